This is an optimization exercise on Yosys and OpenROAD, whose aim is small area, a short achievable clock period and few clock cycles per item, not a production implementation.
RTL that was checked went through simulation tests only; none was proved equivalent to the original.
The runs stand in the order in which they began. Some may have run side by side, so a run need not build on the results above it, and the first need not be the original design.
Not every run is shown, and edits may drop behaviour that the tests do not exercise.
Only the layout flow was run in run 2; the RTL was not checked for function there.

### design/flow/config.mk
export PLATFORM = sky130hd
export DESIGN_NAME = turntable_scan_point_converter_unit
export DESIGN_NICKNAME = turntable_scan_point_converter_unit
export VERILOG_FILES = /design/flow/design.v
export SDC_FILE = /design/flow/constraint.sdc
export NUM_CORES = 4
export LEC_CHECK = 0
export CAP_MARGIN = 20
export CORE_MARGIN = 2
export CORE_UTILIZATION = 40
export SLEW_MARGIN = 20
### design/flow/constraint.sdc
create_clock -name core_clock -period 11.0 [get_ports {clk}]
set_input_delay 2.2000 -clock core_clock [delete_from_list [all_inputs] [get_ports {clk}]]
set_output_delay 2.2000 -clock core_clock [all_outputs]
set_load 0.01 [all_outputs]
### design/flow/design.v
`timescale 1ns / 1ps
package tsp_pkg;
	localparam int TRIG_ENTRIES_DEF = 128;
	localparam int SAMPLE_BITS_DEF  = 12;
	localparam int SAMPLE_MAX_BITS  = 16;
	localparam int MUL_A_W = 33;
	localparam int MUL_B_W = 18;
	localparam int MUL_P_W = MUL_A_W + MUL_B_W;
	localparam int WIDE_W  = MUL_P_W + 2;
	localparam int CFG_IDX_W   = 3;
	localparam int CFG_DATA_W  = 32;
	localparam int OUT_TDATA_W = 104;
	typedef enum logic [CFG_IDX_W-1:0] {
		CFG_LINE_SLOPE,
		CFG_LINE_OFFSET,
		CFG_CENTER_DISTANCE,
		CFG_MIN_VALID_SAMPLE,
		CFG_MM_PER_TURN,
		CFG_TOWER_STEPS_PER_TURN,
		CFG_MAX_TOWER_STEPS
	} cfg_idx_t;
	typedef enum logic [2:0] {
		ST_IDLE,
		ST_DIST,
		ST_ACC,
		ST_RAD,
		ST_MX,
		ST_MY,
		ST_FIN,
		ST_DONE
	} seq_state_t;
	typedef enum logic [1:0] {
		OP_DIST,
		OP_Z,
		OP_X,
		OP_Y
	} op_sel_t;
	typedef struct packed {
		logic    idle;
		op_sel_t op;
		logic    ld_dist;
		logic    ld_z;
		logic    ld_rad;
		logic    ld_x;
		logic    ld_y;
		logic    load_out;
	} ctrl_t;
	localparam logic [63:0] Q30_ONE     = 64'd1073741824;
	localparam logic [63:0] PI_HALF_Q30 = 64'd1686629713;
	function automatic logic [63:0] series_div(input int k, input logic odd_terms);
		logic [63:0] d;
		case (k)
			0: d = odd_terms ? 64'd210 : 64'd182;
			1: d = odd_terms ? 64'd156 : 64'd132;
			2: d = odd_terms ? 64'd110 : 64'd90;
			3: d = odd_terms ? 64'd72  : 64'd56;
			4: d = odd_terms ? 64'd42  : 64'd30;
			5: d = odd_terms ? 64'd20  : 64'd12;
			default: d = odd_terms ? 64'd6 : 64'd2;
		endcase
		series_div = d;
	endfunction
	function automatic logic [63:0] horner_q30(input logic [63:0] x2, input logic odd_terms);
		logic [63:0] t;
		logic [63:0] sub;
		t = Q30_ONE;
		for (int k = 0; k < 7; k++) begin
			sub = ((x2 * t) >> 30) / series_div(k, odd_terms);
			t = (sub >= Q30_ONE) ? 64'd0 : Q30_ONE - sub;
		end
		horner_q30 = t;
	endfunction
	function automatic logic signed [15:0] trig_q15(input logic [63:0] th,
		input logic want_sin);
		logic [63:0] x2;
		logic [63:0] v;
		logic [63:0] r;
		x2 = (th * th) >> 30;
		if (want_sin)
			v = (th * horner_q30(x2, 1'b1)) >> 30;
		else
			v = horner_q30(x2, 1'b0);
		r = (v + 64'd16384) >> 15;
		if (r > 64'd32767)
			r = 64'd32767;
		trig_q15 = 16'(r);
	endfunction
	function automatic logic signed [31:0] sat_s32(input logic signed [WIDE_W-1:0] v);
		logic signed [31:0] res;
		if (v > WIDE_W'(64'sd2147483647))
			res = 32'sh7FFF_FFFF;
		else if (v < WIDE_W'(-64'sd2147483648))
			res = 32'sh8000_0000;
		else
			res = v[31:0];
		sat_s32 = res;
	endfunction
endpackage
`timescale 1ns / 1ps
module tsp_trig_rom #(
	parameter int TRIG_ENTRIES = tsp_pkg::TRIG_ENTRIES_DEF,
	parameter int IDX_W        = $clog2(TRIG_ENTRIES)
) (
	input  logic [IDX_W-1:0]  idx,
	output logic signed [15:0] sin_val,
	output logic signed [15:0] cos_val
);
	logic signed [15:0] sin_tab [TRIG_ENTRIES];
	logic signed [15:0] cos_tab [TRIG_ENTRIES];
	for (genvar i = 0; i < TRIG_ENTRIES; i++) begin : g_entry
		localparam int unsigned QD = (4 * i) / TRIG_ENTRIES;
		localparam int unsigned RM = (4 * i) % TRIG_ENTRIES;
		localparam logic [63:0] TH = (tsp_pkg::PI_HALF_Q30 * 64'(RM)) / 64'(TRIG_ENTRIES);
		localparam logic signed [15:0] S15 = tsp_pkg::trig_q15(TH, 1'b1);
		localparam logic signed [15:0] C15 = tsp_pkg::trig_q15(TH, 1'b0);
		if (QD == 0) begin : g_q0
			assign sin_tab[i] = S15;
			assign cos_tab[i] = C15;
		end else if (QD == 1) begin : g_q1
			assign sin_tab[i] = C15;
			assign cos_tab[i] = -S15;
		end else if (QD == 2) begin : g_q2
			assign sin_tab[i] = -S15;
			assign cos_tab[i] = -C15;
		end else begin : g_q3
			assign sin_tab[i] = -C15;
			assign cos_tab[i] = S15;
		end
	end
	assign sin_val = sin_tab[idx];
	assign cos_val = cos_tab[idx];
endmodule
`timescale 1ns / 1ps
module tsp_mul #(
	parameter int SAMPLE_BITS = tsp_pkg::SAMPLE_BITS_DEF
) (
	input  logic                                 clk,
	input  tsp_pkg::op_sel_t                     op,
	input  logic signed [31:0]                   slope,
	input  logic [SAMPLE_BITS-1:0]               smp,
	input  logic [30:0]                          mm_turn,
	input  logic [15:0]                          turns,
	input  logic signed [31:0]                   rad,
	input  logic signed [15:0]                   sin_val,
	input  logic signed [15:0]                   cos_val,
	output logic signed [tsp_pkg::MUL_P_W-1:0]   prod_q
);
	logic signed [tsp_pkg::MUL_A_W-1:0] a;
	logic signed [tsp_pkg::MUL_B_W-1:0] b;
	always_comb begin
		case (op)
			tsp_pkg::OP_DIST: begin
				a = tsp_pkg::MUL_A_W'(slope);
				b = signed'(tsp_pkg::MUL_B_W'(smp));
			end
			tsp_pkg::OP_Z: begin
				a = signed'(tsp_pkg::MUL_A_W'(mm_turn));
				b = signed'(tsp_pkg::MUL_B_W'(turns));
			end
			tsp_pkg::OP_X: begin
				a = tsp_pkg::MUL_A_W'(rad);
				b = tsp_pkg::MUL_B_W'(sin_val);
			end
			default: begin
				a = tsp_pkg::MUL_A_W'(rad);
				b = tsp_pkg::MUL_B_W'(cos_val);
			end
		endcase
	end
	always_ff @(posedge clk) begin
		prod_q <= tsp_pkg::MUL_P_W'(a) * tsp_pkg::MUL_P_W'(b);
	end
endmodule
`timescale 1ns / 1ps
module tsp_seq (
	input  logic           clk,
	input  logic           arst_n,
	input  logic           accept,
	input  logic           skip,
	input  logic           out_free,
	output tsp_pkg::ctrl_t ctrl
);
	tsp_pkg::seq_state_t state_q;
	tsp_pkg::seq_state_t state_nxt;
	always_ff @(posedge clk or negedge arst_n) begin
		if (!arst_n) begin
			state_q <= tsp_pkg::ST_IDLE;
		end else begin
			state_q <= state_nxt;
		end
	end
	always_comb begin
		state_nxt     = state_q;
		ctrl          = '0;
		ctrl.op       = tsp_pkg::OP_DIST;
		case (state_q)
			tsp_pkg::ST_IDLE: begin
				ctrl.idle = 1'b1;
				if (accept)
					state_nxt = skip ? tsp_pkg::ST_DONE : tsp_pkg::ST_DIST;
			end
			tsp_pkg::ST_DIST: begin
				ctrl.op   = tsp_pkg::OP_DIST;
				state_nxt = tsp_pkg::ST_ACC;
			end
			tsp_pkg::ST_ACC: begin
				ctrl.ld_dist = 1'b1;
				ctrl.op      = tsp_pkg::OP_Z;
				state_nxt    = tsp_pkg::ST_RAD;
			end
			tsp_pkg::ST_RAD: begin
				ctrl.ld_z   = 1'b1;
				ctrl.ld_rad = 1'b1;
				state_nxt   = tsp_pkg::ST_MX;
			end
			tsp_pkg::ST_MX: begin
				ctrl.op   = tsp_pkg::OP_X;
				state_nxt = tsp_pkg::ST_MY;
			end
			tsp_pkg::ST_MY: begin
				ctrl.ld_x = 1'b1;
				ctrl.op   = tsp_pkg::OP_Y;
				state_nxt = tsp_pkg::ST_FIN;
			end
			tsp_pkg::ST_FIN: begin
				ctrl.ld_y = 1'b1;
				state_nxt = tsp_pkg::ST_DONE;
			end
			tsp_pkg::ST_DONE: begin
				if (out_free) begin
					ctrl.load_out = 1'b1;
					state_nxt     = tsp_pkg::ST_IDLE;
				end
			end
			default: begin
				state_nxt = tsp_pkg::ST_IDLE;
			end
		endcase
	end
endmodule
`timescale 1ns / 1ps
module turntable_scan_point_converter_unit #(
	parameter int TRIG_ENTRIES = tsp_pkg::TRIG_ENTRIES_DEF,
	parameter int SAMPLE_BITS  = tsp_pkg::SAMPLE_BITS_DEF
) (
	input  logic                                clk,
	input  logic                                arst_n,
	input  logic                                s_tvalid,
	output logic                                s_tready,
	input  logic [((SAMPLE_BITS+7)/8)*8-1:0]    s_tdata,   
	input  logic                                s_tuser,   
	output logic                                m_tvalid,
	input  logic                                m_tready,
	output logic [tsp_pkg::OUT_TDATA_W-1:0]     m_tdata,
	output logic                                m_tuser,   
	input  logic                                cfg_valid,
	output logic                                cfg_ready,
	input  logic [tsp_pkg::CFG_IDX_W-1:0]       cfg_index,
	input  logic [tsp_pkg::CFG_DATA_W-1:0]      cfg_data
);
	localparam int IDX_W = $clog2(TRIG_ENTRIES);
	logic signed [31:0] slope_q;
	logic signed [31:0] offset_q;
	logic [30:0]        center_q;
	logic [11:0]        min_q;
	logic [30:0]        mm_turn_q;
	logic [15:0]        tsteps_q;
	logic [31:0]        max_steps_q;
	logic [IDX_W-1:0]   angle_q;
	logic [15:0]        turn_q;
	logic [31:0]        total_q;
	logic                       cmd_q;
	logic                       pv_q;
	logic [SAMPLE_BITS-1:0]     smp_q;
	logic signed [31:0]         dist_q;
	logic signed [31:0]         rad_q;
	logic signed [31:0]         x_q;
	logic signed [31:0]         y_q;
	logic [30:0]                z_q;
	logic                       m_tvalid_q;
	logic                       pv_out_q;
	logic signed [31:0]         x_out_q;
	logic signed [31:0]         y_out_q;
	logic [30:0]                z_out_q;
	logic                       adv_out_q;
	logic                       done_out_q;
	tsp_pkg::ctrl_t                       ctrl;
	logic                                 accept;
	logic                                 smp_ok;
	logic [SAMPLE_BITS-1:0]               smp_in;
	logic signed [15:0]                   sin_val;
	logic signed [15:0]                   cos_val;
	logic signed [tsp_pkg::MUL_P_W-1:0]   prod_q;
	logic signed [tsp_pkg::WIDE_W-1:0]    dist_sum;
	logic signed [tsp_pkg::WIDE_W-1:0]    rad_sum;
	logic signed [tsp_pkg::WIDE_W-1:0]    trig_sum;
	logic signed [tsp_pkg::WIDE_W-1:0]    trig_shift;
	logic [32:0]                          total_sum;
	logic                                 wrap;
	logic [IDX_W-1:0]                     angle_nxt;
	logic [15:0]                          turn_nxt;
	logic [31:0]                          total_nxt;
	assign accept    = s_tvalid && s_tready;
	assign s_tready  = ctrl.idle;
	assign cfg_ready = 1'b1;
	assign smp_in    = s_tdata[SAMPLE_BITS-1:0];
	assign smp_ok    = tsp_pkg::SAMPLE_MAX_BITS'(smp_in) > tsp_pkg::SAMPLE_MAX_BITS'(min_q);
	tsp_seq u_seq (
		.clk      (clk),
		.arst_n   (arst_n),
		.accept   (accept),
		.skip     (s_tuser || !smp_ok),
		.out_free (!m_tvalid_q || m_tready),
		.ctrl     (ctrl)
	);
	tsp_trig_rom #(
		.TRIG_ENTRIES (TRIG_ENTRIES),
		.IDX_W        (IDX_W)
	) u_rom (
		.idx     (angle_q),
		.sin_val (sin_val),
		.cos_val (cos_val)
	);
	tsp_mul #(
		.SAMPLE_BITS (SAMPLE_BITS)
	) u_mul (
		.clk     (clk),
		.op      (ctrl.op),
		.slope   (slope_q),
		.smp     (smp_q),
		.mm_turn (mm_turn_q),
		.turns   (turn_q),
		.rad     (rad_q),
		.sin_val (sin_val),
		.cos_val (cos_val),
		.prod_q  (prod_q)
	);
	always_ff @(posedge clk or negedge arst_n) begin
		if (!arst_n) begin
			slope_q     <= '0;
			offset_q    <= '0;
			center_q    <= '0;
			min_q       <= '0;
			mm_turn_q   <= '0;
			tsteps_q    <= '0;
			max_steps_q <= '0;
		end else if (cfg_valid && cfg_ready) begin
			case (cfg_index)
				tsp_pkg::CFG_LINE_SLOPE:           slope_q     <= cfg_data;
				tsp_pkg::CFG_LINE_OFFSET:          offset_q    <= cfg_data;
				tsp_pkg::CFG_CENTER_DISTANCE:      center_q    <= cfg_data[30:0];
				tsp_pkg::CFG_MIN_VALID_SAMPLE:     min_q       <= cfg_data[11:0];
				tsp_pkg::CFG_MM_PER_TURN:          mm_turn_q   <= cfg_data[30:0];
				tsp_pkg::CFG_TOWER_STEPS_PER_TURN: tsteps_q    <= cfg_data[15:0];
				tsp_pkg::CFG_MAX_TOWER_STEPS:      max_steps_q <= cfg_data;
				default: begin
				end
			endcase
		end
	end
	assign dist_sum   = tsp_pkg::WIDE_W'(prod_q) + tsp_pkg::WIDE_W'(offset_q);
	assign rad_sum    = signed'(tsp_pkg::WIDE_W'(center_q)) - tsp_pkg::WIDE_W'(dist_q);
	assign trig_sum   = tsp_pkg::WIDE_W'(prod_q) + tsp_pkg::WIDE_W'(17'sd16384);
	assign trig_shift = trig_sum >>> 15;
	always_ff @(posedge clk) begin
		if (accept) begin
			cmd_q <= s_tuser;
			pv_q  <= !s_tuser && smp_ok;
			smp_q <= smp_in;
		end
		if (ctrl.ld_dist)
			dist_q <= tsp_pkg::sat_s32(dist_sum);
		if (ctrl.ld_rad)
			rad_q <= tsp_pkg::sat_s32(rad_sum);
		if (ctrl.ld_z)
			z_q <= (prod_q > tsp_pkg::MUL_P_W'(64'sd2147483647)) ? 31'h7FFF_FFFF : prod_q[30:0];
		if (ctrl.ld_x)
			x_q <= tsp_pkg::sat_s32(trig_shift);
		if (ctrl.ld_y)
			y_q <= tsp_pkg::sat_s32(trig_shift);
	end
	assign wrap      = (angle_q == IDX_W'(TRIG_ENTRIES - 1));
	assign total_sum = {1'b0, total_q} + 33'(tsteps_q);
	always_comb begin
		angle_nxt = angle_q;
		turn_nxt  = turn_q;
		total_nxt = total_q;
		if (cmd_q) begin
			angle_nxt = '0;
			turn_nxt  = '0;
			total_nxt = '0;
		end else if (wrap) begin
			angle_nxt = '0;
			turn_nxt  = (turn_q == 16'hFFFF) ? turn_q : turn_q + 16'd1;
			total_nxt = total_sum[32] ? 32'hFFFF_FFFF : total_sum[31:0];
		end else begin
			angle_nxt = angle_q + IDX_W'(1);
		end
	end
	always_ff @(posedge clk or negedge arst_n) begin
		if (!arst_n) begin
			angle_q <= '0;
			turn_q  <= '0;
			total_q <= '0;
		end else if (ctrl.load_out) begin
			angle_q <= angle_nxt;
			turn_q  <= turn_nxt;
			total_q <= total_nxt;
		end
	end
	always_ff @(posedge clk or negedge arst_n) begin
		if (!arst_n) begin
			m_tvalid_q <= 1'b0;
		end else if (ctrl.load_out) begin
			m_tvalid_q <= 1'b1;
		end else if (m_tready) begin
			m_tvalid_q <= 1'b0;
		end
	end
	always_ff @(posedge clk) begin
		if (ctrl.load_out) begin
			pv_out_q   <= pv_q;
			x_out_q    <= pv_q ? x_q : '0;
			y_out_q    <= pv_q ? y_q : '0;
			z_out_q    <= pv_q ? z_q : '0;
			adv_out_q  <= !cmd_q && wrap;
			done_out_q <= total_nxt >= max_steps_q;
		end
	end
	assign m_tvalid = m_tvalid_q;
	assign m_tuser  = pv_out_q;
	assign m_tdata  = {7'd0, done_out_q, adv_out_q, z_out_q, y_out_q, x_out_q};
endmodule
### design/flow/run.sh
#!/bin/bash
# synth_recipe.tcl (not shown) runs the flow's synth.tcl, then flattens the netlist and writes it again
# the make line also repeats each setting of config.mk as NAME=value (left out here)
make -C /OpenROAD-flow-scripts/flow DESIGN_CONFIG=/design/flow/config.mk WORK_HOME=/design/flow/orfs CLKGATE_MAP_FILE= SYNTH_SCRIPT=/design/flow/synth_recipe.tcl finish
==> metrics.yaml, run 1 <==
status: "complete, no violations"
wire_per_inst_um: 22.9
worst_setup_path_end_kind: "register"
worst_path_max_delay_cell: "o41ai_4"
synth_top_area_frac: 0.211
layout-drive-gt1-share: 0.134
io_buffers: 152
fp-row-count: 133
via_per_inst: 5.54
tightest_slew_ns: 1.09
yosysSeqAreaShare: 0.287
initial_core_util: 0.404
cts_buffers: 69
worst_setup_path_start_kind: "register"
fin_worst_skew_ns: 0.0348
ys_types: 122
yosys.area.top_type: "fa_1"
post-cts-setup-buffers: 0
grt_usage: 0.263
drc: 0
path_buf_inv: 9
grt_max_degree: 113
die_y_um: 369
drt_pre_antenna_iters: 5
cts_max_path_buffers: 3
grt_busiest_layer: "met2"
syn_area_per_cell_sq_um: 9.59
hold_viol_final: 0
rsz0062_at_grt: "no"
dieArea_sq_mm: 0.136
cpMostUsedCell: "fa_1"
fin_nets: 6761
dpl.cell_count: 7555
ys_ff_latch: 567
first_iter_violations: 3908
synthTopCellsByArea: "fa_1 21%, edfxtp_1 15%, dfrtp_1 12%, ha_1 6.4%, inv_1 5.4%"
hpwl_um: 140000
setup_tns_ns: 0
setup_violations: 0
slew_headroom: 0.263
grt-ovfl-total: 0
cts_hold_buffers: 0
cts-root-buf: "clkbuf_16"
maxCapViolations: 0
layoutNonFillerInstCount: 7684
synthToLayoutAreaGrowth_pct: 14.8
fmax_mhz: 95.5
drv_slew: 0
post-route-period-util: 0.952
num_io_pins: 165
area.sequential_sq_mm: 0.0153
path_class: "register to register"
fin_crit_ns: 10.47
die_w_um: 369
ant_nets: 0
crit_family: "adder cells"
antenna_found_initial: 1
yosysWarnings: 6
multi_input_area_sq_mm: 0.0340
ys_dominant_reg_cell: "edfxtp_1"
use_met2: 0.415
wl_um: 176000
tritoncts: "built"
htree_levels: 3
met3_usage: 0.0446
use_met1: 0.357
path_max_fanout: 12
syn-cell-area_sq_mm: 0.0533
slowest_delay_ns: 0.84
syn_inst: 5556
core_area_sq_mm: 0.132
hold_class: "register to register"
synth-edff-count: 271
grt_pass1_vias: 43761
synthArstFlopShare: 0.432
insertion_delay_ns: 0.69
fillCellCount: 12571
finalWeightedCongestion: 0.993
cts.sinks: 567
path_clk_slew_ns: 0.06
grt_pass1_wl_um: 271000
vias: 42593
required_ns: 11.61
crit_arrival_ns: 11.07
metal layers:
layer,vias to the layer above,part of all wire
met4,0,0.046
met2,1539,0.45
li1,19322,-
met5,-,0
met3,319,0.068
met1,21413,0.43
cell families after synthesis:
kind of cell,after synthesis,synth area share
compound gates,1007,0.126
other cells,2,0.000141
fa+ha+maj,833,0.275
buf+inv,1040,0.0787
simple gates,1733,0.163
mux,204,0.0429
flops,567,0.287
xor+xnor,170,0.0279
layout by cell type, fill, tap and decap left out, types with 23 or more instances in the layout:
master           synthesis  routed
and3_1                  44      43
o22ai_1                 63      63
xor2_1                  69      69
o22a_1                  41      41
edfxtp_1               271     271
buf_4                   25     346
inv_1                  761     761
fa_1                   562     562
dfxtp_1                 51      51
ha_1                   271     270
nor2_2                  32      32
nand2b_1                71      71
clkbuf_16                0      70
nand4_1                 64      64
mux2_2                 197     197
o21ai_1                 39      41
nor2_1                 358     357
nor3_1                  68      65
nor4_1                  38      37
nand2_1                587     586
o211ai_1                23      23
and2_1                 185     185
nand3_1                 87      87
clkdlybuf4s50_1          0     151
a21o_1                  85      85
a31oi_1                 32      31
nor2b_1                 39      38
dfrtp_1                245     242
o21ai_0                190     187
a211oi_1                30      29
o21a_1                  62      62
a21oi_1                240     237
xnor2_1                101     101
worst register-to-register path: cells and delay by family (launching register included):
family | cells | cell delay [ns]
adders and majority gates | 8 | 3.87
AOI/OAI and AO/OA | 14 | 3.68
and+or+nand+nor | 6 | 1.27
buffers and inverters | 9 | 0.96
DFF | 1 | 0.48
xor gates and xnor gates | 1 | 0.15
repair_timing:
action                                 in CTS  in global routing
setup endpoints to repair                   0                 13
endpoints found under the hold margin       0                  0
resized for setup                           0                 13
cell type report:
class	count	share of cell area
antenna	1	0.0000409
sequential	567	0.250
tap	1755	0.0359
timing repair buffer	514	0.0727
clock inverter	37	0.00826
multi-input combinational	3955	0.556
clock buffer	91	0.0304
inverter	764	0.0469
state kept, by name (all words and copies together) (netlist names), 3 cells and up:
register       cells
rad_q             32
total_q           32
y_out_q           32
z_out_q           31
u_seq.state_q      3
z_q               31
dist_q            32
x_out_q           32
mm_turn_q         31
u_mul.prod_q      51
angle_q            7
x_q               32
turn_q            16
max_steps_q       32
center_q          31
y_q               32
min_q             12
offset_q          32
smp_q             12
slope_q           32
tsteps_q          16
worst paths after layout:
check	startpoint	to	slack [ns]	cells past startpoint
setup / recovery	angle_q[0]$_DFFE_PN0P_	u_mul.prod_q[44]$_DFF_P_	0.53	38
hold / removal	max_steps_q[31]$_DFFE_PN0P_	max_steps_q[31]$_DFFE_PN0P_	0.50	1
setup reg to reg	angle_q[0]$_DFFE_PN0P_	u_mul.prod_q[44]$_DFF_P_	0.53	38
hold reg to reg	max_steps_q[31]$_DFFE_PN0P_	max_steps_q[31]$_DFFE_PN0P_	0.50	1
max in group asynchronous	arst_n	offset_q[10]$_DFFE_PN0P_	8.07	2
min in group asynchronous	arst_n	max_steps_q[12]$_DFFE_PN0P_	1.47	1
through the flow:
stage	hold slack, ns	cell area (sq um)	utilization	setup slack [ns]
global route	0.514	61200	0.464	0.00216
detailed placement	0.493	58700	0.446	0.323
finish	0.504	61200	0.464	0.532
global placement	0.487	58700	0.446	0.262
CTS	0.505	61100	0.464	0.282
floorplan	0.470	53300	-	1.89
Yosys cell counts, types with 41 or more instances:
cell type and instances:
a21o_1 85, a21oi_1 240, and2_1 185, and3_1 44, buf_2 58, clkbuf_1 169, dfrtp_1 245, dfxtp_1 51
edfxtp_1 271, fa_1 562, ha_1 271, inv_1 761, mux2_2 197, nand2_1 587, nand2b_1 71, nand3_1 87
nand4_1 64, nor2_1 358, nor3_1 68, o21a_1 62, o21ai_0 190, o22a_1 41, o22ai_1 63, xnor2_1 101
xor2_1 69
Testbench counts, summed over its fixed seeds: cycles 86,636, items 12,000.
Power of run 1 is left out: the tool's default activity adds up to more than one toggle a clock period on the data nets, which glitch-free logic cannot reach.
--- run 2: outline of the changes from run 1 ---
design/flow/design.v: 433 -> 5647 lines; modules unchanged: 0
  tsp_trig_rom: edited, 33 -> 36 lines
  tsp_mul_dist: new, 1460 lines, not shown
  tsp_mul: edited, 40 -> 1529 lines, shown in part
  tsp_add47: new, 736 lines, not shown
  tsp_add45: new, 694 lines, not shown
  tsp_add32: new, 397 lines
  tsp_add33: new, 406 lines
  tsp_seq: edited, 66 -> 75 lines
  turntable_scan_point_converter_unit: edited, 192 -> 239 lines
  code outside the modules changed too, not shown
==> module tsp_trig_rom as of run 2 <==
module tsp_trig_rom #(
	parameter int IDX_W = 7
) (
	input  logic [IDX_W-1:0]        idx,
	input  logic                    zero,
	output logic [23:0]             sin_d,   
	output logic [23:0]             cos_d
);
	logic [14:0] mag_tab [33];
	logic [1:0]  quad;
	logic [IDX_W-3:0] rem;
	logic [IDX_W-2:0] k_s, k_c;
	logic [14:0] m_s, m_c;
	logic        f_s, f_c;
	for (genvar r = 0; r <= 32; r++) begin : g_tab
		assign mag_tab[r] = tsp_pkg::quarter_mag(r);
	end
	assign quad = idx[IDX_W-1:IDX_W-2];
	assign rem  = idx[IDX_W-3:0];
	assign k_s  = quad[0] ? (IDX_W-1)'(32) - (IDX_W-1)'(rem) : (IDX_W-1)'(rem);
	assign k_c  = quad[0] ? (IDX_W-1)'(rem) : (IDX_W-1)'(32) - (IDX_W-1)'(rem);
	assign m_s  = zero ? '0 : mag_tab[k_s];
	assign m_c  = zero ? '0 : mag_tab[k_c];
	assign f_s  = quad[1];
	assign f_c  = quad[1] ^ quad[0];
	for (genvar i = 0; i < 8; i++) begin : g_dig
		logic [17:0] bs, bc;
		logic [2:0]  ds, dc;
		assign bs = {2'b00, m_s, 1'b0};
		assign bc = {2'b00, m_c, 1'b0};
		assign ds = tsp_pkg::booth_digit(bs[2*i+2:2*i]);
		assign dc = tsp_pkg::booth_digit(bc[2*i+2:2*i]);
		assign sin_d[3*i +: 3] = {ds[2] ^ f_s, ds[1:0]};
		assign cos_d[3*i +: 3] = {dc[2] ^ f_c, dc[1:0]};
	end
endmodule
==> module tsp_mul, changes in run 2, first 68 of 1568 lines <==
@@ -1,40 +1,1529 @@
-module tsp_mul #(
-	parameter int SAMPLE_BITS = tsp_pkg::SAMPLE_BITS_DEF
-) (
-	input  logic                                 clk,
-	input  tsp_pkg::op_sel_t                     op,
-	input  logic signed [31:0]                   slope,
-	input  logic [SAMPLE_BITS-1:0]               smp,
-	input  logic [30:0]                          mm_turn,
-	input  logic [15:0]                          turns,
-	input  logic signed [31:0]                   rad,
-	input  logic signed [15:0]                   sin_val,
-	input  logic signed [15:0]                   cos_val,
-	output logic signed [tsp_pkg::MUL_P_W-1:0]   prod_q
+module tsp_mul (
+	input  logic [31:0] a,
+	input  logic [23:0] d,    
+	output logic [46:0] s,
+	output logic [46:0] c
 );
-	logic signed [tsp_pkg::MUL_A_W-1:0] a;
-	logic signed [tsp_pkg::MUL_B_W-1:0] b;
-	always_comb begin
-		case (op)
-			tsp_pkg::OP_DIST: begin
-				a = tsp_pkg::MUL_A_W'(slope);
-				b = signed'(tsp_pkg::MUL_B_W'(smp));
-			end
-			tsp_pkg::OP_Z: begin
-				a = signed'(tsp_pkg::MUL_A_W'(mm_turn));
-				b = signed'(tsp_pkg::MUL_B_W'(turns));
-			end
-			tsp_pkg::OP_X: begin
-				a = tsp_pkg::MUL_A_W'(rad);
-				b = tsp_pkg::MUL_B_W'(sin_val);
-			end
-			default: begin
-				a = tsp_pkg::MUL_A_W'(rad);
-				b = tsp_pkg::MUL_B_W'(cos_val);
-			end
-		endcase
-	end
-	always_ff @(posedge clk) begin
-		prod_q <= tsp_pkg::MUL_P_W'(a) * tsp_pkg::MUL_P_W'(b);
-	end
+	logic pp0_0;
+	logic pp0_1;
+	logic pp0_2;
+	logic pp0_3;
+	logic pp0_4;
+	logic pp0_5;
+	logic pp0_6;
+	logic pp0_7;
+	logic pp0_8;
+	logic pp0_9;
+	logic pp0_10;
+	logic pp0_11;
+	logic pp0_12;
+	logic pp0_13;
+	logic pp0_14;
+	logic pp0_15;
+	logic pp0_16;
+	logic pp0_17;
+	logic pp0_18;
+	logic pp0_19;
+	logic pp0_20;
+	logic pp0_21;
+	logic pp0_22;
==> module tsp_add32 as of run 2 <==
module tsp_add32 (
	input  logic [31:0] a,
	input  logic [31:0] b,
	input  logic ci,
	output logic [31:0] sum,
	output logic co
);
	logic g0;
	logic p0;
	logic g1;
	logic p1;
	logic g2;
	logic p2;
	logic g3;
	logic p3;
	logic g4;
	logic p4;
	logic g5;
	logic p5;
	logic g6;
	logic p6;
	logic g7;
	logic p7;
	logic g8;
	logic p8;
	logic g9;
	logic p9;
	logic g10;
	logic p10;
	logic g11;
	logic p11;
	logic g12;
	logic p12;
	logic g13;
	logic p13;
	logic g14;
	logic p14;
	logic g15;
	logic p15;
	logic g16;
	logic p16;
	logic g17;
	logic p17;
	logic g18;
	logic p18;
	logic g19;
	logic p19;
	logic g20;
	logic p20;
	logic g21;
	logic p21;
	logic g22;
	logic p22;
	logic g23;
	logic p23;
	logic g24;
	logic p24;
	logic g25;
	logic p25;
	logic g26;
	logic p26;
	logic g27;
	logic p27;
	logic g28;
	logic p28;
	logic g29;
	logic p29;
	logic g30;
	logic p30;
	logic g31;
	logic p31;
	logic G0;
	logic P0;
	logic G1;
	logic P1;
	logic G2;
	logic P2;
	logic G3;
	logic P3;
	logic G4;
	logic P4;
	logic G5;
	logic P5;
	logic G6;
	logic P6;
	logic G7;
	logic P7;
	logic G8;
	logic P8;
	logic G9;
	logic P9;
	logic G10;
	logic P10;
	logic G11;
	logic P11;
	logic G12;
	logic P12;
	logic G13;
	logic P13;
	logic G14;
	logic P14;
	logic G15;
	logic P15;
	logic G16;
	logic P16;
	logic G17;
	logic P17;
	logic G18;
	logic P18;
	logic G19;
	logic P19;
	logic G20;
	logic P20;
	logic G21;
	logic P21;
	logic G22;
	logic P22;
	logic G23;
	logic P23;
	logic G24;
	logic P24;
	logic G25;
	logic P25;
	logic G26;
	logic P26;
	logic G27;
	logic P27;
	logic G28;
	logic P28;
	logic G29;
	logic P29;
	logic G30;
	logic P30;
	logic G31;
	logic P31;
	logic G32;
	logic P32;
	logic G33;
	logic P33;
	logic G34;
	logic P34;
	logic G35;
	logic P35;
	logic G36;
	logic P36;
	logic G37;
	logic P37;
	logic G38;
	logic P38;
	logic G39;
	logic P39;
	logic G40;
	logic P40;
	logic G41;
	logic P41;
	logic G42;
	logic P42;
	logic G43;
	logic P43;
	logic G44;
	logic P44;
	logic G45;
	logic P45;
	logic G46;
	logic P46;
	logic G47;
	logic P47;
	logic G48;
	logic P48;
	logic G49;
	logic P49;
	logic G50;
	logic P50;
	logic G51;
	logic P51;
	logic G52;
	logic P52;
	logic G53;
	logic P53;
	logic G54;
	logic P54;
	logic G55;
	logic P55;
	logic G56;
	logic P56;
	assign g0 = (a[0] & b[0]) | (ci & (a[0] ^ b[0]));
	assign p0 = a[0] ^ b[0];
	assign g1 = a[1] & b[1];
	assign p1 = a[1] ^ b[1];
	assign g2 = a[2] & b[2];
	assign p2 = a[2] ^ b[2];
	assign g3 = a[3] & b[3];
	assign p3 = a[3] ^ b[3];
	assign g4 = a[4] & b[4];
	assign p4 = a[4] ^ b[4];
	assign g5 = a[5] & b[5];
	assign p5 = a[5] ^ b[5];
	assign g6 = a[6] & b[6];
	assign p6 = a[6] ^ b[6];
	assign g7 = a[7] & b[7];
	assign p7 = a[7] ^ b[7];
	assign g8 = a[8] & b[8];
	assign p8 = a[8] ^ b[8];
	assign g9 = a[9] & b[9];
	assign p9 = a[9] ^ b[9];
	assign g10 = a[10] & b[10];
	assign p10 = a[10] ^ b[10];
	assign g11 = a[11] & b[11];
	assign p11 = a[11] ^ b[11];
	assign g12 = a[12] & b[12];
	assign p12 = a[12] ^ b[12];
	assign g13 = a[13] & b[13];
	assign p13 = a[13] ^ b[13];
	assign g14 = a[14] & b[14];
	assign p14 = a[14] ^ b[14];
	assign g15 = a[15] & b[15];
	assign p15 = a[15] ^ b[15];
	assign g16 = a[16] & b[16];
	assign p16 = a[16] ^ b[16];
	assign g17 = a[17] & b[17];
	assign p17 = a[17] ^ b[17];
	assign g18 = a[18] & b[18];
	assign p18 = a[18] ^ b[18];
	assign g19 = a[19] & b[19];
	assign p19 = a[19] ^ b[19];
	assign g20 = a[20] & b[20];
	assign p20 = a[20] ^ b[20];
	assign g21 = a[21] & b[21];
	assign p21 = a[21] ^ b[21];
	assign g22 = a[22] & b[22];
	assign p22 = a[22] ^ b[22];
	assign g23 = a[23] & b[23];
	assign p23 = a[23] ^ b[23];
	assign g24 = a[24] & b[24];
	assign p24 = a[24] ^ b[24];
	assign g25 = a[25] & b[25];
	assign p25 = a[25] ^ b[25];
	assign g26 = a[26] & b[26];
	assign p26 = a[26] ^ b[26];
	assign g27 = a[27] & b[27];
	assign p27 = a[27] ^ b[27];
	assign g28 = a[28] & b[28];
	assign p28 = a[28] ^ b[28];
	assign g29 = a[29] & b[29];
	assign p29 = a[29] ^ b[29];
	assign g30 = a[30] & b[30];
	assign p30 = a[30] ^ b[30];
	assign g31 = a[31] & b[31];
	assign p31 = a[31] ^ b[31];
	assign G0 = g1 | (p1 & g0);
	assign P0 = p1 & p0;
	assign G1 = g3 | (p3 & g2);
	assign P1 = p3 & p2;
	assign G2 = g5 | (p5 & g4);
	assign P2 = p5 & p4;
	assign G3 = g7 | (p7 & g6);
	assign P3 = p7 & p6;
	assign G4 = g9 | (p9 & g8);
	assign P4 = p9 & p8;
	assign G5 = g11 | (p11 & g10);
	assign P5 = p11 & p10;
	assign G6 = g13 | (p13 & g12);
	assign P6 = p13 & p12;
	assign G7 = g15 | (p15 & g14);
	assign P7 = p15 & p14;
	assign G8 = g17 | (p17 & g16);
	assign P8 = p17 & p16;
	assign G9 = g19 | (p19 & g18);
	assign P9 = p19 & p18;
	assign G10 = g21 | (p21 & g20);
	assign P10 = p21 & p20;
	assign G11 = g23 | (p23 & g22);
	assign P11 = p23 & p22;
	assign G12 = g25 | (p25 & g24);
	assign P12 = p25 & p24;
	assign G13 = g27 | (p27 & g26);
	assign P13 = p27 & p26;
	assign G14 = g29 | (p29 & g28);
	assign P14 = p29 & p28;
	assign G15 = g31 | (p31 & g30);
	assign P15 = p31 & p30;
	assign G16 = G1 | (P1 & G0);
	assign P16 = P1 & P0;
	assign G17 = G3 | (P3 & G2);
	assign P17 = P3 & P2;
	assign G18 = G5 | (P5 & G4);
	assign P18 = P5 & P4;
	assign G19 = G7 | (P7 & G6);
	assign P19 = P7 & P6;
	assign G20 = G9 | (P9 & G8);
	assign P20 = P9 & P8;
	assign G21 = G11 | (P11 & G10);
	assign P21 = P11 & P10;
	assign G22 = G13 | (P13 & G12);
	assign P22 = P13 & P12;
	assign G23 = G15 | (P15 & G14);
	assign P23 = P15 & P14;
	assign G24 = G17 | (P17 & G16);
	assign P24 = P17 & P16;
	assign G25 = G19 | (P19 & G18);
	assign P25 = P19 & P18;
	assign G26 = G21 | (P21 & G20);
	assign P26 = P21 & P20;
	assign G27 = G23 | (P23 & G22);
	assign P27 = P23 & P22;
	assign G28 = G25 | (P25 & G24);
	assign P28 = P25 & P24;
	assign G29 = G27 | (P27 & G26);
	assign P29 = P27 & P26;
	assign G30 = G29 | (P29 & G28);
	assign P30 = P29 & P28;
	assign G31 = G26 | (P26 & G28);
	assign P31 = P26 & P28;
	assign G32 = G18 | (P18 & G24);
	assign P32 = P18 & P24;
	assign G33 = G20 | (P20 & G28);
	assign P33 = P20 & P28;
	assign G34 = G22 | (P22 & G31);
	assign P34 = P22 & P31;
	assign G35 = G2 | (P2 & G16);
	assign P35 = P2 & P16;
	assign G36 = G4 | (P4 & G24);
	assign P36 = P4 & P24;
	assign G37 = G6 | (P6 & G32);
	assign P37 = P6 & P32;
	assign G38 = G8 | (P8 & G28);
	assign P38 = P8 & P28;
	assign G39 = G10 | (P10 & G33);
	assign P39 = P10 & P33;
	assign G40 = G12 | (P12 & G31);
	assign P40 = P12 & P31;
	assign G41 = G14 | (P14 & G34);
	assign P41 = P14 & P34;
	assign G42 = g2 | (p2 & G0);
	assign P42 = p2 & P0;
	assign G43 = g4 | (p4 & G16);
	assign P43 = p4 & P16;
	assign G44 = g6 | (p6 & G35);
	assign P44 = p6 & P35;
	assign G45 = g8 | (p8 & G24);
	assign P45 = p8 & P24;
	assign G46 = g10 | (p10 & G36);
	assign P46 = p10 & P36;
	assign G47 = g12 | (p12 & G32);
	assign P47 = p12 & P32;
	assign G48 = g14 | (p14 & G37);
	assign P48 = p14 & P37;
	assign G49 = g16 | (p16 & G28);
	assign P49 = p16 & P28;
	assign G50 = g18 | (p18 & G38);
	assign P50 = p18 & P38;
	assign G51 = g20 | (p20 & G33);
	assign P51 = p20 & P33;
	assign G52 = g22 | (p22 & G39);
	assign P52 = p22 & P39;
	assign G53 = g24 | (p24 & G31);
	assign P53 = p24 & P31;
	assign G54 = g26 | (p26 & G40);
	assign P54 = p26 & P40;
	assign G55 = g28 | (p28 & G34);
	assign P55 = p28 & P34;
	assign G56 = g30 | (p30 & G41);
	assign P56 = p30 & P41;
	assign sum[0] = p0 ^ ci;
	assign sum[1] = p1 ^ g0;
	assign sum[2] = p2 ^ G0;
	assign sum[3] = p3 ^ G42;
	assign sum[4] = p4 ^ G16;
	assign sum[5] = p5 ^ G43;
	assign sum[6] = p6 ^ G35;
	assign sum[7] = p7 ^ G44;
	assign sum[8] = p8 ^ G24;
	assign sum[9] = p9 ^ G45;
	assign sum[10] = p10 ^ G36;
	assign sum[11] = p11 ^ G46;
	assign sum[12] = p12 ^ G32;
	assign sum[13] = p13 ^ G47;
	assign sum[14] = p14 ^ G37;
	assign sum[15] = p15 ^ G48;
	assign sum[16] = p16 ^ G28;
	assign sum[17] = p17 ^ G49;
	assign sum[18] = p18 ^ G38;
	assign sum[19] = p19 ^ G50;
	assign sum[20] = p20 ^ G33;
	assign sum[21] = p21 ^ G51;
	assign sum[22] = p22 ^ G39;
	assign sum[23] = p23 ^ G52;
	assign sum[24] = p24 ^ G31;
	assign sum[25] = p25 ^ G53;
	assign sum[26] = p26 ^ G40;
	assign sum[27] = p27 ^ G54;
	assign sum[28] = p28 ^ G34;
	assign sum[29] = p29 ^ G55;
	assign sum[30] = p30 ^ G41;
	assign sum[31] = p31 ^ G56;
	assign co = G30;
endmodule
==> module tsp_add33 as of run 2 <==
module tsp_add33 (
	input  logic [32:0] a,
	input  logic [32:0] b,
	input  logic ci,
	output logic [32:0] sum,
	output logic co
);
	logic g0;
	logic p0;
	logic g1;
	logic p1;
	logic g2;
	logic p2;
	logic g3;
	logic p3;
	logic g4;
	logic p4;
	logic g5;
	logic p5;
	logic g6;
	logic p6;
	logic g7;
	logic p7;
	logic g8;
	logic p8;
	logic g9;
	logic p9;
	logic g10;
	logic p10;
	logic g11;
	logic p11;
	logic g12;
	logic p12;
	logic g13;
	logic p13;
	logic g14;
	logic p14;
	logic g15;
	logic p15;
	logic g16;
	logic p16;
	logic g17;
	logic p17;
	logic g18;
	logic p18;
	logic g19;
	logic p19;
	logic g20;
	logic p20;
	logic g21;
	logic p21;
	logic g22;
	logic p22;
	logic g23;
	logic p23;
	logic g24;
	logic p24;
	logic g25;
	logic p25;
	logic g26;
	logic p26;
	logic g27;
	logic p27;
	logic g28;
	logic p28;
	logic g29;
	logic p29;
	logic g30;
	logic p30;
	logic g31;
	logic p31;
	logic g32;
	logic p32;
	logic G0;
	logic P0;
	logic G1;
	logic P1;
	logic G2;
	logic P2;
	logic G3;
	logic P3;
	logic G4;
	logic P4;
	logic G5;
	logic P5;
	logic G6;
	logic P6;
	logic G7;
	logic P7;
	logic G8;
	logic P8;
	logic G9;
	logic P9;
	logic G10;
	logic P10;
	logic G11;
	logic P11;
	logic G12;
	logic P12;
	logic G13;
	logic P13;
	logic G14;
	logic P14;
	logic G15;
	logic P15;
	logic G16;
	logic P16;
	logic G17;
	logic P17;
	logic G18;
	logic P18;
	logic G19;
	logic P19;
	logic G20;
	logic P20;
	logic G21;
	logic P21;
	logic G22;
	logic P22;
	logic G23;
	logic P23;
	logic G24;
	logic P24;
	logic G25;
	logic P25;
	logic G26;
	logic P26;
	logic G27;
	logic P27;
	logic G28;
	logic P28;
	logic G29;
	logic P29;
	logic G30;
	logic P30;
	logic G31;
	logic P31;
	logic G32;
	logic P32;
	logic G33;
	logic P33;
	logic G34;
	logic P34;
	logic G35;
	logic P35;
	logic G36;
	logic P36;
	logic G37;
	logic P37;
	logic G38;
	logic P38;
	logic G39;
	logic P39;
	logic G40;
	logic P40;
	logic G41;
	logic P41;
	logic G42;
	logic P42;
	logic G43;
	logic P43;
	logic G44;
	logic P44;
	logic G45;
	logic P45;
	logic G46;
	logic P46;
	logic G47;
	logic P47;
	logic G48;
	logic P48;
	logic G49;
	logic P49;
	logic G50;
	logic P50;
	logic G51;
	logic P51;
	logic G52;
	logic P52;
	logic G53;
	logic P53;
	logic G54;
	logic P54;
	logic G55;
	logic P55;
	logic G56;
	logic P56;
	logic G57;
	logic P57;
	assign g0 = (a[0] & b[0]) | (ci & (a[0] ^ b[0]));
	assign p0 = a[0] ^ b[0];
	assign g1 = a[1] & b[1];
	assign p1 = a[1] ^ b[1];
	assign g2 = a[2] & b[2];
	assign p2 = a[2] ^ b[2];
	assign g3 = a[3] & b[3];
	assign p3 = a[3] ^ b[3];
	assign g4 = a[4] & b[4];
	assign p4 = a[4] ^ b[4];
	assign g5 = a[5] & b[5];
	assign p5 = a[5] ^ b[5];
	assign g6 = a[6] & b[6];
	assign p6 = a[6] ^ b[6];
	assign g7 = a[7] & b[7];
	assign p7 = a[7] ^ b[7];
	assign g8 = a[8] & b[8];
	assign p8 = a[8] ^ b[8];
	assign g9 = a[9] & b[9];
	assign p9 = a[9] ^ b[9];
	assign g10 = a[10] & b[10];
	assign p10 = a[10] ^ b[10];
	assign g11 = a[11] & b[11];
	assign p11 = a[11] ^ b[11];
	assign g12 = a[12] & b[12];
	assign p12 = a[12] ^ b[12];
	assign g13 = a[13] & b[13];
	assign p13 = a[13] ^ b[13];
	assign g14 = a[14] & b[14];
	assign p14 = a[14] ^ b[14];
	assign g15 = a[15] & b[15];
	assign p15 = a[15] ^ b[15];
	assign g16 = a[16] & b[16];
	assign p16 = a[16] ^ b[16];
	assign g17 = a[17] & b[17];
	assign p17 = a[17] ^ b[17];
	assign g18 = a[18] & b[18];
	assign p18 = a[18] ^ b[18];
	assign g19 = a[19] & b[19];
	assign p19 = a[19] ^ b[19];
	assign g20 = a[20] & b[20];
	assign p20 = a[20] ^ b[20];
	assign g21 = a[21] & b[21];
	assign p21 = a[21] ^ b[21];
	assign g22 = a[22] & b[22];
	assign p22 = a[22] ^ b[22];
	assign g23 = a[23] & b[23];
	assign p23 = a[23] ^ b[23];
	assign g24 = a[24] & b[24];
	assign p24 = a[24] ^ b[24];
	assign g25 = a[25] & b[25];
	assign p25 = a[25] ^ b[25];
	assign g26 = a[26] & b[26];
	assign p26 = a[26] ^ b[26];
	assign g27 = a[27] & b[27];
	assign p27 = a[27] ^ b[27];
	assign g28 = a[28] & b[28];
	assign p28 = a[28] ^ b[28];
	assign g29 = a[29] & b[29];
	assign p29 = a[29] ^ b[29];
	assign g30 = a[30] & b[30];
	assign p30 = a[30] ^ b[30];
	assign g31 = a[31] & b[31];
	assign p31 = a[31] ^ b[31];
	assign g32 = a[32] & b[32];
	assign p32 = a[32] ^ b[32];
	assign G0 = g1 | (p1 & g0);
	assign P0 = p1 & p0;
	assign G1 = g3 | (p3 & g2);
	assign P1 = p3 & p2;
	assign G2 = g5 | (p5 & g4);
	assign P2 = p5 & p4;
	assign G3 = g7 | (p7 & g6);
	assign P3 = p7 & p6;
	assign G4 = g9 | (p9 & g8);
	assign P4 = p9 & p8;
	assign G5 = g11 | (p11 & g10);
	assign P5 = p11 & p10;
	assign G6 = g13 | (p13 & g12);
	assign P6 = p13 & p12;
	assign G7 = g15 | (p15 & g14);
	assign P7 = p15 & p14;
	assign G8 = g17 | (p17 & g16);
	assign P8 = p17 & p16;
	assign G9 = g19 | (p19 & g18);
	assign P9 = p19 & p18;
	assign G10 = g21 | (p21 & g20);
	assign P10 = p21 & p20;
	assign G11 = g23 | (p23 & g22);
	assign P11 = p23 & p22;
	assign G12 = g25 | (p25 & g24);
	assign P12 = p25 & p24;
	assign G13 = g27 | (p27 & g26);
	assign P13 = p27 & p26;
	assign G14 = g29 | (p29 & g28);
	assign P14 = p29 & p28;
	assign G15 = g31 | (p31 & g30);
	assign P15 = p31 & p30;
	assign G16 = G1 | (P1 & G0);
	assign P16 = P1 & P0;
	assign G17 = G3 | (P3 & G2);
	assign P17 = P3 & P2;
	assign G18 = G5 | (P5 & G4);
	assign P18 = P5 & P4;
	assign G19 = G7 | (P7 & G6);
	assign P19 = P7 & P6;
	assign G20 = G9 | (P9 & G8);
	assign P20 = P9 & P8;
	assign G21 = G11 | (P11 & G10);
	assign P21 = P11 & P10;
	assign G22 = G13 | (P13 & G12);
	assign P22 = P13 & P12;
	assign G23 = G15 | (P15 & G14);
	assign P23 = P15 & P14;
	assign G24 = G17 | (P17 & G16);
	assign P24 = P17 & P16;
	assign G25 = G19 | (P19 & G18);
	assign P25 = P19 & P18;
	assign G26 = G21 | (P21 & G20);
	assign P26 = P21 & P20;
	assign G27 = G23 | (P23 & G22);
	assign P27 = P23 & P22;
	assign G28 = G25 | (P25 & G24);
	assign P28 = P25 & P24;
	assign G29 = G27 | (P27 & G26);
	assign P29 = P27 & P26;
	assign G30 = G29 | (P29 & G28);
	assign P30 = P29 & P28;
	assign G31 = G26 | (P26 & G28);
	assign P31 = P26 & P28;
	assign G32 = G18 | (P18 & G24);
	assign P32 = P18 & P24;
	assign G33 = G20 | (P20 & G28);
	assign P33 = P20 & P28;
	assign G34 = G22 | (P22 & G31);
	assign P34 = P22 & P31;
	assign G35 = G2 | (P2 & G16);
	assign P35 = P2 & P16;
	assign G36 = G4 | (P4 & G24);
	assign P36 = P4 & P24;
	assign G37 = G6 | (P6 & G32);
	assign P37 = P6 & P32;
	assign G38 = G8 | (P8 & G28);
	assign P38 = P8 & P28;
	assign G39 = G10 | (P10 & G33);
	assign P39 = P10 & P33;
	assign G40 = G12 | (P12 & G31);
	assign P40 = P12 & P31;
	assign G41 = G14 | (P14 & G34);
	assign P41 = P14 & P34;
	assign G42 = g2 | (p2 & G0);
	assign P42 = p2 & P0;
	assign G43 = g4 | (p4 & G16);
	assign P43 = p4 & P16;
	assign G44 = g6 | (p6 & G35);
	assign P44 = p6 & P35;
	assign G45 = g8 | (p8 & G24);
	assign P45 = p8 & P24;
	assign G46 = g10 | (p10 & G36);
	assign P46 = p10 & P36;
	assign G47 = g12 | (p12 & G32);
	assign P47 = p12 & P32;
	assign G48 = g14 | (p14 & G37);
	assign P48 = p14 & P37;
	assign G49 = g16 | (p16 & G28);
	assign P49 = p16 & P28;
	assign G50 = g18 | (p18 & G38);
	assign P50 = p18 & P38;
	assign G51 = g20 | (p20 & G33);
	assign P51 = p20 & P33;
	assign G52 = g22 | (p22 & G39);
	assign P52 = p22 & P39;
	assign G53 = g24 | (p24 & G31);
	assign P53 = p24 & P31;
	assign G54 = g26 | (p26 & G40);
	assign P54 = p26 & P40;
	assign G55 = g28 | (p28 & G34);
	assign P55 = p28 & P34;
	assign G56 = g30 | (p30 & G41);
	assign P56 = p30 & P41;
	assign G57 = g32 | (p32 & G30);
	assign P57 = p32 & P30;
	assign sum[0] = p0 ^ ci;
	assign sum[1] = p1 ^ g0;
	assign sum[2] = p2 ^ G0;
	assign sum[3] = p3 ^ G42;
	assign sum[4] = p4 ^ G16;
	assign sum[5] = p5 ^ G43;
	assign sum[6] = p6 ^ G35;
	assign sum[7] = p7 ^ G44;
	assign sum[8] = p8 ^ G24;
	assign sum[9] = p9 ^ G45;
	assign sum[10] = p10 ^ G36;
	assign sum[11] = p11 ^ G46;
	assign sum[12] = p12 ^ G32;
	assign sum[13] = p13 ^ G47;
	assign sum[14] = p14 ^ G37;
	assign sum[15] = p15 ^ G48;
	assign sum[16] = p16 ^ G28;
	assign sum[17] = p17 ^ G49;
	assign sum[18] = p18 ^ G38;
	assign sum[19] = p19 ^ G50;
	assign sum[20] = p20 ^ G33;
	assign sum[21] = p21 ^ G51;
	assign sum[22] = p22 ^ G39;
	assign sum[23] = p23 ^ G52;
	assign sum[24] = p24 ^ G31;
	assign sum[25] = p25 ^ G53;
	assign sum[26] = p26 ^ G40;
	assign sum[27] = p27 ^ G54;
	assign sum[28] = p28 ^ G34;
	assign sum[29] = p29 ^ G55;
	assign sum[30] = p30 ^ G41;
	assign sum[31] = p31 ^ G56;
	assign sum[32] = p32 ^ G30;
	assign co = G57;
endmodule
==> module tsp_seq as of run 2 <==
module tsp_seq (
	input  logic        clk,
	input  logic        arst_n,
	input  logic        step,        
	input  logic        cmd,         
	input  logic        adv,         
	input  logic        lift_wr,     
	input  logic [30:0] lift,
	input  logic [15:0] tsteps,
	input  logic [31:0] limit,
	output logic        busy,        
	output logic [30:0] z,           
	output logic        done         
);
	logic [15:0] turn_q;
	logic [31:0] total_q;
	logic [30:0] z_q;
	logic        busy_q;
	logic [3:0]  bit_q;
	logic [31:0] tsum;
	logic        tco;
	logic [31:0] nlimit;
	logic        dt, da, d0;
	logic [32:0] as, ac, asum;
	logic        aco;
	logic [31:0] za, zb, zs;
	logic        zco;
	logic [30:0] zsat;
	logic        turn_max;
	assign turn_max = &turn_q;
	assign busy     = busy_q;
	assign z        = z_q;
	tsp_add32 u_tadd (.a(total_q), .b({16'd0, tsteps}), .ci(1'b0), .sum(tsum), .co(tco));
	assign nlimit = ~limit;
	tsp_add32 u_cmp (.a(total_q), .b(nlimit), .ci(1'b1), .sum(), .co(dt));
	assign as = {1'b0, total_q ^ {16'd0, tsteps} ^ nlimit};
	assign ac = {(total_q & {16'd0, tsteps}) | (total_q & nlimit) | ({16'd0, tsteps} & nlimit), 1'b0};
	tsp_add33 u_acmp (.a(as), .b(ac), .ci(1'b1), .sum(asum), .co(aco));
	assign da   = aco | asum[32];
	assign d0   = (limit == 32'd0);
	assign done = cmd ? d0 : (adv ? da : dt);
	assign za   = busy_q ? {z_q, 1'b0} : {1'b0, z_q};
	assign zb   = (!busy_q || turn_q[bit_q]) ? {1'b0, lift} : 32'd0;
	tsp_add32 u_zadd (.a(za), .b(zb), .ci(1'b0), .sum(zs), .co(zco));
	assign zsat = (zs[31] || (busy_q && z_q[30])) ? 31'h7FFF_FFFF : zs[30:0];
	always_ff @(posedge clk or negedge arst_n) begin
		if (!arst_n) begin
			turn_q  <= '0;
			total_q <= '0;
			z_q     <= '0;
			busy_q  <= 1'b0;
			bit_q   <= '0;
		end else if (lift_wr) begin
			z_q    <= '0;
			busy_q <= (turn_q != 16'd0);
			bit_q  <= 4'd15;
		end else if (busy_q) begin
			z_q    <= zsat;
			bit_q  <= bit_q - 4'd1;
			busy_q <= (bit_q != 4'd0);
		end else if (step) begin
			if (cmd) begin
				total_q <= '0;
				turn_q  <= '0;
				z_q     <= '0;
			end else if (adv) begin
				total_q <= tco ? 32'hFFFF_FFFF : tsum;
				if (!turn_max) begin
					turn_q <= turn_q + 16'd1;
					z_q    <= zsat;
				end
			end
		end
	end
endmodule
==> module turntable_scan_point_converter_unit as of run 2 <==
module turntable_scan_point_converter_unit #(
	parameter int TRIG_ENTRIES = tsp_pkg::TRIG_ENTRIES_DEF,
	parameter int SAMPLE_BITS  = tsp_pkg::SAMPLE_BITS_DEF
) (
	input  logic                                clk,
	input  logic                                arst_n,
	input  logic                                s_tvalid,
	output logic                                s_tready,
	input  logic [((SAMPLE_BITS+7)/8)*8-1:0]    s_tdata,   
	input  logic                                s_tuser,   
	output logic                                m_tvalid,
	input  logic                                m_tready,
	output logic [tsp_pkg::OUT_TDATA_W-1:0]     m_tdata,
	output logic                                m_tuser,   
	input  logic                                cfg_valid,
	output logic                                cfg_ready,
	input  logic [tsp_pkg::CFG_IDX_W-1:0]       cfg_index,
	input  logic [tsp_pkg::CFG_DATA_W-1:0]      cfg_data
);
	localparam int IDX_W = $clog2(TRIG_ENTRIES);
	localparam int DW    = 45;     
	logic signed [31:0] slope_q;
	logic signed [31:0] offset_q;
	logic [30:0]        center_q;
	logic [11:0]        min_q;
	logic [30:0]        mm_turn_q;
	logic [15:0]        tsteps_q;
	logic [31:0]        max_steps_q;
	logic [32:0]        co_q;        
	logic [32:0]        co_sum;
	logic               en;
	logic               accept;
	logic               busy;
	logic               sk_full_q;
	logic [SAMPLE_BITS-1:0] sk_smp_q;
	logic               sk_cmd_q;
	logic               v0_q, v1_q, v2_q, v3_q;
	logic               cmd0_q, cmd1_q, cmd2_q, cmd3_q;
	logic               pv0_q, pv1_q, pv2_q, pv3_q;
	logic               adv2_q, adv3_q;
	logic [20:0]        sd0_q;
	logic [DW-1:0]      vs1_q, vc1_q;
	logic signed [31:0] rad2_q;
	logic [23:0]        sin2_q, cos2_q;
	logic [46:0]        xs3_q, xc3_q, ys3_q, yc3_q;
	logic [IDX_W-1:0]   angle_q;
	logic               m_tvalid_q;
	logic               pv_out_q;
	logic [31:0]        x_out_q;
	logic [31:0]        y_out_q;
	logic [30:0]        z_out_q;
	logic               adv_out_q;
	logic               done_out_q;
	logic [SAMPLE_BITS-1:0] smp_sel;
	logic               cmd_sel;
	logic [13:0]        smp_ext;
	logic [20:0]        sd_neg;
	logic [DW-1:0]      vs0, vc0;
	logic [DW-1:0]      v1;
	logic [DW-1:0]      g1;
	logic [30:0]        ncen;
	logic [DW-1:0]      ncen_w;
	logic [DW-1:0]      gs1, gc1;
	logic [DW-1:0]      hs1, hc1;
	logic [DW-1:0]      h1;
	logic [31:0]        low1;
	logic signed [31:0] rad1;
	logic [23:0]        sin_d, cos_d;
	logic [46:0]        xs2, xc2, ys2, yc2;
	logic [46:0]        px3, py3;
	logic [30:0]        z3;
	logic               done3;
	assign cfg_ready = 1'b1;
	assign en        = !m_tvalid_q || m_tready;
	assign s_tready  = !sk_full_q && !busy;
	assign accept    = s_tvalid && s_tready;
	always_ff @(posedge clk or negedge arst_n) begin
		if (!arst_n) begin
			slope_q     <= '0;
			offset_q    <= '0;
			center_q    <= '0;
			min_q       <= '0;
			mm_turn_q   <= '0;
			tsteps_q    <= '0;
			max_steps_q <= '0;
		end else if (cfg_valid && cfg_ready) begin
			case (cfg_index)
				tsp_pkg::CFG_LINE_SLOPE:           slope_q     <= cfg_data;
				tsp_pkg::CFG_LINE_OFFSET:          offset_q    <= cfg_data;
				tsp_pkg::CFG_CENTER_DISTANCE:      center_q    <= cfg_data[30:0];
				tsp_pkg::CFG_MIN_VALID_SAMPLE:     min_q       <= cfg_data[11:0];
				tsp_pkg::CFG_MM_PER_TURN:          mm_turn_q   <= cfg_data[30:0];
				tsp_pkg::CFG_TOWER_STEPS_PER_TURN: tsteps_q    <= cfg_data[15:0];
				tsp_pkg::CFG_MAX_TOWER_STEPS:      max_steps_q <= cfg_data;
				default: begin
				end
			endcase
		end
	end
	tsp_add33 u_aco (.a({2'b00, center_q}), .b({~offset_q[31], ~offset_q}), .ci(1'b1), .sum(co_sum), .co());
	always_ff @(posedge clk or negedge arst_n) begin
		if (!arst_n)
			co_q <= '0;
		else
			co_q <= co_sum;
	end
	always_ff @(posedge clk or negedge arst_n) begin
		if (!arst_n) begin
			sk_full_q  <= 1'b0;
			v0_q       <= 1'b0;
			v1_q       <= 1'b0;
			v2_q       <= 1'b0;
			v3_q       <= 1'b0;
			m_tvalid_q <= 1'b0;
			angle_q    <= '0;
		end else if (en) begin
			sk_full_q  <= 1'b0;
			v0_q       <= sk_full_q || accept;
			v1_q       <= v0_q;
			v2_q       <= v1_q;
			v3_q       <= v2_q;
			m_tvalid_q <= v3_q;
			if (v1_q)
				angle_q <= cmd1_q ? '0 : angle_q + IDX_W'(1);
		end else if (accept) begin
			sk_full_q <= 1'b1;
		end
	end
	always_ff @(posedge clk) begin
		if (!en && accept) begin
			sk_smp_q <= s_tdata[SAMPLE_BITS-1:0];
			sk_cmd_q <= s_tuser;
		end
	end
	assign smp_sel = sk_full_q ? sk_smp_q : s_tdata[SAMPLE_BITS-1:0];
	assign cmd_sel = sk_full_q ? sk_cmd_q : s_tuser;
	assign smp_ext = {2'b00, smp_sel};
	always_comb begin
		for (int i = 0; i < 7; i++) begin
			sd_neg[3*i +: 3] = tsp_pkg::booth_digit((i == 0) ? {smp_ext[1:0], 1'b0} : smp_ext[2*i+1 -: 3]);
			sd_neg[3*i+2] = !sd_neg[3*i+2];
		end
	end
	always_ff @(posedge clk) begin
		if (en) begin
			sd0_q  <= sd_neg;
			pv0_q  <= !cmd_sel && (smp_sel > min_q);
			cmd0_q <= cmd_sel;
		end
	end
	tsp_mul_dist u_md (
		.a      (slope_q),
		.d      (sd0_q),
		.cox    ({~co_q[32], co_q[31:0]}),
		.s      (vs0),
		.c      (vc0)
	);
	always_ff @(posedge clk) begin
		if (en) begin
			vs1_q  <= vs0;
			vc1_q  <= vc0;
			pv1_q  <= pv0_q;
			cmd1_q <= cmd0_q;
		end
	end
	tsp_add45 u_av (.a(vs1_q), .b(vc1_q), .ci(1'b0), .sum(v1), .co());
	assign hs1 = {~(vs1_q[DW-1:31] ^ vc1_q[DW-1:31]), vs1_q[30:0] ^ vc1_q[30:0]};
	assign hc1 = {vs1_q[DW-2:31] | vc1_q[DW-2:31], vs1_q[30:0] & vc1_q[30:0], 1'b0};
	tsp_add45 u_ah (.a(hs1), .b(hc1), .ci(1'b0), .sum(h1), .co());
	assign ncen   = ~center_q;
	assign ncen_w = DW'(ncen);
	assign gs1    = vs1_q ^ vc1_q ^ ncen_w;
	assign gc1    = {(vs1_q[DW-2:0] & vc1_q[DW-2:0]) | (vs1_q[DW-2:0] & ncen_w[DW-2:0]) |
		(vc1_q[DW-2:0] & ncen_w[DW-2:0]), 1'b0};
	tsp_add45 u_ag (.a(gs1), .b(gc1), .ci(1'b0), .sum(g1), .co());
	tsp_add32 u_al (.a({1'b1, center_q}), .b(32'd0), .ci(1'b1), .sum(low1), .co());
	assign rad1 = g1[DW-1] ? signed'(low1) :
		(!h1[DW-1] ? 32'sh7FFF_FFFF : signed'(v1[31:0]));
	tsp_trig_rom #(
		.IDX_W (IDX_W)
	) u_rom (
		.idx   (angle_q),
		.zero  (!pv1_q),
		.sin_d (sin_d),
		.cos_d (cos_d)
	);
	always_ff @(posedge clk) begin
		if (en) begin
			rad2_q <= rad1;
			sin2_q <= sin_d;
			cos2_q <= cos_d;
			pv2_q  <= pv1_q;
			cmd2_q <= cmd1_q;
			adv2_q <= !cmd1_q && (angle_q == IDX_W'(TRIG_ENTRIES - 1));
		end
	end
	tsp_mul u_mx (.a(rad2_q), .d(sin2_q), .s(xs2), .c(xc2));
	tsp_mul u_my (.a(rad2_q), .d(cos2_q), .s(ys2), .c(yc2));
	always_ff @(posedge clk) begin
		if (en) begin
			xs3_q  <= xs2;
			xc3_q  <= xc2;
			ys3_q  <= ys2;
			yc3_q  <= yc2;
			pv3_q  <= pv2_q;
			cmd3_q <= cmd2_q;
			adv3_q <= adv2_q;
		end
	end
	tsp_add47 u_ax (.a(xs3_q), .b(xc3_q), .ci(1'b0), .sum(px3), .co());
	tsp_add47 u_ay (.a(ys3_q), .b(yc3_q), .ci(1'b0), .sum(py3), .co());
	tsp_seq u_seq (
		.clk     (clk),
		.arst_n  (arst_n),
		.step    (en && v3_q),
		.cmd     (cmd3_q),
		.adv     (adv3_q),
		.lift_wr (cfg_valid && cfg_index == tsp_pkg::CFG_MM_PER_TURN),
		.lift    (mm_turn_q),
		.tsteps  (tsteps_q),
		.limit   (max_steps_q),
		.busy    (busy),
		.z       (z3),
		.done    (done3)
	);
	always_ff @(posedge clk) begin
		if (en) begin
			pv_out_q   <= pv3_q;
			x_out_q    <= px3[46:15];
			y_out_q    <= py3[46:15];
			z_out_q    <= pv3_q ? z3 : '0;
			adv_out_q  <= adv3_q;
			done_out_q <= done3;
		end
	end
	assign m_tvalid = m_tvalid_q;
	assign m_tuser  = pv_out_q;
	assign m_tdata  = {7'd0, done_out_q, adv_out_q, z_out_q, y_out_q, x_out_q};
endmodule
removed: design/flow/run.sh
==> design/flow/flow/run.sh (new file) <==
#!/bin/bash
set -euo pipefail
MARGIN=$(sed -n 's/^SETUP_MARGIN=//p' flow/margin.txt)
bash standard.sh SETUP_SLACK_MARGIN=$MARGIN finish > make.log 2>&1
==> design/flow/flow/margin.txt (new file) <==
SETUP_MARGIN=7.3
==> design/flow/standard.sh (new file) <==
#!/bin/bash
# synth_recipe.tcl (not shown) runs the flow's synth.tcl, then flattens the netlist and writes it again
# the make line also repeats each setting of config.mk as NAME=value (left out here)
make -C /OpenROAD-flow-scripts/flow DESIGN_CONFIG=/design/flow/config.mk WORK_HOME=/design/flow/orfs CLKGATE_MAP_FILE= SYNTH_SCRIPT=/design/flow/synth_recipe.tcl "${@:-finish}"
--- a/design/flow/config.mk
+++ b/design/flow/config.mk
@@ -5,7 +5,10 @@
 export SDC_FILE = /design/flow/constraint.sdc
 export NUM_CORES = 4
 export LEC_CHECK = 0
+export ABC_AREA = 1
 export CAP_MARGIN = 20
 export CORE_MARGIN = 2
-export CORE_UTILIZATION = 40
+export CORE_UTILIZATION = 55
+export PLACE_DENSITY = 0.7
+export SETUP_SLACK_MARGIN = 5
 export SLEW_MARGIN = 20
==> run 2 against run 1 <==
Against the previous run:
- worst hold slack worse by 0.087 ns
- count of clock-buffer cells in the layout up 39
- final cell count up 36%
- global-route usage up 3.4 points
- clock skew up 0.0015 ns
- critical endpoint is now u_seq.z_q[29]$_DFFE_PN0P_
- largest cell class unchanged
==> metrics.yaml, run 2 <==
cts.sinks: 811  # +43%
worst_setup_path_end_kind: "register"
area.sequential_sq_mm: 0.0228  # +49%
cts-root-buf: "clkbuf_16"
ant_nets: 0  # unchanged
hp-start: "cmd0_q$_DFFE_PN_"
synth-edff-count: 495  # +83%
first_iter_violations: 5526  # +41%
finalWeightedCongestion: 0.947  # -4.7%
tritoncts: "built"
rsz0062_at_grt: "yes"
syn_area_per_cell_sq_um: 8.92  # -7.0%
synth_comb_area_leader: "adder cells"
yosysSeqAreaShare: 0.301  # +0.0137
htree_levels: 3  # unchanged
worst_path_max_delay_cell: "dfrtp_2"
fin_nets: 9783  # +45%
ys_dominant_reg_cell: "edfxtp_1"
drv_slew: 0  # unchanged
cts_max_path_buffers: 3  # unchanged
core_area_sq_mm: 0.137  # +4.1%
hold_viol_final: 0  # unchanged
cp-startpoint: "u_seq.bit_q[0]$_DFFE_PN0N_"
reg_top3: "xs3_q: 47 flops, ys3_q: 47 flops"
hold_class: "register to register"
num_io_pins: 165  # unchanged
mostFrequentLayoutCell: "inv_1"
insertion_delay_ns: 0.73  # +0.04 ns
fin_crit_ns: 3.96  # -6.51 ns
synthTopCellsByArea: "edfxtp_1 20%, fa_1 17%, dfrtp_1 10%, xor2_1 9.2%, ha_1 8.5%"
layout_common_cells: "1631 x inv_1, 1101 x nand2_1, 792 x xor2_1, 664 x o22ai_1, 645 x fa_1"
initial_core_util: 0.552  # +0.148
cts_hold_buffers: 0  # unchanged
drc: 0  # unchanged
synthMostInstantiatedCell: "inv_1"
path_class: "register to register"
multi_input_area_sq_mm: 0.0454  # +34%
synthToLayoutAreaGrowth_pct: 11.4
path_buf_inv: 8  # -1
cpMostUsedCell: "nand2_2"
grt_pass1_wl_um: 331000  # +22%
fmax_mhz: 253  # +160%
required_ns: 11.61  # about the same
syn-cell-area_sq_mm: 0.0758  # +42%
cts_buffers: 94  # +36%
fp-row-count: 136  # +2.3%
fin_worst_skew_ns: 0.0362  # +0.00146 ns
path_max_fanout: 8  # -4
tightest_slew_ns: 1.08  # -0.0171 ns
vias: 60245  # +41%
layout-drive-gt1-share: 0.0882  # -0.0454
yosysWarnings: 4  # -2
synth_top_area_frac: 0.196  # -0.0149
fillCellCount: 11477  # -8.7%
synthMuxAreaShare: 0.000446  # -0.0425
via_per_inst: 5.78  # +4.3%
hpwl_um: 147000  # +5.2%
grt_pass1_vias: 61038  # +39%
antenna_found_initial: 0  # -1
wire_per_inst_um: 20.2  # -12%
path_clk_slew_ns: 0.06  # about the same
crit_arrival_ns: 4.56  # -6.51 ns
worst_setup_path_start_kind: "register"
ys_ff_latch: 811  # +43%
grt-ovfl-total: 0  # unchanged
yosys.area_share.simple: 0.122  # -0.0409
grt_usage: 0.297  # +0.0342
synthArstFlopShare: 0.390  # -0.0425
wl_um: 211000  # +20%
reg2reg_from: "u_seq.bit_q[0]$_DFFE_PN0N_"
post-route-period-util: 0.360  # -0.592
dieArea_sq_mm: 0.141  # +3.4%
die_y_um: 375  # +1.7%
synth_xor_area_frac: 0.0974  # +0.0695
die_w_um: 375  # +1.7%
synth_compound_area_frac: 0.111  # -0.0149
drt_pre_antenna_iters: 6  # +1
synthAdderAreaFrac: 0.260  # -0.0149
ys_types: 66  # -46%
setup_violations: 0  # unchanged
antenna_cells: 0  # -1
slew_headroom: 0.279  # +0.0161
setup_tns_ns: 0  # unchanged
slowest_delay_ns: 0.45  # -0.39 ns
synth_common_cells: "1659 x inv_1, 1132 x nand2_1, 793 x xor2_1, 684 x o22ai_1, 661 x fa_1"
status: "complete, no violations"
crit_family: "compound AO/OA/AOI/OAI gates"
maxCapViolations: 0  # unchanged
syn_inst: 8492  # +53%
io_buffers: 152  # unchanged
grt_max_degree: 97  # -14%
yosys.area.top_type: "edfxtp_1"
## run 2: path summary, 6_finish.rpt
kind                                             end  slack [ns]  cells after the start
max in group asynchronous    slope_q[28]$_DFFE_PN0P_        7.67                      3
min in group asynchronous    center_q[5]$_DFFE_PN0P_        1.50                      1
min reg2reg                         cmd1_q$_DFFE_PN_        0.42                      0
max reg2reg                u_seq.z_q[29]$_DFFE_PN0P_        7.04                     27
max                        u_seq.z_q[29]$_DFFE_PN0P_        7.04                     27
min                                 cmd1_q$_DFFE_PN_        0.42                      0
## run 2: cells by family after synthesis
family,count (synthesis)
buffers and inverters,2150
AND/OR/NAND/NOR,2080
AO/OA/AOI/OAI,1426
adder cells (fa/ha/maj),1177
XOR/XNOR,843
flip-flops,811
multiplexers,3
other,2
## run 2: layout make-up
cell class                      count  area share
Tap cell                         1794      0.0266
Timing Repair inverter             10     0.00104
Inverter                         1691      0.0771
Sequential cell                   811       0.270
Clock buffer                      130      0.0319
Multi-Input combinational cell   5537       0.538
Clock inverter                     48     0.00851
Timing Repair Buffer              404      0.0466
## run 2: stage by stage
stage	util	hold WS, ns	std cells	instance area [sq um]	setup slack (ns)
CTS	0.607	0.418	10368	83300	7.05
global route	0.616	0.421	10425	84400	6.77
floorplan	-	0.400	8498	75900	6.78
global placement	0.574	0.405	10109	78700	5.48
detailed placement	0.574	0.409	10109	78700	5.47
finish	0.616	0.417	10425	84400	7.04
## run 2: timing repair
item,CTS,global route
setup buffers,65,54
resized for setup,282,182
cloned,16,3
pin swaps,25,44
setup endpoints to repair,802,457
hold endpoints to repair,0,0
## run 2: metal layers
| layer | track usage | wire length [um] | vias up |
|---|---|---|---|
| met1 | 0.376 | 83300 | 29222 |
| met3 | 0.0554 | 18000 | 744 |
| met5 | 0 | 0 | - |
| met2 | 0.495 | 99100 | 2745 |
| met4 | 0.138 | 10600 | 0 |
| li1 | - | - | 27534 |
Power of run 2 is left out for the same reason.
==> run 3: changes to the inputs <==
--- a/design/flow/design.v
+++ b/design/flow/design.v
@@ -5329,6 +5329,495 @@
 	assign sum[32] = p32 ^ G30;
 	assign co = G57;
 endmodule
+module tsp_add32s (
+	input  logic [31:0] a,
+	input  logic [31:0] b,
+	input  logic ci,
+	output logic [31:0] sum,
+	output logic co
+);
+	logic g0;
+	logic p0;
+	logic g1;
+	logic p1;
+	logic g2;
+	logic p2;
+	logic g3;
+	logic p3;
+	logic g4;
+	logic p4;
+	logic g5;
+	logic p5;
+	logic g6;
+	logic p6;
+	logic g7;
+	logic p7;
+	logic g8;
+	logic p8;
+	logic g9;
+	logic p9;
+	logic g10;
+	logic p10;
+	logic g11;
+	logic p11;
+	logic g12;
+	logic p12;
+	logic g13;
+	logic p13;
+	logic g14;
+	logic p14;
+	logic g15;
+	logic p15;
+	logic g16;
+	logic p16;
+	logic g17;
+	logic p17;
+	logic g18;
+	logic p18;
+	logic g19;
+	logic p19;
+	logic g20;
+	logic p20;
+	logic g21;
+	logic p21;
+	logic g22;
+	logic p22;
+	logic g23;
+	logic p23;
+	logic g24;
+	logic p24;
+	logic g25;
+	logic p25;
+	logic g26;
+	logic p26;
+	logic g27;
+	logic p27;
+	logic g28;
+	logic p28;
+	logic g29;
+	logic p29;
+	logic g30;
+	logic p30;
+	logic g31;
+	logic p31;
+	logic G0;
+	logic P0;
+	logic G1;
+	logic P1;
+	logic G2;
+	logic P2;
+	logic G3;
+	logic P3;
+	logic G4;
+	logic P4;
+	logic G5;
+	logic P5;
+	logic G6;
+	logic P6;
+	logic G7;
+	logic P7;
+	logic G8;
+	logic P8;
+	logic G9;
+	logic P9;
+	logic G10;
+	logic P10;
+	logic G11;
+	logic P11;
+	logic G12;
+	logic P12;
+	logic G13;
+	logic P13;
+	logic G14;
+	logic P14;
+	logic G15;
+	logic P15;
+	logic G16;
+	logic P16;
+	logic G17;
+	logic P17;
+	logic G18;
+	logic P18;
+	logic G19;
+	logic P19;
+	logic G20;
+	logic P20;
+	logic G21;
+	logic P21;
+	logic G22;
+	logic P22;
+	logic G23;
+	logic P23;
+	logic G24;
+	logic P24;
+	logic G25;
+	logic P25;
+	logic G26;
+	logic P26;
+	logic G27;
+	logic P27;
+	logic G28;
+	logic P28;
+	logic G29;
+	logic P29;
+	logic G30;
+	logic P30;
+	logic G31;
+	logic P31;
+	logic G32;
+	logic P32;
+	logic G33;
+	logic P33;
+	logic G34;
+	logic P34;
+	logic G35;
+	logic P35;
+	logic G36;
+	logic P36;
+	logic G37;
+	logic P37;
+	logic G38;
+	logic P38;
+	logic G39;
+	logic P39;
+	logic G40;
+	logic P40;
+	logic G41;
+	logic P41;
+	logic G42;
+	logic P42;
+	logic G43;
+	logic P43;
+	logic G44;
+	logic P44;
+	logic G45;
+	logic P45;
+	logic G46;
+	logic P46;
+	logic G47;
+	logic P47;
+	logic G48;
+	logic P48;
+	logic G49;
+	logic P49;
+	logic G50;
+	logic P50;
+	logic G51;
+	logic P51;
+	logic G52;
+	logic P52;
+	logic G53;
+	logic P53;
+	logic G54;
+	logic P54;
+	logic G55;
+	logic P55;
+	logic G56;
+	logic P56;
+	logic G57;
+	logic P57;
+	logic G58;
+	logic P58;
+	logic G59;
+	logic P59;
+	logic G60;
+	logic P60;
+	logic G61;
+	logic P61;
+	logic G62;
+	logic P62;
+	logic G63;
+	logic P63;
+	logic G64;
+	logic P64;
+	logic G65;
+	logic P65;
+	logic G66;
+	logic P66;
+	logic G67;
+	logic P67;
+	logic G68;
+	logic P68;
+	logic G69;
+	logic P69;
+	logic G70;
+	logic P70;
+	logic G71;
+	logic P71;
+	logic G72;
+	logic P72;
+	logic G73;
+	logic P73;
+	logic G74;
+	logic P74;
+	logic G75;
+	logic P75;
+	logic G76;
+	logic P76;
+	logic G77;
+	logic P77;
+	logic G78;
+	logic P78;
+	logic G79;
+	logic P79;
+	assign g0 = (a[0] & b[0]) | (ci & (a[0] ^ b[0]));
+	assign p0 = a[0] ^ b[0];
+	assign g1 = a[1] & b[1];
+	assign p1 = a[1] ^ b[1];
+	assign g2 = a[2] & b[2];
+	assign p2 = a[2] ^ b[2];
+	assign g3 = a[3] & b[3];
+	assign p3 = a[3] ^ b[3];
+	assign g4 = a[4] & b[4];
+	assign p4 = a[4] ^ b[4];
+	assign g5 = a[5] & b[5];
+	assign p5 = a[5] ^ b[5];
+	assign g6 = a[6] & b[6];
+	assign p6 = a[6] ^ b[6];
+	assign g7 = a[7] & b[7];
+	assign p7 = a[7] ^ b[7];
+	assign g8 = a[8] & b[8];
+	assign p8 = a[8] ^ b[8];
+	assign g9 = a[9] & b[9];
+	assign p9 = a[9] ^ b[9];
+	assign g10 = a[10] & b[10];
+	assign p10 = a[10] ^ b[10];
+	assign g11 = a[11] & b[11];
+	assign p11 = a[11] ^ b[11];
+	assign g12 = a[12] & b[12];
+	assign p12 = a[12] ^ b[12];
+	assign g13 = a[13] & b[13];
+	assign p13 = a[13] ^ b[13];
+	assign g14 = a[14] & b[14];
+	assign p14 = a[14] ^ b[14];
+	assign g15 = a[15] & b[15];
+	assign p15 = a[15] ^ b[15];
+	assign g16 = a[16] & b[16];
+	assign p16 = a[16] ^ b[16];
+	assign g17 = a[17] & b[17];
+	assign p17 = a[17] ^ b[17];
+	assign g18 = a[18] & b[18];
+	assign p18 = a[18] ^ b[18];
+	assign g19 = a[19] & b[19];
+	assign p19 = a[19] ^ b[19];
+	assign g20 = a[20] & b[20];
+	assign p20 = a[20] ^ b[20];
+	assign g21 = a[21] & b[21];
+	assign p21 = a[21] ^ b[21];
+	assign g22 = a[22] & b[22];
+	assign p22 = a[22] ^ b[22];
+	assign g23 = a[23] & b[23];
+	assign p23 = a[23] ^ b[23];
+	assign g24 = a[24] & b[24];
+	assign p24 = a[24] ^ b[24];
+	assign g25 = a[25] & b[25];
+	assign p25 = a[25] ^ b[25];
+	assign g26 = a[26] & b[26];
+	assign p26 = a[26] ^ b[26];
+	assign g27 = a[27] & b[27];
+	assign p27 = a[27] ^ b[27];
+	assign g28 = a[28] & b[28];
+	assign p28 = a[28] ^ b[28];
+	assign g29 = a[29] & b[29];
+	assign p29 = a[29] ^ b[29];
+	assign g30 = a[30] & b[30];
+	assign p30 = a[30] ^ b[30];
+	assign g31 = a[31] & b[31];
+	assign p31 = a[31] ^ b[31];
+	assign G0 = g1 | (p1 & g0);
+	assign P0 = p1 & p0;
+	assign G1 = g3 | (p3 & g2);
+	assign P1 = p3 & p2;
+	assign G2 = g5 | (p5 & g4);
+	assign P2 = p5 & p4;
+	assign G3 = g7 | (p7 & g6);
+	assign P3 = p7 & p6;
+	assign G4 = g9 | (p9 & g8);
+	assign P4 = p9 & p8;
+	assign G5 = g11 | (p11 & g10);
+	assign P5 = p11 & p10;
+	assign G6 = g13 | (p13 & g12);
+	assign P6 = p13 & p12;
+	assign G7 = g15 | (p15 & g14);
+	assign P7 = p15 & p14;
+	assign G8 = g17 | (p17 & g16);
+	assign P8 = p17 & p16;
+	assign G9 = g19 | (p19 & g18);
+	assign P9 = p19 & p18;
+	assign G10 = g21 | (p21 & g20);
+	assign P10 = p21 & p20;
+	assign G11 = g23 | (p23 & g22);
+	assign P11 = p23 & p22;
+	assign G12 = g25 | (p25 & g24);
+	assign P12 = p25 & p24;
+	assign G13 = g27 | (p27 & g26);
+	assign P13 = p27 & p26;
+	assign G14 = g29 | (p29 & g28);
+	assign P14 = p29 & p28;
+	assign G15 = g31 | (p31 & g30);
+	assign P15 = p31 & p30;
+	assign G16 = g2 | (p2 & G0);
+	assign P16 = p2 & P0;
+	assign G17 = G1 | (P1 & G0);
+	assign P17 = P1 & P0;
+	assign G18 = g6 | (p6 & G2);
+	assign P18 = p6 & P2;
+	assign G19 = G3 | (P3 & G2);
+	assign P19 = P3 & P2;
+	assign G20 = g10 | (p10 & G4);
+	assign P20 = p10 & P4;
+	assign G21 = G5 | (P5 & G4);
+	assign P21 = P5 & P4;
+	assign G22 = g14 | (p14 & G6);
+	assign P22 = p14 & P6;
+	assign G23 = G7 | (P7 & G6);
+	assign P23 = P7 & P6;
+	assign G24 = g18 | (p18 & G8);
+	assign P24 = p18 & P8;
+	assign G25 = G9 | (P9 & G8);
+	assign P25 = P9 & P8;
+	assign G26 = g22 | (p22 & G10);
+	assign P26 = p22 & P10;
+	assign G27 = G11 | (P11 & G10);
+	assign P27 = P11 & P10;
+	assign G28 = g26 | (p26 & G12);
+	assign P28 = p26 & P12;
+	assign G29 = G13 | (P13 & G12);
+	assign P29 = P13 & P12;
+	assign G30 = g30 | (p30 & G14);
+	assign P30 = p30 & P14;
+	assign G31 = G15 | (P15 & G14);
+	assign P31 = P15 & P14;
+	assign G32 = g4 | (p4 & G17);
+	assign P32 = p4 & P17;
+	assign G33 = G2 | (P2 & G17);
+	assign P33 = P2 & P17;
+	assign G34 = G18 | (P18 & G17);
+	assign P34 = P18 & P17;
+	assign G35 = G19 | (P19 & G17);
+	assign P35 = P19 & P17;
+	assign G36 = g12 | (p12 & G21);
+	assign P36 = p12 & P21;
+	assign G37 = G6 | (P6 & G21);
+	assign P37 = P6 & P21;
+	assign G38 = G22 | (P22 & G21);
+	assign P38 = P22 & P21;
+	assign G39 = G23 | (P23 & G21);
+	assign P39 = P23 & P21;
+	assign G40 = g20 | (p20 & G25);
+	assign P40 = p20 & P25;
+	assign G41 = G10 | (P10 & G25);
+	assign P41 = P10 & P25;
+	assign G42 = G26 | (P26 & G25);
+	assign P42 = P26 & P25;
+	assign G43 = G27 | (P27 & G25);
+	assign P43 = P27 & P25;
+	assign G44 = g28 | (p28 & G29);
+	assign P44 = p28 & P29;
+	assign G45 = G14 | (P14 & G29);
+	assign P45 = P14 & P29;
+	assign G46 = G30 | (P30 & G29);
+	assign P46 = P30 & P29;
+	assign G47 = G31 | (P31 & G29);
+	assign P47 = P31 & P29;
+	assign G48 = g8 | (p8 & G35);
+	assign P48 = p8 & P35;
+	assign G49 = G4 | (P4 & G35);
+	assign P49 = P4 & P35;
+	assign G50 = G20 | (P20 & G35);
+	assign P50 = P20 & P35;
+	assign G51 = G21 | (P21 & G35);
+	assign P51 = P21 & P35;
+	assign G52 = G36 | (P36 & G35);
+	assign P52 = P36 & P35;
+	assign G53 = G37 | (P37 & G35);
+	assign P53 = P37 & P35;
+	assign G54 = G38 | (P38 & G35);
+	assign P54 = P38 & P35;
+	assign G55 = G39 | (P39 & G35);
+	assign P55 = P39 & P35;
+	assign G56 = g24 | (p24 & G43);
+	assign P56 = p24 & P43;
+	assign G57 = G12 | (P12 & G43);
+	assign P57 = P12 & P43;
+	assign G58 = G28 | (P28 & G43);
+	assign P58 = P28 & P43;
+	assign G59 = G29 | (P29 & G43);
+	assign P59 = P29 & P43;
+	assign G60 = G44 | (P44 & G43);
+	assign P60 = P44 & P43;
+	assign G61 = G45 | (P45 & G43);
+	assign P61 = P45 & P43;
+	assign G62 = G46 | (P46 & G43);
+	assign P62 = P46 & P43;
+	assign G63 = G47 | (P47 & G43);
+	assign P63 = P47 & P43;
+	assign G64 = g16 | (p16 & G55);
+	assign P64 = p16 & P55;
+	assign G65 = G8 | (P8 & G55);
+	assign P65 = P8 & P55;
+	assign G66 = G24 | (P24 & G55);
+	assign P66 = P24 & P55;
+	assign G67 = G25 | (P25 & G55);
+	assign P67 = P25 & P55;
+	assign G68 = G40 | (P40 & G55);
+	assign P68 = P40 & P55;
+	assign G69 = G41 | (P41 & G55);
+	assign P69 = P41 & P55;
+	assign G70 = G42 | (P42 & G55);
+	assign P70 = P42 & P55;
+	assign G71 = G43 | (P43 & G55);
+	assign P71 = P43 & P55;
+	assign G72 = G56 | (P56 & G55);
+	assign P72 = P56 & P55;
+	assign G73 = G57 | (P57 & G55);
+	assign P73 = P57 & P55;
+	assign G74 = G58 | (P58 & G55);
+	assign P74 = P58 & P55;
+	assign G75 = G59 | (P59 & G55);
+	assign P75 = P59 & P55;
+	assign G76 = G60 | (P60 & G55);
+	assign P76 = P60 & P55;
+	assign G77 = G61 | (P61 & G55);
+	assign P77 = P61 & P55;
+	assign G78 = G62 | (P62 & G55);
+	assign P78 = P62 & P55;
+	assign G79 = G63 | (P63 & G55);
+	assign P79 = P63 & P55;
+	assign sum[0] = p0 ^ ci;
+	assign sum[1] = p1 ^ g0;
+	assign sum[2] = p2 ^ G0;
+	assign sum[3] = p3 ^ G16;
+	assign sum[4] = p4 ^ G17;
+	assign sum[5] = p5 ^ G32;
+	assign sum[6] = p6 ^ G33;
+	assign sum[7] = p7 ^ G34;
+	assign sum[8] = p8 ^ G35;
+	assign sum[9] = p9 ^ G48;
+	assign sum[10] = p10 ^ G49;
+	assign sum[11] = p11 ^ G50;
+	assign sum[12] = p12 ^ G51;
+	assign sum[13] = p13 ^ G52;
+	assign sum[14] = p14 ^ G53;
+	assign sum[15] = p15 ^ G54;
+	assign sum[16] = p16 ^ G55;
+	assign sum[17] = p17 ^ G64;
+	assign sum[18] = p18 ^ G65;
+	assign sum[19] = p19 ^ G66;
+	assign sum[20] = p20 ^ G67;
+	assign sum[21] = p21 ^ G68;
+	assign sum[22] = p22 ^ G69;
+	assign sum[23] = p23 ^ G70;
+	assign sum[24] = p24 ^ G71;
+	assign sum[25] = p25 ^ G72;
+	assign sum[26] = p26 ^ G73;
+	assign sum[27] = p27 ^ G74;
+	assign sum[28] = p28 ^ G75;
+	assign sum[29] = p29 ^ G76;
+	assign sum[30] = p30 ^ G77;
+	assign sum[31] = p31 ^ G78;
+	assign co = G79;
+endmodule
 `timescale 1ns / 1ps
 module tsp_seq (
 	input  logic        clk,
@@ -5340,7 +5829,7 @@
 	input  logic [30:0] lift,
 	input  logic [15:0] tsteps,
 	input  logic [31:0] limit,
-	output logic        busy,        
+	output logic        ready_d,     
 	output logic [30:0] z,           
 	output logic        done         
 );
@@ -5360,7 +5849,7 @@
 	logic [30:0] zsat;
 	logic        turn_max;
 	assign turn_max = &turn_q;
-	assign busy     = busy_q;
+	assign ready_d  = lift_wr ? (turn_q == 16'd0) : (busy_q ? (bit_q == 4'd0) : 1'b1);
 	assign z        = z_q;
 	tsp_add32 u_tadd (.a(total_q), .b({16'd0, tsteps}), .ci(1'b0), .sum(tsum), .co(tco));
 	assign nlimit = ~limit;
@@ -5372,8 +5861,8 @@
 	assign d0   = (limit == 32'd0);
 	assign done = cmd ? d0 : (adv ? da : dt);
 	assign za   = busy_q ? {z_q, 1'b0} : {1'b0, z_q};
-	assign zb   = (!busy_q || turn_q[bit_q]) ? {1'b0, lift} : 32'd0;
-	tsp_add32 u_zadd (.a(za), .b(zb), .ci(1'b0), .sum(zs), .co(zco));
+	assign zb   = (!busy_q || turn_q[15]) ? {1'b0, lift} : 32'd0;
+	tsp_add32s u_zadd (.a(za), .b(zb), .ci(1'b0), .sum(zs), .co(zco));
 	assign zsat = (zs[31] || (busy_q && z_q[30])) ? 31'h7FFF_FFFF : zs[30:0];
 	always_ff @(posedge clk or negedge arst_n) begin
 		if (!arst_n) begin
@@ -5383,13 +5872,14 @@
 			busy_q  <= 1'b0;
 			bit_q   <= '0;
 		end else if (lift_wr) begin
-			z_q    <= '0;
-			busy_q <= (turn_q != 16'd0);
-			bit_q  <= 4'd15;
+			z_q     <= '0;
+			busy_q  <= (turn_q != 16'd0);
+			bit_q   <= 4'd15;
 		end else if (busy_q) begin
-			z_q    <= zsat;
-			bit_q  <= bit_q - 4'd1;
-			busy_q <= (bit_q != 4'd0);
+			z_q     <= zsat;
+			turn_q  <= {turn_q[14:0], turn_q[15]};
+			bit_q   <= bit_q - 4'd1;
+			busy_q  <= (bit_q != 4'd0);
 		end else if (step) begin
 			if (cmd) begin
 				total_q <= '0;
@@ -5438,7 +5928,9 @@
 	logic [32:0]        co_sum;
 	logic               en;
 	logic               accept;
-	logic               busy;
+	logic               seq_ready_d;
+	logic               sk_full_d;
+	logic               rdy_q;       
 	logic               sk_full_q;
 	logic [SAMPLE_BITS-1:0] sk_smp_q;
 	logic               sk_cmd_q;
@@ -5480,8 +5972,9 @@
 	logic               done3;
 	assign cfg_ready = 1'b1;
 	assign en        = !m_tvalid_q || m_tready;
-	assign s_tready  = !sk_full_q && !busy;
+	assign s_tready  = rdy_q;
 	assign accept    = s_tvalid && s_tready;
+	assign sk_full_d = en ? 1'b0 : (accept || sk_full_q);
 	always_ff @(posedge clk or negedge arst_n) begin
 		if (!arst_n) begin
 			slope_q     <= '0;
@@ -5515,6 +6008,7 @@
 	always_ff @(posedge clk or negedge arst_n) begin
 		if (!arst_n) begin
 			sk_full_q  <= 1'b0;
+			rdy_q      <= 1'b0;
 			v0_q       <= 1'b0;
 			v1_q       <= 1'b0;
 			v2_q       <= 1'b0;
@@ -5522,7 +6016,8 @@
 			m_tvalid_q <= 1'b0;
 			angle_q    <= '0;
 		end else if (en) begin
-			sk_full_q  <= 1'b0;
+			sk_full_q  <= sk_full_d;
+			rdy_q      <= !sk_full_d && seq_ready_d;
 			v0_q       <= sk_full_q || accept;
 			v1_q       <= v0_q;
 			v2_q       <= v1_q;
@@ -5530,8 +6025,9 @@
 			m_tvalid_q <= v3_q;
 			if (v1_q)
 				angle_q <= cmd1_q ? '0 : angle_q + IDX_W'(1);
-		end else if (accept) begin
-			sk_full_q <= 1'b1;
+		end else begin
+			sk_full_q <= sk_full_d;
+			rdy_q     <= !sk_full_d && seq_ready_d;
 		end
 	end
 	always_ff @(posedge clk) begin
@@ -5627,7 +6123,7 @@
 		.lift    (mm_turn_q),
 		.tsteps  (tsteps_q),
 		.limit   (max_steps_q),
-		.busy    (busy),
+		.ready_d (seq_ready_d),
 		.z       (z3),
 		.done    (done3)
 	);
==> design/flow/flow/margin.txt (replaced) <==
SETUP_MARGIN=7.0
==> run 3 against run 2 <==
Against the previous run:
- first-iteration DRC count down 0.87%
- synthesized area down 0.50%
- final cell count down 1.3%
- die area down 0.49%
- utilization down 1.2 points
- register-to-register slack better by 0.03 ns
- final area down 2.9%
- non-clock buffer count down 115
- routed wire length down 1.8%
- critical path type is now input port to register
- largest cell class unchanged
==> metrics.yaml, run 3 <==
core_area_sq_mm: 0.136  # -0.98%
reg2reg_depth: 7  # -74%
synth-edff-count: 495  # unchanged
wl_um: 207000  # -1.8%
synthMuxAreaShare: 0.000448  # +0.00000223
hpwl_um: 146000  # -0.41%
hp-start: "cmd0_q$_DFFE_PN_"
tritoncts: "built"
wire_per_inst_um: 20.1  # -0.54%
drv_slew: 0  # unchanged
path_class: "input port to register"
synthTopCellsByArea: "edfxtp_1 20%, fa_1 17%, dfrtp_1 11%, xor2_1 9.3%, ha_1 8.6%"
post-route-period-util: 0.359  # about the same
drc: 0  # unchanged
synth_xor_area_frac: 0.0986  # +0.00118
multi_input_area_sq_mm: 0.0447  # -1.6%
grt_busiest_layer: "met2"
via_per_inst: 5.79  # +0.11%
rsz0062_at_grt: "yes"
grt_pass1_vias: 60544  # -0.81%
finalWeightedCongestion: 0.926  # -2.2%
slew_headroom: 0.176  # -0.103
vias: 59538  # -1.2%
met3_usage: 0.0547  # -0.000692
insertion_delay_ns: 0.73  # about the same
crit_arrival_ns: 4.51  # -0.05 ns
fin_crit_ns: 3.95  # -0.00331 ns
layout_common_cells: "1580 x inv_1, 1152 x nand2_1, 801 x xor2_1, 697 x o22ai_1, 650 x fa_1"
ys_ff_latch: 812  # +0.12%
initial_core_util: 0.555  # +0.00270
path_max_fanout: 67  # +59
cts-root-buf: "clkbuf_16"
ys_types: 65  # -1.5%
fp-row-count: 135  # -0.74%
slowest_delay_ns: 1.02  # +0.57 ns
cp-startpoint: "cfg_index[1]"
cts_buffers: 93  # -1.1%
fin_worst_skew_ns: 0.0538  # +0.0176 ns
yosysWarnings: 4  # unchanged
tightest_slew_ns: 1.23  # +0.148 ns
synthMostInstantiatedCell: "inv_1"
fin_nets: 9658  # -1.3%
fillCellCount: 11587  # +0.96%
die_w_um: 374  # -0.25%
fmax_mhz: 253  # about the same
path_clk_slew_ns: 0.06  # about the same
die_y_um: 374  # -0.25%
layout-drive-gt1-share: 0.0509  # -0.0373
drt_pre_antenna_iters: 6  # unchanged
worst_path_max_delay_cell: "o31ai_1"
worst_setup_path_end_kind: "register"
crit_chain: "clkdlybuf4s50_1 > nor2_1 > nand2_2 > buf_12 > inv_1 > o31ai_1 > nor2_1"
io_buffers: 152  # unchanged
yosysSeqAreaShare: 0.302  # +0.00183
synthToLayoutAreaGrowth_pct: 8.78
setup_violations: 0  # unchanged
maxCapViolations: 0  # unchanged
use_met1: 0.375  # -0.00102
grt-ovfl-total: 0  # unchanged
grt_max_degree: 159  # +64%
area.sequential_sq_mm: 0.0228  # about the same
htree_levels: 3  # unchanged
first_iter_violations: 5478  # -0.87%
yosys.area_share.simple: 0.122  # +0.000707
synth_top_area_frac: 0.197  # +0.000980
worst_setup_path_start_kind: "input port"
cpMostUsedCell: "nor2_1"
required_ns: 11.56  # -0.05 ns
ant_nets: 0  # unchanged
holdPathStages: 0  # unchanged
hold_class: "register to register"
synth_common_cells: "1599 x inv_1, 1163 x nand2_1, 801 x xor2_1, 697 x o22ai_1, 650 x fa_1"
cts_max_path_buffers: 3  # unchanged
fin_util: 0.604  # -0.0116
dieArea_sq_mm: 0.140  # -0.49%
hold_viol_final: 0  # unchanged
synthArstFlopShare: 0.390  # +0.000752
synth_comb_area_leader: "adder cells"
syn_inst: 8502  # +0.12%
syn-cell-area_sq_mm: 0.0754  # -0.50%
antenna_found_initial: 3  # +3
syn_area_per_cell_sq_um: 8.87  # -0.61%
status: "complete, no violations"
grt_usage: 0.293  # -0.00376
num_io_pins: 165  # unchanged
cts.sinks: 812  # +0.12%
reg_top3: "xs3_q: 47 flops, ys3_q: 47 flops"
placed_cell_area_sq_mm: 0.0783  # -0.49%
ys_dominant_reg_cell: "edfxtp_1"
grt_pass1_wl_um: 327000  # -1.1%
use_met2: 0.485  # -0.00906
synthAdderAreaFrac: 0.259  # -0.00112
synth_compound_area_frac: 0.111  # about the same
reg2reg_from: "sd0_q[14]$_DFFE_PN_"
yosys.area.top_type: "edfxtp_1"
mostFrequentLayoutCell: "inv_1"
design_area_sq_mm: 0.0820  # -2.9%
run 3: logic make-up (layout without fill, tap and decap cells):
| kind of cell | count (synthesis) | after routing |
|---|---|---|
| AND/OR/NAND/NOR | 2147 | 2147 |
| buffers and inverters | 2094 | 2094 |
| AO/OA/AOI/OAI | 1426 | 1426 |
| adder cells (fa/ha/maj) | 1169 | 1169 |
| XOR/XNOR | 849 | 849 |
| flip-flops | 812 | 812 |
| multiplexers | 3 | 3 |
| other | 2 | 10 |
run 3: cell type report:
class | count | share of cell area
antenna | 2 | 0.0000610
clock buffer | 128 | 0.0323
clock inverter | 43 | 0.00720
inverter | 1625 | 0.0753
multi-input combinational | 5602 | 0.545
sequential | 812 | 0.278
tap | 1781 | 0.0272
timing repair buffer | 289 | 0.0340
timing repair inverter | 9 | 0.000793
run 3: per-stage QoR:
step	setup slack, ns	hold WS [ns]	std cells	setup TNS (ns)
3_5_place_dp	5.71	0.406	10089	0
6_report	7.05	0.421	10291	0
3_3_place_gp	5.77	0.405	10085	0
5_1_grt	6.95	0.423	10289	0
2_1_floorplan	-0.115	0.400	8508	-1.50
4_1_cts	6.96	0.420	10266	0
run 3: worst max-delay path, delay by kind of cell:
| kind | cells | cell delay (ns) |
|---|---|---|
| AOI/OAI and AO/OA | 1 | 1.02 |
| buffers and inverters | 3 | 0.89 |
| and+or+nand+nor | 3 | 0.33 |
run 3: what timing repair did:
item | 4_1_cts | 5_1_grt
pin swaps | 0 | 0
setup endpoints to repair | 510 | 420
endpoints found under the hold margin | 0 | 0
gates cloned | 2 | 8
setup buffers | 4 | 13
resized for setup | 22 | 36
hold buffers | 0 | 0
run 3: per-layer routing:
metal  part of all wire  wire length [um]  up-vias
li1                   -                 -    27385
met1               0.40             82400    28846
met2               0.47             97800     2675
met3              0.082             17000      632
met4              0.048             10000        0
met5                  0                 0        -
run 3: worst paths after layout:
path	end	slack, ns
max reg2reg	vc1_q[22]$_DFFE_PN_	7.07
min in group asynchronous	u_seq.turn_q[8]$_DFFE_PN0P_	1.44
min reg2reg	cmd1_q$_DFFE_PN_	0.42
min	cmd1_q$_DFFE_PN_	0.42
max	rdy_q$_DFF_PN0_	7.05
max in group asynchronous	offset_q[2]$_DFFE_PN0P_	8.05
Testbench counts for the RTL of run 3, summed over its fixed seeds: cycles 12,040, items 12,000.
Power of run 3 is left out for the same reason.
==> run 4: changes to the inputs <==
--- a/design/flow/design.v
+++ b/design/flow/design.v
@@ -3363,86 +3363,6 @@
 	logic P81;
 	logic G82;
 	logic P82;
-	logic G83;
-	logic P83;
-	logic G84;
-	logic P84;
-	logic G85;
-	logic P85;
-	logic G86;
-	logic P86;
-	logic G87;
-	logic P87;
-	logic G88;
-	logic P88;
-	logic G89;
-	logic P89;
-	logic G90;
-	logic P90;
-	logic G91;
-	logic P91;
-	logic G92;
-	logic P92;
-	logic G93;
-	logic P93;
-	logic G94;
-	logic P94;
-	logic G95;
-	logic P95;
-	logic G96;
-	logic P96;
-	logic G97;
-	logic P97;
-	logic G98;
-	logic P98;
-	logic G99;
-	logic P99;
-	logic G100;
-	logic P100;
-	logic G101;
-	logic P101;
-	logic G102;
-	logic P102;
-	logic G103;
-	logic P103;
-	logic G104;
-	logic P104;
-	logic G105;
-	logic P105;
-	logic G106;
-	logic P106;
-	logic G107;
-	logic P107;
-	logic G108;
-	logic P108;
-	logic G109;
-	logic P109;
-	logic G110;
-	logic P110;
-	logic G111;
-	logic P111;
-	logic G112;
-	logic P112;
-	logic G113;
-	logic P113;
-	logic G114;
-	logic P114;
-	logic G115;
-	logic P115;
-	logic G116;
-	logic P116;
-	logic G117;
-	logic P117;
-	logic G118;
-	logic P118;
-	logic G119;
-	logic P119;
-	logic G120;
-	logic P120;
-	logic G121;
-	logic P121;
-	logic G122;
-	logic P122;
 	assign g0 = (a[0] & b[0]) | (ci & (a[0] ^ b[0]));
 	assign p0 = a[0] ^ b[0];
 	assign g1 = a[1] & b[1];
@@ -3583,254 +3503,174 @@
 	assign P21 = p43 & p42;
 	assign G22 = g45 | (p45 & g44);
 	assign P22 = p45 & p44;
-	assign G23 = g2 | (p2 & G0);
-	assign P23 = p2 & P0;
-	assign G24 = G1 | (P1 & G0);
-	assign P24 = P1 & P0;
-	assign G25 = g6 | (p6 & G2);
-	assign P25 = p6 & P2;
-	assign G26 = G3 | (P3 & G2);
-	assign P26 = P3 & P2;
-	assign G27 = g10 | (p10 & G4);
-	assign P27 = p10 & P4;
-	assign G28 = G5 | (P5 & G4);
-	assign P28 = P5 & P4;
-	assign G29 = g14 | (p14 & G6);
-	assign P29 = p14 & P6;
-	assign G30 = G7 | (P7 & G6);
-	assign P30 = P7 & P6;
-	assign G31 = g18 | (p18 & G8);
-	assign P31 = p18 & P8;
-	assign G32 = G9 | (P9 & G8);
-	assign P32 = P9 & P8;
-	assign G33 = g22 | (p22 & G10);
-	assign P33 = p22 & P10;
-	assign G34 = G11 | (P11 & G10);
-	assign P34 = P11 & P10;
-	assign G35 = g26 | (p26 & G12);
-	assign P35 = p26 & P12;
-	assign G36 = G13 | (P13 & G12);
-	assign P36 = P13 & P12;
-	assign G37 = g30 | (p30 & G14);
-	assign P37 = p30 & P14;
-	assign G38 = G15 | (P15 & G14);
-	assign P38 = P15 & P14;
-	assign G39 = g34 | (p34 & G16);
-	assign P39 = p34 & P16;
-	assign G40 = G17 | (P17 & G16);
-	assign P40 = P17 & P16;
-	assign G41 = g38 | (p38 & G18);
-	assign P41 = p38 & P18;
-	assign G42 = G19 | (P19 & G18);
-	assign P42 = P19 & P18;
-	assign G43 = g42 | (p42 & G20);
-	assign P43 = p42 & P20;
-	assign G44 = G21 | (P21 & G20);
-	assign P44 = P21 & P20;
-	assign G45 = g46 | (p46 & G22);
-	assign P45 = p46 & P22;
-	assign G46 = g4 | (p4 & G24);
-	assign P46 = p4 & P24;
-	assign G47 = G2 | (P2 & G24);
-	assign P47 = P2 & P24;
-	assign G48 = G25 | (P25 & G24);
-	assign P48 = P25 & P24;
-	assign G49 = G26 | (P26 & G24);
-	assign P49 = P26 & P24;
-	assign G50 = g12 | (p12 & G28);
-	assign P50 = p12 & P28;
-	assign G51 = G6 | (P6 & G28);
-	assign P51 = P6 & P28;
-	assign G52 = G29 | (P29 & G28);
-	assign P52 = P29 & P28;
-	assign G53 = G30 | (P30 & G28);
-	assign P53 = P30 & P28;
-	assign G54 = g20 | (p20 & G32);
-	assign P54 = p20 & P32;
-	assign G55 = G10 | (P10 & G32);
-	assign P55 = P10 & P32;
-	assign G56 = G33 | (P33 & G32);
-	assign P56 = P33 & P32;
-	assign G57 = G34 | (P34 & G32);
-	assign P57 = P34 & P32;
-	assign G58 = g28 | (p28 & G36);
-	assign P58 = p28 & P36;
-	assign G59 = G14 | (P14 & G36);
-	assign P59 = P14 & P36;
-	assign G60 = G37 | (P37 & G36);
-	assign P60 = P37 & P36;
-	assign G61 = G38 | (P38 & G36);
-	assign P61 = P38 & P36;
-	assign G62 = g36 | (p36 & G40);
-	assign P62 = p36 & P40;
-	assign G63 = G18 | (P18 & G40);
-	assign P63 = P18 & P40;
-	assign G64 = G41 | (P41 & G40);
-	assign P64 = P41 & P40;
-	assign G65 = G42 | (P42 & G40);
-	assign P65 = P42 & P40;
-	assign G66 = g44 | (p44 & G44);
-	assign P66 = p44 & P44;
-	assign G67 = G22 | (P22 & G44);
-	assign P67 = P22 & P44;
-	assign G68 = G45 | (P45 & G44);
-	assign P68 = P45 & P44;
-	assign G69 = g8 | (p8 & G49);
-	assign P69 = p8 & P49;
-	assign G70 = G4 | (P4 & G49);
-	assign P70 = P4 & P49;
-	assign G71 = G27 | (P27 & G49);
-	assign P71 = P27 & P49;
-	assign G72 = G28 | (P28 & G49);
-	assign P72 = P28 & P49;
-	assign G73 = G50 | (P50 & G49);
-	assign P73 = P50 & P49;
-	assign G74 = G51 | (P51 & G49);
-	assign P74 = P51 & P49;
-	assign G75 = G52 | (P52 & G49);
-	assign P75 = P52 & P49;
-	assign G76 = G53 | (P53 & G49);
-	assign P76 = P53 & P49;
-	assign G77 = g24 | (p24 & G57);
-	assign P77 = p24 & P57;
-	assign G78 = G12 | (P12 & G57);
-	assign P78 = P12 & P57;
-	assign G79 = G35 | (P35 & G57);
-	assign P79 = P35 & P57;
-	assign G80 = G36 | (P36 & G57);
-	assign P80 = P36 & P57;
-	assign G81 = G58 | (P58 & G57);
-	assign P81 = P58 & P57;
-	assign G82 = G59 | (P59 & G57);
-	assign P82 = P59 & P57;
-	assign G83 = G60 | (P60 & G57);
-	assign P83 = P60 & P57;
-	assign G84 = G61 | (P61 & G57);
-	assign P84 = P61 & P57;
-	assign G85 = g40 | (p40 & G65);
-	assign P85 = p40 & P65;
-	assign G86 = G20 | (P20 & G65);
-	assign P86 = P20 & P65;
-	assign G87 = G43 | (P43 & G65);
-	assign P87 = P43 & P65;
-	assign G88 = G44 | (P44 & G65);
-	assign P88 = P44 & P65;
-	assign G89 = G66 | (P66 & G65);
-	assign P89 = P66 & P65;
-	assign G90 = G67 | (P67 & G65);
-	assign P90 = P67 & P65;
-	assign G91 = G68 | (P68 & G65);
-	assign P91 = P68 & P65;
-	assign G92 = g16 | (p16 & G76);
-	assign P92 = p16 & P76;
-	assign G93 = G8 | (P8 & G76);
-	assign P93 = P8 & P76;
-	assign G94 = G31 | (P31 & G76);
-	assign P94 = P31 & P76;
-	assign G95 = G32 | (P32 & G76);
-	assign P95 = P32 & P76;
-	assign G96 = G54 | (P54 & G76);
-	assign P96 = P54 & P76;
-	assign G97 = G55 | (P55 & G76);
-	assign P97 = P55 & P76;
-	assign G98 = G56 | (P56 & G76);
-	assign P98 = P56 & P76;
-	assign G99 = G57 | (P57 & G76);
-	assign P99 = P57 & P76;
-	assign G100 = G77 | (P77 & G76);
-	assign P100 = P77 & P76;
-	assign G101 = G78 | (P78 & G76);
-	assign P101 = P78 & P76;
-	assign G102 = G79 | (P79 & G76);
-	assign P102 = P79 & P76;
-	assign G103 = G80 | (P80 & G76);
-	assign P103 = P80 & P76;
-	assign G104 = G81 | (P81 & G76);
-	assign P104 = P81 & P76;
-	assign G105 = G82 | (P82 & G76);
-	assign P105 = P82 & P76;
-	assign G106 = G83 | (P83 & G76);
-	assign P106 = P83 & P76;
-	assign G107 = G84 | (P84 & G76);
-	assign P107 = P84 & P76;
-	assign G108 = g32 | (p32 & G107);
-	assign P108 = p32 & P107;
-	assign G109 = G16 | (P16 & G107);
-	assign P109 = P16 & P107;
-	assign G110 = G39 | (P39 & G107);
-	assign P110 = P39 & P107;
-	assign G111 = G40 | (P40 & G107);
-	assign P111 = P40 & P107;
-	assign G112 = G62 | (P62 & G107);
-	assign P112 = P62 & P107;
-	assign G113 = G63 | (P63 & G107);
-	assign P113 = P63 & P107;
-	assign G114 = G64 | (P64 & G107);
-	assign P114 = P64 & P107;
-	assign G115 = G65 | (P65 & G107);
-	assign P115 = P65 & P107;
-	assign G116 = G85 | (P85 & G107);
-	assign P116 = P85 & P107;
-	assign G117 = G86 | (P86 & G107);
-	assign P117 = P86 & P107;
-	assign G118 = G87 | (P87 & G107);
-	assign P118 = P87 & P107;
-	assign G119 = G88 | (P88 & G107);
-	assign P119 = P88 & P107;
-	assign G120 = G89 | (P89 & G107);
-	assign P120 = P89 & P107;
-	assign G121 = G90 | (P90 & G107);
-	assign P121 = P90 & P107;
-	assign G122 = G91 | (P91 & G107);
-	assign P122 = P91 & P107;
+	assign G23 = G1 | (P1 & G0);
+	assign P23 = P1 & P0;
+	assign G24 = G3 | (P3 & G2);
+	assign P24 = P3 & P2;
+	assign G25 = G5 | (P5 & G4);
+	assign P25 = P5 & P4;
+	assign G26 = G7 | (P7 & G6);
+	assign P26 = P7 & P6;
+	assign G27 = G9 | (P9 & G8);
+	assign P27 = P9 & P8;
+	assign G28 = G11 | (P11 & G10);
+	assign P28 = P11 & P10;
+	assign G29 = G13 | (P13 & G12);
+	assign P29 = P13 & P12;
+	assign G30 = G15 | (P15 & G14);
+	assign P30 = P15 & P14;
+	assign G31 = G17 | (P17 & G16);
+	assign P31 = P17 & P16;
+	assign G32 = G19 | (P19 & G18);
+	assign P32 = P19 & P18;
+	assign G33 = G21 | (P21 & G20);
+	assign P33 = P21 & P20;
+	assign G34 = G24 | (P24 & G23);
+	assign P34 = P24 & P23;
+	assign G35 = G26 | (P26 & G25);
+	assign P35 = P26 & P25;
+	assign G36 = G28 | (P28 & G27);
+	assign P36 = P28 & P27;
+	assign G37 = G30 | (P30 & G29);
+	assign P37 = P30 & P29;
+	assign G38 = G32 | (P32 & G31);
+	assign P38 = P32 & P31;
+	assign G39 = G35 | (P35 & G34);
+	assign P39 = P35 & P34;
+	assign G40 = G37 | (P37 & G36);
+	assign P40 = P37 & P36;
+	assign G41 = G40 | (P40 & G39);
+	assign P41 = P40 & P39;
+	assign G42 = G36 | (P36 & G39);
+	assign P42 = P36 & P39;
+	assign G43 = G38 | (P38 & G41);
+	assign P43 = P38 & P41;
+	assign G44 = G25 | (P25 & G34);
+	assign P44 = P25 & P34;
+	assign G45 = G27 | (P27 & G39);
+	assign P45 = P27 & P39;
+	assign G46 = G29 | (P29 & G42);
+	assign P46 = P29 & P42;
+	assign G47 = G31 | (P31 & G41);
+	assign P47 = P31 & P41;
+	assign G48 = G33 | (P33 & G43);
+	assign P48 = P33 & P43;
+	assign G49 = G2 | (P2 & G23);
+	assign P49 = P2 & P23;
+	assign G50 = G4 | (P4 & G34);
+	assign P50 = P4 & P34;
+	assign G51 = G6 | (P6 & G44);
+	assign P51 = P6 & P44;
+	assign G52 = G8 | (P8 & G39);
+	assign P52 = P8 & P39;
+	assign G53 = G10 | (P10 & G45);
+	assign P53 = P10 & P45;
+	assign G54 = G12 | (P12 & G42);
+	assign P54 = P12 & P42;
+	assign G55 = G14 | (P14 & G46);
+	assign P55 = P14 & P46;
+	assign G56 = G16 | (P16 & G41);
+	assign P56 = P16 & P41;
+	assign G57 = G18 | (P18 & G47);
+	assign P57 = P18 & P47;
+	assign G58 = G20 | (P20 & G43);
+	assign P58 = P20 & P43;
+	assign G59 = G22 | (P22 & G48);
+	assign P59 = P22 & P48;
+	assign G60 = g2 | (p2 & G0);
+	assign P60 = p2 & P0;
+	assign G61 = g4 | (p4 & G23);
+	assign P61 = p4 & P23;
+	assign G62 = g6 | (p6 & G49);
+	assign P62 = p6 & P49;
+	assign G63 = g8 | (p8 & G34);
+	assign P63 = p8 & P34;
+	assign G64 = g10 | (p10 & G50);
+	assign P64 = p10 & P50;
+	assign G65 = g12 | (p12 & G44);
+	assign P65 = p12 & P44;
+	assign G66 = g14 | (p14 & G51);
+	assign P66 = p14 & P51;
+	assign G67 = g16 | (p16 & G39);
+	assign P67 = p16 & P39;
+	assign G68 = g18 | (p18 & G52);
+	assign P68 = p18 & P52;
+	assign G69 = g20 | (p20 & G45);
+	assign P69 = p20 & P45;
+	assign G70 = g22 | (p22 & G53);
+	assign P70 = p22 & P53;
+	assign G71 = g24 | (p24 & G42);
+	assign P71 = p24 & P42;
+	assign G72 = g26 | (p26 & G54);
+	assign P72 = p26 & P54;
+	assign G73 = g28 | (p28 & G46);
+	assign P73 = p28 & P46;
+	assign G74 = g30 | (p30 & G55);
+	assign P74 = p30 & P55;
+	assign G75 = g32 | (p32 & G41);
+	assign P75 = p32 & P41;
+	assign G76 = g34 | (p34 & G56);
+	assign P76 = p34 & P56;
+	assign G77 = g36 | (p36 & G47);
+	assign P77 = p36 & P47;
+	assign G78 = g38 | (p38 & G57);
+	assign P78 = p38 & P57;
+	assign G79 = g40 | (p40 & G43);
+	assign P79 = p40 & P43;
+	assign G80 = g42 | (p42 & G58);
+	assign P80 = p42 & P58;
+	assign G81 = g44 | (p44 & G48);
+	assign P81 = p44 & P48;
+	assign G82 = g46 | (p46 & G59);
+	assign P82 = p46 & P59;
 	assign sum[0] = p0 ^ ci;
 	assign sum[1] = p1 ^ g0;
 	assign sum[2] = p2 ^ G0;
-	assign sum[3] = p3 ^ G23;
-	assign sum[4] = p4 ^ G24;
-	assign sum[5] = p5 ^ G46;
-	assign sum[6] = p6 ^ G47;
-	assign sum[7] = p7 ^ G48;
-	assign sum[8] = p8 ^ G49;
-	assign sum[9] = p9 ^ G69;
-	assign sum[10] = p10 ^ G70;
-	assign sum[11] = p11 ^ G71;
-	assign sum[12] = p12 ^ G72;
-	assign sum[13] = p13 ^ G73;
-	assign sum[14] = p14 ^ G74;
-	assign sum[15] = p15 ^ G75;
-	assign sum[16] = p16 ^ G76;
-	assign sum[17] = p17 ^ G92;
-	assign sum[18] = p18 ^ G93;
-	assign sum[19] = p19 ^ G94;
-	assign sum[20] = p20 ^ G95;
-	assign sum[21] = p21 ^ G96;
-	assign sum[22] = p22 ^ G97;
-	assign sum[23] = p23 ^ G98;
-	assign sum[24] = p24 ^ G99;
-	assign sum[25] = p25 ^ G100;
-	assign sum[26] = p26 ^ G101;
-	assign sum[27] = p27 ^ G102;
-	assign sum[28] = p28 ^ G103;
-	assign sum[29] = p29 ^ G104;
-	assign sum[30] = p30 ^ G105;
-	assign sum[31] = p31 ^ G106;
-	assign sum[32] = p32 ^ G107;
-	assign sum[33] = p33 ^ G108;
-	assign sum[34] = p34 ^ G109;
-	assign sum[35] = p35 ^ G110;
-	assign sum[36] = p36 ^ G111;
-	assign sum[37] = p37 ^ G112;
-	assign sum[38] = p38 ^ G113;
-	assign sum[39] = p39 ^ G114;
-	assign sum[40] = p40 ^ G115;
-	assign sum[41] = p41 ^ G116;
-	assign sum[42] = p42 ^ G117;
-	assign sum[43] = p43 ^ G118;
-	assign sum[44] = p44 ^ G119;
-	assign sum[45] = p45 ^ G120;
-	assign sum[46] = p46 ^ G121;
-	assign co = G122;
+	assign sum[3] = p3 ^ G60;
+	assign sum[4] = p4 ^ G23;
+	assign sum[5] = p5 ^ G61;
+	assign sum[6] = p6 ^ G49;
+	assign sum[7] = p7 ^ G62;
+	assign sum[8] = p8 ^ G34;
+	assign sum[9] = p9 ^ G63;
+	assign sum[10] = p10 ^ G50;
+	assign sum[11] = p11 ^ G64;
+	assign sum[12] = p12 ^ G44;
+	assign sum[13] = p13 ^ G65;
+	assign sum[14] = p14 ^ G51;
+	assign sum[15] = p15 ^ G66;
+	assign sum[16] = p16 ^ G39;
+	assign sum[17] = p17 ^ G67;
+	assign sum[18] = p18 ^ G52;
+	assign sum[19] = p19 ^ G68;
+	assign sum[20] = p20 ^ G45;
+	assign sum[21] = p21 ^ G69;
+	assign sum[22] = p22 ^ G53;
+	assign sum[23] = p23 ^ G70;
+	assign sum[24] = p24 ^ G42;
+	assign sum[25] = p25 ^ G71;
+	assign sum[26] = p26 ^ G54;
+	assign sum[27] = p27 ^ G72;
+	assign sum[28] = p28 ^ G46;
+	assign sum[29] = p29 ^ G73;
+	assign sum[30] = p30 ^ G55;
+	assign sum[31] = p31 ^ G74;
+	assign sum[32] = p32 ^ G41;
+	assign sum[33] = p33 ^ G75;
+	assign sum[34] = p34 ^ G56;
+	assign sum[35] = p35 ^ G76;
+	assign sum[36] = p36 ^ G47;
+	assign sum[37] = p37 ^ G77;
+	assign sum[38] = p38 ^ G57;
+	assign sum[39] = p39 ^ G78;
+	assign sum[40] = p40 ^ G43;
+	assign sum[41] = p41 ^ G79;
+	assign sum[42] = p42 ^ G58;
+	assign sum[43] = p43 ^ G80;
+	assign sum[44] = p44 ^ G48;
+	assign sum[45] = p45 ^ G81;
+	assign sum[46] = p46 ^ G59;
+	assign co = G82;
 endmodule
 module tsp_add45 (
 	input  logic [44:0] a,
--- a/design/flow/config.mk
+++ b/design/flow/config.mk
@@ -7,8 +7,9 @@
 export LEC_CHECK = 0
 export ABC_AREA = 1
 export CAP_MARGIN = 20
+export CELL_PAD_IN_SITES_DETAIL_PLACEMENT = 1
 export CORE_MARGIN = 2
-export CORE_UTILIZATION = 55
-export PLACE_DENSITY = 0.7
+export CORE_UTILIZATION = 45
+export PLACE_DENSITY = 0.6
 export SETUP_SLACK_MARGIN = 5
 export SLEW_MARGIN = 20
==> run 4 against run 3 <==
Against the previous run:
- critical path depth is 1 higher
- synthesized cell count fell by 2.7%
- first-iteration DRC count down 18%
- global-route usage fell by 1.9 points
- non-clock buffer count up 5
- final area is 0.11% higher
- worst hold slack worse by 0.0017 ns
- synthesized area is 0.72% lower
- still clean on timing, DRC and antenna
==> metrics.yaml, run 4 <==
syn_area_per_cell_sq_um: 9.05  # +2.0%
wire_per_inst_um: 22.3  # +11%
fin_worst_skew_ns: 0.0623  # +0.00851 ns
rsz0062_at_grt: "yes"
yosys.area.top_type: "edfxtp_1"
r2r_end: "vc1_q[15]$_DFFE_PN_"
placed_cell_area_sq_mm: 0.0781  # -0.16%
fp-row-count: 149  # +10%
first_iter_violations: 4489  # -18%
mostFrequentLayoutCell: "inv_1"
grt_max_degree: 150  # -5.7%
hpwl_um: 164000  # +12%
cp-startpoint: "sd0_q[13]$_DFFE_PN_"
ys_ff_latch: 812  # unchanged
reg2reg_depth: 8  # +1
synthMostInstantiatedCell: "inv_1"
area.sequential_sq_mm: 0.0228  # about the same
die_w_um: 412  # +10%
multi_input_area_sq_mm: 0.0445  # -0.58%
worst_setup_path_end_kind: "register"
cts_buffers: 96  # +3.2%
finalWeightedCongestion: 0.904  # -2.3%
tritoncts: "built"
tightest_slew_ns: 1.09  # -0.140 ns
reg2reg_from: "sd0_q[13]$_DFFE_PN_"
required_ns: 11.49  # -0.07 ns
num_io_pins: 165  # unchanged
reg_top3: "xs3_q: 47 flops, ys3_q: 47 flops"
path_clk_slew_ns: 0.06  # about the same
dpl_worst_slack_ns: 5.40  # -0.309 ns
grt-ovfl-total: 0  # unchanged
yosysWarnings: 4  # unchanged
synth_common_cells: "1539 x inv_1, 1194 x nand2_1, 805 x xor2_1, 689 x o22ai_1, 676 x fa_1"
synth_top_area_frac: 0.199  # +0.00142
worst_path_max_delay_cell: "clkinvlp_4"
hold_viol_final: 0  # unchanged
ant_nets: 0  # unchanged
fillCellCount: 18995  # +64%
cpMostUsedCell: "fa_1"
vias: 59972  # +0.73%
hold_class: "register to register"
crit_arrival_ns: 4.49  # -0.02 ns
ys_types: 64  # -1.5%
path_max_fanout: 31  # -54%
post-route-period-util: 0.364  # +0.00464
layout-drive-gt1-share: 0.0563  # +0.00536
syn_inst: 8274  # -2.7%
antenna_found_initial: 11  # +8
r2r_setup_slack_ns: 7.00  # -0.07 ns
drt_pre_antenna_iters: 7  # +1
synthArstFlopShare: 0.390  # unchanged
fin_crit_ns: 4.00  # +0.0510 ns
cts_max_path_buffers: 3  # unchanged
grt_pass1_wl_um: 366000  # +12%
io_buffers: 152  # unchanged
setup_violations: 0  # unchanged
endpoint: "vc1_q[15]$_DFFE_PN_"
layout_common_cells: "1525 x inv_1, 1188 x nand2_1, 805 x xor2_1, 689 x o22ai_1, 676 x fa_1"
cts.sinks: 812  # unchanged
drc: 0  # unchanged
ys_dominant_reg_cell: "edfxtp_1"
initial_core_util: 0.454  # -0.101
design_area_sq_mm: 0.0821  # +0.11%
path_class: "register to register"
grt_pass1_vias: 65496  # +8.2%
slowest_delay_ns: 0.56  # -0.46 ns
syn-cell-area_sq_mm: 0.0749  # -0.72%
cts_hold_buffers: 0  # unchanged
yosysSeqAreaShare: 0.305  # +0.00218
synthTopCellsByArea: "edfxtp_1 20%, fa_1 18%, dfrtp_1 11%, xor2_1 9.4%, ha_1 8.7%"
slew_headroom: 0.270  # +0.0941
htree_levels: 3  # unchanged
core_area_sq_mm: 0.165  # +21%
fmax_mhz: 250  # -1.3%
cts-root-buf: "clkbuf_16"
grt_usage: 0.274  # -0.0191
insertion_delay_ns: 0.78  # +0.05 ns
drv_slew: 0  # unchanged
setup_ws_ns: 7.00  # -0.0510 ns
maxCapViolations: 0  # unchanged
fin_nets: 9473  # -1.9%
die_y_um: 412  # +10%
wl_um: 234000  # +13%
worst_setup_path_start_kind: "register"
via_per_inst: 5.71  # -1.3%
dieArea_sq_mm: 0.170  # +21%
synth-edff-count: 495  # unchanged
crit_chain: "clkinvlp_4 > o22ai_1 > xor2_1 > fa_1 > fa_1 > fa_1 > inv_1 > fa_1"
status: "complete, no violations"
synthToLayoutAreaGrowth_pct: 9.69
==> run 4: critical path: cells and delay by family (launching register included) <==
| family | cells | cell delay (ns) |
|---|---|---|
| compound gates | 1 | 0.45 |
| xor+xnor | 1 | 0.24 |
| fa+ha+maj | 4 | 1.98 |
| buf+inv | 2 | 0.62 |
| flops | 1 | 0.40 |
==> run 4: what timing repair did <==
| item | 4_1_cts | 5_1_grt |
|---|---|---|
| gates resized for setup | 36 | 24 |
| setup buffers | 19 | 9 |
| setup endpoints to repair | 390 | 237 |
| gates cloned | 3 | 8 |
| hold endpoints to repair | 0 | 0 |
| pin swaps | 2 | 0 |
==> run 4: logic make-up (layout without fill, tap and decap cells) <==
| family | count (synthesis) | count (layout) | share of synthesized area |
|---|---|---|---|
| compound gates | 1353 | 1353 | 0.107 |
| simple gates | 2028 | 2030 | 0.117 |
| flops | 812 | 812 | 0.305 |
| fa+ha+maj | 1195 | 1195 | 0.268 |
| buf+inv | 2025 | 2045 | 0.104 |
| xor+xnor | 857 | 857 | 0.100 |
| mux | 2 | 2 | 0.000301 |
| other cells | 2 | 19 | 0.000100 |
==> run 4: layout make-up <==
class                           instances  share of cell area
Antenna cell                           11            0.000335
Clock buffer                          114              0.0308
Clock inverter                         65             0.00968
Inverter                             1566              0.0724
Multi-Input combinational cell       5445               0.541
Sequential cell                       812               0.278
Tap cell                             2189              0.0334
Timing Repair Buffer                  294              0.0338
Timing Repair inverter                  6            0.000549
==> run 4: metal layers <==
layer	track usage	share of wire	vias to the layer above
li1	-	-	26589
met1	0.342	0.40	30319
met2	0.471	0.49	2314
met3	0.0402	0.064	732
met4	0.122	0.048	18
met5	0	0.00064	-
==> run 4: how the worst min path moves through the flow <==
stage / start / endpoint / slack (ns) / cells after the start
final: co_q[0]$_DFF_PN0_ / vc1_q[0]$_DFFE_PN_ / 0.42 / 0
after global routing: pv2_q$_DFFE_PN_ / pv3_q$_DFFE_PN_ / 0.43 / 0
after CTS: co_q[0]$_DFF_PN0_ / vc1_q[0]$_DFFE_PN_ / 0.42 / 0
after detailed placement: co_q[0]$_DFF_PN0_ / vc1_q[0]$_DFFE_PN_ / 0.41 / 0
after global placement: co_q[0]$_DFF_PN0_ / vc1_q[0]$_DFFE_PN_ / 0.40 / 0
after floorplan: adv2_q$_DFFE_PN_ / adv3_q$_DFFE_PN_ / 0.40 / 0
==> run 4: per-stage QoR <==
stage | utilization | instances | TNS [ns] | hold WS, ns
detailed placement | 0.474 | 10271 | 0 | 0.409
CTS | 0.496 | 10472 | 0 | 0.423
floorplan | - | 8280 | -1.50 | 0.400
global route | 0.497 | 10491 | 0 | 0.429
global placement | 0.474 | 10271 | 0 | 0.404
finish | 0.498 | 10502 | 0 | 0.420
Testbench counts for the RTL of run 4, summed over its fixed seeds: cycles 12,040, items 12,000.
Power of run 4 is left out for the same reason.
==> run 5: changes to the inputs <==
==> design/flow/flow/margin.txt (replaced) <==
SETUP_MARGIN=7.4
--- a/design/flow/config.mk
+++ b/design/flow/config.mk
@@ -7,9 +7,8 @@
 export LEC_CHECK = 0
 export ABC_AREA = 1
 export CAP_MARGIN = 20
-export CELL_PAD_IN_SITES_DETAIL_PLACEMENT = 1
 export CORE_MARGIN = 2
-export CORE_UTILIZATION = 45
-export PLACE_DENSITY = 0.6
+export CORE_UTILIZATION = 55
+export PLACE_DENSITY = 0.7
 export SETUP_SLACK_MARGIN = 5
 export SLEW_MARGIN = 20
==> run 5 against run 4 <==
Against the previous run:
- still clean on timing, DRC and antenna
- register-to-register slack gained 0.17 ns
- critical path depth grew 3
- synthesized area is the same
- worst setup slack gained 0.17 ns
- count of clock-buffer cells in the layout grew 13
- sequential share of layout area shrank 0.78 points
- global-route usage grew 2.6 points
- first-iteration DRC count grew 39%
- final cell count shrank 2.5%
- utilization grew 13 points
==> metrics.yaml, run 5 <==
status: "complete, no violations"
cts.sinks: 812  # unchanged
insertion_delay_ns: 0.74  # -0.04 ns
drv_slew: 0  # unchanged
ys_dominant_reg_cell: "edfxtp_1"
maxCapViolations: 0  # unchanged
synth_xor_area_frac: 0.100  # unchanged
reg_top3: "xs3_q: 47 flops, ys3_q: 47 flops"
tightest_slew_ns: 1.19  # +0.107 ns
hp-start: "cmd2_q$_DFFE_PN_"
crit_arrival_ns: 4.28  # -0.21 ns
tritoncts: "built"
wl_um: 217000  # -7.5%
hpwl_um: 146000  # -11%
yosysSeqAreaShare: 0.305  # unchanged
die_w_um: 373  # -9.5%
slew_headroom: 0.205  # -0.0651
antenna_found_initial: 8  # -3
fillCellCount: 10913  # -43%
required_ns: 11.44  # -0.05 ns
via_per_inst: 5.87  # +2.7%
cts_max_path_buffers: 3  # unchanged
grt_max_degree: 174  # +16%
hold_end: "cmd3_q$_DFFE_PN_"
holdPathStages: 0  # unchanged
fin_crit_ns: 3.83  # -0.173 ns
hold_class: "register to register"
r2r_setup_slack_ns: 7.17  # +0.17 ns
synth_top_area_frac: 0.199  # unchanged
fin_worst_skew_ns: 0.0505  # -0.0118 ns
dieArea_sq_mm: 0.139  # -18%
fin_nets: 9627  # +1.6%
syn-cell-area_sq_mm: 0.0749  # unchanged
rsz0062_at_grt: "yes"
path_clk_slew_ns: 0.06  # about the same
initial_core_util: 0.553  # +0.0996
synthAdderAreaFrac: 0.268  # unchanged
syn_area_per_cell_sq_um: 9.05  # unchanged
layoutNonFillerInstCount: 10241  # -2.5%
finalWeightedCongestion: 0.950  # +5.1%
htree_levels: 3  # unchanged
io_buffers: 152  # unchanged
syn_inst: 8274  # unchanged
synth_comb_area_leader: "adder cells"
num_io_pins: 165  # unchanged
path_max_fanout: 7  # -77%
core_area_sq_mm: 0.135  # -18%
synthMuxAreaShare: 0.000301  # unchanged
grt-ovfl-total: 0  # unchanged
ys_types: 64  # unchanged
worst_setup_path_start_kind: "register"
ant_nets: 0  # unchanged
ys_ff_latch: 812  # unchanged
yosys.area.top_type: "edfxtp_1"
cts-root-buf: "clkbuf_16"
cts_hold_buffers: 0  # unchanged
synthToLayoutAreaGrowth_pct: 12.9
hold_viol_final: 0  # unchanged
setup_violations: 0  # unchanged
first_iter_violations: 6238  # +39%
fin_util: 0.625  # +0.127
worst_setup_path_end_kind: "register"
fp-row-count: 135  # -9.4%
path_class: "register to register"
drt_pre_antenna_iters: 19  # +12
yosysWarnings: 4  # unchanged
grt_usage: 0.300  # +0.0261
grt_pass1_vias: 60455  # -7.7%
area.sequential_sq_mm: 0.0228  # about the same
cts_buffers: 93  # -3.1%
grt_pass1_wl_um: 331000  # -9.5%
die_y_um: 373  # -9.5%
vias: 60078  # +0.18%
synthTopCellsByArea: "edfxtp_1 20%, fa_1 18%, dfrtp_1 11%, xor2_1 9.4%, ha_1 8.7%"
synth_compound_area_frac: 0.107  # unchanged
layout-drive-gt1-share: 0.0923  # +0.0360
fmax_mhz: 261  # +4.5%
layout_common_cells: "1489 x inv_1, 1185 x nand2_1, 789 x xor2_1, 642 x o22ai_1, 642 x fa_1"
dpl.cell_count: 9871  # -3.9%
r2r_end: "vc1_q[18]$_DFFE_PN_"
synthMostInstantiatedCell: "inv_1"
synth-edff-count: 495  # unchanged
synthArstFlopShare: 0.390  # unchanged
synth_common_cells: "1539 x inv_1, 1194 x nand2_1, 805 x xor2_1, 689 x o22ai_1, 676 x fa_1"
setup_tns_ns: 0  # unchanged
multi_input_area_sq_mm: 0.0452  # +1.6%
wire_per_inst_um: 21.2  # -5.1%
mostFrequentLayoutCell: "inv_1"
reg2reg_depth: 11  # +3
post-route-period-util: 0.348  # -0.0158
drc: 0  # unchanged
reg2reg_from: "sd0_q[3]$_DFFE_PN_"
yosys.area_share.simple: 0.117  # unchanged
==> run 5: cell types whose count changed in the layout (fill, tap and decap cells not counted), sizes merged, moves of 10 or more <==
cell,change
buf,+134
clkdlybuf4s50,-101
clkdlybuf4s15,+81
clkbuf,+32
clkinvlp,+27
inv,-27
dlygate4sd2,+10
==> run 5: final cells by class <==
type / instances / share of cell area
flip-flops and latches: 812 / 0.270
well taps: 1781 / 0.0264
multi-input cells: 5444 / 0.535
repair buffers: 441 / 0.0595
repair inverters: 17 / 0.00139
inverters: 1566 / 0.0718
diodes: 7 / 0.000207
clock buffers: 127 / 0.0306
clock inverters: 46 / 0.00566
==> run 5: through the flow <==
stage	hold WS (ns)	setup slack, ns	area [sq um]
floorplan	0.400	-0.115	74900
finish	0.416	7.17	84500
global route	0.424	7.16	84500
detailed placement	0.405	5.36	77700
CTS	0.416	7.32	82100
global placement	0.403	5.47	77700
==> run 5: repair_timing <==
item                                    4_1_cts  5_1_grt
cloned                                       17       18
setup buffers                                79       76
resized for setup                           335      316
pin swaps                                     9       51
endpoints found under the setup margin      862      603
==> run 5: per-layer routing <==
metal / wire [um] / up-vias / GRT usage
met5: 97 / - / 0
met4: 12900 / 6 / 0.146
met3: 20800 / 941 / 0.0558
met2: 101000 / 3262 / 0.497
met1: 81600 / 28955 / 0.379
li1: - / 26914 / -
==> run 5: how the worst max path moves through the flow <==
| stage | from | slack [ns] | to |
|---|---|---|---|
| 3_5_place_dp | m_tready | 5.36 | x_out_q[26]$_DFFE_PN_ |
| 6_report | sd0_q[3]$_DFFE_PN_ | 7.17 | vc1_q[18]$_DFFE_PN_ |
| 2_1_floorplan | m_tready | -0.12 | sk_cmd_q$_DFFE_PP_ |
| 4_1_cts | cfg_valid | 7.32 | slope_q[3]$_DFFE_PN0P_ |
| 5_1_grt | sd0_q[3]$_DFFE_PN_ | 7.16 | vc1_q[18]$_DFFE_PN_ |
| 3_3_place_gp | m_tready | 5.47 | x_out_q[25]$_DFFE_PN_ |
==> run 5: worst max-delay path, stage by stage (launching register included) <==
cell and delay, ns:
edfxtp_1 0.41, buf_4 0.15, clkinvlp_4 0.20, clkbuf_16 0.25, o22ai_4 0.19, xor2_2 0.10
fa_2 0.56, inv_1 0.06, fa_2 0.41, fa_1 0.57, inv_1 0.08, fa_1 0.54
==> run 5: cells by family (layout without fill, tap and decap cells) <==
logic type / count (synthesis) / in the layout
flops: 812 / 812
fa+ha+maj: 1195 / 1195
mux: 2 / 2
xor+xnor: 857 / 857
simple gates: 2028 / 2029
other cells: 2 / 15
buf+inv: 2025 / 2197
compound gates: 1353 / 1353
Power of run 5 is left out for the same reason.
==> run 6: changes to the inputs <==
--- a/design/flow/design.v
+++ b/design/flow/design.v
@@ -2287,6 +2287,32 @@
 	logic t223c;
 	logic t224s;
 	logic t224c;
+	logic t225s;
+	logic t225c;
+	logic t226s;
+	logic t226c;
+	logic t227s;
+	logic t227c;
+	logic t228s;
+	logic t228c;
+	logic t229s;
+	logic t229c;
+	logic t230s;
+	logic t230c;
+	logic t231s;
+	logic t231c;
+	logic t232s;
+	logic t232c;
+	logic t233s;
+	logic t233c;
+	logic t234s;
+	logic t234c;
+	logic t235s;
+	logic t235c;
+	logic t236s;
+	logic t236c;
+	logic t237s;
+	logic t237c;
 	assign pp0_0 = ((d[0] & a[0])) ^ d[2];
 	assign pp0_1 = ((d[0] & a[1]) | (d[1] & a[0])) ^ d[2];
 	assign pp0_2 = ((d[0] & a[2]) | (d[1] & a[1])) ^ d[2];
@@ -2551,549 +2577,575 @@
 	assign pp7_30 = ((d[21] & a[30]) | (d[22] & a[29])) ^ d[23];
 	assign pp7_31 = ((d[21] & a[31]) | (d[22] & a[30])) ^ d[23];
 	assign pp7_32 = ~(((d[21] & a[31]) | (d[22] & a[31])) ^ d[23]);
-	assign t0s = ~pp0_14;
-	assign t0c = pp0_14;
-	assign t1s = pp0_10 ^ pp1_8;
-	assign t1c = pp0_10 & pp1_8;
-	assign t2s = pp0_11 ^ pp1_9;
-	assign t2c = pp0_11 & pp1_9;
-	assign t3s = pp0_12 ^ pp1_10 ^ pp2_8;
-	assign t3c = (pp0_12 & pp1_10) | (pp0_12 & pp2_8) | (pp1_10 & pp2_8);
-	assign t4s = pp3_6 ^ pp4_4;
-	assign t4c = pp3_6 & pp4_4;
-	assign t5s = pp0_13 ^ pp1_11 ^ pp2_9;
-	assign t5c = (pp0_13 & pp1_11) | (pp0_13 & pp2_9) | (pp1_11 & pp2_9);
-	assign t6s = pp3_7 ^ pp4_5;
-	assign t6c = pp3_7 & pp4_5;
-	assign t7s = t0s ^ pp1_12 ^ pp2_10;
-	assign t7c = (t0s & pp1_12) | (t0s & pp2_10) | (pp1_12 & pp2_10);
-	assign t8s = pp3_8 ^ pp4_6 ^ pp5_4;
-	assign t8c = (pp3_8 & pp4_6) | (pp3_8 & pp5_4) | (pp4_6 & pp5_4);
-	assign t9s = pp6_2 ^ pp7_0;
-	assign t9c = pp6_2 & pp7_0;
-	assign t10s = t0c ^ pp0_15 ^ pp1_13;
-	assign t10c = (t0c & pp0_15) | (t0c & pp1_13) | (pp0_15 & pp1_13);
-	assign t11s = pp2_11 ^ pp3_9 ^ pp4_7;
-	assign t11c = (pp2_11 & pp3_9) | (pp2_11 & pp4_7) | (pp3_9 & pp4_7);
-	assign t12s = pp5_5 ^ pp6_3 ^ pp7_1;
-	assign t12c = (pp5_5 & pp6_3) | (pp5_5 & pp7_1) | (pp6_3 & pp7_1);
-	assign t13s = pp0_16 ^ pp1_14 ^ pp2_12;
-	assign t13c = (pp0_16 & pp1_14) | (pp0_16 & pp2_12) | (pp1_14 & pp2_12);
-	assign t14s = pp3_10 ^ pp4_8 ^ pp5_6;
-	assign t14c = (pp3_10 & pp4_8) | (pp3_10 & pp5_6) | (pp4_8 & pp5_6);
-	assign t15s = pp6_4 ^ pp7_2;
-	assign t15c = pp6_4 & pp7_2;
-	assign t16s = pp0_17 ^ pp1_15 ^ pp2_13;
-	assign t16c = (pp0_17 & pp1_15) | (pp0_17 & pp2_13) | (pp1_15 & pp2_13);
-	assign t17s = pp3_11 ^ pp4_9 ^ pp5_7;
-	assign t17c = (pp3_11 & pp4_9) | (pp3_11 & pp5_7) | (pp4_9 & pp5_7);
-	assign t18s = pp6_5 ^ pp7_3;
-	assign t18c = pp6_5 & pp7_3;
-	assign t19s = pp0_18 ^ pp1_16 ^ pp2_14;
-	assign t19c = (pp0_18 & pp1_16) | (pp0_18 & pp2_14) | (pp1_16 & pp2_14);
-	assign t20s = pp3_12 ^ pp4_10 ^ pp5_8;
-	assign t20c = (pp3_12 & pp4_10) | (pp3_12 & pp5_8) | (pp4_10 & pp5_8);
-	assign t21s = pp6_6 ^ pp7_4;
-	assign t21c = pp6_6 & pp7_4;
-	assign t22s = pp0_19 ^ pp1_17 ^ pp2_15;
-	assign t22c = (pp0_19 & pp1_17) | (pp0_19 & pp2_15) | (pp1_17 & pp2_15);
-	assign t23s = pp3_13 ^ pp4_11 ^ pp5_9;
-	assign t23c = (pp3_13 & pp4_11) | (pp3_13 & pp5_9) | (pp4_11 & pp5_9);
-	assign t24s = pp6_7 ^ pp7_5;
-	assign t24c = pp6_7 & pp7_5;
-	assign t25s = pp0_20 ^ pp1_18 ^ pp2_16;
-	assign t25c = (pp0_20 & pp1_18) | (pp0_20 & pp2_16) | (pp1_18 & pp2_16);
-	assign t26s = pp3_14 ^ pp4_12 ^ pp5_10;
-	assign t26c = (pp3_14 & pp4_12) | (pp3_14 & pp5_10) | (pp4_12 & pp5_10);
-	assign t27s = pp6_8 ^ pp7_6;
-	assign t27c = pp6_8 & pp7_6;
-	assign t28s = pp0_21 ^ pp1_19 ^ pp2_17;
-	assign t28c = (pp0_21 & pp1_19) | (pp0_21 & pp2_17) | (pp1_19 & pp2_17);
-	assign t29s = pp3_15 ^ pp4_13 ^ pp5_11;
-	assign t29c = (pp3_15 & pp4_13) | (pp3_15 & pp5_11) | (pp4_13 & pp5_11);
-	assign t30s = pp6_9 ^ pp7_7;
-	assign t30c = pp6_9 & pp7_7;
-	assign t31s = pp0_22 ^ pp1_20 ^ pp2_18;
-	assign t31c = (pp0_22 & pp1_20) | (pp0_22 & pp2_18) | (pp1_20 & pp2_18);
-	assign t32s = pp3_16 ^ pp4_14 ^ pp5_12;
-	assign t32c = (pp3_16 & pp4_14) | (pp3_16 & pp5_12) | (pp4_14 & pp5_12);
-	assign t33s = pp6_10 ^ pp7_8;
-	assign t33c = pp6_10 & pp7_8;
-	assign t34s = pp0_23 ^ pp1_21 ^ pp2_19;
-	assign t34c = (pp0_23 & pp1_21) | (pp0_23 & pp2_19) | (pp1_21 & pp2_19);
-	assign t35s = pp3_17 ^ pp4_15 ^ pp5_13;
-	assign t35c = (pp3_17 & pp4_15) | (pp3_17 & pp5_13) | (pp4_15 & pp5_13);
-	assign t36s = pp6_11 ^ pp7_9;
-	assign t36c = pp6_11 & pp7_9;
-	assign t37s = pp0_24 ^ pp1_22 ^ pp2_20;
-	assign t37c = (pp0_24 & pp1_22) | (pp0_24 & pp2_20) | (pp1_22 & pp2_20);
-	assign t38s = pp3_18 ^ pp4_16 ^ pp5_14;
-	assign t38c = (pp3_18 & pp4_16) | (pp3_18 & pp5_14) | (pp4_16 & pp5_14);
-	assign t39s = pp6_12 ^ pp7_10;
-	assign t39c = pp6_12 & pp7_10;
-	assign t40s = pp0_25 ^ pp1_23 ^ pp2_21;
-	assign t40c = (pp0_25 & pp1_23) | (pp0_25 & pp2_21) | (pp1_23 & pp2_21);
-	assign t41s = pp3_19 ^ pp4_17 ^ pp5_15;
-	assign t41c = (pp3_19 & pp4_17) | (pp3_19 & pp5_15) | (pp4_17 & pp5_15);
-	assign t42s = pp6_13 ^ pp7_11;
-	assign t42c = pp6_13 & pp7_11;
-	assign t43s = pp0_26 ^ pp1_24 ^ pp2_22;
-	assign t43c = (pp0_26 & pp1_24) | (pp0_26 & pp2_22) | (pp1_24 & pp2_22);
-	assign t44s = pp3_20 ^ pp4_18 ^ pp5_16;
-	assign t44c = (pp3_20 & pp4_18) | (pp3_20 & pp5_16) | (pp4_18 & pp5_16);
-	assign t45s = pp6_14 ^ pp7_12;
-	assign t45c = pp6_14 & pp7_12;
-	assign t46s = pp0_27 ^ pp1_25 ^ pp2_23;
-	assign t46c = (pp0_27 & pp1_25) | (pp0_27 & pp2_23) | (pp1_25 & pp2_23);
-	assign t47s = pp3_21 ^ pp4_19 ^ pp5_17;
-	assign t47c = (pp3_21 & pp4_19) | (pp3_21 & pp5_17) | (pp4_19 & pp5_17);
-	assign t48s = pp6_15 ^ pp7_13;
-	assign t48c = pp6_15 & pp7_13;
-	assign t49s = pp0_28 ^ pp1_26 ^ pp2_24;
-	assign t49c = (pp0_28 & pp1_26) | (pp0_28 & pp2_24) | (pp1_26 & pp2_24);
-	assign t50s = pp3_22 ^ pp4_20 ^ pp5_18;
-	assign t50c = (pp3_22 & pp4_20) | (pp3_22 & pp5_18) | (pp4_20 & pp5_18);
-	assign t51s = pp6_16 ^ pp7_14;
-	assign t51c = pp6_16 & pp7_14;
-	assign t52s = pp0_29 ^ pp1_27 ^ pp2_25;
-	assign t52c = (pp0_29 & pp1_27) | (pp0_29 & pp2_25) | (pp1_27 & pp2_25);
-	assign t53s = pp3_23 ^ pp4_21 ^ pp5_19;
-	assign t53c = (pp3_23 & pp4_21) | (pp3_23 & pp5_19) | (pp4_21 & pp5_19);
-	assign t54s = pp6_17 ^ pp7_15;
-	assign t54c = pp6_17 & pp7_15;
-	assign t55s = pp0_30 ^ pp1_28 ^ pp2_26;
-	assign t55c = (pp0_30 & pp1_28) | (pp0_30 & pp2_26) | (pp1_28 & pp2_26);
-	assign t56s = pp3_24 ^ pp4_22 ^ pp5_20;
-	assign t56c = (pp3_24 & pp4_22) | (pp3_24 & pp5_20) | (pp4_22 & pp5_20);
-	assign t57s = pp6_18 ^ pp7_16;
-	assign t57c = pp6_18 & pp7_16;
-	assign t58s = pp0_31 ^ pp1_29 ^ pp2_27;
-	assign t58c = (pp0_31 & pp1_29) | (pp0_31 & pp2_27) | (pp1_29 & pp2_27);
-	assign t59s = pp3_25 ^ pp4_23 ^ pp5_21;
-	assign t59c = (pp3_25 & pp4_23) | (pp3_25 & pp5_21) | (pp4_23 & pp5_21);
-	assign t60s = pp6_19 ^ pp7_17;
-	assign t60c = pp6_19 & pp7_17;
-	assign t61s = ~(pp0_32 ^ pp1_30);
-	assign t61c = pp0_32 | pp1_30;
-	assign t62s = pp2_28 ^ pp3_26 ^ pp4_24;
-	assign t62c = (pp2_28 & pp3_26) | (pp2_28 & pp4_24) | (pp3_26 & pp4_24);
-	assign t63s = pp5_22 ^ pp6_20 ^ pp7_18;
-	assign t63c = (pp5_22 & pp6_20) | (pp5_22 & pp7_18) | (pp6_20 & pp7_18);
-	assign t64s = ~(pp1_31 ^ pp2_29);
-	assign t64c = pp1_31 | pp2_29;
-	assign t65s = pp3_27 ^ pp4_25 ^ pp5_23;
-	assign t65c = (pp3_27 & pp4_25) | (pp3_27 & pp5_23) | (pp4_25 & pp5_23);
-	assign t66s = pp6_21 ^ pp7_19;
-	assign t66c = pp6_21 & pp7_19;
-	assign t67s = pp1_32 ^ pp2_30 ^ pp3_28;
-	assign t67c = (pp1_32 & pp2_30) | (pp1_32 & pp3_28) | (pp2_30 & pp3_28);
-	assign t68s = pp4_26 ^ pp5_24 ^ pp6_22;
-	assign t68c = (pp4_26 & pp5_24) | (pp4_26 & pp6_22) | (pp5_24 & pp6_22);
-	assign t69s = ~(pp2_31 ^ pp3_29);
-	assign t69c = pp2_31 | pp3_29;
-	assign t70s = pp4_27 ^ pp5_25;
-	assign t70c = pp4_27 & pp5_25;
-	assign t71s = pp2_32 ^ pp3_30 ^ pp4_28;
-	assign t71c = (pp2_32 & pp3_30) | (pp2_32 & pp4_28) | (pp3_30 & pp4_28);
-	assign t72s = ~pp3_31;
-	assign t72c = pp3_31;
-	assign t73s = pp0_6 ^ pp1_4;
-	assign t73c = pp0_6 & pp1_4;
-	assign t74s = pp0_7 ^ pp1_5;
-	assign t74c = pp0_7 & pp1_5;
-	assign t75s = pp0_8 ^ pp1_6 ^ pp2_4;
-	assign t75c = (pp0_8 & pp1_6) | (pp0_8 & pp2_4) | (pp1_6 & pp2_4);
-	assign t76s = pp3_2 ^ pp4_0;
-	assign t76c = pp3_2 & pp4_0;
-	assign t77s = pp0_9 ^ pp1_7 ^ pp2_5;
-	assign t77c = (pp0_9 & pp1_7) | (pp0_9 & pp2_5) | (pp1_7 & pp2_5);
-	assign t78s = pp3_3 ^ pp4_1;
-	assign t78c = pp3_3 & pp4_1;
-	assign t79s = t1s ^ pp2_6 ^ pp3_4;
-	assign t79c = (t1s & pp2_6) | (t1s & pp3_4) | (pp2_6 & pp3_4);
-	assign t80s = pp4_2 ^ pp5_0 ^ d[17];
-	assign t80c = (pp4_2 & pp5_0) | (pp4_2 & d[17]) | (pp5_0 & d[17]);
-	assign t81s = t1c ^ t2s ^ pp2_7;
-	assign t81c = (t1c & t2s) | (t1c & pp2_7) | (t2s & pp2_7);
-	assign t82s = pp3_5 ^ pp4_3 ^ pp5_1;
-	assign t82c = (pp3_5 & pp4_3) | (pp3_5 & pp5_1) | (pp4_3 & pp5_1);
-	assign t83s = t2c ^ t3s ^ t4s;
-	assign t83c = (t2c & t3s) | (t2c & t4s) | (t3s & t4s);
-	assign t84s = pp5_2 ^ pp6_0 ^ d[20];
-	assign t84c = (pp5_2 & pp6_0) | (pp5_2 & d[20]) | (pp6_0 & d[20]);
-	assign t85s = t3c ^ t4c ^ t5s;
-	assign t85c = (t3c & t4c) | (t3c & t5s) | (t4c & t5s);
-	assign t86s = t6s ^ pp5_3 ^ pp6_1;
-	assign t86c = (t6s & pp5_3) | (t6s & pp6_1) | (pp5_3 & pp6_1);
-	assign t87s = t5c ^ t6c ^ t7s;
-	assign t87c = (t5c & t6c) | (t5c & t7s) | (t6c & t7s);
-	assign t88s = t8s ^ t9s ^ d[23];
-	assign t88c = (t8s & t9s) | (t8s & d[23]) | (t9s & d[23]);
-	assign t89s = t7c ^ t8c ^ t9c;
-	assign t89c = (t7c & t8c) | (t7c & t9c) | (t8c & t9c);
-	assign t90s = t10s ^ t11s ^ t12s;
-	assign t90c = (t10s & t11s) | (t10s & t12s) | (t11s & t12s);
-	assign t91s = t10c ^ t11c ^ t12c;
-	assign t91c = (t10c & t11c) | (t10c & t12c) | (t11c & t12c);
-	assign t92s = t13s ^ t14s ^ t15s;
-	assign t92c = (t13s & t14s) | (t13s & t15s) | (t14s & t15s);
-	assign t93s = t13c ^ t14c ^ t15c;
-	assign t93c = (t13c & t14c) | (t13c & t15c) | (t14c & t15c);
-	assign t94s = t16s ^ t17s ^ t18s;
-	assign t94c = (t16s & t17s) | (t16s & t18s) | (t17s & t18s);
-	assign t95s = t16c ^ t17c ^ t18c;
-	assign t95c = (t16c & t17c) | (t16c & t18c) | (t17c & t18c);
-	assign t96s = t19s ^ t20s ^ t21s;
-	assign t96c = (t19s & t20s) | (t19s & t21s) | (t20s & t21s);
-	assign t97s = t19c ^ t20c ^ t21c;
-	assign t97c = (t19c & t20c) | (t19c & t21c) | (t20c & t21c);
-	assign t98s = t22s ^ t23s ^ t24s;
-	assign t98c = (t22s & t23s) | (t22s & t24s) | (t23s & t24s);
-	assign t99s = t22c ^ t23c ^ t24c;
-	assign t99c = (t22c & t23c) | (t22c & t24c) | (t23c & t24c);
-	assign t100s = t25s ^ t26s ^ t27s;
-	assign t100c = (t25s & t26s) | (t25s & t27s) | (t26s & t27s);
-	assign t101s = t25c ^ t26c ^ t27c;
-	assign t101c = (t25c & t26c) | (t25c & t27c) | (t26c & t27c);
-	assign t102s = t28s ^ t29s ^ t30s;
-	assign t102c = (t28s & t29s) | (t28s & t30s) | (t29s & t30s);
-	assign t103s = t28c ^ t29c ^ t30c;
-	assign t103c = (t28c & t29c) | (t28c & t30c) | (t29c & t30c);
-	assign t104s = t31s ^ t32s ^ t33s;
-	assign t104c = (t31s & t32s) | (t31s & t33s) | (t32s & t33s);
-	assign t105s = t31c ^ t32c ^ t33c;
-	assign t105c = (t31c & t32c) | (t31c & t33c) | (t32c & t33c);
-	assign t106s = t34s ^ t35s ^ t36s;
-	assign t106c = (t34s & t35s) | (t34s & t36s) | (t35s & t36s);
-	assign t107s = t34c ^ t35c ^ t36c;
-	assign t107c = (t34c & t35c) | (t34c & t36c) | (t35c & t36c);
-	assign t108s = t37s ^ t38s ^ t39s;
-	assign t108c = (t37s & t38s) | (t37s & t39s) | (t38s & t39s);
-	assign t109s = t37c ^ t38c ^ t39c;
-	assign t109c = (t37c & t38c) | (t37c & t39c) | (t38c & t39c);
-	assign t110s = t40s ^ t41s ^ t42s;
-	assign t110c = (t40s & t41s) | (t40s & t42s) | (t41s & t42s);
-	assign t111s = t40c ^ t41c ^ t42c;
-	assign t111c = (t40c & t41c) | (t40c & t42c) | (t41c & t42c);
-	assign t112s = t43s ^ t44s ^ t45s;
-	assign t112c = (t43s & t44s) | (t43s & t45s) | (t44s & t45s);
-	assign t113s = t43c ^ t44c ^ t45c;
-	assign t113c = (t43c & t44c) | (t43c & t45c) | (t44c & t45c);
-	assign t114s = t46s ^ t47s ^ t48s;
-	assign t114c = (t46s & t47s) | (t46s & t48s) | (t47s & t48s);
-	assign t115s = t46c ^ t47c ^ t48c;
-	assign t115c = (t46c & t47c) | (t46c & t48c) | (t47c & t48c);
-	assign t116s = t49s ^ t50s ^ t51s;
-	assign t116c = (t49s & t50s) | (t49s & t51s) | (t50s & t51s);
-	assign t117s = t49c ^ t50c ^ t51c;
-	assign t117c = (t49c & t50c) | (t49c & t51c) | (t50c & t51c);
-	assign t118s = t52s ^ t53s ^ t54s;
-	assign t118c = (t52s & t53s) | (t52s & t54s) | (t53s & t54s);
-	assign t119s = t52c ^ t53c ^ t54c;
-	assign t119c = (t52c & t53c) | (t52c & t54c) | (t53c & t54c);
-	assign t120s = t55s ^ t56s ^ t57s;
-	assign t120c = (t55s & t56s) | (t55s & t57s) | (t56s & t57s);
-	assign t121s = t55c ^ t56c ^ t57c;
-	assign t121c = (t55c & t56c) | (t55c & t57c) | (t56c & t57c);
-	assign t122s = t58s ^ t59s ^ t60s;
-	assign t122c = (t58s & t59s) | (t58s & t60s) | (t59s & t60s);
-	assign t123s = t58c ^ t59c ^ t60c;
-	assign t123c = (t58c & t59c) | (t58c & t60c) | (t59c & t60c);
-	assign t124s = t61s ^ t62s ^ t63s;
-	assign t124c = (t61s & t62s) | (t61s & t63s) | (t62s & t63s);
-	assign t125s = t61c ^ t62c ^ t63c;
-	assign t125c = (t61c & t62c) | (t61c & t63c) | (t62c & t63c);
-	assign t126s = t64s ^ t65s ^ t66s;
-	assign t126c = (t64s & t65s) | (t64s & t66s) | (t65s & t66s);
-	assign t127s = t64c ^ t65c ^ t66c;
-	assign t127c = (t64c & t65c) | (t64c & t66c) | (t65c & t66c);
-	assign t128s = t67s ^ t68s ^ pp7_20;
-	assign t128c = (t67s & t68s) | (t67s & pp7_20) | (t68s & pp7_20);
-	assign t129s = t67c ^ t68c ^ t69s;
-	assign t129c = (t67c & t68c) | (t67c & t69s) | (t68c & t69s);
-	assign t130s = t70s ^ pp6_23 ^ pp7_21;
-	assign t130c = (t70s & pp6_23) | (t70s & pp7_21) | (pp6_23 & pp7_21);
-	assign t131s = t69c ^ t70c ^ t71s;
-	assign t131c = (t69c & t70c) | (t69c & t71s) | (t70c & t71s);
-	assign t132s = pp5_26 ^ pp6_24 ^ pp7_22;
-	assign t132c = (pp5_26 & pp6_24) | (pp5_26 & pp7_22) | (pp6_24 & pp7_22);
-	assign t133s = t71c ^ t72s ^ pp4_29;
-	assign t133c = (t71c & t72s) | (t71c & pp4_29) | (t72s & pp4_29);
-	assign t134s = pp5_27 ^ pp6_25 ^ pp7_23;
-	assign t134c = (pp5_27 & pp6_25) | (pp5_27 & pp7_23) | (pp6_25 & pp7_23);
-	assign t135s = t72c ^ pp3_32 ^ pp4_30;
-	assign t135c = (t72c & pp3_32) | (t72c & pp4_30) | (pp3_32 & pp4_30);
-	assign t136s = pp5_28 ^ pp6_26 ^ pp7_24;
-	assign t136c = (pp5_28 & pp6_26) | (pp5_28 & pp7_24) | (pp6_26 & pp7_24);
-	assign t137s = ~(pp4_31 ^ pp5_29);
-	assign t137c = pp4_31 | pp5_29;
-	assign t138s = pp6_27 ^ pp7_25;
-	assign t138c = pp6_27 & pp7_25;
-	assign t139s = pp4_32 ^ pp5_30 ^ pp6_28;
-	assign t139c = (pp4_32 & pp5_30) | (pp4_32 & pp6_28) | (pp5_30 & pp6_28);
-	assign t140s = ~pp5_31;
-	assign t140c = pp5_31;
-	assign t141s = pp0_4 ^ pp1_2;
-	assign t141c = pp0_4 & pp1_2;
-	assign t142s = pp0_5 ^ pp1_3;
-	assign t142c = pp0_5 & pp1_3;
-	assign t143s = t73s ^ pp2_2 ^ pp3_0;
-	assign t143c = (t73s & pp2_2) | (t73s & pp3_0) | (pp2_2 & pp3_0);
-	assign t144s = t73c ^ t74s ^ pp2_3;
-	assign t144c = (t73c & t74s) | (t73c & pp2_3) | (t74s & pp2_3);
-	assign t145s = t74c ^ t75s ^ t76s;
-	assign t145c = (t74c & t75s) | (t74c & t76s) | (t75s & t76s);
-	assign t146s = t75c ^ t76c ^ t77s;
-	assign t146c = (t75c & t76c) | (t75c & t77s) | (t76c & t77s);
-	assign t147s = t77c ^ t78c ^ t79s;
-	assign t147c = (t77c & t78c) | (t77c & t79s) | (t78c & t79s);
-	assign t148s = t79c ^ t80c ^ t81s;
-	assign t148c = (t79c & t80c) | (t79c & t81s) | (t80c & t81s);
-	assign t149s = t81c ^ t82c ^ t83s;
-	assign t149c = (t81c & t82c) | (t81c & t83s) | (t82c & t83s);
-	assign t150s = t83c ^ t84c ^ t85s;
-	assign t150c = (t83c & t84c) | (t83c & t85s) | (t84c & t85s);
-	assign t151s = t85c ^ t86c ^ t87s;
-	assign t151c = (t85c & t86c) | (t85c & t87s) | (t86c & t87s);
-	assign t152s = t87c ^ t88c ^ t89s;
-	assign t152c = (t87c & t88c) | (t87c & t89s) | (t88c & t89s);
-	assign t153s = t89c ^ t90c ^ t91s;
-	assign t153c = (t89c & t90c) | (t89c & t91s) | (t90c & t91s);
-	assign t154s = t91c ^ t92c ^ t93s;
-	assign t154c = (t91c & t92c) | (t91c & t93s) | (t92c & t93s);
-	assign t155s = t93c ^ t94c ^ t95s;
-	assign t155c = (t93c & t94c) | (t93c & t95s) | (t94c & t95s);
-	assign t156s = t95c ^ t96c ^ t97s;
-	assign t156c = (t95c & t96c) | (t95c & t97s) | (t96c & t97s);
-	assign t157s = t97c ^ t98c ^ t99s;
-	assign t157c = (t97c & t98c) | (t97c & t99s) | (t98c & t99s);
-	assign t158s = t99c ^ t100c ^ t101s;
-	assign t158c = (t99c & t100c) | (t99c & t101s) | (t100c & t101s);
-	assign t159s = t101c ^ t102c ^ t103s;
-	assign t159c = (t101c & t102c) | (t101c & t103s) | (t102c & t103s);
-	assign t160s = t103c ^ t104c ^ t105s;
-	assign t160c = (t103c & t104c) | (t103c & t105s) | (t104c & t105s);
-	assign t161s = t105c ^ t106c ^ t107s;
-	assign t161c = (t105c & t106c) | (t105c & t107s) | (t106c & t107s);
-	assign t162s = t107c ^ t108c ^ t109s;
-	assign t162c = (t107c & t108c) | (t107c & t109s) | (t108c & t109s);
-	assign t163s = t109c ^ t110c ^ t111s;
-	assign t163c = (t109c & t110c) | (t109c & t111s) | (t110c & t111s);
-	assign t164s = t111c ^ t112c ^ t113s;
-	assign t164c = (t111c & t112c) | (t111c & t113s) | (t112c & t113s);
-	assign t165s = t113c ^ t114c ^ t115s;
-	assign t165c = (t113c & t114c) | (t113c & t115s) | (t114c & t115s);
-	assign t166s = t115c ^ t116c ^ t117s;
-	assign t166c = (t115c & t116c) | (t115c & t117s) | (t116c & t117s);
-	assign t167s = t117c ^ t118c ^ t119s;
-	assign t167c = (t117c & t118c) | (t117c & t119s) | (t118c & t119s);
-	assign t168s = t119c ^ t120c ^ t121s;
-	assign t168c = (t119c & t120c) | (t119c & t121s) | (t120c & t121s);
-	assign t169s = t121c ^ t122c ^ t123s;
-	assign t169c = (t121c & t122c) | (t121c & t123s) | (t122c & t123s);
-	assign t170s = t123c ^ t124c ^ t125s;
-	assign t170c = (t123c & t124c) | (t123c & t125s) | (t124c & t125s);
-	assign t171s = t125c ^ t126c ^ t127s;
-	assign t171c = (t125c & t126c) | (t125c & t127s) | (t126c & t127s);
-	assign t172s = t127c ^ t128c ^ t129s;
-	assign t172c = (t127c & t128c) | (t127c & t129s) | (t128c & t129s);
-	assign t173s = t129c ^ t130c ^ t131s;
-	assign t173c = (t129c & t130c) | (t129c & t131s) | (t130c & t131s);
-	assign t174s = t131c ^ t132c ^ t133s;
-	assign t174c = (t131c & t132c) | (t131c & t133s) | (t132c & t133s);
-	assign t175s = t133c ^ t134c ^ t135s;
-	assign t175c = (t133c & t134c) | (t133c & t135s) | (t134c & t135s);
-	assign t176s = t135c ^ t136c ^ t137s;
-	assign t176c = (t135c & t136c) | (t135c & t137s) | (t136c & t137s);
-	assign t177s = t137c ^ t138c ^ t139s;
-	assign t177c = (t137c & t138c) | (t137c & t139s) | (t138c & t139s);
-	assign t178s = t139c ^ t140s ^ pp6_29;
-	assign t178c = (t139c & t140s) | (t139c & pp6_29) | (t140s & pp6_29);
-	assign t179s = t140c ^ pp5_32 ^ pp6_30;
-	assign t179c = (t140c & pp5_32) | (t140c & pp6_30) | (pp5_32 & pp6_30);
-	assign t180s = ~pp6_31;
-	assign t180c = pp6_31;
-	assign t181s = pp0_2 ^ pp1_0;
-	assign t181c = pp0_2 & pp1_0;
-	assign t182s = pp0_3 ^ pp1_1;
-	assign t182c = pp0_3 & pp1_1;
-	assign t183s = t141s ^ pp2_0 ^ d[8];
-	assign t183c = (t141s & pp2_0) | (t141s & d[8]) | (pp2_0 & d[8]);
-	assign t184s = t141c ^ t142s ^ pp2_1;
-	assign t184c = (t141c & t142s) | (t141c & pp2_1) | (t142s & pp2_1);
-	assign t185s = t142c ^ t143s ^ d[11];
-	assign t185c = (t142c & t143s) | (t142c & d[11]) | (t143s & d[11]);
-	assign t186s = t143c ^ t144s ^ pp3_1;
-	assign t186c = (t143c & t144s) | (t143c & pp3_1) | (t144s & pp3_1);
-	assign t187s = t144c ^ t145s ^ d[14];
-	assign t187c = (t144c & t145s) | (t144c & d[14]) | (t145s & d[14]);
-	assign t188s = t145c ^ t146s ^ t78s;
-	assign t188c = (t145c & t146s) | (t145c & t78s) | (t146s & t78s);
-	assign t189s = t146c ^ t147s ^ t80s;
-	assign t189c = (t146c & t147s) | (t146c & t80s) | (t147s & t80s);
-	assign t190s = t147c ^ t148s ^ t82s;
-	assign t190c = (t147c & t148s) | (t147c & t82s) | (t148s & t82s);
-	assign t191s = t148c ^ t149s ^ t84s;
-	assign t191c = (t148c & t149s) | (t148c & t84s) | (t149s & t84s);
-	assign t192s = t149c ^ t150s ^ t86s;
-	assign t192c = (t149c & t150s) | (t149c & t86s) | (t150s & t86s);
-	assign t193s = t150c ^ t151s ^ t88s;
-	assign t193c = (t150c & t151s) | (t150c & t88s) | (t151s & t88s);
-	assign t194s = t151c ^ t152s ^ t90s;
-	assign t194c = (t151c & t152s) | (t151c & t90s) | (t152s & t90s);
-	assign t195s = t152c ^ t153s ^ t92s;
-	assign t195c = (t152c & t153s) | (t152c & t92s) | (t153s & t92s);
-	assign t196s = t153c ^ t154s ^ t94s;
-	assign t196c = (t153c & t154s) | (t153c & t94s) | (t154s & t94s);
-	assign t197s = t154c ^ t155s ^ t96s;
-	assign t197c = (t154c & t155s) | (t154c & t96s) | (t155s & t96s);
-	assign t198s = t155c ^ t156s ^ t98s;
-	assign t198c = (t155c & t156s) | (t155c & t98s) | (t156s & t98s);
-	assign t199s = t156c ^ t157s ^ t100s;
-	assign t199c = (t156c & t157s) | (t156c & t100s) | (t157s & t100s);
-	assign t200s = t157c ^ t158s ^ t102s;
-	assign t200c = (t157c & t158s) | (t157c & t102s) | (t158s & t102s);
-	assign t201s = t158c ^ t159s ^ t104s;
-	assign t201c = (t158c & t159s) | (t158c & t104s) | (t159s & t104s);
-	assign t202s = t159c ^ t160s ^ t106s;
-	assign t202c = (t159c & t160s) | (t159c & t106s) | (t160s & t106s);
-	assign t203s = t160c ^ t161s ^ t108s;
-	assign t203c = (t160c & t161s) | (t160c & t108s) | (t161s & t108s);
-	assign t204s = t161c ^ t162s ^ t110s;
-	assign t204c = (t161c & t162s) | (t161c & t110s) | (t162s & t110s);
-	assign t205s = t162c ^ t163s ^ t112s;
-	assign t205c = (t162c & t163s) | (t162c & t112s) | (t163s & t112s);
-	assign t206s = t163c ^ t164s ^ t114s;
-	assign t206c = (t163c & t164s) | (t163c & t114s) | (t164s & t114s);
-	assign t207s = t164c ^ t165s ^ t116s;
-	assign t207c = (t164c & t165s) | (t164c & t116s) | (t165s & t116s);
-	assign t208s = t165c ^ t166s ^ t118s;
-	assign t208c = (t165c & t166s) | (t165c & t118s) | (t166s & t118s);
-	assign t209s = t166c ^ t167s ^ t120s;
-	assign t209c = (t166c & t167s) | (t166c & t120s) | (t167s & t120s);
-	assign t210s = t167c ^ t168s ^ t122s;
-	assign t210c = (t167c & t168s) | (t167c & t122s) | (t168s & t122s);
-	assign t211s = t168c ^ t169s ^ t124s;
-	assign t211c = (t168c & t169s) | (t168c & t124s) | (t169s & t124s);
-	assign t212s = t169c ^ t170s ^ t126s;
-	assign t212c = (t169c & t170s) | (t169c & t126s) | (t170s & t126s);
-	assign t213s = t170c ^ t171s ^ t128s;
-	assign t213c = (t170c & t171s) | (t170c & t128s) | (t171s & t128s);
-	assign t214s = t171c ^ t172s ^ t130s;
-	assign t214c = (t171c & t172s) | (t171c & t130s) | (t172s & t130s);
-	assign t215s = t172c ^ t173s ^ t132s;
-	assign t215c = (t172c & t173s) | (t172c & t132s) | (t173s & t132s);
-	assign t216s = t173c ^ t174s ^ t134s;
-	assign t216c = (t173c & t174s) | (t173c & t134s) | (t174s & t134s);
-	assign t217s = t174c ^ t175s ^ t136s;
-	assign t217c = (t174c & t175s) | (t174c & t136s) | (t175s & t136s);
-	assign t218s = t175c ^ t176s ^ t138s;
-	assign t218c = (t175c & t176s) | (t175c & t138s) | (t176s & t138s);
-	assign t219s = t176c ^ t177s ^ pp7_26;
-	assign t219c = (t176c & t177s) | (t176c & pp7_26) | (t177s & pp7_26);
-	assign t220s = t177c ^ t178s ^ pp7_27;
-	assign t220c = (t177c & t178s) | (t177c & pp7_27) | (t178s & pp7_27);
-	assign t221s = t178c ^ t179s ^ pp7_28;
-	assign t221c = (t178c & t179s) | (t178c & pp7_28) | (t179s & pp7_28);
-	assign t222s = t179c ^ t180s ^ pp7_29;
-	assign t222c = (t179c & t180s) | (t179c & pp7_29) | (t180s & pp7_29);
-	assign t223s = t180c ^ pp6_32 ^ pp7_30;
-	assign t223c = (t180c & pp6_32) | (t180c & pp7_30) | (pp6_32 & pp7_30);
-	assign t224s = ~pp7_31;
-	assign t224c = pp7_31;
-	assign s[0] = pp0_0;
+	assign t0s = ~pp0_8;
+	assign t0c = pp0_8;
+	assign t1s = ~pp0_9;
+	assign t1c = pp0_9;
+	assign t2s = ~(pp0_10 ^ pp1_8);
+	assign t2c = pp0_10 | pp1_8;
+	assign t3s = pp2_6 ^ pp3_4;
+	assign t3c = pp2_6 & pp3_4;
+	assign t4s = ~(pp0_11 ^ pp1_9);
+	assign t4c = pp0_11 | pp1_9;
+	assign t5s = pp2_7 ^ pp3_5;
+	assign t5c = pp2_7 & pp3_5;
+	assign t6s = ~(pp0_12 ^ pp1_10);
+	assign t6c = pp0_12 | pp1_10;
+	assign t7s = pp2_8 ^ pp3_6 ^ pp4_4;
+	assign t7c = (pp2_8 & pp3_6) | (pp2_8 & pp4_4) | (pp3_6 & pp4_4);
+	assign t8s = pp5_2 ^ pp6_0;
+	assign t8c = pp5_2 & pp6_0;
+	assign t9s = ~(pp0_13 ^ pp1_11);
+	assign t9c = pp0_13 | pp1_11;
+	assign t10s = pp2_9 ^ pp3_7 ^ pp4_5;
+	assign t10c = (pp2_9 & pp3_7) | (pp2_9 & pp4_5) | (pp3_7 & pp4_5);
+	assign t11s = pp5_3 ^ pp6_1;
+	assign t11c = pp5_3 & pp6_1;
+	assign t12s = pp0_14 ^ pp1_12 ^ pp2_10;
+	assign t12c = (pp0_14 & pp1_12) | (pp0_14 & pp2_10) | (pp1_12 & pp2_10);
+	assign t13s = pp3_8 ^ pp4_6 ^ pp5_4;
+	assign t13c = (pp3_8 & pp4_6) | (pp3_8 & pp5_4) | (pp4_6 & pp5_4);
+	assign t14s = pp6_2 ^ pp7_0 ^ d[23];
+	assign t14c = (pp6_2 & pp7_0) | (pp6_2 & d[23]) | (pp7_0 & d[23]);
+	assign t15s = pp0_15 ^ pp1_13 ^ pp2_11;
+	assign t15c = (pp0_15 & pp1_13) | (pp0_15 & pp2_11) | (pp1_13 & pp2_11);
+	assign t16s = pp3_9 ^ pp4_7 ^ pp5_5;
+	assign t16c = (pp3_9 & pp4_7) | (pp3_9 & pp5_5) | (pp4_7 & pp5_5);
+	assign t17s = pp6_3 ^ pp7_1;
+	assign t17c = pp6_3 & pp7_1;
+	assign t18s = pp0_16 ^ pp1_14 ^ pp2_12;
+	assign t18c = (pp0_16 & pp1_14) | (pp0_16 & pp2_12) | (pp1_14 & pp2_12);
+	assign t19s = pp3_10 ^ pp4_8 ^ pp5_6;
+	assign t19c = (pp3_10 & pp4_8) | (pp3_10 & pp5_6) | (pp4_8 & pp5_6);
+	assign t20s = pp6_4 ^ pp7_2;
+	assign t20c = pp6_4 & pp7_2;
+	assign t21s = pp0_17 ^ pp1_15 ^ pp2_13;
+	assign t21c = (pp0_17 & pp1_15) | (pp0_17 & pp2_13) | (pp1_15 & pp2_13);
+	assign t22s = pp3_11 ^ pp4_9 ^ pp5_7;
+	assign t22c = (pp3_11 & pp4_9) | (pp3_11 & pp5_7) | (pp4_9 & pp5_7);
+	assign t23s = pp6_5 ^ pp7_3;
+	assign t23c = pp6_5 & pp7_3;
+	assign t24s = pp0_18 ^ pp1_16 ^ pp2_14;
+	assign t24c = (pp0_18 & pp1_16) | (pp0_18 & pp2_14) | (pp1_16 & pp2_14);
+	assign t25s = pp3_12 ^ pp4_10 ^ pp5_8;
+	assign t25c = (pp3_12 & pp4_10) | (pp3_12 & pp5_8) | (pp4_10 & pp5_8);
+	assign t26s = pp6_6 ^ pp7_4;
+	assign t26c = pp6_6 & pp7_4;
+	assign t27s = pp0_19 ^ pp1_17 ^ pp2_15;
+	assign t27c = (pp0_19 & pp1_17) | (pp0_19 & pp2_15) | (pp1_17 & pp2_15);
+	assign t28s = pp3_13 ^ pp4_11 ^ pp5_9;
+	assign t28c = (pp3_13 & pp4_11) | (pp3_13 & pp5_9) | (pp4_11 & pp5_9);
+	assign t29s = pp6_7 ^ pp7_5;
+	assign t29c = pp6_7 & pp7_5;
+	assign t30s = pp0_20 ^ pp1_18 ^ pp2_16;
+	assign t30c = (pp0_20 & pp1_18) | (pp0_20 & pp2_16) | (pp1_18 & pp2_16);
+	assign t31s = pp3_14 ^ pp4_12 ^ pp5_10;
+	assign t31c = (pp3_14 & pp4_12) | (pp3_14 & pp5_10) | (pp4_12 & pp5_10);
+	assign t32s = pp6_8 ^ pp7_6;
+	assign t32c = pp6_8 & pp7_6;
+	assign t33s = pp0_21 ^ pp1_19 ^ pp2_17;
+	assign t33c = (pp0_21 & pp1_19) | (pp0_21 & pp2_17) | (pp1_19 & pp2_17);
+	assign t34s = pp3_15 ^ pp4_13 ^ pp5_11;
+	assign t34c = (pp3_15 & pp4_13) | (pp3_15 & pp5_11) | (pp4_13 & pp5_11);
+	assign t35s = pp6_9 ^ pp7_7;
+	assign t35c = pp6_9 & pp7_7;
+	assign t36s = pp0_22 ^ pp1_20 ^ pp2_18;
+	assign t36c = (pp0_22 & pp1_20) | (pp0_22 & pp2_18) | (pp1_20 & pp2_18);
+	assign t37s = pp3_16 ^ pp4_14 ^ pp5_12;
+	assign t37c = (pp3_16 & pp4_14) | (pp3_16 & pp5_12) | (pp4_14 & pp5_12);
+	assign t38s = pp6_10 ^ pp7_8;
+	assign t38c = pp6_10 & pp7_8;
+	assign t39s = pp0_23 ^ pp1_21 ^ pp2_19;
+	assign t39c = (pp0_23 & pp1_21) | (pp0_23 & pp2_19) | (pp1_21 & pp2_19);
+	assign t40s = pp3_17 ^ pp4_15 ^ pp5_13;
+	assign t40c = (pp3_17 & pp4_15) | (pp3_17 & pp5_13) | (pp4_15 & pp5_13);
+	assign t41s = pp6_11 ^ pp7_9;
+	assign t41c = pp6_11 & pp7_9;
+	assign t42s = pp0_24 ^ pp1_22 ^ pp2_20;
+	assign t42c = (pp0_24 & pp1_22) | (pp0_24 & pp2_20) | (pp1_22 & pp2_20);
+	assign t43s = pp3_18 ^ pp4_16 ^ pp5_14;
+	assign t43c = (pp3_18 & pp4_16) | (pp3_18 & pp5_14) | (pp4_16 & pp5_14);
+	assign t44s = pp6_12 ^ pp7_10;
+	assign t44c = pp6_12 & pp7_10;
+	assign t45s = pp0_25 ^ pp1_23 ^ pp2_21;
+	assign t45c = (pp0_25 & pp1_23) | (pp0_25 & pp2_21) | (pp1_23 & pp2_21);
+	assign t46s = pp3_19 ^ pp4_17 ^ pp5_15;
+	assign t46c = (pp3_19 & pp4_17) | (pp3_19 & pp5_15) | (pp4_17 & pp5_15);
+	assign t47s = pp6_13 ^ pp7_11;
+	assign t47c = pp6_13 & pp7_11;
+	assign t48s = pp0_26 ^ pp1_24 ^ pp2_22;
+	assign t48c = (pp0_26 & pp1_24) | (pp0_26 & pp2_22) | (pp1_24 & pp2_22);
+	assign t49s = pp3_20 ^ pp4_18 ^ pp5_16;
+	assign t49c = (pp3_20 & pp4_18) | (pp3_20 & pp5_16) | (pp4_18 & pp5_16);
+	assign t50s = pp6_14 ^ pp7_12;
+	assign t50c = pp6_14 & pp7_12;
+	assign t51s = pp0_27 ^ pp1_25 ^ pp2_23;
+	assign t51c = (pp0_27 & pp1_25) | (pp0_27 & pp2_23) | (pp1_25 & pp2_23);
+	assign t52s = pp3_21 ^ pp4_19 ^ pp5_17;
+	assign t52c = (pp3_21 & pp4_19) | (pp3_21 & pp5_17) | (pp4_19 & pp5_17);
+	assign t53s = pp6_15 ^ pp7_13;
+	assign t53c = pp6_15 & pp7_13;
+	assign t54s = pp0_28 ^ pp1_26 ^ pp2_24;
+	assign t54c = (pp0_28 & pp1_26) | (pp0_28 & pp2_24) | (pp1_26 & pp2_24);
+	assign t55s = pp3_22 ^ pp4_20 ^ pp5_18;
+	assign t55c = (pp3_22 & pp4_20) | (pp3_22 & pp5_18) | (pp4_20 & pp5_18);
+	assign t56s = pp6_16 ^ pp7_14;
+	assign t56c = pp6_16 & pp7_14;
+	assign t57s = pp0_29 ^ pp1_27 ^ pp2_25;
+	assign t57c = (pp0_29 & pp1_27) | (pp0_29 & pp2_25) | (pp1_27 & pp2_25);
+	assign t58s = pp3_23 ^ pp4_21 ^ pp5_19;
+	assign t58c = (pp3_23 & pp4_21) | (pp3_23 & pp5_19) | (pp4_21 & pp5_19);
+	assign t59s = pp6_17 ^ pp7_15;
+	assign t59c = pp6_17 & pp7_15;
+	assign t60s = pp0_30 ^ pp1_28 ^ pp2_26;
+	assign t60c = (pp0_30 & pp1_28) | (pp0_30 & pp2_26) | (pp1_28 & pp2_26);
+	assign t61s = pp3_24 ^ pp4_22 ^ pp5_20;
+	assign t61c = (pp3_24 & pp4_22) | (pp3_24 & pp5_20) | (pp4_22 & pp5_20);
+	assign t62s = pp6_18 ^ pp7_16;
+	assign t62c = pp6_18 & pp7_16;
+	assign t63s = pp0_31 ^ pp1_29 ^ pp2_27;
+	assign t63c = (pp0_31 & pp1_29) | (pp0_31 & pp2_27) | (pp1_29 & pp2_27);
+	assign t64s = pp3_25 ^ pp4_23 ^ pp5_21;
+	assign t64c = (pp3_25 & pp4_23) | (pp3_25 & pp5_21) | (pp4_23 & pp5_21);
+	assign t65s = pp6_19 ^ pp7_17;
+	assign t65c = pp6_19 & pp7_17;
+	assign t66s = ~(pp0_32 ^ pp1_30);
+	assign t66c = pp0_32 | pp1_30;
+	assign t67s = pp2_28 ^ pp3_26 ^ pp4_24;
+	assign t67c = (pp2_28 & pp3_26) | (pp2_28 & pp4_24) | (pp3_26 & pp4_24);
+	assign t68s = pp5_22 ^ pp6_20 ^ pp7_18;
+	assign t68c = (pp5_22 & pp6_20) | (pp5_22 & pp7_18) | (pp6_20 & pp7_18);
+	assign t69s = ~(pp1_31 ^ pp2_29);
+	assign t69c = pp1_31 | pp2_29;
+	assign t70s = pp3_27 ^ pp4_25 ^ pp5_23;
+	assign t70c = (pp3_27 & pp4_25) | (pp3_27 & pp5_23) | (pp4_25 & pp5_23);
+	assign t71s = pp6_21 ^ pp7_19;
+	assign t71c = pp6_21 & pp7_19;
+	assign t72s = pp1_32 ^ pp2_30 ^ pp3_28;
+	assign t72c = (pp1_32 & pp2_30) | (pp1_32 & pp3_28) | (pp2_30 & pp3_28);
+	assign t73s = pp4_26 ^ pp5_24 ^ pp6_22;
+	assign t73c = (pp4_26 & pp5_24) | (pp4_26 & pp6_22) | (pp5_24 & pp6_22);
+	assign t74s = ~(pp2_31 ^ pp3_29);
+	assign t74c = pp2_31 | pp3_29;
+	assign t75s = pp4_27 ^ pp5_25;
+	assign t75c = pp4_27 & pp5_25;
+	assign t76s = pp2_32 ^ pp3_30 ^ pp4_28;
+	assign t76c = (pp2_32 & pp3_30) | (pp2_32 & pp4_28) | (pp3_30 & pp4_28);
+	assign t77s = ~pp3_31;
+	assign t77c = pp3_31;
+	assign t78s = ~pp0_4;
+	assign t78c = pp0_4;
+	assign t79s = ~pp0_5;
+	assign t79c = pp0_5;
+	assign t80s = ~(pp0_6 ^ pp1_4);
+	assign t80c = pp0_6 | pp1_4;
+	assign t81s = pp2_2 ^ pp3_0;
+	assign t81c = pp2_2 & pp3_0;
+	assign t82s = ~(pp0_7 ^ pp1_5);
+	assign t82c = pp0_7 | pp1_5;
+	assign t83s = pp2_3 ^ pp3_1;
+	assign t83c = pp2_3 & pp3_1;
+	assign t84s = t0s ^ pp1_6 ^ pp2_4;
+	assign t84c = (t0s & pp1_6) | (t0s & pp2_4) | (pp1_6 & pp2_4);
+	assign t85s = pp3_2 ^ pp4_0 ^ d[14];
+	assign t85c = (pp3_2 & pp4_0) | (pp3_2 & d[14]) | (pp4_0 & d[14]);
+	assign t86s = t0c ^ t1s ^ pp1_7;
+	assign t86c = (t0c & t1s) | (t0c & pp1_7) | (t1s & pp1_7);
+	assign t87s = pp2_5 ^ pp3_3 ^ pp4_1;
+	assign t87c = (pp2_5 & pp3_3) | (pp2_5 & pp4_1) | (pp3_3 & pp4_1);
+	assign t88s = t1c ^ t2s ^ t3s;
+	assign t88c = (t1c & t2s) | (t1c & t3s) | (t2s & t3s);
+	assign t89s = pp4_2 ^ pp5_0 ^ d[17];
+	assign t89c = (pp4_2 & pp5_0) | (pp4_2 & d[17]) | (pp5_0 & d[17]);
+	assign t90s = t2c ^ t3c ^ t4s;
+	assign t90c = (t2c & t3c) | (t2c & t4s) | (t3c & t4s);
+	assign t91s = t5s ^ pp4_3 ^ pp5_1;
+	assign t91c = (t5s & pp4_3) | (t5s & pp5_1) | (pp4_3 & pp5_1);
+	assign t92s = t4c ^ t5c ^ t6s;
+	assign t92c = (t4c & t5c) | (t4c & t6s) | (t5c & t6s);
+	assign t93s = t7s ^ t8s ^ d[20];
+	assign t93c = (t7s & t8s) | (t7s & d[20]) | (t8s & d[20]);
+	assign t94s = t6c ^ t7c ^ t8c;
+	assign t94c = (t6c & t7c) | (t6c & t8c) | (t7c & t8c);
+	assign t95s = t9s ^ t10s ^ t11s;
+	assign t95c = (t9s & t10s) | (t9s & t11s) | (t10s & t11s);
+	assign t96s = t9c ^ t10c ^ t11c;
+	assign t96c = (t9c & t10c) | (t9c & t11c) | (t10c & t11c);
+	assign t97s = t12s ^ t13s ^ t14s;
+	assign t97c = (t12s & t13s) | (t12s & t14s) | (t13s & t14s);
+	assign t98s = t12c ^ t13c ^ t14c;
+	assign t98c = (t12c & t13c) | (t12c & t14c) | (t13c & t14c);
+	assign t99s = t15s ^ t16s ^ t17s;
+	assign t99c = (t15s & t16s) | (t15s & t17s) | (t16s & t17s);
+	assign t100s = t15c ^ t16c ^ t17c;
+	assign t100c = (t15c & t16c) | (t15c & t17c) | (t16c & t17c);
+	assign t101s = t18s ^ t19s ^ t20s;
+	assign t101c = (t18s & t19s) | (t18s & t20s) | (t19s & t20s);
+	assign t102s = t18c ^ t19c ^ t20c;
+	assign t102c = (t18c & t19c) | (t18c & t20c) | (t19c & t20c);
+	assign t103s = t21s ^ t22s ^ t23s;
+	assign t103c = (t21s & t22s) | (t21s & t23s) | (t22s & t23s);
+	assign t104s = t21c ^ t22c ^ t23c;
+	assign t104c = (t21c & t22c) | (t21c & t23c) | (t22c & t23c);
+	assign t105s = t24s ^ t25s ^ t26s;
+	assign t105c = (t24s & t25s) | (t24s & t26s) | (t25s & t26s);
+	assign t106s = t24c ^ t25c ^ t26c;
+	assign t106c = (t24c & t25c) | (t24c & t26c) | (t25c & t26c);
+	assign t107s = t27s ^ t28s ^ t29s;
+	assign t107c = (t27s & t28s) | (t27s & t29s) | (t28s & t29s);
+	assign t108s = t27c ^ t28c ^ t29c;
+	assign t108c = (t27c & t28c) | (t27c & t29c) | (t28c & t29c);
+	assign t109s = t30s ^ t31s ^ t32s;
+	assign t109c = (t30s & t31s) | (t30s & t32s) | (t31s & t32s);
+	assign t110s = t30c ^ t31c ^ t32c;
+	assign t110c = (t30c & t31c) | (t30c & t32c) | (t31c & t32c);
+	assign t111s = t33s ^ t34s ^ t35s;
+	assign t111c = (t33s & t34s) | (t33s & t35s) | (t34s & t35s);
+	assign t112s = t33c ^ t34c ^ t35c;
+	assign t112c = (t33c & t34c) | (t33c & t35c) | (t34c & t35c);
+	assign t113s = t36s ^ t37s ^ t38s;
+	assign t113c = (t36s & t37s) | (t36s & t38s) | (t37s & t38s);
+	assign t114s = t36c ^ t37c ^ t38c;
+	assign t114c = (t36c & t37c) | (t36c & t38c) | (t37c & t38c);
+	assign t115s = t39s ^ t40s ^ t41s;
+	assign t115c = (t39s & t40s) | (t39s & t41s) | (t40s & t41s);
+	assign t116s = t39c ^ t40c ^ t41c;
+	assign t116c = (t39c & t40c) | (t39c & t41c) | (t40c & t41c);
+	assign t117s = t42s ^ t43s ^ t44s;
+	assign t117c = (t42s & t43s) | (t42s & t44s) | (t43s & t44s);
+	assign t118s = t42c ^ t43c ^ t44c;
+	assign t118c = (t42c & t43c) | (t42c & t44c) | (t43c & t44c);
+	assign t119s = t45s ^ t46s ^ t47s;
+	assign t119c = (t45s & t46s) | (t45s & t47s) | (t46s & t47s);
+	assign t120s = t45c ^ t46c ^ t47c;
+	assign t120c = (t45c & t46c) | (t45c & t47c) | (t46c & t47c);
+	assign t121s = t48s ^ t49s ^ t50s;
+	assign t121c = (t48s & t49s) | (t48s & t50s) | (t49s & t50s);
+	assign t122s = t48c ^ t49c ^ t50c;
+	assign t122c = (t48c & t49c) | (t48c & t50c) | (t49c & t50c);
+	assign t123s = t51s ^ t52s ^ t53s;
+	assign t123c = (t51s & t52s) | (t51s & t53s) | (t52s & t53s);
+	assign t124s = t51c ^ t52c ^ t53c;
+	assign t124c = (t51c & t52c) | (t51c & t53c) | (t52c & t53c);
+	assign t125s = t54s ^ t55s ^ t56s;
+	assign t125c = (t54s & t55s) | (t54s & t56s) | (t55s & t56s);
+	assign t126s = t54c ^ t55c ^ t56c;
+	assign t126c = (t54c & t55c) | (t54c & t56c) | (t55c & t56c);
+	assign t127s = t57s ^ t58s ^ t59s;
+	assign t127c = (t57s & t58s) | (t57s & t59s) | (t58s & t59s);
+	assign t128s = t57c ^ t58c ^ t59c;
+	assign t128c = (t57c & t58c) | (t57c & t59c) | (t58c & t59c);
+	assign t129s = t60s ^ t61s ^ t62s;
+	assign t129c = (t60s & t61s) | (t60s & t62s) | (t61s & t62s);
+	assign t130s = t60c ^ t61c ^ t62c;
+	assign t130c = (t60c & t61c) | (t60c & t62c) | (t61c & t62c);
+	assign t131s = t63s ^ t64s ^ t65s;
+	assign t131c = (t63s & t64s) | (t63s & t65s) | (t64s & t65s);
+	assign t132s = t63c ^ t64c ^ t65c;
+	assign t132c = (t63c & t64c) | (t63c & t65c) | (t64c & t65c);
+	assign t133s = t66s ^ t67s ^ t68s;
+	assign t133c = (t66s & t67s) | (t66s & t68s) | (t67s & t68s);
+	assign t134s = t66c ^ t67c ^ t68c;
+	assign t134c = (t66c & t67c) | (t66c & t68c) | (t67c & t68c);
+	assign t135s = t69s ^ t70s ^ t71s;
+	assign t135c = (t69s & t70s) | (t69s & t71s) | (t70s & t71s);
+	assign t136s = t69c ^ t70c ^ t71c;
+	assign t136c = (t69c & t70c) | (t69c & t71c) | (t70c & t71c);
+	assign t137s = t72s ^ t73s ^ pp7_20;
+	assign t137c = (t72s & t73s) | (t72s & pp7_20) | (t73s & pp7_20);
+	assign t138s = t72c ^ t73c ^ t74s;
+	assign t138c = (t72c & t73c) | (t72c & t74s) | (t73c & t74s);
+	assign t139s = t75s ^ pp6_23 ^ pp7_21;
+	assign t139c = (t75s & pp6_23) | (t75s & pp7_21) | (pp6_23 & pp7_21);
+	assign t140s = t74c ^ t75c ^ t76s;
+	assign t140c = (t74c & t75c) | (t74c & t76s) | (t75c & t76s);
+	assign t141s = pp5_26 ^ pp6_24 ^ pp7_22;
+	assign t141c = (pp5_26 & pp6_24) | (pp5_26 & pp7_22) | (pp6_24 & pp7_22);
+	assign t142s = t76c ^ t77s ^ pp4_29;
+	assign t142c = (t76c & t77s) | (t76c & pp4_29) | (t77s & pp4_29);
+	assign t143s = pp5_27 ^ pp6_25 ^ pp7_23;
+	assign t143c = (pp5_27 & pp6_25) | (pp5_27 & pp7_23) | (pp6_25 & pp7_23);
+	assign t144s = t77c ^ pp3_32 ^ pp4_30;
+	assign t144c = (t77c & pp3_32) | (t77c & pp4_30) | (pp3_32 & pp4_30);
+	assign t145s = pp5_28 ^ pp6_26 ^ pp7_24;
+	assign t145c = (pp5_28 & pp6_26) | (pp5_28 & pp7_24) | (pp6_26 & pp7_24);
+	assign t146s = ~(pp4_31 ^ pp5_29);
+	assign t146c = pp4_31 | pp5_29;
+	assign t147s = pp6_27 ^ pp7_25;
+	assign t147c = pp6_27 & pp7_25;
+	assign t148s = pp4_32 ^ pp5_30 ^ pp6_28;
+	assign t148c = (pp4_32 & pp5_30) | (pp4_32 & pp6_28) | (pp5_30 & pp6_28);
+	assign t149s = ~pp5_31;
+	assign t149c = pp5_31;
+	assign t150s = ~pp0_2;
+	assign t150c = pp0_2;
+	assign t151s = ~pp0_3;
+	assign t151c = pp0_3;
+	assign t152s = t78s ^ pp1_2 ^ pp2_0;
+	assign t152c = (t78s & pp1_2) | (t78s & pp2_0) | (pp1_2 & pp2_0);
+	assign t153s = t78c ^ t79s ^ pp1_3;
+	assign t153c = (t78c & t79s) | (t78c & pp1_3) | (t79s & pp1_3);
+	assign t154s = t79c ^ t80s ^ t81s;
+	assign t154c = (t79c & t80s) | (t79c & t81s) | (t80s & t81s);
+	assign t155s = t80c ^ t81c ^ t82s;
+	assign t155c = (t80c & t81c) | (t80c & t82s) | (t81c & t82s);
+	assign t156s = t82c ^ t83c ^ t84s;
+	assign t156c = (t82c & t83c) | (t82c & t84s) | (t83c & t84s);
+	assign t157s = t84c ^ t85c ^ t86s;
+	assign t157c = (t84c & t85c) | (t84c & t86s) | (t85c & t86s);
+	assign t158s = t86c ^ t87c ^ t88s;
+	assign t158c = (t86c & t87c) | (t86c & t88s) | (t87c & t88s);
+	assign t159s = t88c ^ t89c ^ t90s;
+	assign t159c = (t88c & t89c) | (t88c & t90s) | (t89c & t90s);
+	assign t160s = t90c ^ t91c ^ t92s;
+	assign t160c = (t90c & t91c) | (t90c & t92s) | (t91c & t92s);
+	assign t161s = t92c ^ t93c ^ t94s;
+	assign t161c = (t92c & t93c) | (t92c & t94s) | (t93c & t94s);
+	assign t162s = t94c ^ t95c ^ t96s;
+	assign t162c = (t94c & t95c) | (t94c & t96s) | (t95c & t96s);
+	assign t163s = t96c ^ t97c ^ t98s;
+	assign t163c = (t96c & t97c) | (t96c & t98s) | (t97c & t98s);
+	assign t164s = t98c ^ t99c ^ t100s;
+	assign t164c = (t98c & t99c) | (t98c & t100s) | (t99c & t100s);
+	assign t165s = t100c ^ t101c ^ t102s;
+	assign t165c = (t100c & t101c) | (t100c & t102s) | (t101c & t102s);
+	assign t166s = t102c ^ t103c ^ t104s;
+	assign t166c = (t102c & t103c) | (t102c & t104s) | (t103c & t104s);
+	assign t167s = t104c ^ t105c ^ t106s;
+	assign t167c = (t104c & t105c) | (t104c & t106s) | (t105c & t106s);
+	assign t168s = t106c ^ t107c ^ t108s;
+	assign t168c = (t106c & t107c) | (t106c & t108s) | (t107c & t108s);
+	assign t169s = t108c ^ t109c ^ t110s;
+	assign t169c = (t108c & t109c) | (t108c & t110s) | (t109c & t110s);
+	assign t170s = t110c ^ t111c ^ t112s;
+	assign t170c = (t110c & t111c) | (t110c & t112s) | (t111c & t112s);
+	assign t171s = t112c ^ t113c ^ t114s;
+	assign t171c = (t112c & t113c) | (t112c & t114s) | (t113c & t114s);
+	assign t172s = t114c ^ t115c ^ t116s;
+	assign t172c = (t114c & t115c) | (t114c & t116s) | (t115c & t116s);
+	assign t173s = t116c ^ t117c ^ t118s;
+	assign t173c = (t116c & t117c) | (t116c & t118s) | (t117c & t118s);
+	assign t174s = t118c ^ t119c ^ t120s;
+	assign t174c = (t118c & t119c) | (t118c & t120s) | (t119c & t120s);
+	assign t175s = t120c ^ t121c ^ t122s;
+	assign t175c = (t120c & t121c) | (t120c & t122s) | (t121c & t122s);
+	assign t176s = t122c ^ t123c ^ t124s;
+	assign t176c = (t122c & t123c) | (t122c & t124s) | (t123c & t124s);
+	assign t177s = t124c ^ t125c ^ t126s;
+	assign t177c = (t124c & t125c) | (t124c & t126s) | (t125c & t126s);
+	assign t178s = t126c ^ t127c ^ t128s;
+	assign t178c = (t126c & t127c) | (t126c & t128s) | (t127c & t128s);
+	assign t179s = t128c ^ t129c ^ t130s;
+	assign t179c = (t128c & t129c) | (t128c & t130s) | (t129c & t130s);
+	assign t180s = t130c ^ t131c ^ t132s;
+	assign t180c = (t130c & t131c) | (t130c & t132s) | (t131c & t132s);
+	assign t181s = t132c ^ t133c ^ t134s;
+	assign t181c = (t132c & t133c) | (t132c & t134s) | (t133c & t134s);
+	assign t182s = t134c ^ t135c ^ t136s;
+	assign t182c = (t134c & t135c) | (t134c & t136s) | (t135c & t136s);
+	assign t183s = t136c ^ t137c ^ t138s;
+	assign t183c = (t136c & t137c) | (t136c & t138s) | (t137c & t138s);
+	assign t184s = t138c ^ t139c ^ t140s;
+	assign t184c = (t138c & t139c) | (t138c & t140s) | (t139c & t140s);
+	assign t185s = t140c ^ t141c ^ t142s;
+	assign t185c = (t140c & t141c) | (t140c & t142s) | (t141c & t142s);
+	assign t186s = t142c ^ t143c ^ t144s;
+	assign t186c = (t142c & t143c) | (t142c & t144s) | (t143c & t144s);
+	assign t187s = t144c ^ t145c ^ t146s;
+	assign t187c = (t144c & t145c) | (t144c & t146s) | (t145c & t146s);
+	assign t188s = t146c ^ t147c ^ t148s;
+	assign t188c = (t146c & t147c) | (t146c & t148s) | (t147c & t148s);
+	assign t189s = t148c ^ t149s ^ pp6_29;
+	assign t189c = (t148c & t149s) | (t148c & pp6_29) | (t149s & pp6_29);
+	assign t190s = t149c ^ pp5_32 ^ pp6_30;
+	assign t190c = (t149c & pp5_32) | (t149c & pp6_30) | (pp5_32 & pp6_30);
+	assign t191s = ~pp6_31;
+	assign t191c = pp6_31;
+	assign t192s = ~pp0_0;
+	assign t192c = pp0_0;
+	assign t193s = ~pp0_1;
+	assign t193c = pp0_1;
+	assign t194s = t150s ^ pp1_0 ^ d[5];
+	assign t194c = (t150s & pp1_0) | (t150s & d[5]) | (pp1_0 & d[5]);
+	assign t195s = t150c ^ t151s ^ pp1_1;
+	assign t195c = (t150c & t151s) | (t150c & pp1_1) | (t151s & pp1_1);
+	assign t196s = t151c ^ t152s ^ d[8];
+	assign t196c = (t151c & t152s) | (t151c & d[8]) | (t152s & d[8]);
+	assign t197s = t152c ^ t153s ^ pp2_1;
+	assign t197c = (t152c & t153s) | (t152c & pp2_1) | (t153s & pp2_1);
+	assign t198s = t153c ^ t154s ^ d[11];
+	assign t198c = (t153c & t154s) | (t153c & d[11]) | (t154s & d[11]);
+	assign t199s = t154c ^ t155s ^ t83s;
+	assign t199c = (t154c & t155s) | (t154c & t83s) | (t155s & t83s);
+	assign t200s = t155c ^ t156s ^ t85s;
+	assign t200c = (t155c & t156s) | (t155c & t85s) | (t156s & t85s);
+	assign t201s = t156c ^ t157s ^ t87s;
+	assign t201c = (t156c & t157s) | (t156c & t87s) | (t157s & t87s);
+	assign t202s = t157c ^ t158s ^ t89s;
+	assign t202c = (t157c & t158s) | (t157c & t89s) | (t158s & t89s);
+	assign t203s = t158c ^ t159s ^ t91s;
+	assign t203c = (t158c & t159s) | (t158c & t91s) | (t159s & t91s);
+	assign t204s = t159c ^ t160s ^ t93s;
+	assign t204c = (t159c & t160s) | (t159c & t93s) | (t160s & t93s);
+	assign t205s = t160c ^ t161s ^ t95s;
+	assign t205c = (t160c & t161s) | (t160c & t95s) | (t161s & t95s);
+	assign t206s = t161c ^ t162s ^ t97s;
+	assign t206c = (t161c & t162s) | (t161c & t97s) | (t162s & t97s);
+	assign t207s = t162c ^ t163s ^ t99s;
+	assign t207c = (t162c & t163s) | (t162c & t99s) | (t163s & t99s);
+	assign t208s = t163c ^ t164s ^ t101s;
+	assign t208c = (t163c & t164s) | (t163c & t101s) | (t164s & t101s);
+	assign t209s = t164c ^ t165s ^ t103s;
+	assign t209c = (t164c & t165s) | (t164c & t103s) | (t165s & t103s);
+	assign t210s = t165c ^ t166s ^ t105s;
+	assign t210c = (t165c & t166s) | (t165c & t105s) | (t166s & t105s);
+	assign t211s = t166c ^ t167s ^ t107s;
+	assign t211c = (t166c & t167s) | (t166c & t107s) | (t167s & t107s);
+	assign t212s = t167c ^ t168s ^ t109s;
+	assign t212c = (t167c & t168s) | (t167c & t109s) | (t168s & t109s);
+	assign t213s = t168c ^ t169s ^ t111s;
+	assign t213c = (t168c & t169s) | (t168c & t111s) | (t169s & t111s);
+	assign t214s = t169c ^ t170s ^ t113s;
+	assign t214c = (t169c & t170s) | (t169c & t113s) | (t170s & t113s);
+	assign t215s = t170c ^ t171s ^ t115s;
+	assign t215c = (t170c & t171s) | (t170c & t115s) | (t171s & t115s);
+	assign t216s = t171c ^ t172s ^ t117s;
+	assign t216c = (t171c & t172s) | (t171c & t117s) | (t172s & t117s);
+	assign t217s = t172c ^ t173s ^ t119s;
+	assign t217c = (t172c & t173s) | (t172c & t119s) | (t173s & t119s);
+	assign t218s = t173c ^ t174s ^ t121s;
+	assign t218c = (t173c & t174s) | (t173c & t121s) | (t174s & t121s);
+	assign t219s = t174c ^ t175s ^ t123s;
+	assign t219c = (t174c & t175s) | (t174c & t123s) | (t175s & t123s);
+	assign t220s = t175c ^ t176s ^ t125s;
+	assign t220c = (t175c & t176s) | (t175c & t125s) | (t176s & t125s);
+	assign t221s = t176c ^ t177s ^ t127s;
+	assign t221c = (t176c & t177s) | (t176c & t127s) | (t177s & t127s);
+	assign t222s = t177c ^ t178s ^ t129s;
+	assign t222c = (t177c & t178s) | (t177c & t129s) | (t178s & t129s);
+	assign t223s = t178c ^ t179s ^ t131s;
+	assign t223c = (t178c & t179s) | (t178c & t131s) | (t179s & t131s);
+	assign t224s = t179c ^ t180s ^ t133s;
+	assign t224c = (t179c & t180s) | (t179c & t133s) | (t180s & t133s);
+	assign t225s = t180c ^ t181s ^ t135s;
+	assign t225c = (t180c & t181s) | (t180c & t135s) | (t181s & t135s);
+	assign t226s = t181c ^ t182s ^ t137s;
+	assign t226c = (t181c & t182s) | (t181c & t137s) | (t182s & t137s);
+	assign t227s = t182c ^ t183s ^ t139s;
+	assign t227c = (t182c & t183s) | (t182c & t139s) | (t183s & t139s);
+	assign t228s = t183c ^ t184s ^ t141s;
+	assign t228c = (t183c & t184s) | (t183c & t141s) | (t184s & t141s);
+	assign t229s = t184c ^ t185s ^ t143s;
+	assign t229c = (t184c & t185s) | (t184c & t143s) | (t185s & t143s);
+	assign t230s = t185c ^ t186s ^ t145s;
+	assign t230c = (t185c & t186s) | (t185c & t145s) | (t186s & t145s);
+	assign t231s = t186c ^ t187s ^ t147s;
+	assign t231c = (t186c & t187s) | (t186c & t147s) | (t187s & t147s);
+	assign t232s = t187c ^ t188s ^ pp7_26;
+	assign t232c = (t187c & t188s) | (t187c & pp7_26) | (t188s & pp7_26);
+	assign t233s = t188c ^ t189s ^ pp7_27;
+	assign t233c = (t188c & t189s) | (t188c & pp7_27) | (t189s & pp7_27);
+	assign t234s = t189c ^ t190s ^ pp7_28;
+	assign t234c = (t189c & t190s) | (t189c & pp7_28) | (t190s & pp7_28);
+	assign t235s = t190c ^ t191s ^ pp7_29;
+	assign t235c = (t190c & t191s) | (t190c & pp7_29) | (t191s & pp7_29);
+	assign t236s = t191c ^ pp6_32 ^ pp7_30;
+	assign t236c = (t191c & pp6_32) | (t191c & pp7_30) | (pp6_32 & pp7_30);
+	assign t237s = ~pp7_31;
+	assign t237c = pp7_31;
+	assign s[0] = t192s;
 	assign c[0] = d[2];
-	assign s[1] = pp0_1;
-	assign c[1] = 1'b0;
-	assign s[2] = t181s;
-	assign c[2] = d[5];
-	assign s[3] = t181c;
-	assign c[3] = t182s;
-	assign s[4] = t182c;
-	assign c[4] = t183s;
-	assign s[5] = t183c;
-	assign c[5] = t184s;
-	assign s[6] = t184c;
-	assign c[6] = t185s;
-	assign s[7] = t185c;
-	assign c[7] = t186s;
-	assign s[8] = t186c;
-	assign c[8] = t187s;
-	assign s[9] = t187c;
-	assign c[9] = t188s;
-	assign s[10] = t188c;
-	assign c[10] = t189s;
-	assign s[11] = t189c;
-	assign c[11] = t190s;
-	assign s[12] = t190c;
-	assign c[12] = t191s;
-	assign s[13] = t191c;
-	assign c[13] = t192s;
-	assign s[14] = t192c;
-	assign c[14] = t193s;
-	assign s[15] = t193c;
-	assign c[15] = t194s;
-	assign s[16] = t194c;
-	assign c[16] = t195s;
-	assign s[17] = t195c;
-	assign c[17] = t196s;
-	assign s[18] = t196c;
-	assign c[18] = t197s;
-	assign s[19] = t197c;
-	assign c[19] = t198s;
-	assign s[20] = t198c;
-	assign c[20] = t199s;
-	assign s[21] = t199c;
-	assign c[21] = t200s;
-	assign s[22] = t200c;
-	assign c[22] = t201s;
-	assign s[23] = t201c;
-	assign c[23] = t202s;
-	assign s[24] = t202c;
-	assign c[24] = t203s;
-	assign s[25] = t203c;
-	assign c[25] = t204s;
-	assign s[26] = t204c;
-	assign c[26] = t205s;
-	assign s[27] = t205c;
-	assign c[27] = t206s;
-	assign s[28] = t206c;
-	assign c[28] = t207s;
-	assign s[29] = t207c;
-	assign c[29] = t208s;
-	assign s[30] = t208c;
-	assign c[30] = t209s;
-	assign s[31] = t209c;
-	assign c[31] = t210s;
-	assign s[32] = t210c;
-	assign c[32] = t211s;
-	assign s[33] = t211c;
-	assign c[33] = t212s;
-	assign s[34] = t212c;
-	assign c[34] = t213s;
-	assign s[35] = t213c;
-	assign c[35] = t214s;
-	assign s[36] = t214c;
-	assign c[36] = t215s;
-	assign s[37] = t215c;
-	assign c[37] = t216s;
-	assign s[38] = t216c;
-	assign c[38] = t217s;
-	assign s[39] = t217c;
-	assign c[39] = t218s;
-	assign s[40] = t218c;
-	assign c[40] = t219s;
-	assign s[41] = t219c;
-	assign c[41] = t220s;
-	assign s[42] = t220c;
-	assign c[42] = t221s;
-	assign s[43] = t221c;
-	assign c[43] = t222s;
-	assign s[44] = t222c;
-	assign c[44] = t223s;
-	assign s[45] = t223c;
-	assign c[45] = t224s;
-	assign s[46] = t224c;
+	assign s[1] = t192c;
+	assign c[1] = t193s;
+	assign s[2] = t193c;
+	assign c[2] = t194s;
+	assign s[3] = t194c;
+	assign c[3] = t195s;
+	assign s[4] = t195c;
+	assign c[4] = t196s;
+	assign s[5] = t196c;
+	assign c[5] = t197s;
+	assign s[6] = t197c;
+	assign c[6] = t198s;
+	assign s[7] = t198c;
+	assign c[7] = t199s;
+	assign s[8] = t199c;
+	assign c[8] = t200s;
+	assign s[9] = t200c;
+	assign c[9] = t201s;
+	assign s[10] = t201c;
+	assign c[10] = t202s;
+	assign s[11] = t202c;
+	assign c[11] = t203s;
+	assign s[12] = t203c;
+	assign c[12] = t204s;
+	assign s[13] = t204c;
+	assign c[13] = t205s;
+	assign s[14] = t205c;
+	assign c[14] = t206s;
+	assign s[15] = t206c;
+	assign c[15] = t207s;
+	assign s[16] = t207c;
+	assign c[16] = t208s;
+	assign s[17] = t208c;
+	assign c[17] = t209s;
+	assign s[18] = t209c;
+	assign c[18] = t210s;
+	assign s[19] = t210c;
+	assign c[19] = t211s;
+	assign s[20] = t211c;
+	assign c[20] = t212s;
+	assign s[21] = t212c;
+	assign c[21] = t213s;
+	assign s[22] = t213c;
+	assign c[22] = t214s;
+	assign s[23] = t214c;
+	assign c[23] = t215s;
+	assign s[24] = t215c;
+	assign c[24] = t216s;
+	assign s[25] = t216c;
+	assign c[25] = t217s;
+	assign s[26] = t217c;
+	assign c[26] = t218s;
+	assign s[27] = t218c;
+	assign c[27] = t219s;
+	assign s[28] = t219c;
+	assign c[28] = t220s;
+	assign s[29] = t220c;
+	assign c[29] = t221s;
+	assign s[30] = t221c;
+	assign c[30] = t222s;
+	assign s[31] = t222c;
+	assign c[31] = t223s;
+	assign s[32] = t223c;
+	assign c[32] = t224s;
+	assign s[33] = t224c;
+	assign c[33] = t225s;
+	assign s[34] = t225c;
+	assign c[34] = t226s;
+	assign s[35] = t226c;
+	assign c[35] = t227s;
+	assign s[36] = t227c;
+	assign c[36] = t228s;
+	assign s[37] = t228c;
+	assign c[37] = t229s;
+	assign s[38] = t229c;
+	assign c[38] = t230s;
+	assign s[39] = t230c;
+	assign c[39] = t231s;
+	assign s[40] = t231c;
+	assign c[40] = t232s;
+	assign s[41] = t232c;
+	assign c[41] = t233s;
+	assign s[42] = t233c;
+	assign c[42] = t234s;
+	assign s[43] = t234c;
+	assign c[43] = t235s;
+	assign s[44] = t235c;
+	assign c[44] = t236s;
+	assign s[45] = t236c;
+	assign c[45] = t237s;
+	assign s[46] = t237c;
 	assign c[46] = pp7_32;
 endmodule
 module tsp_add47 (
@@ -3363,6 +3415,86 @@
 	logic P81;
 	logic G82;
 	logic P82;
+	logic G83;
+	logic P83;
+	logic G84;
+	logic P84;
+	logic G85;
+	logic P85;
+	logic G86;
+	logic P86;
+	logic G87;
+	logic P87;
+	logic G88;
+	logic P88;
+	logic G89;
+	logic P89;
+	logic G90;
+	logic P90;
+	logic G91;
+	logic P91;
+	logic G92;
+	logic P92;
+	logic G93;
+	logic P93;
+	logic G94;
+	logic P94;
+	logic G95;
+	logic P95;
+	logic G96;
+	logic P96;
+	logic G97;
+	logic P97;
+	logic G98;
+	logic P98;
+	logic G99;
+	logic P99;
+	logic G100;
+	logic P100;
+	logic G101;
+	logic P101;
+	logic G102;
+	logic P102;
+	logic G103;
+	logic P103;
+	logic G104;
+	logic P104;
+	logic G105;
+	logic P105;
+	logic G106;
+	logic P106;
+	logic G107;
+	logic P107;
+	logic G108;
+	logic P108;
+	logic G109;
+	logic P109;
+	logic G110;
+	logic P110;
+	logic G111;
+	logic P111;
+	logic G112;
+	logic P112;
+	logic G113;
+	logic P113;
+	logic G114;
+	logic P114;
+	logic G115;
+	logic P115;
+	logic G116;
+	logic P116;
+	logic G117;
+	logic P117;
+	logic G118;
+	logic P118;
+	logic G119;
+	logic P119;
+	logic G120;
+	logic P120;
+	logic G121;
+	logic P121;
+	logic G122;
+	logic P122;
 	assign g0 = (a[0] & b[0]) | (ci & (a[0] ^ b[0]));
 	assign p0 = a[0] ^ b[0];
 	assign g1 = a[1] & b[1];
@@ -3503,174 +3635,254 @@
 	assign P21 = p43 & p42;
 	assign G22 = g45 | (p45 & g44);
 	assign P22 = p45 & p44;
-	assign G23 = G1 | (P1 & G0);
-	assign P23 = P1 & P0;
-	assign G24 = G3 | (P3 & G2);
-	assign P24 = P3 & P2;
-	assign G25 = G5 | (P5 & G4);
-	assign P25 = P5 & P4;
-	assign G26 = G7 | (P7 & G6);
-	assign P26 = P7 & P6;
-	assign G27 = G9 | (P9 & G8);
-	assign P27 = P9 & P8;
-	assign G28 = G11 | (P11 & G10);
-	assign P28 = P11 & P10;
-	assign G29 = G13 | (P13 & G12);
-	assign P29 = P13 & P12;
-	assign G30 = G15 | (P15 & G14);
-	assign P30 = P15 & P14;
-	assign G31 = G17 | (P17 & G16);
-	assign P31 = P17 & P16;
-	assign G32 = G19 | (P19 & G18);
-	assign P32 = P19 & P18;
-	assign G33 = G21 | (P21 & G20);
-	assign P33 = P21 & P20;
-	assign G34 = G24 | (P24 & G23);
-	assign P34 = P24 & P23;
-	assign G35 = G26 | (P26 & G25);
-	assign P35 = P26 & P25;
-	assign G36 = G28 | (P28 & G27);
-	assign P36 = P28 & P27;
-	assign G37 = G30 | (P30 & G29);
-	assign P37 = P30 & P29;
-	assign G38 = G32 | (P32 & G31);
-	assign P38 = P32 & P31;
-	assign G39 = G35 | (P35 & G34);
-	assign P39 = P35 & P34;
-	assign G40 = G37 | (P37 & G36);
-	assign P40 = P37 & P36;
-	assign G41 = G40 | (P40 & G39);
-	assign P41 = P40 & P39;
-	assign G42 = G36 | (P36 & G39);
-	assign P42 = P36 & P39;
-	assign G43 = G38 | (P38 & G41);
-	assign P43 = P38 & P41;
-	assign G44 = G25 | (P25 & G34);
-	assign P44 = P25 & P34;
-	assign G45 = G27 | (P27 & G39);
-	assign P45 = P27 & P39;
-	assign G46 = G29 | (P29 & G42);
-	assign P46 = P29 & P42;
-	assign G47 = G31 | (P31 & G41);
-	assign P47 = P31 & P41;
-	assign G48 = G33 | (P33 & G43);
-	assign P48 = P33 & P43;
-	assign G49 = G2 | (P2 & G23);
-	assign P49 = P2 & P23;
-	assign G50 = G4 | (P4 & G34);
-	assign P50 = P4 & P34;
-	assign G51 = G6 | (P6 & G44);
-	assign P51 = P6 & P44;
-	assign G52 = G8 | (P8 & G39);
-	assign P52 = P8 & P39;
-	assign G53 = G10 | (P10 & G45);
-	assign P53 = P10 & P45;
-	assign G54 = G12 | (P12 & G42);
-	assign P54 = P12 & P42;
-	assign G55 = G14 | (P14 & G46);
-	assign P55 = P14 & P46;
-	assign G56 = G16 | (P16 & G41);
-	assign P56 = P16 & P41;
-	assign G57 = G18 | (P18 & G47);
-	assign P57 = P18 & P47;
-	assign G58 = G20 | (P20 & G43);
-	assign P58 = P20 & P43;
-	assign G59 = G22 | (P22 & G48);
-	assign P59 = P22 & P48;
-	assign G60 = g2 | (p2 & G0);
-	assign P60 = p2 & P0;
-	assign G61 = g4 | (p4 & G23);
-	assign P61 = p4 & P23;
-	assign G62 = g6 | (p6 & G49);
-	assign P62 = p6 & P49;
-	assign G63 = g8 | (p8 & G34);
-	assign P63 = p8 & P34;
-	assign G64 = g10 | (p10 & G50);
-	assign P64 = p10 & P50;
-	assign G65 = g12 | (p12 & G44);
-	assign P65 = p12 & P44;
-	assign G66 = g14 | (p14 & G51);
-	assign P66 = p14 & P51;
-	assign G67 = g16 | (p16 & G39);
-	assign P67 = p16 & P39;
-	assign G68 = g18 | (p18 & G52);
-	assign P68 = p18 & P52;
-	assign G69 = g20 | (p20 & G45);
-	assign P69 = p20 & P45;
-	assign G70 = g22 | (p22 & G53);
-	assign P70 = p22 & P53;
-	assign G71 = g24 | (p24 & G42);
-	assign P71 = p24 & P42;
-	assign G72 = g26 | (p26 & G54);
-	assign P72 = p26 & P54;
-	assign G73 = g28 | (p28 & G46);
-	assign P73 = p28 & P46;
-	assign G74 = g30 | (p30 & G55);
-	assign P74 = p30 & P55;
-	assign G75 = g32 | (p32 & G41);
-	assign P75 = p32 & P41;
-	assign G76 = g34 | (p34 & G56);
-	assign P76 = p34 & P56;
-	assign G77 = g36 | (p36 & G47);
-	assign P77 = p36 & P47;
-	assign G78 = g38 | (p38 & G57);
-	assign P78 = p38 & P57;
-	assign G79 = g40 | (p40 & G43);
-	assign P79 = p40 & P43;
-	assign G80 = g42 | (p42 & G58);
-	assign P80 = p42 & P58;
-	assign G81 = g44 | (p44 & G48);
-	assign P81 = p44 & P48;
-	assign G82 = g46 | (p46 & G59);
-	assign P82 = p46 & P59;
+	assign G23 = g2 | (p2 & G0);
+	assign P23 = p2 & P0;
+	assign G24 = G1 | (P1 & G0);
+	assign P24 = P1 & P0;
+	assign G25 = g6 | (p6 & G2);
+	assign P25 = p6 & P2;
+	assign G26 = G3 | (P3 & G2);
+	assign P26 = P3 & P2;
+	assign G27 = g10 | (p10 & G4);
+	assign P27 = p10 & P4;
+	assign G28 = G5 | (P5 & G4);
+	assign P28 = P5 & P4;
+	assign G29 = g14 | (p14 & G6);
+	assign P29 = p14 & P6;
+	assign G30 = G7 | (P7 & G6);
+	assign P30 = P7 & P6;
+	assign G31 = g18 | (p18 & G8);
+	assign P31 = p18 & P8;
+	assign G32 = G9 | (P9 & G8);
+	assign P32 = P9 & P8;
+	assign G33 = g22 | (p22 & G10);
+	assign P33 = p22 & P10;
+	assign G34 = G11 | (P11 & G10);
+	assign P34 = P11 & P10;
+	assign G35 = g26 | (p26 & G12);
+	assign P35 = p26 & P12;
+	assign G36 = G13 | (P13 & G12);
+	assign P36 = P13 & P12;
+	assign G37 = g30 | (p30 & G14);
+	assign P37 = p30 & P14;
+	assign G38 = G15 | (P15 & G14);
+	assign P38 = P15 & P14;
+	assign G39 = g34 | (p34 & G16);
+	assign P39 = p34 & P16;
+	assign G40 = G17 | (P17 & G16);
+	assign P40 = P17 & P16;
+	assign G41 = g38 | (p38 & G18);
+	assign P41 = p38 & P18;
+	assign G42 = G19 | (P19 & G18);
+	assign P42 = P19 & P18;
+	assign G43 = g42 | (p42 & G20);
+	assign P43 = p42 & P20;
+	assign G44 = G21 | (P21 & G20);
+	assign P44 = P21 & P20;
+	assign G45 = g46 | (p46 & G22);
+	assign P45 = p46 & P22;
+	assign G46 = g4 | (p4 & G24);
+	assign P46 = p4 & P24;
+	assign G47 = G2 | (P2 & G24);
+	assign P47 = P2 & P24;
+	assign G48 = G25 | (P25 & G24);
+	assign P48 = P25 & P24;
+	assign G49 = G26 | (P26 & G24);
+	assign P49 = P26 & P24;
+	assign G50 = g12 | (p12 & G28);
+	assign P50 = p12 & P28;
+	assign G51 = G6 | (P6 & G28);
+	assign P51 = P6 & P28;
+	assign G52 = G29 | (P29 & G28);
+	assign P52 = P29 & P28;
+	assign G53 = G30 | (P30 & G28);
+	assign P53 = P30 & P28;
+	assign G54 = g20 | (p20 & G32);
+	assign P54 = p20 & P32;
+	assign G55 = G10 | (P10 & G32);
+	assign P55 = P10 & P32;
+	assign G56 = G33 | (P33 & G32);
+	assign P56 = P33 & P32;
+	assign G57 = G34 | (P34 & G32);
+	assign P57 = P34 & P32;
+	assign G58 = g28 | (p28 & G36);
+	assign P58 = p28 & P36;
+	assign G59 = G14 | (P14 & G36);
+	assign P59 = P14 & P36;
+	assign G60 = G37 | (P37 & G36);
+	assign P60 = P37 & P36;
+	assign G61 = G38 | (P38 & G36);
+	assign P61 = P38 & P36;
+	assign G62 = g36 | (p36 & G40);
+	assign P62 = p36 & P40;
+	assign G63 = G18 | (P18 & G40);
+	assign P63 = P18 & P40;
+	assign G64 = G41 | (P41 & G40);
+	assign P64 = P41 & P40;
+	assign G65 = G42 | (P42 & G40);
+	assign P65 = P42 & P40;
+	assign G66 = g44 | (p44 & G44);
+	assign P66 = p44 & P44;
+	assign G67 = G22 | (P22 & G44);
+	assign P67 = P22 & P44;
+	assign G68 = G45 | (P45 & G44);
+	assign P68 = P45 & P44;
+	assign G69 = g8 | (p8 & G49);
+	assign P69 = p8 & P49;
+	assign G70 = G4 | (P4 & G49);
+	assign P70 = P4 & P49;
+	assign G71 = G27 | (P27 & G49);
+	assign P71 = P27 & P49;
+	assign G72 = G28 | (P28 & G49);
+	assign P72 = P28 & P49;
+	assign G73 = G50 | (P50 & G49);
+	assign P73 = P50 & P49;
+	assign G74 = G51 | (P51 & G49);
+	assign P74 = P51 & P49;
+	assign G75 = G52 | (P52 & G49);
+	assign P75 = P52 & P49;
+	assign G76 = G53 | (P53 & G49);
+	assign P76 = P53 & P49;
+	assign G77 = g24 | (p24 & G57);
+	assign P77 = p24 & P57;
+	assign G78 = G12 | (P12 & G57);
+	assign P78 = P12 & P57;
+	assign G79 = G35 | (P35 & G57);
+	assign P79 = P35 & P57;
+	assign G80 = G36 | (P36 & G57);
+	assign P80 = P36 & P57;
+	assign G81 = G58 | (P58 & G57);
+	assign P81 = P58 & P57;
+	assign G82 = G59 | (P59 & G57);
+	assign P82 = P59 & P57;
+	assign G83 = G60 | (P60 & G57);
+	assign P83 = P60 & P57;
+	assign G84 = G61 | (P61 & G57);
+	assign P84 = P61 & P57;
+	assign G85 = g40 | (p40 & G65);
+	assign P85 = p40 & P65;
+	assign G86 = G20 | (P20 & G65);
+	assign P86 = P20 & P65;
+	assign G87 = G43 | (P43 & G65);
+	assign P87 = P43 & P65;
+	assign G88 = G44 | (P44 & G65);
+	assign P88 = P44 & P65;
+	assign G89 = G66 | (P66 & G65);
+	assign P89 = P66 & P65;
+	assign G90 = G67 | (P67 & G65);
+	assign P90 = P67 & P65;
+	assign G91 = G68 | (P68 & G65);
+	assign P91 = P68 & P65;
+	assign G92 = g16 | (p16 & G76);
+	assign P92 = p16 & P76;
+	assign G93 = G8 | (P8 & G76);
+	assign P93 = P8 & P76;
+	assign G94 = G31 | (P31 & G76);
+	assign P94 = P31 & P76;
+	assign G95 = G32 | (P32 & G76);
+	assign P95 = P32 & P76;
+	assign G96 = G54 | (P54 & G76);
+	assign P96 = P54 & P76;
+	assign G97 = G55 | (P55 & G76);
+	assign P97 = P55 & P76;
+	assign G98 = G56 | (P56 & G76);
+	assign P98 = P56 & P76;
+	assign G99 = G57 | (P57 & G76);
+	assign P99 = P57 & P76;
+	assign G100 = G77 | (P77 & G76);
+	assign P100 = P77 & P76;
+	assign G101 = G78 | (P78 & G76);
+	assign P101 = P78 & P76;
+	assign G102 = G79 | (P79 & G76);
+	assign P102 = P79 & P76;
+	assign G103 = G80 | (P80 & G76);
+	assign P103 = P80 & P76;
+	assign G104 = G81 | (P81 & G76);
+	assign P104 = P81 & P76;
+	assign G105 = G82 | (P82 & G76);
+	assign P105 = P82 & P76;
+	assign G106 = G83 | (P83 & G76);
+	assign P106 = P83 & P76;
+	assign G107 = G84 | (P84 & G76);
+	assign P107 = P84 & P76;
+	assign G108 = g32 | (p32 & G107);
+	assign P108 = p32 & P107;
+	assign G109 = G16 | (P16 & G107);
+	assign P109 = P16 & P107;
+	assign G110 = G39 | (P39 & G107);
+	assign P110 = P39 & P107;
+	assign G111 = G40 | (P40 & G107);
+	assign P111 = P40 & P107;
+	assign G112 = G62 | (P62 & G107);
+	assign P112 = P62 & P107;
+	assign G113 = G63 | (P63 & G107);
+	assign P113 = P63 & P107;
+	assign G114 = G64 | (P64 & G107);
+	assign P114 = P64 & P107;
+	assign G115 = G65 | (P65 & G107);
+	assign P115 = P65 & P107;
+	assign G116 = G85 | (P85 & G107);
+	assign P116 = P85 & P107;
+	assign G117 = G86 | (P86 & G107);
+	assign P117 = P86 & P107;
+	assign G118 = G87 | (P87 & G107);
+	assign P118 = P87 & P107;
+	assign G119 = G88 | (P88 & G107);
+	assign P119 = P88 & P107;
+	assign G120 = G89 | (P89 & G107);
+	assign P120 = P89 & P107;
+	assign G121 = G90 | (P90 & G107);
+	assign P121 = P90 & P107;
+	assign G122 = G91 | (P91 & G107);
+	assign P122 = P91 & P107;
 	assign sum[0] = p0 ^ ci;
 	assign sum[1] = p1 ^ g0;
 	assign sum[2] = p2 ^ G0;
-	assign sum[3] = p3 ^ G60;
-	assign sum[4] = p4 ^ G23;
-	assign sum[5] = p5 ^ G61;
-	assign sum[6] = p6 ^ G49;
-	assign sum[7] = p7 ^ G62;
-	assign sum[8] = p8 ^ G34;
-	assign sum[9] = p9 ^ G63;
-	assign sum[10] = p10 ^ G50;
-	assign sum[11] = p11 ^ G64;
-	assign sum[12] = p12 ^ G44;
-	assign sum[13] = p13 ^ G65;
-	assign sum[14] = p14 ^ G51;
-	assign sum[15] = p15 ^ G66;
-	assign sum[16] = p16 ^ G39;
-	assign sum[17] = p17 ^ G67;
-	assign sum[18] = p18 ^ G52;
-	assign sum[19] = p19 ^ G68;
-	assign sum[20] = p20 ^ G45;
-	assign sum[21] = p21 ^ G69;
-	assign sum[22] = p22 ^ G53;
-	assign sum[23] = p23 ^ G70;
-	assign sum[24] = p24 ^ G42;
-	assign sum[25] = p25 ^ G71;
-	assign sum[26] = p26 ^ G54;
-	assign sum[27] = p27 ^ G72;
-	assign sum[28] = p28 ^ G46;
-	assign sum[29] = p29 ^ G73;
-	assign sum[30] = p30 ^ G55;
-	assign sum[31] = p31 ^ G74;
-	assign sum[32] = p32 ^ G41;
-	assign sum[33] = p33 ^ G75;
-	assign sum[34] = p34 ^ G56;
-	assign sum[35] = p35 ^ G76;
-	assign sum[36] = p36 ^ G47;
-	assign sum[37] = p37 ^ G77;
-	assign sum[38] = p38 ^ G57;
-	assign sum[39] = p39 ^ G78;
-	assign sum[40] = p40 ^ G43;
-	assign sum[41] = p41 ^ G79;
-	assign sum[42] = p42 ^ G58;
-	assign sum[43] = p43 ^ G80;
-	assign sum[44] = p44 ^ G48;
-	assign sum[45] = p45 ^ G81;
-	assign sum[46] = p46 ^ G59;
-	assign co = G82;
+	assign sum[3] = p3 ^ G23;
+	assign sum[4] = p4 ^ G24;
+	assign sum[5] = p5 ^ G46;
+	assign sum[6] = p6 ^ G47;
+	assign sum[7] = p7 ^ G48;
+	assign sum[8] = p8 ^ G49;
+	assign sum[9] = p9 ^ G69;
+	assign sum[10] = p10 ^ G70;
+	assign sum[11] = p11 ^ G71;
+	assign sum[12] = p12 ^ G72;
+	assign sum[13] = p13 ^ G73;
+	assign sum[14] = p14 ^ G74;
+	assign sum[15] = p15 ^ G75;
+	assign sum[16] = p16 ^ G76;
+	assign sum[17] = p17 ^ G92;
+	assign sum[18] = p18 ^ G93;
+	assign sum[19] = p19 ^ G94;
+	assign sum[20] = p20 ^ G95;
+	assign sum[21] = p21 ^ G96;
+	assign sum[22] = p22 ^ G97;
+	assign sum[23] = p23 ^ G98;
+	assign sum[24] = p24 ^ G99;
+	assign sum[25] = p25 ^ G100;
+	assign sum[26] = p26 ^ G101;
+	assign sum[27] = p27 ^ G102;
+	assign sum[28] = p28 ^ G103;
+	assign sum[29] = p29 ^ G104;
+	assign sum[30] = p30 ^ G105;
+	assign sum[31] = p31 ^ G106;
+	assign sum[32] = p32 ^ G107;
+	assign sum[33] = p33 ^ G108;
+	assign sum[34] = p34 ^ G109;
+	assign sum[35] = p35 ^ G110;
+	assign sum[36] = p36 ^ G111;
+	assign sum[37] = p37 ^ G112;
+	assign sum[38] = p38 ^ G113;
+	assign sum[39] = p39 ^ G114;
+	assign sum[40] = p40 ^ G115;
+	assign sum[41] = p41 ^ G116;
+	assign sum[42] = p42 ^ G117;
+	assign sum[43] = p43 ^ G118;
+	assign sum[44] = p44 ^ G119;
+	assign sum[45] = p45 ^ G120;
+	assign sum[46] = p46 ^ G121;
+	assign co = G122;
 endmodule
 module tsp_add45 (
 	input  logic [44:0] a,
@@ -5951,8 +6163,8 @@
 			adv3_q <= adv2_q;
 		end
 	end
-	tsp_add47 u_ax (.a(xs3_q), .b(xc3_q), .ci(1'b0), .sum(px3), .co());
-	tsp_add47 u_ay (.a(ys3_q), .b(yc3_q), .ci(1'b0), .sum(py3), .co());
+	tsp_add47 u_ax (.a(xs3_q), .b(xc3_q), .ci(1'b1), .sum(px3), .co());
+	tsp_add47 u_ay (.a(ys3_q), .b(yc3_q), .ci(1'b1), .sum(py3), .co());
 	tsp_seq u_seq (
 		.clk     (clk),
 		.arst_n  (arst_n),
==> run 6 against run 5 <==
Against the previous run:
- first-iteration DRC count grew 1.7%
- largest cell class unchanged
- still clean on timing, DRC and antenna
- critical endpoint is now vc1_q[15]$_DFFE_PN_
- count of clock-buffer cells in the layout shrank 16
- clock skew shrank 0.0059 ns
- critical path depth grew 1
==> metrics.yaml, run 6 <==
initial_core_util: 0.552  # -0.000842
cts_buffers: 94  # +1.1%
synth_common_cells: "1633 x inv_1, 1264 x nand2_1, 795 x xor2_1, 690 x o22ai_1, 660 x fa_1"
fmax_mhz: 268  # +2.5%
layout_common_cells: "1577 x inv_1, 1244 x nand2_1, 779 x xor2_1, 644 x o22ai_1, 610 x fa_1"
ys_dominant_reg_cell: "edfxtp_1"
antenna_cells: 0  # -7
cts-root-buf: "clkbuf_16"
grt_usage: 0.304  # +0.00340
finalWeightedCongestion: 0.894  # -5.9%
crit_chain: "buf_4 > buf_6 > buf_6 > clkinvlp_4 > o22ai_1 > xor2_1 > fa_1 > fa_1 > inv_1 > fa_1 > inv_1 > fa_1"
synthArstFlopShare: 0.389  # -0.000959
yosysSeqAreaShare: 0.302  # -0.00286
tritoncts: "built"
hold_viol_final: 0  # unchanged
wire_per_inst_um: 20.8  # -2.0%
rsz0062_at_grt: "yes"
vias: 61427  # +2.2%
cpMostUsedCell: "fa_1"
grt-ovfl-total: 0  # unchanged
syn_inst: 8596  # +3.9%
synth_top_area_frac: 0.197  # -0.00159
io_buffers: 152  # unchanged
hold_class: "register to register"
drc: 0  # unchanged
yosysWarnings: 4  # unchanged
htree_levels: 3  # unchanged
synthTopCellsByArea: "edfxtp_1 20%, fa_1 17%, dfrtp_1 10%, xor2_1 9.2%, ha_1 8.6%"
synthMostInstantiatedCell: "inv_1"
slew_headroom: 0.328  # +0.123
cts_hold_buffers: 0  # unchanged
reg2reg_depth: 12  # +1
die_y_um: 375  # +0.60%
crit_family: "adder cells"
fin_crit_ns: 3.74  # -0.0949 ns
ant_nets: 0  # unchanged
path_clk_slew_ns: 0.06  # about the same
antenna_found_initial: 3  # -5
holdPathStages: 0  # unchanged
dieArea_sq_mm: 0.141  # +1.2%
path_max_fanout: 5  # -2
setup_violations: 0  # unchanged
crit_cells: 12  # +1
synthToLayoutAreaGrowth_pct: 12.8  # about the same
ys_types: 60  # -6.3%
path_buf_inv: 6  # +1
layout-drive-gt1-share: 0.0874  # -0.00491
crit_arrival_ns: 4.20  # -0.08 ns
hold_slack_ns: 0.426  # +0.0105 ns
tightest_slew_ns: 1.00  # -0.191 ns
post-route-period-util: 0.340  # -0.00863
worst_path_max_delay_cell: "fa_1"
wl_um: 219000  # +0.78%
path_class: "register to register"
drt_pre_antenna_iters: 7  # -12
fp-row-count: 136  # +0.74%
mostFrequentLayoutCell: "inv_1"
status: "complete, no violations"
syn_area_per_cell_sq_um: 8.81  # -2.6%
grt_pass1_vias: 61908  # +2.4%
die_w_um: 375  # +0.60%
fin_worst_skew_ns: 0.0446  # -0.00592 ns
via_per_inst: 5.84  # -0.53%
maxCapViolations: 0  # unchanged
grt_max_degree: 141  # -19%
grt_pass1_wl_um: 337000  # +1.8%
cts_max_path_buffers: 3  # unchanged
worst_setup_path_end_kind: "register"
syn-cell-area_sq_mm: 0.0758  # +1.2%
slowest_delay_ns: 0.55  # -0.02 ns
first_iter_violations: 6344  # +1.7%
core_area_sq_mm: 0.137  # +1.4%
fin_nets: 9890  # +2.7%
yosys.area.top_type: "edfxtp_1"
cts.sinks: 814  # +0.25%
num_io_pins: 165  # unchanged
required_ns: 11.47  # +0.03 ns
insertion_delay_ns: 0.75  # about the same
hpwl_um: 148000  # +1.2%
ys_ff_latch: 814  # +0.25%
worst_setup_path_start_kind: "register"
synth-edff-count: 497  # +0.40%
drv_slew: 0  # unchanged
[run 6: cell count changes in the layout (fill, tap and decap cells not counted), moves of 15 or more]
| cell | previous run | this run |
|---|---|---|
| dlygate4sd2_1 | 12 | 27 |
| nor2_1 | 337 | 383 |
| nand2_1 | 1185 | 1244 |
| nand3_1 | 239 | 354 |
| inv_1 | 1489 | 1577 |
| fa_1 | 642 | 610 |
| a21oi_1 | 182 | 198 |
| fa_2 | 34 | 50 |
| buf_4 | 154 | 133 |
| inv_2 | 20 | 36 |
[run 6: layout make-up]
class / count / area [sq um]
clock buffers: 111 / 2500
repair buffers: 406 / 4720
fillers: 11296 / 51700
clock inverters: 66 / 724
inverters: 1660 / 6410
well taps: 1794 / 2240
multi-input cells: 5665 / 45900
flip-flops and latches: 814 / 22900
repair inverters: 11 / 78.8
[run 6: per-stage QoR]
stage / TNS (ns) / utilization / std cells / cell area, sq um / setup slack, ns
CTS: 0 / 0.609 / 10452 / 83500 / 7.31
global route: 0 / 0.623 / 10527 / 85500 / 7.19
floorplan: -2.09 / - / 8602 / 75800 / -0.161
finish: 0 / 0.623 / 10527 / 85500 / 7.26
detailed placement: 0 / 0.574 / 10195 / 78700 / 5.04
global placement: 0 / 0.573 / 10194 / 78600 / 5.12
[run 6: timing repair]
item                       CTS  global route
setup endpoints to repair  834           428
cloned                      21            14
pin swaps                   32            57
setup buffers               59            61
gates resized for setup    358           327
[run 6: final timing paths]
kind / slack (ns) / startpoint / endpoint
max in group asynchronous: 8.06 / arst_n / center_q[0]$_DFFE_PN0P_
worst max-delay path: 7.26 / sd0_q[6]$_DFFE_PN_ / vc1_q[15]$_DFFE_PN_
worst min-delay path: 0.43 / pv2_q$_DFFE_PN_ / pv3_q$_DFFE_PN_
min in group asynchronous: 1.50 / arst_n / u_seq.total_q[28]$_DFFE_PN0P_
worst min register to register: 0.43 / pv2_q$_DFFE_PN_ / pv3_q$_DFFE_PN_
worst max register to register: 7.26 / sd0_q[6]$_DFFE_PN_ / vc1_q[15]$_DFFE_PN_
[run 6: kinds of logic after synthesis]
group	Yosys count	share of synthesized area
xor gates and xnor gates	845	0.0977
and+or+nand+nor	2240	0.125
muxes	3	0.000446
other	2	0.0000991
adders and majority gates	1181	0.260
AOI/OAI and AO/OA	1386	0.107
buffers and inverters	2125	0.107
DFF	814	0.302
[run 6: per-layer routing]
layer	share of wire	GRT usage	up-vias
met2	0.47	0.503	3101
met3	0.086	0.0533	883
met4	0.063	0.163	2
met1	0.38	0.380	29558
met5	0.000046	0	-
li1	-	-	27883
Testbench counts for the RTL of run 6, summed over its fixed seeds: cycles 12,040, items 12,000.
Power of run 6 is left out for the same reason.
==> run 7: changes to the inputs <==
--- a/design/flow/design.v
+++ b/design/flow/design.v
@@ -5903,7 +5903,7 @@
 	assign turn_max = &turn_q;
 	assign ready_d  = lift_wr ? (turn_q == 16'd0) : (busy_q ? (bit_q == 4'd0) : 1'b1);
 	assign z        = z_q;
-	tsp_add32 u_tadd (.a(total_q), .b({16'd0, tsteps}), .ci(1'b0), .sum(tsum), .co(tco));
+	tsp_add32s u_tadd (.a(total_q), .b({16'd0, tsteps}), .ci(1'b0), .sum(tsum), .co(tco));
 	assign nlimit = ~limit;
 	tsp_add32 u_cmp (.a(total_q), .b(nlimit), .ci(1'b1), .sum(), .co(dt));
 	assign as = {1'b0, total_q ^ {16'd0, tsteps} ^ nlimit};
==> design/flow/flow/margin.txt (replaced) <==
SETUP_MARGIN=7.2
--- a/design/flow/config.mk
+++ b/design/flow/config.mk
@@ -8,7 +8,7 @@
 export ABC_AREA = 1
 export CAP_MARGIN = 20
 export CORE_MARGIN = 2
-export CORE_UTILIZATION = 55
-export PLACE_DENSITY = 0.7
+export CORE_UTILIZATION = 50
+export PLACE_DENSITY = 0.65
 export SETUP_SLACK_MARGIN = 5
 export SLEW_MARGIN = 20
==> run 7 against run 6 <==
Against the previous run:
- sequential share of layout area rose by 0.65 points
- non-clock buffer count is 63 lower
- utilization fell by 6.8 points
- flip-flop and latch count stayed put
- worst hold slack got worse by 0.0097 ns
- final cell count is 1.4% higher
- critical path depth fell by 6
- worst setup slack lost 0.13 ns
==> metrics.yaml, run 7 <==
synth_common_cells: "1635 x inv_1, 1226 x nand2_1, 800 x xor2_1, 692 x o22ai_1, 656 x fa_1"
ant_nets: 0  # unchanged
io_buffers: 152  # unchanged
insertion_delay_ns: 0.77  # +0.02 ns
drc: 0  # unchanged
syn_inst: 8588  # -0.093%
grt_usage: 0.278  # -0.0260
fp-row-count: 142  # +4.4%
grt_max_degree: 125  # -11%
fin_nets: 9803  # -0.88%
wl_um: 214000  # -2.3%
reg2reg_depth: 9  # -3
ys_types: 62  # +3.3%
hold_slack_ns: 0.417  # -0.00968 ns
fin_crit_ns: 3.87  # +0.131 ns
htree_levels: 3  # unchanged
yosys.area.top_type: "edfxtp_1"
syn_area_per_cell_sq_um: 8.81  # about the same
synthArstFlopShare: 0.389  # unchanged
hold_viol_final: 0  # unchanged
fmax_mhz: 259  # -3.4%
reg2reg_from: "slope_q[23]$_DFFE_PN0P_"
antenna_found_initial: 7  # +4
worst_setup_path_end_kind: "register"
hpwl_um: 150000  # +1.6%
cp-startpoint: "m_tready"
fin_worst_skew_ns: 0.0599  # +0.0153 ns
grt_pass1_wl_um: 337000  # about the same
finalWeightedCongestion: 0.913  # +2.1%
tightest_slew_ns: 0.981  # -0.0203 ns
synth_top_area_frac: 0.197  # +0.000205
via_per_inst: 5.66  # -3.0%
r2r_setup_slack_ns: 7.21  # -0.05 ns
first_iter_violations: 5799  # -8.6%
layout-drive-gt1-share: 0.0591  # -0.0282
yosysSeqAreaShare: 0.302  # +0.000314
setup_ws_ns: 7.13  # -0.131 ns
status: "complete, no violations"
wire_per_inst_um: 20.0  # -3.6%
cts_max_path_buffers: 3  # unchanged
path_max_fanout: 129  # +124
fillCellCount: 13422  # +19%
r2r_end: "vc1_q[24]$_DFFE_PN_"
endpoint: "yc3_q[37]$_DFFE_PN_"
slew_headroom: 0.346  # +0.0183
crit_arrival_ns: 4.31  # +0.11 ns
die_w_um: 393  # +4.8%
path_clk_slew_ns: 0.06  # about the same
drt_pre_antenna_iters: 10  # +3
synthToLayoutAreaGrowth_pct: 10.2
required_ns: 11.44  # -0.03 ns
core_area_sq_mm: 0.150  # +9.5%
synth-edff-count: 497  # unchanged
hold_class: "register to register"
num_io_pins: 165  # unchanged
worst_setup_path_start_kind: "input port"
cts.sinks: 814  # unchanged
path_class: "input port to register"
dieArea_sq_mm: 0.154  # +9.8%
post-route-period-util: 0.352  # +0.0119
die_y_um: 393  # +4.8%
setup_violations: 0  # unchanged
ys_dominant_reg_cell: "edfxtp_1"
rsz0062_at_grt: "yes"
initial_core_util: 0.504  # -0.0483
dpl_worst_slack_ns: 5.66  # +0.627 ns
mostFrequentLayoutCell: "inv_1"
yosysWarnings: 4  # unchanged
synthMostInstantiatedCell: "inv_1"
synthTopCellsByArea: "edfxtp_1 20%, fa_1 17%, dfrtp_1 10%, xor2_1 9.3%, ha_1 8.5%"
drv_slew: 0  # unchanged
maxCapViolations: 0  # unchanged
grt_pass1_vias: 61465  # -0.72%
vias: 60462  # -1.6%
cts_buffers: 97  # +3.2%
grt-ovfl-total: 0  # unchanged
tritoncts: "built"
ys_ff_latch: 814  # unchanged
layout_common_cells: "1609 x inv_1, 1217 x nand2_1, 800 x xor2_1, 688 x o22ai_1, 653 x fa_1"
syn-cell-area_sq_mm: 0.0757  # -0.10%
cts-root-buf: "clkbuf_16"
-- run 7: per-stage QoR --
stage               cells  utilization  area, sq um  setup TNS [ns]
finish              10677        0.556        83400               0
global route        10675        0.556        83400               0
CTS                 10635        0.551        82800               0
detailed placement  10416        0.525        78800               0
global placement    10416        0.525        78800               0
floorplan            8594            -        75700           -1.91
-- run 7: logic make-up after synthesis --
family,Yosys count,share of synthesized area
AND/OR/NAND/NOR,2214,0.125
adder cells (fa/ha/maj),1170,0.259
XOR/XNOR,838,0.0970
other,2,0.0000992
buffers and inverters,2129,0.107
multiplexers,3,0.000446
AO/OA/AOI/OAI,1418,0.110
flip-flops,814,0.302
-- run 7: area by class of cell --
type / count / area [sq um] / area share
diodes: 2 / 5.00 / 0.0000600
clock buffers: 119 / 2660 / 0.0319
clock inverters: 63 / 776 / 0.00930
inverters: 1663 / 6340 / 0.0761
multi-input cells: 5651 / 44900 / 0.539
flip-flops and latches: 814 / 22900 / 0.274
well taps: 2016 / 2520 / 0.0302
repair buffers: 343 / 3260 / 0.0391
repair inverters: 6 / 45.0 / 0.000540
-- run 7: how the worst min path moves through the flow --
| stage | startpoint | endpoint | slack (ns) | depth (start not counted) |
|---|---|---|---|---|
| 2_1_floorplan | adv2_q$_DFFE_PN_ | adv3_q$_DFFE_PN_ | 0.40 | 0 |
| 3_3_place_gp | cmd0_q$_DFFE_PN_ | cmd1_q$_DFFE_PN_ | 0.40 | 0 |
| 3_5_place_dp | co_q[0]$_DFF_PN0_ | vc1_q[0]$_DFFE_PN_ | 0.40 | 0 |
| 4_1_cts | co_q[0]$_DFF_PN0_ | vc1_q[0]$_DFFE_PN_ | 0.42 | 0 |
| 5_1_grt | cmd0_q$_DFFE_PN_ | cmd1_q$_DFFE_PN_ | 0.44 | 0 |
| 6_report | co_q[0]$_DFF_PN0_ | vc1_q[0]$_DFFE_PN_ | 0.42 | 0 |
-- run 7: repair_timing --
action | in CTS | in global routing
setup buffers | 29 | 32
gates cloned | 8 | 6
resized for setup | 163 | 63
setup endpoints to repair | 642 | 490
endpoints found under the hold margin | 0 | 0
pin swaps | 1 | 6
hold buffers | 0 | 0
-- run 7: critical path: stages --
cell and delay (ns):
clkdlybuf4s50_1 0.44, nor2_4 0.26, clkinvlp_4 0.27, buf_12 0.19, buf_16 0.19, buf_16 0.41
-- run 7: routing by layer --
| metal | GRT usage | wire [um] |
|---|---|---|
| met5 | 0 | 0 |
| met4 | 0.117 | 9770 |
| met3 | 0.0483 | 16600 |
| met2 | 0.467 | 101000 |
| met1 | 0.353 | 85900 |
Testbench counts for the RTL of run 7, summed over its fixed seeds: cycles 12,040, items 12,000.
Power of run 7 is left out for the same reason.
==> run 8: changes to the inputs <==
--- a/design/flow/design.v
+++ b/design/flow/design.v
@@ -110,6 +110,7 @@
 module tsp_mul_dist (
 	input  logic [31:0] a,
 	input  logic [20:0] d,    
+	input  logic [20:0] dn,   
 	input  logic [32:0] cox,
 	output logic [44:0] s,
 	output logic [44:0] c
@@ -812,22 +813,22 @@
 	assign pp0_14 = ((d[0] & a[14]) | (d[1] & a[13])) ^ d[2];
 	assign pp0_15 = ((d[0] & a[15]) | (d[1] & a[14])) ^ d[2];
 	assign pp0_16 = ((d[0] & a[16]) | (d[1] & a[15])) ^ d[2];
-	assign pp0_17 = ((d[0] & a[17]) | (d[1] & a[16])) ^ d[2];
-	assign pp0_18 = ((d[0] & a[18]) | (d[1] & a[17])) ^ d[2];
-	assign pp0_19 = ((d[0] & a[19]) | (d[1] & a[18])) ^ d[2];
-	assign pp0_20 = ((d[0] & a[20]) | (d[1] & a[19])) ^ d[2];
-	assign pp0_21 = ((d[0] & a[21]) | (d[1] & a[20])) ^ d[2];
-	assign pp0_22 = ((d[0] & a[22]) | (d[1] & a[21])) ^ d[2];
-	assign pp0_23 = ((d[0] & a[23]) | (d[1] & a[22])) ^ d[2];
-	assign pp0_24 = ((d[0] & a[24]) | (d[1] & a[23])) ^ d[2];
-	assign pp0_25 = ((d[0] & a[25]) | (d[1] & a[24])) ^ d[2];
-	assign pp0_26 = ((d[0] & a[26]) | (d[1] & a[25])) ^ d[2];
-	assign pp0_27 = ((d[0] & a[27]) | (d[1] & a[26])) ^ d[2];
-	assign pp0_28 = ((d[0] & a[28]) | (d[1] & a[27])) ^ d[2];
-	assign pp0_29 = ((d[0] & a[29]) | (d[1] & a[28])) ^ d[2];
-	assign pp0_30 = ((d[0] & a[30]) | (d[1] & a[29])) ^ d[2];
-	assign pp0_31 = ((d[0] & a[31]) | (d[1] & a[30])) ^ d[2];
-	assign pp0_32 = ~(((d[0] & a[31]) | (d[1] & a[31])) ^ d[2]);
+	assign pp0_17 = ((~dn[0] & a[17]) | (~dn[1] & a[16])) ^ ~dn[2];
+	assign pp0_18 = ((~dn[0] & a[18]) | (~dn[1] & a[17])) ^ ~dn[2];
+	assign pp0_19 = ((~dn[0] & a[19]) | (~dn[1] & a[18])) ^ ~dn[2];
+	assign pp0_20 = ((~dn[0] & a[20]) | (~dn[1] & a[19])) ^ ~dn[2];
+	assign pp0_21 = ((~dn[0] & a[21]) | (~dn[1] & a[20])) ^ ~dn[2];
+	assign pp0_22 = ((~dn[0] & a[22]) | (~dn[1] & a[21])) ^ ~dn[2];
+	assign pp0_23 = ((~dn[0] & a[23]) | (~dn[1] & a[22])) ^ ~dn[2];
+	assign pp0_24 = ((~dn[0] & a[24]) | (~dn[1] & a[23])) ^ ~dn[2];
+	assign pp0_25 = ((~dn[0] & a[25]) | (~dn[1] & a[24])) ^ ~dn[2];
+	assign pp0_26 = ((~dn[0] & a[26]) | (~dn[1] & a[25])) ^ ~dn[2];
+	assign pp0_27 = ((~dn[0] & a[27]) | (~dn[1] & a[26])) ^ ~dn[2];
+	assign pp0_28 = ((~dn[0] & a[28]) | (~dn[1] & a[27])) ^ ~dn[2];
+	assign pp0_29 = ((~dn[0] & a[29]) | (~dn[1] & a[28])) ^ ~dn[2];
+	assign pp0_30 = ((~dn[0] & a[30]) | (~dn[1] & a[29])) ^ ~dn[2];
+	assign pp0_31 = ((~dn[0] & a[31]) | (~dn[1] & a[30])) ^ ~dn[2];
+	assign pp0_32 = ~(((~dn[0] & a[31]) | (~dn[1] & a[31])) ^ ~dn[2]);
 	assign pp1_0 = ((d[3] & a[0])) ^ d[5];
 	assign pp1_1 = ((d[3] & a[1]) | (d[4] & a[0])) ^ d[5];
 	assign pp1_2 = ((d[3] & a[2]) | (d[4] & a[1])) ^ d[5];
@@ -845,22 +846,22 @@
 	assign pp1_14 = ((d[3] & a[14]) | (d[4] & a[13])) ^ d[5];
 	assign pp1_15 = ((d[3] & a[15]) | (d[4] & a[14])) ^ d[5];
 	assign pp1_16 = ((d[3] & a[16]) | (d[4] & a[15])) ^ d[5];
-	assign pp1_17 = ((d[3] & a[17]) | (d[4] & a[16])) ^ d[5];
-	assign pp1_18 = ((d[3] & a[18]) | (d[4] & a[17])) ^ d[5];
-	assign pp1_19 = ((d[3] & a[19]) | (d[4] & a[18])) ^ d[5];
-	assign pp1_20 = ((d[3] & a[20]) | (d[4] & a[19])) ^ d[5];
-	assign pp1_21 = ((d[3] & a[21]) | (d[4] & a[20])) ^ d[5];
-	assign pp1_22 = ((d[3] & a[22]) | (d[4] & a[21])) ^ d[5];
-	assign pp1_23 = ((d[3] & a[23]) | (d[4] & a[22])) ^ d[5];
-	assign pp1_24 = ((d[3] & a[24]) | (d[4] & a[23])) ^ d[5];
-	assign pp1_25 = ((d[3] & a[25]) | (d[4] & a[24])) ^ d[5];
-	assign pp1_26 = ((d[3] & a[26]) | (d[4] & a[25])) ^ d[5];
-	assign pp1_27 = ((d[3] & a[27]) | (d[4] & a[26])) ^ d[5];
-	assign pp1_28 = ((d[3] & a[28]) | (d[4] & a[27])) ^ d[5];
-	assign pp1_29 = ((d[3] & a[29]) | (d[4] & a[28])) ^ d[5];
-	assign pp1_30 = ((d[3] & a[30]) | (d[4] & a[29])) ^ d[5];
-	assign pp1_31 = ((d[3] & a[31]) | (d[4] & a[30])) ^ d[5];
-	assign pp1_32 = ~(((d[3] & a[31]) | (d[4] & a[31])) ^ d[5]);
+	assign pp1_17 = ((~dn[3] & a[17]) | (~dn[4] & a[16])) ^ ~dn[5];
+	assign pp1_18 = ((~dn[3] & a[18]) | (~dn[4] & a[17])) ^ ~dn[5];
+	assign pp1_19 = ((~dn[3] & a[19]) | (~dn[4] & a[18])) ^ ~dn[5];
+	assign pp1_20 = ((~dn[3] & a[20]) | (~dn[4] & a[19])) ^ ~dn[5];
+	assign pp1_21 = ((~dn[3] & a[21]) | (~dn[4] & a[20])) ^ ~dn[5];
+	assign pp1_22 = ((~dn[3] & a[22]) | (~dn[4] & a[21])) ^ ~dn[5];
+	assign pp1_23 = ((~dn[3] & a[23]) | (~dn[4] & a[22])) ^ ~dn[5];
+	assign pp1_24 = ((~dn[3] & a[24]) | (~dn[4] & a[23])) ^ ~dn[5];
+	assign pp1_25 = ((~dn[3] & a[25]) | (~dn[4] & a[24])) ^ ~dn[5];
+	assign pp1_26 = ((~dn[3] & a[26]) | (~dn[4] & a[25])) ^ ~dn[5];
+	assign pp1_27 = ((~dn[3] & a[27]) | (~dn[4] & a[26])) ^ ~dn[5];
+	assign pp1_28 = ((~dn[3] & a[28]) | (~dn[4] & a[27])) ^ ~dn[5];
+	assign pp1_29 = ((~dn[3] & a[29]) | (~dn[4] & a[28])) ^ ~dn[5];
+	assign pp1_30 = ((~dn[3] & a[30]) | (~dn[4] & a[29])) ^ ~dn[5];
+	assign pp1_31 = ((~dn[3] & a[31]) | (~dn[4] & a[30])) ^ ~dn[5];
+	assign pp1_32 = ~(((~dn[3] & a[31]) | (~dn[4] & a[31])) ^ ~dn[5]);
 	assign pp2_0 = ((d[6] & a[0])) ^ d[8];
 	assign pp2_1 = ((d[6] & a[1]) | (d[7] & a[0])) ^ d[8];
 	assign pp2_2 = ((d[6] & a[2]) | (d[7] & a[1])) ^ d[8];
@@ -878,22 +879,22 @@
 	assign pp2_14 = ((d[6] & a[14]) | (d[7] & a[13])) ^ d[8];
 	assign pp2_15 = ((d[6] & a[15]) | (d[7] & a[14])) ^ d[8];
 	assign pp2_16 = ((d[6] & a[16]) | (d[7] & a[15])) ^ d[8];
-	assign pp2_17 = ((d[6] & a[17]) | (d[7] & a[16])) ^ d[8];
-	assign pp2_18 = ((d[6] & a[18]) | (d[7] & a[17])) ^ d[8];
-	assign pp2_19 = ((d[6] & a[19]) | (d[7] & a[18])) ^ d[8];
-	assign pp2_20 = ((d[6] & a[20]) | (d[7] & a[19])) ^ d[8];
-	assign pp2_21 = ((d[6] & a[21]) | (d[7] & a[20])) ^ d[8];
-	assign pp2_22 = ((d[6] & a[22]) | (d[7] & a[21])) ^ d[8];
-	assign pp2_23 = ((d[6] & a[23]) | (d[7] & a[22])) ^ d[8];
-	assign pp2_24 = ((d[6] & a[24]) | (d[7] & a[23])) ^ d[8];
-	assign pp2_25 = ((d[6] & a[25]) | (d[7] & a[24])) ^ d[8];
-	assign pp2_26 = ((d[6] & a[26]) | (d[7] & a[25])) ^ d[8];
-	assign pp2_27 = ((d[6] & a[27]) | (d[7] & a[26])) ^ d[8];
-	assign pp2_28 = ((d[6] & a[28]) | (d[7] & a[27])) ^ d[8];
-	assign pp2_29 = ((d[6] & a[29]) | (d[7] & a[28])) ^ d[8];
-	assign pp2_30 = ((d[6] & a[30]) | (d[7] & a[29])) ^ d[8];
-	assign pp2_31 = ((d[6] & a[31]) | (d[7] & a[30])) ^ d[8];
-	assign pp2_32 = ~(((d[6] & a[31]) | (d[7] & a[31])) ^ d[8]);
+	assign pp2_17 = ((~dn[6] & a[17]) | (~dn[7] & a[16])) ^ ~dn[8];
+	assign pp2_18 = ((~dn[6] & a[18]) | (~dn[7] & a[17])) ^ ~dn[8];
+	assign pp2_19 = ((~dn[6] & a[19]) | (~dn[7] & a[18])) ^ ~dn[8];
+	assign pp2_20 = ((~dn[6] & a[20]) | (~dn[7] & a[19])) ^ ~dn[8];
+	assign pp2_21 = ((~dn[6] & a[21]) | (~dn[7] & a[20])) ^ ~dn[8];
+	assign pp2_22 = ((~dn[6] & a[22]) | (~dn[7] & a[21])) ^ ~dn[8];
+	assign pp2_23 = ((~dn[6] & a[23]) | (~dn[7] & a[22])) ^ ~dn[8];
+	assign pp2_24 = ((~dn[6] & a[24]) | (~dn[7] & a[23])) ^ ~dn[8];
+	assign pp2_25 = ((~dn[6] & a[25]) | (~dn[7] & a[24])) ^ ~dn[8];
+	assign pp2_26 = ((~dn[6] & a[26]) | (~dn[7] & a[25])) ^ ~dn[8];
+	assign pp2_27 = ((~dn[6] & a[27]) | (~dn[7] & a[26])) ^ ~dn[8];
+	assign pp2_28 = ((~dn[6] & a[28]) | (~dn[7] & a[27])) ^ ~dn[8];
+	assign pp2_29 = ((~dn[6] & a[29]) | (~dn[7] & a[28])) ^ ~dn[8];
+	assign pp2_30 = ((~dn[6] & a[30]) | (~dn[7] & a[29])) ^ ~dn[8];
+	assign pp2_31 = ((~dn[6] & a[31]) | (~dn[7] & a[30])) ^ ~dn[8];
+	assign pp2_32 = ~(((~dn[6] & a[31]) | (~dn[7] & a[31])) ^ ~dn[8]);
 	assign pp3_0 = ((d[9] & a[0])) ^ d[11];
 	assign pp3_1 = ((d[9] & a[1]) | (d[10] & a[0])) ^ d[11];
 	assign pp3_2 = ((d[9] & a[2]) | (d[10] & a[1])) ^ d[11];
@@ -911,22 +912,22 @@
 	assign pp3_14 = ((d[9] & a[14]) | (d[10] & a[13])) ^ d[11];
 	assign pp3_15 = ((d[9] & a[15]) | (d[10] & a[14])) ^ d[11];
 	assign pp3_16 = ((d[9] & a[16]) | (d[10] & a[15])) ^ d[11];
-	assign pp3_17 = ((d[9] & a[17]) | (d[10] & a[16])) ^ d[11];
-	assign pp3_18 = ((d[9] & a[18]) | (d[10] & a[17])) ^ d[11];
-	assign pp3_19 = ((d[9] & a[19]) | (d[10] & a[18])) ^ d[11];
-	assign pp3_20 = ((d[9] & a[20]) | (d[10] & a[19])) ^ d[11];
-	assign pp3_21 = ((d[9] & a[21]) | (d[10] & a[20])) ^ d[11];
-	assign pp3_22 = ((d[9] & a[22]) | (d[10] & a[21])) ^ d[11];
-	assign pp3_23 = ((d[9] & a[23]) | (d[10] & a[22])) ^ d[11];
-	assign pp3_24 = ((d[9] & a[24]) | (d[10] & a[23])) ^ d[11];
-	assign pp3_25 = ((d[9] & a[25]) | (d[10] & a[24])) ^ d[11];
-	assign pp3_26 = ((d[9] & a[26]) | (d[10] & a[25])) ^ d[11];
-	assign pp3_27 = ((d[9] & a[27]) | (d[10] & a[26])) ^ d[11];
-	assign pp3_28 = ((d[9] & a[28]) | (d[10] & a[27])) ^ d[11];
-	assign pp3_29 = ((d[9] & a[29]) | (d[10] & a[28])) ^ d[11];
-	assign pp3_30 = ((d[9] & a[30]) | (d[10] & a[29])) ^ d[11];
-	assign pp3_31 = ((d[9] & a[31]) | (d[10] & a[30])) ^ d[11];
-	assign pp3_32 = ~(((d[9] & a[31]) | (d[10] & a[31])) ^ d[11]);
+	assign pp3_17 = ((~dn[9] & a[17]) | (~dn[10] & a[16])) ^ ~dn[11];
+	assign pp3_18 = ((~dn[9] & a[18]) | (~dn[10] & a[17])) ^ ~dn[11];
+	assign pp3_19 = ((~dn[9] & a[19]) | (~dn[10] & a[18])) ^ ~dn[11];
+	assign pp3_20 = ((~dn[9] & a[20]) | (~dn[10] & a[19])) ^ ~dn[11];
+	assign pp3_21 = ((~dn[9] & a[21]) | (~dn[10] & a[20])) ^ ~dn[11];
+	assign pp3_22 = ((~dn[9] & a[22]) | (~dn[10] & a[21])) ^ ~dn[11];
+	assign pp3_23 = ((~dn[9] & a[23]) | (~dn[10] & a[22])) ^ ~dn[11];
+	assign pp3_24 = ((~dn[9] & a[24]) | (~dn[10] & a[23])) ^ ~dn[11];
+	assign pp3_25 = ((~dn[9] & a[25]) | (~dn[10] & a[24])) ^ ~dn[11];
+	assign pp3_26 = ((~dn[9] & a[26]) | (~dn[10] & a[25])) ^ ~dn[11];
+	assign pp3_27 = ((~dn[9] & a[27]) | (~dn[10] & a[26])) ^ ~dn[11];
+	assign pp3_28 = ((~dn[9] & a[28]) | (~dn[10] & a[27])) ^ ~dn[11];
+	assign pp3_29 = ((~dn[9] & a[29]) | (~dn[10] & a[28])) ^ ~dn[11];
+	assign pp3_30 = ((~dn[9] & a[30]) | (~dn[10] & a[29])) ^ ~dn[11];
+	assign pp3_31 = ((~dn[9] & a[31]) | (~dn[10] & a[30])) ^ ~dn[11];
+	assign pp3_32 = ~(((~dn[9] & a[31]) | (~dn[10] & a[31])) ^ ~dn[11]);
 	assign pp4_0 = ((d[12] & a[0])) ^ d[14];
 	assign pp4_1 = ((d[12] & a[1]) | (d[13] & a[0])) ^ d[14];
 	assign pp4_2 = ((d[12] & a[2]) | (d[13] & a[1])) ^ d[14];
@@ -944,22 +945,22 @@
 	assign pp4_14 = ((d[12] & a[14]) | (d[13] & a[13])) ^ d[14];
 	assign pp4_15 = ((d[12] & a[15]) | (d[13] & a[14])) ^ d[14];
 	assign pp4_16 = ((d[12] & a[16]) | (d[13] & a[15])) ^ d[14];
-	assign pp4_17 = ((d[12] & a[17]) | (d[13] & a[16])) ^ d[14];
-	assign pp4_18 = ((d[12] & a[18]) | (d[13] & a[17])) ^ d[14];
-	assign pp4_19 = ((d[12] & a[19]) | (d[13] & a[18])) ^ d[14];
-	assign pp4_20 = ((d[12] & a[20]) | (d[13] & a[19])) ^ d[14];
-	assign pp4_21 = ((d[12] & a[21]) | (d[13] & a[20])) ^ d[14];
-	assign pp4_22 = ((d[12] & a[22]) | (d[13] & a[21])) ^ d[14];
-	assign pp4_23 = ((d[12] & a[23]) | (d[13] & a[22])) ^ d[14];
-	assign pp4_24 = ((d[12] & a[24]) | (d[13] & a[23])) ^ d[14];
-	assign pp4_25 = ((d[12] & a[25]) | (d[13] & a[24])) ^ d[14];
-	assign pp4_26 = ((d[12] & a[26]) | (d[13] & a[25])) ^ d[14];
-	assign pp4_27 = ((d[12] & a[27]) | (d[13] & a[26])) ^ d[14];
-	assign pp4_28 = ((d[12] & a[28]) | (d[13] & a[27])) ^ d[14];
-	assign pp4_29 = ((d[12] & a[29]) | (d[13] & a[28])) ^ d[14];
-	assign pp4_30 = ((d[12] & a[30]) | (d[13] & a[29])) ^ d[14];
-	assign pp4_31 = ((d[12] & a[31]) | (d[13] & a[30])) ^ d[14];
-	assign pp4_32 = ~(((d[12] & a[31]) | (d[13] & a[31])) ^ d[14]);
+	assign pp4_17 = ((~dn[12] & a[17]) | (~dn[13] & a[16])) ^ ~dn[14];
+	assign pp4_18 = ((~dn[12] & a[18]) | (~dn[13] & a[17])) ^ ~dn[14];
+	assign pp4_19 = ((~dn[12] & a[19]) | (~dn[13] & a[18])) ^ ~dn[14];
+	assign pp4_20 = ((~dn[12] & a[20]) | (~dn[13] & a[19])) ^ ~dn[14];
+	assign pp4_21 = ((~dn[12] & a[21]) | (~dn[13] & a[20])) ^ ~dn[14];
+	assign pp4_22 = ((~dn[12] & a[22]) | (~dn[13] & a[21])) ^ ~dn[14];
+	assign pp4_23 = ((~dn[12] & a[23]) | (~dn[13] & a[22])) ^ ~dn[14];
+	assign pp4_24 = ((~dn[12] & a[24]) | (~dn[13] & a[23])) ^ ~dn[14];
+	assign pp4_25 = ((~dn[12] & a[25]) | (~dn[13] & a[24])) ^ ~dn[14];
+	assign pp4_26 = ((~dn[12] & a[26]) | (~dn[13] & a[25])) ^ ~dn[14];
+	assign pp4_27 = ((~dn[12] & a[27]) | (~dn[13] & a[26])) ^ ~dn[14];
+	assign pp4_28 = ((~dn[12] & a[28]) | (~dn[13] & a[27])) ^ ~dn[14];
+	assign pp4_29 = ((~dn[12] & a[29]) | (~dn[13] & a[28])) ^ ~dn[14];
+	assign pp4_30 = ((~dn[12] & a[30]) | (~dn[13] & a[29])) ^ ~dn[14];
+	assign pp4_31 = ((~dn[12] & a[31]) | (~dn[13] & a[30])) ^ ~dn[14];
+	assign pp4_32 = ~(((~dn[12] & a[31]) | (~dn[13] & a[31])) ^ ~dn[14]);
 	assign pp5_0 = ((d[15] & a[0])) ^ d[17];
 	assign pp5_1 = ((d[15] & a[1]) | (d[16] & a[0])) ^ d[17];
 	assign pp5_2 = ((d[15] & a[2]) | (d[16] & a[1])) ^ d[17];
@@ -977,22 +978,22 @@
 	assign pp5_14 = ((d[15] & a[14]) | (d[16] & a[13])) ^ d[17];
 	assign pp5_15 = ((d[15] & a[15]) | (d[16] & a[14])) ^ d[17];
 	assign pp5_16 = ((d[15] & a[16]) | (d[16] & a[15])) ^ d[17];
-	assign pp5_17 = ((d[15] & a[17]) | (d[16] & a[16])) ^ d[17];
-	assign pp5_18 = ((d[15] & a[18]) | (d[16] & a[17])) ^ d[17];
-	assign pp5_19 = ((d[15] & a[19]) | (d[16] & a[18])) ^ d[17];
-	assign pp5_20 = ((d[15] & a[20]) | (d[16] & a[19])) ^ d[17];
-	assign pp5_21 = ((d[15] & a[21]) | (d[16] & a[20])) ^ d[17];
-	assign pp5_22 = ((d[15] & a[22]) | (d[16] & a[21])) ^ d[17];
-	assign pp5_23 = ((d[15] & a[23]) | (d[16] & a[22])) ^ d[17];
-	assign pp5_24 = ((d[15] & a[24]) | (d[16] & a[23])) ^ d[17];
-	assign pp5_25 = ((d[15] & a[25]) | (d[16] & a[24])) ^ d[17];
-	assign pp5_26 = ((d[15] & a[26]) | (d[16] & a[25])) ^ d[17];
-	assign pp5_27 = ((d[15] & a[27]) | (d[16] & a[26])) ^ d[17];
-	assign pp5_28 = ((d[15] & a[28]) | (d[16] & a[27])) ^ d[17];
-	assign pp5_29 = ((d[15] & a[29]) | (d[16] & a[28])) ^ d[17];
-	assign pp5_30 = ((d[15] & a[30]) | (d[16] & a[29])) ^ d[17];
-	assign pp5_31 = ((d[15] & a[31]) | (d[16] & a[30])) ^ d[17];
-	assign pp5_32 = ~(((d[15] & a[31]) | (d[16] & a[31])) ^ d[17]);
+	assign pp5_17 = ((~dn[15] & a[17]) | (~dn[16] & a[16])) ^ ~dn[17];
+	assign pp5_18 = ((~dn[15] & a[18]) | (~dn[16] & a[17])) ^ ~dn[17];
+	assign pp5_19 = ((~dn[15] & a[19]) | (~dn[16] & a[18])) ^ ~dn[17];
+	assign pp5_20 = ((~dn[15] & a[20]) | (~dn[16] & a[19])) ^ ~dn[17];
+	assign pp5_21 = ((~dn[15] & a[21]) | (~dn[16] & a[20])) ^ ~dn[17];
+	assign pp5_22 = ((~dn[15] & a[22]) | (~dn[16] & a[21])) ^ ~dn[17];
+	assign pp5_23 = ((~dn[15] & a[23]) | (~dn[16] & a[22])) ^ ~dn[17];
+	assign pp5_24 = ((~dn[15] & a[24]) | (~dn[16] & a[23])) ^ ~dn[17];
+	assign pp5_25 = ((~dn[15] & a[25]) | (~dn[16] & a[24])) ^ ~dn[17];
+	assign pp5_26 = ((~dn[15] & a[26]) | (~dn[16] & a[25])) ^ ~dn[17];
+	assign pp5_27 = ((~dn[15] & a[27]) | (~dn[16] & a[26])) ^ ~dn[17];
+	assign pp5_28 = ((~dn[15] & a[28]) | (~dn[16] & a[27])) ^ ~dn[17];
+	assign pp5_29 = ((~dn[15] & a[29]) | (~dn[16] & a[28])) ^ ~dn[17];
+	assign pp5_30 = ((~dn[15] & a[30]) | (~dn[16] & a[29])) ^ ~dn[17];
+	assign pp5_31 = ((~dn[15] & a[31]) | (~dn[16] & a[30])) ^ ~dn[17];
+	assign pp5_32 = ~(((~dn[15] & a[31]) | (~dn[16] & a[31])) ^ ~dn[17]);
 	assign pp6_0 = ((d[18] & a[0])) ^ d[20];
 	assign pp6_1 = ((d[18] & a[1]) | (d[19] & a[0])) ^ d[20];
 	assign pp6_2 = ((d[18] & a[2]) | (d[19] & a[1])) ^ d[20];
@@ -1010,22 +1011,22 @@
 	assign pp6_14 = ((d[18] & a[14]) | (d[19] & a[13])) ^ d[20];
 	assign pp6_15 = ((d[18] & a[15]) | (d[19] & a[14])) ^ d[20];
 	assign pp6_16 = ((d[18] & a[16]) | (d[19] & a[15])) ^ d[20];
-	assign pp6_17 = ((d[18] & a[17]) | (d[19] & a[16])) ^ d[20];
-	assign pp6_18 = ((d[18] & a[18]) | (d[19] & a[17])) ^ d[20];
-	assign pp6_19 = ((d[18] & a[19]) | (d[19] & a[18])) ^ d[20];
-	assign pp6_20 = ((d[18] & a[20]) | (d[19] & a[19])) ^ d[20];
-	assign pp6_21 = ((d[18] & a[21]) | (d[19] & a[20])) ^ d[20];
-	assign pp6_22 = ((d[18] & a[22]) | (d[19] & a[21])) ^ d[20];
-	assign pp6_23 = ((d[18] & a[23]) | (d[19] & a[22])) ^ d[20];
-	assign pp6_24 = ((d[18] & a[24]) | (d[19] & a[23])) ^ d[20];
-	assign pp6_25 = ((d[18] & a[25]) | (d[19] & a[24])) ^ d[20];
-	assign pp6_26 = ((d[18] & a[26]) | (d[19] & a[25])) ^ d[20];
-	assign pp6_27 = ((d[18] & a[27]) | (d[19] & a[26])) ^ d[20];
-	assign pp6_28 = ((d[18] & a[28]) | (d[19] & a[27])) ^ d[20];
-	assign pp6_29 = ((d[18] & a[29]) | (d[19] & a[28])) ^ d[20];
-	assign pp6_30 = ((d[18] & a[30]) | (d[19] & a[29])) ^ d[20];
-	assign pp6_31 = ((d[18] & a[31]) | (d[19] & a[30])) ^ d[20];
-	assign pp6_32 = ~(((d[18] & a[31]) | (d[19] & a[31])) ^ d[20]);
+	assign pp6_17 = ((~dn[18] & a[17]) | (~dn[19] & a[16])) ^ ~dn[20];
+	assign pp6_18 = ((~dn[18] & a[18]) | (~dn[19] & a[17])) ^ ~dn[20];
+	assign pp6_19 = ((~dn[18] & a[19]) | (~dn[19] & a[18])) ^ ~dn[20];
+	assign pp6_20 = ((~dn[18] & a[20]) | (~dn[19] & a[19])) ^ ~dn[20];
+	assign pp6_21 = ((~dn[18] & a[21]) | (~dn[19] & a[20])) ^ ~dn[20];
+	assign pp6_22 = ((~dn[18] & a[22]) | (~dn[19] & a[21])) ^ ~dn[20];
+	assign pp6_23 = ((~dn[18] & a[23]) | (~dn[19] & a[22])) ^ ~dn[20];
+	assign pp6_24 = ((~dn[18] & a[24]) | (~dn[19] & a[23])) ^ ~dn[20];
+	assign pp6_25 = ((~dn[18] & a[25]) | (~dn[19] & a[24])) ^ ~dn[20];
+	assign pp6_26 = ((~dn[18] & a[26]) | (~dn[19] & a[25])) ^ ~dn[20];
+	assign pp6_27 = ((~dn[18] & a[27]) | (~dn[19] & a[26])) ^ ~dn[20];
+	assign pp6_28 = ((~dn[18] & a[28]) | (~dn[19] & a[27])) ^ ~dn[20];
+	assign pp6_29 = ((~dn[18] & a[29]) | (~dn[19] & a[28])) ^ ~dn[20];
+	assign pp6_30 = ((~dn[18] & a[30]) | (~dn[19] & a[29])) ^ ~dn[20];
+	assign pp6_31 = ((~dn[18] & a[31]) | (~dn[19] & a[30])) ^ ~dn[20];
+	assign pp6_32 = ~(((~dn[18] & a[31]) | (~dn[19] & a[31])) ^ ~dn[20]);
 	assign t0s = pp0_8 ^ pp1_6;
 	assign t0c = pp0_8 & pp1_6;
 	assign t1s = pp0_9 ^ pp1_7;
@@ -5991,6 +5992,7 @@
 	logic               pv0_q, pv1_q, pv2_q, pv3_q;
 	logic               adv2_q, adv3_q;
 	logic [20:0]        sd0_q;
+	logic [20:0]        sd0n_q;      
 	logic [DW-1:0]      vs1_q, vc1_q;
 	logic signed [31:0] rad2_q;
 	logic [23:0]        sin2_q, cos2_q;
@@ -6013,8 +6015,6 @@
 	logic [30:0]        ncen;
 	logic [DW-1:0]      ncen_w;
 	logic [DW-1:0]      gs1, gc1;
-	logic [DW-1:0]      hs1, hc1;
-	logic [DW-1:0]      h1;
 	logic [31:0]        low1;
 	logic signed [31:0] rad1;
 	logic [23:0]        sin_d, cos_d;
@@ -6100,6 +6100,7 @@
 	always_ff @(posedge clk) begin
 		if (en) begin
 			sd0_q  <= sd_neg;
+			sd0n_q <= ~sd_neg;
 			pv0_q  <= !cmd_sel && (smp_sel > min_q);
 			cmd0_q <= cmd_sel;
 		end
@@ -6107,6 +6108,7 @@
 	tsp_mul_dist u_md (
 		.a      (slope_q),
 		.d      (sd0_q),
+		.dn     (sd0n_q),
 		.cox    ({~co_q[32], co_q[31:0]}),
 		.s      (vs0),
 		.c      (vc0)
@@ -6120,9 +6122,6 @@
 		end
 	end
 	tsp_add45 u_av (.a(vs1_q), .b(vc1_q), .ci(1'b0), .sum(v1), .co());
-	assign hs1 = {~(vs1_q[DW-1:31] ^ vc1_q[DW-1:31]), vs1_q[30:0] ^ vc1_q[30:0]};
-	assign hc1 = {vs1_q[DW-2:31] | vc1_q[DW-2:31], vs1_q[30:0] & vc1_q[30:0], 1'b0};
-	tsp_add45 u_ah (.a(hs1), .b(hc1), .ci(1'b0), .sum(h1), .co());
 	assign ncen   = ~center_q;
 	assign ncen_w = DW'(ncen);
 	assign gs1    = vs1_q ^ vc1_q ^ ncen_w;
@@ -6131,7 +6130,7 @@
 	tsp_add45 u_ag (.a(gs1), .b(gc1), .ci(1'b0), .sum(g1), .co());
 	tsp_add32 u_al (.a({1'b1, center_q}), .b(32'd0), .ci(1'b1), .sum(low1), .co());
 	assign rad1 = g1[DW-1] ? signed'(low1) :
-		(!h1[DW-1] ? 32'sh7FFF_FFFF : signed'(v1[31:0]));
+		((!v1[DW-1] && v1[DW-2:31] != '0) ? 32'sh7FFF_FFFF : signed'(v1[31:0]));
 	tsp_trig_rom #(
 		.IDX_W (IDX_W)
 	) u_rom (
==> design/flow/flow/margin.txt (replaced) <==
SETUP_MARGIN=7.4
--- a/design/flow/config.mk
+++ b/design/flow/config.mk
@@ -8,7 +8,7 @@
 export ABC_AREA = 1
 export CAP_MARGIN = 20
 export CORE_MARGIN = 2
-export CORE_UTILIZATION = 50
-export PLACE_DENSITY = 0.65
+export CORE_UTILIZATION = 55
+export PLACE_DENSITY = 0.7
 export SETUP_SLACK_MARGIN = 5
 export SLEW_MARGIN = 20
==> run 8 against run 7 <==
Against the previous run:
- critical path depth shrank 1
- die area shrank 11%
- worst hold slack improved by 0.0077 ns
- global-route usage rose by 2.2 points
- final area grew 0.34%
- synthesized area shrank 2.0%
- final cell count down 3.9%
- flip-flop and latch count increased by 17
- register-to-register slack improved by 0.21 ns
- still clean
==> metrics.yaml, run 8 <==
status: "complete, no violations"
grt_max_degree: 164  # +31%
rsz0062_at_grt: "yes"
hpwl_um: 142000  # -5.7%
drv_slew: 0  # unchanged
met3_usage: 0.0550  # +0.00667
syn_inst: 8292  # -3.4%
fin_worst_skew_ns: 0.0723  # +0.0124 ns
cts_buffers: 95  # -2.1%
fin_util: 0.626  # +0.0708
wl_um: 211000  # -1.2%
path_max_fanout: 163  # +26%
setup_violations: 0  # unchanged
fmax_mhz: 275  # +6.3%
num_io_pins: 165  # unchanged
drt_pre_antenna_iters: 10  # unchanged
hold_class: "register to register"
dieArea_sq_mm: 0.138  # -11%
die_y_um: 371  # -5.5%
path_buf_inv: 4  # -1
maxCapViolations: 0  # unchanged
post-route-period-util: 0.331  # -0.0209
first_iter_violations: 6243  # +7.7%
yosys.area.top_type: "edfxtp_1"
worst_setup_path_start_kind: "input port"
r2r_setup_slack_ns: 7.42  # +0.21 ns
hold_viol_final: 0  # unchanged
vias: 59418  # -1.7%
slowest_delay_ns: 0.44  # about the same
slew_headroom: 0.233  # -0.114
synth_top_area_frac: 0.208  # +0.0108
mostFrequentLayoutCell: "inv_1"
tritoncts: "built"
use_met1: 0.381  # +0.0278
crit_arrival_ns: 3.82  # -0.49 ns
htree_levels: 3  # unchanged
syn-cell-area_sq_mm: 0.0742  # -2.0%
layout-drive-gt1-share: 0.0884  # +0.0293
ys_dominant_reg_cell: "edfxtp_1"
grt-ovfl-total: 0  # unchanged
antenna_found_initial: 8  # +1
via_per_inst: 5.79  # +2.3%
synthMostInstantiatedCell: "inv_1"
crit_family: "buffers and inverters"
grt_usage: 0.300  # +0.0220
path_class: "input port to register"
fillCellCount: 10960  # -18%
synthToLayoutAreaGrowth_pct: 12.8
tightest_slew_ns: 1.15  # +0.171 ns
cts.sinks: 831  # +2.1%
required_ns: 11.19  # -0.25 ns
synth-edff-count: 514  # +3.4%
grt_busiest_layer: "met2"
ys_types: 66  # +6.5%
cts_hold_buffers: 0  # unchanged
synthArstFlopShare: 0.381  # -0.00797
fin_crit_ns: 3.64  # -0.230 ns
cts-root-buf: "clkbuf_16"
yosysSeqAreaShare: 0.315  # +0.0129
insertion_delay_ns: 0.75  # -0.02 ns
crit_chain: "clkdlybuf4s50_1 > nor2_4 > clkinvlp_4 > buf_12 > buf_12"
finalWeightedCongestion: 0.922  # +1.0%
grt_pass1_vias: 59735  # -2.8%
initial_core_util: 0.555  # +0.0511
fp-row-count: 134  # -5.6%
wire_per_inst_um: 20.6  # +2.9%
cpMostUsedCell: "buf_12"
ys_ff_latch: 831  # +2.1%
layout_common_cells: "1603 x inv_1, 1136 x nand2_1, 806 x xor2_1, 677 x o22ai_1, 645 x fa_1"
io_buffers: 152  # unchanged
dpl_worst_slack_ns: 5.53  # -0.136 ns
synthTopCellsByArea: "edfxtp_1 21%, fa_1 18%, dfrtp_1 11%, xor2_1 9.6%, inv_1 8.5%"
fin_nets: 9567  # -2.4%
ant_nets: 0  # unchanged
setup_ws_ns: 7.36  # +0.230 ns
worst_setup_path_end_kind: "register"
syn_area_per_cell_sq_um: 8.95  # +1.5%
grt_pass1_wl_um: 325000  # -3.6%
die_w_um: 371  # -5.5%
use_met2: 0.496  # +0.0294
worst_path_max_delay_cell: "clkdlybuf4s50_1"
core_area_sq_mm: 0.134  # -11%
path_clk_slew_ns: 0.06  # about the same
drc: 0  # unchanged
cts_max_path_buffers: 3  # unchanged
synth_common_cells: "1672 x inv_1, 1176 x nand2_1, 811 x xor2_1, 689 x o22ai_1, 649 x fa_1"
yosysWarnings: 4  # unchanged
run 8: cell types whose count changed after synthesis, sizes merged, moves of 26 or more:
| cell | delta |
|---|---|
| inv | +36 |
| nand4 | -40 |
| ha | -59 |
| nor2 | -45 |
| nor3 | +26 |
| nand3 | -163 |
| nand2 | -50 |
run 8: logic make-up (layout without fill, tap and decap cells):
kind of cell	Yosys count	count (layout)	share of synthesized area
AO/OA/AOI/OAI	1405	1405	0.111
XOR/XNOR	865	865	0.102
adder cells (fa/ha/maj)	1104	1104	0.252
buffers and inverters	2140	2324	0.110
flip-flops	831	831	0.315
multiplexers	7	7	0.000978
other	2	12	0.000101
AND/OR/NAND/NOR	1938	1942	0.109
run 8: area by class of cell:
| type | instances | area [sq um] | share of cell area |
|---|---|---|---|
| flip-flops and latches | 831 | 23400 | 0.279 |
| repair buffers | 433 | 4820 | 0.0576 |
| well taps | 1768 | 2210 | 0.0264 |
| clock inverters | 57 | 568 | 0.00679 |
| diodes | 4 | 10.0 | 0.000120 |
| multi-input cells | 5331 | 43400 | 0.519 |
| clock buffers | 120 | 2560 | 0.0306 |
| inverters | 1700 | 6640 | 0.0793 |
| repair inverters | 14 | 91.3 | 0.00109 |
run 8: stage by stage:
| step | hold slack [ns] | TNS [ns] | cells | cell area (sq um) |
|---|---|---|---|---|
| final | 0.424 | 0 | 10258 | 83700 |
| after global routing | 0.427 | 0 | 10256 | 83700 |
| after CTS | 0.422 | 0 | 10119 | 81300 |
| after detailed placement | 0.406 | 0 | 9884 | 77000 |
| after global placement | 0.403 | 0 | 9884 | 77000 |
| after floorplan | 0.400 | -5.40 | 8298 | 74300 |
run 8: routing by layer:
| metal | part of all wire | wire (um) |
|---|---|---|
| met5 | 0.000099 | 21 |
| met4 | 0.057 | 11900 |
| met3 | 0.091 | 19100 |
| met2 | 0.47 | 99300 |
| met1 | 0.38 | 80700 |
run 8: final timing paths:
kind,startpoint,endpoint,depth (start not counted)
setup reg to reg,slope_q[26]$_DFFE_PN0P_,vc1_q[34]$_DFFE_PN_,11
max in group asynchronous,arst_n,slope_q[10]$_DFFE_PN0P_,2
hold reg to reg,pv2_q$_DFFE_PN_,pv3_q$_DFFE_PN_,0
min in group asynchronous,arst_n,u_seq.total_q[24]$_DFFE_PN0P_,1
setup / recovery,m_tready,yc3_q[16]$_DFFE_PN_,5
hold / removal,pv2_q$_DFFE_PN_,pv3_q$_DFFE_PN_,0
run 8: what timing repair did:
item                       in CTS  in global routing
gates resized for setup       374                294
setup buffers                  45                111
setup endpoints to repair     619                529
pin swaps                      12                 44
cloned                         13                 23
Testbench counts for the RTL of run 8, summed over its fixed seeds: cycles 12,040, items 12,000.
Power of run 8 is left out for the same reason.
==> run 9: changes to the inputs <==
==> design/flow/flow/run.sh (replaced) <==
#!/bin/bash
# The standard layout (standard.sh: the standard synthesis, then ORFS from
# floorplan to finish), with two settings changed on make's command line:
#  - the timing repair's setup margin, so that repair_timing keeps working on
#    paths until they have that much slack at the design's clock period;
set -euo pipefail
MARGIN=$(sed -n 's/^SETUP_MARGIN=//p' flow/margin.txt)
bash standard.sh SETUP_SLACK_MARGIN=$MARGIN "BUFFER_PORTS_ARGS=-buffer_cell sky130_fd_sc_hd__buf_2" finish > make.log 2>&1
==> run 9 against run 8 <==
Against the previous run:
- still clean
- flip-flop and latch count unchanged
- global-route usage down 0.51 points
- non-clock buffer count down 20
- utilization down 0.99 points
- die area unchanged
- final cell count down 0.28%
- highest routed layer unchanged
==> metrics.yaml, run 9 <==
grt-ovfl-total: 0  # unchanged
maxCapViolations: 0  # unchanged
fin_worst_skew_ns: 0.0784  # +0.00608 ns
hold_viol_final: 0  # unchanged
r2r_setup_slack_ns: 7.39  # -0.03 ns
fmax_mhz: 277  # +0.77%
die_y_um: 371  # unchanged
synth_comb_area_leader: "adder cells"
yosys.area_share.simple: 0.109  # unchanged
status: "complete, no violations"
path_max_fanout: 16  # -90%
cts.sinks: 831  # unchanged
synthMuxAreaShare: 0.000978  # unchanged
synth_top_area_frac: 0.208  # unchanged
ys_types: 66  # unchanged
grt_usage: 0.295  # -0.00509
yosys.area.top_type: "edfxtp_1"
initial_core_util: 0.555  # unchanged
synth-edff-count: 514  # unchanged
core_area_sq_mm: 0.134  # unchanged
r2r_end: "vc1_q[31]$_DFFE_PN_"
synthToLayoutAreaGrowth_pct: 11.0
num_io_pins: 165  # unchanged
synth_common_cells: "1672 x inv_1, 1176 x nand2_1, 811 x xor2_1, 689 x o22ai_1, 649 x fa_1"
fillCellCount: 11173  # +1.9%
fin_nets: 9539  # -0.29%
hold_class: "register to register"
syn_inst: 8292  # unchanged
synthArstFlopShare: 0.381  # unchanged
syn_area_per_cell_sq_um: 8.95  # unchanged
insertion_delay_ns: 0.75  # about the same
synthTopCellsByArea: "edfxtp_1 21%, fa_1 18%, dfrtp_1 11%, xor2_1 9.6%, inv_1 8.5%"
tritoncts: "built"
cts_max_path_buffers: 3  # unchanged
ys_dominant_reg_cell: "edfxtp_1"
slew_headroom: 0.241  # +0.00850
wire_per_inst_um: 20.2  # -1.8%
fin_util: 0.616  # -0.00993
cp-startpoint: "sd0n_q[16]$_DFFE_PN_"
synthAdderAreaFrac: 0.252  # unchanged
drt_pre_antenna_iters: 6  # -4
ys_ff_latch: 831  # unchanged
fin_crit_ns: 3.61  # -0.0279 ns
hpwl_um: 141000  # -0.39%
wl_um: 207000  # -2.1%
cts_hold_buffers: 0  # unchanged
endpoint: "vc1_q[31]$_DFFE_PN_"
synthMostInstantiatedCell: "inv_1"
die_w_um: 371  # unchanged
antenna_found_initial: 6  # -2
grt_pass1_vias: 58961  # -1.3%
tightest_slew_ns: 1.13  # -0.0203 ns
finalWeightedCongestion: 0.917  # -0.47%
cts-root-buf: "clkbuf_16"
grt_pass1_wl_um: 319000  # -1.9%
layout_common_cells: "1606 x inv_1, 1145 x nand2_1, 809 x xor2_1, 683 x o22ai_1, 645 x fa_1"
drc: 0  # unchanged
dieArea_sq_mm: 0.138  # unchanged
yosysSeqAreaShare: 0.315  # unchanged
synth_xor_area_frac: 0.102  # unchanged
required_ns: 11.48  # +0.29 ns
yosysWarnings: 4  # unchanged
path_clk_slew_ns: 0.06  # about the same
post-route-period-util: 0.328  # -0.00253
reg2reg_from: "sd0n_q[16]$_DFFE_PN_"
synth_compound_area_frac: 0.111  # unchanged
worst_setup_path_start_kind: "register"
rsz0062_at_grt: "yes"
worst_setup_path_end_kind: "register"
layout-drive-gt1-share: 0.0949  # +0.00647
reg2reg_depth: 7  # -4
vias: 58740  # -1.1%
setup_ws_ns: 7.39  # +0.0279 ns
htree_levels: 3  # unchanged
dpl_worst_slack_ns: 5.88  # +0.353 ns
path_class: "register to register"
fp-row-count: 134  # unchanged
ant_nets: 0  # unchanged
mostFrequentLayoutCell: "inv_1"
drv_slew: 0  # unchanged
setup_violations: 0  # unchanged
grt_max_degree: 150  # -8.5%
io_buffers: 152  # unchanged
crit_arrival_ns: 4.09  # +0.27 ns
syn-cell-area_sq_mm: 0.0742  # unchanged
first_iter_violations: 5690  # -8.9%
via_per_inst: 5.74  # -0.86%
cts_buffers: 93  # -2.1%
run 9: cell types whose count changed in the layout (fill, tap and decap cells not counted), sizes merged, moves of 5 or more:
cell,change
bufbuf,-5
clkdlybuf4s50,-46
dlymetal6s2s,-5
buf,+126
clkinvlp,-10
clkdlybuf4s15,-58
dlygate4sd2,-16
clkbuf,-10
clkinv,-6
run 9: cells by family (layout without fill, tap and decap cells):
| logic type | count (synthesis) | after routing |
|---|---|---|
| xor+xnor | 865 | 865 |
| compound gates | 1405 | 1405 |
| buf+inv | 2140 | 2294 |
| flops | 831 | 831 |
| fa+ha+maj | 1104 | 1104 |
| other cells | 2 | 14 |
| simple gates | 1938 | 1941 |
| mux | 7 | 7 |
run 9: final cells by class:
| type | instances | area (sq um) | share of cell area |
|---|---|---|---|
| Antenna cell | 6 | 15.0 | 0.000182 |
| Tap cell | 1768 | 2210 | 0.0269 |
| Timing Repair Buffer | 413 | 3750 | 0.0456 |
| Sequential cell | 831 | 23400 | 0.284 |
| Clock inverter | 46 | 494 | 0.00600 |
| Clock buffer | 126 | 2580 | 0.0314 |
| Timing Repair inverter | 9 | 61.3 | 0.000744 |
| Inverter | 1700 | 6680 | 0.0811 |
| Multi-Input combinational cell | 5330 | 43200 | 0.524 |
run 9: metal layers:
metal | routed length [um] | GRT usage | part of all wire
met1 | 80200 | 0.371 | 0.39
met2 | 97300 | 0.488 | 0.47
met3 | 18700 | 0.0604 | 0.090
met4 | 10400 | 0.136 | 0.051
met5 | 49 | 0 | 0.00024
run 9: how the worst min path moves through the flow:
stage | from | end | slack (ns) | depth (start not counted)
after floorplan | adv2_q$_DFFE_PN_ | adv3_q$_DFFE_PN_ | 0.40 | 0
after global placement | co_q[0]$_DFF_PN0_ | vc1_q[0]$_DFFE_PN_ | 0.40 | 0
after detailed placement | co_q[0]$_DFF_PN0_ | vc1_q[0]$_DFFE_PN_ | 0.41 | 0
after CTS | co_q[0]$_DFF_PN0_ | vc1_q[0]$_DFFE_PN_ | 0.42 | 0
after global routing | co_q[0]$_DFF_PN0_ | vc1_q[0]$_DFFE_PN_ | 0.44 | 0
final | co_q[0]$_DFF_PN0_ | vc1_q[0]$_DFFE_PN_ | 0.42 | 0
run 9: per-stage QoR:
step / hold WS, ns / cells / TNS [ns] / cell area [sq um]
after global routing: 0.442 / 10228 / 0 / 82400
after global placement: 0.405 / 9883 / 0 / 76300
after floorplan: 0.400 / 8298 / -5.40 / 74300
after CTS: 0.424 / 10105 / 0 / 80300
final: 0.423 / 10229 / 0 / 82400
after detailed placement: 0.413 / 9883 / 0 / 76300
run 9: critical path: stages (launching register included):
cell and delay (ns):
edfxtp_1 0.91, o22ai_1 0.20, xor2_1 0.24, fa_1 0.48
fa_1 0.45, fa_1 0.53, inv_1 0.06, fa_1 0.50
run 9: what timing repair did:
item                                    in CTS  in global routing
pin swaps                                   10                 25
resized for setup                          130                227
setup buffers                               44                103
endpoints found under the setup margin     625                451
cloned                                       6                 15
Power of run 9 is left out for the same reason.
==> run 10: changes to the inputs <==
--- a/design/flow/config.mk
+++ b/design/flow/config.mk
@@ -9,6 +9,8 @@
 export CAP_MARGIN = 20
 export CORE_MARGIN = 2
 export CORE_UTILIZATION = 55
+export CTS_BUF_LIST = sky130_fd_sc_hd__clkbuf_8 sky130_fd_sc_hd__clkbuf_4
+export CTS_CLUSTER_SIZE = 24
 export PLACE_DENSITY = 0.7
 export SETUP_SLACK_MARGIN = 5
 export SLEW_MARGIN = 20
==> run 10 against run 9 <==
Against the previous run:
- final cell count grew 1.1%
- sequential share of layout area is essentially flat
- flip-flop and latch count is the same
- largest cell class unchanged
- critical path type is now register to output port
- count of clock-buffer cells in the layout grew 66
- utilization grew 0.071 points
- clock skew shrank 0.022 ns
- synthesized area is the same
==> metrics.yaml, run 10 <==
status: "complete, no violations"
num_io_pins: 165  # unchanged
syn-cell-area_sq_mm: 0.0742  # unchanged
setup_tns_ns: 0  # unchanged
hold_class: "register to register"
synthAdderAreaFrac: 0.252  # unchanged
insertion_delay_ns: 0.91  # +0.16 ns
hold_viol_final: 0  # unchanged
crit_cells: 1  # -6
yosys.area.top_type: "edfxtp_1"
tritoncts: "built"
cp-startpoint: "m_tvalid_q$_DFFE_PN0N_"
crit_arrival_ns: 1.45  # -2.64 ns
wl_met3_um: 19100  # +2.3%
dieArea_sq_mm: 0.138  # unchanged
ys_ff_latch: 831  # unchanged
post-route-period-util: 0.332  # +0.00364
grt_usage: 0.296  # +0.00145
synth_top_area_frac: 0.208  # unchanged
wl_um: 208000  # +0.49%
fillCellCount: 11180  # +0.063%
synthMuxAreaShare: 0.000978  # unchanged
path_clk_slew_ns: 0.06  # about the same
layout-drive-gt1-share: 0.107  # +0.0118
synthToLayoutAreaGrowth_pct: 11.1
rsz0062_at_grt: "yes"
r2r_setup_slack_ns: 7.40  # about the same
die_y_um: 371  # unchanged
synthArstFlopShare: 0.381  # unchanged
highest_layer: "met5"
worst_setup_path_start_kind: "register"
fin_worst_skew_ns: 0.0562  # -0.0222 ns
tightest_slew_ns: 1.05  # -0.0824 ns
cts.sinks: 831  # unchanged
setup_violations: 0  # unchanged
antenna_found_initial: 4  # -2
cts_hold_buffers: 0  # unchanged
synth_common_cells: "1672 x inv_1, 1176 x nand2_1, 811 x xor2_1, 689 x o22ai_1, 649 x fa_1"
hpwl_um: 141000  # unchanged
io_buffers: 152  # unchanged
mostFrequentLayoutCell: "inv_1"
drv_slew: 0  # unchanged
crit_family: "flip-flops"
vias: 58968  # +0.39%
htree_levels: 4  # +1
ant_nets: 0  # unchanged
fp-row-count: 134  # unchanged
finalWeightedCongestion: 0.917  # unchanged
fmax_mhz: 274  # -1.1%
area.sequential_sq_mm: 0.0234  # unchanged
worst_path_max_delay_cell: "dfrtp_1"
fin_nets: 9604  # +0.68%
ys_types: 66  # unchanged
die_w_um: 371  # unchanged
maxCapViolations: 0  # unchanged
layout_common_cells: "1607 x inv_1, 1150 x nand2_1, 809 x xor2_1, 686 x o22ai_1, 645 x fa_1"
synth_compound_area_frac: 0.111  # unchanged
r2r_end: "vc1_q[31]$_DFFE_PN_"
route.met2.wl_um: 97100  # -0.21%
wire_per_inst_um: 20.1  # -0.62%
m1WireLength_um: 80400  # +0.26%
path_class: "register to output port"
yosysWarnings: 4  # unchanged
syn_area_per_cell_sq_um: 8.95  # unchanged
crit_chain: "buf_2"
synthTopCellsByArea: "edfxtp_1 21%, fa_1 18%, dfrtp_1 11%, xor2_1 9.6%, inv_1 8.5%"
syn_inst: 8292  # unchanged
cts-root-buf: "clkbuf_8"
synth_comb_area_leader: "adder cells"
reg2reg_depth: 7  # unchanged
yosys.area_share.simple: 0.109  # unchanged
synth-edff-count: 514  # unchanged
grt_pass1_vias: 59446  # +0.82%
path_buf_inv: 1  # unchanged
reg2reg_from: "sd0n_q[16]$_DFFE_PN_"
first_iter_violations: 5816  # +2.2%
core_area_sq_mm: 0.134  # unchanged
endpoint: "m_tvalid"
ys_dominant_reg_cell: "edfxtp_1"
synth_xor_area_frac: 0.102  # unchanged
required_ns: 8.80  # -2.68 ns
synthMostInstantiatedCell: "inv_1"
drt_pre_antenna_iters: 8  # +2
yosysSeqAreaShare: 0.315  # unchanged
cts_max_path_buffers: 3  # unchanged
grt_max_degree: 150  # unchanged
grt-ovfl-total: 0  # unchanged
fin_crit_ns: 3.65  # +0.0400 ns
hold_slack_ns: 0.422  # -0.000806 ns
multi_input_area_sq_mm: 0.0432  # about the same
cts_buffers: 149  # +60%
via_per_inst: 5.70  # -0.73%
drc: 0  # unchanged
path_max_fanout: 2  # -14
initial_core_util: 0.555  # unchanged
grt_pass1_wl_um: 320000  # +0.28%
slew_headroom: 0.298  # +0.0574
worst_setup_path_end_kind: "output port"
slowest_delay_ns: 0.40  # -0.51 ns
==> run 10: cell counts after synthesis <==
No cell type changed its count.
==> run 10: through the flow <==
step	cells	worst slack, ns	util	instance area [sq um]
2_1_floorplan	8298	-0.416	-	74300
3_3_place_gp	9883	5.93	0.571	76300
3_5_place_dp	9883	5.88	0.571	76300
4_1_cts	10218	7.28	0.601	80300
5_1_grt	10341	7.28	0.617	82500
6_report	10344	7.35	0.617	82500
==> run 10: how the worst min path moves through the flow <==
| stage | start | to | slack [ns] | depth (start not counted) |
|---|---|---|---|---|
| 2_1_floorplan | adv2_q$_DFFE_PN_ | adv3_q$_DFFE_PN_ | 0.40 | 0 |
| 3_3_place_gp | co_q[0]$_DFF_PN0_ | vc1_q[0]$_DFFE_PN_ | 0.40 | 0 |
| 3_5_place_dp | co_q[0]$_DFF_PN0_ | vc1_q[0]$_DFFE_PN_ | 0.41 | 0 |
| 4_1_cts | co_q[0]$_DFF_PN0_ | vc1_q[0]$_DFFE_PN_ | 0.43 | 0 |
| 5_1_grt | adv2_q$_DFFE_PN_ | adv3_q$_DFFE_PN_ | 0.43 | 0 |
| 6_report | co_q[0]$_DFF_PN0_ | vc1_q[0]$_DFFE_PN_ | 0.42 | 0 |
==> run 10: kinds of logic after synthesis <==
kind of cell | Yosys count
and+or+nand+nor | 1938
muxes | 7
DFF | 831
adders and majority gates | 1104
buffers and inverters | 2140
AOI/OAI and AO/OA | 1405
other | 2
xor gates and xnor gates | 865
==> run 10: cell type report <==
class                      count  share of cell area
tap                         1768              0.0268
multi-input combinational   5330               0.524
clock buffer                 192              0.0295
inverter                    1700              0.0806
sequential                   831               0.284
timing repair buffer         422              0.0466
clock inverter                85             0.00830
timing repair inverter         9            0.000759
antenna                        7            0.000212
==> run 10: per-layer routing <==
metal  track usage  up-vias
li1              -    26974
met1         0.370    28309
met2         0.489     2946
met3        0.0662      737
met4         0.139        2
met5             0        -
==> run 10: what timing repair did <==
action	4_1_cts	5_1_grt
setup buffers	52	100
setup endpoints to repair	529	551
gates resized for setup	120	222
pin swaps	10	24
gates cloned	6	19
Power of run 10 is left out for the same reason.
==> run 11: changes to the inputs <==
--- a/design/flow/design.v
+++ b/design/flow/design.v
@@ -1571,6 +1571,7 @@
 module tsp_mul (
 	input  logic [31:0] a,
 	input  logic [23:0] d,    
+	input  logic [23:0] dn,   
 	output logic [46:0] s,
 	output logic [46:0] c
 );
@@ -2331,22 +2332,22 @@
 	assign pp0_14 = ((d[0] & a[14]) | (d[1] & a[13])) ^ d[2];
 	assign pp0_15 = ((d[0] & a[15]) | (d[1] & a[14])) ^ d[2];
 	assign pp0_16 = ((d[0] & a[16]) | (d[1] & a[15])) ^ d[2];
-	assign pp0_17 = ((d[0] & a[17]) | (d[1] & a[16])) ^ d[2];
-	assign pp0_18 = ((d[0] & a[18]) | (d[1] & a[17])) ^ d[2];
-	assign pp0_19 = ((d[0] & a[19]) | (d[1] & a[18])) ^ d[2];
-	assign pp0_20 = ((d[0] & a[20]) | (d[1] & a[19])) ^ d[2];
-	assign pp0_21 = ((d[0] & a[21]) | (d[1] & a[20])) ^ d[2];
-	assign pp0_22 = ((d[0] & a[22]) | (d[1] & a[21])) ^ d[2];
-	assign pp0_23 = ((d[0] & a[23]) | (d[1] & a[22])) ^ d[2];
-	assign pp0_24 = ((d[0] & a[24]) | (d[1] & a[23])) ^ d[2];
-	assign pp0_25 = ((d[0] & a[25]) | (d[1] & a[24])) ^ d[2];
-	assign pp0_26 = ((d[0] & a[26]) | (d[1] & a[25])) ^ d[2];
-	assign pp0_27 = ((d[0] & a[27]) | (d[1] & a[26])) ^ d[2];
-	assign pp0_28 = ((d[0] & a[28]) | (d[1] & a[27])) ^ d[2];
-	assign pp0_29 = ((d[0] & a[29]) | (d[1] & a[28])) ^ d[2];
-	assign pp0_30 = ((d[0] & a[30]) | (d[1] & a[29])) ^ d[2];
-	assign pp0_31 = ((d[0] & a[31]) | (d[1] & a[30])) ^ d[2];
-	assign pp0_32 = ~(((d[0] & a[31]) | (d[1] & a[31])) ^ d[2]);
+	assign pp0_17 = ((~dn[0] & a[17]) | (~dn[1] & a[16])) ^ ~dn[2];
+	assign pp0_18 = ((~dn[0] & a[18]) | (~dn[1] & a[17])) ^ ~dn[2];
+	assign pp0_19 = ((~dn[0] & a[19]) | (~dn[1] & a[18])) ^ ~dn[2];
+	assign pp0_20 = ((~dn[0] & a[20]) | (~dn[1] & a[19])) ^ ~dn[2];
+	assign pp0_21 = ((~dn[0] & a[21]) | (~dn[1] & a[20])) ^ ~dn[2];
+	assign pp0_22 = ((~dn[0] & a[22]) | (~dn[1] & a[21])) ^ ~dn[2];
+	assign pp0_23 = ((~dn[0] & a[23]) | (~dn[1] & a[22])) ^ ~dn[2];
+	assign pp0_24 = ((~dn[0] & a[24]) | (~dn[1] & a[23])) ^ ~dn[2];
+	assign pp0_25 = ((~dn[0] & a[25]) | (~dn[1] & a[24])) ^ ~dn[2];
+	assign pp0_26 = ((~dn[0] & a[26]) | (~dn[1] & a[25])) ^ ~dn[2];
+	assign pp0_27 = ((~dn[0] & a[27]) | (~dn[1] & a[26])) ^ ~dn[2];
+	assign pp0_28 = ((~dn[0] & a[28]) | (~dn[1] & a[27])) ^ ~dn[2];
+	assign pp0_29 = ((~dn[0] & a[29]) | (~dn[1] & a[28])) ^ ~dn[2];
+	assign pp0_30 = ((~dn[0] & a[30]) | (~dn[1] & a[29])) ^ ~dn[2];
+	assign pp0_31 = ((~dn[0] & a[31]) | (~dn[1] & a[30])) ^ ~dn[2];
+	assign pp0_32 = ~(((~dn[0] & a[31]) | (~dn[1] & a[31])) ^ ~dn[2]);
 	assign pp1_0 = ((d[3] & a[0])) ^ d[5];
 	assign pp1_1 = ((d[3] & a[1]) | (d[4] & a[0])) ^ d[5];
 	assign pp1_2 = ((d[3] & a[2]) | (d[4] & a[1])) ^ d[5];
@@ -2364,22 +2365,22 @@
 	assign pp1_14 = ((d[3] & a[14]) | (d[4] & a[13])) ^ d[5];
 	assign pp1_15 = ((d[3] & a[15]) | (d[4] & a[14])) ^ d[5];
 	assign pp1_16 = ((d[3] & a[16]) | (d[4] & a[15])) ^ d[5];
-	assign pp1_17 = ((d[3] & a[17]) | (d[4] & a[16])) ^ d[5];
-	assign pp1_18 = ((d[3] & a[18]) | (d[4] & a[17])) ^ d[5];
-	assign pp1_19 = ((d[3] & a[19]) | (d[4] & a[18])) ^ d[5];
-	assign pp1_20 = ((d[3] & a[20]) | (d[4] & a[19])) ^ d[5];
-	assign pp1_21 = ((d[3] & a[21]) | (d[4] & a[20])) ^ d[5];
-	assign pp1_22 = ((d[3] & a[22]) | (d[4] & a[21])) ^ d[5];
-	assign pp1_23 = ((d[3] & a[23]) | (d[4] & a[22])) ^ d[5];
-	assign pp1_24 = ((d[3] & a[24]) | (d[4] & a[23])) ^ d[5];
-	assign pp1_25 = ((d[3] & a[25]) | (d[4] & a[24])) ^ d[5];
-	assign pp1_26 = ((d[3] & a[26]) | (d[4] & a[25])) ^ d[5];
-	assign pp1_27 = ((d[3] & a[27]) | (d[4] & a[26])) ^ d[5];
-	assign pp1_28 = ((d[3] & a[28]) | (d[4] & a[27])) ^ d[5];
-	assign pp1_29 = ((d[3] & a[29]) | (d[4] & a[28])) ^ d[5];
-	assign pp1_30 = ((d[3] & a[30]) | (d[4] & a[29])) ^ d[5];
-	assign pp1_31 = ((d[3] & a[31]) | (d[4] & a[30])) ^ d[5];
-	assign pp1_32 = ~(((d[3] & a[31]) | (d[4] & a[31])) ^ d[5]);
+	assign pp1_17 = ((~dn[3] & a[17]) | (~dn[4] & a[16])) ^ ~dn[5];
+	assign pp1_18 = ((~dn[3] & a[18]) | (~dn[4] & a[17])) ^ ~dn[5];
+	assign pp1_19 = ((~dn[3] & a[19]) | (~dn[4] & a[18])) ^ ~dn[5];
+	assign pp1_20 = ((~dn[3] & a[20]) | (~dn[4] & a[19])) ^ ~dn[5];
+	assign pp1_21 = ((~dn[3] & a[21]) | (~dn[4] & a[20])) ^ ~dn[5];
+	assign pp1_22 = ((~dn[3] & a[22]) | (~dn[4] & a[21])) ^ ~dn[5];
+	assign pp1_23 = ((~dn[3] & a[23]) | (~dn[4] & a[22])) ^ ~dn[5];
+	assign pp1_24 = ((~dn[3] & a[24]) | (~dn[4] & a[23])) ^ ~dn[5];
+	assign pp1_25 = ((~dn[3] & a[25]) | (~dn[4] & a[24])) ^ ~dn[5];
+	assign pp1_26 = ((~dn[3] & a[26]) | (~dn[4] & a[25])) ^ ~dn[5];
+	assign pp1_27 = ((~dn[3] & a[27]) | (~dn[4] & a[26])) ^ ~dn[5];
+	assign pp1_28 = ((~dn[3] & a[28]) | (~dn[4] & a[27])) ^ ~dn[5];
+	assign pp1_29 = ((~dn[3] & a[29]) | (~dn[4] & a[28])) ^ ~dn[5];
+	assign pp1_30 = ((~dn[3] & a[30]) | (~dn[4] & a[29])) ^ ~dn[5];
+	assign pp1_31 = ((~dn[3] & a[31]) | (~dn[4] & a[30])) ^ ~dn[5];
+	assign pp1_32 = ~(((~dn[3] & a[31]) | (~dn[4] & a[31])) ^ ~dn[5]);
 	assign pp2_0 = ((d[6] & a[0])) ^ d[8];
 	assign pp2_1 = ((d[6] & a[1]) | (d[7] & a[0])) ^ d[8];
 	assign pp2_2 = ((d[6] & a[2]) | (d[7] & a[1])) ^ d[8];
@@ -2397,22 +2398,22 @@
 	assign pp2_14 = ((d[6] & a[14]) | (d[7] & a[13])) ^ d[8];
 	assign pp2_15 = ((d[6] & a[15]) | (d[7] & a[14])) ^ d[8];
 	assign pp2_16 = ((d[6] & a[16]) | (d[7] & a[15])) ^ d[8];
-	assign pp2_17 = ((d[6] & a[17]) | (d[7] & a[16])) ^ d[8];
-	assign pp2_18 = ((d[6] & a[18]) | (d[7] & a[17])) ^ d[8];
-	assign pp2_19 = ((d[6] & a[19]) | (d[7] & a[18])) ^ d[8];
-	assign pp2_20 = ((d[6] & a[20]) | (d[7] & a[19])) ^ d[8];
-	assign pp2_21 = ((d[6] & a[21]) | (d[7] & a[20])) ^ d[8];
-	assign pp2_22 = ((d[6] & a[22]) | (d[7] & a[21])) ^ d[8];
-	assign pp2_23 = ((d[6] & a[23]) | (d[7] & a[22])) ^ d[8];
-	assign pp2_24 = ((d[6] & a[24]) | (d[7] & a[23])) ^ d[8];
-	assign pp2_25 = ((d[6] & a[25]) | (d[7] & a[24])) ^ d[8];
-	assign pp2_26 = ((d[6] & a[26]) | (d[7] & a[25])) ^ d[8];
-	assign pp2_27 = ((d[6] & a[27]) | (d[7] & a[26])) ^ d[8];
-	assign pp2_28 = ((d[6] & a[28]) | (d[7] & a[27])) ^ d[8];
-	assign pp2_29 = ((d[6] & a[29]) | (d[7] & a[28])) ^ d[8];
-	assign pp2_30 = ((d[6] & a[30]) | (d[7] & a[29])) ^ d[8];
-	assign pp2_31 = ((d[6] & a[31]) | (d[7] & a[30])) ^ d[8];
-	assign pp2_32 = ~(((d[6] & a[31]) | (d[7] & a[31])) ^ d[8]);
+	assign pp2_17 = ((~dn[6] & a[17]) | (~dn[7] & a[16])) ^ ~dn[8];
+	assign pp2_18 = ((~dn[6] & a[18]) | (~dn[7] & a[17])) ^ ~dn[8];
+	assign pp2_19 = ((~dn[6] & a[19]) | (~dn[7] & a[18])) ^ ~dn[8];
+	assign pp2_20 = ((~dn[6] & a[20]) | (~dn[7] & a[19])) ^ ~dn[8];
+	assign pp2_21 = ((~dn[6] & a[21]) | (~dn[7] & a[20])) ^ ~dn[8];
+	assign pp2_22 = ((~dn[6] & a[22]) | (~dn[7] & a[21])) ^ ~dn[8];
+	assign pp2_23 = ((~dn[6] & a[23]) | (~dn[7] & a[22])) ^ ~dn[8];
+	assign pp2_24 = ((~dn[6] & a[24]) | (~dn[7] & a[23])) ^ ~dn[8];
+	assign pp2_25 = ((~dn[6] & a[25]) | (~dn[7] & a[24])) ^ ~dn[8];
+	assign pp2_26 = ((~dn[6] & a[26]) | (~dn[7] & a[25])) ^ ~dn[8];
+	assign pp2_27 = ((~dn[6] & a[27]) | (~dn[7] & a[26])) ^ ~dn[8];
+	assign pp2_28 = ((~dn[6] & a[28]) | (~dn[7] & a[27])) ^ ~dn[8];
+	assign pp2_29 = ((~dn[6] & a[29]) | (~dn[7] & a[28])) ^ ~dn[8];
+	assign pp2_30 = ((~dn[6] & a[30]) | (~dn[7] & a[29])) ^ ~dn[8];
+	assign pp2_31 = ((~dn[6] & a[31]) | (~dn[7] & a[30])) ^ ~dn[8];
+	assign pp2_32 = ~(((~dn[6] & a[31]) | (~dn[7] & a[31])) ^ ~dn[8]);
 	assign pp3_0 = ((d[9] & a[0])) ^ d[11];
 	assign pp3_1 = ((d[9] & a[1]) | (d[10] & a[0])) ^ d[11];
 	assign pp3_2 = ((d[9] & a[2]) | (d[10] & a[1])) ^ d[11];
@@ -2430,22 +2431,22 @@
 	assign pp3_14 = ((d[9] & a[14]) | (d[10] & a[13])) ^ d[11];
 	assign pp3_15 = ((d[9] & a[15]) | (d[10] & a[14])) ^ d[11];
 	assign pp3_16 = ((d[9] & a[16]) | (d[10] & a[15])) ^ d[11];
-	assign pp3_17 = ((d[9] & a[17]) | (d[10] & a[16])) ^ d[11];
-	assign pp3_18 = ((d[9] & a[18]) | (d[10] & a[17])) ^ d[11];
-	assign pp3_19 = ((d[9] & a[19]) | (d[10] & a[18])) ^ d[11];
-	assign pp3_20 = ((d[9] & a[20]) | (d[10] & a[19])) ^ d[11];
-	assign pp3_21 = ((d[9] & a[21]) | (d[10] & a[20])) ^ d[11];
-	assign pp3_22 = ((d[9] & a[22]) | (d[10] & a[21])) ^ d[11];
-	assign pp3_23 = ((d[9] & a[23]) | (d[10] & a[22])) ^ d[11];
-	assign pp3_24 = ((d[9] & a[24]) | (d[10] & a[23])) ^ d[11];
-	assign pp3_25 = ((d[9] & a[25]) | (d[10] & a[24])) ^ d[11];
-	assign pp3_26 = ((d[9] & a[26]) | (d[10] & a[25])) ^ d[11];
-	assign pp3_27 = ((d[9] & a[27]) | (d[10] & a[26])) ^ d[11];
-	assign pp3_28 = ((d[9] & a[28]) | (d[10] & a[27])) ^ d[11];
-	assign pp3_29 = ((d[9] & a[29]) | (d[10] & a[28])) ^ d[11];
-	assign pp3_30 = ((d[9] & a[30]) | (d[10] & a[29])) ^ d[11];
-	assign pp3_31 = ((d[9] & a[31]) | (d[10] & a[30])) ^ d[11];
-	assign pp3_32 = ~(((d[9] & a[31]) | (d[10] & a[31])) ^ d[11]);
+	assign pp3_17 = ((~dn[9] & a[17]) | (~dn[10] & a[16])) ^ ~dn[11];
+	assign pp3_18 = ((~dn[9] & a[18]) | (~dn[10] & a[17])) ^ ~dn[11];
+	assign pp3_19 = ((~dn[9] & a[19]) | (~dn[10] & a[18])) ^ ~dn[11];
+	assign pp3_20 = ((~dn[9] & a[20]) | (~dn[10] & a[19])) ^ ~dn[11];
+	assign pp3_21 = ((~dn[9] & a[21]) | (~dn[10] & a[20])) ^ ~dn[11];
+	assign pp3_22 = ((~dn[9] & a[22]) | (~dn[10] & a[21])) ^ ~dn[11];
+	assign pp3_23 = ((~dn[9] & a[23]) | (~dn[10] & a[22])) ^ ~dn[11];
+	assign pp3_24 = ((~dn[9] & a[24]) | (~dn[10] & a[23])) ^ ~dn[11];
+	assign pp3_25 = ((~dn[9] & a[25]) | (~dn[10] & a[24])) ^ ~dn[11];
+	assign pp3_26 = ((~dn[9] & a[26]) | (~dn[10] & a[25])) ^ ~dn[11];
+	assign pp3_27 = ((~dn[9] & a[27]) | (~dn[10] & a[26])) ^ ~dn[11];
+	assign pp3_28 = ((~dn[9] & a[28]) | (~dn[10] & a[27])) ^ ~dn[11];
+	assign pp3_29 = ((~dn[9] & a[29]) | (~dn[10] & a[28])) ^ ~dn[11];
+	assign pp3_30 = ((~dn[9] & a[30]) | (~dn[10] & a[29])) ^ ~dn[11];
+	assign pp3_31 = ((~dn[9] & a[31]) | (~dn[10] & a[30])) ^ ~dn[11];
+	assign pp3_32 = ~(((~dn[9] & a[31]) | (~dn[10] & a[31])) ^ ~dn[11]);
 	assign pp4_0 = ((d[12] & a[0])) ^ d[14];
 	assign pp4_1 = ((d[12] & a[1]) | (d[13] & a[0])) ^ d[14];
 	assign pp4_2 = ((d[12] & a[2]) | (d[13] & a[1])) ^ d[14];
@@ -2463,22 +2464,22 @@
 	assign pp4_14 = ((d[12] & a[14]) | (d[13] & a[13])) ^ d[14];
 	assign pp4_15 = ((d[12] & a[15]) | (d[13] & a[14])) ^ d[14];
 	assign pp4_16 = ((d[12] & a[16]) | (d[13] & a[15])) ^ d[14];
-	assign pp4_17 = ((d[12] & a[17]) | (d[13] & a[16])) ^ d[14];
-	assign pp4_18 = ((d[12] & a[18]) | (d[13] & a[17])) ^ d[14];
-	assign pp4_19 = ((d[12] & a[19]) | (d[13] & a[18])) ^ d[14];
-	assign pp4_20 = ((d[12] & a[20]) | (d[13] & a[19])) ^ d[14];
-	assign pp4_21 = ((d[12] & a[21]) | (d[13] & a[20])) ^ d[14];
-	assign pp4_22 = ((d[12] & a[22]) | (d[13] & a[21])) ^ d[14];
-	assign pp4_23 = ((d[12] & a[23]) | (d[13] & a[22])) ^ d[14];
-	assign pp4_24 = ((d[12] & a[24]) | (d[13] & a[23])) ^ d[14];
-	assign pp4_25 = ((d[12] & a[25]) | (d[13] & a[24])) ^ d[14];
-	assign pp4_26 = ((d[12] & a[26]) | (d[13] & a[25])) ^ d[14];
-	assign pp4_27 = ((d[12] & a[27]) | (d[13] & a[26])) ^ d[14];
-	assign pp4_28 = ((d[12] & a[28]) | (d[13] & a[27])) ^ d[14];
-	assign pp4_29 = ((d[12] & a[29]) | (d[13] & a[28])) ^ d[14];
-	assign pp4_30 = ((d[12] & a[30]) | (d[13] & a[29])) ^ d[14];
-	assign pp4_31 = ((d[12] & a[31]) | (d[13] & a[30])) ^ d[14];
-	assign pp4_32 = ~(((d[12] & a[31]) | (d[13] & a[31])) ^ d[14]);
+	assign pp4_17 = ((~dn[12] & a[17]) | (~dn[13] & a[16])) ^ ~dn[14];
+	assign pp4_18 = ((~dn[12] & a[18]) | (~dn[13] & a[17])) ^ ~dn[14];
+	assign pp4_19 = ((~dn[12] & a[19]) | (~dn[13] & a[18])) ^ ~dn[14];
+	assign pp4_20 = ((~dn[12] & a[20]) | (~dn[13] & a[19])) ^ ~dn[14];
+	assign pp4_21 = ((~dn[12] & a[21]) | (~dn[13] & a[20])) ^ ~dn[14];
+	assign pp4_22 = ((~dn[12] & a[22]) | (~dn[13] & a[21])) ^ ~dn[14];
+	assign pp4_23 = ((~dn[12] & a[23]) | (~dn[13] & a[22])) ^ ~dn[14];
+	assign pp4_24 = ((~dn[12] & a[24]) | (~dn[13] & a[23])) ^ ~dn[14];
+	assign pp4_25 = ((~dn[12] & a[25]) | (~dn[13] & a[24])) ^ ~dn[14];
+	assign pp4_26 = ((~dn[12] & a[26]) | (~dn[13] & a[25])) ^ ~dn[14];
+	assign pp4_27 = ((~dn[12] & a[27]) | (~dn[13] & a[26])) ^ ~dn[14];
+	assign pp4_28 = ((~dn[12] & a[28]) | (~dn[13] & a[27])) ^ ~dn[14];
+	assign pp4_29 = ((~dn[12] & a[29]) | (~dn[13] & a[28])) ^ ~dn[14];
+	assign pp4_30 = ((~dn[12] & a[30]) | (~dn[13] & a[29])) ^ ~dn[14];
+	assign pp4_31 = ((~dn[12] & a[31]) | (~dn[13] & a[30])) ^ ~dn[14];
+	assign pp4_32 = ~(((~dn[12] & a[31]) | (~dn[13] & a[31])) ^ ~dn[14]);
 	assign pp5_0 = ((d[15] & a[0])) ^ d[17];
 	assign pp5_1 = ((d[15] & a[1]) | (d[16] & a[0])) ^ d[17];
 	assign pp5_2 = ((d[15] & a[2]) | (d[16] & a[1])) ^ d[17];
@@ -2496,22 +2497,22 @@
 	assign pp5_14 = ((d[15] & a[14]) | (d[16] & a[13])) ^ d[17];
 	assign pp5_15 = ((d[15] & a[15]) | (d[16] & a[14])) ^ d[17];
 	assign pp5_16 = ((d[15] & a[16]) | (d[16] & a[15])) ^ d[17];
-	assign pp5_17 = ((d[15] & a[17]) | (d[16] & a[16])) ^ d[17];
-	assign pp5_18 = ((d[15] & a[18]) | (d[16] & a[17])) ^ d[17];
-	assign pp5_19 = ((d[15] & a[19]) | (d[16] & a[18])) ^ d[17];
-	assign pp5_20 = ((d[15] & a[20]) | (d[16] & a[19])) ^ d[17];
-	assign pp5_21 = ((d[15] & a[21]) | (d[16] & a[20])) ^ d[17];
-	assign pp5_22 = ((d[15] & a[22]) | (d[16] & a[21])) ^ d[17];
-	assign pp5_23 = ((d[15] & a[23]) | (d[16] & a[22])) ^ d[17];
-	assign pp5_24 = ((d[15] & a[24]) | (d[16] & a[23])) ^ d[17];
-	assign pp5_25 = ((d[15] & a[25]) | (d[16] & a[24])) ^ d[17];
-	assign pp5_26 = ((d[15] & a[26]) | (d[16] & a[25])) ^ d[17];
-	assign pp5_27 = ((d[15] & a[27]) | (d[16] & a[26])) ^ d[17];
-	assign pp5_28 = ((d[15] & a[28]) | (d[16] & a[27])) ^ d[17];
-	assign pp5_29 = ((d[15] & a[29]) | (d[16] & a[28])) ^ d[17];
-	assign pp5_30 = ((d[15] & a[30]) | (d[16] & a[29])) ^ d[17];
-	assign pp5_31 = ((d[15] & a[31]) | (d[16] & a[30])) ^ d[17];
-	assign pp5_32 = ~(((d[15] & a[31]) | (d[16] & a[31])) ^ d[17]);
+	assign pp5_17 = ((~dn[15] & a[17]) | (~dn[16] & a[16])) ^ ~dn[17];
+	assign pp5_18 = ((~dn[15] & a[18]) | (~dn[16] & a[17])) ^ ~dn[17];
+	assign pp5_19 = ((~dn[15] & a[19]) | (~dn[16] & a[18])) ^ ~dn[17];
+	assign pp5_20 = ((~dn[15] & a[20]) | (~dn[16] & a[19])) ^ ~dn[17];
+	assign pp5_21 = ((~dn[15] & a[21]) | (~dn[16] & a[20])) ^ ~dn[17];
+	assign pp5_22 = ((~dn[15] & a[22]) | (~dn[16] & a[21])) ^ ~dn[17];
+	assign pp5_23 = ((~dn[15] & a[23]) | (~dn[16] & a[22])) ^ ~dn[17];
+	assign pp5_24 = ((~dn[15] & a[24]) | (~dn[16] & a[23])) ^ ~dn[17];
+	assign pp5_25 = ((~dn[15] & a[25]) | (~dn[16] & a[24])) ^ ~dn[17];
+	assign pp5_26 = ((~dn[15] & a[26]) | (~dn[16] & a[25])) ^ ~dn[17];
+	assign pp5_27 = ((~dn[15] & a[27]) | (~dn[16] & a[26])) ^ ~dn[17];
+	assign pp5_28 = ((~dn[15] & a[28]) | (~dn[16] & a[27])) ^ ~dn[17];
+	assign pp5_29 = ((~dn[15] & a[29]) | (~dn[16] & a[28])) ^ ~dn[17];
+	assign pp5_30 = ((~dn[15] & a[30]) | (~dn[16] & a[29])) ^ ~dn[17];
+	assign pp5_31 = ((~dn[15] & a[31]) | (~dn[16] & a[30])) ^ ~dn[17];
+	assign pp5_32 = ~(((~dn[15] & a[31]) | (~dn[16] & a[31])) ^ ~dn[17]);
 	assign pp6_0 = ((d[18] & a[0])) ^ d[20];
 	assign pp6_1 = ((d[18] & a[1]) | (d[19] & a[0])) ^ d[20];
 	assign pp6_2 = ((d[18] & a[2]) | (d[19] & a[1])) ^ d[20];
@@ -2529,22 +2530,22 @@
 	assign pp6_14 = ((d[18] & a[14]) | (d[19] & a[13])) ^ d[20];
 	assign pp6_15 = ((d[18] & a[15]) | (d[19] & a[14])) ^ d[20];
 	assign pp6_16 = ((d[18] & a[16]) | (d[19] & a[15])) ^ d[20];
-	assign pp6_17 = ((d[18] & a[17]) | (d[19] & a[16])) ^ d[20];
-	assign pp6_18 = ((d[18] & a[18]) | (d[19] & a[17])) ^ d[20];
-	assign pp6_19 = ((d[18] & a[19]) | (d[19] & a[18])) ^ d[20];
-	assign pp6_20 = ((d[18] & a[20]) | (d[19] & a[19])) ^ d[20];
-	assign pp6_21 = ((d[18] & a[21]) | (d[19] & a[20])) ^ d[20];
-	assign pp6_22 = ((d[18] & a[22]) | (d[19] & a[21])) ^ d[20];
-	assign pp6_23 = ((d[18] & a[23]) | (d[19] & a[22])) ^ d[20];
-	assign pp6_24 = ((d[18] & a[24]) | (d[19] & a[23])) ^ d[20];
-	assign pp6_25 = ((d[18] & a[25]) | (d[19] & a[24])) ^ d[20];
-	assign pp6_26 = ((d[18] & a[26]) | (d[19] & a[25])) ^ d[20];
-	assign pp6_27 = ((d[18] & a[27]) | (d[19] & a[26])) ^ d[20];
-	assign pp6_28 = ((d[18] & a[28]) | (d[19] & a[27])) ^ d[20];
-	assign pp6_29 = ((d[18] & a[29]) | (d[19] & a[28])) ^ d[20];
-	assign pp6_30 = ((d[18] & a[30]) | (d[19] & a[29])) ^ d[20];
-	assign pp6_31 = ((d[18] & a[31]) | (d[19] & a[30])) ^ d[20];
-	assign pp6_32 = ~(((d[18] & a[31]) | (d[19] & a[31])) ^ d[20]);
+	assign pp6_17 = ((~dn[18] & a[17]) | (~dn[19] & a[16])) ^ ~dn[20];
+	assign pp6_18 = ((~dn[18] & a[18]) | (~dn[19] & a[17])) ^ ~dn[20];
+	assign pp6_19 = ((~dn[18] & a[19]) | (~dn[19] & a[18])) ^ ~dn[20];
+	assign pp6_20 = ((~dn[18] & a[20]) | (~dn[19] & a[19])) ^ ~dn[20];
+	assign pp6_21 = ((~dn[18] & a[21]) | (~dn[19] & a[20])) ^ ~dn[20];
+	assign pp6_22 = ((~dn[18] & a[22]) | (~dn[19] & a[21])) ^ ~dn[20];
+	assign pp6_23 = ((~dn[18] & a[23]) | (~dn[19] & a[22])) ^ ~dn[20];
+	assign pp6_24 = ((~dn[18] & a[24]) | (~dn[19] & a[23])) ^ ~dn[20];
+	assign pp6_25 = ((~dn[18] & a[25]) | (~dn[19] & a[24])) ^ ~dn[20];
+	assign pp6_26 = ((~dn[18] & a[26]) | (~dn[19] & a[25])) ^ ~dn[20];
+	assign pp6_27 = ((~dn[18] & a[27]) | (~dn[19] & a[26])) ^ ~dn[20];
+	assign pp6_28 = ((~dn[18] & a[28]) | (~dn[19] & a[27])) ^ ~dn[20];
+	assign pp6_29 = ((~dn[18] & a[29]) | (~dn[19] & a[28])) ^ ~dn[20];
+	assign pp6_30 = ((~dn[18] & a[30]) | (~dn[19] & a[29])) ^ ~dn[20];
+	assign pp6_31 = ((~dn[18] & a[31]) | (~dn[19] & a[30])) ^ ~dn[20];
+	assign pp6_32 = ~(((~dn[18] & a[31]) | (~dn[19] & a[31])) ^ ~dn[20]);
 	assign pp7_0 = ((d[21] & a[0])) ^ d[23];
 	assign pp7_1 = ((d[21] & a[1]) | (d[22] & a[0])) ^ d[23];
 	assign pp7_2 = ((d[21] & a[2]) | (d[22] & a[1])) ^ d[23];
@@ -2562,22 +2563,22 @@
 	assign pp7_14 = ((d[21] & a[14]) | (d[22] & a[13])) ^ d[23];
 	assign pp7_15 = ((d[21] & a[15]) | (d[22] & a[14])) ^ d[23];
 	assign pp7_16 = ((d[21] & a[16]) | (d[22] & a[15])) ^ d[23];
-	assign pp7_17 = ((d[21] & a[17]) | (d[22] & a[16])) ^ d[23];
-	assign pp7_18 = ((d[21] & a[18]) | (d[22] & a[17])) ^ d[23];
-	assign pp7_19 = ((d[21] & a[19]) | (d[22] & a[18])) ^ d[23];
-	assign pp7_20 = ((d[21] & a[20]) | (d[22] & a[19])) ^ d[23];
-	assign pp7_21 = ((d[21] & a[21]) | (d[22] & a[20])) ^ d[23];
-	assign pp7_22 = ((d[21] & a[22]) | (d[22] & a[21])) ^ d[23];
-	assign pp7_23 = ((d[21] & a[23]) | (d[22] & a[22])) ^ d[23];
-	assign pp7_24 = ((d[21] & a[24]) | (d[22] & a[23])) ^ d[23];
-	assign pp7_25 = ((d[21] & a[25]) | (d[22] & a[24])) ^ d[23];
-	assign pp7_26 = ((d[21] & a[26]) | (d[22] & a[25])) ^ d[23];
-	assign pp7_27 = ((d[21] & a[27]) | (d[22] & a[26])) ^ d[23];
-	assign pp7_28 = ((d[21] & a[28]) | (d[22] & a[27])) ^ d[23];
-	assign pp7_29 = ((d[21] & a[29]) | (d[22] & a[28])) ^ d[23];
-	assign pp7_30 = ((d[21] & a[30]) | (d[22] & a[29])) ^ d[23];
-	assign pp7_31 = ((d[21] & a[31]) | (d[22] & a[30])) ^ d[23];
-	assign pp7_32 = ~(((d[21] & a[31]) | (d[22] & a[31])) ^ d[23]);
+	assign pp7_17 = ((~dn[21] & a[17]) | (~dn[22] & a[16])) ^ ~dn[23];
+	assign pp7_18 = ((~dn[21] & a[18]) | (~dn[22] & a[17])) ^ ~dn[23];
+	assign pp7_19 = ((~dn[21] & a[19]) | (~dn[22] & a[18])) ^ ~dn[23];
+	assign pp7_20 = ((~dn[21] & a[20]) | (~dn[22] & a[19])) ^ ~dn[23];
+	assign pp7_21 = ((~dn[21] & a[21]) | (~dn[22] & a[20])) ^ ~dn[23];
+	assign pp7_22 = ((~dn[21] & a[22]) | (~dn[22] & a[21])) ^ ~dn[23];
+	assign pp7_23 = ((~dn[21] & a[23]) | (~dn[22] & a[22])) ^ ~dn[23];
+	assign pp7_24 = ((~dn[21] & a[24]) | (~dn[22] & a[23])) ^ ~dn[23];
+	assign pp7_25 = ((~dn[21] & a[25]) | (~dn[22] & a[24])) ^ ~dn[23];
+	assign pp7_26 = ((~dn[21] & a[26]) | (~dn[22] & a[25])) ^ ~dn[23];
+	assign pp7_27 = ((~dn[21] & a[27]) | (~dn[22] & a[26])) ^ ~dn[23];
+	assign pp7_28 = ((~dn[21] & a[28]) | (~dn[22] & a[27])) ^ ~dn[23];
+	assign pp7_29 = ((~dn[21] & a[29]) | (~dn[22] & a[28])) ^ ~dn[23];
+	assign pp7_30 = ((~dn[21] & a[30]) | (~dn[22] & a[29])) ^ ~dn[23];
+	assign pp7_31 = ((~dn[21] & a[31]) | (~dn[22] & a[30])) ^ ~dn[23];
+	assign pp7_32 = ~(((~dn[21] & a[31]) | (~dn[22] & a[31])) ^ ~dn[23]);
 	assign t0s = ~pp0_8;
 	assign t0c = pp0_8;
 	assign t1s = ~pp0_9;
@@ -5996,6 +5997,7 @@
 	logic [DW-1:0]      vs1_q, vc1_q;
 	logic signed [31:0] rad2_q;
 	logic [23:0]        sin2_q, cos2_q;
+	logic [23:0]        sin2n_q, cos2n_q;    
 	logic [46:0]        xs3_q, xc3_q, ys3_q, yc3_q;
 	logic [IDX_W-1:0]   angle_q;
 	logic               m_tvalid_q;
@@ -6142,15 +6144,17 @@
 	always_ff @(posedge clk) begin
 		if (en) begin
 			rad2_q <= rad1;
-			sin2_q <= sin_d;
-			cos2_q <= cos_d;
+			sin2_q  <= sin_d;
+			cos2_q  <= cos_d;
+			sin2n_q <= ~sin_d;
+			cos2n_q <= ~cos_d;
 			pv2_q  <= pv1_q;
 			cmd2_q <= cmd1_q;
 			adv2_q <= !cmd1_q && (angle_q == IDX_W'(TRIG_ENTRIES - 1));
 		end
 	end
-	tsp_mul u_mx (.a(rad2_q), .d(sin2_q), .s(xs2), .c(xc2));
-	tsp_mul u_my (.a(rad2_q), .d(cos2_q), .s(ys2), .c(yc2));
+	tsp_mul u_mx (.a(rad2_q), .d(sin2_q), .dn(sin2n_q), .s(xs2), .c(xc2));
+	tsp_mul u_my (.a(rad2_q), .d(cos2_q), .dn(cos2n_q), .s(ys2), .c(yc2));
 	always_ff @(posedge clk) begin
 		if (en) begin
 			xs3_q  <= xs2;
--- a/design/flow/config.mk
+++ b/design/flow/config.mk
@@ -9,8 +9,6 @@
 export CAP_MARGIN = 20
 export CORE_MARGIN = 2
 export CORE_UTILIZATION = 55
-export CTS_BUF_LIST = sky130_fd_sc_hd__clkbuf_8 sky130_fd_sc_hd__clkbuf_4
-export CTS_CLUSTER_SIZE = 24
 export PLACE_DENSITY = 0.7
 export SETUP_SLACK_MARGIN = 5
 export SLEW_MARGIN = 20
==> run 11 against run 10 <==
Against the previous run:
- register-to-register slack about the same
- clock skew shrank 0.0064 ns
- final area up 2.9%
==> metrics.yaml, run 11 <==
status: "complete, no violations"
grt_max_degree: 147  # -2.0%
synthToLayoutAreaGrowth_pct: 11.8
drv_slew: 0  # unchanged
grt_pass1_wl_um: 320000  # about the same
cts-root-buf: "clkbuf_16"
insertion_delay_ns: 0.75  # -0.16 ns
fp-row-count: 136  # +1.5%
layout_common_cells: "1642 x inv_1, 1175 x nand2_1, 795 x xor2_1, 683 x o22ai_1, 640 x fa_1"
hold_viol_final: 0  # unchanged
syn_inst: 8410  # +1.4%
mostFrequentLayoutCell: "inv_1"
grt_pass1_vias: 59153  # -0.49%
crit_chain: "buf_2"
antenna_found_initial: 9  # +5
synthArstFlopShare: 0.361  # -0.0208
dpl.cell_count: 9996  # +1.1%
num_io_pins: 165  # unchanged
fin_crit_ns: 3.64  # -0.00944 ns
hold_class: "register to register"
wl_um: 207000  # -0.17%
drc: 0  # unchanged
tightest_slew_ns: 1.21  # +0.163 ns
die_y_um: 376  # +1.1%
grt_usage: 0.287  # -0.00897
slew_headroom: 0.192  # -0.106
ys_ff_latch: 879  # +5.8%
core_area_sq_mm: 0.137  # +2.6%
yosys.area.top_type: "edfxtp_1"
slowest_delay_ns: 0.49  # +0.09 ns
r2r_setup_slack_ns: 7.39  # about the same
reg2reg_from: "cos2_q[4]$_DFFE_PN_"
htree_levels: 3  # -1
setup_violations: 0  # unchanged
initial_core_util: 0.553  # -0.00176
grt-ovfl-total: 0  # unchanged
crit_cells: 1  # unchanged
crit_arrival_ns: 1.44  # about the same
synthTopCellsByArea: "edfxtp_1 22%, fa_1 17%, dfrtp_1 10%, xor2_1 9.2%, inv_1 8.4%"
post-route-period-util: 0.331  # -0.000858
first_iter_violations: 6151  # +5.8%
drt_pre_antenna_iters: 6  # -2
rsz0062_at_grt: "yes"
worst_setup_path_end_kind: "output port"
ys_types: 71  # +7.6%
path_class: "register to output port"
layoutNonFillerInstCount: 10432  # +0.85%
r2r_end: "yc3_q[19]$_DFFE_PN_"
fmax_mhz: 275  # +0.26%
synth_common_cells: "1703 x inv_1, 1198 x nand2_1, 798 x xor2_1, 690 x o22ai_1, 649 x fa_1"
fin_worst_skew_ns: 0.0498  # -0.00642 ns
syn_area_per_cell_sq_um: 9.03  # +0.88%
synthMuxAreaShare: 0.000956  # -0.0000221
fin_nets: 9711  # +1.1%
synth_compound_area_frac: 0.111  # +0.000271
setup_tns_ns: 0  # unchanged
maxCapViolations: 0  # unchanged
ant_nets: 0  # unchanged
path_max_fanout: 1  # -1
dieArea_sq_mm: 0.141  # +2.3%
layout-drive-gt1-share: 0.106  # -0.000468
wire_per_inst_um: 19.9  # -1.0%
setup_ws_ns: 7.36  # +0.00944 ns
ys_dominant_reg_cell: "edfxtp_1"
vias: 59766  # +1.4%
tritoncts: "built"
fin_util: 0.619  # +0.00187
path_clk_slew_ns: 0.06  # about the same
yosysWarnings: 4  # unchanged
cts_max_path_buffers: 3  # unchanged
yosysSeqAreaShare: 0.327  # +0.0119
via_per_inst: 5.73  # +0.50%
syn-cell-area_sq_mm: 0.0759  # +2.3%
io_buffers: 152  # unchanged
endpoint: "m_tdata[94]"
synth_top_area_frac: 0.222  # +0.0143
hpwl_um: 145000  # +2.7%
cp-startpoint: "z_out_q[30]$_SDFFCE_PN0N_"
crit_family: "flip-flops"
required_ns: 8.80  # about the same
yosys.area_share.simple: 0.107  # -0.00230
reg2reg_depth: 9  # +2
synth_comb_area_leader: "adder cells"
cts_buffers: 101  # -32%
synth-edff-count: 562  # +9.3%
synthAdderAreaFrac: 0.246  # -0.00570
synth_xor_area_frac: 0.0989  # -0.00325
die_w_um: 376  # +1.1%
path_buf_inv: 1  # unchanged
dpl_worst_slack_ns: 5.38  # -0.499 ns
worst_path_max_delay_cell: "edfxtp_1"
cts.sinks: 879  # +5.8%
finalWeightedCongestion: 0.936  # +2.0%
synthMostInstantiatedCell: "inv_1"
worst_setup_path_start_kind: "register"
[run 11: changes by cell type after synthesis, sizes merged, moves of 5 or more]
| cell | delta |
|---|---|
| nor3 | -12 |
| nand2 | +25 |
| nor2 | -12 |
| inv | +42 |
| clkbuf | +14 |
| buf | -17 |
| a31oi | -5 |
| a21oi | +25 |
| o21ai | +15 |
| xor2 | -12 |
| clkinv | +6 |
| edfxtp | +48 |
[run 11: cell type report]
class                   count  area (sq um)
flip-flops and latches    879         24800
diodes                      3          7.51
clock inverters            65           703
clock buffers             123          2660
fillers                 11293         52300
repair inverters            7          51.3
inverters                1748          6840
well taps                1794          2240
multi-input cells        5355         43400
repair buffers            458          4130
[run 11: logic make-up (layout without fill, tap and decap cells)]
logic type	count (synthesis)	in the layout
AO/OA/AOI/OAI	1442	1442
XOR/XNOR	856	856
adder cells (fa/ha/maj)	1104	1104
buffers and inverters	2185	2401
flip-flops	879	879
multiplexers	7	7
other	2	11
AND/OR/NAND/NOR	1935	1938
[run 11: worst register-to-register path: cells and delay by family, from the launching register on]
| family | cells | cell delay, ns |
|---|---|---|
| adders and majority gates | 4 | 1.97 |
| DFF | 1 | 0.60 |
| xor gates and xnor gates | 1 | 0.12 |
| AOI/OAI and AO/OA | 1 | 0.25 |
| buffers and inverters | 3 | 0.43 |
[run 11: worst min-delay path by stage]
| stage | start | end | slack [ns] | depth (start not counted) |
|---|---|---|---|---|
| after detailed placement | cmd0_q$_DFFE_PN_ | cmd1_q$_DFFE_PN_ | 0.41 | 0 |
| after floorplan | adv2_q$_DFFE_PN_ | adv3_q$_DFFE_PN_ | 0.40 | 0 |
| after global routing | co_q[0]$_DFF_PN0_ | vc1_q[0]$_DFFE_PN_ | 0.44 | 0 |
| final | cmd2_q$_DFFE_PN_ | cmd3_q$_DFFE_PN_ | 0.42 | 0 |
| after global placement | co_q[0]$_DFF_PN0_ | vc1_q[0]$_DFFE_PN_ | 0.40 | 0 |
| after CTS | cmd2_q$_DFFE_PN_ | cmd3_q$_DFFE_PN_ | 0.42 | 0 |
[run 11: repair_timing]
action | CTS | global route
resized for setup | 112 | 170
setup buffers | 81 | 140
pin swaps | 8 | 36
hold buffers | 0 | 0
gates cloned | 9 | 14
setup endpoints to repair | 691 | 595
[run 11: per-layer routing]
layer	vias up	global-route usage	share of wire
li1	27315	-	-
met1	28755	0.373	0.39
met2	2988	0.466	0.46
met3	702	0.0542	0.093
met4	6	0.135	0.055
met5	-	0	0.00020
[run 11: through the flow]
| stage | cell area [sq um] | hold slack [ns] |
|---|---|---|
| floorplan | 76100 | 0.400 |
| global placement | 77900 | 0.403 |
| detailed placement | 77900 | 0.406 |
| CTS | 82600 | 0.422 |
| global route | 84900 | 0.443 |
| finish | 84900 | 0.422 |
Testbench counts for the RTL of run 11, summed over its fixed seeds: cycles 12,040, items 12,000.
Power of run 11 is left out for the same reason.

re-timing with driven ports:
Ports are ideal in the flow. The routed layouts listed here were re-timed in OpenROAD.
Step 1: set_driving_cell puts a clkbuf_16 on clk and a buf_2 on each other input, an assumption about the parent block.
Step 2 adds t to the input delays and takes it off the output delays; t is the mean of the earliest and latest rising clock arrival at the registers after step 1. Input paths then give back, and output paths get back, about the clock's delay inside the block.
a / b / c = ideal ports / drivers / drivers and shift; a / b = the first two.
| run | t, ns | setup WS [ns] | latest minus earliest clock arrival (ns) | worst data-port slew with drivers (ns) | cell pins on the clock port's net |
|---|---|---|---|---|---|
| run 1 | 0.738 | 0.532 / 0.532 / 0.532 | 0.036 / 0.036 | 0.15 | 1 |
| run 2 | 0.798 | 7.043 / 7.043 / 6.595 | 0.038 / 0.037 | 0.05 | 1 |
| run 3 | 0.784 | 7.047 / 7.036 / 6.320 | 0.056 / 0.056 | 0.05 | 1 |
| run 4 | 0.834 | 6.996 / 6.992 / 6.263 | 0.072 / 0.072 | 0.05 | 1 |
| run 5 | 0.794 | 7.169 / 7.169 / 6.700 | 0.052 / 0.051 | 0.06 | 1 |
| run 6 | 0.805 | 7.264 / 7.264 / 6.708 | 0.051 / 0.051 | 0.05 | 1 |
| run 7 | 0.817 | 7.133 / 7.191 / 6.375 | 0.061 / 0.061 | 0.06 | 1 |
| run 8 | 0.800 | 7.363 / 7.367 / 6.624 | 0.079 / 0.079 | 0.05 | 1 |
| run 9 | 0.797 | 7.391 / 7.391 / 6.760 | 0.080 / 0.080 | 0.05 | 1 |
| run 10 | 0.960 | 7.351 / 7.276 / 6.591 | 0.069 / 0.070 | 0.05 | 1 |
| run 11 | 0.801 | 7.360 / 7.284 / 6.674 | 0.054 / 0.054 | 0.05 | 1 |
After both steps setup and hold are still met in every run listed. For run 10, which loses most, drivers alone change the setup slack by -0.075 ns; drivers and shift together by -0.760 ns.
